Context: an optimization exercise on an open-source flow, tuned for small area, a short achievable clock period and few clock cycles per item. The choices shown serve that exercise and are no tape-out recipe.
RTL that was checked went through simulation tests only; none was proved equivalent to the original.
Runs are listed by start time; runs that overlapped did not see each other's results, and the first one shown may already differ from the original design.
The series may have gaps, and a smaller design here may also do less where the tests do not look.
Only the layout flow was run in runs 2 to 4, 6, 7, 10 and 23; the RTL was not checked for function there.
Power figures rest on the tool's default switching activity, not on a simulated workload.

**config.mk**
```make
export PLATFORM = sky130hd
export DESIGN_NAME = life_cell_automaton_stencil
export DESIGN_NICKNAME = life_cell_automaton_stencil
export VERILOG_FILES = /design/flow/design.v
export SDC_FILE = /design/flow/constraint.sdc
export NUM_CORES = 4
export LEC_CHECK = 0
export CAP_MARGIN = 20
export CORE_MARGIN = 2
export CORE_UTILIZATION = 40
export SLEW_MARGIN = 20
```
**constraint.sdc**
```tcl
create_clock -name core_clock -period 6.5 [get_ports {i_clk}]
set_input_delay 1.3000 -clock core_clock [delete_from_list [all_inputs] [get_ports {i_clk}]]
set_output_delay 1.3000 -clock core_clock [all_outputs]
set_load 0.01 [all_outputs]
```
**design.v**
```verilog
`timescale 1ns / 1ps
package lcas_pkg;
    localparam int unsigned CFG_W = 10;
    typedef enum logic [1:0] {
        CFG_COLS = 2'd0,
        CFG_ROWS = 2'd1
    } t_cfg_idx;
    localparam int unsigned QUEUE_DEPTH = 4;
    localparam int unsigned QPTR_W      = $clog2(QUEUE_DEPTH);
    localparam int unsigned QCNT_W      = $clog2(QUEUE_DEPTH + 1);
    localparam int unsigned CENTER_BIT = 4;
    localparam logic [3:0] BIRTH_COUNT   = 4'd3;
    localparam logic [3:0] SURVIVE_COUNT = 4'd2;
    typedef struct packed {
        logic [8:0] cells;
        logic       last;
    } t_nbhd;
    typedef struct packed {
        logic              full;
        logic              empty;
        logic [QCNT_W-1:0] count;
    } t_q_status;
endpackage
`timescale 1ns / 1ps
module lcas_ram #(
    parameter int unsigned WIDTH = 2,
    parameter int unsigned DEPTH = 514
) (
    input  logic                     i_clk,
    input  logic                     i_we,
    input  logic [$clog2(DEPTH)-1:0] i_wr_addr,
    input  logic [WIDTH-1:0]         i_wr_data,
    input  logic [$clog2(DEPTH)-1:0] i_rd_addr,
    output logic [WIDTH-1:0]         o_rd_data
);
    logic [WIDTH-1:0] r_mem [DEPTH];
    logic [WIDTH-1:0] r_rd_data;
    always_ff @(posedge i_clk) begin
        if (i_we) begin
            r_mem[i_wr_addr] <= i_wr_data;
        end
        r_rd_data <= r_mem[i_rd_addr];
    end
    assign o_rd_data = r_rd_data;
endmodule
`timescale 1ns / 1ps
module lcas_front #(
    parameter int unsigned COLS_LIMIT = 512,
    parameter int unsigned MAX_ROWS   = 512
) (
    input  logic                    i_clk,
    input  logic                    i_rst_n,
    input  logic                    i_restart,
    input  logic [lcas_pkg::CFG_W-1:0] i_cols,
    input  logic [lcas_pkg::CFG_W-1:0] i_rows,
    input  logic                    i_cell_valid,
    input  logic                    i_cell_alive,
    output logic                    o_cell_stall,
    input  logic                    i_q_full,
    output logic                    o_push,
    output lcas_pkg::t_nbhd         o_nbhd
);
    localparam int unsigned STORE_DEPTH = COLS_LIMIT + 2;
    localparam int unsigned COL_W       = $clog2(COLS_LIMIT + 2);
    localparam int unsigned ROW_W       = $clog2(MAX_ROWS + 2);
    logic [31:0]      cols_eff;
    logic [31:0]      rows_eff;
    logic [COL_W-1:0] col_last;
    logic [ROW_W-1:0] row_last;
    logic [COL_W-1:0] r_col;
    logic [COL_W-1:0] n_col;
    logic [ROW_W-1:0] r_row;
    logic [ROW_W-1:0] n_row;
    logic [5:0]       r_win;
    logic [5:0]       n_win;
    logic             accept;
    logic [1:0]       store_rd;
    logic [1:0]       store_wr;
    logic [2:0]       column;
    always_comb begin
        cols_eff = 32'(i_cols);
        if (cols_eff < 32'd1) begin
            cols_eff = 32'd1;
        end else if (cols_eff > 32'(COLS_LIMIT)) begin
            cols_eff = 32'(COLS_LIMIT);
        end
        rows_eff = 32'(i_rows);
        if (rows_eff < 32'd1) begin
            rows_eff = 32'd1;
        end else if (rows_eff > 32'(MAX_ROWS)) begin
            rows_eff = 32'(MAX_ROWS);
        end
    end
    assign col_last = COL_W'(cols_eff + 32'd1);
    assign row_last = ROW_W'(rows_eff + 32'd1);
    assign o_cell_stall = i_q_full;
    assign accept       = i_cell_valid && !i_q_full;
    assign column   = {i_cell_alive, store_rd[0], store_rd[1]};
    assign store_wr = {store_rd[0], i_cell_alive};
    lcas_ram #(
        .WIDTH(2),
        .DEPTH(STORE_DEPTH)
    ) u_line_store (
        .i_clk    (i_clk),
        .i_we     (accept),
        .i_wr_addr(r_col),
        .i_wr_data(store_wr),
        .i_rd_addr(n_col),
        .o_rd_data(store_rd)
    );
    always_comb begin
        n_col = r_col;
        n_row = r_row;
        n_win = r_win;
        if (i_restart) begin
            n_col = '0;
            n_row = '0;
            n_win = '0;
        end else if (accept) begin
            n_win = {column, r_win[5:3]};
            if (r_col == col_last) begin
                n_col = '0;
                n_row = (r_row == row_last) ? '0 : r_row + ROW_W'(1);
            end else begin
                n_col = r_col + COL_W'(1);
            end
        end
    end
    always_ff @(posedge i_clk) begin
        if (!i_rst_n) begin
            r_col <= '0;
            r_row <= '0;
            r_win <= '0;
        end else begin
            r_col <= n_col;
            r_row <= n_row;
            r_win <= n_win;
        end
    end
    assign o_push       = accept && (r_row >= ROW_W'(2)) && (r_col >= COL_W'(2));
    assign o_nbhd.cells = {column, r_win};
    assign o_nbhd.last  = (r_row == row_last) && (r_col == col_last);
endmodule
`timescale 1ns / 1ps
module lcas_queue (
    input  logic                  i_clk,
    input  logic                  i_rst_n,
    input  logic                  i_push,
    input  lcas_pkg::t_nbhd       i_data,
    input  logic                  i_pop,
    output lcas_pkg::t_nbhd       o_data,
    output lcas_pkg::t_q_status   o_status
);
    logic [9:0]                  r_slot [lcas_pkg::QUEUE_DEPTH];
    logic [lcas_pkg::QPTR_W-1:0] r_wr_ptr;
    logic [lcas_pkg::QPTR_W-1:0] r_rd_ptr;
    logic [lcas_pkg::QCNT_W-1:0] r_count;
    logic [lcas_pkg::QCNT_W-1:0] n_count;
    always_ff @(posedge i_clk) begin
        if (i_push) begin
            r_slot[r_wr_ptr] <= i_data;
        end
    end
    always_comb begin
        n_count = r_count;
        if (i_push && !i_pop) begin
            n_count = r_count + lcas_pkg::QCNT_W'(1);
        end else if (!i_push && i_pop) begin
            n_count = r_count - lcas_pkg::QCNT_W'(1);
        end
    end
    always_ff @(posedge i_clk) begin
        if (!i_rst_n) begin
            r_wr_ptr <= '0;
            r_rd_ptr <= '0;
            r_count  <= '0;
        end else begin
            if (i_push) begin
                r_wr_ptr <= r_wr_ptr + lcas_pkg::QPTR_W'(1);
            end
            if (i_pop) begin
                r_rd_ptr <= r_rd_ptr + lcas_pkg::QPTR_W'(1);
            end
            r_count <= n_count;
        end
    end
    assign o_data         = r_slot[r_rd_ptr];
    assign o_status.full  = (r_count == lcas_pkg::QCNT_W'(lcas_pkg::QUEUE_DEPTH));
    assign o_status.empty = (r_count == '0);
    assign o_status.count = r_count;
endmodule
`timescale 1ns / 1ps
module lcas_back (
    input  logic            i_clk,
    input  logic            i_rst_n,
    input  logic            i_empty,
    input  lcas_pkg::t_nbhd i_nbhd,
    output logic            o_pop,
    output logic            o_res_valid,
    input  logic            i_res_stall,
    output logic            o_next_alive,
    output logic            o_tile_last
);
    logic       r_valid;
    logic       r_next_alive;
    logic       r_tile_last;
    logic       load;
    logic [3:0] count;
    logic       center;
    logic       next_alive;
    always_comb begin
        count = '0;
        for (int i = 0; i < 9; i++) begin
            if (i != lcas_pkg::CENTER_BIT) begin
                count = count + 4'(i_nbhd.cells[i]);
            end
        end
    end
    assign center     = i_nbhd.cells[lcas_pkg::CENTER_BIT];
    assign next_alive = (count == lcas_pkg::BIRTH_COUNT) || (center && (count == lcas_pkg::SURVIVE_COUNT));
    assign load  = !r_valid || !i_res_stall;
    assign o_pop = load && !i_empty;
    always_ff @(posedge i_clk) begin
        if (!i_rst_n) begin
            r_valid <= 1'b0;
        end else if (load) begin
            r_valid <= !i_empty;
        end
    end
    always_ff @(posedge i_clk) begin
        if (o_pop) begin
            r_next_alive <= next_alive;
            r_tile_last  <= i_nbhd.last;
        end
    end
    assign o_res_valid  = r_valid;
    assign o_next_alive = r_next_alive;
    assign o_tile_last  = r_tile_last;
endmodule
`timescale 1ns / 1ps
module life_cell_automaton_stencil #(
    parameter int unsigned COLS_LIMIT = 512,
    parameter int unsigned MAX_ROWS   = 512
) (
    input  logic                       i_clk,
    input  logic                       i_rst_n,
    input  logic                       i_cfg_we,
    input  logic [1:0]                 i_cfg_index,
    input  logic [lcas_pkg::CFG_W-1:0] i_cfg_data,
    input  logic                       i_cell_valid,
    output logic                       o_cell_stall,
    input  logic                       i_cell_alive,
    output logic                       o_res_valid,
    input  logic                       i_res_stall,
    output logic                       o_next_alive,
    output logic                       o_tile_last
);
    logic [lcas_pkg::CFG_W-1:0] r_cols;
    logic [lcas_pkg::CFG_W-1:0] r_rows;
    logic             restart;
    logic             push;
    logic             pop;
    lcas_pkg::t_nbhd            push_nbhd;
    lcas_pkg::t_nbhd            head_nbhd;
    lcas_pkg::t_q_status        q_status;
    always_ff @(posedge i_clk) begin
        if (!i_rst_n) begin
            r_cols <= lcas_pkg::CFG_W'(320);
            r_rows <= lcas_pkg::CFG_W'(320);
        end else if (i_cfg_we) begin
            unique case (i_cfg_index)
                lcas_pkg::CFG_COLS: r_cols <= i_cfg_data;
                lcas_pkg::CFG_ROWS: r_rows <= i_cfg_data;
                default: ;
            endcase
        end
    end
    assign restart = i_cfg_we &&
        ((i_cfg_index == lcas_pkg::CFG_COLS) || (i_cfg_index == lcas_pkg::CFG_ROWS));
    lcas_front #(
        .COLS_LIMIT(COLS_LIMIT),
        .MAX_ROWS  (MAX_ROWS)
    ) u_front (
        .i_clk       (i_clk),
        .i_rst_n     (i_rst_n),
        .i_restart   (restart),
        .i_cols      (r_cols),
        .i_rows      (r_rows),
        .i_cell_valid(i_cell_valid),
        .i_cell_alive(i_cell_alive),
        .o_cell_stall(o_cell_stall),
        .i_q_full    (q_status.full),
        .o_push      (push),
        .o_nbhd      (push_nbhd)
    );
    lcas_queue u_queue (
        .i_clk   (i_clk),
        .i_rst_n (i_rst_n),
        .i_push  (push),
        .i_data  (push_nbhd),
        .i_pop   (pop),
        .o_data  (head_nbhd),
        .o_status(q_status)
    );
    lcas_back u_back (
        .i_clk       (i_clk),
        .i_rst_n     (i_rst_n),
        .i_empty     (q_status.empty),
        .i_nbhd      (head_nbhd),
        .o_pop       (pop),
        .o_res_valid (o_res_valid),
        .i_res_stall (i_res_stall),
        .o_next_alive(o_next_alive),
        .o_tile_last (o_tile_last)
    );
endmodule
```
**run.sh**
```bash
#!/bin/bash
# synth_recipe.tcl (not shown) runs the flow's synth.tcl, then flattens the netlist and writes it again
# the make line also repeats each setting of config.mk as NAME=value (left out here)
make -C /OpenROAD-flow-scripts/flow DESIGN_CONFIG=/design/flow/config.mk WORK_HOME=/design/flow/orfs CLKGATE_MAP_FILE= SYNTH_SCRIPT=/design/flow/synth_recipe.tcl finish
```
==> results of run 1 <==
cell type report:
cell class,instances,share of cell area
clock buffer,143,0.0561
clock inverter,73,0.0109
inverter,23,0.00158
multi-input combinational,2624,0.253
sequential,1128,0.609
tap,1612,0.0369
timing repair buffer,186,0.0330
cells in the final DEF, fill, tap and decap left out, drive strengths merged, types with 7 or more instances in the layout:
cell type and instances:
nor4 19, nor2b 16, dfxtp 58, mux4 16, clkdlybuf4s50 20, nor2 616
a221oi 7, o221ai 13, inv 27, nand3 214, and3 43, o31ai 11
xor2 18, a31o 7, a21oi 112, nand4 34, a22oi 8, nor3 30
and2 23, a32oi 7, o211ai 9, bufinv 9, a21boi 27, mux2 16
edfxtp 1070, buf 166, a2111oi 10, o21ai 107, a311oi 18, mux2i 68
nand2 815, a31oi 143, a211oi 49, clkinv 59, xnor2 32, clkbuf 143
o22ai 19, ha 16
what timing repair did:
action                     CTS  global route
gates resized for setup      0             1
setup endpoints to repair    0             1
hold buffers                 0             0
tightest hold or removal path: cells and delay by family, from the launching register on:
family	cells	cell delay (ns)
AND/OR/NAND/NOR	1	0.05
flip-flops	1	0.32
AO/OA/AOI/OAI	1	0.06
flip-flops by register name, summed over array words and instances, names as in the netlist, 3 cells and up, named ones only:
| signal | cells |
|---|---|
| u_front.r_row | 10 |
| r_cols | 10 |
| u_queue.r_slot | 40 |
| u_front.r_win | 6 |
| u_front.r_col | 10 |
| r_rows | 10 |
| u_queue.r_count | 3 |
| u_front.u_line_store.r_mem | 1028 |
layer usage:
| layer | GRT usage | vias to the layer above |
|---|---|---|
| li1 | - | 14843 |
| met1 | 0.342 | 17060 |
| met2 | 0.380 | 1679 |
| met3 | 0.0410 | 336 |
| met4 | 0.0915 | 0 |
| met5 | 0 | - |
kinds of logic (layout without fill, tap and decap cells):
group                      Yosys count  in the layout  synth area share
AOI/OAI and AO/OA                  602            602            0.0822
xor gates and xnor gates            50             50           0.00905
adders and majority gates           21             21           0.00621
buffers and inverters              328            425            0.0277
DFF                               1128           1128             0.688
muxes                              100            100            0.0252
and+or+nand+nor                   1851           1851             0.161
metrics by stage:
stage	setup WS (ns)	hold WS [ns]	utilization	cell area [um^2]	instances
after global routing	0.0886	0.505	0.456	54700	5789
after global placement	0.297	0.469	0.425	51000	5573
final	0.289	0.478	0.456	54700	5789
after floorplan	1.68	0.459	-	48400	4080
after CTS	0.231	0.484	0.456	54700	5789
after detailed placement	0.267	0.475	0.425	51000	5573
synth_stat cells (19+ instances only):
cell      number
a211oi_1      49
a21boi_0      23
a21oi_1      112
a31oi_1      143
and2_1        23
and3_1        43
buf_1         36
buf_2         54
clkbuf_1     207
dfxtp_1       58
edfxtp_1    1070
inv_1         23
mux2i_1       68
nand2_1      813
nand3_1      214
nand4_1       33
nor2_1       614
nor3_1        30
o21ai_0      105
o22ai_1       19
xnor2_1       32
worst paths after layout:
path	cells past startpoint	startpoint	end	slack, ns
worst min register to register	2	u_back.r_valid$_SDFFE_PN0P_	u_back.r_valid$_SDFFE_PN0P_	0.48
worst min-delay path	2	u_back.r_valid$_SDFFE_PN0P_	u_back.r_valid$_SDFFE_PN0P_	0.48
worst max register to register	19	r_cols[5]$_SDFFE_PN0P_	u_front.u_line_store.r_rd_data[1]$_DFF_P_	0.29
worst max-delay path	19	r_cols[5]$_SDFFE_PN0P_	u_front.u_line_store.r_rd_data[1]$_DFF_P_	0.29
power groups by stage:
| stage | Clock (W) | Combinational [W] | Sequential [W] |
|---|---|---|---|
| 6_report | 0.00650 | 0.00291 | 0.00854 |
| 5_1_grt | 0.00684 | 0.00317 | 0.00854 |
| 4_1_cts | 0.00657 | 0.00291 | 0.00853 |
| 3_5_place_dp | 0 | 0.00290 | 0.00868 |
| 3_3_place_gp | 0 | 0.00288 | 0.00868 |
| 2_1_floorplan | 0 | 0.00162 | 0.00889 |
==> out/qor.csv, run 1 <==
stage,metric,value,unit
status,status,timing/DRC/antenna clean,
cells_and_area,Reg area,33300,um^2
floorplan,Die Span Y,352,um
floorplan,IO Count,22,
critical_path,crit-path max FO,46,
sta,fin crit share,0.955,
job,max cap viols,0,
placed_design,RD Place Congestion,0.887,
placed_design,IO buf count,21,
synth,Area contributors post-synth,"edfxtp_1 66%, nand2_1 6.3%, nor2_1 4.8%",
cells_and_area,multi-input logic area,13800,um^2
cells_and_area,Antenna Diode Count,0,
pwr,Leakage,17.9,nW
synth,post-synth cell types,81,
placed_design,post-detail-place hpwl,91200,um
pwr,sw power,0.00496,W
route,vias per cell,5.86,
sta,final slew viol count,0,
synth,syn nets,4119,
sta,fin crit period,6.21,ns
clocking,H-tree levels,3,
route,uppermost layer routed,met4,
pwr,Flop pwr share,0.476,
critical_path,Top Family by Delay on Critical Path,simple AND/OR/NAND/NOR gates,
pwr,peak supply drop,0.231,mV
clocking,Clock Sinks,1128,
synth,async set-reset flop share out of synthesis,0,
sta,Setup Skew,0.0274,ns
clocking,setup repair bufs after CTS,0,
global_routing,first-pass GRT wire length,222000,um
synth,number of synthesized register bits,1128,
cells_and_area,Layout area overhead,13.1,%
sta,Setup-failing EPs final,0,
floorplan,core footprint,120000,um^2
route,total wire length,152000,um
pwr,pwr dens,328,nW/um^2
clocking,clk latency of the worst-skew pair,0.71,ns
pwr,Power Internal,0.0130,W
synth,"EDFF count, synth",1070,
sta,final hold vios,0,
route,DR vias,33918,
sta,worst rel slew slack,0.0627,
sta,RSZ-0062 raised after global routing,false,
critical_path,WP buf/inv,2,
route,met2 WL,69200,um
route,first-iteration detailed-routing DRC count,4246,
synth,Synth Warn #,5,
clocking,CTS Buf Count,117,
synth,"area leader, netlist",edfxtp_1,
critical_path,CP Class,reg -> reg,
route,ANT nets after route,0,
sta,setup TNS,0,ns
worst_hold_path,worst hold path class,reg -> reg,
synth,synthesized cell area,48400,um^2
global_routing,Total GRT Usage,0.243,
pwr,Pwr Total,0.0179,W
route,DRC,0,
critical_path,worst path cell trace,or4_1 > o21ba_2 > nor2_1 > ha_1 > nand2_1 > or4_1 > a32o_1 > or4b_4 > o41a_4 > nor2_8 > buf_12 > nand2_1 > a21oi_1 > nor3_1 > a211oi_1 > a211oi_1 > buf_4 > a31oi_1 > o41a_1,
synth,Most used DFF post-synth,edfxtp_1,
sta,fmax,161,MHz
route,post-DR wirelength/cell,26.2,um
critical_path,CP required,7.15,ns
critical_path,Max stage delay on crit path,0.62,ns
global_routing,vias in the first global route,32829,
floorplan,die area,124000,um^2
global_routing,grt total ovfl,0,
cells_and_area,nets@finish,4119,
floorplan,Initial Util,0.403,
synth,top-area cell type share of the netlist area,0.664,
clocking,CTS tree,done,
critical_path,Slowest cell on crit path,or4b_4,
synth,post-synthesis cell count,4080,
cells_and_area,Layout fillers,10879,
floorplan,Cell Rows,127,
route,first-pass iteration count of the detailed router,6,
floorplan,Die Wd,352,um
route,wire length on met1,62000,um
clocking,Root Buffer,clkbuf_16,
synth,Syn Area/Cell,11.9,um^2
route,DR WL met3,14200,um
cells_and_area,layout cell share with drive strength beyond 1,0.0943,
critical_path,CP Capture Type,flop,
clocking,clock buffer depth,3,
clocking,"Reg clk slew, reported paths",0.06,ns
pwr,Net Sw Frac,0.276,
global_routing,pin count of the biggest net entering global routing,234,
critical_path,critical path arrival,6.87,ns
global_routing,initial antenna violation count,2,
critical_path,Startpoint Class,flop,
synth,sequential-to-total area share from yosys stat,0.688,
pwr,Comb pwr share,0.162,
sta,worst slew pin tran,1.41,ns
pwr,clock share of power,0.362,
Testbench counts, summed over its fixed seeds: cycles 105,402, items 93,099.
==> run 2, diff against run 1 <==
==> design.v (replaced) <==
`timescale 1ns / 1ps
package lcas_pkg;
    localparam int unsigned CFG_W = 10;
    typedef enum logic [1:0] {
        CFG_COLS = 2'd0,
        CFG_ROWS = 2'd1
    } t_cfg_idx;
    localparam int unsigned QUEUE_DEPTH = 4;
    localparam int unsigned QPTR_W      = $clog2(QUEUE_DEPTH);
    localparam int unsigned QCNT_W      = $clog2(QUEUE_DEPTH + 1);
    localparam logic [3:0] BIRTH_COUNT   = 4'd3;
    localparam logic [3:0] SURVIVE_COUNT = 4'd2;
    localparam int unsigned SEGS = 9;
endpackage
`timescale 1ns / 1ps
module lcas_ram (
    input  logic                      i_clk,
    input  logic                      i_en,
    input  logic [lcas_pkg::SEGS-1:0] i_sel,
    input  logic                      i_short,
    input  logic                      i_data,
    output logic                      o_data
);
    logic [lcas_pkg::SEGS:0] seg_in;
    assign seg_in[0] = i_data;
    for (genvar k = 0; k < lcas_pkg::SEGS; k++) begin : g_seg
        localparam int unsigned LEN = (1 << k) + 1;
        logic [LEN-1:0] r_sh;
        always_ff @(posedge i_clk) begin
            if (i_en) begin
                r_sh[0] <= seg_in[k];
                for (int i = 1; i < LEN - 1; i++) begin
                    r_sh[i] <= r_sh[i-1];
                end
                r_sh[LEN-1] <= i_sel[k] ? r_sh[LEN-2] : seg_in[k];
            end
        end
        assign seg_in[k+1] = r_sh[LEN-1];
    end
    assign o_data = i_short ? seg_in[3] : seg_in[lcas_pkg::SEGS];
endmodule
`timescale 1ns / 1ps
module lcas_front (
    input  logic                      i_clk,
    input  logic                      i_rst_n,
    input  logic                      i_restart,
    input  logic [lcas_pkg::SEGS-1:0] i_sel,
    input  logic                      i_short,
    input  logic [9:0]                i_col_last,
    input  logic [9:0]                i_row_last,
    input  logic                      i_valid,
    input  logic                      i_alive,
    output logic                      o_push,
    output logic [1:0]                o_res
);
    logic [9:0] r_col;
    logic [9:0] r_row;
    logic [5:0] r_win;
    logic       mid;
    logic       top;
    logic [2:0] column;
    logic [8:0] cells;
    logic [3:0] count;
    logic       next_alive;
    logic       col_end;
    logic       row_end;
    lcas_ram u_lane_a (
        .i_clk  (i_clk),
        .i_en   (i_valid),
        .i_sel  (i_sel),
        .i_short(i_short),
        .i_data (i_alive),
        .o_data (mid)
    );
    lcas_ram u_lane_b (
        .i_clk  (i_clk),
        .i_en   (i_valid),
        .i_sel  (i_sel),
        .i_short(i_short),
        .i_data (mid),
        .o_data (top)
    );
    assign column = {i_alive, mid, top};
    assign cells  = {column, r_win};
    always_comb begin
        count = '0;
        for (int i = 0; i < 9; i++) begin
            if (i != 4) begin
                count = count + 4'(cells[i]);
            end
        end
    end
    assign next_alive = (count == lcas_pkg::BIRTH_COUNT) ||
                        (cells[4] && (count == lcas_pkg::SURVIVE_COUNT));
    assign col_end = (r_col == i_col_last);
    assign row_end = (r_row == i_row_last);
    always_ff @(posedge i_clk) begin
        if (!i_rst_n || i_restart) begin
            r_col <= '0;
            r_row <= '0;
            r_win <= '0;
        end else if (i_valid) begin
            r_win <= {column, r_win[5:3]};
            if (col_end) begin
                r_col <= '0;
                r_row <= row_end ? '0 : r_row + 10'd1;
            end else begin
                r_col <= r_col + 10'd1;
            end
        end
    end
    assign o_push = i_valid && (r_row >= 10'd2) && (r_col >= 10'd2);
    assign o_res  = {next_alive, row_end && col_end};
endmodule
`timescale 1ns / 1ps
module lcas_queue (
    input  logic                          i_clk,
    input  logic                          i_rst_n,
    input  logic                          i_push,
    input  logic [1:0]                    i_data,
    input  logic                          i_pop,
    output logic [1:0]                    o_data,
    output logic                          o_empty,
    output logic [lcas_pkg::QCNT_W-1:0]   o_count,
    output logic [lcas_pkg::QCNT_W-1:0]   o_next_count
);
    logic [1:0]                  r_slot [lcas_pkg::QUEUE_DEPTH];
    logic [lcas_pkg::QPTR_W-1:0] r_wr_ptr;
    logic [lcas_pkg::QPTR_W-1:0] r_rd_ptr;
    logic [lcas_pkg::QCNT_W-1:0] r_count;
    logic [lcas_pkg::QCNT_W-1:0] n_count;
    always_ff @(posedge i_clk) begin
        if (i_push) begin
            r_slot[r_wr_ptr] <= i_data;
        end
    end
    always_comb begin
        n_count = r_count;
        if (i_push && !i_pop) begin
            n_count = r_count + lcas_pkg::QCNT_W'(1);
        end else if (!i_push && i_pop) begin
            n_count = r_count - lcas_pkg::QCNT_W'(1);
        end
    end
    always_ff @(posedge i_clk) begin
        if (!i_rst_n) begin
            r_wr_ptr <= '0;
            r_rd_ptr <= '0;
            r_count  <= '0;
        end else begin
            if (i_push) begin
                r_wr_ptr <= (r_wr_ptr == lcas_pkg::QPTR_W'(lcas_pkg::QUEUE_DEPTH - 1)) ?
                            '0 : r_wr_ptr + lcas_pkg::QPTR_W'(1);
            end
            if (i_pop) begin
                r_rd_ptr <= (r_rd_ptr == lcas_pkg::QPTR_W'(lcas_pkg::QUEUE_DEPTH - 1)) ?
                            '0 : r_rd_ptr + lcas_pkg::QPTR_W'(1);
            end
            r_count <= n_count;
        end
    end
    assign o_data       = r_slot[r_rd_ptr];
    assign o_empty      = (r_count == '0);
    assign o_count      = r_count;
    assign o_next_count = n_count;
endmodule
`timescale 1ns / 1ps
module lcas_back (
    input  logic       i_clk,
    input  logic       i_rst_n,
    input  logic       i_empty,
    input  logic [1:0] i_res,
    output logic       o_pop,
    output logic       o_res_valid,
    input  logic       i_res_stall,
    output logic       o_next_alive,
    output logic       o_tile_last
);
    logic r_valid;
    logic r_next_alive;
    logic r_tile_last;
    logic load;
    assign load  = !r_valid || !i_res_stall;
    assign o_pop = load && !i_empty;
    always_ff @(posedge i_clk) begin
        if (!i_rst_n) begin
            r_valid <= 1'b0;
        end else if (load) begin
            r_valid <= !i_empty;
        end
    end
    always_ff @(posedge i_clk) begin
        if (o_pop) begin
            r_next_alive <= i_res[1];
            r_tile_last  <= i_res[0];
        end
    end
    assign o_res_valid  = r_valid;
    assign o_next_alive = r_next_alive;
    assign o_tile_last  = r_tile_last;
endmodule
`timescale 1ns / 1ps
module life_cell_automaton_stencil #(
    parameter int unsigned COLS_LIMIT = 512,
    parameter int unsigned MAX_ROWS   = 512
) (
    input  logic                       i_clk,
    input  logic                       i_rst_n,
    input  logic                       i_cfg_we,
    input  logic [1:0]                 i_cfg_index,
    input  logic [lcas_pkg::CFG_W-1:0] i_cfg_data,
    input  logic                       i_cell_valid,
    output logic                       o_cell_stall,
    input  logic                       i_cell_alive,
    output logic                       o_res_valid,
    input  logic                       i_res_stall,
    output logic                       o_next_alive,
    output logic                       o_tile_last
);
    logic [lcas_pkg::CFG_W-1:0] r_cols;
    logic [lcas_pkg::CFG_W-1:0] r_rows;
    logic [9:0]                 cols_eff;
    logic [9:0]                 rows_eff;
    logic [lcas_pkg::SEGS-1:0]  r_sel;
    logic                       r_short;
    logic [9:0]                 r_col_last;
    logic [9:0]                 r_row_last;
    logic                       restart;
    logic                       accept;
    logic                       r_valid;
    logic                       r_alive;
    logic                       r_stall;
    logic                       push;
    logic                       pop;
    logic [1:0]                 push_res;
    logic [1:0]                 head_res;
    logic                       q_empty;
    logic [lcas_pkg::QCNT_W-1:0] q_count;
    logic [lcas_pkg::QCNT_W-1:0] q_next_count;
    always_ff @(posedge i_clk) begin
        if (!i_rst_n) begin
            r_cols <= lcas_pkg::CFG_W'(320);
            r_rows <= lcas_pkg::CFG_W'(320);
        end else if (i_cfg_we) begin
            unique case (i_cfg_index)
                lcas_pkg::CFG_COLS: r_cols <= i_cfg_data;
                lcas_pkg::CFG_ROWS: r_rows <= i_cfg_data;
                default: ;
            endcase
        end
    end
    assign restart = i_cfg_we &&
        ((i_cfg_index == lcas_pkg::CFG_COLS) || (i_cfg_index == lcas_pkg::CFG_ROWS));
    assign cols_eff = (r_cols == '0) ? 10'd1 :
                      (r_cols > 10'(COLS_LIMIT)) ? 10'(COLS_LIMIT) : r_cols;
    assign rows_eff = (r_rows == '0) ? 10'd1 :
                      (r_rows > 10'(MAX_ROWS)) ? 10'(MAX_ROWS) : r_rows;
    always_ff @(posedge i_clk) begin
        r_short    <= (cols_eff <= 10'd8);
        r_sel      <= (cols_eff <= 10'd8) ? lcas_pkg::SEGS'(cols_eff - 10'd1)
                                          : lcas_pkg::SEGS'(cols_eff - 10'd7);
        r_col_last <= cols_eff + 10'd1;
        r_row_last <= rows_eff + 10'd1;
    end
    assign accept       = i_cell_valid && !r_stall;
    assign o_cell_stall = r_stall;
    always_ff @(posedge i_clk) begin
        if (!i_rst_n) begin
            r_valid <= 1'b0;
            r_stall <= 1'b0;
        end else begin
            r_valid <= accept;
            r_stall <= (32'(q_next_count) + 32'(accept)) >= 32'(lcas_pkg::QUEUE_DEPTH);
        end
        r_alive <= i_cell_alive;
    end
    lcas_front u_front (
        .i_clk     (i_clk),
        .i_rst_n   (i_rst_n),
        .i_restart (restart),
        .i_sel     (r_sel),
        .i_short   (r_short),
        .i_col_last(r_col_last),
        .i_row_last(r_row_last),
        .i_valid   (r_valid),
        .i_alive   (r_alive),
        .o_push    (push),
        .o_res     (push_res)
    );
    lcas_queue u_queue (
        .i_clk       (i_clk),
        .i_rst_n     (i_rst_n),
        .i_push      (push),
        .i_data      (push_res),
        .i_pop       (pop),
        .o_data      (head_res),
        .o_empty     (q_empty),
        .o_count     (q_count),
        .o_next_count(q_next_count)
    );
    lcas_back u_back (
        .i_clk       (i_clk),
        .i_rst_n     (i_rst_n),
        .i_empty     (q_empty),
        .i_res       (head_res),
        .o_pop       (pop),
        .o_res_valid (o_res_valid),
        .i_res_stall (i_res_stall),
        .o_next_alive(o_next_alive),
        .o_tile_last (o_tile_last)
    );
endmodule
==> run 2 against run 1 <==
Register-to-register slack better by 2.7 ns; critical path depth is 9 lower; fmax is 78% higher; total power is 13% lower; die area is 25% lower; combinational power is 82% lower; sequential power is 5.3% higher; synthesized area is 25% lower; count of clock-buffer cells in the layout is 22 lower; largest cell class unchanged; clock skew is 0.0018 ns lower; flip-flop and latch count is 8 higher; sequential share of layout area is 20 points higher.
==> out/qor.csv, run 2 <==
stage,metric,value,unit
synth,synthesized cell area,36000,um^2
clocking,setup repair bufs after CTS,0,
critical_path,Max stage delay on crit path,0.50,ns
global_routing,initial antenna violation count,0,
sta,fin crit share,0.537,
floorplan,Initial Util,0.402,
clocking,CTS tree,done,
pwr,Comb pwr share,0.034,
sta,final setup margin,3.01,ns
synth,post-synth cell types,51,
synth,"EDFF count, synth",1050,
cells_and_area,most frequent cells in the layout,"1,050 x edfxtp_1, 105 x clkbuf_16, 85 x dfxtp_1",
floorplan,die area,92500,um^2
clocking,# resized after CTS,0,
floorplan,Die Span Y,304,um
route,total wire length,45900,um
route,DR vias,13519,
synth,Most used DFF post-synth,edfxtp_1,
pwr,Net Sw Frac,0.203,
sta,RSZ-0062 raised after global routing,false,
cells_and_area,nets@finish,1709,
route,first-pass iteration count of the detailed router,5,
route,post-DR wirelength/cell,15.7,um
route,ANT nets after route,0,
clocking,clock buffer depth,3,
placed_design,IO buf count,21,
global_routing,first-pass GRT wire length,72700,um
critical_path,CP required,6.90,ns
clocking,"Reg clk slew, reported paths",0.06,ns
synth,top-area cell type share of the netlist area,0.875,
synth,async set-reset flop share out of synthesis,0,
critical_path,CP Class,reg -> reg,
route,DRC,0,
critical_path,crit-path max FO,4,
critical_path,"most used cell, CP",fa_1,
floorplan,core footprint,89600,um^2
cells_and_area,final core occ,0.460,
cells_and_area,Layout area overhead,14.4,%
synth,post-synthesis cell count,1547,
route,vias per cell,4.61,
synth,Syn Area/Cell,23.3,um^2
sta,Setup Skew,0.0255,ns
synth,syn nets,1590,
pwr,sw power,0.00316,W
sta,fmax,286,MHz
pwr,peak supply drop,0.213,mV
critical_path,worst path cell trace,mux2i_1 > fa_1 > fa_1 > inv_1 > fa_1 > inv_1 > fa_1 > a2111oi_0 > a21oi_1 > nor3_1,
sta,setup TNS,0,ns
synth,most frequent cells after synthesis,"1,050 x edfxtp_1, 86 x dfxtp_1, 54 x nor2_1, 36 x inv_1, 33 x nand2_1",
cells_and_area,Regs by FF count,"u_front.u_lane_a.g_seg.r_sh: 520 flops, u_front.u_lane_b.g_seg.r_sh: 520 flops",
sta,worst rel slew slack,0.286,
synth,Area contributors post-synth,"edfxtp_1 88%, dfxtp_1 4.8%, mux2i_1 0.72%",
floorplan,Cell Rows,110,
pwr,pwr dens,378,nW/um^2
critical_path,critical path arrival,3.89,ns
sta,Setup-failing EPs final,0,
pwr,Flop pwr share,0.576,
critical_path,Startpoint Class,flop,
placed_design,pre-CTS WS,3.02,ns
route,first-iteration detailed-routing DRC count,1298,
sta,final hold vios,0,
clocking,Clock Sinks,1136,
global_routing,vias in the first global route,13173,
synth,Synth Warn #,5,
cells_and_area,Layout fillers,7249,
clocking,Hold Buf Count CTS,0,
cells_and_area,"leading cell type in the layout, fill and taps excluded",edfxtp_1,
clocking,CTS Buf Count,105,
clocking,clk latency of the worst-skew pair,0.66,ns
sta,final slew viol count,0,
floorplan,Die Wd,304,um
placed_design,post-detail-place hpwl,21200,um
critical_path,Slowest cell on crit path,fa_1,
synth,number of synthesized register bits,1136,
synth,"area leader, netlist",edfxtp_1,
worst_hold_path,worst hold path class,reg -> reg,
job,max cap viols,0,
synth,cell with the most instances after synthesis,edfxtp_1,
pwr,clock share of power,0.390,
global_routing,pin count of the biggest net entering global routing,193,
pwr,Leakage,13.5,nW
pwr,Power Internal,0.0124,W
critical_path,CP Capture Type,flop,
global_routing,grt total ovfl,0,
status,status,timing/DRC/antenna clean,
cells_and_area,layout cell share with drive strength beyond 1,0.110,
clocking,H-tree levels,3,
clocking,Root Buffer,clkbuf_16,
sta,fin crit period,3.49,ns
pwr,Pwr Total,0.0156,W
placed_design,RD Place Congestion,0.781,
sta,worst slew pin tran,1.07,ns
floorplan,IO Count,22,
synth,sequential-to-total area share from yosys stat,0.923,
global_routing,Total GRT Usage,0.0972,
cells_and_area,Antenna Diode Count,0,
run 2: cell count changes after synthesis, sizes merged, moves of 86 or more:
| cell | change |
|---|---|
| nand2 | -781 |
| nor2 | -562 |
| clkbuf | -200 |
| nand3 | -196 |
| a31oi | -141 |
| a21oi | -92 |
| buf | -87 |
| o21ai | -86 |
run 2: through the flow:
stage | std cells | cell area, um^2 | hold slack [ns]
finish | 2931 | 41200 | 0.405
global route | 2931 | 41200 | 0.415
CTS | 2931 | 41200 | 0.402
detailed placement | 2735 | 37800 | 0.405
global placement | 2735 | 37800 | 0.402
floorplan | 1547 | 36000 | 0.400
run 2: worst max-delay path: cells and delay by family, from the launching register on:
| kind | cells | cell delay, ns |
|---|---|---|
| multiplexers | 1 | 0.29 |
| flip-flops | 1 | 0.42 |
| buffers and inverters | 2 | 0.15 |
| AO/OA/AOI/OAI | 2 | 0.46 |
| adder cells (fa/ha/maj) | 4 | 1.56 |
| AND/OR/NAND/NOR | 1 | 0.38 |
run 2: path summary, 6_finish.rpt:
kind	startpoint	endpoint	slack, ns	cells past startpoint
setup reg to reg	u_front.u_lane_a.g_seg[2].r_sh[4]$_DFFE_PP_	u_queue.r_slot[1][1]$_DFFE_PP_	3.01	10
setup / recovery	u_front.u_lane_a.g_seg[2].r_sh[4]$_DFFE_PP_	u_queue.r_slot[1][1]$_DFFE_PP_	3.01	10
hold reg to reg	u_front.u_lane_b.g_seg[6].r_sh[58]$_DFFE_PP_	u_front.u_lane_b.g_seg[6].r_sh[59]$_DFFE_PP_	0.41	0
hold / removal	u_front.u_lane_b.g_seg[6].r_sh[58]$_DFFE_PP_	u_front.u_lane_b.g_seg[6].r_sh[59]$_DFFE_PP_	0.41	0
run 2: cells by family (layout without fill, tap and decap cells):
kind of cell / count (synthesis) / after routing / synth area share
flops: 1136 / 1136 / 0.923
simple gates: 177 / 177 / 0.0250
compound gates: 64 / 64 / 0.0114
buf+inv: 54 / 262 / 0.00608
mux: 46 / 46 / 0.0141
xor+xnor: 45 / 45 / 0.0109
fa+ha+maj: 25 / 25 / 0.00972
run 2: per-layer routing:
layer,track usage,vias to the layer above,share of wire
met5,0,-,0
met4,0.0367,0,0.028
met3,0.0270,101,0.045
met2,0.126,250,0.40
met1,0.154,6907,0.52
li1,-,6261,-
run 2: cell type report:
| cell class | instances | area (um^2) | share of cell area |
|---|---|---|---|
| flip-flops and latches | 1136 | 33300 | 0.806 |
| clock buffers | 121 | 2720 | 0.0659 |
| multi-input cells | 357 | 2570 | 0.0623 |
| well taps | 1176 | 1470 | 0.0357 |
| clock inverters | 75 | 756 | 0.0183 |
| repair buffers | 30 | 332 | 0.00804 |
| inverters | 36 | 135 | 0.00328 |
run 2: power by group through the flow:
stage	combinational, W	sequential (W)	clock [W]
floorplan	0.000168	0.00942	0
global placement	0.000514	0.00912	0
detailed placement	0.000546	0.00912	0
CTS	0.000543	0.00899	0.00631
global route	0.000602	0.00904	0.00658
finish	0.000532	0.00899	0.00608
==> run 3, diff against run 2 <==
--- a/design.v
+++ b/design.v
@@ -6,5 +6,5 @@
         CFG_ROWS = 2'd1
     } t_cfg_idx;
-    localparam int unsigned QUEUE_DEPTH = 4;
+    localparam int unsigned QUEUE_DEPTH = 6;
     localparam int unsigned QPTR_W      = $clog2(QUEUE_DEPTH);
     localparam int unsigned QCNT_W      = $clog2(QUEUE_DEPTH + 1);
@@ -51,4 +51,5 @@
     input  logic                      i_valid,
     input  logic                      i_alive,
+    output logic                      o_inflight,
     output logic                      o_push,
     output logic [1:0]                o_res
@@ -61,6 +62,13 @@
     logic [2:0] column;
     logic [8:0] cells;
-    logic [3:0] count;
-    logic       next_alive;
+    logic       push;
+    logic       last;
+    logic [8:0] r_cells;
+    logic       r_push;
+    logic       r_last;
+    logic [3:0] cnt_a;
+    logic [3:0] cnt_b;
+    logic       eq2;
+    logic       eq3;
     logic       col_end;
     logic       row_end;
@@ -83,14 +91,4 @@
     assign column = {i_alive, mid, top};
     assign cells  = {column, r_win};
-    always_comb begin
-        count = '0;
-        for (int i = 0; i < 9; i++) begin
-            if (i != 4) begin
-                count = count + 4'(cells[i]);
-            end
-        end
-    end
-    assign next_alive = (count == lcas_pkg::BIRTH_COUNT) ||
-                        (cells[4] && (count == lcas_pkg::SURVIVE_COUNT));
     assign col_end = (r_col == i_col_last);
     assign row_end = (r_row == i_row_last);
@@ -110,6 +108,33 @@
         end
     end
-    assign o_push = i_valid && (r_row >= 10'd2) && (r_col >= 10'd2);
-    assign o_res  = {next_alive, row_end && col_end};
+    assign o_inflight = push;
+    assign push = i_valid && (r_row >= 10'd2) && (r_col >= 10'd2);
+    assign last = row_end && col_end;
+    always_ff @(posedge i_clk) begin
+        if (!i_rst_n) begin
+            r_push <= 1'b0;
+        end else begin
+            r_push <= push;
+        end
+        r_cells <= cells;
+        r_last  <= last;
+    end
+    function automatic logic [3:0] count4(input logic [3:0] x);
+        logic [2:0] p;
+        logic [2:0] q;
+        p = {x[0] & x[1], x[0] ^ x[1], ~(x[0] | x[1])};
+        q = {x[2] & x[3], x[2] ^ x[3], ~(x[2] | x[3])};
+        count4[0] = p[0] & q[0];
+        count4[1] = (p[0] & q[1]) | (p[1] & q[0]);
+        count4[2] = (p[0] & q[2]) | (p[1] & q[1]) | (p[2] & q[0]);
+        count4[3] = (p[1] & q[2]) | (p[2] & q[1]);
+    endfunction
+    assign cnt_a = count4(r_cells[3:0]);
+    assign cnt_b = count4({r_cells[8:5]});
+    assign eq3   = (cnt_a[0] & cnt_b[3]) | (cnt_a[1] & cnt_b[2]) |
+                   (cnt_a[2] & cnt_b[1]) | (cnt_a[3] & cnt_b[0]);
+    assign eq2   = (cnt_a[0] & cnt_b[2]) | (cnt_a[1] & cnt_b[1]) | (cnt_a[2] & cnt_b[0]);
+    assign o_push = r_push;
+    assign o_res  = {eq3 | (r_cells[4] & eq2), r_last};
 endmodule
 `timescale 1ns / 1ps
@@ -232,4 +257,5 @@
     logic                       r_stall;
     logic                       push;
+    logic                       inflight;
     logic                       pop;
     logic [1:0]                 push_res;
@@ -271,5 +297,5 @@
         end else begin
             r_valid <= accept;
-            r_stall <= (32'(q_next_count) + 32'(accept)) >= 32'(lcas_pkg::QUEUE_DEPTH);
+            r_stall <= (32'(q_next_count) + 32'(inflight) + 32'(accept)) >= 32'(lcas_pkg::QUEUE_DEPTH);
         end
         r_alive <= i_cell_alive;
@@ -285,4 +311,5 @@
         .i_valid   (r_valid),
         .i_alive   (r_alive),
+        .o_inflight(inflight),
         .o_push    (push),
         .o_res     (push_res)
--- a/config.mk
+++ b/config.mk
@@ -6,6 +6,8 @@
 export NUM_CORES = 4
 export LEC_CHECK = 0
+export ABC_CLOCK_PERIOD_IN_PS = 2500
 export CAP_MARGIN = 20
 export CORE_MARGIN = 2
 export CORE_UTILIZATION = 40
+export SETUP_SLACK_MARGIN = 3.8
 export SLEW_MARGIN = 20
==> run 3 against run 2 <==
Design area up 2.3%; count of clock-buffer cells in the layout up 13; fmax up 20%; worst hold slack worse by 0.046 ns; non-clock buffer count up 22; utilization up 0.68 points; clock skew up 0.0028 ns; synthesized cell count up 2.5%; register-to-register slack better by 0.58 ns; sequential power down 1%; via count up 3.5%; wire length up 2.5%.
==> out/qor.csv, run 3 <==
stage,metric,value,unit
sta,fmax,344,MHz
global_routing,pin count of the biggest net entering global routing,204,
synth,Most used DFF post-synth,edfxtp_1,
synth,async set-reset flop share out of synthesis,0,
route,first-iteration detailed-routing DRC count,1099,
route,ANT nets after route,0,
global_routing,initial antenna violation count,0,
sta,fin crit period,2.91,ns
route,DR vias,13998,
critical_path,CP required,7.04,ns
route,vias per cell,4.68,
clocking,H-tree levels,3,
job,max cap viols,0,
route,total wire length,47000,um
pwr,sw power,0.00309,W
floorplan,die area,93800,um^2
sta,setup TNS,0,ns
pwr,Leakage,13.9,nW
clocking,CTS tree,done,
global_routing,vias in the first global route,13957,
pwr,pwr dens,367,nW/um^2
placed_design,post-detail-place hpwl,21400,um
global_routing,Total GRT Usage,0.0978,
synth,synthesized cell area,36600,um^2
cells_and_area,"leading cell type in the layout, fill and taps excluded",edfxtp_1,
status,status,timing/DRC/antenna clean,
pwr,clock share of power,0.394,
floorplan,Die Wd,306,um
placed_design,IO buf count,21,
sta,RSZ-0062 raised after global routing,true,
floorplan,Cell Rows,110,
route,post-DR wirelength/cell,15.7,um
placed_design,RD Place Congestion,0.809,
synth,"area leader, netlist",edfxtp_1,
clocking,Hold Buf Count CTS,0,
pwr,peak supply drop,0.200,mV
sta,fin crit share,0.447,
pwr,Net Sw Frac,0.199,
pwr,Flop pwr share,0.572,
cells_and_area,final core occ,0.467,
clocking,CTS Buf Count,109,
synth,number of synthesized register bits,1153,
sta,final setup margin,3.59,ns
clocking,clk latency of the worst-skew pair,0.65,ns
synth,post-synthesis cell count,1585,
global_routing,first-pass GRT wire length,74700,um
clocking,Root Buffer,clkbuf_16,
critical_path,r2r setup slk,3.59,ns
critical_path,RR Endpoint,r_sel[4]$_DFF_P_,
floorplan,IO Count,22,
synth,sequential-to-total area share from yosys stat,0.920,
sta,final hold vios,0,
cells_and_area,Antenna Diode Count,0,
route,DRC,0,
synth,syn nets,1626,
cells_and_area,most frequent cells in the layout,"1,054 x edfxtp_1, 112 x clkbuf_16, 90 x dfxtp_1",
critical_path,Startpoint Class,flop,
synth,Syn Area/Cell,23.1,um^2
floorplan,Die Span Y,306,um
floorplan,core footprint,90300,um^2
sta,worst rel slew slack,0.297,
synth,Synth Warn #,5,
critical_path,CP Capture Type,flop,
pwr,Comb pwr share,0.034,
synth,most frequent cells after synthesis,"1,054 x edfxtp_1, 99 x dfxtp_1, 69 x nor2_1, 38 x nand2_1, 35 x xor2_1",
placed_design,"Cell Area, Placed",38400,um^2
cells_and_area,Layout area overhead,15.3,%
route,first-pass iteration count of the detailed router,5,
floorplan,Initial Util,0.405,
cells_and_area,layout cell share with drive strength beyond 1,0.135,
synth,post-synth cell types,58,
clocking,"Reg clk slew, reported paths",0.06,ns
worst_hold_path,worst hold path class,reg -> reg,
critical_path,crit-path max FO,5,
sta,Setup Skew,0.0283,ns
clocking,Clock Sinks,1153,
synth,cell with the most instances after synthesis,edfxtp_1,
synth,Area contributors post-synth,"edfxtp_1 87%, dfxtp_1 5.4%, xor2_1 0.84%",
pwr,Pwr Total,0.0155,W
cells_and_area,post-route cell area,42200,um^2
critical_path,RR Startpoint,r_cols[2]$_SDFFE_PN0P_,
global_routing,grt total ovfl,0,
pwr,Power Internal,0.0124,W
sta,final slew viol count,0,
placed_design,pre-CTS WS,2.94,ns
sta,Setup-failing EPs final,0,
critical_path,CP Class,reg -> reg,
clocking,clock buffer depth,3,
cells_and_area,nets@finish,1768,
cells_and_area,Regs by FF count,"u_front.u_lane_a.g_seg.r_sh: 520 flops, u_front.u_lane_b.g_seg.r_sh: 520 flops, u_queue.r_slot: 12 flops",
critical_path,critical path arrival,3.45,ns
synth,"EDFF count, synth",1054,
worst_hold_path,Hold Path Stages,0,
worst_hold_path,Hold Startpoint,u_front.r_win[0]$_SDFFE_PP0P_,
worst_hold_path,worst hold path endpoint,u_front.r_cells[0]$_DFF_P_,
sta,worst slew pin tran,1.05,ns
synth,top-area cell type share of the netlist area,0.866,
critical_path,worst reg2reg path depth,12,
[run 3: metal layers]
layer	global-route usage	routed length, um	vias to the layer above
li1	-	-	6467
met1	0.149	24200	7208
met2	0.135	19700	225
met3	0.0238	1920	98
met4	0.0389	1170	0
met5	0	0	-
[run 3: final cells by class]
cell class	instances	area, um^2
Fill cell	7352	48100
Sequential cell	1153	33700
Multi-Input combinational cell	387	2940
Clock buffer	134	2890
Tap cell	1176	1470
Clock inverter	65	593
Timing Repair Buffer	52	524
Inverter	24	90.1
[run 3: kinds of logic after synthesis]
family,Yosys count,synth area share
flops,1153,0.920
simple gates,204,0.0286
compound gates,58,0.0106
xor+xnor,51,0.0122
mux,51,0.0154
buf+inv,45,0.00506
fa+ha+maj,23,0.00828
[run 3: critical path, stage by stage, from the launching register on]
cell and delay [ns]:
dfxtp_4 0.36, or4_4 0.55, nor3_4 0.21, o21ai_2 0.09, ha_2 0.18, inv_2 0.05, o21ai_2 0.04, and3_4 0.21
fa_2 0.35, a221o_1 0.38, buf_4 0.15, buf_6 0.11, xnor2_1 0.11
[run 3: repair_timing]
| action | in CTS | in global routing |
|---|---|---|
| setup endpoints to repair | 11 | 126 |
| pin swaps | 9 | 10 |
| resized for setup | 25 | 15 |
| setup buffers | 10 | 9 |
[run 3: power groups by stage]
stage	sequential [W]	combinational [W]	clock (W)
6_report	0.00886	0.000531	0.00610
5_1_grt	0.00890	0.000589	0.00662
4_1_cts	0.00887	0.000512	0.00633
3_5_place_dp	0.00900	0.000515	0
3_3_place_gp	0.00901	0.000483	0
2_1_floorplan	0.00922	0.000216	0
[run 3: how the worst max path moves through the flow]
stage                                start                  to  slack (ns)
floorplan               r_valid$_SDFF_PN0_  r_stall$_SDFF_PN0_       -2.64
global placement               i_res_stall  r_stall$_SDFF_PN0_        3.00
detailed placement             i_res_stall  r_stall$_SDFF_PN0_        2.94
CTS                 r_cols[5]$_SDFFE_PN0P_    r_sel[6]$_DFF_P_        3.60
global route        r_cols[2]$_SDFFE_PN0P_    r_sel[6]$_DFF_P_        3.46
finish              r_cols[2]$_SDFFE_PN0P_    r_sel[4]$_DFF_P_        3.59
[run 3: through the flow]
| stage | instances | hold WS (ns) |
|---|---|---|
| after floorplan | 1585 | 0.330 |
| after global placement | 2771 | 0.346 |
| after detailed placement | 2771 | 0.344 |
| after CTS | 2980 | 0.356 |
| after global routing | 2991 | 0.362 |
| final | 2991 | 0.359 |
==> run 4, diff against run 3 <==
--- a/config.mk
+++ b/config.mk
@@ -6,8 +6,6 @@
 export NUM_CORES = 4
 export LEC_CHECK = 0
-export ABC_CLOCK_PERIOD_IN_PS = 2500
 export CAP_MARGIN = 20
 export CORE_MARGIN = 2
 export CORE_UTILIZATION = 40
-export SETUP_SLACK_MARGIN = 3.8
 export SLEW_MARGIN = 20
==> run 4 against run 3 <==
Via count shrank 0.99%; clock power grew 5.9%; combinational power is 8.1% lower; sequential power about the same; design area down 0.31%; largest cell class unchanged; largest power group unchanged; highest routed layer unchanged.
==> out/qor.csv, run 4 <==
stage,metric,value,unit
synth,syn nets,1626,
route,post-DR wirelength/cell,15.5,um
floorplan,Initial Util,0.405,
cells_and_area,Regs by FF count,"u_front.u_lane_a.g_seg.r_sh: 520 flops, u_front.u_lane_b.g_seg.r_sh: 520 flops, u_queue.r_slot: 12 flops",
sta,fmax,258,MHz
synth,Area contributors post-synth,"edfxtp_1 87%, dfxtp_1 5.4%, xor2_1 0.84%",
cells_and_area,most frequent cells in the layout,"1,054 x edfxtp_1, 109 x clkbuf_16, 98 x dfxtp_1",
critical_path,CP Capture Type,flop,
floorplan,Die Wd,306,um
critical_path,RR Startpoint,r_cols[5]$_SDFFE_PN0P_,
synth,Synth Warn #,5,
critical_path,CP Class,reg -> reg,
synth,top-area cell type share of the netlist area,0.866,
global_routing,grt total ovfl,0,
worst_hold_path,Hold Startpoint,u_front.r_win[2]$_SDFFE_PP0P_,
floorplan,Die Span Y,306,um
synth,"area leader, netlist",edfxtp_1,
clocking,clk latency of the worst-skew pair,0.66,ns
pwr,Pwr Total,0.0158,W
synth,Syn Area/Cell,23.1,um^2
critical_path,worst reg2reg path depth,13,
clocking,Hold Buf Count CTS,0,
pwr,peak supply drop,0.212,mV
cells_and_area,Antenna Diode Count,0,
critical_path,crit-path max FO,9,
synth,number of synthesized register bits,1153,
sta,final hold vios,0,
clocking,"Reg clk slew, reported paths",0.06,ns
sta,Setup Skew,0.0240,ns
sta,final slew viol count,0,
global_routing,initial antenna violation count,0,
sta,RSZ-0062 raised after global routing,false,
clocking,# resized after CTS,0,
synth,"EDFF count, synth",1054,
placed_design,post-detail-place hpwl,21500,um
job,max cap viols,0,
floorplan,IO Count,22,
critical_path,r2r setup slk,2.62,ns
cells_and_area,nets@finish,1744,
global_routing,vias in the first global route,13508,
floorplan,die area,93800,um^2
global_routing,pin count of the biggest net entering global routing,214,
floorplan,Cell Rows,110,
synth,async set-reset flop share out of synthesis,0,
placed_design,IO buf count,21,
sta,fin crit share,0.597,
synth,cell with the most instances after synthesis,edfxtp_1,
critical_path,Startpoint Class,flop,
global_routing,Total GRT Usage,0.0973,
clocking,Clock Sinks,1153,
synth,sequential-to-total area share from yosys stat,0.920,
route,vias per cell,4.67,
route,ANT nets after route,0,
clocking,CTS tree,done,
synth,synthesized cell area,36600,um^2
critical_path,critical path arrival,4.46,ns
synth,Most used DFF post-synth,edfxtp_1,
clocking,clock buffer depth,3,
critical_path,RR Endpoint,r_sel[3]$_DFF_P_,
worst_hold_path,worst hold path class,reg -> reg,
route,DR vias,13860,
worst_hold_path,worst hold path endpoint,u_front.r_cells[2]$_DFF_P_,
route,DRC,0,
worst_hold_path,Hold Path Stages,0,
placed_design,Inst Count DP,2769,
clocking,CTS Buf Count,108,
pwr,pwr dens,376,nW/um^2
route,total wire length,46200,um
global_routing,first-pass GRT wire length,73700,um
sta,fin crit period,3.88,ns
clocking,H-tree levels,3,
cells_and_area,Non-Filler Instances,2970,
placed_design,RD Place Congestion,0.814,
cells_and_area,"leading cell type in the layout, fill and taps excluded",edfxtp_1,
cells_and_area,layout cell share with drive strength beyond 1,0.118,
pwr,Leakage,13.8,nW
critical_path,CP required,7.08,ns
cells_and_area,Layout fillers,7336,
sta,worst rel slew slack,0.256,
cells_and_area,Layout area overhead,15.0,%
clocking,setup repair bufs after CTS,0,
synth,most frequent cells after synthesis,"1,054 x edfxtp_1, 99 x dfxtp_1, 69 x nor2_1, 38 x nand2_1, 35 x xor2_1",
synth,post-synth cell types,58,
floorplan,core footprint,90300,um^2
sta,worst slew pin tran,1.12,ns
synth,post-synthesis cell count,1585,
status,status,timing/DRC/antenna clean,
sta,Setup-failing EPs final,0,
route,first-iteration detailed-routing DRC count,1205,
clocking,Root Buffer,clkbuf_16,
route,first-pass iteration count of the detailed router,5,
[run 4: kinds of logic after synthesis]
family                   count (synthesis)  synth area share
flip-flops                            1153             0.920
buffers and inverters                   45           0.00506
XOR/XNOR                                51            0.0122
AND/OR/NAND/NOR                        204            0.0286
AO/OA/AOI/OAI                           58            0.0106
multiplexers                            51            0.0154
adder cells (fa/ha/maj)                 23           0.00828
[run 4: per-layer routing]
metal  vias to the layer above  GRT usage  part of all wire
li1                       6431          -                 -
met1                      7069      0.151              0.51
met2                       273      0.130              0.41
met3                        87     0.0224             0.047
met4                         0     0.0429             0.026
met5                         -          0                 0
[run 4: worst max path at each step]
stage / startpoint / to / slack, ns / cells past startpoint
6_report: r_cols[5]$_SDFFE_PN0P_ / r_sel[3]$_DFF_P_ / 2.62 / 13
5_1_grt: r_cols[5]$_SDFFE_PN0P_ / r_sel[3]$_DFF_P_ / 2.38 / 13
4_1_cts: r_cols[5]$_SDFFE_PN0P_ / r_sel[3]$_DFF_P_ / 2.66 / 13
3_5_place_dp: r_cols[4]$_SDFFE_PN0P_ / r_sel[3]$_DFF_P_ / 2.68 / 13
3_3_place_gp: r_cols[4]$_SDFFE_PN0P_ / r_sel[3]$_DFF_P_ / 2.92 / 13
2_1_floorplan: r_valid$_SDFF_PN0_ / r_stall$_SDFF_PN0_ / -2.64 / 7
[run 4: worst max-delay path, cell delays in order (launching register included)]
cell and delay (ns):
dfxtp_1 0.40, or4_1 0.62, nor3_1 0.37, o21ai_0 0.22, ha_1 0.24, inv_1 0.04, o21ai_0 0.06, and3_1 0.26
ha_1 0.31, and3b_1 0.18, o21ai_0 0.22, nor2b_1 0.35, mux2_2 0.37, o21ai_0 0.17
[run 4: final cells by class]
cell class	count	area [um^2]	area share
Multi-Input combinational cell	387	2780	0.0661
Clock buffer	128	2840	0.0675
Timing Repair Buffer	29	315	0.00750
Tap cell	1176	1470	0.0350
Clock inverter	73	906	0.0216
Sequential cell	1153	33600	0.800
Inverter	24	90.1	0.00214
[run 4: stage by stage]
step            TNS, ns   util  hold WS (ns)  cell area, um^2  setup slack [ns]
3_3_place_gp          0  0.424         0.345            38300              2.92
4_1_cts               0  0.465         0.350            42000              2.66
5_1_grt               0  0.466         0.362            42000              2.38
3_5_place_dp          0  0.424         0.340            38300              2.68
2_1_floorplan  -1494.62      -         0.330            36600             -2.64
6_report              0  0.466         0.351            42000              2.62
[run 4: power by group]
part | internal, W | switching (W) | total, W | leakage, nW
Clock | 0.00385 | 0.00261 | 0.00646 | 1.82
Sequential | 0.00869 | 0.000176 | 0.00887 | 10.7
Combinational | 0.000155 | 0.000334 | 0.000488 | 1.35
==> run 5, diff against run 4 <==
--- a/design.v
+++ b/design.v
@@ -12,4 +12,7 @@
     localparam logic [3:0] SURVIVE_COUNT = 4'd2;
     localparam int unsigned SEGS = 9;
+    function automatic int unsigned seg_len(input int unsigned k);
+        seg_len = (k == SEGS - 1) ? 251 : (1 << k) + 1;
+    endfunction
 endpackage
 `timescale 1ns / 1ps
@@ -25,5 +28,5 @@
     assign seg_in[0] = i_data;
     for (genvar k = 0; k < lcas_pkg::SEGS; k++) begin : g_seg
-        localparam int unsigned LEN = (1 << k) + 1;
+        localparam int unsigned LEN = lcas_pkg::seg_len(k);
         logic [LEN-1:0] r_sh;
         always_ff @(posedge i_clk) begin
@@ -57,11 +60,9 @@
     logic [9:0] r_col;
     logic [9:0] r_row;
-    logic [5:0] r_win;
     logic       mid;
     logic       top;
-    logic [2:0] column;
-    logic [8:0] cells;
+    logic       col_end;
+    logic       row_end;
     logic       push;
-    logic       last;
     logic [8:0] r_cells;
     logic       r_push;
@@ -71,6 +72,4 @@
     logic       eq2;
     logic       eq3;
-    logic       col_end;
-    logic       row_end;
     lcas_ram u_lane_a (
         .i_clk  (i_clk),
@@ -89,6 +88,4 @@
         .o_data (top)
     );
-    assign column = {i_alive, mid, top};
-    assign cells  = {column, r_win};
     assign col_end = (r_col == i_col_last);
     assign row_end = (r_row == i_row_last);
@@ -97,7 +94,5 @@
             r_col <= '0;
             r_row <= '0;
-            r_win <= '0;
         end else if (i_valid) begin
-            r_win <= {column, r_win[5:3]};
             if (col_end) begin
                 r_col <= '0;
@@ -108,7 +103,6 @@
         end
     end
+    assign push       = i_valid && (r_row >= 10'd2) && (r_col >= 10'd2);
     assign o_inflight = push;
-    assign push = i_valid && (r_row >= 10'd2) && (r_col >= 10'd2);
-    assign last = row_end && col_end;
     always_ff @(posedge i_clk) begin
         if (!i_rst_n) begin
@@ -117,6 +111,8 @@
             r_push <= push;
         end
-        r_cells <= cells;
-        r_last  <= last;
+        if (i_valid) begin
+            r_cells <= {i_alive, mid, top, r_cells[8:3]};
+            r_last  <= row_end && col_end;
+        end
     end
     function automatic logic [3:0] count4(input logic [3:0] x);
@@ -131,5 +127,5 @@
     endfunction
     assign cnt_a = count4(r_cells[3:0]);
-    assign cnt_b = count4({r_cells[8:5]});
+    assign cnt_b = count4(r_cells[8:5]);
     assign eq3   = (cnt_a[0] & cnt_b[3]) | (cnt_a[1] & cnt_b[2]) |
                    (cnt_a[2] & cnt_b[1]) | (cnt_a[3] & cnt_b[0]);
@@ -243,33 +239,36 @@
     output logic                       o_tile_last
 );
-    logic [lcas_pkg::CFG_W-1:0] r_cols;
-    logic [lcas_pkg::CFG_W-1:0] r_rows;
-    logic [9:0]                 cols_eff;
-    logic [9:0]                 rows_eff;
-    logic [lcas_pkg::SEGS-1:0]  r_sel;
-    logic                       r_short;
-    logic [9:0]                 r_col_last;
-    logic [9:0]                 r_row_last;
-    logic                       restart;
-    logic                       accept;
-    logic                       r_valid;
-    logic                       r_alive;
-    logic                       r_stall;
-    logic                       push;
-    logic                       inflight;
-    logic                       pop;
-    logic [1:0]                 push_res;
-    logic [1:0]                 head_res;
-    logic                       q_empty;
+    logic [9:0]                  cfg_last;
+    logic [9:0]                  r_col_last;
+    logic [9:0]                  r_row_last;
+    logic                        short_len;
+    logic                        long_len;
+    logic [7:0]                  last_m2;
+    logic [7:0]                  last_m8;
+    logic [lcas_pkg::SEGS-1:0]   r_sel;
+    logic                        r_short;
+    logic                        restart;
+    logic                        accept;
+    logic                        r_valid;
+    logic                        r_alive;
+    logic                        r_stall;
+    logic                        inflight;
+    logic                        push;
+    logic                        pop;
+    logic [1:0]                  push_res;
+    logic [1:0]                  head_res;
+    logic                        q_empty;
     logic [lcas_pkg::QCNT_W-1:0] q_count;
     logic [lcas_pkg::QCNT_W-1:0] q_next_count;
+    assign cfg_last = (i_cfg_data == '0) ? 10'd2 :
+                      (i_cfg_data > 10'(COLS_LIMIT)) ? 10'(COLS_LIMIT + 1) : i_cfg_data + 10'd1;
     always_ff @(posedge i_clk) begin
         if (!i_rst_n) begin
-            r_cols <= lcas_pkg::CFG_W'(320);
-            r_rows <= lcas_pkg::CFG_W'(320);
+            r_col_last <= 10'd321;
+            r_row_last <= 10'd321;
         end else if (i_cfg_we) begin
             unique case (i_cfg_index)
-                lcas_pkg::CFG_COLS: r_cols <= i_cfg_data;
-                lcas_pkg::CFG_ROWS: r_rows <= i_cfg_data;
+                lcas_pkg::CFG_COLS: r_col_last <= cfg_last;
+                lcas_pkg::CFG_ROWS: r_row_last <= cfg_last;
                 default: ;
             endcase
@@ -278,14 +277,11 @@
     assign restart = i_cfg_we &&
         ((i_cfg_index == lcas_pkg::CFG_COLS) || (i_cfg_index == lcas_pkg::CFG_ROWS));
-    assign cols_eff = (r_cols == '0) ? 10'd1 :
-                      (r_cols > 10'(COLS_LIMIT)) ? 10'(COLS_LIMIT) : r_cols;
-    assign rows_eff = (r_rows == '0) ? 10'd1 :
-                      (r_rows > 10'(MAX_ROWS)) ? 10'(MAX_ROWS) : r_rows;
+    assign short_len = (r_col_last <= 10'd9);
+    assign long_len  = (r_col_last >= 10'd264);
+    assign last_m2   = r_col_last[7:0] - 8'd2;
+    assign last_m8   = r_col_last[7:0] - 8'd8;
     always_ff @(posedge i_clk) begin
-        r_short    <= (cols_eff <= 10'd8);
-        r_sel      <= (cols_eff <= 10'd8) ? lcas_pkg::SEGS'(cols_eff - 10'd1)
-                                          : lcas_pkg::SEGS'(cols_eff - 10'd7);
-        r_col_last <= cols_eff + 10'd1;
-        r_row_last <= rows_eff + 10'd1;
+        r_short <= short_len;
+        r_sel   <= {long_len, (short_len || long_len) ? last_m2 : last_m8};
     end
     assign accept       = i_cell_valid && !r_stall;
@@ -297,5 +293,6 @@
         end else begin
             r_valid <= accept;
-            r_stall <= (32'(q_next_count) + 32'(inflight) + 32'(accept)) >= 32'(lcas_pkg::QUEUE_DEPTH);
+            r_stall <= (32'(q_next_count) + 32'(inflight) + 32'(accept)) >=
+                       32'(lcas_pkg::QUEUE_DEPTH);
         end
         r_alive <= i_cell_alive;
--- a/config.mk
+++ b/config.mk
@@ -6,6 +6,8 @@
 export NUM_CORES = 4
 export LEC_CHECK = 0
+export ABC_CLOCK_PERIOD_IN_PS = 2500
 export CAP_MARGIN = 20
 export CORE_MARGIN = 2
 export CORE_UTILIZATION = 40
+export SETUP_SLACK_MARGIN = 4.0
 export SLEW_MARGIN = 20
==> run 5 against run 4 <==
Total power is 5.1% lower; critical path depth is 5 lower; still clean on timing, DRC and antenna; first-iteration DRC count is 0.58% lower; wire length is 2.4% lower; highest routed layer unchanged; design area is 3.2% lower; die area is 3.1% lower; synthesized area is 3.1% lower; final cell count is 3.1% lower; fmax is 50% higher; synthesized cell count is 5.0% lower.
==> out/qor.csv, run 5 <==
stage,metric,value,unit
route,ANT nets after route,0,
critical_path,Slowest cell on crit path,clkdlybuf4s50_1,
global_routing,Top Usage Layer GRT,met1,
sta,final slew viol count,0,
floorplan,die area,90900,um^2
floorplan,core footprint,88100,um^2
critical_path,RR Startpoint,u_front.r_row[0]$_SDFFE_PP0P_,
sta,Setup Skew,0.0239,ns
clocking,Clock Sinks,1114,
critical_path,worst path cell trace,clkdlybuf4s50_1 > a21oi_4 > xnor2_1 > fa_2 > ha_4 > nand2b_1 > a211oi_2 > o21a_1,
floorplan,Cell Rows,109,
synth,async set-reset flop share out of synthesis,0,
route,DRC,0,
route,DR vias,13418,
sta,WHS,0.393,ns
critical_path,CP Capture Type,flop,
synth,Syn Area/Cell,23.5,um^2
critical_path,Max stage delay on crit path,0.56,ns
global_routing,met2 Use GR,0.130,
global_routing,pin count of the biggest net entering global routing,190,
cells_and_area,Reg area,32800,um^2
placed_design,IO buf count,21,
critical_path,CP Class,in -> reg,
floorplan,Die Span Y,302,um
synth,post-synthesis cell count,1506,
critical_path,crit-path max FO,3,
critical_path,Crit path depth,8,
clocking,Hold Buf Count CTS,0,
route,total wire length,45100,um
route,first-iteration detailed-routing DRC count,1198,
global_routing,GR Util met1,0.151,
worst_hold_path,Hold Path Stages,0,
sta,fin crit share,0.397,
sta,Setup-failing EPs final,0,
pwr,pwr dens,369,nW/um^2
clocking,"Reg clk slew, reported paths",0.06,ns
status,status,timing/DRC/antenna clean,
worst_hold_path,Hold Startpoint,r_col_last[0]$_SDFFE_PN1P_,
route,vias per cell,4.66,
clocking,clk latency of the worst-skew pair,0.65,ns
floorplan,Die Wd,302,um
synth,"area leader, netlist",edfxtp_1,
critical_path,Top Family by Delay on Critical Path,adder cells,
clocking,Root Buffer,clkbuf_16,
synth,synthesized cell area,35400,um^2
placed_design,Inst Count DP,2682,
cells_and_area,Layout fillers,7241,
global_routing,vias in the first global route,13276,
placed_design,RD Place Congestion,0.773,
cells_and_area,Regs by FF count,"u_front.u_lane_a.g_seg.r_sh: 514 flops, u_front.u_lane_b.g_seg.r_sh: 514 flops, u_queue.r_slot: 12 flops",
cells_and_area,Antenna Diode Count,0,
cells_and_area,"leading cell type in the layout, fill and taps excluded",edfxtp_1,
pwr,peak supply drop,0.252,mV
floorplan,IO Count,22,
sta,fin crit period,2.58,ns
worst_hold_path,worst hold path class,reg -> reg,
synth,post-synth cell types,53,
critical_path,RR Endpoint,r_stall$_SDFF_PN0_,
cells_and_area,Non-Filler Instances,2878,
clocking,CTS Buf Count,103,
synth,number of synthesized register bits,1114,
global_routing,first-pass GRT wire length,72000,um
synth,Area contributors post-synth,"edfxtp_1 89%, dfxtp_1 3.6%, ha_1 0.71%",
critical_path,WP buf/inv,1,
global_routing,initial antenna violation count,0,
sta,fmax,387,MHz
critical_path,r2r setup slk,3.97,ns
pwr,Leakage,13.1,nW
cells_and_area,layout cell share with drive strength beyond 1,0.127,
cells_and_area,nets@finish,1669,
synth,Most used DFF post-synth,edfxtp_1,
synth,cell with the most instances after synthesis,edfxtp_1,
critical_path,Startpoint Class,primary input,
synth,Synth Warn #,5,
global_routing,Total GRT Usage,0.0979,
pwr,Pwr Total,0.0150,W
placed_design,post-detail-place hpwl,20300,um
sta,final hold vios,0,
synth,sequential-to-total area share from yosys stat,0.927,
cells_and_area,multi-input logic area,2560,um^2
floorplan,Initial Util,0.402,
global_routing,GR Layer Usage met3,0.0266,
clocking,CTS tree,done,
clocking,H-tree levels,3,
sta,worst rel slew slack,0.323,
clocking,clock buffer depth,3,
sta,RSZ-0062 raised after global routing,true,
critical_path,CP required,7.09,ns
synth,syn nets,1545,
job,max cap viols,0,
cells_and_area,Layout area overhead,14.9,%
synth,top-area cell type share of the netlist area,0.890,
route,first-pass iteration count of the detailed router,5,
synth,most frequent cells after synthesis,"1,050 x edfxtp_1, 64 x dfxtp_1, 48 x nand2_1, 36 x nor2_1, 28 x a21oi_1",
critical_path,critical path arrival,3.18,ns
synth,"EDFF count, synth",1050,
critical_path,worst reg2reg path depth,10,
cells_and_area,most frequent cells in the layout,"1,050 x edfxtp_1, 108 x clkbuf_16, 58 x dfxtp_1",
sta,worst slew pin tran,1.02,ns
worst_hold_path,worst hold path endpoint,r_sel[0]$_DFF_P_,
global_routing,grt total ovfl,0,
route,post-DR wirelength/cell,15.7,um
## run 5: repair_timing
item | 4_1_cts | 5_1_grt
hold endpoints to repair | 0 | 0
setup buffers | 4 | 1
endpoints found under the setup margin | 524 | 338
gates resized for setup | 43 | 5
cloned | 3 | 0
pin swaps | 4 | 2
## run 5: power breakdown
part | switching (W) | leakage, nW | internal (W)
logic | 0.000364 | 1.19 | 0.000178
registers | 0.000173 | 10.3 | 0.00844
clock network | 0.00246 | 1.61 | 0.00339
total | 0.00300 | 13.1 | 0.0120
## run 5: layer usage
metal	vias to the layer above	wire, um
met3	127	2020
li1	6184	-
met2	258	18200
met5	-	0
met4	0	1450
met1	6849	23400
## run 5: worst max path at each step
stage,endpoint,from,slack (ns)
finish,r_stall$_SDFF_PN0_,i_res_stall,3.92
global route,o_next_alive,u_back.r_next_alive$_DFFE_PP_,3.84
CTS,o_next_alive,u_back.r_next_alive$_DFFE_PP_,3.84
detailed placement,r_stall$_SDFF_PN0_,i_res_stall,2.94
global placement,r_stall$_SDFF_PN0_,i_res_stall,2.96
floorplan,r_stall$_SDFF_PN0_,r_valid$_SDFF_PN0_,-2.26
## run 5: through the flow
step | setup TNS, ns | instance area, um^2 | util | worst slack [ns]
floorplan | -1414.40 | 35500 | - | -2.26
global placement | 0 | 37200 | 0.422 | 2.96
detailed placement | 0 | 37200 | 0.422 | 2.94
CTS | 0 | 40700 | 0.462 | 3.84
global route | 0 | 40700 | 0.462 | 3.84
finish | 0 | 40700 | 0.462 | 3.92
## run 5: area by class of cell
type / count / share of cell area
Clock buffer: 130 / 0.0684
Clock inverter: 58 / 0.0130
Inverter: 23 / 0.00221
Multi-Input combinational cell: 349 / 0.0628
Sequential cell: 1114 / 0.807
Tap cell: 1165 / 0.0358
Timing Repair Buffer: 38 / 0.0111
Timing Repair inverter: 1 / 0.000123
## run 5: kinds of logic after synthesis
family | Yosys count | synth area share
xor+xnor | 48 | 0.0119
mux | 24 | 0.00816
fa+ha+maj | 21 | 0.00763
flops | 1114 | 0.927
simple gates | 180 | 0.0261
buf+inv | 43 | 0.00537
compound gates | 76 | 0.0143
Testbench counts for the RTL of run 5, summed over its fixed seeds: cycles 105,437, items 93,099.
==> run 6, diff against run 5 <==
--- a/design.v
+++ b/design.v
@@ -143,6 +143,5 @@
     output logic [1:0]                    o_data,
     output logic                          o_empty,
-    output logic [lcas_pkg::QCNT_W-1:0]   o_count,
-    output logic [lcas_pkg::QCNT_W-1:0]   o_next_count
+    output logic [lcas_pkg::QCNT_W-1:0]   o_count
 );
     logic [1:0]                  r_slot [lcas_pkg::QUEUE_DEPTH];
@@ -184,5 +183,4 @@
     assign o_empty      = (r_count == '0);
     assign o_count      = r_count;
-    assign o_next_count = n_count;
 endmodule
 `timescale 1ns / 1ps
@@ -260,5 +258,8 @@
     logic                        q_empty;
     logic [lcas_pkg::QCNT_W-1:0] q_count;
-    logic [lcas_pkg::QCNT_W-1:0] q_next_count;
+    logic [31:0]                 q_base;
+    logic                        stall_eq;
+    logic                        stall_up;
+    logic                        stall_dn;
     assign cfg_last = (i_cfg_data == '0) ? 10'd2 :
                       (i_cfg_data > 10'(COLS_LIMIT)) ? 10'(COLS_LIMIT + 1) : i_cfg_data + 10'd1;
@@ -287,4 +288,8 @@
     assign accept       = i_cell_valid && !r_stall;
     assign o_cell_stall = r_stall;
+    assign q_base   = 32'(q_count) + 32'(push) + 32'(inflight);
+    assign stall_eq = q_base >= 32'(lcas_pkg::QUEUE_DEPTH);
+    assign stall_up = q_base >= 32'(lcas_pkg::QUEUE_DEPTH - 1);
+    assign stall_dn = q_base >= 32'(lcas_pkg::QUEUE_DEPTH + 1);
     always_ff @(posedge i_clk) begin
         if (!i_rst_n) begin
@@ -293,6 +298,9 @@
         end else begin
             r_valid <= accept;
-            r_stall <= (32'(q_next_count) + 32'(inflight) + 32'(accept)) >=
-                       32'(lcas_pkg::QUEUE_DEPTH);
+            if (pop) begin
+                r_stall <= accept ? stall_eq : stall_dn;
+            end else begin
+                r_stall <= accept ? stall_up : stall_eq;
+            end
         end
         r_alive <= i_cell_alive;
@@ -320,6 +328,5 @@
         .o_data      (head_res),
         .o_empty     (q_empty),
-        .o_count     (q_count),
-        .o_next_count(q_next_count)
+        .o_count     (q_count)
     );
     lcas_back u_back (
--- a/config.mk
+++ b/config.mk
@@ -6,8 +6,10 @@
 export NUM_CORES = 4
 export LEC_CHECK = 0
-export ABC_CLOCK_PERIOD_IN_PS = 2500
+export ABC_CLOCK_PERIOD_IN_PS = 2400
 export CAP_MARGIN = 20
 export CORE_MARGIN = 2
-export CORE_UTILIZATION = 40
-export SETUP_SLACK_MARGIN = 4.0
+export CORE_UTILIZATION = 60
+export CTS_CLUSTER_DIAMETER = 70
+export CTS_CLUSTER_SIZE = 30
+export SETUP_SLACK_MARGIN = 4.1
 export SLEW_MARGIN = 20
==> run 6 against run 5 <==
Via count fell by 5.5%; sequential power barely moved; largest power group unchanged; non-clock buffer count rose by 4; global-route usage rose by 4.4 points; still clean; count of clock-buffer cells in the layout fell by 69; sequential share of layout area rose by 4.6 points; critical path type is now reg -> reg.
==> out/qor.csv, run 6 <==
stage,metric,value,unit
critical_path,worst path cell trace,ha_2 > or4_4 > o41ai_4 > fa_2 > inv_2 > ha_4 > a211oi_4 > a211oi_2 > nand2b_1 > a311oi_2,
sta,Setup-failing EPs final,0,
pwr,Leakage,12.3,nW
critical_path,WP buf/inv,1,
synth,most frequent cells after synthesis,"1,050 x edfxtp_1, 64 x dfxtp_1, 44 x nor2_1, 37 x xnor2_1, 32 x nand2_1",
placed_design,IO buf count,21,
critical_path,CP Capture Type,flop,
critical_path,CP Class,reg -> reg,
route,post-DR wirelength/cell,18.2,um
clocking,CTS tree,done,
floorplan,Die Wd,247,um
floorplan,die area,60800,um^2
clocking,Root Buffer,clkbuf_16,
sta,fin crit share,0.400,
route,first-pass iteration count of the detailed router,5,
cells_and_area,layout cell share with drive strength beyond 1,0.110,
cells_and_area,Layout area overhead,9.06,%
placed_design,Inst Count DP,2256,
sta,worst slew pin tran,1.06,ns
sta,Setup Skew,0.0174,ns
critical_path,Startpoint Class,flop,
pwr,peak supply drop,0.259,mV
synth,cell with the most instances after synthesis,edfxtp_1,
global_routing,vias in the first global route,12011,
global_routing,first-pass GRT wire length,67000,um
sta,final slew viol count,0,
worst_hold_path,Hold Startpoint,u_front.u_lane_a.g_seg[6].r_sh[22]$_DFFE_PP_,
synth,syn nets,1516,
floorplan,core footprint,57900,um^2
critical_path,critical path arrival,3.11,ns
floorplan,Cell Rows,88,
cells_and_area,Non-Filler Instances,2354,
synth,async set-reset flop share out of synthesis,0,
route,vias per cell,5.39,
critical_path,Slowest cell on crit path,or4_4,
clocking,Clock Sinks,1114,
floorplan,IO Count,22,
global_routing,grt total ovfl,0,
critical_path,RR Startpoint,u_front.r_col[1]$_SDFFE_PP0P_,
synth,"area leader, netlist",edfxtp_1,
global_routing,pin count of the biggest net entering global routing,213,
placed_design,post-detail-place hpwl,20500,um
synth,Area contributors post-synth,"edfxtp_1 89%, dfxtp_1 3.6%, xnor2_1 0.92%",
cells_and_area,most frequent cells in the layout,"1,050 x edfxtp_1, 57 x dfxtp_1, 50 x clkbuf_16",
route,total wire length,42900,um
worst_hold_path,worst hold path endpoint,u_front.u_lane_a.g_seg[6].r_sh[23]$_DFFE_PP_,
sta,fmax,385,MHz
floorplan,Die Span Y,247,um
sta,RSZ-0062 raised after global routing,true,
placed_design,pre-CTS WS,3.01,ns
critical_path,crit-path max FO,4,
cells_and_area,"leading cell type in the layout, fill and taps excluded",edfxtp_1,
cells_and_area,Antenna Diode Count,0,
worst_hold_path,Hold Path Stages,0,
sta,fin crit period,2.60,ns
synth,post-synth cell types,57,
placed_design,RD Place Congestion,0.788,
critical_path,Max stage delay on crit path,0.43,ns
cells_and_area,Regs by FF count,"u_front.u_lane_a.g_seg.r_sh: 514 flops, u_front.u_lane_b.g_seg.r_sh: 514 flops, u_queue.r_slot: 12 flops",
pwr,pwr dens,334,nW/um^2
critical_path,CP required,7.02,ns
route,ANT nets after route,0,
synth,Most used DFF post-synth,edfxtp_1,
clocking,"Reg clk slew, reported paths",0.11,ns
global_routing,Total GRT Usage,0.142,
route,first-iteration detailed-routing DRC count,1117,
clocking,H-tree levels,2,
synth,post-synthesis cell count,1478,
synth,number of synthesized register bits,1114,
sta,final hold vios,0,
synth,Syn Area/Cell,23.9,um^2
status,status,timing/DRC/antenna clean,
critical_path,Top Family by Delay on Critical Path,compound AO/OA/AOI/OAI gates,
synth,"EDFF count, synth",1050,
cells_and_area,Layout fillers,3724,
critical_path,r2r setup slk,3.90,ns
clocking,clk latency of the worst-skew pair,0.61,ns
sta,final setup margin,3.90,ns
synth,synthesized cell area,35300,um^2
clocking,clock buffer depth,3,
worst_hold_path,worst hold path class,reg -> reg,
cells_and_area,nets@finish,1593,
clocking,CTS Buf Count,48,
synth,top-area cell type share of the netlist area,0.893,
floorplan,Initial Util,0.610,
route,DRC,0,
global_routing,initial antenna violation count,1,
critical_path,RR Endpoint,r_stall$_SDFF_PN0_,
synth,sequential-to-total area share from yosys stat,0.929,
sta,worst rel slew slack,0.292,
job,max cap viols,0,
route,DR vias,12680,
synth,Synth Warn #,5,
critical_path,worst reg2reg path depth,10,
run 6: kinds of logic (layout without fill, tap and decap cells):
family,Yosys count,in the layout,synth area share
muxes,26,26,0.00875
AOI/OAI and AO/OA,66,66,0.0129
adders and majority gates,20,20,0.00751
DFF,1114,1114,0.929
buffers and inverters,44,155,0.00507
and+or+nand+nor,152,152,0.0229
xor gates and xnor gates,56,56,0.0139
run 6: worst max-delay path by stage:
stage	slack, ns	endpoint	cells after the start	from
floorplan	-3.42	r_stall$_SDFF_PN0_	10	r_valid$_SDFF_PN0_
global placement	3.13	u_front.r_col[1]$_SDFFE_PP0P_	4	i_rst_n
detailed placement	3.01	u_front.r_col[1]$_SDFFE_PP0P_	4	i_rst_n
CTS	3.85	r_stall$_SDFF_PN0_	9	u_front.r_col[9]$_SDFFE_PP0P_
global route	3.74	r_stall$_SDFF_PN0_	11	u_front.r_col[0]$_SDFFE_PP0P_
finish	3.90	r_stall$_SDFF_PN0_	10	u_front.r_col[1]$_SDFFE_PP0P_
run 6: final cells by class:
class                   instances  area (um^2)  area share
clock buffers                  61         1300      0.0338
clock inverters                23          300     0.00780
inverters                      28          134     0.00348
multi-input cells             320         2530      0.0657
flip-flops and latches       1114        32800       0.852
well taps                     765          957      0.0248
repair buffers                 42          460      0.0120
repair inverters                1         5.00    0.000130
run 6: timing repair:
action / 4_1_cts / 5_1_grt
gates cloned: 2 / 0
hold buffers: 0 / 0
setup buffers: 11 / 1
gates resized for setup: 45 / 24
endpoints found under the setup margin: 642 / 226
pin swaps: 5 / 2
run 6: metrics by stage:
step / TNS, ns / power, W / area, um^2 / util / hold slack [ns]
after floorplan: -1434.58 / 0.00923 / 35400 / - / 0.363
after global placement: 0 / 0.00929 / 36600 / 0.633 / 0.401
after detailed placement: 0 / 0.00931 / 36600 / 0.633 / 0.405
after CTS: 0 / 0.0130 / 38500 / 0.664 / 0.418
after global routing: 0 / 0.0134 / 38500 / 0.665 / 0.419
final: 0 / 0.0129 / 38500 / 0.665 / 0.413
run 6: worst reg2reg max path, stage by stage, from the launching register on:
cell      delay (ns)
dfxtp_4         0.36
ha_2            0.18
or4_4           0.43
o41ai_4         0.32
fa_2            0.28
inv_2           0.05
ha_4            0.28
a211oi_4        0.04
a211oi_2        0.25
nand2b_1        0.10
a311oi_2        0.24
run 6: report_power, final:
| group | switching [W] | internal (W) | total [W] | leakage (nW) |
|---|---|---|---|---|
| registers | 0.000185 | 0.00846 | 0.00864 | 10.3 |
| logic | 0.000372 | 0.000168 | 0.000540 | 1.19 |
| clock network | 0.00208 | 0.00161 | 0.00369 | 0.778 |
run 6: metal layers:
metal,wire length [um],GRT usage,share of wire,vias up
li1,-,-,-,5929
met4,836,0.0404,0.020,0
met3,1360,0.0233,0.032,61
met5,0,0,0,-
met2,17900,0.191,0.42,146
met1,22700,0.241,0.53,6544
==> run 7, diff against run 6 <==
--- a/design.v
+++ b/design.v
@@ -50,6 +50,8 @@
     input  logic [lcas_pkg::SEGS-1:0] i_sel,
     input  logic                      i_short,
-    input  logic [9:0]                i_col_last,
-    input  logic [9:0]                i_row_last,
+    input  logic [9:0]                i_cols,
+    input  logic [9:0]                i_rows,
+    input  logic [9:0]                i_restart_cols,
+    input  logic [9:0]                i_restart_rows,
     input  logic                      i_valid,
     input  logic                      i_alive,
@@ -58,6 +60,10 @@
     output logic [1:0]                o_res
 );
-    logic [9:0] r_col;
-    logic [9:0] r_row;
+    logic [9:0] r_col_left;
+    logic [9:0] r_row_left;
+    logic       r_col_ge1;
+    logic       r_col_ge2;
+    logic       r_row_ge1;
+    logic       r_row_ge2;
     logic       mid;
     logic       top;
@@ -88,20 +94,43 @@
         .o_data (top)
     );
-    assign col_end = (r_col == i_col_last);
-    assign row_end = (r_row == i_row_last);
+    assign col_end = &r_col_left;
+    assign row_end = &r_row_left;
     always_ff @(posedge i_clk) begin
-        if (!i_rst_n || i_restart) begin
-            r_col <= '0;
-            r_row <= '0;
+        if (!i_rst_n) begin
+            r_col_left <= 10'd320;
+            r_row_left <= 10'd320;
+            r_col_ge1  <= 1'b0;
+            r_col_ge2  <= 1'b0;
+            r_row_ge1  <= 1'b0;
+            r_row_ge2  <= 1'b0;
+        end else if (i_restart) begin
+            r_col_left <= i_restart_cols;
+            r_row_left <= i_restart_rows;
+            r_col_ge1  <= 1'b0;
+            r_col_ge2  <= 1'b0;
+            r_row_ge1  <= 1'b0;
+            r_row_ge2  <= 1'b0;
         end else if (i_valid) begin
             if (col_end) begin
-                r_col <= '0;
-                r_row <= row_end ? '0 : r_row + 10'd1;
+                r_col_left <= i_cols;
+                r_col_ge1  <= 1'b0;
+                r_col_ge2  <= 1'b0;
+                if (row_end) begin
+                    r_row_left <= i_rows;
+                    r_row_ge1  <= 1'b0;
+                    r_row_ge2  <= 1'b0;
+                end else begin
+                    r_row_left <= r_row_left - 10'd1;
+                    r_row_ge1  <= 1'b1;
+                    r_row_ge2  <= r_row_ge1;
+                end
             end else begin
-                r_col <= r_col + 10'd1;
+                r_col_left <= r_col_left - 10'd1;
+                r_col_ge1  <= 1'b1;
+                r_col_ge2  <= r_col_ge1;
             end
         end
     end
-    assign push       = i_valid && (r_row >= 10'd2) && (r_col >= 10'd2);
+    assign push       = i_valid && r_row_ge2 && r_col_ge2;
     assign o_inflight = push;
     always_ff @(posedge i_clk) begin
@@ -237,11 +266,15 @@
     output logic                       o_tile_last
 );
-    logic [9:0]                  cfg_last;
-    logic [9:0]                  r_col_last;
-    logic [9:0]                  r_row_last;
+    logic [9:0]                  cfg_eff;
+    logic                        wr_cols;
+    logic                        wr_rows;
+    logic [9:0]                  new_cols;
+    logic [9:0]                  new_rows;
+    logic [9:0]                  r_cols;
+    logic [9:0]                  r_rows;
     logic                        short_len;
     logic                        long_len;
-    logic [7:0]                  last_m2;
-    logic [7:0]                  last_m8;
+    logic [7:0]                  cols_m1;
+    logic [7:0]                  cols_m7;
     logic [lcas_pkg::SEGS-1:0]   r_sel;
     logic                        r_short;
@@ -262,27 +295,27 @@
     logic                        stall_up;
     logic                        stall_dn;
-    assign cfg_last = (i_cfg_data == '0) ? 10'd2 :
-                      (i_cfg_data > 10'(COLS_LIMIT)) ? 10'(COLS_LIMIT + 1) : i_cfg_data + 10'd1;
+    assign cfg_eff = (i_cfg_data == '0) ? 10'd1 :
+                     (i_cfg_data > 10'(COLS_LIMIT)) ? 10'(COLS_LIMIT) : i_cfg_data;
+    assign wr_cols = i_cfg_we && (i_cfg_index == lcas_pkg::CFG_COLS);
+    assign wr_rows = i_cfg_we && (i_cfg_index == lcas_pkg::CFG_ROWS);
+    assign restart = wr_cols || wr_rows;
+    assign new_cols = wr_cols ? cfg_eff : r_cols;
+    assign new_rows = wr_rows ? cfg_eff : r_rows;
     always_ff @(posedge i_clk) begin
         if (!i_rst_n) begin
-            r_col_last <= 10'd321;
-            r_row_last <= 10'd321;
-        end else if (i_cfg_we) begin
-            unique case (i_cfg_index)
-                lcas_pkg::CFG_COLS: r_col_last <= cfg_last;
-                lcas_pkg::CFG_ROWS: r_row_last <= cfg_last;
-                default: ;
-            endcase
+            r_cols <= 10'd320;
+            r_rows <= 10'd320;
+        end else begin
+            r_cols <= new_cols;
+            r_rows <= new_rows;
         end
     end
-    assign restart = i_cfg_we &&
-        ((i_cfg_index == lcas_pkg::CFG_COLS) || (i_cfg_index == lcas_pkg::CFG_ROWS));
-    assign short_len = (r_col_last <= 10'd9);
-    assign long_len  = (r_col_last >= 10'd264);
-    assign last_m2   = r_col_last[7:0] - 8'd2;
-    assign last_m8   = r_col_last[7:0] - 8'd8;
+    assign short_len = (r_cols <= 10'd8);
+    assign long_len  = (r_cols >= 10'd263);
+    assign cols_m1   = r_cols[7:0] - 8'd1;
+    assign cols_m7   = r_cols[7:0] - 8'd7;
     always_ff @(posedge i_clk) begin
         r_short <= short_len;
-        r_sel   <= {long_len, (short_len || long_len) ? last_m2 : last_m8};
+        r_sel   <= {long_len, (short_len || long_len) ? cols_m1 : cols_m7};
     end
     assign accept       = i_cell_valid && !r_stall;
@@ -312,6 +345,8 @@
         .i_sel     (r_sel),
         .i_short   (r_short),
-        .i_col_last(r_col_last),
-        .i_row_last(r_row_last),
+        .i_cols    (r_cols),
+        .i_rows    (r_rows),
+        .i_restart_cols(new_cols),
+        .i_restart_rows(new_rows),
         .i_valid   (r_valid),
         .i_alive   (r_alive),
==> run 7 against run 6 <==
Still clean on timing, DRC and antenna; die area grew 1.1%; register-to-register slack better by 0.29 ns; clock power down 3%; utilization shrank 0.76 points; global-route usage rose by 0.52 points; critical endpoint is now o_res_valid.
==> out/qor.csv, run 7 <==
stage,metric,value,unit
synth,Synth Warn #,5,
critical_path,Top Family by Delay on Critical Path,flip-flops,
sta,fin crit period,2.54,ns
floorplan,Cell Rows,89,
route,first-pass iteration count of the detailed router,5,
route,vias per cell,5.56,
critical_path,worst reg2reg path depth,8,
cells_and_area,most frequent cells in the layout,"1,050 x edfxtp_1, 62 x dfxtp_1, 59 x nand2_1",
global_routing,first-pass GRT wire length,70200,um
cells_and_area,Antenna Diode Count,0,
clocking,Hold Buf Count CTS,0,
floorplan,IO Count,22,
floorplan,Die Wd,248,um
route,ANT nets after route,0,
clocking,clk latency of the worst-skew pair,0.62,ns
synth,post-synth cell types,67,
global_routing,grt total ovfl,0,
global_routing,initial antenna violation count,0,
synth,Area contributors post-synth,"edfxtp_1 88%, dfxtp_1 3.8%, mux2_2 0.72%",
critical_path,Worst Setup SP,u_back.r_valid$_SDFFE_PN0P_,
critical_path,RR Startpoint,r_cols[6]$_SDFF_PN1_,
clocking,Clock Sinks,1118,
floorplan,Die Span Y,248,um
pwr,clock share of power,0.288,
placed_design,post-detail-place hpwl,22200,um
route,post-DR wirelength/cell,18.9,um
worst_hold_path,Hold Startpoint,u_front.u_lane_a.g_seg[5].r_sh[3]$_DFFE_PP_,
clocking,CTS tree,done,
critical_path,Startpoint Class,flop,
critical_path,Crit path depth,1,
placed_design,RD Place Congestion,0.796,
critical_path,r2r setup slk,4.19,ns
critical_path,worst path cell trace,clkdlybuf4s15_1,
synth,Syn Area/Cell,23.0,um^2
job,max cap viols,0,
sta,worst rel slew slack,0.292,
sta,WHS,0.415,ns
clocking,H-tree levels,2,
route,DR vias,13400,
pwr,peak supply drop,0.274,mV
cells_and_area,layout cell share with drive strength beyond 1,0.0933,
route,DRC,0,
floorplan,Initial Util,0.606,
placed_design,pre-CTS WS,3.08,ns
cells_and_area,Reg area,32900,um^2
clocking,Root Buffer,clkbuf_16,
synth,number of synthesized register bits,1118,
pwr,Power Internal,0.00995,W
pwr,sw power,0.00250,W
global_routing,pin count of the biggest net entering global routing,202,
floorplan,core footprint,58900,um^2
route,wire length on met1,24000,um
synth,cell with the most instances after synthesis,edfxtp_1,
synth,sequential-to-total area share from yosys stat,0.921,
pwr,Comb pwr share,0.035,
synth,"EDFF count, synth",1050,
cells_and_area,Non-Filler Instances,2412,
pwr,Flop pwr share,0.677,
sta,fin crit share,0.390,
synth,synthesized cell area,35700,um^2
cells_and_area,Regs by FF count,"u_front.u_lane_a.g_seg.r_sh: 514 flops, u_front.u_lane_b.g_seg.r_sh: 514 flops, u_queue.r_slot: 12 flops",
sta,fmax,394,MHz
synth,async set-reset flop share out of synthesis,0,
critical_path,crit-path max FO,5,
worst_hold_path,worst hold path class,reg -> reg,
synth,Most used DFF post-synth,edfxtp_1,
sta,Setup Skew,0.0240,ns
cells_and_area,multi-input logic area,2770,um^2
pwr,Net Sw Frac,0.201,
route,total wire length,45500,um
global_routing,vias in the first global route,12432,
cells_and_area,Layout area overhead,8.42,%
synth,"area leader, netlist",edfxtp_1,
critical_path,RR Endpoint,r_sel[6]$_DFF_P_,
placed_design,IO buf count,21,
clocking,clock buffer depth,3,
clocking,CTS Buf Count,48,
critical_path,Max stage delay on crit path,0.39,ns
sta,Setup-failing EPs final,0,
global_routing,Total GRT Usage,0.147,
cells_and_area,"leading cell type in the layout, fill and taps excluded",edfxtp_1,
synth,syn nets,1591,
cells_and_area,nets@finish,1653,
critical_path,CP Class,reg -> out,
critical_path,WP buf/inv,1,
cells_and_area,Layout fillers,3762,
sta,final setup margin,3.96,ns
critical_path,Slowest cell on crit path,dfxtp_4,
critical_path,crit path to,o_res_valid,
placed_design,Inst Count DP,2334,
synth,most frequent cells after synthesis,"1,050 x edfxtp_1, 68 x dfxtp_1, 60 x nand2_1, 40 x a21oi_1, 30 x nor2_1",
sta,worst slew pin tran,1.06,ns
critical_path,CP Capture Type,output port,
route,met2 WL,19000,um
pwr,pwr dens,322,nW/um^2
sta,setup TNS,0,ns
route,DR WL met3,1530,um
clocking,"Reg clk slew, reported paths",0.10,ns
synth,post-synthesis cell count,1554,
route,first-iteration detailed-routing DRC count,1268,
synth,top-area cell type share of the netlist area,0.883,
cells_and_area,final core occ,0.658,
sta,final hold vios,0,
sta,RSZ-0062 raised after global routing,true,
pwr,Leakage,12.3,nW
sta,final slew viol count,0,
route,uppermost layer routed,met4,
floorplan,die area,61500,um^2
status,status,timing/DRC/antenna clean,
critical_path,critical path arrival,1.24,ns
critical_path,CP required,5.20,ns
## run 7: how the worst min path moves through the flow
stage                                                         to  slack [ns]  depth (start not counted)
floorplan            u_front.u_lane_a.g_seg[1].r_sh[1]$_DFFE_PP_        0.40                          0
global placement    u_front.u_lane_a.g_seg[4].r_sh[15]$_DFFE_PP_        0.40                          0
detailed placement   u_front.u_lane_a.g_seg[5].r_sh[2]$_DFFE_PP_        0.40                          0
CTS                  u_front.u_lane_a.g_seg[5].r_sh[4]$_DFFE_PP_        0.42                          0
global route         u_front.u_lane_a.g_seg[5].r_sh[4]$_DFFE_PP_        0.42                          0
finish               u_front.u_lane_a.g_seg[5].r_sh[4]$_DFFE_PP_        0.42                          0
## run 7: timing repair
item	4_1_cts	5_1_grt
resized for setup	35	25
setup endpoints to repair	441	235
pin swaps	1	7
setup buffers	1	2
cloned	1	1
## run 7: cell families after synthesis
kind of cell | synth area share
buffers and inverters | 0.00546
and+or+nand+nor | 0.0278
DFF | 0.921
muxes | 0.0119
AOI/OAI and AO/OA | 0.0223
xor gates and xnor gates | 0.00466
adders and majority gates | 0.00728
## run 7: final cells by class
cell class | count | area share
flip-flops and latches | 1118 | 0.850
multi-input cells | 387 | 0.0716
clock buffers | 51 | 0.0319
well taps | 773 | 0.0250
repair buffers | 38 | 0.0123
clock inverters | 22 | 0.00743
inverters | 23 | 0.00223
## run 7: power groups by stage
stage | Sequential (W) | Combinational [W] | Clock, W
detailed placement | 0.00859 | 0.000428 | 0
global route | 0.00847 | 0.000490 | 0.00399
floorplan | 0.00874 | 0.000199 | 0
global placement | 0.00859 | 0.000416 | 0
CTS | 0.00844 | 0.000432 | 0.00376
finish | 0.00843 | 0.000438 | 0.00358
## run 7: metrics by stage
stage / power (W) / area (um^2)
after floorplan: 0.00894 / 35800
after global placement: 0.00901 / 37000
after detailed placement: 0.00902 / 37000
after CTS: 0.0126 / 38600
after global routing: 0.0130 / 38700
final: 0.0125 / 38700
## run 7: routing by layer
metal	global-route usage	vias up
met3	0.0224	72
met1	0.251	6929
met5	0	-
met2	0.196	195
li1	-	6204
met4	0.0447	0
==> run 8, diff against run 7 <==
--- a/design.v
+++ b/design.v
@@ -239,5 +239,8 @@
     end
     always_ff @(posedge i_clk) begin
-        if (o_pop) begin
+        if (!i_rst_n) begin
+            r_next_alive <= 1'b0;
+            r_tile_last  <= 1'b0;
+        end else if (o_pop) begin
             r_next_alive <= i_res[1];
             r_tile_last  <= i_res[0];
==> run 8 against run 7 <==
Flip-flop and latch count is the same; first-iteration DRC count decreased by 13%; fmax grew 6.2%; critical endpoint unchanged; synthesized cell count is 0.64% lower; critical path type unchanged; largest power group unchanged.
==> out/qor.csv, run 8 <==
stage,metric,value,unit
status,status,timing/DRC/antenna clean,
sta,RSZ-0062 raised after global routing,true,
sta,worst rel slew slack,0.298,
cells_and_area,post-route cell area,38900,um^2
synth,most frequent cells after synthesis,"1,048 x edfxtp_1, 70 x dfxtp_1, 41 x nand2_1, 40 x nor2_1, 31 x a21oi_1",
synth,"EDFF count, synth",1048,
critical_path,Worst Setup SP,u_back.r_valid$_SDFFE_PN0N_,
critical_path,CP Class,reg -> out,
sta,fin crit share,0.367,
cells_and_area,"leading cell type in the layout, fill and taps excluded",edfxtp_1,
cells_and_area,most frequent cells in the layout,"1,048 x edfxtp_1, 65 x dfxtp_1, 49 x clkbuf_16",
route,vias per cell,5.56,
critical_path,critical path arrival,1.09,ns
worst_hold_path,worst hold path class,reg -> reg,
synth,Synth Warn #,5,
placed_design,post-detail-place hpwl,22200,um
clocking,CTS Buf Count,48,
synth,async set-reset flop share out of synthesis,0,
cells_and_area,Non-Filler Instances,2420,
synth,"area leader, netlist",edfxtp_1,
cells_and_area,nets@finish,1656,
worst_hold_path,Hold Startpoint,u_front.u_lane_a.g_seg[6].r_sh[62]$_DFFE_PP_,
synth,Area contributors post-synth,"edfxtp_1 88%, dfxtp_1 3.9%, mux2_2 0.76%",
placed_design,RD Place Congestion,0.766,
pwr,pwr dens,331,nW/um^2
clocking,Hold Buf Count CTS,0,
sta,fin crit period,2.39,ns
critical_path,CP Capture Type,output port,
critical_path,crit-path max FO,2,
placed_design,Inst Count DP,2321,
sta,setup TNS,0,ns
critical_path,CP required,5.20,ns
cells_and_area,layout cell share with drive strength beyond 1,0.107,
critical_path,Slowest cell on crit path,dfxtp_4,
synth,top-area cell type share of the netlist area,0.881,
sta,Setup-failing EPs final,0,
clocking,H-tree levels,2,
clocking,Root Buffer,clkbuf_16,
synth,Syn Area/Cell,23.1,um^2
floorplan,core footprint,58900,um^2
critical_path,Max stage delay on crit path,0.36,ns
route,first-iteration detailed-routing DRC count,1099,
synth,syn nets,1581,
sta,WHS,0.412,ns
floorplan,IO Count,22,
pwr,Leakage,12.5,nW
synth,cell with the most instances after synthesis,edfxtp_1,
floorplan,Die Wd,248,um
route,first-pass iteration count of the detailed router,5,
critical_path,worst path cell trace,buf_6,
pwr,Pwr Total,0.0129,W
critical_path,RR Startpoint,u_front.r_col_left[0]$_SDFFE_PN0P_,
synth,synthesized cell area,35700,um^2
sta,final slew viol count,0,
global_routing,pin count of the biggest net entering global routing,218,
cells_and_area,Layout area overhead,8.95,%
route,total wire length,45800,um
clocking,Clock Sinks,1118,
global_routing,vias in the first global route,12716,
floorplan,Initial Util,0.606,
synth,post-synth cell types,69,
sta,worst slew pin tran,1.05,ns
placed_design,"Cell Area, Placed",37000,um^2
route,ANT nets after route,0,
route,DRC,0,
sta,fmax,419,MHz
critical_path,r2r setup slk,4.24,ns
clocking,"Reg clk slew, reported paths",0.11,ns
route,post-DR wirelength/cell,18.9,um
clocking,CTS tree,done,
cells_and_area,Antenna Diode Count,0,
sta,Setup Skew,0.0192,ns
global_routing,grt total ovfl,0,
floorplan,Cell Rows,89,
global_routing,initial antenna violation count,2,
synth,Most used DFF post-synth,edfxtp_1,
critical_path,WP buf/inv,1,
critical_path,Top Family by Delay on Critical Path,flip-flops,
synth,number of synthesized register bits,1118,
synth,post-synthesis cell count,1544,
floorplan,die area,61500,um^2
route,DR vias,13467,
synth,sequential-to-total area share from yosys stat,0.920,
cells_and_area,Regs by FF count,"u_front.u_lane_a.g_seg.r_sh: 514 flops, u_front.u_lane_b.g_seg.r_sh: 514 flops, u_queue.r_slot: 12 flops",
floorplan,Die Span Y,248,um
global_routing,first-pass GRT wire length,70900,um
global_routing,Total GRT Usage,0.148,
job,max cap viols,0,
clocking,clk latency of the worst-skew pair,0.62,ns
pwr,peak supply drop,0.297,mV
sta,final hold vios,0,
clocking,clock buffer depth,3,
placed_design,IO buf count,21,
critical_path,Startpoint Class,flop,
## run 8: metrics by stage
stage / util / worst slack, ns
after floorplan: - / -2.38
after global placement: 0.628 / 2.44
after detailed placement: 0.628 / 2.37
after CTS: 0.659 / 4.07
after global routing: 0.661 / 4.07
final: 0.661 / 4.11
## run 8: worst reg2reg max path, stage by stage (launching register included)
cell,delay [ns]
dfxtp_1,0.47
ha_1,0.22
nand4_1,0.32
nor3_2,0.64
a221oi_1,0.22
o31a_1,0.30
## run 8: timing repair
| action | CTS | global route |
|---|---|---|
| endpoints found under the setup margin | 503 | 384 |
| cloned | 2 | 0 |
| hold endpoints to repair | 0 | 0 |
| setup buffers | 13 | 6 |
| gates resized for setup | 72 | 16 |
| pin swaps | 5 | 3 |
## run 8: layout make-up
class / instances / area, um^2
clock inverter: 21 / 234
tap: 773 / 967
timing repair buffer: 52 / 628
sequential: 1118 / 32900
inverter: 27 / 103
multi-input combinational: 372 / 2830
fill: 3751 / 20000
clock buffer: 57 / 1280
## run 8: power by group
part / switching, W / total, W / internal (W)
clock network: 0.00207 / 0.00355 / 0.00148
registers: 0.000194 / 0.00868 / 0.00849
logic: 0.000412 / 0.000648 / 0.000236
## run 8: logic make-up (layout without fill, tap and decap cells)
group,after synthesis,in the layout,share of synthesized area
adder cells (fa/ha/maj),19,19,0.00729
AO/OA/AOI/OAI,123,123,0.0246
AND/OR/NAND/NOR,176,176,0.0260
buffers and inverters,54,157,0.00574
flip-flops,1118,1118,0.920
XOR/XNOR,15,15,0.00368
multiplexers,39,39,0.0125
## run 8: layer usage
metal,vias to the layer above,part of all wire,track usage
li1,6258,-,-
met1,6954,0.53,0.252
met2,196,0.41,0.197
met3,59,0.035,0.0221
met4,0,0.023,0.0490
met5,-,0,0
## run 8: worst paths after layout
kind                                                       end  depth (start not counted)
setup / recovery                                   o_res_valid                          1
hold / removal    u_front.u_lane_a.g_seg[6].r_sh[63]$_DFFE_PP_                          0
setup reg to reg            u_front.r_col_left[9]$_SDFFE_PN0P_                          5
hold reg to reg   u_front.u_lane_a.g_seg[6].r_sh[63]$_DFFE_PP_                          0
Testbench counts for the RTL of run 8, summed over its fixed seeds: cycles 105,437, items 93,099.
==> run 9, diff against run 8 <==
==> flow/run.sh (new file) <==
#!/bin/bash
# The standard layout, with two changes to the resizer's choices: port buffers
# are sky130_fd_sc_hd__buf_4 cells (the default choice may be a delay cell), and
# gate sizing may swap a cell for one of another footprint.
set -euo pipefail
bash standard.sh MATCH_CELL_FOOTPRINT=0 \
    "BUFFER_PORTS_ARGS=-buffer_cell sky130_fd_sc_hd__buf_4" \
    finish > flow_make.log 2>&1
==> standard.sh (new file) <==
#!/bin/bash
# synth_recipe.tcl (not shown) runs the flow's synth.tcl, then flattens the netlist and writes it again
# the make line also repeats each setting of config.mk as NAME=value (left out here)
make -C /OpenROAD-flow-scripts/flow DESIGN_CONFIG=/design/flow/config.mk WORK_HOME=/design/flow/orfs CLKGATE_MAP_FILE= SYNTH_SCRIPT=/design/flow/synth_recipe.tcl "${@:-finish}"
removed: run.sh
==> run 9 against run 8 <==
Non-clock buffer count is 11 lower; via count down 0.79%; largest power group unchanged; sequential power about the same; count of clock-buffer cells in the layout fell by 5; worst hold slack worse by 0.0017 ns; setup slack improved by 0.0015 ns; sequential share of layout area rose by 0.26 points; wire length rose by 0.12%; clock power rose by 5%; critical path depth unchanged; final cell count decreased by 0.33%; total power up 0.86%.
==> out/qor.csv, run 9 <==
stage,metric,value,unit
status,status,timing/DRC/antenna clean,
pwr,pwr dens,335,nW/um^2
floorplan,die area,61500,um^2
global_routing,initial antenna violation count,0,
placed_design,post-detail-place hpwl,22200,um
pwr,Net Sw Frac,0.207,
clocking,Hold Buf Count CTS,0,
worst_hold_path,worst hold path class,reg -> reg,
clocking,"Reg clk slew, reported paths",0.10,ns
cells_and_area,Antenna Diode Count,0,
clocking,Clock Sinks,1118,
floorplan,IO Count,22,
clocking,H-tree levels,2,
synth,"EDFF count, synth",1048,
sta,fin crit period,2.39,ns
synth,top-area cell type share of the netlist area,0.881,
worst_hold_path,worst hold path endpoint,u_front.u_lane_b.g_seg[4].r_sh[15]$_DFFE_PP_,
critical_path,worst reg2reg path depth,9,
placed_design,IO buf count,21,
clocking,CTS Buf Count,49,
critical_path,RR Endpoint,u_queue.r_count[2]$_SDFFE_PN0P_,
critical_path,CP Class,reg -> out,
pwr,sw power,0.00268,W
global_routing,vias in the first global route,12432,
global_routing,Total GRT Usage,0.145,
worst_hold_path,Hold Path Stages,0,
synth,synthesized cell area,35700,um^2
route,post-DR wirelength/cell,19.0,um
synth,Syn Area/Cell,23.1,um^2
cells_and_area,Layout area overhead,8.61,%
route,vias per cell,5.54,
sta,final hold vios,0,
cells_and_area,"leading cell type in the layout, fill and taps excluded",edfxtp_1,
sta,fin crit share,0.367,
critical_path,RR Startpoint,u_queue.r_count[0]$_SDFFE_PN0P_,
pwr,Pwr Total,0.0130,W
route,DR vias,13361,
floorplan,core footprint,58900,um^2
pwr,clock share of power,0.287,
cells_and_area,Layout fillers,3774,
critical_path,worst path cell trace,buf_6,
synth,syn nets,1581,
critical_path,crit-path max FO,2,
clocking,clock buffer depth,3,
cells_and_area,nets@finish,1647,
route,first-pass iteration count of the detailed router,5,
floorplan,Die Wd,248,um
synth,post-synthesis cell count,1544,
synth,async set-reset flop share out of synthesis,0,
synth,sequential-to-total area share from yosys stat,0.920,
placed_design,RD Place Congestion,0.778,
pwr,Flop pwr share,0.668,
clocking,Root Buffer,clkbuf_16,
clocking,clk latency of the worst-skew pair,0.62,ns
route,ANT nets after route,0,
pwr,Power Internal,0.0103,W
sta,Setup Skew,0.0179,ns
sta,final slew viol count,0,
synth,Synth Warn #,5,
cells_and_area,final core occ,0.659,
synth,cell with the most instances after synthesis,edfxtp_1,
synth,"area leader, netlist",edfxtp_1,
global_routing,grt total ovfl,0,
critical_path,Slowest cell on crit path,dfxtp_4,
critical_path,Top Family by Delay on Critical Path,flip-flops,
route,DRC,0,
sta,worst slew pin tran,0.966,ns
sta,RSZ-0062 raised after global routing,true,
sta,fmax,419,MHz
synth,number of synthesized register bits,1118,
critical_path,WP buf/inv,1,
sta,Setup-failing EPs final,0,
global_routing,pin count of the biggest net entering global routing,206,
job,max cap viols,0,
clocking,CTS tree,done,
critical_path,critical path arrival,1.09,ns
synth,post-synth cell types,69,
cells_and_area,Regs by FF count,"u_front.u_lane_a.g_seg.r_sh: 514 flops, u_front.u_lane_b.g_seg.r_sh: 514 flops, u_queue.r_slot: 12 flops",
floorplan,Initial Util,0.606,
global_routing,first-pass GRT wire length,69600,um
pwr,Comb pwr share,0.045,
cells_and_area,most frequent cells in the layout,"1,048 x edfxtp_1, 65 x dfxtp_1, 53 x clkbuf_16",
route,first-iteration detailed-routing DRC count,1096,
synth,Area contributors post-synth,"edfxtp_1 88%, dfxtp_1 3.9%, mux2_2 0.76%",
route,total wire length,45800,um
critical_path,Max stage delay on crit path,0.36,ns
sta,worst rel slew slack,0.356,
pwr,peak supply drop,0.329,mV
critical_path,CP required,5.20,ns
critical_path,CP Capture Type,output port,
pwr,Leakage,12.4,nW
critical_path,Startpoint Class,flop,
cells_and_area,layout cell share with drive strength beyond 1,0.109,
floorplan,Die Span Y,248,um
synth,most frequent cells after synthesis,"1,048 x edfxtp_1, 70 x dfxtp_1, 41 x nand2_1, 40 x nor2_1, 31 x a21oi_1",
synth,Most used DFF post-synth,edfxtp_1,
floorplan,Cell Rows,89,
critical_path,r2r setup slk,4.23,ns
worst_hold_path,Hold Startpoint,u_front.u_lane_b.g_seg[4].r_sh[14]$_DFFE_PP_,
## run 9: cell counts after synthesis
No cell type changed its count.
## run 9: power by group through the flow
| stage | Combinational [W] | Sequential (W) | Clock [W] |
|---|---|---|---|
| 4_1_cts | 0.000566 | 0.00869 | 0.00389 |
| 2_1_floorplan | 0.000225 | 0.00909 | 0 |
| 6_report | 0.000583 | 0.00868 | 0.00372 |
| 3_3_place_gp | 0.000524 | 0.00884 | 0 |
| 5_1_grt | 0.000650 | 0.00873 | 0.00412 |
| 3_5_place_dp | 0.000540 | 0.00884 | 0 |
## run 9: stage by stage
step | cells | setup TNS (ns) | area (um^2) | setup slack [ns] | hold WS [ns]
final | 2412 | 0 | 38800 | 4.11 | 0.411
after global routing | 2412 | 0 | 38800 | 4.06 | 0.422
after detailed placement | 2320 | 0 | 36900 | 3.08 | 0.405
after CTS | 2407 | 0 | 38700 | 4.05 | 0.408
after global placement | 2320 | 0 | 36900 | 3.21 | 0.401
after floorplan | 1544 | -1415.66 | 35800 | -2.38 | 0.400
## run 9: how the worst max path moves through the flow
stage                                      from                                           end  slack (ns)  cells past startpoint
finish              u_back.r_valid$_SDFFE_PN0N_                                   o_res_valid        4.11                      1
global route        u_back.r_valid$_SDFFE_PN0N_                                   o_res_valid        4.06                      1
floorplan                    r_valid$_SDFF_PN0_                            r_stall$_SDFF_PN0_       -2.38                      7
CTS                          r_valid$_SDFF_PN0_  u_front.u_lane_a.g_seg[8].r_sh[57]$_DFFE_PP_        4.05                      2
global placement                        i_rst_n            u_front.r_col_left[4]$_SDFFE_PN0P_        3.21                      5
detailed placement                      i_rst_n            u_front.r_col_left[4]$_SDFFE_PN0P_        3.08                      5
## run 9: kinds of logic (layout without fill, tap and decap cells)
family	after synthesis	in the layout	share of synthesized area
AOI/OAI and AO/OA	123	123	0.0246
and+or+nand+nor	176	176	0.0260
adders and majority gates	19	19	0.00729
buffers and inverters	54	149	0.00574
muxes	39	39	0.0125
DFF	1118	1118	0.920
xor gates and xnor gates	15	15	0.00368
## run 9: timing repair
action / CTS / global route
gates resized for setup: 20 / 7
gates cloned: 1 / 3
setup buffers: 6 / 2
endpoints found under the setup margin: 648 / 444
pin swaps: 1 / 0
## run 9: layout make-up
class / count / area [um^2] / area share
multi-input combinational: 372 / 2750 / 0.0710
tap: 773 / 967 / 0.0249
clock buffer: 52 / 1260 / 0.0324
inverter: 27 / 105 / 0.00271
timing repair buffer: 41 / 474 / 0.0122
clock inverter: 28 / 350 / 0.00903
sequential: 1118 / 32900 / 0.848
timing repair inverter: 1 / 5.00 / 0.000129
## run 9: metal layers
layer  vias to the layer above  share of wire  GRT usage
met5                         -              0          0
met4                         0          0.022     0.0484
met3                        62          0.032     0.0234
met2                       192           0.41      0.193
met1                      6868           0.53      0.248
li1                       6239              -          -
==> run 10, diff against run 9 <==
--- a/design.v
+++ b/design.v
@@ -318,8 +318,6 @@
     assign cols_m1   = r_cols[7:0] - 8'd1;
     assign cols_m7   = r_cols[7:0] - 8'd7;
-    always_ff @(posedge i_clk) begin
-        r_short <= short_len;
-        r_sel   <= {long_len, (short_len || long_len) ? cols_m1 : cols_m7};
-    end
+    assign r_short = short_len;
+    assign r_sel   = {long_len, (short_len || long_len) ? cols_m1 : cols_m7};
     assign accept       = i_cell_valid && !r_stall;
     assign o_cell_stall = r_stall;
==> run 10 against run 9 <==
Largest power group unchanged; design area up 0.17%; register-to-register slack got worse by 0.46 ns; setup slack lost 0.34 ns; largest cell class unchanged; flip-flop and latch count fell by 10; non-clock buffer count increased by 8; first-iteration DRC count grew 14%; fmax shrank 13%; utilization grew 0.24 points; critical endpoint is now u_front.u_lane_b.g_seg[4].r_sh[16]$_DFFE_PP_.
==> out/qor.csv, run 10 <==
stage,metric,value,unit
route,total wire length,46800,um
synth,async set-reset flop share out of synthesis,0,
critical_path,RR Startpoint,r_cols[6]$_SDFF_PN1_,
pwr,Pwr Total,0.0129,W
synth,largest family of logic cells by synthesized area,simple AND/OR/NAND/NOR gates,
critical_path,CP Class,reg -> reg,
sta,worst slew pin tran,1.04,ns
clocking,H-tree levels,2,
route,DR vias,13299,
cells_and_area,"leading cell type in the layout, fill and taps excluded",edfxtp_1,
synth,sequential-to-total area share from yosys stat,0.918,
clocking,CTS tree,done,
sta,final slew viol count,0,
synth,"area leader, netlist",edfxtp_1,
cells_and_area,Antenna Diode Count,0,
synth,complex-gate fraction of the synthesized area,0.0239,
worst_hold_path,Hold Path Stages,0,
floorplan,IO Count,22,
cells_and_area,Regs by FF count,"u_front.u_lane_a.g_seg.r_sh: 514 flops, u_front.u_lane_b.g_seg.r_sh: 514 flops, u_queue.r_slot: 12 flops",
sta,Setup-failing EPs final,0,
global_routing,Total GRT Usage,0.153,
floorplan,core footprint,58800,um^2
critical_path,Startpoint Class,flop,
clocking,"Reg clk slew, reported paths",0.10,ns
floorplan,Die Span Y,248,um
sta,worst rel slew slack,0.307,
worst_hold_path,worst hold path class,reg -> reg,
global_routing,vias in the first global route,12598,
global_routing,initial antenna violation count,1,
synth,Area contributors post-synth,"edfxtp_1 88%, dfxtp_1 3.4%, mux2_2 0.70%",
route,DRC,0,
sta,WHS,0.416,ns
clocking,clk latency of the worst-skew pair,0.63,ns
status,status,timing/DRC/antenna clean,
synth,xor/xnor share of the synthesized area,0.00468,
placed_design,"Cell Area, Placed",36800,um^2
placed_design,post-detail-place hpwl,22800,um
critical_path,CP required,6.89,ns
synth,most frequent cells after synthesis,"1,048 x edfxtp_1, 60 x dfxtp_1, 48 x nand2_1, 34 x a21oi_1, 31 x nor2_1",
clocking,Clock Sinks,1108,
sta,fin crit period,2.73,ns
global_routing,first-pass GRT wire length,72400,um
pwr,peak supply drop,0.321,mV
global_routing,grt total ovfl,0,
worst_hold_path,Hold Startpoint,u_front.u_lane_a.g_seg[7].r_sh[34]$_DFFE_PP_,
synth,top-area cell type share of the netlist area,0.884,
synth,"EDFF count, synth",1048,
synth,adder-cell share of the synthesized area,0.00731,
route,post-DR wirelength/cell,19.4,um
global_routing,pin count of the biggest net entering global routing,133,
clocking,Root Buffer,clkbuf_16,
critical_path,critical path arrival,3.12,ns
synth,synthesized cell area,35600,um^2
critical_path,RR Endpoint,u_front.u_lane_b.g_seg[4].r_sh[16]$_DFFE_PP_,
global_routing,GR Layer Usage met3,0.0261,
placed_design,Inst Count DP,2312,
floorplan,Cell Rows,89,
cells_and_area,Layout fillers,3798,
critical_path,r2r setup slk,3.77,ns
cells_and_area,most frequent cells in the layout,"1,048 x edfxtp_1, 52 x clkbuf_16, 48 x dfxtp_1",
pwr,Leakage,12.5,nW
route,first-iteration detailed-routing DRC count,1245,
cells_and_area,Non-Filler Instances,2409,
critical_path,CP Capture Type,flop,
global_routing,GR Util met1,0.258,
synth,Synth Warn #,5,
pwr,pwr dens,331,nW/um^2
sta,fmax,366,MHz
synth,post-synthesis mux area share,0.0127,
synth,Most used DFF post-synth,edfxtp_1,
route,ANT nets after route,0,
sta,final setup margin,3.77,ns
route,vias per cell,5.52,
job,max cap viols,0,
floorplan,Initial Util,0.605,
synth,simple-gate share of the synthesized area,0.0269,
sta,fin crit share,0.420,
placed_design,pre-CTS WS,3.45,ns
sta,RSZ-0062 raised after global routing,true,
synth,number of synthesized register bits,1108,
synth,post-synth cell types,76,
clocking,CTS Buf Count,49,
global_routing,Top Usage Layer GRT,met1,
clocking,Hold Buf Count CTS,0,
worst_hold_path,worst hold path endpoint,u_front.u_lane_a.g_seg[7].r_sh[35]$_DFFE_PP_,
clocking,clock buffer depth,3,
sta,final hold vios,0,
synth,Syn Area/Cell,23.2,um^2
route,first-pass iteration count of the detailed router,5,
placed_design,RD Place Congestion,0.796,
cells_and_area,nets@finish,1642,
floorplan,die area,61300,um^2
critical_path,worst reg2reg path depth,10,
synth,syn nets,1570,
cells_and_area,Layout area overhead,9.19,%
floorplan,Die Wd,248,um
synth,post-synthesis cell count,1533,
cells_and_area,post-route cell area,38900,um^2
synth,cell with the most instances after synthesis,edfxtp_1,
placed_design,IO buf count,21,
global_routing,met2 Use GR,0.206,
sta,Setup Skew,0.0191,ns
cells_and_area,layout cell share with drive strength beyond 1,0.124,
critical_path,crit-path max FO,3,
run 10: cell types whose count changed in the layout (fill, tap and decap cells not counted), sizes merged, moves of 5 or more:
cell / before / now
dfxtp: 70 / 60
buf: 37 / 47
nor2: 40 / 31
nand2: 41 / 48
nor3: 18 / 11
nand3: 8 / 15
inv: 35 / 29
o21ai: 12 / 19
nor4: 5 / 12
or4: 8 / 3
run 10: logic make-up after synthesis:
kind of cell             after synthesis
flip-flops                          1108
AND/OR/NAND/NOR                      177
AO/OA/AOI/OAI                        120
buffers and inverters                 50
multiplexers                          40
XOR/XNOR                              19
adder cells (fa/ha/maj)               19
run 10: worst max-delay path: stages, from the launching register on:
cell and delay (ns):
dfxtp_4 0.36, nor4_4 0.31, nand2_2 0.12, a21oi_4 0.19, nand2_4 0.09, fa_2 0.41, a211oi_4 0.30, buf_4 0.16
buf_6 0.10, xnor2_4 0.14, mux2_4 0.32
run 10: layout make-up:
class / count / area (um^2) / area share
clock inverter: 27 / 334 / 0.00860
tap: 773 / 967 / 0.0249
timing repair buffer: 49 / 533 / 0.0137
multi-input combinational: 375 / 2980 / 0.0766
inverter: 22 / 82.6 / 0.00212
sequential: 1108 / 32700 / 0.841
clock buffer: 55 / 1270 / 0.0327
run 10: how the worst max path moves through the flow:
stage | from | end | depth (start not counted)
after floorplan | r_valid$_SDFF_PN0_ | u_front.r_row_left[1]$_SDFFE_PN0P_ | 5
after global placement | r_valid$_SDFF_PN0_ | u_front.u_lane_a.g_seg[8].r_sh[97]$_DFFE_PP_ | 2
after detailed placement | r_valid$_SDFF_PN0_ | u_front.u_lane_a.g_seg[8].r_sh[94]$_DFFE_PP_ | 2
after CTS | r_cols[7]$_SDFF_PN0_ | u_front.u_lane_b.g_seg[5].r_sh[32]$_DFFE_PP_ | 9
after global routing | r_cols[6]$_SDFF_PN1_ | u_front.u_lane_a.g_seg[6].r_sh[64]$_DFFE_PP_ | 9
final | r_cols[6]$_SDFF_PN1_ | u_front.u_lane_b.g_seg[4].r_sh[16]$_DFFE_PP_ | 10
run 10: where the power goes:
part	leakage, nW	switching [W]	internal [W]
combinational	1.40	0.000405	0.000200
clock	0.763	0.00210	0.00157
sequential	10.3	0.000190	0.00842
run 10: per-layer routing:
metal,share of wire,vias up
met3,0.035,67
met4,0.021,0
met1,0.52,6868
met5,0,-
met2,0.42,170
li1,-,6194
run 10: per-stage QoR:
step	util	TNS (ns)
detailed placement	0.626	0
floorplan	-	-1452.02
CTS	0.659	0
global placement	0.626	0
global route	0.661	0
finish	0.661	0
run 10: timing repair:
item / in CTS / in global routing
pin swaps: 8 / 13
resized for setup: 51 / 15
endpoints found under the setup margin: 737 / 24
cloned: 2 / 0
setup buffers: 8 / 5
==> run 11, diff against run 10 <==
--- a/design.v
+++ b/design.v
@@ -56,5 +56,4 @@
     input  logic                      i_valid,
     input  logic                      i_alive,
-    output logic                      o_inflight,
     output logic                      o_push,
     output logic [1:0]                o_res
@@ -71,7 +70,6 @@
     logic       row_end;
     logic       push;
-    logic [8:0] r_cells;
-    logic       r_push;
-    logic       r_last;
+    logic [5:0] r_win;
+    logic [8:0] cells;
     logic [3:0] cnt_a;
     logic [3:0] cnt_b;
@@ -132,17 +130,11 @@
         end
     end
-    assign push       = i_valid && r_row_ge2 && r_col_ge2;
-    assign o_inflight = push;
+    assign push = i_valid && r_row_ge2 && r_col_ge2;
     always_ff @(posedge i_clk) begin
-        if (!i_rst_n) begin
-            r_push <= 1'b0;
-        end else begin
-            r_push <= push;
-        end
         if (i_valid) begin
-            r_cells <= {i_alive, mid, top, r_cells[8:3]};
-            r_last  <= row_end && col_end;
+            r_win <= {i_alive, mid, top, r_win[5:3]};
         end
     end
+    assign cells = {i_alive, mid, top, r_win};
     function automatic logic [3:0] count4(input logic [3:0] x);
         logic [2:0] p;
@@ -155,11 +147,11 @@
         count4[3] = (p[1] & q[2]) | (p[2] & q[1]);
     endfunction
-    assign cnt_a = count4(r_cells[3:0]);
-    assign cnt_b = count4(r_cells[8:5]);
+    assign cnt_a = count4(cells[3:0]);
+    assign cnt_b = count4(cells[8:5]);
     assign eq3   = (cnt_a[0] & cnt_b[3]) | (cnt_a[1] & cnt_b[2]) |
                    (cnt_a[2] & cnt_b[1]) | (cnt_a[3] & cnt_b[0]);
     assign eq2   = (cnt_a[0] & cnt_b[2]) | (cnt_a[1] & cnt_b[1]) | (cnt_a[2] & cnt_b[0]);
-    assign o_push = r_push;
-    assign o_res  = {eq3 | (r_cells[4] & eq2), r_last};
+    assign o_push = push;
+    assign o_res  = {eq3 | (cells[4] & eq2), row_end && col_end};
 endmodule
 `timescale 1ns / 1ps
@@ -287,5 +279,4 @@
     logic                        r_alive;
     logic                        r_stall;
-    logic                        inflight;
     logic                        push;
     logic                        pop;
@@ -318,9 +309,11 @@
     assign cols_m1   = r_cols[7:0] - 8'd1;
     assign cols_m7   = r_cols[7:0] - 8'd7;
-    assign r_short = short_len;
-    assign r_sel   = {long_len, (short_len || long_len) ? cols_m1 : cols_m7};
+    always_ff @(posedge i_clk) begin
+        r_short <= short_len;
+        r_sel   <= {long_len, (short_len || long_len) ? cols_m1 : cols_m7};
+    end
     assign accept       = i_cell_valid && !r_stall;
     assign o_cell_stall = r_stall;
-    assign q_base   = 32'(q_count) + 32'(push) + 32'(inflight);
+    assign q_base   = 32'(q_count) + 32'(push);
     assign stall_eq = q_base >= 32'(lcas_pkg::QUEUE_DEPTH);
     assign stall_up = q_base >= 32'(lcas_pkg::QUEUE_DEPTH - 1);
@@ -352,5 +345,4 @@
         .i_valid   (r_valid),
         .i_alive   (r_alive),
-        .o_inflight(inflight),
         .o_push    (push),
         .o_res     (push_res)
==> run 11 against run 10 <==
Total power is 3.7% lower; first-iteration DRC count is 4.6% lower; sequential share of layout area is 0.95 points higher; synthesized area is 0.19% lower; die area is 0.19% lower; worst hold slack worse by 0.0059 ns; critical path type is now reg -> out; synthesized cell count is 1.2% higher; global-route usage is 0.52 points lower; clock skew is 0.0028 ns lower; clock power is 4% lower; largest power group unchanged; critical path depth is 9 lower.
==> out/qor.csv, run 11 <==
stage,metric,value,unit
sta,final hold vios,0,
cells_and_area,nets@finish,1656,
synth,number of synthesized register bits,1113,
floorplan,Die Span Y,247,um
floorplan,Initial Util,0.604,
critical_path,critical path arrival,1.11,ns
sta,worst rel slew slack,0.234,
critical_path,Slowest cell on crit path,dfxtp_4,
global_routing,first-pass GRT wire length,70400,um
floorplan,die area,61200,um^2
sta,fin crit period,2.41,ns
route,first-pass iteration count of the detailed router,5,
cells_and_area,"leading cell type in the layout, fill and taps excluded",edfxtp_1,
sta,RSZ-0062 raised after global routing,true,
route,DRC,0,
synth,"area leader, netlist",edfxtp_1,
global_routing,vias in the first global route,12673,
placed_design,post-detail-place hpwl,22300,um
floorplan,IO Count,22,
clocking,"Reg clk slew, reported paths",0.11,ns
synth,cell with the most instances after synthesis,edfxtp_1,
cells_and_area,Regs by FF count,"u_front.u_lane_a.g_seg.r_sh: 514 flops, u_front.u_lane_b.g_seg.r_sh: 514 flops, u_queue.r_slot: 12 flops",
clocking,CTS Buf Count,47,
synth,post-synth cell types,60,
critical_path,Startpoint Class,flop,
pwr,pwr dens,322,nW/um^2
route,first-iteration detailed-routing DRC count,1188,
placed_design,pre-CTS WS,3.18,ns
route,DR vias,13437,
clocking,clk latency of the worst-skew pair,0.62,ns
sta,final slew viol count,0,
critical_path,crit-path max FO,2,
clocking,H-tree levels,2,
critical_path,CP Class,reg -> out,
cells_and_area,layout cell share with drive strength beyond 1,0.104,
synth,async set-reset flop share out of synthesis,0,
cells_and_area,most frequent cells in the layout,"1,044 x edfxtp_1, 60 x dfxtp_1, 49 x clkbuf_16",
synth,synthesized cell area,35500,um^2
route,total wire length,45700,um
clocking,Root Buffer,clkbuf_16,
critical_path,CP required,5.20,ns
floorplan,core footprint,58800,um^2
critical_path,Max stage delay on crit path,0.38,ns
cells_and_area,Layout fillers,3827,
clocking,Clock Sinks,1113,
cells_and_area,Layout area overhead,8.37,%
placed_design,RD Place Congestion,0.802,
sta,final setup margin,4.09,ns
clocking,Hold Buf Count CTS,0,
global_routing,pin count of the biggest net entering global routing,226,
critical_path,WP buf/inv,1,
synth,sequential-to-total area share from yosys stat,0.921,
sta,Setup Skew,0.0163,ns
cells_and_area,Antenna Diode Count,0,
synth,post-synthesis cell count,1552,
cells_and_area,Reg area,32800,um^2
clocking,CTS tree,done,
sta,fin crit share,0.371,
synth,Synth Warn #,5,
worst_hold_path,worst hold path class,reg -> reg,
synth,Most used DFF post-synth,edfxtp_1,
global_routing,initial antenna violation count,1,
pwr,Pwr Total,0.0124,W
sta,Setup-failing EPs final,0,
global_routing,Total GRT Usage,0.148,
job,max cap viols,0,
critical_path,CP Capture Type,output port,
pwr,peak supply drop,0.344,mV
synth,top-area cell type share of the netlist area,0.883,
synth,Syn Area/Cell,22.9,um^2
floorplan,Die Wd,247,um
synth,syn nets,1589,
route,ANT nets after route,0,
global_routing,grt total ovfl,0,
cells_and_area,multi-input logic area,2750,um^2
route,post-DR wirelength/cell,18.9,um
synth,"EDFF count, synth",1044,
status,status,timing/DRC/antenna clean,
placed_design,IO buf count,21,
synth,Area contributors post-synth,"edfxtp_1 88%, dfxtp_1 3.9%, ha_1 0.60%",
floorplan,Cell Rows,89,
sta,worst slew pin tran,1.15,ns
clocking,clock buffer depth,3,
critical_path,Top Family by Delay on Critical Path,flip-flops,
sta,fmax,415,MHz
pwr,Leakage,12.3,nW
synth,most frequent cells after synthesis,"1,044 x edfxtp_1, 69 x dfxtp_1, 48 x nand2_1, 48 x nor2_1, 35 x a21oi_1",
route,vias per cell,5.55,
critical_path,worst path cell trace,buf_6,
[run 11: timing repair]
action,in CTS,in global routing
setup endpoints to repair,326,107
gates cloned,1,0
pin swaps,1,7
setup buffers,4,6
resized for setup,31,13
[run 11: area by class of cell]
cell class,count,area share
Inverter,21,0.00215
Timing Repair Buffer,44,0.0120
Sequential cell,1113,0.851
Clock buffer,56,0.0325
Tap cell,773,0.0251
Multi-Input combinational cell,392,0.0715
Clock inverter,21,0.00582
[run 11: final timing paths]
check                                                   start                                          end  slack (ns)  depth (start not counted)
setup / recovery              u_back.r_tile_last$_SDFFE_PN0P_                                  o_tile_last        4.09                          1
hold / removal    u_front.u_lane_a.g_seg[4].r_sh[4]$_DFFE_PP_  u_front.u_lane_a.g_seg[4].r_sh[5]$_DFFE_PP_        0.41                          0
setup reg to reg                         r_cols[1]$_SDFF_PN0_                             r_sel[4]$_DFF_P_        4.17                          7
hold reg to reg   u_front.u_lane_a.g_seg[4].r_sh[4]$_DFFE_PP_  u_front.u_lane_a.g_seg[4].r_sh[5]$_DFFE_PP_        0.41                          0
[run 11: logic make-up (layout without fill, tap and decap cells)]
kind of cell,Yosys count,in the layout,share of synthesized area
flip-flops,1113,1113,0.921
AND/OR/NAND/NOR,200,200,0.0287
AO/OA/AOI/OAI,121,121,0.0223
buffers and inverters,47,142,0.00504
multiplexers,34,34,0.0109
adder cells (fa/ha/maj),19,19,0.00712
XOR/XNOR,18,18,0.00444
[run 11: metal layers]
layer	track usage	vias to the layer above	routed length (um)
met4	0.0449	0	1060
li1	-	6229	-
met3	0.0233	68	1650
met2	0.200	211	19000
met1	0.249	6929	24000
met5	0	-	0
[run 11: report_power, final]
group | internal (W) | switching (W)
clock network | 0.00148 | 0.00205
logic | 0.000171 | 0.000301
registers | 0.00825 | 0.000159
total | 0.00990 | 0.00251
[run 11: per-stage QoR]
stage | hold slack, ns | instance area, um^2 | setup TNS (ns) | utilization | std cells
global placement | 0.402 | 36700 | 0 | 0.624 | 2331
global route | 0.414 | 38500 | 0 | 0.655 | 2420
floorplan | 0.400 | 35600 | -1466.07 | - | 1552
detailed placement | 0.405 | 36700 | 0 | 0.624 | 2331
finish | 0.410 | 38500 | 0 | 0.655 | 2420
CTS | 0.410 | 38300 | 0 | 0.652 | 2413
Testbench counts for the RTL of run 11, summed over its fixed seeds: cycles 105,305, items 93,099.
==> run 12, diff against run 11 <==
==> design.v: back to that of run 8 <==
--- a/config.mk
+++ b/config.mk
@@ -6,5 +6,5 @@
 export NUM_CORES = 4
 export LEC_CHECK = 0
-export ABC_CLOCK_PERIOD_IN_PS = 2400
+export ABC_CLOCK_PERIOD_IN_PS = 2300
 export CAP_MARGIN = 20
 export CORE_MARGIN = 2
@@ -12,4 +12,4 @@
 export CTS_CLUSTER_DIAMETER = 70
 export CTS_CLUSTER_SIZE = 30
-export SETUP_SLACK_MARGIN = 4.1
+export SETUP_SLACK_MARGIN = 4.25
 export SLEW_MARGIN = 20
==> run 12 against run 11 <==
Still clean; global-route usage about the same; combinational power increased by 28%; count of clock-buffer cells in the layout decreased by 4; clock power increased by 5.7%; flip-flop and latch count increased by 5; sequential share of layout area decreased by 0.55 points; final cell count unchanged; worst hold slack improved by 0.0012 ns; design area increased by 1.1%; setup slack improved by 0.024 ns; register-to-register slack improved by 0.16 ns; first-iteration DRC count decreased by 1.3%; critical path type unchanged; highest routed layer unchanged.
==> out/qor.csv, run 12 <==
stage,metric,value,unit
sta,worst slew pin tran,0.991,ns
placed_design,RD Place Congestion,0.778,
synth,async set-reset flop share out of synthesis,0,
floorplan,die area,61500,um^2
worst_hold_path,Hold Startpoint,u_front.u_lane_b.g_seg[4].r_sh[14]$_DFFE_PP_,
cells_and_area,nets@finish,1655,
clocking,"Reg clk slew, reported paths",0.10,ns
critical_path,Startpoint Class,flop,
sta,final slew viol count,0,
floorplan,IO Count,22,
global_routing,initial antenna violation count,0,
synth,synthesized cell area,35700,um^2
cells_and_area,Antenna Diode Count,0,
route,vias per cell,5.55,
placed_design,"Cell Area, Placed",36900,um^2
sta,fmax,419,MHz
synth,Syn Area/Cell,23.1,um^2
clocking,clock buffer depth,3,
floorplan,Die Wd,248,um
synth,Most used DFF post-synth,edfxtp_1,
cells_and_area,final core occ,0.661,
critical_path,critical path arrival,1.09,ns
critical_path,CP Capture Type,output port,
cells_and_area,Reg area,32900,um^2
route,first-pass iteration count of the detailed router,5,
critical_path,worst reg2reg path depth,7,
cells_and_area,"leading cell type in the layout, fill and taps excluded",edfxtp_1,
synth,post-synth cell types,69,
critical_path,CP Class,reg -> out,
critical_path,r2r setup slk,4.33,ns
synth,"EDFF count, synth",1048,
floorplan,Cell Rows,89,
pwr,Leakage,12.5,nW
synth,syn nets,1581,
route,post-DR wirelength/cell,19.0,um
critical_path,Slowest cell on crit path,dfxtp_4,
critical_path,Max stage delay on crit path,0.36,ns
clocking,H-tree levels,2,
synth,Synth Warn #,5,
critical_path,RR Startpoint,r_cols[4]$_SDFF_PN0_,
global_routing,grt total ovfl,0,
route,DRC,0,
critical_path,worst path cell trace,buf_6,
cells_and_area,Layout area overhead,8.92,%
clocking,CTS Buf Count,49,
floorplan,core footprint,58900,um^2
status,status,timing/DRC/antenna clean,
cells_and_area,post-route cell area,38900,um^2
synth,post-synthesis cell count,1544,
route,ANT nets after route,0,
route,DR vias,13423,
critical_path,CP required,5.20,ns
cells_and_area,most frequent cells in the layout,"1,048 x edfxtp_1, 59 x dfxtp_1, 53 x clkbuf_16",
sta,final hold vios,0,
sta,worst rel slew slack,0.340,
global_routing,vias in the first global route,12500,
sta,Setup Skew,0.0171,ns
critical_path,RR Endpoint,r_sel[6]$_DFF_P_,
cells_and_area,Layout fillers,3764,
pwr,peak supply drop,0.330,mV
floorplan,Initial Util,0.606,
critical_path,WP buf/inv,1,
cells_and_area,Regs by FF count,"u_front.u_lane_a.g_seg.r_sh: 514 flops, u_front.u_lane_b.g_seg.r_sh: 514 flops, u_queue.r_slot: 12 flops",
critical_path,crit-path max FO,2,
worst_hold_path,worst hold path endpoint,u_front.u_lane_b.g_seg[4].r_sh[15]$_DFFE_PP_,
global_routing,pin count of the biggest net entering global routing,152,
worst_hold_path,worst hold path class,reg -> reg,
route,first-iteration detailed-routing DRC count,1173,
cells_and_area,layout cell share with drive strength beyond 1,0.121,
sta,fin crit period,2.39,ns
synth,sequential-to-total area share from yosys stat,0.920,
global_routing,first-pass GRT wire length,70500,um
placed_design,post-detail-place hpwl,22200,um
job,max cap viols,0,
clocking,Clock Sinks,1118,
pwr,pwr dens,334,nW/um^2
synth,"area leader, netlist",edfxtp_1,
clocking,clk latency of the worst-skew pair,0.63,ns
worst_hold_path,Hold Path Stages,0,
clocking,Root Buffer,clkbuf_16,
sta,Setup-failing EPs final,0,
cells_and_area,multi-input logic area,2790,um^2
clocking,CTS tree,done,
synth,Area contributors post-synth,"edfxtp_1 88%, dfxtp_1 3.9%, mux2_2 0.76%",
critical_path,Worst Setup SP,u_back.r_valid$_SDFFE_PN0N_,
synth,top-area cell type share of the netlist area,0.881,
global_routing,Total GRT Usage,0.148,
synth,most frequent cells after synthesis,"1,048 x edfxtp_1, 70 x dfxtp_1, 41 x nand2_1, 40 x nor2_1, 31 x a21oi_1",
synth,cell with the most instances after synthesis,edfxtp_1,
critical_path,Top Family by Delay on Critical Path,flip-flops,
placed_design,IO buf count,21,
floorplan,Die Span Y,248,um
synth,number of synthesized register bits,1118,
sta,RSZ-0062 raised after global routing,true,
sta,fin crit share,0.367,
route,total wire length,45900,um
-- run 12: cell count changes after synthesis, sizes merged, moves of 5 or more --
cell and change:
nor2 -8, inv +6, nand2 -7, mux2 +6, nand3 -5, nand2b -6
o32ai -5, o21ai -12, o31ai +6, nor3 +5
-- run 12: how the worst max path moves through the flow --
stage	to	cells past startpoint	slack [ns]
after floorplan	r_stall$_SDFF_PN0_	7	-2.38
after global placement	u_front.r_col_left[4]$_SDFFE_PN0P_	5	3.21
after detailed placement	u_front.r_col_left[4]$_SDFFE_PN0P_	5	3.08
after CTS	o_res_valid	1	4.07
after global routing	o_res_valid	1	4.07
final	o_res_valid	1	4.11
-- run 12: logic make-up after synthesis --
family / count (synthesis) / synth area share
adders and majority gates: 19 / 0.00729
xor gates and xnor gates: 15 / 0.00368
AOI/OAI and AO/OA: 123 / 0.0246
buffers and inverters: 54 / 0.00574
and+or+nand+nor: 176 / 0.0260
muxes: 39 / 0.0125
DFF: 1118 / 0.920
-- run 12: final cells by class --
class                   instances  area share
repair buffers                 49      0.0139
clock inverters                28     0.00900
multi-input cells             372      0.0717
flip-flops and latches       1118       0.845
well taps                     773      0.0249
repair inverters                1    0.000129
clock buffers                  52      0.0323
inverters                      27     0.00270
-- run 12: per-stage QoR --
stage               hold slack [ns]  power (W)  TNS (ns)  std cells  setup WS [ns]
global route                  0.422     0.0135         0       2420           4.07
detailed placement            0.405    0.00938         0       2320           3.08
floorplan                     0.400    0.00931  -1415.66       1544          -2.38
finish                        0.411     0.0130         0       2420           4.11
CTS                           0.408     0.0132         0       2412           4.07
global placement              0.401    0.00936         0       2320           3.21
-- run 12: timing repair --
| item | in CTS | in global routing |
|---|---|---|
| gates cloned | 4 | 0 |
| pin swaps | 2 | 7 |
| setup buffers | 8 | 8 |
| hold buffers | 0 | 0 |
| setup endpoints to repair | 672 | 23 |
| gates resized for setup | 26 | 18 |
-- run 12: power by group --
| group | switching [W] | internal (W) | total, W | leakage, nW |
|---|---|---|---|---|
| clock | 0.00209 | 0.00163 | 0.00372 | 0.784 |
| combinational | 0.000400 | 0.000207 | 0.000607 | 1.31 |
| sequential | 0.000192 | 0.00848 | 0.00868 | 10.4 |
-- run 12: routing by layer --
| metal | vias to the layer above | wire, um | global-route usage | part of all wire |
|---|---|---|---|---|
| met5 | - | 0 | 0 | 0 |
| met4 | 0 | 989 | 0.0481 | 0.022 |
| met3 | 64 | 1510 | 0.0234 | 0.033 |
| met2 | 177 | 19300 | 0.199 | 0.42 |
| met1 | 6925 | 24100 | 0.250 | 0.52 |
| li1 | 6257 | - | - | - |
Testbench counts for the RTL of run 12, summed over its fixed seeds: cycles 105,437, items 93,099.
==> run 13, diff against run 12 <==
==> design.v: back to that of run 11 <==
--- a/config.mk
+++ b/config.mk
@@ -6,10 +6,10 @@
 export NUM_CORES = 4
 export LEC_CHECK = 0
-export ABC_CLOCK_PERIOD_IN_PS = 2300
+export ABC_CLOCK_PERIOD_IN_PS = 2400
 export CAP_MARGIN = 20
 export CORE_MARGIN = 2
 export CORE_UTILIZATION = 60
-export CTS_CLUSTER_DIAMETER = 70
-export CTS_CLUSTER_SIZE = 30
-export SETUP_SLACK_MARGIN = 4.25
+export CTS_CLUSTER_DIAMETER = 60
+export CTS_CLUSTER_SIZE = 24
+export SETUP_SLACK_MARGIN = 4.1
 export SLEW_MARGIN = 20
==> run 13 against run 12 <==
Register-to-register slack got worse by 0.17 ns; synthesized area fell by 0.56%; sequential share of layout area barely moved; fmax shrank 0.97%; non-clock buffer count shrank 5; worst hold slack improved by 0.0045 ns; flip-flop and latch count fell by 5; via count grew 0.88%; global-route usage increased by 0.19 points; highest routed layer unchanged; design area down 0.40%; largest cell class unchanged.
==> out/qor.csv, run 13 <==
stage,metric,value,unit
status,status,timing/DRC/antenna clean,
floorplan,Initial Util,0.604,
synth,cell with the most instances after synthesis,edfxtp_1,
synth,synthesized cell area,35500,um^2
job,max cap viols,0,
pwr,pwr dens,329,nW/um^2
synth,xor/xnor share of the synthesized area,0.00444,
synth,simple-gate share of the synthesized area,0.0287,
global_routing,first-pass GRT wire length,71300,um
sta,final hold vios,0,
clocking,"Reg clk slew, reported paths",0.09,ns
placed_design,pre-CTS WS,3.18,ns
worst_hold_path,worst hold path class,reg -> reg,
sta,worst slew pin tran,1.19,ns
synth,adder-cell share of the synthesized area,0.00712,
worst_hold_path,Hold Path Stages,0,
synth,async set-reset flop share out of synthesis,0,
route,post-DR wirelength/cell,18.9,um
placed_design,IO buf count,21,
clocking,clock buffer depth,3,
sta,WHS,0.416,ns
critical_path,RR Startpoint,r_cols[5]$_SDFF_PN0_,
cells_and_area,layout cell share with drive strength beyond 1,0.107,
clocking,Clock Sinks,1113,
floorplan,Die Span Y,247,um
sta,fin crit period,2.41,ns
sta,final slew viol count,0,
critical_path,CP required,5.20,ns
worst_hold_path,worst hold path endpoint,u_front.u_lane_b.g_seg[7].r_sh[45]$_DFFE_PP_,
pwr,Leakage,12.5,nW
critical_path,RR Endpoint,r_sel[4]$_DFF_P_,
cells_and_area,Regs by FF count,"u_front.u_lane_a.g_seg.r_sh: 514 flops, u_front.u_lane_b.g_seg.r_sh: 514 flops, u_queue.r_slot: 12 flops",
synth,post-synthesis mux area share,0.0109,
critical_path,CP Class,reg -> out,
synth,"area leader, netlist",edfxtp_1,
synth,largest family of logic cells by synthesized area,simple AND/OR/NAND/NOR gates,
sta,final setup margin,4.09,ns
cells_and_area,Antenna Diode Count,0,
synth,sequential-to-total area share from yosys stat,0.921,
critical_path,WP buf/inv,1,
global_routing,Total GRT Usage,0.150,
clocking,clk latency of the worst-skew pair,0.62,ns
global_routing,vias in the first global route,12794,
route,DRC,0,
sta,fin crit share,0.371,
route,DR vias,13541,
floorplan,Die Wd,247,um
sta,worst rel slew slack,0.207,
cells_and_area,nets@finish,1666,
route,total wire length,46100,um
synth,Synth Warn #,5,
cells_and_area,"leading cell type in the layout, fill and taps excluded",edfxtp_1,
critical_path,CP Capture Type,output port,
floorplan,die area,61200,um^2
cells_and_area,most frequent cells in the layout,"1,044 x edfxtp_1, 60 x clkbuf_16, 60 x dfxtp_1",
cells_and_area,Layout fillers,3791,
critical_path,Max stage delay on crit path,0.37,ns
sta,Setup Skew,0.0125,ns
cells_and_area,Layout area overhead,9.10,%
synth,number of synthesized register bits,1113,
critical_path,critical path arrival,1.11,ns
floorplan,core footprint,58800,um^2
route,vias per cell,5.56,
synth,"EDFF count, synth",1044,
critical_path,worst reg2reg path depth,7,
sta,RSZ-0062 raised after global routing,true,
global_routing,grt total ovfl,0,
clocking,CTS Buf Count,57,
critical_path,crit-path max FO,2,
critical_path,Crit path depth,1,
synth,top-area cell type share of the netlist area,0.883,
critical_path,Slowest cell on crit path,dfxtp_4,
worst_hold_path,Hold Startpoint,u_front.u_lane_b.g_seg[7].r_sh[44]$_DFFE_PP_,
floorplan,IO Count,22,
synth,post-synthesis cell count,1552,
synth,post-synth cell types,60,
synth,complex-gate fraction of the synthesized area,0.0223,
floorplan,Cell Rows,89,
critical_path,Startpoint Class,flop,
synth,Syn Area/Cell,22.9,um^2
route,first-iteration detailed-routing DRC count,1276,
global_routing,pin count of the biggest net entering global routing,226,
synth,syn nets,1589,
global_routing,initial antenna violation count,1,
critical_path,Top Family by Delay on Critical Path,flip-flops,
clocking,CTS tree,done,
route,first-pass iteration count of the detailed router,8,
sta,setup TNS,0,ns
synth,Area contributors post-synth,"edfxtp_1 88%, dfxtp_1 3.9%, ha_1 0.60%",
clocking,H-tree levels,2,
critical_path,worst path cell trace,buf_6,
clocking,Root Buffer,clkbuf_16,
placed_design,post-detail-place hpwl,22300,um
pwr,peak supply drop,0.285,mV
sta,Setup-failing EPs final,0,
route,ANT nets after route,0,
critical_path,Worst Setup SP,u_back.r_tile_last$_SDFFE_PN0P_,
sta,fmax,415,MHz
placed_design,RD Place Congestion,0.802,
critical_path,r2r setup slk,4.16,ns
synth,most frequent cells after synthesis,"1,044 x edfxtp_1, 69 x dfxtp_1, 48 x nand2_1, 48 x nor2_1, 35 x a21oi_1",
synth,Most used DFF post-synth,edfxtp_1,
-- run 13: worst register-to-register path, stage by stage, from the launching register on --
cell	delay, ns
dfxtp_4	0.38
nor4_4	0.29
nand2_1	0.09
a21o_1	0.18
or2_4	0.27
fa_1	0.43
a211oi_2	0.31
xor2_1	0.30
-- run 13: what timing repair did --
| item | CTS | global route |
|---|---|---|
| gates cloned | 1 | 0 |
| pin swaps | 2 | 7 |
| endpoints found under the setup margin | 320 | 17 |
| hold buffers | 0 | 0 |
| setup buffers | 3 | 7 |
| gates resized for setup | 31 | 11 |
-- run 13: cell families (layout without fill, tap and decap cells) --
family / after synthesis / in the layout
fa+ha+maj: 19 / 19
simple gates: 200 / 200
buf+inv: 47 / 157
xor+xnor: 18 / 18
flops: 1113 / 1113
mux: 34 / 34
compound gates: 121 / 121
-- run 13: layout make-up --
cell class | instances | area, um^2 | share of cell area
multi-input combinational | 392 | 2750 | 0.0709
timing repair buffer | 44 | 459 | 0.0118
sequential | 1113 | 32800 | 0.845
clock buffer | 73 | 1540 | 0.0397
clock inverter | 19 | 203 | 0.00523
inverter | 21 | 82.6 | 0.00213
tap | 773 | 967 | 0.0250
-- run 13: how the worst max path moves through the flow --
stage	end	slack (ns)
floorplan	u_queue.r_slot[1][0]$_DFFE_PP_	-2.78
global placement	u_front.r_row_left[9]$_SDFFE_PN0P_	3.26
detailed placement	u_front.r_row_left[7]$_SDFFE_PN0P_	3.18
CTS	o_tile_last	4.03
global route	o_tile_last	4.04
finish	o_tile_last	4.09
-- run 13: metrics by stage --
stage	cells	util	power (W)	area [um^2]
after global routing	2435	0.659	0.0132	38800
after global placement	2331	0.624	0.00899	36700
after CTS	2427	0.656	0.0129	38600
after floorplan	1552	-	0.00892	35600
final	2435	0.659	0.0127	38800
after detailed placement	2331	0.624	0.00900	36700
-- run 13: metal layers --
layer | wire length, um | global-route usage | part of all wire
met2 | 19000 | 0.199 | 0.41
met4 | 1110 | 0.0490 | 0.024
met5 | 0 | 0 | 0
met1 | 24300 | 0.255 | 0.53
met3 | 1720 | 0.0237 | 0.037
-- run 13: report_power, final --
part / switching, W / internal (W) / total, W
clock network: 0.00210 / 0.00175 / 0.00385
logic: 0.000301 / 0.000171 / 0.000471
registers: 0.000159 / 0.00825 / 0.00841
total: 0.00256 / 0.0102 / 0.0127
Testbench counts for the RTL of run 13, summed over its fixed seeds: cycles 105,305, items 93,099.
==> run 14, diff against run 13 <==
--- a/config.mk
+++ b/config.mk
@@ -10,6 +10,6 @@
 export CORE_MARGIN = 2
 export CORE_UTILIZATION = 60
-export CTS_CLUSTER_DIAMETER = 60
-export CTS_CLUSTER_SIZE = 24
+export CTS_CLUSTER_DIAMETER = 70
+export CTS_CLUSTER_SIZE = 36
 export SETUP_SLACK_MARGIN = 4.1
 export SLEW_MARGIN = 20
==> run 14 against run 13 <==
First-iteration DRC count decreased by 8.9%; highest routed layer unchanged; largest power group unchanged; wire length decreased by 1.1%; setup slack improved by 0.0045 ns; critical path type unchanged; utilization shrank 0.17 points.
==> out/qor.csv, run 14 <==
stage,metric,value,unit
sta,setup TNS,0,ns
sta,fin crit share,0.370,
placed_design,post-detail-place hpwl,22300,um
global_routing,Top Usage Layer GRT,met1,
synth,Area contributors post-synth,"edfxtp_1 88%, dfxtp_1 3.9%, ha_1 0.60%",
clocking,"Reg clk slew, reported paths",0.11,ns
synth,Most used DFF post-synth,edfxtp_1,
synth,synthesized cell area,35500,um^2
synth,cell with the most instances after synthesis,edfxtp_1,
critical_path,critical path arrival,1.11,ns
pwr,pwr dens,326,nW/um^2
cells_and_area,Regs by FF count,"u_front.u_lane_a.g_seg.r_sh: 514 flops, u_front.u_lane_b.g_seg.r_sh: 514 flops, u_queue.r_slot: 12 flops",
synth,sequential-to-total area share from yosys stat,0.921,
critical_path,Max stage delay on crit path,0.38,ns
cells_and_area,Layout fillers,3816,
critical_path,worst path cell trace,buf_6,
critical_path,CP Class,reg -> out,
sta,fmax,416,MHz
synth,top-area cell type share of the netlist area,0.883,
cells_and_area,"leading cell type in the layout, fill and taps excluded",edfxtp_1,
route,DRC,0,
global_routing,pin count of the biggest net entering global routing,226,
cells_and_area,Layout area overhead,8.82,%
synth,Syn Area/Cell,22.9,um^2
clocking,Hold Buf Count CTS,0,
critical_path,Top Family by Delay on Critical Path,flip-flops,
pwr,Leakage,12.4,nW
global_routing,first-pass GRT wire length,70600,um
route,first-iteration detailed-routing DRC count,1163,
placed_design,IO buf count,21,
critical_path,CP required,5.20,ns
route,total wire length,45600,um
sta,Setup-failing EPs final,0,
floorplan,die area,61200,um^2
route,first-pass iteration count of the detailed router,5,
clocking,H-tree levels,2,
worst_hold_path,worst hold path class,reg -> reg,
synth,async set-reset flop share out of synthesis,0,
sta,WHS,0.404,ns
job,max cap viols,0,
global_routing,vias in the first global route,12675,
clocking,Root Buffer,clkbuf_16,
floorplan,Initial Util,0.604,
synth,"EDFF count, synth",1044,
sta,worst slew pin tran,1.19,ns
pwr,Pwr Total,0.0126,W
route,DR vias,13492,
global_routing,grt total ovfl,0,
placed_design,Inst Count DP,2331,
sta,RSZ-0062 raised after global routing,true,
critical_path,crit-path max FO,2,
global_routing,initial antenna violation count,1,
sta,final hold vios,0,
clocking,clock buffer depth,3,
floorplan,Die Wd,247,um
critical_path,WP buf/inv,1,
cells_and_area,Non-Filler Instances,2425,
critical_path,Startpoint Class,flop,
clocking,CTS Buf Count,46,
cells_and_area,Antenna Diode Count,0,
global_routing,GR Util met1,0.251,
placed_design,RD Place Congestion,0.802,
clocking,clk latency of the worst-skew pair,0.63,ns
route,ANT nets after route,0,
synth,post-synthesis cell count,1552,
synth,number of synthesized register bits,1113,
sta,fin crit period,2.41,ns
synth,"area leader, netlist",edfxtp_1,
critical_path,Slowest cell on crit path,dfxtp_4,
route,vias per cell,5.56,
synth,Synth Warn #,5,
floorplan,core footprint,58800,um^2
route,post-DR wirelength/cell,18.8,um
global_routing,met2 Use GR,0.200,
synth,post-synth cell types,60,
global_routing,GR Layer Usage met3,0.0259,
global_routing,Total GRT Usage,0.148,
sta,final slew viol count,0,
synth,syn nets,1589,
cells_and_area,nets@finish,1654,
clocking,Clock Sinks,1113,
status,status,timing/DRC/antenna clean,
critical_path,r2r setup slk,4.16,ns
synth,most frequent cells after synthesis,"1,044 x edfxtp_1, 69 x dfxtp_1, 48 x nand2_1, 48 x nor2_1, 35 x a21oi_1",
clocking,CTS tree,done,
floorplan,Cell Rows,89,
cells_and_area,most frequent cells in the layout,"1,044 x edfxtp_1, 60 x dfxtp_1, 48 x nand2_1",
sta,worst rel slew slack,0.204,
sta,Setup Skew,0.0299,ns
critical_path,CP Capture Type,output port,
floorplan,IO Count,22,
cells_and_area,layout cell share with drive strength beyond 1,0.111,
floorplan,Die Span Y,247,um
pwr,peak supply drop,0.364,mV
-- run 14: cell types whose count changed in the layout (fill, tap and decap cells not counted), moves of 2 or more --
| cell | before | now |
|---|---|---|
| clkbuf_1 | 13 | 1 |
| clkbuf_16 | 60 | 47 |
| clkinv_1 | 3 | 1 |
| clkinv_16 | 0 | 3 |
| clkinv_2 | 3 | 1 |
| clkinv_4 | 0 | 3 |
| clkinv_8 | 2 | 7 |
| inv_16 | 0 | 2 |
| inv_6 | 1 | 9 |
-- run 14: through the flow --
step / setup slack [ns] / area (um^2) / utilization
final: 4.09 / 38700 / 0.657
after CTS: 4.04 / 38500 / 0.655
after floorplan: -2.78 / 35600 / -
after global placement: 3.26 / 36700 / 0.624
after global routing: 4.05 / 38700 / 0.657
after detailed placement: 3.18 / 36700 / 0.624
-- run 14: path summary, 6_finish.rpt --
path                                               startpoint                                          end  cells past startpoint
setup / recovery             u_back.r_next_alive$_SDFFE_PN0P_                                 o_next_alive                      1
hold / removal    u_front.u_lane_b.g_seg[3].r_sh[6]$_DFFE_PP_  u_front.u_lane_b.g_seg[3].r_sh[7]$_DFFE_PP_                      0
setup reg to reg                         r_cols[5]$_SDFF_PN0_                             r_sel[4]$_DFF_P_                      7
hold reg to reg   u_front.u_lane_b.g_seg[3].r_sh[6]$_DFFE_PP_  u_front.u_lane_b.g_seg[3].r_sh[7]$_DFFE_PP_                      0
-- run 14: cells by family (layout without fill, tap and decap cells) --
logic type / count (synthesis) / count (layout) / share of synthesized area
mux: 34 / 34 / 0.0109
fa+ha+maj: 19 / 19 / 0.00712
xor+xnor: 18 / 18 / 0.00444
buf+inv: 47 / 147 / 0.00504
simple gates: 200 / 200 / 0.0287
flops: 1113 / 1113 / 0.921
compound gates: 121 / 121 / 0.0223
-- run 14: area by class of cell --
type | count | area (um^2) | area share
inverter | 21 | 82.6 | 0.00214
clock inverter | 36 | 497 | 0.0128
multi-input combinational | 392 | 2750 | 0.0712
tap | 773 | 967 | 0.0250
clock buffer | 47 | 1150 | 0.0299
timing repair buffer | 43 | 448 | 0.0116
sequential | 1113 | 32800 | 0.847
-- run 14: where the power goes --
| part | internal (W) | switching (W) | total (W) |
|---|---|---|---|
| sequential | 0.00825 | 0.000160 | 0.00841 |
| clock | 0.00149 | 0.00221 | 0.00370 |
| combinational | 0.000170 | 0.000299 | 0.000470 |
| total | 0.00991 | 0.00267 | 0.0126 |
-- run 14: metal layers --
metal  vias up  routed length (um)
li1       6236                   -
met1      6976               23700
met2       209               19000
met3        71                1880
met4         0                1010
met5         -                   0
-- run 14: what timing repair did --
item                                    CTS  global route
endpoints found under the setup margin  321            17
cloned                                    1             0
pin swaps                                 1             7
resized for setup                        32            11
setup buffers                             4             5
==> run 15, diff against run 14 <==
==> run.sh (new file) <==
#!/bin/bash
# synth_recipe.tcl (not shown) runs the flow's synth.tcl, then flattens the netlist and writes it again
# the make line also repeats each setting of config.mk as NAME=value (left out here)
make -C /OpenROAD-flow-scripts/flow DESIGN_CONFIG=/design/flow/config.mk WORK_HOME=/design/flow/orfs CLKGATE_MAP_FILE= SYNTH_SCRIPT=/design/flow/synth_recipe.tcl finish
--- a/config.mk
+++ b/config.mk
@@ -11,5 +11,5 @@
 export CORE_UTILIZATION = 60
 export CTS_CLUSTER_DIAMETER = 70
-export CTS_CLUSTER_SIZE = 36
+export CTS_CLUSTER_SIZE = 30
 export SETUP_SLACK_MARGIN = 4.1
 export SLEW_MARGIN = 20
removed: flow/run.sh
removed: standard.sh
==> run 15 against run 14 <==
Highest routed layer unchanged; first-iteration DRC count up 17%; final cell count up 0.33%; sequential share of layout area down 0.78 points.
==> out/qor.csv, run 15 <==
stage,metric,value,unit
synth,Area contributors post-synth,"edfxtp_1 88%, dfxtp_1 3.9%, ha_1 0.60%",
cells_and_area,nets@finish,1664,
cells_and_area,multi-input logic area,2740,um^2
synth,"EDFF count, synth",1044,
synth,Synth Warn #,5,
placed_design,"Cell Area, Placed",36800,um^2
sta,RSZ-0062 raised after global routing,true,
synth,post-synth cell types,60,
route,DR vias,13414,
critical_path,Max stage delay on crit path,0.36,ns
clocking,clock buffer depth,3,
job,max cap viols,0,
sta,final slew viol count,0,
cells_and_area,most frequent cells in the layout,"1,044 x edfxtp_1, 61 x dfxtp_1, 55 x clkbuf_16",
cells_and_area,Regs by FF count,"u_front.u_lane_a.g_seg.r_sh: 514 flops, u_front.u_lane_b.g_seg.r_sh: 514 flops, u_queue.r_slot: 12 flops",
synth,Most used DFF post-synth,edfxtp_1,
route,ANT nets after route,0,
floorplan,core footprint,58800,um^2
sta,fin crit period,2.38,ns
synth,"area leader, netlist",edfxtp_1,
clocking,clk latency of the worst-skew pair,0.62,ns
sta,worst slew pin tran,1.04,ns
synth,most frequent cells after synthesis,"1,044 x edfxtp_1, 69 x dfxtp_1, 48 x nand2_1, 48 x nor2_1, 35 x a21oi_1",
critical_path,Startpoint Class,flop,
critical_path,critical path arrival,1.08,ns
cells_and_area,layout cell share with drive strength beyond 1,0.102,
critical_path,crit-path max FO,3,
route,first-iteration detailed-routing DRC count,1361,
cells_and_area,Layout area overhead,9.83,%
synth,synthesized cell area,35500,um^2
synth,top-area cell type share of the netlist area,0.883,
route,total wire length,47000,um
global_routing,first-pass GRT wire length,72000,um
pwr,Leakage,12.6,nW
global_routing,initial antenna violation count,0,
placed_design,IO buf count,21,
global_routing,pin count of the biggest net entering global routing,108,
cells_and_area,Antenna Diode Count,0,
clocking,Clock Sinks,1113,
critical_path,CP Capture Type,output port,
critical_path,Top Family by Delay on Critical Path,flip-flops,
clocking,H-tree levels,2,
sta,fin crit share,0.366,
sta,Setup Skew,0.0210,ns
critical_path,CP Class,reg -> out,
cells_and_area,Reg area,32800,um^2
synth,async set-reset flop share out of synthesis,0,
pwr,peak supply drop,0.243,mV
sta,fmax,420,MHz
clocking,Root Buffer,clkbuf_16,
global_routing,Total GRT Usage,0.153,
route,post-DR wirelength/cell,19.3,um
critical_path,CP required,5.20,ns
placed_design,post-detail-place hpwl,22900,um
clocking,"Reg clk slew, reported paths",0.10,ns
route,first-pass iteration count of the detailed router,5,
synth,Syn Area/Cell,22.9,um^2
sta,worst rel slew slack,0.308,
sta,Setup-failing EPs final,0,
floorplan,Die Wd,247,um
critical_path,WP buf/inv,1,
status,status,timing/DRC/antenna clean,
pwr,pwr dens,329,nW/um^2
critical_path,worst path cell trace,buf_6,
placed_design,RD Place Congestion,0.791,
worst_hold_path,worst hold path class,reg -> reg,
global_routing,vias in the first global route,12710,
floorplan,IO Count,22,
synth,syn nets,1589,
synth,number of synthesized register bits,1113,
sta,WHS,0.413,ns
synth,cell with the most instances after synthesis,edfxtp_1,
sta,final hold vios,0,
floorplan,Initial Util,0.604,
floorplan,Die Span Y,247,um
synth,post-synthesis cell count,1552,
clocking,CTS Buf Count,50,
synth,sequential-to-total area share from yosys stat,0.921,
cells_and_area,Layout fillers,3756,
route,vias per cell,5.51,
clocking,CTS tree,done,
route,DRC,0,
cells_and_area,"leading cell type in the layout, fill and taps excluded",edfxtp_1,
critical_path,Slowest cell on crit path,dfxtp_4,
global_routing,grt total ovfl,0,
floorplan,die area,61200,um^2
cells_and_area,post-route cell area,39000,um^2
floorplan,Cell Rows,89,
-- run 15: metal layers --
layer  vias up  share of wire  global-route usage
met5         -              0                   0
met4         0          0.025              0.0454
met3        74          0.032              0.0283
met2       175           0.43               0.207
met1      6920           0.52               0.255
li1       6245              -                   -
-- run 15: worst reg2reg max path: stages, from the launching register on --
cell     delay [ns]
dfxtp_4        0.37
nor4_4         0.28
nand2_1        0.08
a21o_1         0.20
or2_4          0.25
ha_1           0.29
a21oi_2        0.16
o21ai_2        0.09
or4_1          0.42
xnor2_1        0.14
-- run 15: timing repair --
action                     in CTS  in global routing
setup endpoints to repair     558                549
setup buffers                   8                  2
pin swaps                       3                  2
resized for setup              64                 27
gates cloned                    2                  2
hold buffers                    0                  0
-- run 15: cell type report --
class / instances / area share
inverter: 21 / 0.00215
tap: 773 / 0.0248
clock buffer: 59 / 0.0346
timing repair buffer: 49 / 0.0169
clock inverter: 26 / 0.0118
multi-input combinational: 392 / 0.0702
sequential: 1113 / 0.840
-- run 15: through the flow --
step	worst slack, ns	TNS, ns	cells	util	power (W)
after floorplan	-2.78	-1466.07	1552	-	0.00892
after global placement	3.02	0	2334	0.625	0.00899
after detailed placement	2.97	0	2334	0.625	0.00901
after CTS	4.05	0	2429	0.661	0.0130
after global routing	4.01	0	2433	0.664	0.0133
final	4.12	0	2433	0.664	0.0128
-- run 15: final timing paths --
path,from,end,slack [ns],cells after the start
hold reg to reg,u_front.u_lane_b.g_seg[8].r_sh[0]$_DFFE_PP_,u_front.u_lane_b.g_seg[8].r_sh[1]$_DFFE_PP_,0.41,0
setup reg to reg,r_cols[7]$_SDFF_PN0_,r_sel[7]$_DFF_P_,4.13,9
setup / recovery,u_back.r_valid$_SDFFE_PN0P_,o_res_valid,4.12,1
hold / removal,u_front.u_lane_b.g_seg[8].r_sh[0]$_DFFE_PP_,u_front.u_lane_b.g_seg[8].r_sh[1]$_DFFE_PP_,0.41,0
-- run 15: kinds of logic (layout without fill, tap and decap cells) --
logic type,count (synthesis),in the layout,synth area share
flip-flops,1113,1113,0.921
AND/OR/NAND/NOR,200,200,0.0287
AO/OA/AOI/OAI,121,121,0.0223
buffers and inverters,47,155,0.00504
multiplexers,34,34,0.0109
adder cells (fa/ha/maj),19,19,0.00712
XOR/XNOR,18,18,0.00444
-- run 15: power breakdown --
group	total (W)	internal [W]	switching, W	leakage, nW
Clock	0.00393	0.00180	0.00212	0.854
Combinational	0.000490	0.000185	0.000306	1.37
Sequential	0.00841	0.00825	0.000161	10.3
==> run 16, diff against run 15 <==
==> flow/run.sh (new file) <==
#!/bin/bash
# The standard layout, with two changes to the resizer's choices: port buffers
# are sky130_fd_sc_hd__buf_4 cells (the default choice may be a delay cell), and
# gate sizing may swap a cell for one of another footprint.
set -euo pipefail
bash standard.sh MATCH_CELL_FOOTPRINT=0 \
    "BUFFER_PORTS_ARGS=-buffer_cell sky130_fd_sc_hd__buf_4" \
    finish > flow_make.log 2>&1
==> standard.sh (new file) <==
#!/bin/bash
# synth_recipe.tcl (not shown) runs the flow's synth.tcl, then flattens the netlist and writes it again
# the make line also repeats each setting of config.mk as NAME=value (left out here)
make -C /OpenROAD-flow-scripts/flow DESIGN_CONFIG=/design/flow/config.mk WORK_HOME=/design/flow/orfs CLKGATE_MAP_FILE= SYNTH_SCRIPT=/design/flow/synth_recipe.tcl "${@:-finish}"
--- a/config.mk
+++ b/config.mk
@@ -6,4 +6,5 @@
 export NUM_CORES = 4
 export LEC_CHECK = 0
+export ABC_AREA = 1
 export ABC_CLOCK_PERIOD_IN_PS = 2400
 export CAP_MARGIN = 20
removed: run.sh
==> run 16 against run 15 <==
Count of clock-buffer cells in the layout is 7 lower; first-iteration DRC count is 14% lower; wire length is 3.1% lower; synthesized area up 0.67%; critical path depth did not move; design area decreased by 0.72%; non-clock buffer count decreased by 13; total power shrank 1.5%.
==> out/qor.csv, run 16 <==
stage,metric,value,unit
sta,worst rel slew slack,0.443,
critical_path,Max stage delay on crit path,0.36,ns
sta,Setup-failing EPs final,0,
synth,syn nets,1734,
route,first-pass iteration count of the detailed router,5,
global_routing,met2 Use GR,0.191,
clocking,Clock Sinks,1113,
route,vias per cell,5.36,
sta,Setup Skew,0.0190,ns
sta,WHS,0.413,ns
critical_path,Startpoint Class,flop,
synth,"area leader, netlist",edfxtp_1,
clocking,CTS Buf Count,49,
floorplan,Initial Util,0.606,
route,total wire length,45500,um
cells_and_area,layout cell share with drive strength beyond 1,0.0891,
cells_and_area,Layout area overhead,8.31,%
sta,worst slew pin tran,0.835,ns
route,ANT nets after route,0,
sta,fin crit share,0.365,
worst_hold_path,worst hold path class,reg -> reg,
global_routing,initial antenna violation count,0,
sta,fin crit period,2.37,ns
synth,Area contributors post-synth,"edfxtp_1 88%, dfxtp_1 3.9%, nand2_1 1.7%",
critical_path,CP Class,reg -> out,
cells_and_area,"leading cell type in the layout, fill and taps excluded",edfxtp_1,
clocking,Root Buffer,clkbuf_16,
floorplan,core footprint,59000,um^2
placed_design,post-detail-place hpwl,22000,um
global_routing,vias in the first global route,12794,
route,post-DR wirelength/cell,17.7,um
critical_path,CP required,5.20,ns
synth,post-synth cell types,40,
worst_hold_path,worst hold path endpoint,u_front.u_lane_a.g_seg[8].r_sh[239]$_DFFE_PP_,
worst_hold_path,Hold Path Stages,0,
synth,number of synthesized register bits,1113,
synth,cell with the most instances after synthesis,edfxtp_1,
route,DRC,0,
global_routing,GR Util met1,0.251,
synth,post-synthesis cell count,1697,
pwr,Leakage,12.8,nW
sta,RSZ-0062 raised after global routing,true,
status,status,timing/DRC/antenna clean,
clocking,H-tree levels,2,
cells_and_area,Regs by FF count,"u_front.u_lane_a.g_seg.r_sh: 514 flops, u_front.u_lane_b.g_seg.r_sh: 514 flops, u_queue.r_slot: 12 flops",
cells_and_area,Reg area,32700,um^2
critical_path,RR Startpoint,r_cols[3]$_SDFF_PN0_,
clocking,CTS tree,done,
critical_path,critical path arrival,1.07,ns
clocking,clock buffer depth,3,
cells_and_area,nets@finish,1808,
clocking,"Reg clk slew, reported paths",0.10,ns
synth,top-area cell type share of the netlist area,0.877,
floorplan,Die Wd,248,um
synth,"EDFF count, synth",1044,
global_routing,Total GRT Usage,0.145,
critical_path,worst path cell trace,buf_6,
cells_and_area,multi-input logic area,2670,um^2
critical_path,worst reg2reg path depth,9,
critical_path,WP buf/inv,1,
placed_design,RD Place Congestion,0.838,
global_routing,GR Layer Usage met3,0.0249,
synth,Synth Warn #,5,
global_routing,grt total ovfl,0,
route,DR vias,13762,
synth,async set-reset flop share out of synthesis,0,
sta,setup TNS,0,ns
synth,Syn Area/Cell,21.1,um^2
critical_path,RR Endpoint,r_sel[7]$_DFF_P_,
critical_path,Top Family by Delay on Critical Path,flip-flops,
global_routing,first-pass GRT wire length,70300,um
global_routing,Top Usage Layer GRT,met1,
cells_and_area,most frequent cells in the layout,"1,044 x edfxtp_1, 164 x nand2_1, 79 x inv_1",
placed_design,IO buf count,21,
pwr,peak supply drop,0.326,mV
critical_path,r2r setup slk,4.39,ns
sta,final hold vios,0,
pwr,Pwr Total,0.0126,W
floorplan,Die Span Y,248,um
placed_design,Inst Count DP,2485,
cells_and_area,Layout fillers,3892,
job,max cap viols,0,
global_routing,pin count of the biggest net entering global routing,219,
synth,sequential-to-total area share from yosys stat,0.915,
synth,Most used DFF post-synth,edfxtp_1,
critical_path,Slowest cell on crit path,dfxtp_2,
synth,synthesized cell area,35800,um^2
worst_hold_path,Hold Startpoint,u_front.u_lane_a.g_seg[8].r_sh[238]$_DFFE_PP_,
pwr,pwr dens,326,nW/um^2
floorplan,IO Count,22,
floorplan,die area,61600,um^2
critical_path,CP Capture Type,output port,
cells_and_area,Antenna Diode Count,0,
sta,fmax,422,MHz
route,first-iteration detailed-routing DRC count,1172,
cells_and_area,Non-Filler Instances,2569,
clocking,Hold Buf Count CTS,0,
critical_path,crit-path max FO,3,
floorplan,Cell Rows,89,
clocking,clk latency of the worst-skew pair,0.62,ns
sta,final slew viol count,0,
synth,most frequent cells after synthesis,"1,044 x edfxtp_1, 164 x nand2_1, 84 x nand3_1, 79 x inv_1, 69 x dfxtp_1",
cells_and_area,final core occ,0.656,
## run 16: cell count changes after synthesis, sizes merged, moves of 12 or more
cell | before | now
nand3 | 13 | 88
nand2 | 48 | 167
clkbuf | 23 | 3
nand2b | 12 | 0
inv | 20 | 85
nor2 | 48 | 67
mux2i | 14 | 0
## run 16: worst max path at each step
stage                                                         endpoint  cells after the start                from  slack [ns]
after global routing                                      o_cell_stall                      1  r_stall$_SDFF_PN0_        4.08
after floorplan                        u_queue.r_count[2]$_SDFFE_PN0P_                     10  r_valid$_SDFF_PN0_       -3.20
final                                                     o_cell_stall                      1  r_stall$_SDFF_PN0_        4.13
after CTS                 u_front.u_lane_a.g_seg[6].r_sh[12]$_DFFE_PP_                      2  r_valid$_SDFF_PN0_        4.04
after detailed placement                          r_rows[5]$_SDFF_PN0_                      7      i_cfg_index[1]        3.29
after global placement              u_front.r_row_left[8]$_SDFFE_PN1P_                      9      i_cfg_index[1]        3.36
## run 16: worst register-to-register path, delay by kind of cell (launching register included)
kind,cells,cell delay [ns]
XOR/XNOR,1,0.15
adder cells (fa/ha/maj),1,0.37
AND/OR/NAND/NOR,4,0.48
buffers and inverters,1,0.15
flip-flops,1,0.44
AO/OA/AOI/OAI,2,0.42
## run 16: what timing repair did
| action | in CTS | in global routing |
|---|---|---|
| cloned | 1 | 2 |
| setup buffers | 1 | 3 |
| setup endpoints to repair | 483 | 390 |
| pin swaps | 0 | 1 |
| gates resized for setup | 15 | 2 |
## run 16: report_power, final
part	switching (W)	internal (W)
combinational	0.000373	0.000161
clock	0.00209	0.00153
sequential	0.000158	0.00832
## run 16: logic make-up after synthesis
kind of cell / synth area share
AO/OA/AOI/OAI: 0.0144
XOR/XNOR: 0.00294
adder cells (fa/ha/maj): 0.00707
buffers and inverters: 0.0114
flip-flops: 0.915
multiplexers: 0.00441
AND/OR/NAND/NOR: 0.0444
## run 16: per-stage QoR
stage | cell area [um^2] | worst slack (ns)
after global routing | 38700 | 4.08
after global placement | 37000 | 3.36
after floorplan | 35800 | -3.20
after CTS | 38600 | 4.04
after detailed placement | 37000 | 3.29
final | 38700 | 4.13
## run 16: per-layer routing
layer  share of wire  vias up
met5               0        -
met4           0.021        0
met3           0.041       73
met2            0.41      232
met1            0.53     6937
li1                -     6520
## run 16: layout make-up
class,instances,area share
Multi-Input combinational cell,484,0.0690
Inverter,87,0.00843
Tap cell,773,0.0250
Sequential cell,1113,0.845
Clock inverter,24,0.00695
Clock buffer,52,0.0330
Timing Repair Buffer,36,0.0122
==> run 17, diff against run 16 <==
--- a/config.mk
+++ b/config.mk
@@ -10,7 +10,7 @@
 export CAP_MARGIN = 20
 export CORE_MARGIN = 2
-export CORE_UTILIZATION = 60
-export CTS_CLUSTER_DIAMETER = 70
-export CTS_CLUSTER_SIZE = 30
+export CORE_UTILIZATION = 70
+export CTS_CLUSTER_DIAMETER = 55
+export CTS_CLUSTER_SIZE = 24
 export SETUP_SLACK_MARGIN = 4.1
 export SLEW_MARGIN = 20
==> run 17 against run 16 <==
Largest cell class unchanged; register-to-register slack worse by 0.13 ns; setup slack got worse by 0.0010 ns; largest power group unchanged; global-route usage increased by 6.1 points; synthesized cell count unchanged; combinational power increased by 2%; critical path type unchanged; still clean; fmax barely moved; clock power increased by 8.8%.
==> out/qor.csv, run 17 <==
stage,metric,value,unit
critical_path,Max stage delay on crit path,0.35,ns
synth,async set-reset flop share out of synthesis,0,
sta,Setup-failing EPs final,0,
sta,worst slew pin tran,0.926,ns
job,max cap viols,0,
route,DRC,0,
placed_design,post-detail-place hpwl,23400,um
clocking,clock buffer depth,3,
route,first-iteration detailed-routing DRC count,1633,
route,total wire length,54500,um
clocking,CTS Buf Count,58,
floorplan,core footprint,50300,um^2
synth,top-area cell type share of the netlist area,0.877,
sta,RSZ-0062 raised after global routing,true,
pwr,peak supply drop,0.221,mV
sta,fmax,422,MHz
critical_path,Top Family by Delay on Critical Path,flip-flops,
route,DR vias,14417,
cells_and_area,Regs by FF count,"u_front.u_lane_a.g_seg.r_sh: 514 flops, u_front.u_lane_b.g_seg.r_sh: 514 flops, u_queue.r_slot: 12 flops",
critical_path,worst reg2reg path depth,2,
clocking,clk latency of the worst-skew pair,0.66,ns
cells_and_area,multi-input logic area,2670,um^2
synth,cell with the most instances after synthesis,edfxtp_1,
critical_path,CP required,5.20,ns
synth,sequential-to-total area share from yosys stat,0.915,
critical_path,WP buf/inv,1,
cells_and_area,Non-Filler Instances,2484,
global_routing,Total GRT Usage,0.206,
synth,xor/xnor share of the synthesized area,0.00294,
synth,Syn Area/Cell,21.1,um^2
global_routing,GR Layer Usage met3,0.0296,
global_routing,initial antenna violation count,3,
cells_and_area,layout cell share with drive strength beyond 1,0.0933,
pwr,pwr dens,335,nW/um^2
worst_hold_path,Hold Path Stages,0,
sta,final slew viol count,0,
synth,post-synthesis mux area share,0.00441,
clocking,CTS tree,done,
placed_design,IO buf count,21,
synth,Area contributors post-synth,"edfxtp_1 88%, dfxtp_1 3.9%, nand2_1 1.7%",
global_routing,pin count of the biggest net entering global routing,235,
sta,setup TNS,0,ns
floorplan,Die Wd,230,um
floorplan,Cell Rows,82,
cells_and_area,Layout area overhead,8.46,%
global_routing,Top Usage Layer GRT,met2,
synth,Synth Warn #,5,
synth,adder-cell share of the synthesized area,0.00707,
critical_path,CP Class,reg -> out,
synth,simple-gate share of the synthesized area,0.0444,
floorplan,die area,52900,um^2
critical_path,Crit path depth,1,
critical_path,Slowest cell on crit path,dfxtp_2,
route,first-pass iteration count of the detailed router,6,
global_routing,vias in the first global route,14068,
clocking,Root Buffer,clkbuf_16,
cells_and_area,nets@finish,1820,
sta,fin crit share,0.365,
cells_and_area,Layout fillers,2635,
floorplan,Die Span Y,230,um
floorplan,IO Count,22,
synth,syn nets,1734,
synth,post-synthesis cell count,1697,
clocking,Hold Buf Count CTS,0,
cells_and_area,Reg area,32700,um^2
status,status,timing/DRC/antenna clean,
route,post-DR wirelength/cell,22.0,um
synth,post-synth cell types,40,
clocking,H-tree levels,2,
critical_path,crit-path max FO,2,
critical_path,critical path arrival,1.07,ns
synth,largest family of logic cells by synthesized area,simple AND/OR/NAND/NOR gates,
synth,most frequent cells after synthesis,"1,044 x edfxtp_1, 164 x nand2_1, 84 x nand3_1, 79 x inv_1, 69 x dfxtp_1",
sta,worst rel slew slack,0.383,
synth,"area leader, netlist",edfxtp_1,
critical_path,Startpoint Class,flop,
global_routing,grt total ovfl,0,
floorplan,Initial Util,0.711,
global_routing,met2 Use GR,0.321,
synth,synthesized cell area,35800,um^2
pwr,Leakage,12.9,nW
synth,"EDFF count, synth",1044,
global_routing,GR Util met1,0.319,
sta,final hold vios,0,
critical_path,CP Capture Type,output port,
synth,number of synthesized register bits,1113,
worst_hold_path,worst hold path class,reg -> reg,
clocking,Clock Sinks,1113,
route,vias per cell,5.80,
synth,Most used DFF post-synth,edfxtp_1,
placed_design,RD Place Congestion,0.829,
cells_and_area,"leading cell type in the layout, fill and taps excluded",edfxtp_1,
synth,complex-gate fraction of the synthesized area,0.0144,
cells_and_area,most frequent cells in the layout,"1,044 x edfxtp_1, 164 x nand2_1, 79 x inv_1",
critical_path,worst path cell trace,buf_6,
global_routing,first-pass GRT wire length,82100,um
placed_design,Inst Count DP,2383,
route,ANT nets after route,0,
sta,Setup Skew,0.0367,ns
sta,fin crit period,2.37,ns
clocking,"Reg clk slew, reported paths",0.11,ns
## run 17: stage by stage
step | hold slack (ns) | instance area (um^2) | util | power, W | worst slack (ns)
6_report | 0.401 | 38800 | 0.771 | 0.0130 | 4.13
5_1_grt | 0.404 | 38800 | 0.771 | 0.0135 | 4.08
4_1_cts | 0.410 | 38700 | 0.770 | 0.0131 | 4.09
3_5_place_dp | 0.405 | 36800 | 0.733 | 0.00916 | 3.32
3_3_place_gp | 0.400 | 36800 | 0.733 | 0.00913 | 3.41
2_1_floorplan | 0.400 | 35800 | - | 0.00907 | -3.20
## run 17: routing by layer
layer | vias to the layer above | share of wire
li1 | 6542 | -
met1 | 7350 | 0.45
met2 | 446 | 0.48
met3 | 79 | 0.057
met4 | 0 | 0.017
met5 | - | 0
## run 17: final timing paths
check                                                from                                            to  slack, ns
max                                    r_stall$_SDFF_PN0_                                  o_cell_stall       4.13
min          u_front.u_lane_b.g_seg[8].r_sh[51]$_DFFE_PP_  u_front.u_lane_b.g_seg[8].r_sh[52]$_DFFE_PP_       0.40
max reg2reg                            r_valid$_SDFF_PN0_  u_front.u_lane_a.g_seg[5].r_sh[18]$_DFFE_PP_       4.26
min reg2reg  u_front.u_lane_b.g_seg[8].r_sh[51]$_DFFE_PP_  u_front.u_lane_b.g_seg[8].r_sh[52]$_DFFE_PP_       0.40
## run 17: kinds of logic after synthesis
| logic type | after synthesis |
|---|---|
| XOR/XNOR | 12 |
| buffers and inverters | 101 |
| AND/OR/NAND/NOR | 348 |
| adder cells (fa/ha/maj) | 19 |
| AO/OA/AOI/OAI | 90 |
| multiplexers | 14 |
| flip-flops | 1113 |
## run 17: power breakdown
part           switching [W]  total [W]  internal [W]
clock network        0.00220    0.00394       0.00174
logic               0.000383   0.000545      0.000161
registers           0.000191    0.00852       0.00833
total                0.00278     0.0130        0.0102
## run 17: timing repair
item                                    in CTS  in global routing
endpoints found under the setup margin     702                 77
cloned                                       1                  1
pin swaps                                    0                  2
setup buffers                                4                  5
gates resized for setup                     16                  0
## run 17: area by class of cell
cell class,count,share of cell area
flip-flops and latches,1113,0.844
multi-input cells,484,0.0689
clock buffers,65,0.0386
well taps,672,0.0217
repair buffers,39,0.0119
inverters,87,0.00842
clock inverters,23,0.00616
diodes,1,0.0000645
## run 17: worst register-to-register path: cells and delay by family (launching register included)
family / cells / cell delay [ns]
buffers and inverters: 2 / 1.29
flip-flops: 1 / 0.57
==> run 18, diff against run 17 <==
--- a/config.mk
+++ b/config.mk
@@ -10,7 +10,7 @@
 export CAP_MARGIN = 20
 export CORE_MARGIN = 2
-export CORE_UTILIZATION = 70
-export CTS_CLUSTER_DIAMETER = 55
-export CTS_CLUSTER_SIZE = 24
+export CORE_UTILIZATION = 65
+export CTS_CLUSTER_DIAMETER = 65
+export CTS_CLUSTER_SIZE = 28
 export SETUP_SLACK_MARGIN = 4.1
 export SLEW_MARGIN = 20
==> run 18 against run 17 <==
Critical path type unchanged; clock skew shrank 0.017 ns; critical endpoint is now o_next_alive; count of clock-buffer cells in the layout decreased by 9; clock power is 9.6% lower; largest cell class unchanged; highest routed layer unchanged; first-iteration DRC count down 31%; largest power group unchanged; flip-flop and latch count unchanged; via count is 4.8% lower; wire length decreased by 18%; global-route usage shrank 4.8 points.
==> out/qor.csv, run 18 <==
stage,metric,value,unit
status,status,timing/DRC/antenna clean,
clocking,Clock Sinks,1113,
critical_path,worst path cell trace,buf_6,
pwr,pwr dens,326,nW/um^2
critical_path,CP Capture Type,output port,
sta,RSZ-0062 raised after global routing,false,
clocking,H-tree levels,2,
sta,Setup Skew,0.0196,ns
placed_design,RD Place Congestion,0.824,
critical_path,WP buf/inv,1,
synth,async set-reset flop share out of synthesis,0,
route,vias per cell,5.51,
critical_path,Max stage delay on crit path,0.33,ns
placed_design,IO buf count,21,
critical_path,critical path arrival,1.05,ns
critical_path,Top Family by Delay on Critical Path,flip-flops,
synth,Most used DFF post-synth,edfxtp_1,
pwr,peak supply drop,0.325,mV
pwr,Flop pwr share,0.675,
floorplan,die area,56900,um^2
floorplan,Die Wd,239,um
critical_path,crit-path max FO,2,
synth,synthesized cell area,35800,um^2
worst_hold_path,worst hold path class,reg -> reg,
route,ANT nets after route,0,
global_routing,first-pass GRT wire length,70200,um
synth,post-synthesis cell count,1697,
synth,Area contributors post-synth,"edfxtp_1 88%, dfxtp_1 3.9%, nand2_1 1.7%",
route,DR vias,13723,
cells_and_area,layout cell share with drive strength beyond 1,0.0874,
synth,syn nets,1734,
cells_and_area,"leading cell type in the layout, fill and taps excluded",edfxtp_1,
floorplan,Initial Util,0.661,
global_routing,vias in the first global route,12917,
synth,Synth Warn #,5,
sta,fin crit share,0.362,
route,wire length on met1,23500,um
route,met2 WL,18500,um
clocking,clk latency of the worst-skew pair,0.62,ns
pwr,clock share of power,0.283,
synth,Syn Area/Cell,21.1,um^2
synth,sequential-to-total area share from yosys stat,0.915,
sta,worst rel slew slack,0.409,
synth,cell with the most instances after synthesis,edfxtp_1,
critical_path,Startpoint Class,flop,
sta,fin crit period,2.35,ns
pwr,sw power,0.00254,W
floorplan,core footprint,54100,um^2
sta,fmax,426,MHz
floorplan,IO Count,22,
pwr,Pwr Total,0.0126,W
cells_and_area,Layout area overhead,7.82,%
route,first-iteration detailed-routing DRC count,1128,
global_routing,initial antenna violation count,0,
synth,post-synth cell types,40,
synth,number of synthesized register bits,1113,
cells_and_area,nets@finish,1810,
clocking,CTS tree,done,
floorplan,Cell Rows,85,
sta,worst slew pin tran,0.885,ns
clocking,clock buffer depth,3,
critical_path,CP Class,reg -> out,
clocking,Hold Buf Count CTS,0,
cells_and_area,final core occ,0.712,
route,post-DR wirelength/cell,17.9,um
pwr,Leakage,12.8,nW
route,DRC,0,
synth,top-area cell type share of the netlist area,0.877,
global_routing,Total GRT Usage,0.158,
synth,"EDFF count, synth",1044,
clocking,Root Buffer,clkbuf_16,
route,uppermost layer routed,met4,
synth,most frequent cells after synthesis,"1,044 x edfxtp_1, 164 x nand2_1, 84 x nand3_1, 79 x inv_1, 69 x dfxtp_1",
global_routing,pin count of the biggest net entering global routing,225,
sta,final slew viol count,0,
cells_and_area,most frequent cells in the layout,"1,044 x edfxtp_1, 164 x nand2_1, 79 x inv_1",
cells_and_area,Antenna Diode Count,0,
critical_path,Slowest cell on crit path,dfxtp_2,
sta,final hold vios,0,
route,DR WL met3,1700,um
route,total wire length,44700,um
floorplan,Die Span Y,239,um
clocking,"Reg clk slew, reported paths",0.10,ns
route,first-pass iteration count of the detailed router,5,
job,max cap viols,0,
pwr,Net Sw Frac,0.202,
sta,Setup-failing EPs final,0,
placed_design,post-detail-place hpwl,22100,um
pwr,Comb pwr share,0.042,
global_routing,grt total ovfl,0,
cells_and_area,Regs by FF count,"u_front.u_lane_a.g_seg.r_sh: 514 flops, u_front.u_lane_b.g_seg.r_sh: 514 flops, u_queue.r_slot: 12 flops",
pwr,Power Internal,0.0100,W
clocking,CTS Buf Count,51,
critical_path,CP required,5.20,ns
synth,"area leader, netlist",edfxtp_1,
==> run 18: cell types whose count changed in the layout (fill, tap and decap cells not counted), sizes merged <==
cell | before | now
clkbuf | 66 | 57
diode | 1 | 0
bufinv | 1 | 2
clkinv | 17 | 10
buf | 38 | 35
clkinvlp | 2 | 3
inv | 90 | 92
==> run 18: final timing paths <==
kind | start | end | slack (ns) | cells past startpoint
max reg2reg | r_valid$_SDFF_PN0_ | u_front.u_lane_b.g_seg[8].r_sh[53]$_DFFE_PP_ | 4.26 | 2
min | u_front.u_lane_a.g_seg[3].r_sh[4]$_DFFE_PP_ | u_front.u_lane_a.g_seg[3].r_sh[5]$_DFFE_PP_ | 0.41 | 0
max | u_back.r_next_alive$_SDFFE_PN0P_ | o_next_alive | 4.15 | 1
min reg2reg | u_front.u_lane_a.g_seg[3].r_sh[4]$_DFFE_PP_ | u_front.u_lane_a.g_seg[3].r_sh[5]$_DFFE_PP_ | 0.41 | 0
==> run 18: what timing repair did <==
| action | CTS | global route |
|---|---|---|
| pin swaps | 0 | 2 |
| setup buffers | 2 | 3 |
| gates cloned | 1 | 1 |
| endpoints found under the setup margin | 549 | 310 |
| resized for setup | 10 | 2 |
==> run 18: cell type report <==
class                      count  area [um^2]
sequential                  1113        32700
timing repair buffer          36          420
fill                        3214        15600
inverter                      87          327
multi-input combinational    484         2680
tap                          696          871
clock buffer                  56         1290
clock inverter                20          223
==> run 18: layer usage <==
layer,vias to the layer above,GRT usage
met5,-,0
met4,0,0.0487
met3,64,0.0252
met2,215,0.214
met1,6925,0.268
li1,6519,-
==> run 18: cells by family (layout without fill, tap and decap cells) <==
logic type                 count (synthesis)  in the layout  synth area share
DFF                                     1113           1113             0.915
buffers and inverters                    101            199            0.0114
and+or+nand+nor                          348            349            0.0444
muxes                                     14             14           0.00441
xor gates and xnor gates                  12             12           0.00294
AOI/OAI and AO/OA                         90             90            0.0144
adders and majority gates                 19             19           0.00707
==> run 18: power groups by stage <==
stage	clock network (W)	registers [W]	logic, W
floorplan	0	0.00883	0.000240
global placement	0	0.00865	0.000483
detailed placement	0	0.00864	0.000507
CTS	0.00371	0.00850	0.000522
global route	0.00394	0.00853	0.000597
finish	0.00356	0.00849	0.000529
==> run 18: metrics by stage <==
step	instances	instance area [um^2]	setup TNS, ns	worst slack [ns]	hold WS, ns
6_report	2492	38600	0	4.15	0.407
4_1_cts	2487	38500	0	4.11	0.401
2_1_floorplan	1697	35800	-1464.59	-3.20	0.400
3_5_place_dp	2408	36900	0	3.31	0.405
5_1_grt	2492	38600	0	4.11	0.402
3_3_place_gp	2408	36900	0	3.44	0.401
==> run 19, diff against run 18 <==
--- a/config.mk
+++ b/config.mk
@@ -11,4 +11,5 @@
 export CORE_MARGIN = 2
 export CORE_UTILIZATION = 65
+export CTS_BUF_LIST = sky130_fd_sc_hd__clkbuf_8 sky130_fd_sc_hd__clkbuf_16
 export CTS_CLUSTER_DIAMETER = 65
 export CTS_CLUSTER_SIZE = 28
==> run 19 against run 18 <==
Still clean; fmax is essentially flat; non-clock buffer count is the same; clock skew grew 0.0026 ns; via count fell by 0.17%; count of clock-buffer cells in the layout shrank 5; global-route usage stayed put; utilization unchanged; first-iteration DRC count down 4.8%; critical endpoint is now o_tile_last; largest cell class unchanged.
==> out/qor.csv, run 19 <==
stage,metric,value,unit
clocking,clk latency of the worst-skew pair,0.62,ns
critical_path,Crit path depth,1,
clocking,CTS Buf Count,51,
cells_and_area,layout cell share with drive strength beyond 1,0.0874,
sta,fmax,425,MHz
critical_path,Startpoint Class,flop,
sta,fin crit share,0.362,
critical_path,critical path arrival,1.05,ns
route,first-iteration detailed-routing DRC count,1074,
route,ANT nets after route,0,
floorplan,die area,56900,um^2
sta,final slew viol count,0,
global_routing,Total GRT Usage,0.158,
critical_path,worst path cell trace,buf_6,
sta,final setup margin,4.15,ns
pwr,Pwr Total,0.0126,W
critical_path,WP buf/inv,1,
floorplan,core footprint,54100,um^2
critical_path,RR Startpoint,r_valid$_SDFF_PN0_,
placed_design,post-detail-place hpwl,22100,um
route,post-DR wirelength/cell,17.9,um
status,status,timing/DRC/antenna clean,
job,max cap viols,0,
global_routing,vias in the first global route,12920,
synth,post-synth cell types,40,
synth,cell with the most instances after synthesis,edfxtp_1,
placed_design,RD Place Congestion,0.824,
cells_and_area,post-route cell area,38600,um^2
placed_design,pre-CTS WS,3.31,ns
critical_path,crit-path max FO,2,
cells_and_area,Layout area overhead,7.82,%
route,total wire length,44600,um
synth,top-area cell type share of the netlist area,0.877,
global_routing,pin count of the biggest net entering global routing,225,
pwr,pwr dens,326,nW/um^2
sta,fin crit period,2.35,ns
critical_path,Slowest cell on crit path,dfxtp_2,
sta,final hold vios,0,
clocking,clock buffer depth,3,
critical_path,worst reg2reg path depth,2,
critical_path,RR Endpoint,u_front.u_lane_b.g_seg[8].r_sh[53]$_DFFE_PP_,
synth,"EDFF count, synth",1044,
critical_path,Top Family by Delay on Critical Path,flip-flops,
synth,most frequent cells after synthesis,"1,044 x edfxtp_1, 164 x nand2_1, 84 x nand3_1, 79 x inv_1, 69 x dfxtp_1",
cells_and_area,"leading cell type in the layout, fill and taps excluded",edfxtp_1,
synth,syn nets,1734,
synth,number of synthesized register bits,1113,
critical_path,Worst Setup SP,u_back.r_tile_last$_SDFFE_PN0P_,
critical_path,CP required,5.20,ns
route,vias per cell,5.50,
critical_path,CP Class,reg -> out,
critical_path,Max stage delay on crit path,0.33,ns
pwr,Leakage,12.8,nW
sta,worst rel slew slack,0.420,
floorplan,Die Wd,239,um
synth,async set-reset flop share out of synthesis,0,
clocking,CTS tree,done,
global_routing,first-pass GRT wire length,70200,um
clocking,Clock Sinks,1113,
clocking,Hold Buf Count CTS,0,
critical_path,CP Capture Type,output port,
synth,"area leader, netlist",edfxtp_1,
cells_and_area,Antenna Diode Count,0,
cells_and_area,nets@finish,1810,
sta,Setup-failing EPs final,0,
clocking,H-tree levels,2,
placed_design,"Cell Area, Placed",36900,um^2
synth,Synth Warn #,5,
global_routing,initial antenna violation count,0,
cells_and_area,most frequent cells in the layout,"1,044 x edfxtp_1, 164 x nand2_1, 84 x inv_1",
clocking,Root Buffer,clkbuf_16,
synth,Most used DFF post-synth,edfxtp_1,
sta,worst slew pin tran,0.869,ns
route,DRC,0,
synth,post-synthesis cell count,1697,
synth,Syn Area/Cell,21.1,um^2
synth,synthesized cell area,35800,um^2
cells_and_area,Regs by FF count,"u_front.u_lane_a.g_seg.r_sh: 514 flops, u_front.u_lane_b.g_seg.r_sh: 514 flops, u_queue.r_slot: 12 flops",
synth,Area contributors post-synth,"edfxtp_1 88%, dfxtp_1 3.9%, nand2_1 1.7%",
critical_path,r2r setup slk,4.27,ns
critical_path,crit path to,o_tile_last,
placed_design,IO buf count,21,
route,DR vias,13700,
floorplan,Cell Rows,85,
global_routing,grt total ovfl,0,
clocking,"Reg clk slew, reported paths",0.10,ns
floorplan,Initial Util,0.661,
synth,sequential-to-total area share from yosys stat,0.915,
worst_hold_path,worst hold path class,reg -> reg,
sta,Setup Skew,0.0222,ns
route,first-pass iteration count of the detailed router,4,
floorplan,IO Count,22,
pwr,peak supply drop,0.325,mV
floorplan,Die Span Y,239,um
sta,RSZ-0062 raised after global routing,false,
sta,WHS,0.407,ns
cells_and_area,Layout fillers,3214,
==> run 19: changes by cell type in the layout (fill, tap and decap cells not counted) <==
cell / before / now
clkbuf_1: 5 / 0
inv_1: 79 / 84
==> run 19: timing repair <==
action,4_1_cts,5_1_grt
gates resized for setup,10,2
pin swaps,0,2
endpoints found under the setup margin,549,322
cloned,1,1
endpoints found under the hold margin,0,0
setup buffers,2,3
==> run 19: worst min path at each step <==
stage                     slack, ns                                            to  cells past startpoint                                    startpoint
after floorplan                0.40   u_front.u_lane_a.g_seg[1].r_sh[1]$_DFFE_PP_                      0   u_front.u_lane_a.g_seg[1].r_sh[0]$_DFFE_PP_
after global placement         0.40  u_front.u_lane_a.g_seg[7].r_sh[39]$_DFFE_PP_                      0  u_front.u_lane_a.g_seg[7].r_sh[38]$_DFFE_PP_
after detailed placement       0.40  u_front.u_lane_a.g_seg[5].r_sh[10]$_DFFE_PP_                      0   u_front.u_lane_a.g_seg[5].r_sh[9]$_DFFE_PP_
after CTS                      0.40   u_front.u_lane_a.g_seg[3].r_sh[5]$_DFFE_PP_                      0   u_front.u_lane_a.g_seg[3].r_sh[4]$_DFFE_PP_
after global routing           0.40   u_front.u_lane_a.g_seg[3].r_sh[5]$_DFFE_PP_                      0   u_front.u_lane_a.g_seg[3].r_sh[4]$_DFFE_PP_
final                          0.41   u_front.u_lane_a.g_seg[3].r_sh[5]$_DFFE_PP_                      0   u_front.u_lane_a.g_seg[3].r_sh[4]$_DFFE_PP_
==> run 19: through the flow <==
stage	utilization	cells	setup TNS, ns
after floorplan	-	1697	-1464.59
after global placement	0.681	2408	0
after detailed placement	0.681	2408	0
after CTS	0.711	2487	0
after global routing	0.712	2492	0
final	0.712	2492	0
==> run 19: cells by family (layout without fill, tap and decap cells) <==
family                     count (synthesis)  in the layout  synth area share
adders and majority gates                 19             19           0.00707
DFF                                     1113           1113             0.915
and+or+nand+nor                          348            349            0.0444
xor gates and xnor gates                  12             12           0.00294
buffers and inverters                    101            199            0.0114
muxes                                     14             14           0.00441
AOI/OAI and AO/OA                         90             90            0.0144
==> run 19: final cells by class <==
cell class	instances	area (um^2)	area share
clock buffer	51	1280	0.0331
sequential	1113	32700	0.849
inverter	87	327	0.00847
tap	696	871	0.0226
multi-input combinational	484	2680	0.0695
timing repair buffer	36	420	0.0109
clock inverter	25	241	0.00626
==> run 19: metal layers <==
metal	global-route usage	part of all wire
met4	0.0487	0.024
met3	0.0252	0.041
met5	0	0
met1	0.268	0.52
met2	0.214	0.41
==> run 19: power breakdown <==
part	total [W]	leakage [nW]	switching, W	internal, W
Combinational	0.000528	1.72	0.000374	0.000154
Sequential	0.00849	10.4	0.000161	0.00832
Clock	0.00355	0.756	0.00200	0.00155
Total	0.0126	12.8	0.00254	0.0100
==> run 20, diff against run 19 <==
--- a/design.v
+++ b/design.v
@@ -52,6 +52,4 @@
     input  logic [9:0]                i_cols,
     input  logic [9:0]                i_rows,
-    input  logic [9:0]                i_restart_cols,
-    input  logic [9:0]                i_restart_rows,
     input  logic                      i_valid,
     input  logic                      i_alive,
@@ -65,4 +63,5 @@
     logic       r_row_ge1;
     logic       r_row_ge2;
+    logic       r_reload;
     logic       mid;
     logic       top;
@@ -95,14 +94,10 @@
     assign row_end = &r_row_left;
     always_ff @(posedge i_clk) begin
-        if (!i_rst_n) begin
-            r_col_left <= 10'd320;
-            r_row_left <= 10'd320;
-            r_col_ge1  <= 1'b0;
-            r_col_ge2  <= 1'b0;
-            r_row_ge1  <= 1'b0;
-            r_row_ge2  <= 1'b0;
-        end else if (i_restart) begin
-            r_col_left <= i_restart_cols;
-            r_row_left <= i_restart_rows;
+        r_reload <= !i_rst_n || i_restart;
+    end
+    always_ff @(posedge i_clk) begin
+        if (r_reload) begin
+            r_col_left <= i_cols;
+            r_row_left <= i_rows;
             r_col_ge1  <= 1'b0;
             r_col_ge2  <= 1'b0;
@@ -166,12 +161,26 @@
     output logic [lcas_pkg::QCNT_W-1:0]   o_count
 );
-    logic [1:0]                  r_slot [lcas_pkg::QUEUE_DEPTH];
-    logic [lcas_pkg::QPTR_W-1:0] r_wr_ptr;
-    logic [lcas_pkg::QPTR_W-1:0] r_rd_ptr;
+    logic [1:0]                  r_slot [6];
+    logic [2:0]                  r_wr_pos;
+    logic [2:0]                  r_rd_pos;
+    logic [5:0]                  wr_sel;
+    logic [5:0]                  rd_sel;
     logic [lcas_pkg::QCNT_W-1:0] r_count;
     logic [lcas_pkg::QCNT_W-1:0] n_count;
+    function automatic logic [5:0] johnson_decode(input logic [2:0] j);
+        johnson_decode[0] = !j[2] && !j[0];
+        johnson_decode[1] = !j[1] &&  j[0];
+        johnson_decode[2] = !j[2] &&  j[1];
+        johnson_decode[3] =  j[2] &&  j[0];
+        johnson_decode[4] =  j[1] && !j[0];
+        johnson_decode[5] =  j[2] && !j[1];
+    endfunction
+    assign wr_sel = johnson_decode(r_wr_pos);
+    assign rd_sel = johnson_decode(r_rd_pos);
     always_ff @(posedge i_clk) begin
-        if (i_push) begin
-            r_slot[r_wr_ptr] <= i_data;
+        for (int i = 0; i < 6; i++) begin
+            if (i_push && wr_sel[i]) begin
+                r_slot[i] <= i_data;
+            end
         end
     end
@@ -186,22 +195,25 @@
     always_ff @(posedge i_clk) begin
         if (!i_rst_n) begin
-            r_wr_ptr <= '0;
-            r_rd_ptr <= '0;
+            r_wr_pos <= '0;
+            r_rd_pos <= '0;
             r_count  <= '0;
         end else begin
             if (i_push) begin
-                r_wr_ptr <= (r_wr_ptr == lcas_pkg::QPTR_W'(lcas_pkg::QUEUE_DEPTH - 1)) ?
-                            '0 : r_wr_ptr + lcas_pkg::QPTR_W'(1);
+                r_wr_pos <= {r_wr_pos[1:0], !r_wr_pos[2]};
             end
             if (i_pop) begin
-                r_rd_ptr <= (r_rd_ptr == lcas_pkg::QPTR_W'(lcas_pkg::QUEUE_DEPTH - 1)) ?
-                            '0 : r_rd_ptr + lcas_pkg::QPTR_W'(1);
+                r_rd_pos <= {r_rd_pos[1:0], !r_rd_pos[2]};
             end
             r_count <= n_count;
         end
     end
-    assign o_data       = r_slot[r_rd_ptr];
-    assign o_empty      = (r_count == '0);
-    assign o_count      = r_count;
+    always_comb begin
+        o_data = '0;
+        for (int i = 0; i < 6; i++) begin
+            o_data = o_data | ({2{rd_sel[i]}} & r_slot[i]);
+        end
+    end
+    assign o_empty = (r_count == '0);
+    assign o_count = r_count;
 endmodule
 `timescale 1ns / 1ps
@@ -264,6 +276,4 @@
     logic                        wr_cols;
     logic                        wr_rows;
-    logic [9:0]                  new_cols;
-    logic [9:0]                  new_rows;
     logic [9:0]                  r_cols;
     logic [9:0]                  r_rows;
@@ -294,6 +304,4 @@
     assign wr_rows = i_cfg_we && (i_cfg_index == lcas_pkg::CFG_ROWS);
     assign restart = wr_cols || wr_rows;
-    assign new_cols = wr_cols ? cfg_eff : r_cols;
-    assign new_rows = wr_rows ? cfg_eff : r_rows;
     always_ff @(posedge i_clk) begin
         if (!i_rst_n) begin
@@ -301,6 +309,10 @@
             r_rows <= 10'd320;
         end else begin
-            r_cols <= new_cols;
-            r_rows <= new_rows;
+            if (wr_cols) begin
+                r_cols <= cfg_eff;
+            end
+            if (wr_rows) begin
+                r_rows <= cfg_eff;
+            end
         end
     end
@@ -341,6 +353,4 @@
         .i_cols    (r_cols),
         .i_rows    (r_rows),
-        .i_restart_cols(new_cols),
-        .i_restart_rows(new_rows),
         .i_valid   (r_valid),
         .i_alive   (r_alive),
==> config.mk (replaced) <==
export PLATFORM = sky130hd
export DESIGN_NAME = life_cell_automaton_stencil
export DESIGN_NICKNAME = life_cell_automaton_stencil
export VERILOG_FILES = /design/flow/design.v
export SDC_FILE = /design/flow/constraint.sdc
export NUM_CORES = 4
export LEC_CHECK = 0
export ABC_AREA = 1
export ABC_CLOCK_PERIOD_IN_PS = 2300
export CAP_MARGIN = 20
export CORE_MARGIN = 2
export CORE_UTILIZATION = 65
export CTS_CLUSTER_DIAMETER = 60
export CTS_CLUSTER_SIZE = 26
export SETUP_SLACK_MARGIN = 4.2
export SLEW_MARGIN = 20
==> run 20 against run 19 <==
Still clean; flip-flop and latch count increased by 1; non-clock buffer count decreased by 4; total power about the same.
==> out/qor.csv, run 20 <==
stage,metric,value,unit
critical_path,Top Family by Delay on Critical Path,flip-flops,
critical_path,r2r setup slk,4.35,ns
pwr,peak supply drop,0.228,mV
sta,Setup Skew,0.0158,ns
placed_design,RD Place Congestion,0.774,
critical_path,WP buf/inv,1,
critical_path,Max stage delay on crit path,0.34,ns
critical_path,Startpoint Class,flop,
critical_path,CP required,5.20,ns
global_routing,Total GRT Usage,0.150,
clocking,H-tree levels,2,
worst_hold_path,worst hold path class,reg -> reg,
synth,"area leader, netlist",edfxtp_1,
global_routing,met2 Use GR,0.197,
synth,Syn Area/Cell,22.6,um^2
synth,"EDFF count, synth",1064,
global_routing,vias in the first global route,12246,
floorplan,die area,56100,um^2
synth,most frequent cells after synthesis,"1,064 x edfxtp_1, 125 x nand2_1, 58 x inv_1, 52 x nor2_1, 50 x dfxtp_1",
sta,worst rel slew slack,0.419,
clocking,Hold Buf Count CTS,0,
critical_path,Slowest cell on crit path,dfxtp_2,
cells_and_area,Antenna Diode Count,0,
route,vias per cell,5.41,
critical_path,CP Capture Type,output port,
floorplan,core footprint,53700,um^2
cells_and_area,Non-Filler Instances,2366,
route,first-pass iteration count of the detailed router,6,
pwr,Leakage,10.6,nW
critical_path,RR Endpoint,u_front.u_lane_b.g_seg[7].r_sh[66]$_DFFE_PP_,
global_routing,GR Util met1,0.259,
clocking,clk latency of the worst-skew pair,0.62,ns
route,DRC,0,
worst_hold_path,worst hold path endpoint,u_front.u_lane_b.g_seg[6].r_sh[24]$_DFFE_PP_,
cells_and_area,most frequent cells in the layout,"1,064 x edfxtp_1, 123 x nand2_1, 58 x inv_1, 58 x clkbuf_16, 48 x nor2_1",
global_routing,GR Layer Usage met3,0.0242,
cells_and_area,multi-input logic area,2060,um^2
floorplan,Initial Util,0.657,
sta,final slew viol count,0,
synth,Most used DFF post-synth,edfxtp_1,
cells_and_area,nets@finish,1675,
route,post-DR wirelength/cell,17.7,um
clocking,Root Buffer,clkbuf_16,
sta,fin crit period,2.37,ns
clocking,"Reg clk slew, reported paths",0.09,ns
route,DR vias,12803,
clocking,clock buffer depth,3,
sta,fmax,422,MHz
global_routing,grt total ovfl,0,
synth,syn nets,1595,
synth,post-synth cell types,37,
cells_and_area,Regs by FF count,"u_front.u_lane_a.g_seg.r_sh: 514 flops, u_front.u_lane_b.g_seg.r_sh: 514 flops, u_queue.r_slot: 12 flops",
route,first-iteration detailed-routing DRC count,1047,
cells_and_area,final core occ,0.712,
status,status,timing/DRC/antenna clean,
synth,number of synthesized register bits,1114,
cells_and_area,Layout area overhead,8.38,%
global_routing,Top Usage Layer GRT,met1,
sta,Setup-failing EPs final,0,
synth,Synth Warn #,6,
sta,worst slew pin tran,0.871,ns
route,ANT nets after route,0,
synth,synthesized cell area,35300,um^2
critical_path,RR Startpoint,r_valid$_SDFF_PN0_,
floorplan,IO Count,22,
global_routing,first-pass GRT wire length,66200,um
worst_hold_path,Hold Startpoint,u_front.u_lane_b.g_seg[6].r_sh[23]$_DFFE_PP_,
clocking,CTS tree,done,
cells_and_area,Layout fillers,3129,
cells_and_area,"leading cell type in the layout, fill and taps excluded",edfxtp_1,
pwr,pwr dens,328,nW/um^2
placed_design,Inst Count DP,2274,
floorplan,Die Span Y,237,um
synth,sequential-to-total area share from yosys stat,0.934,
worst_hold_path,Hold Path Stages,0,
sta,RSZ-0062 raised after global routing,true,
route,total wire length,41900,um
critical_path,critical path arrival,1.07,ns
synth,cell with the most instances after synthesis,edfxtp_1,
critical_path,worst path cell trace,buf_6,
floorplan,Cell Rows,85,
sta,fin crit share,0.365,
clocking,CTS Buf Count,54,
synth,Area contributors post-synth,"edfxtp_1 91%, dfxtp_1 2.8%, nand2_1 1.3%",
synth,top-area cell type share of the netlist area,0.906,
cells_and_area,layout cell share with drive strength beyond 1,0.0922,
cells_and_area,Reg area,33000,um^2
clocking,Clock Sinks,1114,
synth,async set-reset flop share out of synthesis,0,
critical_path,crit-path max FO,2,
global_routing,pin count of the biggest net entering global routing,178,
global_routing,initial antenna violation count,0,
synth,post-synthesis cell count,1558,
floorplan,Die Wd,237,um
placed_design,post-detail-place hpwl,19900,um
job,max cap viols,0,
critical_path,worst reg2reg path depth,2,
critical_path,CP Class,reg -> out,
placed_design,IO buf count,21,
sta,final hold vios,0,
-- run 20: changes by cell type in the layout (fill, tap and decap cells not counted), sizes merged, moves of 14 or more --
cell    change
dfxtp      -19
edfxtp     +20
inv        -30
nand2      -37
nand3      -51
nor2       -15
o21ai      +14
-- run 20: metrics by stage --
stage	hold WS, ns	total power (W)	area (um^2)	setup TNS, ns	setup WS [ns]
5_1_grt	0.415	0.0130	38200	0	4.08
4_1_cts	0.413	0.0127	38200	0	4.08
3_5_place_dp	0.405	0.00888	36400	0	3.62
3_3_place_gp	0.401	0.00885	36400	0	3.64
6_report	0.412	0.0126	38200	0	4.13
2_1_floorplan	0.400	0.00883	35300	-1464.60	-3.13
-- run 20: cell families (layout without fill, tap and decap cells) --
family | count (synthesis) | in the layout | share of synthesized area
AND/OR/NAND/NOR | 237 | 237 | 0.0288
buffers and inverters | 68 | 180 | 0.00819
multiplexers | 14 | 14 | 0.00447
adder cells (fa/ha/maj) | 19 | 19 | 0.00717
AO/OA/AOI/OAI | 94 | 94 | 0.0143
XOR/XNOR | 12 | 12 | 0.00298
flip-flops | 1114 | 1114 | 0.934
-- run 20: worst max path at each step --
stage / startpoint / end / depth (start not counted)
after floorplan: r_valid$_SDFF_PN0_ / u_queue.r_count[2]$_SDFFE_PN0P_ / 10
after global placement: i_res_stall / u_queue.r_count[2]$_SDFFE_PN0P_ / 11
after detailed placement: i_res_stall / u_queue.r_count[2]$_SDFFE_PN0P_ / 11
after CTS: u_back.r_tile_last$_SDFFE_PN0P_ / o_tile_last / 1
after global routing: u_back.r_tile_last$_SDFFE_PN0P_ / o_tile_last / 1
final: u_back.r_tile_last$_SDFFE_PN0P_ / o_tile_last / 1
-- run 20: final cells by class --
type,count,share of cell area
clock buffer,60,0.0365
clock inverter,28,0.00838
inverter,60,0.00589
multi-input combinational,376,0.0539
sequential,1114,0.862
tap,696,0.0228
timing repair buffer,32,0.0103
-- run 20: what timing repair did --
item	CTS	global route
setup endpoints to repair	625	396
gates resized for setup	12	11
pin swaps	0	1
cloned	2	1
setup buffers	0	1
-- run 20: report_power, final --
| group | internal, W | switching (W) | total, W | leakage (nW) |
|---|---|---|---|---|
| Clock | 0.00175 | 0.00208 | 0.00382 | 0.834 |
| Combinational | 0.000154 | 0.000360 | 0.000514 | 1.38 |
| Sequential | 0.00811 | 0.000110 | 0.00822 | 8.38 |
-- run 20: metal layers --
metal,up-vias,routed length [um]
li1,6087,-
met1,6486,22600
met2,151,16800
met3,79,1340
met4,0,1160
met5,-,0
Testbench counts for the RTL of run 20, summed over its fixed seeds: cycles 105,305, items 93,099.
==> run 21, diff against run 20 <==
--- a/config.mk
+++ b/config.mk
@@ -11,6 +11,6 @@
 export CORE_MARGIN = 2
 export CORE_UTILIZATION = 65
-export CTS_CLUSTER_DIAMETER = 60
-export CTS_CLUSTER_SIZE = 26
-export SETUP_SLACK_MARGIN = 4.2
+export CTS_CLUSTER_DIAMETER = 65
+export CTS_CLUSTER_SIZE = 28
+export SETUP_SLACK_MARGIN = 4.15
 export SLEW_MARGIN = 20
==> run 21 against run 20 <==
Still clean on timing, DRC and antenna; register-to-register slack lost 0.06 ns; non-clock buffer count fell by 2; worst hold slack gained 0.0026 ns; synthesized cell count stayed put; combinational power down 2%; clock skew shrank 0.0027 ns; via count about the same.
==> out/qor.csv, run 21 <==
stage,metric,value,unit
status,status,timing/DRC/antenna clean,
critical_path,CP Capture Type,output port,
synth,syn nets,1595,
cells_and_area,Layout fillers,3138,
synth,number of synthesized register bits,1114,
clocking,Root Buffer,clkbuf_16,
clocking,setup repair bufs after CTS,0,
route,post-DR wirelength/cell,17.6,um
worst_hold_path,worst hold path class,reg -> reg,
synth,async set-reset flop share out of synthesis,0,
clocking,CTS Buf Count,52,
clocking,Clock Sinks,1114,
critical_path,crit-path max FO,2,
clocking,clk latency of the worst-skew pair,0.62,ns
synth,sequential-to-total area share from yosys stat,0.934,
global_routing,pin count of the biggest net entering global routing,224,
placed_design,IO buf count,21,
route,DRC,0,
clocking,CTS tree,done,
job,max cap viols,0,
global_routing,initial antenna violation count,0,
placed_design,RD Place Congestion,0.774,
route,first-pass iteration count of the detailed router,5,
floorplan,Cell Rows,85,
cells_and_area,Regs by FF count,"u_front.u_lane_a.g_seg.r_sh: 514 flops, u_front.u_lane_b.g_seg.r_sh: 514 flops, u_queue.r_slot: 12 flops",
cells_and_area,Layout area overhead,8.06,%
sta,worst rel slew slack,0.432,
synth,cell with the most instances after synthesis,edfxtp_1,
sta,final hold vios,0,
synth,"EDFF count, synth",1064,
critical_path,WP buf/inv,1,
cells_and_area,layout cell share with drive strength beyond 1,0.0902,
synth,Synth Warn #,6,
clocking,H-tree levels,2,
critical_path,Top Family by Delay on Critical Path,flip-flops,
global_routing,grt total ovfl,0,
route,vias per cell,5.42,
synth,post-synthesis cell count,1558,
synth,top-area cell type share of the netlist area,0.906,
synth,Syn Area/Cell,22.6,um^2
pwr,pwr dens,326,nW/um^2
cells_and_area,Antenna Diode Count,0,
sta,fin crit period,2.36,ns
sta,Setup Skew,0.0130,ns
cells_and_area,"leading cell type in the layout, fill and taps excluded",edfxtp_1,
route,first-iteration detailed-routing DRC count,1044,
worst_hold_path,Hold Startpoint,u_front.u_lane_a.g_seg[7].r_sh[110]$_DFFE_PP_,
synth,complex-gate fraction of the synthesized area,0.0143,
critical_path,CP required,5.20,ns
cells_and_area,most frequent cells in the layout,"1,064 x edfxtp_1, 123 x nand2_1, 58 x inv_1",
floorplan,core footprint,53700,um^2
critical_path,worst path cell trace,buf_6,
floorplan,Die Wd,237,um
pwr,peak supply drop,0.260,mV
clocking,"Reg clk slew, reported paths",0.10,ns
critical_path,RR Startpoint,r_valid$_SDFF_PN0_,
cells_and_area,nets@finish,1671,
global_routing,first-pass GRT wire length,65500,um
route,total wire length,41500,um
synth,synthesized cell area,35300,um^2
sta,fin crit share,0.363,
synth,Area contributors post-synth,"edfxtp_1 91%, dfxtp_1 2.8%, nand2_1 1.3%",
route,ANT nets after route,0,
sta,WHS,0.415,ns
placed_design,post-detail-place hpwl,19900,um
pwr,Leakage,10.5,nW
synth,Most used DFF post-synth,edfxtp_1,
sta,worst slew pin tran,0.852,ns
synth,adder-cell share of the synthesized area,0.00717,
clocking,clock buffer depth,3,
sta,Setup-failing EPs final,0,
sta,final setup margin,4.14,ns
critical_path,CP Class,reg -> out,
global_routing,vias in the first global route,12157,
critical_path,critical path arrival,1.06,ns
sta,setup TNS,0,ns
synth,largest family of logic cells by synthesized area,simple AND/OR/NAND/NOR gates,
synth,most frequent cells after synthesis,"1,064 x edfxtp_1, 125 x nand2_1, 58 x inv_1, 52 x nor2_1, 50 x dfxtp_1",
route,DR vias,12796,
critical_path,Slowest cell on crit path,dfxtp_2,
critical_path,Startpoint Class,flop,
sta,RSZ-0062 raised after global routing,true,
floorplan,Die Span Y,237,um
sta,fmax,424,MHz
synth,simple-gate share of the synthesized area,0.0288,
synth,post-synthesis mux area share,0.00447,
synth,"area leader, netlist",edfxtp_1,
placed_design,pre-CTS WS,3.62,ns
global_routing,Total GRT Usage,0.149,
floorplan,Initial Util,0.657,
sta,final slew viol count,0,
critical_path,Worst Setup SP,u_back.r_next_alive$_SDFFE_PN0P_,
critical_path,Max stage delay on crit path,0.33,ns
synth,post-synth cell types,37,
synth,xor/xnor share of the synthesized area,0.00298,
floorplan,die area,56100,um^2
floorplan,IO Count,22,
critical_path,r2r setup slk,4.29,ns
run 21: cell count changes in the layout (fill, tap and decap cells not counted), sizes merged:
cell    previous run  this run
inv               67        70
buf               29        28
clkinv            14        13
bufinv             4         2
clkbuf            63        57
run 21: final timing paths:
path | to | depth (start not counted)
worst max-delay path | o_next_alive | 1
worst min-delay path | u_front.u_lane_a.g_seg[7].r_sh[111]$_DFFE_PP_ | 0
worst max register to register | u_front.u_lane_b.g_seg[8].r_sh[66]$_DFFE_PP_ | 2
worst min register to register | u_front.u_lane_a.g_seg[7].r_sh[111]$_DFFE_PP_ | 0
run 21: stage by stage:
stage          power, W  area (um^2)  cells  utilization
6_report         0.0124        38100   2359        0.710
5_1_grt          0.0129        38100   2359        0.710
4_1_cts          0.0126        38100   2358        0.709
3_5_place_dp    0.00888        36400   2274        0.677
3_3_place_gp    0.00885        36400   2274        0.677
2_1_floorplan   0.00883        35300   1558            -
run 21: kinds of logic after synthesis:
kind of cell | count (synthesis)
AND/OR/NAND/NOR | 237
adder cells (fa/ha/maj) | 19
flip-flops | 1114
multiplexers | 14
buffers and inverters | 68
XOR/XNOR | 12
AO/OA/AOI/OAI | 94
run 21: final cells by class:
cell class | instances | area, um^2 | area share
Multi-Input combinational cell | 376 | 2050 | 0.0538
Tap cell | 696 | 871 | 0.0228
Sequential cell | 1114 | 33000 | 0.865
Clock inverter | 28 | 308 | 0.00808
Inverter | 60 | 225 | 0.00591
Timing Repair Buffer | 30 | 367 | 0.00962
Clock buffer | 55 | 1330 | 0.0350
run 21: where the power goes:
group,internal (W),switching (W),total [W]
combinational,0.000150,0.000357,0.000506
sequential,0.00811,0.000110,0.00822
clock,0.00163,0.00208,0.00371
run 21: timing repair:
item,4_1_cts,5_1_grt
hold buffers,0,0
gates cloned,1,1
endpoints found under the setup margin,625,411
gates resized for setup,12,8
run 21: metal layers:
layer | wire length (um) | global-route usage
met1 | 22100 | 0.256
met2 | 16900 | 0.196
met3 | 1380 | 0.0249
met4 | 1130 | 0.0533
met5 | 0 | 0
==> run 22, diff against run 21 <==
--- a/config.mk
+++ b/config.mk
@@ -7,5 +7,5 @@
 export LEC_CHECK = 0
 export ABC_AREA = 1
-export ABC_CLOCK_PERIOD_IN_PS = 2300
+export ABC_CLOCK_PERIOD_IN_PS = 2400
 export CAP_MARGIN = 20
 export CORE_MARGIN = 2
@@ -13,4 +13,4 @@
 export CTS_CLUSTER_DIAMETER = 65
 export CTS_CLUSTER_SIZE = 28
-export SETUP_SLACK_MARGIN = 4.15
+export SETUP_SLACK_MARGIN = 4.1
 export SLEW_MARGIN = 20
==> run 22 against run 21 <==
Via count decreased by 0.18%; utilization about the same; setup slack better by 0.00065 ns; global-route usage did not move; final cell count unchanged; register-to-register slack got worse by 0.03 ns; die area unchanged; worst hold slack worse by 0.00068 ns; first-iteration DRC count is 3.2% lower; non-clock buffer count is the same.
==> out/qor.csv, run 22 <==
stage,metric,value,unit
placed_design,IO buf count,21,
synth,"area leader, netlist",edfxtp_1,
clocking,H-tree levels,2,
clocking,CTS Buf Count,52,
floorplan,Cell Rows,85,
global_routing,first-pass GRT wire length,65500,um
global_routing,vias in the first global route,12157,
placed_design,post-detail-place hpwl,19900,um
cells_and_area,most frequent cells in the layout,"1,064 x edfxtp_1, 123 x nand2_1, 58 x inv_1",
cells_and_area,Layout area overhead,8.02,%
route,DRC,0,
sta,fin crit period,2.36,ns
cells_and_area,layout cell share with drive strength beyond 1,0.0896,
clocking,"Reg clk slew, reported paths",0.09,ns
clocking,Clock Sinks,1114,
synth,post-synth cell types,37,
synth,synthesized cell area,35300,um^2
pwr,Leakage,10.5,nW
synth,Syn Area/Cell,22.6,um^2
synth,async set-reset flop share out of synthesis,0,
synth,post-synthesis cell count,1558,
synth,post-synthesis mux area share,0.00447,
floorplan,die area,56100,um^2
placed_design,pre-CTS WS,3.62,ns
sta,worst slew pin tran,0.986,ns
global_routing,Total GRT Usage,0.149,
critical_path,Top Family by Delay on Critical Path,flip-flops,
clocking,clk latency of the worst-skew pair,0.62,ns
sta,Setup Skew,0.0133,ns
floorplan,IO Count,22,
clocking,CTS tree,done,
route,DR vias,12773,
synth,largest family of logic cells by synthesized area,simple AND/OR/NAND/NOR gates,
synth,syn nets,1595,
synth,"EDFF count, synth",1064,
critical_path,WP buf/inv,1,
floorplan,Initial Util,0.657,
synth,Synth Warn #,6,
global_routing,pin count of the biggest net entering global routing,224,
critical_path,Startpoint Class,flop,
critical_path,worst path cell trace,buf_6,
sta,fin crit share,0.363,
placed_design,RD Place Congestion,0.774,
pwr,pwr dens,326,nW/um^2
synth,adder-cell share of the synthesized area,0.00717,
route,first-iteration detailed-routing DRC count,1011,
cells_and_area,Regs by FF count,"u_front.u_lane_a.g_seg.r_sh: 514 flops, u_front.u_lane_b.g_seg.r_sh: 514 flops, u_queue.r_slot: 12 flops",
synth,xor/xnor share of the synthesized area,0.00298,
synth,complex-gate fraction of the synthesized area,0.0143,
critical_path,crit-path max FO,2,
status,status,timing/DRC/antenna clean,
sta,RSZ-0062 raised after global routing,true,
route,met2 WL,16800,um
floorplan,Die Span Y,237,um
job,max cap viols,0,
synth,number of synthesized register bits,1114,
sta,fmax,424,MHz
cells_and_area,nets@finish,1671,
route,vias per cell,5.41,
sta,final hold vios,0,
route,first-pass iteration count of the detailed router,4,
synth,sequential-to-total area share from yosys stat,0.934,
critical_path,critical path arrival,1.06,ns
worst_hold_path,worst hold path class,reg -> reg,
floorplan,Die Wd,237,um
critical_path,CP required,5.20,ns
cells_and_area,Antenna Diode Count,0,
synth,top-area cell type share of the netlist area,0.906,
route,wire length on met1,22000,um
cells_and_area,Layout fillers,3141,
global_routing,initial antenna violation count,0,
critical_path,CP Capture Type,output port,
placed_design,Inst Count DP,2274,
cells_and_area,"leading cell type in the layout, fill and taps excluded",edfxtp_1,
route,DR WL met3,1340,um
critical_path,Max stage delay on crit path,0.33,ns
route,total wire length,41300,um
clocking,setup repair bufs after CTS,0,
sta,worst rel slew slack,0.343,
route,post-DR wirelength/cell,17.5,um
global_routing,grt total ovfl,0,
route,ANT nets after route,0,
clocking,Root Buffer,clkbuf_16,
synth,Most used DFF post-synth,edfxtp_1,
clocking,Hold Buf Count CTS,0,
clocking,clock buffer depth,3,
sta,final setup margin,4.14,ns
route,uppermost layer routed,met4,
synth,most frequent cells after synthesis,"1,064 x edfxtp_1, 125 x nand2_1, 58 x inv_1, 52 x nor2_1, 50 x dfxtp_1",
sta,Setup-failing EPs final,0,
critical_path,CP Class,reg -> out,
floorplan,core footprint,53700,um^2
critical_path,Slowest cell on crit path,dfxtp_2,
synth,Area contributors post-synth,"edfxtp_1 91%, dfxtp_1 2.8%, nand2_1 1.3%",
sta,final slew viol count,0,
synth,simple-gate share of the synthesized area,0.0288,
cells_and_area,Non-Filler Instances,2359,
pwr,peak supply drop,0.260,mV
synth,cell with the most instances after synthesis,edfxtp_1,
run 22: cell types whose count changed in the layout (fill, tap and decap cells not counted):
cell,change
buf_12,+1
buf_16,-1
buf_4,+1
buf_6,-1
nor2_1,+1
nor2_2,-1
o21ai_0,+1
o21ai_1,-1
run 22: final cells by class:
cell class / count / area (um^2) / share of cell area
Clock buffer: 55 / 1330 / 0.0350
Multi-Input combinational cell: 376 / 2050 / 0.0538
Inverter: 60 / 225 / 0.00591
Clock inverter: 28 / 308 / 0.00808
Sequential cell: 1114 / 33000 / 0.865
Tap cell: 696 / 871 / 0.0229
Timing Repair Buffer: 30 / 355 / 0.00933
run 22: cells by family after synthesis:
logic type | after synthesis
flops | 1114
simple gates | 237
buf+inv | 68
mux | 14
xor+xnor | 12
fa+ha+maj | 19
compound gates | 94
run 22: path summary, 6_finish.rpt:
path	cells after the start	startpoint	end	slack [ns]
worst max register to register	2	r_valid$_SDFF_PN0_	u_front.u_lane_b.g_seg[8].r_sh[66]$_DFFE_PP_	4.26
worst min-delay path	0	u_front.u_lane_a.g_seg[8].r_sh[233]$_DFFE_PP_	u_front.u_lane_a.g_seg[8].r_sh[234]$_DFFE_PP_	0.41
worst max-delay path	1	u_back.r_next_alive$_SDFFE_PN0P_	o_next_alive	4.14
worst min register to register	0	u_front.u_lane_a.g_seg[8].r_sh[233]$_DFFE_PP_	u_front.u_lane_a.g_seg[8].r_sh[234]$_DFFE_PP_	0.41
run 22: timing repair:
| action | 4_1_cts | 5_1_grt |
|---|---|---|
| setup endpoints to repair | 519 | 386 |
| gates cloned | 1 | 1 |
| gates resized for setup | 11 | 5 |
| pin swaps | 0 | 0 |
run 22: power breakdown:
group          switching, W  internal (W)  leakage [nW]
Clock               0.00208       0.00163         0.798
Combinational      0.000356      0.000149          1.36
Sequential         0.000109       0.00811          8.38
Total               0.00254       0.00988          10.5
run 22: metrics by stage:
stage / power (W) / hold WS (ns) / util / instance area [um^2] / setup TNS [ns]
final: 0.0124 / 0.414 / 0.709 / 38100 / 0
after global routing: 0.0129 / 0.417 / 0.709 / 38100 / 0
after floorplan: 0.00883 / 0.400 / - / 35300 / -1464.60
after global placement: 0.00885 / 0.401 / 0.677 / 36400 / 0
after detailed placement: 0.00888 / 0.405 / 0.677 / 36400 / 0
after CTS: 0.0126 / 0.417 / 0.709 / 38100 / 0
run 22: layer usage:
metal / global-route usage / vias to the layer above
met5: 0 / -
met2: 0.196 / 141
met4: 0.0533 / 0
met3: 0.0249 / 75
li1: - / 6083
met1: 0.256 / 6474
==> run 23, diff against run 22 <==
--- a/design.v
+++ b/design.v
@@ -50,6 +50,6 @@
     input  logic [lcas_pkg::SEGS-1:0] i_sel,
     input  logic                      i_short,
-    input  logic [9:0]                i_cols,
-    input  logic [9:0]                i_rows,
+    input  logic [8:0]                i_cols_m1,
+    input  logic [8:0]                i_rows_m1,
     input  logic                      i_valid,
     input  logic                      i_alive,
@@ -91,6 +91,6 @@
         .o_data (top)
     );
-    assign col_end = &r_col_left;
-    assign row_end = &r_row_left;
+    assign col_end = (r_col_left == 10'h3fe);
+    assign row_end = (r_row_left == 10'h3fe);
     always_ff @(posedge i_clk) begin
         r_reload <= !i_rst_n || i_restart;
@@ -98,6 +98,6 @@
     always_ff @(posedge i_clk) begin
         if (r_reload) begin
-            r_col_left <= i_cols;
-            r_row_left <= i_rows;
+            r_col_left <= {1'b0, i_cols_m1};
+            r_row_left <= {1'b0, i_rows_m1};
             r_col_ge1  <= 1'b0;
             r_col_ge2  <= 1'b0;
@@ -106,9 +106,9 @@
         end else if (i_valid) begin
             if (col_end) begin
-                r_col_left <= i_cols;
+                r_col_left <= {1'b0, i_cols_m1};
                 r_col_ge1  <= 1'b0;
                 r_col_ge2  <= 1'b0;
                 if (row_end) begin
-                    r_row_left <= i_rows;
+                    r_row_left <= {1'b0, i_rows_m1};
                     r_row_ge1  <= 1'b0;
                     r_row_ge2  <= 1'b0;
@@ -273,12 +273,11 @@
     output logic                       o_tile_last
 );
-    logic [9:0]                  cfg_eff;
+    logic [8:0]                  cfg_m1;
     logic                        wr_cols;
     logic                        wr_rows;
-    logic [9:0]                  r_cols;
-    logic [9:0]                  r_rows;
+    logic [8:0]                  r_cols_m1;
+    logic [8:0]                  r_rows_m1;
     logic                        short_len;
     logic                        long_len;
-    logic [7:0]                  cols_m1;
     logic [7:0]                  cols_m7;
     logic [lcas_pkg::SEGS-1:0]   r_sel;
@@ -299,6 +298,6 @@
     logic                        stall_up;
     logic                        stall_dn;
-    assign cfg_eff = (i_cfg_data == '0) ? 10'd1 :
-                     (i_cfg_data > 10'(COLS_LIMIT)) ? 10'(COLS_LIMIT) : i_cfg_data;
+    assign cfg_m1 = (i_cfg_data == '0) ? 9'd0 :
+                    (i_cfg_data > 10'(COLS_LIMIT)) ? 9'(COLS_LIMIT - 1) : 9'(i_cfg_data - 10'd1);
     assign wr_cols = i_cfg_we && (i_cfg_index == lcas_pkg::CFG_COLS);
     assign wr_rows = i_cfg_we && (i_cfg_index == lcas_pkg::CFG_ROWS);
@@ -306,22 +305,21 @@
     always_ff @(posedge i_clk) begin
         if (!i_rst_n) begin
-            r_cols <= 10'd320;
-            r_rows <= 10'd320;
+            r_cols_m1 <= 9'd319;
+            r_rows_m1 <= 9'd319;
         end else begin
             if (wr_cols) begin
-                r_cols <= cfg_eff;
+                r_cols_m1 <= cfg_m1;
             end
             if (wr_rows) begin
-                r_rows <= cfg_eff;
+                r_rows_m1 <= cfg_m1;
             end
         end
     end
-    assign short_len = (r_cols <= 10'd8);
-    assign long_len  = (r_cols >= 10'd263);
-    assign cols_m1   = r_cols[7:0] - 8'd1;
-    assign cols_m7   = r_cols[7:0] - 8'd7;
+    assign short_len = (r_cols_m1 <= 9'd7);
+    assign long_len  = (r_cols_m1 >= 9'd262);
+    assign cols_m7   = r_cols_m1[7:0] - 8'd6;
     always_ff @(posedge i_clk) begin
         r_short <= short_len;
-        r_sel   <= {long_len, (short_len || long_len) ? cols_m1 : cols_m7};
+        r_sel   <= {long_len, (short_len || long_len) ? r_cols_m1[7:0] : cols_m7};
     end
     assign accept       = i_cell_valid && !r_stall;
@@ -351,6 +349,6 @@
         .i_sel     (r_sel),
         .i_short   (r_short),
-        .i_cols    (r_cols),
-        .i_rows    (r_rows),
+        .i_cols_m1 (r_cols_m1),
+        .i_rows_m1 (r_rows_m1),
         .i_valid   (r_valid),
         .i_alive   (r_alive),
==> run 23 against run 22 <==
Total power rose by 1.4%; count of clock-buffer cells in the layout is 4 higher; design area is 1.2% higher; clock power is 5.9% higher; first-iteration DRC count is 13% higher; critical path type unchanged; critical endpoint is now o_cell_stall.
==> out/qor.csv, run 23 <==
stage,metric,value,unit
floorplan,core footprint,53900,um^2
critical_path,CP Class,reg -> out,
synth,async set-reset flop share out of synthesis,0,
placed_design,post-detail-place hpwl,20600,um
critical_path,CP required,5.20,ns
route,DRC,0,
route,met2 WL,17600,um
synth,sequential-to-total area share from yosys stat,0.928,
clocking,CTS tree,done,
clocking,clk latency of the worst-skew pair,0.62,ns
critical_path,Top Family by Delay on Critical Path,flip-flops,
cells_and_area,Antenna Diode Count,0,
critical_path,critical path arrival,1.09,ns
pwr,Leakage,10.8,nW
sta,final slew viol count,0,
global_routing,Total GRT Usage,0.152,
global_routing,grt total ovfl,0,
pwr,peak supply drop,0.243,mV
critical_path,Startpoint Class,flop,
clocking,clock buffer depth,3,
floorplan,Die Span Y,238,um
clocking,Root Buffer,clkbuf_16,
critical_path,crit-path max FO,2,
route,uppermost layer routed,met4,
route,DR vias,13143,
status,status,timing/DRC/antenna clean,
sta,final hold vios,0,
critical_path,WP buf/inv,1,
sta,fin crit share,0.368,
cells_and_area,Layout area overhead,8.80,%
global_routing,pin count of the biggest net entering global routing,158,
pwr,Pwr Total,0.0126,W
synth,synthesized cell area,35400,um^2
critical_path,Slowest cell on crit path,dfxtp_2,
route,DR WL met3,1430,um
synth,post-synthesis cell count,1614,
cells_and_area,"leading cell type in the layout, fill and taps excluded",edfxtp_1,
global_routing,vias in the first global route,12487,
synth,"EDFF count, synth",1062,
sta,worst slew pin tran,0.790,ns
sta,fmax,418,MHz
sta,Setup-failing EPs final,0,
route,post-DR wirelength/cell,17.5,um
floorplan,Die Wd,238,um
pwr,pwr dens,327,nW/um^2
synth,most frequent cells after synthesis,"1,062 x edfxtp_1, 163 x nand2_1, 76 x inv_1, 50 x dfxtp_1, 40 x nor2_1",
route,first-iteration detailed-routing DRC count,1147,
cells_and_area,nets@finish,1732,
route,ANT nets after route,0,
synth,Synth Warn #,6,
job,max cap viols,0,
cells_and_area,Regs by FF count,"u_front.u_lane_a.g_seg.r_sh: 514 flops, u_front.u_lane_b.g_seg.r_sh: 514 flops, u_queue.r_slot: 12 flops",
cells_and_area,final core occ,0.715,
synth,syn nets,1650,
floorplan,die area,56400,um^2
synth,Syn Area/Cell,22.0,um^2
critical_path,CP Capture Type,output port,
route,wire length on met1,22400,um
synth,Most used DFF post-synth,edfxtp_1,
critical_path,Max stage delay on crit path,0.37,ns
critical_path,worst reg2reg path depth,2,
route,first-pass iteration count of the detailed router,5,
synth,"area leader, netlist",edfxtp_1,
sta,fin crit period,2.39,ns
synth,cell with the most instances after synthesis,edfxtp_1,
sta,worst rel slew slack,0.473,
clocking,"Reg clk slew, reported paths",0.09,ns
synth,top-area cell type share of the netlist area,0.900,
placed_design,RD Place Congestion,0.799,
critical_path,Crit path depth,1,
route,total wire length,42500,um
placed_design,IO buf count,21,
floorplan,Cell Rows,85,
synth,Area contributors post-synth,"edfxtp_1 90%, dfxtp_1 2.8%, nand2_1 1.7%",
sta,Setup Skew,0.0265,ns
clocking,Hold Buf Count CTS,0,
route,vias per cell,5.42,
synth,number of synthesized register bits,1112,
placed_design,Inst Count DP,2332,
cells_and_area,Non-Filler Instances,2427,
cells_and_area,most frequent cells in the layout,"1,062 x edfxtp_1, 161 x nand2_1, 73 x inv_1",
global_routing,initial antenna violation count,0,
clocking,CTS Buf Count,52,
worst_hold_path,worst hold path class,reg -> reg,
floorplan,IO Count,22,
global_routing,first-pass GRT wire length,66900,um
clocking,Clock Sinks,1112,
clocking,H-tree levels,2,
critical_path,worst path cell trace,buf_6,
synth,post-synth cell types,43,
floorplan,Initial Util,0.657,
worst_hold_path,Hold Path Stages,0,
cells_and_area,layout cell share with drive strength beyond 1,0.0999,
sta,RSZ-0062 raised after global routing,true,
## run 23: cell types whose count changed after synthesis, sizes merged, moves of 7 or more
cell,previous run,this run
nand4,1,9
xor2,6,13
nand2,130,171
a21oi,42,33
inv,60,81
nor2,53,42
## run 23: cell families after synthesis
group | count (synthesis) | synth area share
AOI/OAI and AO/OA | 82 | 0.0126
xor gates and xnor gates | 16 | 0.00395
adders and majority gates | 18 | 0.00656
buffers and inverters | 90 | 0.00999
DFF | 1112 | 0.928
muxes | 14 | 0.00445
and+or+nand+nor | 282 | 0.0346
## run 23: timing repair
item                       in CTS  in global routing
gates cloned                    2                  0
setup buffers                   4                  0
pin swaps                       0                  0
setup endpoints to repair     541                184
resized for setup              13                  2
## run 23: final cells by class
class	count	area, um^2
Fill cell	3165	15400
Inverter	82	315
Clock inverter	30	433
Timing Repair Buffer	36	444
Sequential cell	1112	32900
Multi-Input combinational cell	412	2250
Tap cell	696	871
Clock buffer	59	1350
## run 23: per-stage QoR
step | setup slack, ns | hold WS [ns] | setup TNS, ns | area (um^2)
2_1_floorplan | -3.13 | 0.372 | -1471.03 | 35500
3_3_place_gp | 3.51 | 0.401 | 0 | 36600
3_5_place_dp | 3.43 | 0.405 | 0 | 36600
4_1_cts | 4.06 | 0.419 | 0 | 38500
5_1_grt | 4.05 | 0.427 | 0 | 38600
6_report | 4.11 | 0.412 | 0 | 38600
## run 23: worst paths after layout
kind,startpoint,endpoint,slack (ns)
setup reg to reg,r_valid$_SDFF_PN0_,u_front.u_lane_a.g_seg[8].r_sh[201]$_DFFE_PP_,4.19
hold reg to reg,u_front.u_lane_a.g_seg[7].r_sh[121]$_DFFE_PP_,u_front.u_lane_a.g_seg[7].r_sh[122]$_DFFE_PP_,0.41
hold / removal,u_front.u_lane_a.g_seg[7].r_sh[121]$_DFFE_PP_,u_front.u_lane_a.g_seg[7].r_sh[122]$_DFFE_PP_,0.41
setup / recovery,r_stall$_SDFF_PN0_,o_cell_stall,4.11
## run 23: layer usage
| layer | vias to the layer above | GRT usage |
|---|---|---|
| met5 | - | 0 |
| met4 | 0 | 0.0526 |
| met3 | 66 | 0.0239 |
| met2 | 173 | 0.206 |
| met1 | 6655 | 0.256 |
| li1 | 6249 | - |
## run 23: report_power, final
| group | internal [W] | switching (W) |
|---|---|---|
| clock | 0.00184 | 0.00209 |
| combinational | 0.000152 | 0.000348 |
| sequential | 0.00807 | 0.000107 |
| total | 0.0101 | 0.00254 |
==> run 24, diff against run 23 <==
==> design.v: back to that of run 20 <==
--- a/config.mk
+++ b/config.mk
@@ -8,5 +8,5 @@
 export ABC_AREA = 1
 export ABC_CLOCK_PERIOD_IN_PS = 2400
-export CAP_MARGIN = 20
+export CAP_MARGIN = 10
 export CORE_MARGIN = 2
 export CORE_UTILIZATION = 65
@@ -14,3 +14,3 @@
 export CTS_CLUSTER_SIZE = 28
 export SETUP_SLACK_MARGIN = 4.1
-export SLEW_MARGIN = 20
+export SLEW_MARGIN = 10
==> run 24 against run 23 <==
Still clean on timing, DRC and antenna; first-iteration DRC count is 12% lower; synthesized area is 0.49% lower; combinational power is 1% higher; utilization is 0.58 points lower; worst hold slack better by 0.0024 ns; critical path type unchanged; critical endpoint is now o_next_alive; largest power group unchanged.
==> out/qor.csv, run 24 <==
stage,metric,value,unit
sta,worst slew pin tran,0.986,ns
route,ANT nets after route,0,
global_routing,Total GRT Usage,0.149,
critical_path,critical path arrival,1.06,ns
floorplan,core footprint,53700,um^2
global_routing,pin count of the biggest net entering global routing,224,
cells_and_area,most frequent cells in the layout,"1,064 x edfxtp_1, 123 x nand2_1, 58 x inv_1",
floorplan,die area,56100,um^2
clocking,Root Buffer,clkbuf_16,
cells_and_area,multi-input logic area,2050,um^2
sta,final hold vios,0,
critical_path,WP buf/inv,1,
sta,fmax,424,MHz
floorplan,Die Wd,237,um
synth,async set-reset flop share out of synthesis,0,
synth,syn nets,1595,
clocking,clk latency of the worst-skew pair,0.62,ns
status,status,timing/DRC/antenna clean,
critical_path,CP Capture Type,output port,
critical_path,CP Class,reg -> out,
synth,Most used DFF post-synth,edfxtp_1,
critical_path,Max stage delay on crit path,0.33,ns
clocking,CTS tree,done,
cells_and_area,Antenna Diode Count,0,
route,first-iteration detailed-routing DRC count,1011,
sta,Setup-failing EPs final,0,
clocking,CTS Buf Count,52,
route,total wire length,41300,um
critical_path,Startpoint Class,flop,
sta,final setup margin,4.14,ns
job,max cap viols,0,
global_routing,vias in the first global route,12157,
synth,Syn Area/Cell,22.6,um^2
cells_and_area,Regs by FF count,"u_front.u_lane_a.g_seg.r_sh: 514 flops, u_front.u_lane_b.g_seg.r_sh: 514 flops, u_queue.r_slot: 12 flops",
critical_path,Top Family by Delay on Critical Path,flip-flops,
critical_path,Slowest cell on crit path,dfxtp_2,
placed_design,Inst Count DP,2274,
critical_path,crit-path max FO,2,
route,vias per cell,5.41,
clocking,Hold Buf Count CTS,0,
synth,most frequent cells after synthesis,"1,064 x edfxtp_1, 125 x nand2_1, 58 x inv_1, 52 x nor2_1, 50 x dfxtp_1",
cells_and_area,Layout area overhead,8.02,%
route,first-pass iteration count of the detailed router,4,
synth,"area leader, netlist",edfxtp_1,
floorplan,Initial Util,0.657,
floorplan,Die Span Y,237,um
clocking,Clock Sinks,1114,
sta,fin crit period,2.36,ns
sta,fin crit share,0.363,
cells_and_area,Non-Filler Instances,2359,
synth,Area contributors post-synth,"edfxtp_1 91%, dfxtp_1 2.8%, nand2_1 1.3%",
critical_path,CP required,5.20,ns
route,DRC,0,
pwr,Pwr Total,0.0124,W
placed_design,RD Place Congestion,0.774,
global_routing,grt total ovfl,0,
synth,number of synthesized register bits,1114,
sta,final slew viol count,0,
sta,worst rel slew slack,0.343,
sta,Setup Skew,0.0133,ns
cells_and_area,Layout fillers,3141,
pwr,Leakage,10.5,nW
synth,"EDFF count, synth",1064,
route,DR vias,12773,
cells_and_area,Reg area,33000,um^2
cells_and_area,layout cell share with drive strength beyond 1,0.0896,
route,post-DR wirelength/cell,17.5,um
placed_design,pre-CTS WS,3.62,ns
placed_design,post-detail-place hpwl,19900,um
clocking,H-tree levels,2,
floorplan,IO Count,22,
synth,top-area cell type share of the netlist area,0.906,
synth,cell with the most instances after synthesis,edfxtp_1,
placed_design,IO buf count,21,
cells_and_area,nets@finish,1671,
clocking,clock buffer depth,3,
clocking,"Reg clk slew, reported paths",0.09,ns
floorplan,Cell Rows,85,
pwr,peak supply drop,0.260,mV
cells_and_area,"leading cell type in the layout, fill and taps excluded",edfxtp_1,
sta,RSZ-0062 raised after global routing,true,
pwr,pwr dens,326,nW/um^2
synth,sequential-to-total area share from yosys stat,0.934,
global_routing,initial antenna violation count,0,
worst_hold_path,worst hold path class,reg -> reg,
critical_path,worst path cell trace,buf_6,
synth,synthesized cell area,35300,um^2
global_routing,first-pass GRT wire length,65500,um
synth,post-synthesis cell count,1558,
synth,Synth Warn #,6,
synth,post-synth cell types,37,
-- run 24: changes by cell type in the layout (fill, tap and decap cells not counted), moves of 4 or more --
cell       before  now
inv_1          73   58
inv_2           6    2
nand2_1       161  123
xor2_1         13    6
clkbuf_1        6    2
bufinv_16       7    2
o21ai_0        33   42
nor3_1          9    5
and3_1          0    6
nand4_1         8    1
nor2_1         37   49
a21oi_1        33   42
buf_4          22   18
-- run 24: layer usage --
layer  vias to the layer above  part of all wire  GRT usage
li1                       6083                 -          -
met1                      6474              0.53      0.256
met2                       141              0.41      0.196
met3                        75             0.033     0.0249
met4                         0             0.028     0.0533
met5                         -                 0          0
-- run 24: worst paths after layout --
kind	from	to	slack (ns)	depth (start not counted)
setup / recovery	u_back.r_next_alive$_SDFFE_PN0P_	o_next_alive	4.14	1
hold / removal	u_front.u_lane_a.g_seg[8].r_sh[233]$_DFFE_PP_	u_front.u_lane_a.g_seg[8].r_sh[234]$_DFFE_PP_	0.41	0
setup reg to reg	r_valid$_SDFF_PN0_	u_front.u_lane_b.g_seg[8].r_sh[66]$_DFFE_PP_	4.26	2
hold reg to reg	u_front.u_lane_a.g_seg[8].r_sh[233]$_DFFE_PP_	u_front.u_lane_a.g_seg[8].r_sh[234]$_DFFE_PP_	0.41	0
-- run 24: per-stage QoR --
| stage | hold WS [ns] | instance area, um^2 | TNS [ns] | util |
|---|---|---|---|---|
| 3_3_place_gp | 0.401 | 36400 | 0 | 0.677 |
| 4_1_cts | 0.417 | 38100 | 0 | 0.709 |
| 3_5_place_dp | 0.405 | 36400 | 0 | 0.677 |
| 6_report | 0.414 | 38100 | 0 | 0.709 |
| 5_1_grt | 0.417 | 38100 | 0 | 0.709 |
| 2_1_floorplan | 0.400 | 35300 | -1464.60 | - |
-- run 24: cells by family (layout without fill, tap and decap cells) --
logic type,after synthesis,count (layout),synth area share
flops,1114,1114,0.934
simple gates,237,237,0.0288
compound gates,94,94,0.0143
buf+inv,68,173,0.00819
fa+ha+maj,19,19,0.00717
mux,14,14,0.00447
xor+xnor,12,12,0.00298
-- run 24: final cells by class --
class | instances | share of cell area
clock buffer | 55 | 0.0350
sequential | 1114 | 0.865
inverter | 60 | 0.00591
clock inverter | 28 | 0.00808
timing repair buffer | 30 | 0.00933
multi-input combinational | 376 | 0.0538
tap | 696 | 0.0229
-- run 24: what timing repair did --
item,in CTS,in global routing
pin swaps,0,0
endpoints found under the setup margin,519,386
hold endpoints to repair,0,0
setup buffers,0,0
resized for setup,11,5
cloned,1,1
-- run 24: report_power, final --
group	internal, W	switching [W]	leakage [nW]
logic	0.000149	0.000356	1.36
clock network	0.00163	0.00208	0.798
registers	0.00811	0.000109	8.38
Testbench counts for the RTL of run 24, summed over its fixed seeds: cycles 105,305, items 93,099.
==> run 25, diff against run 24 <==
--- a/config.mk
+++ b/config.mk
@@ -8,9 +8,9 @@
 export ABC_AREA = 1
 export ABC_CLOCK_PERIOD_IN_PS = 2400
-export CAP_MARGIN = 10
+export CAP_MARGIN = 20
 export CORE_MARGIN = 2
 export CORE_UTILIZATION = 65
 export CTS_CLUSTER_DIAMETER = 65
 export CTS_CLUSTER_SIZE = 28
-export SETUP_SLACK_MARGIN = 4.1
-export SLEW_MARGIN = 10
+export SETUP_SLACK_MARGIN = 4.3
+export SLEW_MARGIN = 20
==> run 25 against run 24 <==
Count of clock-buffer cells in the layout did not move; register-to-register slack better by 0.17 ns; synthesized area unchanged; utilization increased by 0.15 points; sequential power barely moved; fmax barely moved; combinational power grew 4.2%; total power is 0.18% higher; final cell count increased by 0.13%; clock skew about the same; worst hold slack better by 0.0016 ns; critical path type unchanged; critical endpoint unchanged; largest power group unchanged; highest routed layer unchanged.
==> out/qor.csv, run 25 <==
stage,metric,value,unit
pwr,clock share of power,0.298,
sta,fin crit share,0.363,
sta,fin crit period,2.36,ns
synth,adder-cell share of the synthesized area,0.00717,
pwr,Pwr Total,0.0124,W
critical_path,RR Endpoint,u_front.u_lane_a.g_seg[6].r_sh[22]$_DFFE_PP_,
synth,cell with the most instances after synthesis,edfxtp_1,
synth,"EDFF count, synth",1064,
critical_path,worst reg2reg path depth,2,
placed_design,RD Place Congestion,0.774,
pwr,Net Sw Frac,0.205,
route,DR vias,12808,
route,total wire length,41500,um
synth,xor/xnor share of the synthesized area,0.00298,
synth,most frequent cells after synthesis,"1,064 x edfxtp_1, 125 x nand2_1, 58 x inv_1, 52 x nor2_1, 50 x dfxtp_1",
critical_path,Startpoint Class,flop,
global_routing,Total GRT Usage,0.150,
sta,RSZ-0062 raised after global routing,true,
cells_and_area,"leading cell type in the layout, fill and taps excluded",edfxtp_1,
global_routing,initial antenna violation count,0,
worst_hold_path,worst hold path class,reg -> reg,
critical_path,RR Startpoint,r_valid$_SDFF_PN0_,
critical_path,Max stage delay on crit path,0.33,ns
sta,Setup-failing EPs final,0,
route,post-DR wirelength/cell,17.6,um
synth,simple-gate share of the synthesized area,0.0288,
synth,sequential-to-total area share from yosys stat,0.934,
synth,"area leader, netlist",edfxtp_1,
pwr,sw power,0.00255,W
global_routing,grt total ovfl,0,
synth,syn nets,1595,
cells_and_area,Regs by FF count,"u_front.u_lane_a.g_seg.r_sh: 514 flops, u_front.u_lane_b.g_seg.r_sh: 514 flops, u_queue.r_slot: 12 flops",
floorplan,die area,56100,um^2
floorplan,Initial Util,0.657,
critical_path,Top Family by Delay on Critical Path,flip-flops,
placed_design,pre-CTS WS,3.62,ns
pwr,Comb pwr share,0.042,
critical_path,Slowest cell on crit path,dfxtp_2,
synth,post-synth cell types,37,
critical_path,critical path arrival,1.06,ns
synth,Most used DFF post-synth,edfxtp_1,
cells_and_area,layout cell share with drive strength beyond 1,0.0948,
worst_hold_path,Hold Path Stages,0,
worst_hold_path,Hold Startpoint,u_front.u_lane_a.g_seg[8].r_sh[233]$_DFFE_PP_,
critical_path,CP Capture Type,output port,
worst_hold_path,worst hold path endpoint,u_front.u_lane_a.g_seg[8].r_sh[234]$_DFFE_PP_,
floorplan,Cell Rows,85,
pwr,Flop pwr share,0.660,
synth,synthesized cell area,35300,um^2
global_routing,pin count of the biggest net entering global routing,163,
route,first-pass iteration count of the detailed router,5,
pwr,peak supply drop,0.260,mV
cells_and_area,nets@finish,1674,
clocking,clk latency of the worst-skew pair,0.62,ns
route,vias per cell,5.42,
synth,Synth Warn #,6,
sta,fmax,424,MHz
synth,complex-gate fraction of the synthesized area,0.0143,
synth,Area contributors post-synth,"edfxtp_1 91%, dfxtp_1 2.8%, nand2_1 1.3%",
placed_design,IO buf count,21,
sta,final hold vios,0,
route,ANT nets after route,0,
floorplan,Die Span Y,237,um
sta,worst slew pin tran,0.819,ns
synth,Syn Area/Cell,22.6,um^2
placed_design,post-detail-place hpwl,19900,um
floorplan,core footprint,53700,um^2
pwr,Power Internal,0.00990,W
clocking,Hold Buf Count CTS,0,
global_routing,first-pass GRT wire length,66000,um
global_routing,vias in the first global route,12214,
pwr,pwr dens,326,nW/um^2
sta,final slew viol count,0,
cells_and_area,most frequent cells in the layout,"1,064 x edfxtp_1, 123 x nand2_1, 58 x inv_1",
clocking,clock buffer depth,3,
job,max cap viols,0,
synth,number of synthesized register bits,1114,
synth,largest family of logic cells by synthesized area,simple AND/OR/NAND/NOR gates,
route,first-iteration detailed-routing DRC count,1044,
synth,post-synthesis mux area share,0.00447,
clocking,"Reg clk slew, reported paths",0.09,ns
status,status,timing/DRC/antenna clean,
cells_and_area,Antenna Diode Count,0,
clocking,Clock Sinks,1114,
synth,post-synthesis cell count,1558,
critical_path,worst path cell trace,buf_6,
cells_and_area,Layout area overhead,8.25,%
route,DRC,0,
critical_path,r2r setup slk,4.43,ns
critical_path,CP required,5.20,ns
synth,async set-reset flop share out of synthesis,0,
clocking,Root Buffer,clkbuf_16,
pwr,Leakage,10.6,nW
clocking,CTS tree,done,
synth,top-area cell type share of the netlist area,0.906,
clocking,CTS Buf Count,52,
clocking,H-tree levels,2,
critical_path,crit-path max FO,2,
sta,final setup margin,4.14,ns
floorplan,IO Count,22,
critical_path,CP Class,reg -> out,
critical_path,WP buf/inv,1,
sta,worst rel slew slack,0.454,
sta,Setup Skew,0.0136,ns
floorplan,Die Wd,237,um
==> run 25: cell counts after synthesis <==
Identical to the previous run, type by type.
==> run 25: power groups by stage <==
stage | registers [W] | logic [W] | clock network [W]
after floorplan | 0.00859 | 0.000232 | 0
after global placement | 0.00837 | 0.000477 | 0
after detailed placement | 0.00838 | 0.000498 | 0
after CTS | 0.00822 | 0.000517 | 0.00388
after global routing | 0.00824 | 0.000601 | 0.00410
final | 0.00822 | 0.000526 | 0.00371
==> run 25: cells by family after synthesis <==
| logic type | Yosys count |
|---|---|
| AOI/OAI and AO/OA | 94 |
| DFF | 1114 |
| buffers and inverters | 68 |
| xor gates and xnor gates | 12 |
| adders and majority gates | 19 |
| and+or+nand+nor | 237 |
| muxes | 14 |
==> run 25: worst max-delay path by stage <==
stage | end | slack (ns) | depth (start not counted) | start
6_report | o_next_alive | 4.14 | 1 | u_back.r_next_alive$_SDFFE_PN0P_
5_1_grt | o_tile_last | 4.09 | 1 | u_back.r_tile_last$_SDFFE_PN0P_
4_1_cts | o_tile_last | 4.10 | 1 | u_back.r_tile_last$_SDFFE_PN0P_
3_5_place_dp | u_queue.r_count[2]$_SDFFE_PN0P_ | 3.62 | 11 | i_res_stall
3_3_place_gp | u_queue.r_count[2]$_SDFFE_PN0P_ | 3.64 | 11 | i_res_stall
2_1_floorplan | u_queue.r_count[2]$_SDFFE_PN0P_ | -3.13 | 10 | r_valid$_SDFF_PN0_
==> run 25: layer usage <==
layer  track usage  up-vias  routed length (um)
met3        0.0249       76                1390
met5             0        -                   0
met1         0.259     6480               22200
li1              -     6091                   -
met4        0.0533        0                1150
met2         0.197      161               16800
==> run 25: layout make-up <==
cell class | instances | area (um^2)
tap | 696 | 871
multi-input combinational | 376 | 2070
clock buffer | 55 | 1330
fill | 3128 | 15500
sequential | 1114 | 33000
inverter | 60 | 225
clock inverter | 28 | 308
timing repair buffer | 33 | 414
==> run 25: metrics by stage <==
step	utilization	instances	TNS [ns]	area [um^2]	hold WS, ns
after floorplan	-	1558	-1464.60	35300	0.400
after global placement	0.677	2274	0	36400	0.401
after detailed placement	0.677	2274	0	36400	0.405
after CTS	0.710	2360	0	38100	0.417
after global routing	0.711	2362	0	38200	0.417
final	0.711	2362	0	38200	0.416
==> run 25: repair_timing <==
action / 4_1_cts / 5_1_grt
setup buffers: 0 / 2
pin swaps: 1 / 2
gates resized for setup: 16 / 15
cloned: 3 / 0
endpoints found under the setup margin: 806 / 509
==> run 26, diff against run 25 <==
--- a/config.mk
+++ b/config.mk
@@ -7,5 +7,5 @@
 export LEC_CHECK = 0
 export ABC_AREA = 1
-export ABC_CLOCK_PERIOD_IN_PS = 2400
+export ABC_CLOCK_PERIOD_IN_PS = 2200
 export CAP_MARGIN = 20
 export CORE_MARGIN = 2
@@ -13,4 +13,4 @@
 export CTS_CLUSTER_DIAMETER = 65
 export CTS_CLUSTER_SIZE = 28
-export SETUP_SLACK_MARGIN = 4.3
+export SETUP_SLACK_MARGIN = 4.45
 export SLEW_MARGIN = 20
==> run 26 against run 25 <==
Still clean; wire length grew 1.2%; register-to-register slack better by 0.10 ns; global-route usage about the same; critical path depth unchanged; combinational power increased by 2%; design area is 0.30% higher; worst hold slack worse by 0.0010 ns; sequential power hardly changed; synthesized cell count stayed put.
==> out/qor.csv, run 26 <==
stage,metric,value,unit
pwr,Leakage,10.6,nW
critical_path,CP required,5.20,ns
critical_path,critical path arrival,1.06,ns
floorplan,Die Wd,237,um
cells_and_area,most frequent cells in the layout,"1,064 x edfxtp_1, 121 x nand2_1, 57 x clkbuf_16",
critical_path,worst reg2reg path depth,10,
synth,Most used DFF post-synth,edfxtp_1,
route,post-DR wirelength/cell,17.7,um
global_routing,vias in the first global route,12208,
clocking,H-tree levels,2,
sta,WHS,0.415,ns
critical_path,CP Capture Type,output port,
placed_design,Inst Count DP,2274,
synth,Synth Warn #,6,
floorplan,Die Span Y,237,um
worst_hold_path,worst hold path endpoint,u_front.u_lane_a.g_seg[8].r_sh[234]$_DFFE_PP_,
placed_design,IO buf count,21,
critical_path,WP buf/inv,1,
route,total wire length,42000,um
synth,"EDFF count, synth",1064,
clocking,clock buffer depth,3,
route,DRC,0,
synth,cell with the most instances after synthesis,edfxtp_1,
route,ANT nets after route,0,
synth,"area leader, netlist",edfxtp_1,
sta,RSZ-0062 raised after global routing,true,
critical_path,worst path cell trace,buf_6,
synth,number of synthesized register bits,1114,
sta,final setup margin,4.14,ns
clocking,CTS Buf Count,52,
synth,sequential-to-total area share from yosys stat,0.934,
synth,top-area cell type share of the netlist area,0.906,
global_routing,pin count of the biggest net entering global routing,178,
critical_path,CP Class,reg -> out,
floorplan,die area,56100,um^2
cells_and_area,post-route cell area,38300,um^2
route,first-pass iteration count of the detailed router,5,
worst_hold_path,worst hold path class,reg -> reg,
synth,post-synth cell types,37,
clocking,CTS tree,done,
synth,syn nets,1595,
sta,Setup Skew,0.0136,ns
sta,fin crit period,2.36,ns
placed_design,"Cell Area, Placed",36400,um^2
sta,Setup-failing EPs final,0,
synth,post-synthesis cell count,1558,
critical_path,Startpoint Class,flop,
clocking,Clock Sinks,1114,
sta,worst slew pin tran,0.665,ns
placed_design,RD Place Congestion,0.774,
critical_path,RR Startpoint,r_cols[1]$_SDFFE_PN0P_,
sta,fin crit share,0.363,
route,vias per cell,5.43,
status,status,timing/DRC/antenna clean,
critical_path,RR Endpoint,r_sel[4]$_DFF_P_,
sta,fmax,424,MHz
cells_and_area,Antenna Diode Count,0,
global_routing,Total GRT Usage,0.151,
global_routing,first-pass GRT wire length,66100,um
job,max cap viols,0,
placed_design,post-detail-place hpwl,19900,um
worst_hold_path,Hold Startpoint,u_front.u_lane_a.g_seg[8].r_sh[233]$_DFFE_PP_,
floorplan,core footprint,53700,um^2
pwr,pwr dens,326,nW/um^2
global_routing,grt total ovfl,0,
floorplan,Cell Rows,85,
placed_design,pre-CTS WS,3.62,ns
synth,async set-reset flop share out of synthesis,0,
critical_path,Top Family by Delay on Critical Path,flip-flops,
critical_path,r2r setup slk,4.53,ns
floorplan,Initial Util,0.657,
sta,worst rel slew slack,0.557,
cells_and_area,"leading cell type in the layout, fill and taps excluded",edfxtp_1,
worst_hold_path,Hold Path Stages,0,
cells_and_area,final core occ,0.713,
synth,most frequent cells after synthesis,"1,064 x edfxtp_1, 125 x nand2_1, 58 x inv_1, 52 x nor2_1, 50 x dfxtp_1",
cells_and_area,nets@finish,1680,
clocking,"Reg clk slew, reported paths",0.09,ns
clocking,Root Buffer,clkbuf_16,
global_routing,initial antenna violation count,0,
critical_path,crit-path max FO,2,
cells_and_area,Non-Filler Instances,2368,
route,DR vias,12856,
sta,final hold vios,0,
synth,synthesized cell area,35300,um^2
critical_path,Slowest cell on crit path,dfxtp_2,
sta,final slew viol count,0,
clocking,clk latency of the worst-skew pair,0.62,ns
synth,Area contributors post-synth,"edfxtp_1 91%, dfxtp_1 2.8%, nand2_1 1.3%",
pwr,peak supply drop,0.260,mV
route,first-iteration detailed-routing DRC count,954,
cells_and_area,Regs by FF count,"u_front.u_lane_a.g_seg.r_sh: 514 flops, u_front.u_lane_b.g_seg.r_sh: 514 flops, u_queue.r_slot: 12 flops",
synth,Syn Area/Cell,22.6,um^2
clocking,Hold Buf Count CTS,0,
cells_and_area,layout cell share with drive strength beyond 1,0.108,
cells_and_area,Layout area overhead,8.58,%
critical_path,Max stage delay on crit path,0.33,ns
floorplan,IO Count,22,
[run 26: cell count changes in the layout (fill, tap and decap cells not counted), sizes merged]
| cell | before | now |
|---|---|---|
| clkbuf | 58 | 59 |
| buf | 30 | 35 |
[run 26: metrics by stage]
step | TNS, ns | power (W)
2_1_floorplan | -1464.60 | 0.00883
3_3_place_gp | 0 | 0.00885
3_5_place_dp | 0 | 0.00888
4_1_cts | 0 | 0.0126
5_1_grt | 0 | 0.0130
6_report | 0 | 0.0125
[run 26: layout make-up]
| type | instances | area, um^2 |
|---|---|---|
| fillers | 3123 | 15400 |
| flip-flops and latches | 1114 | 33000 |
| clock buffers | 55 | 1330 |
| well taps | 696 | 871 |
| inverters | 60 | 225 |
| repair buffers | 39 | 480 |
| clock inverters | 28 | 308 |
| multi-input cells | 376 | 2110 |
[run 26: worst max path at each step]
stage	startpoint	to	depth (start not counted)
floorplan	r_valid$_SDFF_PN0_	u_queue.r_count[2]$_SDFFE_PN0P_	10
global placement	i_res_stall	u_queue.r_count[2]$_SDFFE_PN0P_	11
detailed placement	i_res_stall	u_queue.r_count[2]$_SDFFE_PN0P_	11
CTS	u_back.r_tile_last$_SDFFE_PN0P_	o_tile_last	1
global route	u_back.r_tile_last$_SDFFE_PN0P_	o_tile_last	1
finish	u_back.r_next_alive$_SDFFE_PN0P_	o_next_alive	1
[run 26: kinds of logic (layout without fill, tap and decap cells)]
kind of cell	after synthesis	in the layout	share of synthesized area
DFF	1114	1114	0.934
and+or+nand+nor	237	237	0.0288
AOI/OAI and AO/OA	94	94	0.0143
buffers and inverters	68	182	0.00819
adders and majority gates	19	19	0.00717
muxes	14	14	0.00447
xor gates and xnor gates	12	12	0.00298
[run 26: report_power, final]
group	leakage (nW)	internal, W	switching, W
clock	0.798	0.00163	0.00208
combinational	1.43	0.000172	0.000367
sequential	8.38	0.00811	0.000113
[run 26: what timing repair did]
action                     CTS  global route
cloned                       3             2
pin swaps                    4             8
setup buffers                3             3
setup endpoints to repair  814           395
resized for setup           25            26
[run 26: per-layer routing]
metal  share of wire  global-route usage  vias to the layer above
li1                -                   -                     6106
met3           0.031              0.0249                       74
met2            0.41               0.198                      156
met4           0.027              0.0533                        0
met5               0                   0                        -
met1            0.53               0.259                     6520
==> run 27, diff against run 26 <==
--- a/config.mk
+++ b/config.mk
@@ -7,10 +7,10 @@
 export LEC_CHECK = 0
 export ABC_AREA = 1
-export ABC_CLOCK_PERIOD_IN_PS = 2200
+export ABC_CLOCK_PERIOD_IN_PS = 2400
 export CAP_MARGIN = 20
 export CORE_MARGIN = 2
-export CORE_UTILIZATION = 65
-export CTS_CLUSTER_DIAMETER = 65
-export CTS_CLUSTER_SIZE = 28
-export SETUP_SLACK_MARGIN = 4.45
+export CORE_UTILIZATION = 75
+export CTS_CLUSTER_DIAMETER = 50
+export CTS_CLUSTER_SIZE = 24
+export SETUP_SLACK_MARGIN = 4.1
 export SLEW_MARGIN = 20
==> run 27 against run 26 <==
The run now fails in 4_1_cts; synthesized area unchanged; synthesized cell count stayed put.
==> out/qor.csv, run 27 <==
stage,metric,value,unit
status,status,stopped before the end,
status,last stage reached,4_1_cts,
status,Err,[ERROR DPL-0033] detailed placement checks failed during check placement.,
floorplan,IO Count,22,
floorplan,Die Wd,221,um
floorplan,Die Span Y,221,um
synth,syn nets,1595,
synth,Most used DFF post-synth,edfxtp_1,
placed_design,IO buf count,21,
floorplan,Cell Rows,79,
synth,post-synthesis cell count,1558,
floorplan,Initial Util,0.759,
clocking,clock buffer depth,3,
synth,most frequent cells after synthesis,"1,064 x edfxtp_1, 125 x nand2_1, 58 x inv_1, 52 x nor2_1, 50 x dfxtp_1",
synth,sequential-to-total area share from yosys stat,0.934,
synth,top-area cell type share of the netlist area,0.906,
clocking,# resized after CTS,22,
synth,Synth Warn #,6,
clocking,CTS Buf Count,61,
synth,cell with the most instances after synthesis,edfxtp_1,
synth,Syn Area/Cell,22.6,um^2
synth,"area leader, netlist",edfxtp_1,
clocking,Clock Sinks,1114,
placed_design,RD Place Congestion,0.805,
clocking,Hold Buf Count CTS,0,
synth,Area contributors post-synth,"edfxtp_1 91%, dfxtp_1 2.8%, nand2_1 1.3%",
clocking,setup repair bufs after CTS,2,
synth,async set-reset flop share out of synthesis,0,
synth,post-synth cell types,37,
placed_design,post-detail-place hpwl,22400,um
clocking,H-tree levels,2,
synth,number of synthesized register bits,1114,
clocking,Root Buffer,clkbuf_16,
synth,synthesized cell area,35300,um^2
synth,"EDFF count, synth",1064,
## run 27: cell counts after synthesis
Identical to the previous run, type by type.
## run 27: logic make-up after synthesis
kind of cell | Yosys count | share of synthesized area
muxes | 14 | 0.00447
AOI/OAI and AO/OA | 94 | 0.0143
adders and majority gates | 19 | 0.00717
DFF | 1114 | 0.934
buffers and inverters | 68 | 0.00819
and+or+nand+nor | 237 | 0.0288
xor gates and xnor gates | 12 | 0.00298
## run 27: worst max-delay path by stage
stage | endpoint | slack, ns | cells after the start
3_3_place_gp | u_front.u_lane_a.g_seg[8].r_sh[122]$_DFFE_PP_ | 3.49 | 2
2_1_floorplan | u_queue.r_count[2]$_SDFFE_PN0P_ | -3.13 | 10
3_5_place_dp | u_front.u_lane_a.g_seg[8].r_sh[228]$_DFFE_PP_ | 3.38 | 2
## run 27: through the flow
stage	area [um^2]	instances	util	setup slack, ns
after detailed placement	36200	2186	0.780	3.38
after floorplan	35300	1558	-	-3.13
after global placement	36200	2186	0.780	3.49
## run 27: power groups by stage
stage          clock network (W)  registers [W]  logic (W)
3_5_place_dp                   0        0.00839   0.000492
2_1_floorplan                  0        0.00859   0.000232
3_3_place_gp                   0        0.00838   0.000462
==> run 28, diff against run 27 <==
--- a/config.mk
+++ b/config.mk
@@ -10,7 +10,7 @@
 export CAP_MARGIN = 20
 export CORE_MARGIN = 2
-export CORE_UTILIZATION = 75
-export CTS_CLUSTER_DIAMETER = 50
-export CTS_CLUSTER_SIZE = 24
+export CORE_UTILIZATION = 80
+export CTS_CLUSTER_DIAMETER = 45
+export CTS_CLUSTER_SIZE = 22
 export SETUP_SLACK_MARGIN = 4.1
 export SLEW_MARGIN = 20
==> run 28 against run 27 <==
The flow stops in 3_5_place_dp; synthesized cell count unchanged; synthesized area is the same.
==> out/qor.csv, run 28 <==
stage,metric,value,unit
placed_design,post-detail-place hpwl,29500,um
floorplan,Die Span Y,214,um
placed_design,IO buf count,21,
status,last stage reached,3_5_place_dp,
synth,async set-reset flop share out of synthesis,0,
synth,number of synthesized register bits,1114,
synth,cell with the most instances after synthesis,edfxtp_1,
synth,top-area cell type share of the netlist area,0.906,
floorplan,Cell Rows,76,
synth,Area contributors post-synth,"edfxtp_1 91%, dfxtp_1 2.8%, nand2_1 1.3%",
synth,syn nets,1595,
status,Err,[ERROR DPL-0033] detailed placement checks failed during check placement.,
synth,sequential-to-total area share from yosys stat,0.934,
floorplan,IO Count,22,
synth,synthesized cell area,35300,um^2
synth,Most used DFF post-synth,edfxtp_1,
synth,post-synthesis cell count,1558,
status,status,stopped before the end,
floorplan,Die Wd,214,um
synth,Synth Warn #,6,
placed_design,RD Place Congestion,0.829,
synth,post-synth cell types,37,
floorplan,Initial Util,0.815,
synth,"area leader, netlist",edfxtp_1,
synth,Syn Area/Cell,22.6,um^2
synth,"EDFF count, synth",1064,
synth,most frequent cells after synthesis,"1,064 x edfxtp_1, 125 x nand2_1, 58 x inv_1, 52 x nor2_1, 50 x dfxtp_1",
[run 28: stage by stage]
step	setup TNS [ns]	setup WS, ns
after floorplan	-1464.60	-3.13
after global placement	0	3.67
[run 28: how the worst max path moves through the flow]
stage,from,endpoint,slack [ns],cells past startpoint
floorplan,r_valid$_SDFF_PN0_,u_queue.r_count[2]$_SDFFE_PN0P_,-3.13,10
global placement,i_res_stall,u_queue.r_count[2]$_SDFFE_PN0P_,3.67,11
[run 28: power by group through the flow]
stage          combinational [W]  clock [W]  sequential [W]
3_3_place_gp            0.000462          0         0.00838
2_1_floorplan           0.000232          0         0.00859
[run 28: logic make-up after synthesis]
family,synth area share
adders and majority gates,0.00717
buffers and inverters,0.00819
AOI/OAI and AO/OA,0.0143
and+or+nand+nor,0.0288
DFF,0.934
xor gates and xnor gates,0.00298
muxes,0.00447
==> run 29, diff against run 28 <==
==> flow/run.sh (replaced) <==
#!/bin/bash
# The standard layout, with three changes: port buffers are
# sky130_fd_sc_hd__buf_4 cells (the default choice may be a delay cell), gate
# sizing may swap a cell for one of another footprint, and clock tree
# synthesis balances buffer levels.
set -euo pipefail
bash standard.sh MATCH_CELL_FOOTPRINT=0 \
    "BUFFER_PORTS_ARGS=-buffer_cell sky130_fd_sc_hd__buf_4" \
    "CTS_ARGS=-sink_clustering_enable -repair_clock_nets -sink_clustering_size 28 -sink_clustering_max_diameter 65 -balance_levels" \
    finish > flow_make.log 2>&1
--- a/config.mk
+++ b/config.mk
@@ -10,7 +10,7 @@
 export CAP_MARGIN = 20
 export CORE_MARGIN = 2
-export CORE_UTILIZATION = 80
-export CTS_CLUSTER_DIAMETER = 45
-export CTS_CLUSTER_SIZE = 22
+export CORE_UTILIZATION = 65
+export CTS_CLUSTER_DIAMETER = 65
+export CTS_CLUSTER_SIZE = 28
 export SETUP_SLACK_MARGIN = 4.1
 export SLEW_MARGIN = 20
==> run 29 against run 28 <==
Now clean on timing, DRC and antenna; synthesized cell count is the same; synthesized area is the same.
==> out/qor.csv, run 29 <==
stage,metric,value,unit
status,status,timing/DRC/antenna clean,
synth,"area leader, netlist",edfxtp_1,
sta,final hold vios,0,
critical_path,WP buf/inv,1,
critical_path,CP Capture Type,output port,
cells_and_area,Layout fillers,3141,
clocking,clk latency of the worst-skew pair,0.62,ns
floorplan,die area,56100,um^2
critical_path,CP required,5.20,ns
synth,"EDFF count, synth",1064,
floorplan,Initial Util,0.657,
floorplan,core footprint,53700,um^2
floorplan,IO Count,22,
synth,number of synthesized register bits,1114,
cells_and_area,Antenna Diode Count,0,
placed_design,RD Place Congestion,0.774,
critical_path,r2r setup slk,4.26,ns
route,DRC,0,
job,max cap viols,0,
floorplan,Cell Rows,85,
global_routing,initial antenna violation count,0,
cells_and_area,layout cell share with drive strength beyond 1,0.0896,
route,first-pass iteration count of the detailed router,4,
synth,post-synthesis cell count,1558,
route,post-DR wirelength/cell,17.5,um
global_routing,vias in the first global route,12157,
critical_path,CP Class,reg -> out,
route,first-iteration detailed-routing DRC count,1011,
sta,RSZ-0062 raised after global routing,true,
pwr,peak supply drop,0.260,mV
critical_path,Top Family by Delay on Critical Path,flip-flops,
critical_path,Max stage delay on crit path,0.33,ns
sta,worst rel slew slack,0.343,
route,ANT nets after route,0,
clocking,clock buffer depth,3,
placed_design,pre-CTS WS,3.62,ns
route,DR vias,12773,
global_routing,Total GRT Usage,0.149,
sta,fin crit period,2.36,ns
sta,final setup margin,4.14,ns
cells_and_area,nets@finish,1671,
synth,post-synth cell types,37,
route,vias per cell,5.41,
synth,synthesized cell area,35300,um^2
critical_path,Startpoint Class,flop,
sta,Setup Skew,0.0133,ns
clocking,Root Buffer,clkbuf_16,
clocking,H-tree levels,2,
sta,fin crit share,0.363,
sta,final slew viol count,0,
cells_and_area,most frequent cells in the layout,"1,064 x edfxtp_1, 123 x nand2_1, 58 x inv_1",
synth,syn nets,1595,
synth,Syn Area/Cell,22.6,um^2
critical_path,worst path cell trace,buf_6,
synth,Most used DFF post-synth,edfxtp_1,
synth,async set-reset flop share out of synthesis,0,
floorplan,Die Span Y,237,um
clocking,CTS tree,done,
placed_design,post-detail-place hpwl,19900,um
global_routing,pin count of the biggest net entering global routing,224,
clocking,Clock Sinks,1114,
route,total wire length,41300,um
pwr,pwr dens,326,nW/um^2
cells_and_area,Regs by FF count,"u_front.u_lane_a.g_seg.r_sh: 514 flops, u_front.u_lane_b.g_seg.r_sh: 514 flops, u_queue.r_slot: 12 flops",
cells_and_area,post-route cell area,38100,um^2
clocking,setup repair bufs after CTS,0,
placed_design,IO buf count,21,
worst_hold_path,worst hold path class,reg -> reg,
sta,setup TNS,0,ns
synth,top-area cell type share of the netlist area,0.906,
sta,Setup-failing EPs final,0,
pwr,Leakage,10.5,nW
cells_and_area,"leading cell type in the layout, fill and taps excluded",edfxtp_1,
sta,fmax,424,MHz
global_routing,grt total ovfl,0,
sta,worst slew pin tran,0.986,ns
critical_path,Slowest cell on crit path,dfxtp_2,
synth,Area contributors post-synth,"edfxtp_1 91%, dfxtp_1 2.8%, nand2_1 1.3%",
placed_design,"Cell Area, Placed",36400,um^2
synth,most frequent cells after synthesis,"1,064 x edfxtp_1, 125 x nand2_1, 58 x inv_1, 52 x nor2_1, 50 x dfxtp_1",
floorplan,Die Wd,237,um
clocking,CTS Buf Count,52,
synth,cell with the most instances after synthesis,edfxtp_1,
synth,Synth Warn #,6,
clocking,"Reg clk slew, reported paths",0.09,ns
critical_path,critical path arrival,1.06,ns
critical_path,crit-path max FO,2,
synth,sequential-to-total area share from yosys stat,0.934,
cells_and_area,Layout area overhead,8.02,%
global_routing,first-pass GRT wire length,65500,um
-- run 29: cell counts after synthesis --
No cell type changed its count.
-- run 29: worst reg2reg max path, delay by kind of cell (launching register included) --
kind | cells | cell delay, ns
buffers and inverters | 2 | 1.27
flip-flops | 1 | 0.41
-- run 29: layout make-up --
cell class	instances	area, um^2	area share
Multi-Input combinational cell	376	2050	0.0538
Inverter	60	225	0.00591
Sequential cell	1114	33000	0.865
Clock buffer	55	1330	0.0350
Tap cell	696	871	0.0229
Clock inverter	28	308	0.00808
Timing Repair Buffer	30	355	0.00933
-- run 29: final timing paths --
check	cells past startpoint	from	endpoint
worst max-delay path	1	u_back.r_next_alive$_SDFFE_PN0P_	o_next_alive
worst max register to register	2	r_valid$_SDFF_PN0_	u_front.u_lane_b.g_seg[8].r_sh[66]$_DFFE_PP_
worst min register to register	0	u_front.u_lane_a.g_seg[8].r_sh[233]$_DFFE_PP_	u_front.u_lane_a.g_seg[8].r_sh[234]$_DFFE_PP_
worst min-delay path	0	u_front.u_lane_a.g_seg[8].r_sh[233]$_DFFE_PP_	u_front.u_lane_a.g_seg[8].r_sh[234]$_DFFE_PP_
-- run 29: timing repair --
action / CTS / global route
endpoints found under the setup margin: 519 / 386
cloned: 1 / 1
pin swaps: 0 / 0
hold buffers: 0 / 0
endpoints found under the hold margin: 0 / 0
gates resized for setup: 11 / 5
-- run 29: cell families after synthesis --
logic type / share of synthesized area
xor gates and xnor gates: 0.00298
and+or+nand+nor: 0.0288
adders and majority gates: 0.00717
buffers and inverters: 0.00819
AOI/OAI and AO/OA: 0.0143
muxes: 0.00447
DFF: 0.934
-- run 29: per-stage QoR --
step | total power [W] | util | hold WS (ns) | cells
4_1_cts | 0.0126 | 0.709 | 0.417 | 2358
6_report | 0.0124 | 0.709 | 0.414 | 2359
3_3_place_gp | 0.00885 | 0.677 | 0.401 | 2274
2_1_floorplan | 0.00883 | - | 0.400 | 1558
3_5_place_dp | 0.00888 | 0.677 | 0.405 | 2274
5_1_grt | 0.0129 | 0.709 | 0.417 | 2359
-- run 29: power breakdown --
group	leakage (nW)	internal (W)	switching, W
clock network	0.798	0.00163	0.00208
logic	1.36	0.000149	0.000356
registers	8.38	0.00811	0.000109
-- run 29: metal layers --
| metal | global-route usage | routed length (um) |
|---|---|---|
| met1 | 0.256 | 22000 |
| met2 | 0.196 | 16800 |
| met3 | 0.0249 | 1340 |
| met4 | 0.0533 | 1140 |
| met5 | 0 | 0 |
==> run 30, diff against run 29 <==
==> flow/run.sh (replaced) <==
#!/bin/bash
# The standard layout, with three changes: port buffers are
# sky130_fd_sc_hd__buf_4 cells (the default choice may be a delay cell), gate
# sizing may swap a cell for one of another footprint, and clock tree
# synthesis clusters sinks without insertion delay.
set -euo pipefail
bash standard.sh MATCH_CELL_FOOTPRINT=0 \
    "BUFFER_PORTS_ARGS=-buffer_cell sky130_fd_sc_hd__buf_4" \
    "CTS_ARGS=-sink_clustering_enable -repair_clock_nets -sink_clustering_size 28 -sink_clustering_max_diameter 65 -no_insertion_delay" \
    finish > flow_make.log 2>&1
==> run 30 against run 29 <==
Combinational power about the same; utilization unchanged; critical endpoint unchanged; sequential share of layout area is the same; highest routed layer unchanged; still clean.
==> out/qor.csv, run 30 <==
stage,metric,value,unit
status,status,timing/DRC/antenna clean,
pwr,peak supply drop,0.260,mV
route,vias per cell,5.41,
synth,post-synthesis cell count,1558,
synth,"EDFF count, synth",1064,
synth,post-synth cell types,37,
route,DR vias,12773,
cells_and_area,most frequent cells in the layout,"1,064 x edfxtp_1, 123 x nand2_1, 58 x inv_1",
placed_design,"Cell Area, Placed",36400,um^2
global_routing,first-pass GRT wire length,65500,um
cells_and_area,post-route cell area,38100,um^2
synth,synthesized cell area,35300,um^2
critical_path,worst reg2reg path depth,2,
worst_hold_path,worst hold path class,reg -> reg,
global_routing,vias in the first global route,12157,
synth,"area leader, netlist",edfxtp_1,
synth,Area contributors post-synth,"edfxtp_1 91%, dfxtp_1 2.8%, nand2_1 1.3%",
global_routing,Total GRT Usage,0.149,
placed_design,RD Place Congestion,0.774,
global_routing,grt total ovfl,0,
critical_path,crit-path max FO,2,
clocking,CTS Buf Count,52,
sta,WHS,0.414,ns
critical_path,CP Capture Type,output port,
placed_design,Inst Count DP,2274,
global_routing,pin count of the biggest net entering global routing,224,
critical_path,CP required,5.20,ns
sta,fin crit share,0.363,
critical_path,critical path arrival,1.06,ns
clocking,Root Buffer,clkbuf_16,
cells_and_area,layout cell share with drive strength beyond 1,0.0896,
cells_and_area,Regs by FF count,"u_front.u_lane_a.g_seg.r_sh: 514 flops, u_front.u_lane_b.g_seg.r_sh: 514 flops, u_queue.r_slot: 12 flops",
floorplan,Initial Util,0.657,
sta,worst slew pin tran,0.986,ns
synth,cell with the most instances after synthesis,edfxtp_1,
critical_path,Top Family by Delay on Critical Path,flip-flops,
route,post-DR wirelength/cell,17.5,um
critical_path,WP buf/inv,1,
sta,Setup Skew,0.0133,ns
route,total wire length,41300,um
critical_path,Startpoint Class,flop,
clocking,Hold Buf Count CTS,0,
floorplan,core footprint,53700,um^2
placed_design,IO buf count,21,
synth,top-area cell type share of the netlist area,0.906,
cells_and_area,Non-Filler Instances,2359,
critical_path,RR Endpoint,u_front.u_lane_b.g_seg[8].r_sh[66]$_DFFE_PP_,
route,first-iteration detailed-routing DRC count,1011,
sta,final hold vios,0,
cells_and_area,Antenna Diode Count,0,
critical_path,r2r setup slk,4.26,ns
clocking,"Reg clk slew, reported paths",0.09,ns
critical_path,RR Startpoint,r_valid$_SDFF_PN0_,
route,ANT nets after route,0,
critical_path,Worst Setup SP,u_back.r_next_alive$_SDFFE_PN0P_,
cells_and_area,Layout fillers,3141,
sta,fmax,424,MHz
global_routing,initial antenna violation count,0,
placed_design,post-detail-place hpwl,19900,um
critical_path,worst path cell trace,buf_6,
cells_and_area,Layout area overhead,8.02,%
clocking,Clock Sinks,1114,
clocking,clock buffer depth,3,
synth,number of synthesized register bits,1114,
synth,async set-reset flop share out of synthesis,0,
synth,syn nets,1595,
floorplan,Die Wd,237,um
cells_and_area,nets@finish,1671,
critical_path,Slowest cell on crit path,dfxtp_2,
sta,final setup margin,4.14,ns
sta,Setup-failing EPs final,0,
placed_design,pre-CTS WS,3.62,ns
floorplan,die area,56100,um^2
cells_and_area,"leading cell type in the layout, fill and taps excluded",edfxtp_1,
critical_path,Max stage delay on crit path,0.33,ns
pwr,Pwr Total,0.0124,W
clocking,CTS tree,done,
pwr,Leakage,10.5,nW
clocking,H-tree levels,2,
route,first-pass iteration count of the detailed router,4,
floorplan,IO Count,22,
clocking,clk latency of the worst-skew pair,0.62,ns
floorplan,Cell Rows,85,
synth,most frequent cells after synthesis,"1,064 x edfxtp_1, 125 x nand2_1, 58 x inv_1, 52 x nor2_1, 50 x dfxtp_1",
sta,final slew viol count,0,
synth,sequential-to-total area share from yosys stat,0.934,
sta,RSZ-0062 raised after global routing,true,
critical_path,CP Class,reg -> out,
route,DRC,0,
floorplan,Die Span Y,237,um
synth,Most used DFF post-synth,edfxtp_1,
job,max cap viols,0,
synth,Synth Warn #,6,
sta,fin crit period,2.36,ns
critical_path,crit path to,o_next_alive,
critical_path,Crit path depth,1,
pwr,pwr dens,326,nW/um^2
synth,Syn Area/Cell,22.6,um^2
sta,worst rel slew slack,0.343,
[run 30: how the worst min path moves through the flow]
stage | startpoint | to | slack (ns) | cells past startpoint
after floorplan | u_front.u_lane_a.g_seg[1].r_sh[0]$_DFFE_PP_ | u_front.u_lane_a.g_seg[1].r_sh[1]$_DFFE_PP_ | 0.40 | 0
after global placement | u_front.u_lane_a.g_seg[2].r_sh[0]$_DFFE_PP_ | u_front.u_lane_a.g_seg[2].r_sh[1]$_DFFE_PP_ | 0.40 | 0
after detailed placement | u_front.u_lane_a.g_seg[4].r_sh[0]$_DFFE_PP_ | u_front.u_lane_a.g_seg[4].r_sh[1]$_DFFE_PP_ | 0.40 | 0
after CTS | u_front.u_lane_a.g_seg[8].r_sh[233]$_DFFE_PP_ | u_front.u_lane_a.g_seg[8].r_sh[234]$_DFFE_PP_ | 0.42 | 0
after global routing | u_front.u_lane_a.g_seg[5].r_sh[24]$_DFFE_PP_ | u_front.u_lane_a.g_seg[5].r_sh[25]$_DFFE_PP_ | 0.42 | 0
final | u_front.u_lane_a.g_seg[8].r_sh[233]$_DFFE_PP_ | u_front.u_lane_a.g_seg[8].r_sh[234]$_DFFE_PP_ | 0.41 | 0
[run 30: metrics by stage]
step	utilization	TNS, ns
2_1_floorplan	-	-1464.60
5_1_grt	0.709	0
3_5_place_dp	0.677	0
3_3_place_gp	0.677	0
6_report	0.709	0
4_1_cts	0.709	0
[run 30: final cells by class]
type                       instances  area (um^2)  share of cell area
inverter                          60          225             0.00591
clock inverter                    28          308             0.00808
tap                              696          871              0.0229
clock buffer                      55         1330              0.0350
multi-input combinational        376         2050              0.0538
sequential                      1114        33000               0.865
timing repair buffer              30          355             0.00933
[run 30: layer usage]
| metal | GRT usage | routed length, um | vias up |
|---|---|---|---|
| met1 | 0.256 | 22000 | 6474 |
| met3 | 0.0249 | 1340 | 75 |
| li1 | - | - | 6083 |
| met2 | 0.196 | 16800 | 141 |
| met5 | 0 | 0 | - |
| met4 | 0.0533 | 1140 | 0 |
[run 30: kinds of logic (layout without fill, tap and decap cells)]
kind of cell,after synthesis,in the layout,synth area share
buf+inv,68,173,0.00819
fa+ha+maj,19,19,0.00717
compound gates,94,94,0.0143
xor+xnor,12,12,0.00298
mux,14,14,0.00447
simple gates,237,237,0.0288
flops,1114,1114,0.934
[run 30: repair_timing]
action,4_1_cts,5_1_grt
endpoints found under the hold margin,0,0
resized for setup,11,5
gates cloned,1,1
setup endpoints to repair,519,386
setup buffers,0,0
[run 30: where the power goes]
group	leakage (nW)	internal, W	switching [W]
Clock	0.798	0.00163	0.00208
Combinational	1.36	0.000149	0.000356
Sequential	8.38	0.00811	0.000109

## port drivers added, routing unchanged
The flow's constraints put no driver on any port. The routed layouts listed below were extracted and timed again, unchanged, in two steps.
Step 1 (the two cells are an assumption about what drives the block):
set clk [get_ports {i_clk}]
set_driving_cell -lib_cell sky130_fd_sc_hd__clkbuf_16 $clk
set_driving_cell -lib_cell sky130_fd_sc_hd__buf_2 [delete_from_list [all_inputs] $clk]
Step 2 times the ports against the registers' clock, not the clock port: input delays grow and output delays shrink by t, the midpoint of the rising clock arrivals with the driver on.
Three values: ideal ports, drivers, drivers and shift; two values: the first two.
| run | t (ns) | setup WS [ns] | slew at the worst register clock pin (ns) |
|---|---|---|---|
| run 1 | 0.776 | 0.289 / 0.289 / 0.289 | 0.07 / 0.07 |
| run 2 | 0.704 | 3.010 / 3.010 / 3.010 | 0.07 / 0.07 |
| run 3 | 0.704 | 3.592 / 3.592 / 3.257 | 0.06 / 0.06 |
| run 4 | 0.710 | 2.617 / 2.617 / 2.617 | 0.07 / 0.07 |
| run 5 | 0.695 | 3.917 / 3.879 / 3.253 | 0.06 / 0.06 |
| run 6 | 0.667 | 3.902 / 3.888 / 3.512 | 0.11 / 0.11 |
| run 7 | 0.663 | 3.964 / 3.904 / 3.548 | 0.11 / 0.11 |
| run 8 | 0.673 | 4.112 / 4.052 / 3.484 | 0.11 / 0.11 |
| run 9 | 0.674 | 4.114 / 4.053 / 3.538 | 0.11 / 0.11 |
| run 10 | 0.676 | 3.770 / 3.770 / 3.587 | 0.11 / 0.11 |
| run 11 | 0.670 | 4.089 / 4.032 / 3.583 | 0.11 / 0.11 |
| run 12 | 0.674 | 4.113 / 4.053 / 3.595 | 0.11 / 0.11 |
| run 13 | 0.680 | 4.090 / 4.029 / 3.584 | 0.09 / 0.09 |
| run 14 | 0.672 | 4.095 / 4.036 / 3.575 | 0.12 / 0.12 |
| run 15 | 0.669 | 4.119 / 4.060 / 3.532 | 0.11 / 0.11 |
| run 16 | 0.665 | 4.130 / 4.074 / 3.595 | 0.11 / 0.11 |
| run 17 | 0.697 | 4.129 / 4.069 / 3.551 | 0.11 / 0.11 |
| run 18 | 0.667 | 4.150 / 4.089 / 3.621 | 0.10 / 0.10 |
| run 19 | 0.667 | 4.150 / 4.088 / 3.620 | 0.10 / 0.10 |
| run 20 | 0.672 | 4.131 / 4.073 / 3.757 | 0.10 / 0.10 |
| run 21 | 0.671 | 4.143 / 4.085 / 3.709 | 0.10 / 0.10 |
| run 22 | 0.671 | 4.144 / 4.087 / 3.707 | 0.10 / 0.10 |
| run 23 | 0.673 | 4.105 / 4.044 / 3.760 | 0.10 / 0.10 |
| run 24 | 0.671 | 4.144 / 4.087 / 3.707 | 0.10 / 0.10 |
| run 25 | 0.671 | 4.143 / 4.086 / 3.828 | 0.10 / 0.10 |
| run 26 | 0.672 | 4.141 / 4.084 / 3.878 | 0.10 / 0.10 |
| run 29 | 0.671 | 4.144 / 4.087 / 3.707 | 0.10 / 0.10 |
| run 30 | 0.671 | 4.144 / 4.087 / 3.707 | 0.10 / 0.10 |
After both steps every run listed still meets setup and hold. The setup slack of run 5, which loses most, moves by -0.038 ns with the drivers and by -0.664 ns with both steps.
